What follows belongs to an exercise in optimizing a design on an open flow for small area and few clock cycles per item; a production flow would make more cautious choices.
At most, simulation tests tie the RTL to the original design; equivalence was not proved.
The runs stand in the order in which they began. Some may have run side by side, so a run need not build on the results above it, and the first need not be the original design.
Not every run is shown, and edits may drop behaviour that the tests do not exercise.
For runs 3 to 6, 13 to 16 and 29 to 32, only the layout was checked, not whether the RTL still works.
Power is estimated from default activity; no workload was simulated.

--- flow/run.sh ---
#!/bin/bash
# synth_recipe.tcl (not shown) runs the flow's synth.tcl, then flattens the netlist and writes it again
# the make line also repeats each setting of config.mk as NAME=value (left out here)
make -C /OpenROAD-flow-scripts/flow DESIGN_CONFIG=/design/flow/config.mk WORK_HOME=/design/flow/orfs CLKGATE_MAP_FILE= SYNTH_SCRIPT=/design/flow/synth_recipe.tcl finish
--- flow/design.v ---
package fpu_mul_pkg;
  localparam int FP_W     = 32;
  localparam int EXP_W    = 8;
  localparam int FRAC_W   = 23;
  localparam int MANT_W   = FRAC_W + 1;
  localparam int PROD_W   = 2 * MANT_W;
  localparam int LOPD_W   = 8;
  localparam int BIAS     = 127;
  localparam int EXP_MAX  = 254;
  typedef struct packed {
    logic              sign;
    logic [EXP_W-1:0]  exp;
    logic [MANT_W-1:0] mant;
  } operand_t;
  typedef struct packed {
    logic              sign;
    logic [EXP_W-1:0]  data_exp;
    logic              exp_oor;
    logic [PROD_W-1:0] mant_prod;
    logic              ov_flag;
    logic              un_flag;
    logic [LOPD_W-1:0] one_pos;
    logic              zero_flag;
  } result_t;
endpackage
module fpu_mul_lopd48 #(
  parameter int SIZE_LOPD = 8
) (
  input  logic [46:0]          prod_low,
  output logic [SIZE_LOPD-1:0] one_pos,
  output logic                 all_zero
);
  always_comb begin
    one_pos = '0;
    for (int i = 0; i < 47; i++) begin
      if (prod_low[i]) one_pos = SIZE_LOPD'(46 - i);
    end
  end
  assign all_zero = ~|prod_low;
endmodule
module fpu_mul_prenorm_pipe #(
  parameter int SIZE_DATA = 8,
  parameter int SIZE_MANT = 24,
  parameter int SIZE_LOPD = 8,
  parameter int BIAS      = 127
) (
  input  logic                   i_clk,
  input  logic                   i_rst_n,
  input  logic                   i_valid,
  output logic                   o_ready,
  input  logic [31:0]            i_data_a,
  input  logic [31:0]            i_data_b,
  output logic                   o_valid,
  input  logic                   i_ready,
  output logic                   o_sign,
  output logic [SIZE_DATA-1:0]   o_data_exp,
  output logic                   o_exp_oor,
  output logic [2*SIZE_MANT-1:0] o_mant_prod,
  output logic                   o_ov_flag,
  output logic                   o_un_flag,
  output logic [SIZE_LOPD-1:0]   o_one_pos,
  output logic                   o_zero_flag
);
  localparam int FP_W    = fpu_mul_pkg::FP_W;
  localparam int EXP_W   = fpu_mul_pkg::EXP_W;
  localparam int FRAC_W  = fpu_mul_pkg::FRAC_W;
  localparam int EXP_MAX = fpu_mul_pkg::EXP_MAX;
  localparam int SUM_W = SIZE_DATA + 2;
  fpu_mul_pkg::operand_t                   op_a;
  fpu_mul_pkg::operand_t                   op_b;
  logic signed [SUM_W-1:0]    exp_sum;
  logic                       s1_valid;
  logic                       s1_sign;
  logic signed [SUM_W-1:0]    s1_exp_sum;
  logic [SIZE_MANT-1:0]       s1_mant_a;
  logic [SIZE_MANT-1:0]       s1_mant_b;
  logic                       s2_valid;
  fpu_mul_pkg::result_t                    s2_res;
  fpu_mul_pkg::result_t                    s2_next;
  logic                       s1_load;
  logic                       s2_load;
  logic [2*SIZE_MANT-1:0]     prod;
  logic [SIZE_LOPD-1:0]       lopd_pos;
  logic                       lopd_zero;
  assign op_a.sign = i_data_a[FP_W-1];
  assign op_a.exp  = (i_data_a[FP_W-2:FRAC_W] == '0) ? EXP_W'(1) : i_data_a[FP_W-2:FRAC_W];
  assign op_a.mant = {(i_data_a[FP_W-2:FRAC_W] != '0), i_data_a[FRAC_W-1:0]};
  assign op_b.sign = i_data_b[FP_W-1];
  assign op_b.exp  = (i_data_b[FP_W-2:FRAC_W] == '0) ? EXP_W'(1) : i_data_b[FP_W-2:FRAC_W];
  assign op_b.mant = {(i_data_b[FP_W-2:FRAC_W] != '0), i_data_b[FRAC_W-1:0]};
  assign exp_sum = $signed({2'b00, op_a.exp}) + $signed({2'b00, op_b.exp}) - SUM_W'(BIAS);
  assign s2_load     = ~s2_valid | i_ready;
  assign s1_load     = ~s1_valid | s2_load;
  assign o_ready = s1_load;
  always_ff @(posedge i_clk or negedge i_rst_n) begin
    if (!i_rst_n) begin
      s1_valid   <= 1'b0;
      s1_sign    <= 1'b0;
      s1_exp_sum <= '0;
      s1_mant_a  <= '0;
      s1_mant_b  <= '0;
    end else if (s1_load) begin
      s1_valid <= i_valid;
      if (i_valid) begin
        s1_sign    <= op_a.sign ^ op_b.sign;
        s1_exp_sum <= exp_sum;
        s1_mant_a  <= op_a.mant;
        s1_mant_b  <= op_b.mant;
      end
    end
  end
  assign prod = s1_mant_a * s1_mant_b;
  fpu_mul_lopd48 #(.SIZE_LOPD(SIZE_LOPD)) u_lopd (
    .prod_low (prod[46:0]),
    .one_pos  (lopd_pos),
    .all_zero (lopd_zero)
  );
  always_comb begin
    s2_next           = '0;
    s2_next.sign      = s1_sign;
    s2_next.data_exp  = s1_exp_sum[SIZE_DATA-1:0];
    s2_next.exp_oor   = (s1_exp_sum < SUM_W'(1)) || (s1_exp_sum > SUM_W'(EXP_MAX));
    s2_next.mant_prod = prod;
    s2_next.ov_flag   = prod[47];
    s2_next.un_flag   = ~prod[47] & prod[46];
    s2_next.zero_flag = ~prod[47] & lopd_zero;
    s2_next.one_pos   = (prod[47] | prod[46]) ? '0 : lopd_pos;
  end
  always_ff @(posedge i_clk or negedge i_rst_n) begin
    if (!i_rst_n) begin
      s2_valid <= 1'b0;
      s2_res   <= '0;
    end else if (s2_load) begin
      s2_valid <= s1_valid;
      if (s1_valid) s2_res <= s2_next;
    end
  end
  assign o_valid     = s2_valid;
  assign o_sign      = s2_res.sign;
  assign o_data_exp  = s2_res.data_exp;
  assign o_exp_oor   = s2_res.exp_oor;
  assign o_mant_prod = s2_res.mant_prod;
  assign o_ov_flag   = s2_res.ov_flag;
  assign o_un_flag   = s2_res.un_flag;
  assign o_one_pos   = s2_res.one_pos;
  assign o_zero_flag = s2_res.zero_flag;
endmodule
--- flow/constraint.sdc ---
create_clock -name core_clock -period 8.0 [get_ports {i_clk}]
set_input_delay 1.6000 -clock core_clock [delete_from_list [all_inputs] [get_ports {i_clk}]]
set_output_delay 1.6000 -clock core_clock [all_outputs]
set_load 0.01 [all_outputs]
--- flow/config.mk ---
export PLATFORM = sky130hd
export DESIGN_NAME = fpu_mul_prenorm_pipe
export DESIGN_NICKNAME = fpu_mul_prenorm_pipe
export VERILOG_FILES = /design/flow/design.v
export SDC_FILE = /design/flow/constraint.sdc
export NUM_CORES = 4
export LEC_CHECK = 0
export CAP_MARGIN = 20
export CORE_MARGIN = 2
export CORE_UTILIZATION = 40
export SLEW_MARGIN = 20
==> results.json, run 1 <==
{
  "cap_violations": 0,
  "ys.flop_type": "dfrtp_1",
  "syn2layout_area_growth_pct": 15.1,
  "cts_sinks": 127,
  "grt_first_pass_wirelength_um": 109000,
  "hp-start": "s1_sign",
  "r2r_slack_ns": 0.20,
  "nFillCells": 5778,
  "synth-seq-cells": 127,
  "drt-vias-per-instance": 5.14,
  "htree_levels": 4,
  "crit_path_start": "s1_mant_b[1]",
  "yosys.cell_types.count": 85,
  "reg2reg_to": "s2_res[4]",
  "seq_area_um2": 3240,
  "slew-limit-headroom_pct": 31.4,
  "netlist.area_leader.share_pct": 39.3,
  "finalClockSkew_ns": 0.0213,
  "slowest_delay_ns": 0.60,
  "diodes": 0,
  "yosys-top-cells-area": "fa_1, dfrtp_1, ha_1",
  "fmax_mhz": 128,
  "synth_area_per_cell_um2": 9.21,
  "antenna_found_initial": 0,
  "setup_viol": 0,
  "crit_family": "adder cells",
  "worstSetupPathType": "reg -> reg",
  "holdPathEnd": "s2_res[68]",
  "drtIter0Drc": 1172,
  "path_buf_inv": 7,
  "r2r-start": "s1_mant_b[1]",
  "globalplace.congestion": 0.869,
  "grt_pass1_vias": 20400,
  "nets": 3565,
  "timing.hold.ws_ns": 0.467,
  "ys_async_sr_fraction_pct": 100,
  "overflow": 0,
  "hold_violations": 0,
  "layout_min_cycle_time_ns": 7.80,
  "initial_core_util_pct": 40.6,
  "placement.io_buffers": 136,
  "min_path_cells": 2,
  "ys_seq_area_share_pct": 12.9,
  "die_w_um": 252,
  "dieArea_um2": 63500,
  "syn_inst": 2673,
  "drt.antenna.violating_nets": 0,
  "clk_root_buffer_cell": "clkbuf_16",
  "r2r_cells": 26,
  "crit_arrival_ns": 8.15,
  "clk_latency_ns": 0.49,
  "firstDrtPassIters": 5,
  "crit_slowest_cell": "fa_1",
  "tightest_slew_ns": 1.03,
  "vias": 18600,
  "clockBufferDepth": 2,
  "multi_input_area_um2": 19000,
  "wirelength_um": 66100,
  "final_layout_size_suffix_gt1_share_pct": 11.3,
  "worst_path_most_repeated_cell": "fa_1",
  "ys_warn_count": 2,
  "cp_max_fo": 6,
  "critPathRequiredTime_ns": 8.35,
  "synth-edff-count": 0,
  "cts_made_buffers": 17,
  "synth_top_area_cell": "fa_1",
  "core_area_um2": 60600,
  "grt_max_degree": 85,
  "die_y_um": 252,
  "syn-cell-area_um2": 24600,
  "status": "timing/DRC/antenna clean",
  "io_pins": 139,
  "clk_pin_slew_ns": 0.07,
  "cts_tree": "done",
  "start_kind": "flop",
  "post-dp-hpwl_um": 54600,
  "drc_errors": 0,
  "slew_violations": 0,
  "finalCritPeriodShare_pct": 97.5,
  "track_usage_pct": 21.8,
  "num_rows": 90,
  "endpoint_kind": "flop",
  "hold_class": "reg -> reg",
  "wl_per_cell_um": 18.3
}
-- layout make-up --
| type | count | area share (%) |
|---|---|---|
| flip-flops and latches | 127 | 11.5 |
| clock inverters | 15 | 0.654 |
| multi-input cells | 1874 | 66.9 |
| well taps | 782 | 3.45 |
| clock buffers | 17 | 1.50 |
| repair buffers | 275 | 9.00 |
| inverters | 530 | 7.02 |
-- placed cells by master, fill, tap and decap left out, drive strengths merged, types with 19 or more instances in the layout --
cell           count
nand2            508
inv              540
xor2              23
dfrtp            127
a21oi             55
clkdlybuf4s50    135
fa               483
xnor2             31
ha               189
nor2              41
and2             202
mux2              61
o21ai             78
clkbuf            19
a21o              22
buf              138
-- through the flow --
stage	utilization (%)	worst slack, ns	instances	area [um2]	setup TNS (ns)
6_report	46.8	0.203	3620	28300	0
3_5_place_dp	44.9	0.0305	3558	27200	0
5_1_grt	46.8	-0.00600	3620	28300	-0.00600
3_3_place_gp	44.9	0.142	3558	27200	0
4_1_cts	45.9	0.00505	3590	27800	0
2_1_floorplan	-	0.629	2674	24600	0
-- how the worst max path moves through the flow --
| stage | end | slack, ns | depth (start not counted) |
|---|---|---|---|
| floorplan | s2_res[4] | 0.63 | 27 |
| global placement | s2_res[0] | 0.14 | 25 |
| detailed placement | s2_res[2] | 0.03 | 26 |
| CTS | s2_res[4] | 0.005 | 25 |
| global route | s2_res[4] | -0.006 | 26 |
| finish | s2_res[4] | 0.20 | 26 |
-- registers in the layout (all words and copies together) (netlist names) --
name and count:
s2_res 66, s1_mant_a 24, s1_mant_b 24, s1_exp_sum 10
s1_sign 1, s1_valid 1, s2_valid 1
-- synth_stat cells, drive strengths merged, types with 15 or more instances --
cell type and n:
nand2 508, a21o 22, clkbuf 125, nor2 41, ha 189, nor3 15, fa 483, and2 202
xnor2 31, xor2 23, o21ai 78, a21oi 55, inv 530, dfrtp 127, mux2 61, buf 18
-- worst reg2reg max path: cells and delay by family (launching register included) --
family / cells / cell delay (ns)
flops: 1 / 0.56
simple gates: 5 / 1.45
fa+ha+maj: 8 / 3.77
buf+inv: 7 / 0.81
compound gates: 6 / 1.08
-- cell families (layout without fill, tap and decap cells) --
logic type | after synthesis | after routing | synth area share [%]
buffers and inverters | 673 | 837 | 10.6
and+or+nand+nor | 832 | 832 | 15.6
xor gates and xnor gates | 54 | 54 | 1.92
AOI/OAI and AO/OA | 252 | 252 | 7.23
adders and majority gates | 672 | 672 | 48.9
DFF | 127 | 127 | 12.9
muxes | 62 | 62 | 2.83
other | 1 | 2 | 0.0152
-- metal layers --
metal	global-route usage, %	part of all wire, %	vias to the layer above
met2	36.0	48	562
met1	29.9	44	9550
met3	3.83	6.1	80
li1	-	-	8403
met4	5.02	2.0	0
met5	0	0	-
-- what timing repair did --
| item | CTS | global route |
|---|---|---|
| hold buffers | 0 | 0 |
| pin swaps | 0 | 17 |
| endpoints found under the setup margin | 3 | 10 |
| setup buffers | 0 | 30 |
| gates resized for setup | 1 | 76 |
Testbench counts, summed over its fixed seeds: cycles 24,016, items 24,000.
Power of run 1 is not shown: default switching activity piles up to over one toggle a cycle in this logic, so the estimate is an artifact.
==> run 2, diff against run 1 <==
==> flow/design.v (replaced) <==
package fpu_mul_pkg;
  localparam int FP_W     = 32;
  localparam int EXP_W    = 8;
  localparam int FRAC_W   = 23;
  localparam int MANT_W   = FRAC_W + 1;
  localparam int PROD_W   = 2 * MANT_W;
  localparam int LOPD_W   = 8;
  localparam int BIAS     = 127;
  localparam int EXP_MAX  = 254;
  typedef struct packed {
    logic              sign;
    logic [EXP_W-1:0]  exp;
    logic [MANT_W-1:0] mant;
  } operand_t;
  typedef struct packed {
    logic              sign;
    logic [EXP_W-1:0]  data_exp;
    logic              exp_oor;
    logic [PROD_W-1:0] mant_prod;
    logic              ov_flag;
    logic              un_flag;
    logic [LOPD_W-1:0] one_pos;
    logic              zero_flag;
  } result_t;
endpackage
module fpu_mul_lopd48 #(
  parameter int SIZE_LOPD = 8
) (
  input  logic [46:0]          prod_low,
  output logic [SIZE_LOPD-1:0] one_pos,
  output logic                 all_zero
);
  always_comb begin
    one_pos = '0;
    for (int i = 0; i < 47; i++) begin
      if (prod_low[i]) one_pos = SIZE_LOPD'(46 - i);
    end
  end
  assign all_zero = ~|prod_low;
endmodule
module fpu_mul_prenorm_pipe #(
  parameter int SIZE_DATA = 8,
  parameter int SIZE_MANT = 24,
  parameter int SIZE_LOPD = 8,
  parameter int BIAS      = 127
) (
  input  logic                   i_clk,
  input  logic                   i_rst_n,
  input  logic                   i_valid,
  output logic                   o_ready,
  input  logic [31:0]            i_data_a,
  input  logic [31:0]            i_data_b,
  output logic                   o_valid,
  input  logic                   i_ready,
  output logic                   o_sign,
  output logic [SIZE_DATA-1:0]   o_data_exp,
  output logic                   o_exp_oor,
  output logic [2*SIZE_MANT-1:0] o_mant_prod,
  output logic                   o_ov_flag,
  output logic                   o_un_flag,
  output logic [SIZE_LOPD-1:0]   o_one_pos,
  output logic                   o_zero_flag
);
  localparam int FP_W    = fpu_mul_pkg::FP_W;
  localparam int EXP_W   = fpu_mul_pkg::EXP_W;
  localparam int FRAC_W  = fpu_mul_pkg::FRAC_W;
  localparam int EXP_MAX = fpu_mul_pkg::EXP_MAX;
  localparam int SUM_W   = SIZE_DATA + 2;
  logic                       a_nz, b_nz;
  logic [EXP_W-1:0]           ea, eb;
  logic [SIZE_MANT-1:0]       ma, mb;
  logic signed [SUM_W-1:0]    exp_sum;
  logic                       r_valid;
  logic                       r_sign;
  logic [SIZE_DATA-1:0]       r_exp;
  logic                       r_oor;
  logic [2*SIZE_MANT-1:0]     r_prod;
  logic                       load;
  logic [SIZE_LOPD-1:0]       lopd_pos;
  logic                       lopd_zero;
  logic [2*SIZE_MANT-1:0]     prod;
  assign a_nz = |i_data_a[FP_W-2:FRAC_W];
  assign b_nz = |i_data_b[FP_W-2:FRAC_W];
  assign ea   = a_nz ? i_data_a[FP_W-2:FRAC_W] : EXP_W'(1);
  assign eb   = b_nz ? i_data_b[FP_W-2:FRAC_W] : EXP_W'(1);
  assign ma   = {a_nz, i_data_a[FRAC_W-1:0]};
  assign mb   = {b_nz, i_data_b[FRAC_W-1:0]};
  assign exp_sum = $signed({2'b00, ea}) + $signed({2'b00, eb}) - SUM_W'(BIAS);
  fpu_mul_mant_mul u_mul (.a(ma), .b(mb), .p(prod));
  assign load    = ~r_valid | i_ready;
  assign o_ready = load;
  always_ff @(posedge i_clk or negedge i_rst_n) begin
    if (!i_rst_n) r_valid <= 1'b0;
    else if (load) r_valid <= i_valid;
  end
  always_ff @(posedge i_clk) begin
    if (load && i_valid) begin
      r_sign <= i_data_a[FP_W-1] ^ i_data_b[FP_W-1];
      r_exp  <= exp_sum[SIZE_DATA-1:0];
      r_oor  <= (exp_sum < SUM_W'(1)) || (exp_sum > SUM_W'(EXP_MAX));
      r_prod <= prod;
    end
  end
  fpu_mul_lopd48 #(.SIZE_LOPD(SIZE_LOPD)) u_lopd (
    .prod_low (r_prod[46:0]),
    .one_pos  (lopd_pos),
    .all_zero (lopd_zero)
  );
  assign o_valid     = r_valid;
  assign o_sign      = r_sign;
  assign o_data_exp  = r_exp;
  assign o_exp_oor   = r_oor;
  assign o_mant_prod = r_prod;
  assign o_ov_flag   = r_prod[47];
  assign o_un_flag   = ~r_prod[47] & r_prod[46];
  assign o_zero_flag = ~r_prod[47] & lopd_zero;
  assign o_one_pos   = (r_prod[47] | r_prod[46]) ? '0 : lopd_pos;
endmodule
module fpu_mul_mant_mul (
  input  logic [23:0] a,
  input  logic [23:0] b,
  output logic [47:0] p
);
  logic [575:0] pp;
  logic [47:0] x, y;
  logic s1;
  logic c2;
  logic s3;
  logic c4;
  logic s5;
  logic c6;
  logic s7;
  logic c8;
  logic s9;
  logic c10;
  logic s11;
  logic c12;
  logic s13;
  logic c14;
  logic s15;
  logic c16;
  logic s17;
  logic c18;
  logic s19;
  logic c20;
  logic s21;
  logic c22;
  logic s23;
  logic c24;
  logic s25;
  logic c26;
  logic s27;
  logic c28;
  logic s29;
  logic c30;
  logic s31;
  logic c32;
  logic s33;
  logic c34;
  logic s35;
  logic c36;
  logic s37;
  logic c38;
  logic s39;
  logic c40;
  logic s41;
  logic c42;
  logic s43;
  logic c44;
  logic s45;
  logic c46;
  logic s47;
  logic c48;
  logic s49;
  logic c50;
  logic s51;
  logic c52;
  logic s53;
  logic c54;
  logic s55;
  logic c56;
  logic s57;
  logic c58;
  logic s59;
  logic c60;
  logic s61;
  logic c62;
  logic s63;
  logic c64;
  logic s65;
  logic c66;
  logic s67;
  logic c68;
  logic s69;
  logic c70;
  logic s71;
  logic c72;
  logic s73;
  logic c74;
  logic s75;
  logic c76;
  logic s77;
  logic c78;
  logic s79;
  logic c80;
  logic s81;
  logic c82;
  logic s83;
  logic c84;
  logic s85;
  logic c86;
  logic s87;
  logic c88;
  logic s89;
  logic c90;
  logic s91;
  logic c92;
  logic s93;
  logic c94;
  logic s95;
  logic c96;
  logic s97;
  logic c98;
  logic s99;
  logic c100;
  logic s101;
  logic c102;
  logic s103;
  logic c104;
  logic s105;
  logic c106;
  logic s107;
  logic c108;
  logic s109;
  logic c110;
  logic s111;
  logic c112;
  logic s113;
  logic c114;
  logic s115;
  logic c116;
  logic s117;
  logic c118;
  logic s119;
  logic c120;
  logic s121;
  logic c122;
  logic s123;
  logic c124;
  logic s125;
  logic c126;
  logic s127;
  logic c128;
  logic s129;
  logic c130;
  logic s131;
  logic c132;
  logic s133;
  logic c134;
  logic s135;
  logic c136;
  logic s137;
  logic c138;
  logic s139;
  logic c140;
  logic s141;
  logic c142;
  logic s143;
  logic c144;
  logic s145;
  logic c146;
  logic s147;
  logic c148;
  logic s149;
  logic c150;
  logic s151;
  logic c152;
  logic s153;
  logic c154;
  logic s155;
  logic c156;
  logic s157;
  logic c158;
  logic s159;
  logic c160;
  logic s161;
  logic c162;
  logic s163;
  logic c164;
  logic s165;
  logic c166;
  logic s167;
  logic c168;
  logic s169;
  logic c170;
  logic s171;
  logic c172;
  logic s173;
  logic c174;
  logic s175;
  logic c176;
  logic s177;
  logic c178;
  logic s179;
  logic c180;
  logic s181;
  logic c182;
  logic s183;
  logic c184;
  logic s185;
  logic c186;
  logic s187;
  logic c188;
  logic s189;
  logic c190;
  logic s191;
  logic c192;
  logic s193;
  logic c194;
  logic s195;
  logic c196;
  logic s197;
  logic c198;
  logic s199;
  logic c200;
  logic s201;
  logic c202;
  logic s203;
  logic c204;
  logic s205;
  logic c206;
  logic s207;
  logic c208;
  logic s209;
  logic c210;
  logic s211;
  logic c212;
  logic s213;
  logic c214;
  logic s215;
  logic c216;
  logic s217;
  logic c218;
  logic s219;
  logic c220;
  logic s221;
  logic c222;
  logic s223;
  logic c224;
  logic s225;
  logic c226;
  logic s227;
  logic c228;
  logic s229;
  logic c230;
  logic s231;
  logic c232;
  logic s233;
  logic c234;
  logic s235;
  logic c236;
  logic s237;
  logic c238;
  logic s239;
  logic c240;
  logic s241;
  logic c242;
  logic s243;
  logic c244;
  logic s245;
  logic c246;
  logic s247;
  logic c248;
  logic s249;
  logic c250;
  logic s251;
  logic c252;
  logic s253;
  logic c254;
  logic s255;
  logic c256;
  logic s257;
  logic c258;
  logic s259;
  logic c260;
  logic s261;
  logic c262;
  logic s263;
  logic c264;
  logic s265;
  logic c266;
  logic s267;
  logic c268;
  logic s269;
  logic c270;
  logic s271;
  logic c272;
  logic s273;
  logic c274;
  logic s275;
  logic c276;
  logic s277;
  logic c278;
  logic s279;
  logic c280;
  logic s281;
  logic c282;
  logic s283;
  logic c284;
  logic s285;
  logic c286;
  logic s287;
  logic c288;
  logic s289;
  logic c290;
  logic s291;
  logic c292;
  logic s293;
  logic c294;
  logic s295;
  logic c296;
  logic s297;
  logic c298;
  logic s299;
  logic c300;
  logic s301;
  logic c302;
  logic s303;
  logic c304;
  logic s305;
  logic c306;
  logic s307;
  logic c308;
  logic s309;
  logic c310;
  logic s311;
  logic c312;
  logic s313;
  logic c314;
  logic s315;
  logic c316;
  logic s317;
  logic c318;
  logic s319;
  logic c320;
  logic s321;
  logic c322;
  logic s323;
  logic c324;
  logic s325;
  logic c326;
  logic s327;
  logic c328;
  logic s329;
  logic c330;
  logic s331;
  logic c332;
  logic s333;
  logic c334;
  logic s335;
  logic c336;
  logic s337;
  logic c338;
  logic s339;
  logic c340;
  logic s341;
  logic c342;
  logic s343;
  logic c344;
  logic s345;
  logic c346;
  logic s347;
  logic c348;
  logic s349;
  logic c350;
  logic s351;
  logic c352;
  logic s353;
  logic c354;
  logic s355;
  logic c356;
  logic s357;
  logic c358;
  logic s359;
  logic c360;
  logic s361;
  logic c362;
  logic s363;
  logic c364;
  logic s365;
  logic c366;
  logic s367;
  logic c368;
  logic s369;
  logic c370;
  logic s371;
  logic c372;
  logic s373;
  logic c374;
  logic s375;
  logic c376;
  logic s377;
  logic c378;
  logic s379;
  logic c380;
  logic s381;
  logic c382;
  logic s383;
  logic c384;
  logic s385;
  logic c386;
  logic s387;
  logic c388;
  logic s389;
  logic c390;
  logic s391;
  logic c392;
  logic s393;
  logic c394;
  logic s395;
  logic c396;
  logic s397;
  logic c398;
  logic s399;
  logic c400;
  logic s401;
  logic c402;
  logic s403;
  logic c404;
  logic s405;
  logic c406;
  logic s407;
  logic c408;
  logic s409;
  logic c410;
  logic s411;
  logic c412;
  logic s413;
  logic c414;
  logic s415;
  logic c416;
  logic s417;
  logic c418;
  logic s419;
  logic c420;
  logic s421;
  logic c422;
  logic s423;
  logic c424;
  logic s425;
  logic c426;
  logic s427;
  logic c428;
  logic s429;
  logic c430;
  logic s431;
  logic c432;
  logic s433;
  logic c434;
  logic s435;
  logic c436;
  logic s437;
  logic c438;
  logic s439;
  logic c440;
  logic s441;
  logic c442;
  logic s443;
  logic c444;
  logic s445;
  logic c446;
  logic s447;
  logic c448;
  logic s449;
  logic c450;
  logic s451;
  logic c452;
  logic s453;
  logic c454;
  logic s455;
  logic c456;
  logic s457;
  logic c458;
  logic s459;
  logic c460;
  logic s461;
  logic c462;
  logic s463;
  logic c464;
  logic s465;
  logic c466;
  logic s467;
  logic c468;
  logic s469;
  logic c470;
  logic s471;
  logic c472;
  logic s473;
  logic c474;
  logic s475;
  logic c476;
  logic s477;
  logic c478;
  logic s479;
  logic c480;
  logic s481;
  logic c482;
  logic s483;
  logic c484;
  logic s485;
  logic c486;
  logic s487;
  logic c488;
  logic s489;
  logic c490;
  logic s491;
  logic c492;
  logic s493;
  logic c494;
  logic s495;
  logic c496;
  logic s497;
  logic c498;
  logic s499;
  logic c500;
  logic s501;
  logic c502;
  logic s503;
  logic c504;
  logic s505;
  logic c506;
  logic s507;
  logic c508;
  logic s509;
  logic c510;
  logic s511;
  logic c512;
  logic s513;
  logic c514;
  logic s515;
  logic c516;
  logic s517;
  logic c518;
  logic s519;
  logic c520;
  logic s521;
  logic c522;
  logic s523;
  logic c524;
  logic s525;
  logic c526;
  logic s527;
  logic c528;
  logic s529;
  logic c530;
  logic s531;
  logic c532;
  logic s533;
  logic c534;
  logic s535;
  logic c536;
  logic s537;
  logic c538;
  logic s539;
  logic c540;
  logic s541;
  logic c542;
  logic s543;
  logic c544;
  logic s545;
  logic c546;
  logic s547;
  logic c548;
  logic s549;
  logic c550;
  logic s551;
  logic c552;
  logic s553;
  logic c554;
  logic s555;
  logic c556;
  logic s557;
  logic c558;
  logic s559;
  logic c560;
  logic s561;
  logic c562;
  logic s563;
  logic c564;
  logic s565;
  logic c566;
  logic s567;
  logic c568;
  logic s569;
  logic c570;
  logic s571;
  logic c572;
  logic s573;
  logic c574;
  logic s575;
  logic c576;
  logic s577;
  logic c578;
  logic s579;
  logic c580;
  logic s581;
  logic c582;
  logic s583;
  logic c584;
  logic s585;
  logic c586;
  logic s587;
  logic c588;
  logic s589;
  logic c590;
  logic s591;
  logic c592;
  logic s593;
  logic c594;
  logic s595;
  logic c596;
  logic s597;
  logic c598;
  logic s599;
  logic c600;
  logic s601;
  logic c602;
  logic s603;
  logic c604;
  logic s605;
  logic c606;
  logic s607;
  logic c608;
  logic s609;
  logic c610;
  logic s611;
  logic c612;
  logic s613;
  logic c614;
  logic s615;
  logic c616;
  logic s617;
  logic c618;
  logic s619;
  logic c620;
  logic s621;
  logic c622;
  logic s623;
  logic c624;
  logic s625;
  logic c626;
  logic s627;
  logic c628;
  logic s629;
  logic c630;
  logic s631;
  logic c632;
  logic s633;
  logic c634;
  logic s635;
  logic c636;
  logic s637;
  logic c638;
  logic s639;
  logic c640;
  logic s641;
  logic c642;
  logic s643;
  logic c644;
  logic s645;
  logic c646;
  logic s647;
  logic c648;
  logic s649;
  logic c650;
  logic s651;
  logic c652;
  logic s653;
  logic c654;
  logic s655;
  logic c656;
  logic s657;
  logic c658;
  logic s659;
  logic c660;
  logic s661;
  logic c662;
  logic s663;
  logic c664;
  logic s665;
  logic c666;
  logic s667;
  logic c668;
  logic s669;
  logic c670;
  logic s671;
  logic c672;
  logic s673;
  logic c674;
  logic s675;
  logic c676;
  logic s677;
  logic c678;
  logic s679;
  logic c680;
  logic s681;
  logic c682;
  logic s683;
  logic c684;
  logic s685;
  logic c686;
  logic s687;
  logic c688;
  logic s689;
  logic c690;
  logic s691;
  logic c692;
  logic s693;
  logic c694;
  logic s695;
  logic c696;
  logic s697;
  logic c698;
  logic s699;
  logic c700;
  logic s701;
  logic c702;
  logic s703;
  logic c704;
  logic s705;
  logic c706;
  logic s707;
  logic c708;
  logic s709;
  logic c710;
  logic s711;
  logic c712;
  logic s713;
  logic c714;
  logic s715;
  logic c716;
  logic s717;
  logic c718;
  logic s719;
  logic c720;
  logic s721;
  logic c722;
  logic s723;
  logic c724;
  logic s725;
  logic c726;
  logic s727;
  logic c728;
  logic s729;
  logic c730;
  logic s731;
  logic c732;
  logic s733;
  logic c734;
  logic s735;
  logic c736;
  logic s737;
  logic c738;
  logic s739;
  logic c740;
  logic s741;
  logic c742;
  logic s743;
  logic c744;
  logic s745;
  logic c746;
  logic s747;
  logic c748;
  logic s749;
  logic c750;
  logic s751;
  logic c752;
  logic s753;
  logic c754;
  logic s755;
  logic c756;
  logic s757;
  logic c758;
  logic s759;
  logic c760;
  logic s761;
  logic c762;
  logic s763;
  logic c764;
  logic s765;
  logic c766;
  logic s767;
  logic c768;
  logic s769;
  logic c770;
  logic s771;
  logic c772;
  logic s773;
  logic c774;
  logic s775;
  logic c776;
  logic s777;
  logic c778;
  logic s779;
  logic c780;
  logic s781;
  logic c782;
  logic s783;
  logic c784;
  logic s785;
  logic c786;
  logic s787;
  logic c788;
  logic s789;
  logic c790;
  logic s791;
  logic c792;
  logic s793;
  logic c794;
  logic s795;
  logic c796;
  logic s797;
  logic c798;
  logic s799;
  logic c800;
  logic s801;
  logic c802;
  logic s803;
  logic c804;
  logic s805;
  logic c806;
  logic s807;
  logic c808;
  logic s809;
  logic c810;
  logic s811;
  logic c812;
  logic s813;
  logic c814;
  logic s815;
  logic c816;
  logic s817;
  logic c818;
  logic s819;
  logic c820;
  logic s821;
  logic c822;
  logic s823;
  logic c824;
  logic s825;
  logic c826;
  logic s827;
  logic c828;
  logic s829;
  logic c830;
  logic s831;
  logic c832;
  logic s833;
  logic c834;
  logic s835;
  logic c836;
  logic s837;
  logic c838;
  logic s839;
  logic c840;
  logic s841;
  logic c842;
  logic s843;
  logic c844;
  logic s845;
  logic c846;
  logic s847;
  logic c848;
  logic s849;
  logic c850;
  logic s851;
  logic c852;
  logic s853;
  logic c854;
  logic s855;
  logic c856;
  logic s857;
  logic c858;
  logic s859;
  logic c860;
  logic s861;
  logic c862;
  logic s863;
  logic c864;
  logic s865;
  logic c866;
  logic s867;
  logic c868;
  logic s869;
  logic c870;
  logic s871;
  logic c872;
  logic s873;
  logic c874;
  logic s875;
  logic c876;
  logic s877;
  logic c878;
  logic s879;
  logic c880;
  logic s881;
  logic c882;
  logic s883;
  logic c884;
  logic s885;
  logic c886;
  logic s887;
  logic c888;
  logic s889;
  logic c890;
  logic s891;
  logic c892;
  logic s893;
  logic c894;
  logic s895;
  logic c896;
  logic s897;
  logic c898;
  logic s899;
  logic c900;
  logic s901;
  logic c902;
  logic s903;
  logic c904;
  logic s905;
  logic c906;
  logic s907;
  logic c908;
  logic s909;
  logic c910;
  logic s911;
  logic c912;
  logic s913;
  logic c914;
  logic s915;
  logic c916;
  logic s917;
  logic c918;
  logic s919;
  logic c920;
  logic s921;
  logic c922;
  logic s923;
  logic c924;
  logic s925;
  logic c926;
  logic s927;
  logic c928;
  logic s929;
  logic c930;
  logic s931;
  logic c932;
  logic s933;
  logic c934;
  logic s935;
  logic c936;
  logic s937;
  logic c938;
  logic s939;
  logic c940;
  logic s941;
  logic c942;
  logic s943;
  logic c944;
  logic s945;
  logic c946;
  logic s947;
  logic c948;
  logic s949;
  logic c950;
  logic s951;
  logic c952;
  logic s953;
  logic c954;
  logic s955;
  logic c956;
  logic s957;
  logic c958;
  logic s959;
  logic c960;
  logic s961;
  logic c962;
  logic s963;
  logic c964;
  logic s965;
  logic c966;
  logic s967;
  logic c968;
  logic s969;
  logic c970;
  logic s971;
  logic c972;
  logic s973;
  logic c974;
  logic s975;
  logic c976;
  logic s977;
  logic c978;
  logic s979;
  logic c980;
  logic s981;
  logic c982;
  logic s983;
  logic c984;
  logic s985;
  logic c986;
  logic s987;
  logic c988;
  logic s989;
  logic c990;
  logic s991;
  logic c992;
  logic s993;
  logic c994;
  logic s995;
  logic c996;
  logic s997;
  logic c998;
  logic s999;
  logic c1000;
  logic s1001;
  logic c1002;
  logic s1003;
  logic c1004;
  logic s1005;
  logic c1006;
  logic s1007;
  logic c1008;
  logic s1009;
  logic c1010;
  logic s1011;
  logic c1012;
  always_comb begin
    for (int i = 0; i < 24; i++)
      for (int j = 0; j < 24; j++)
        pp[i*24+j] = a[i] & b[j];
  end
  fpu_mul_ha u_s1 (.a(pp[111]), .b(pp[134]), .s(s1), .co(c2));
  fpu_mul_fa u_s3 (.a(pp[112]), .b(pp[135]), .c(pp[158]), .s(s3), .co(c4));
  fpu_mul_ha u_s5 (.a(pp[181]), .b(pp[204]), .s(s5), .co(c6));
  fpu_mul_fa u_s7 (.a(pp[113]), .b(pp[136]), .c(pp[159]), .s(s7), .co(c8));
  fpu_mul_fa u_s9 (.a(pp[182]), .b(pp[205]), .c(pp[21]), .s(s9), .co(c10));
  fpu_mul_ha u_s11 (.a(pp[228]), .b(pp[251]), .s(s11), .co(c12));
  fpu_mul_fa u_s13 (.a(pp[114]), .b(pp[137]), .c(pp[160]), .s(s13), .co(c14));
  fpu_mul_fa u_s15 (.a(pp[183]), .b(pp[206]), .c(pp[229]), .s(s15), .co(c16));
  fpu_mul_fa u_s17 (.a(pp[22]), .b(pp[252]), .c(pp[275]), .s(s17), .co(c18));
  fpu_mul_ha u_s19 (.a(pp[298]), .b(pp[321]), .s(s19), .co(c20));
  fpu_mul_fa u_s21 (.a(pp[115]), .b(pp[138]), .c(pp[161]), .s(s21), .co(c22));
  fpu_mul_fa u_s23 (.a(pp[184]), .b(pp[207]), .c(pp[230]), .s(s23), .co(c24));
  fpu_mul_fa u_s25 (.a(pp[23]), .b(pp[253]), .c(pp[276]), .s(s25), .co(c26));
  fpu_mul_fa u_s27 (.a(pp[299]), .b(pp[322]), .c(pp[345]), .s(s27), .co(c28));
  fpu_mul_ha u_s29 (.a(pp[368]), .b(pp[391]), .s(s29), .co(c30));
  fpu_mul_fa u_s31 (.a(pp[116]), .b(pp[139]), .c(pp[162]), .s(s31), .co(c32));
  fpu_mul_fa u_s33 (.a(pp[185]), .b(pp[208]), .c(pp[231]), .s(s33), .co(c34));
  fpu_mul_fa u_s35 (.a(pp[254]), .b(pp[277]), .c(pp[300]), .s(s35), .co(c36));
  fpu_mul_fa u_s37 (.a(pp[323]), .b(pp[346]), .c(pp[369]), .s(s37), .co(c38));
  fpu_mul_ha u_s39 (.a(pp[392]), .b(pp[415]), .s(s39), .co(c40));
  fpu_mul_fa u_s41 (.a(pp[117]), .b(pp[140]), .c(pp[163]), .s(s41), .co(c42));
  fpu_mul_fa u_s43 (.a(pp[186]), .b(pp[209]), .c(pp[232]), .s(s43), .co(c44));
  fpu_mul_fa u_s45 (.a(pp[255]), .b(pp[278]), .c(pp[301]), .s(s45), .co(c46));
  fpu_mul_fa u_s47 (.a(pp[324]), .b(pp[347]), .c(pp[370]), .s(s47), .co(c48));
  fpu_mul_fa u_s49 (.a(pp[118]), .b(pp[141]), .c(pp[164]), .s(s49), .co(c50));
  fpu_mul_fa u_s51 (.a(pp[187]), .b(pp[210]), .c(pp[233]), .s(s51), .co(c52));
  fpu_mul_fa u_s53 (.a(pp[256]), .b(pp[279]), .c(pp[302]), .s(s53), .co(c54));
  fpu_mul_fa u_s55 (.a(pp[119]), .b(pp[142]), .c(pp[165]), .s(s55), .co(c56));
  fpu_mul_fa u_s57 (.a(pp[188]), .b(pp[211]), .c(pp[234]), .s(s57), .co(c58));
  fpu_mul_fa u_s59 (.a(pp[143]), .b(pp[166]), .c(pp[189]), .s(s59), .co(c60));
  fpu_mul_ha u_s61 (.a(pp[105]), .b(pp[128]), .s(s61), .co(c62));
  fpu_mul_fa u_s63 (.a(pp[106]), .b(pp[129]), .c(pp[14]), .s(s63), .co(c64));
  fpu_mul_ha u_s65 (.a(pp[152]), .b(pp[175]), .s(s65), .co(c66));
  fpu_mul_fa u_s67 (.a(pp[107]), .b(pp[130]), .c(pp[153]), .s(s67), .co(c68));
  fpu_mul_fa u_s69 (.a(pp[15]), .b(pp[176]), .c(pp[199]), .s(s69), .co(c70));
  fpu_mul_ha u_s71 (.a(pp[222]), .b(pp[245]), .s(s71), .co(c72));
  fpu_mul_fa u_s73 (.a(pp[108]), .b(pp[131]), .c(pp[154]), .s(s73), .co(c74));
  fpu_mul_fa u_s75 (.a(pp[16]), .b(pp[177]), .c(pp[200]), .s(s75), .co(c76));
  fpu_mul_fa u_s77 (.a(pp[223]), .b(pp[246]), .c(pp[269]), .s(s77), .co(c78));
  fpu_mul_ha u_s79 (.a(pp[292]), .b(pp[315]), .s(s79), .co(c80));
  fpu_mul_fa u_s81 (.a(pp[109]), .b(pp[132]), .c(pp[155]), .s(s81), .co(c82));
  fpu_mul_fa u_s83 (.a(pp[178]), .b(pp[17]), .c(pp[201]), .s(s83), .co(c84));
  fpu_mul_fa u_s85 (.a(pp[224]), .b(pp[247]), .c(pp[270]), .s(s85), .co(c86));
  fpu_mul_fa u_s87 (.a(pp[293]), .b(pp[316]), .c(pp[339]), .s(s87), .co(c88));
  fpu_mul_ha u_s89 (.a(pp[362]), .b(pp[385]), .s(s89), .co(c90));
  fpu_mul_fa u_s91 (.a(pp[110]), .b(pp[133]), .c(pp[156]), .s(s91), .co(c92));
  fpu_mul_fa u_s93 (.a(pp[179]), .b(pp[18]), .c(pp[202]), .s(s93), .co(c94));
  fpu_mul_fa u_s95 (.a(pp[225]), .b(pp[248]), .c(pp[271]), .s(s95), .co(c96));
  fpu_mul_fa u_s97 (.a(pp[294]), .b(pp[317]), .c(pp[340]), .s(s97), .co(c98));
  fpu_mul_fa u_s99 (.a(pp[363]), .b(pp[386]), .c(pp[409]), .s(s99), .co(c100));
  fpu_mul_ha u_s101 (.a(pp[41]), .b(pp[432]), .s(s101), .co(c102));
  fpu_mul_fa u_s103 (.a(pp[157]), .b(pp[180]), .c(pp[19]), .s(s103), .co(c104));
  fpu_mul_fa u_s105 (.a(pp[203]), .b(pp[226]), .c(pp[249]), .s(s105), .co(c106));
  fpu_mul_fa u_s107 (.a(pp[272]), .b(pp[295]), .c(pp[318]), .s(s107), .co(c108));
  fpu_mul_fa u_s109 (.a(pp[341]), .b(pp[364]), .c(pp[387]), .s(s109), .co(c110));
  fpu_mul_fa u_s111 (.a(pp[410]), .b(pp[42]), .c(pp[433]), .s(s111), .co(c112));
  fpu_mul_fa u_s113 (.a(pp[456]), .b(pp[65]), .c(pp[88]), .s(s113), .co(c114));
  fpu_mul_fa u_s115 (.a(pp[20]), .b(pp[227]), .c(pp[250]), .s(s115), .co(c116));
  fpu_mul_fa u_s117 (.a(pp[273]), .b(pp[296]), .c(pp[319]), .s(s117), .co(c118));
  fpu_mul_fa u_s119 (.a(pp[342]), .b(pp[365]), .c(pp[388]), .s(s119), .co(c120));
  fpu_mul_fa u_s121 (.a(pp[411]), .b(pp[434]), .c(pp[43]), .s(s121), .co(c122));
  fpu_mul_fa u_s123 (.a(pp[457]), .b(pp[480]), .c(pp[66]), .s(s123), .co(c124));
  fpu_mul_fa u_s125 (.a(pp[89]), .b(c2), .c(s5), .s(s125), .co(c126));
  fpu_mul_fa u_s127 (.a(pp[274]), .b(pp[297]), .c(pp[320]), .s(s127), .co(c128));
  fpu_mul_fa u_s129 (.a(pp[343]), .b(pp[366]), .c(pp[389]), .s(s129), .co(c130));
  fpu_mul_fa u_s131 (.a(pp[412]), .b(pp[435]), .c(pp[44]), .s(s131), .co(c132));
  fpu_mul_fa u_s133 (.a(pp[458]), .b(pp[481]), .c(pp[504]), .s(s133), .co(c134));
  fpu_mul_fa u_s135 (.a(pp[67]), .b(pp[90]), .c(c6), .s(s135), .co(c136));
  fpu_mul_fa u_s137 (.a(s11), .b(c4), .c(s7), .s(s137), .co(c138));
  fpu_mul_fa u_s139 (.a(pp[344]), .b(pp[367]), .c(pp[390]), .s(s139), .co(c140));
  fpu_mul_fa u_s141 (.a(pp[413]), .b(pp[436]), .c(pp[459]), .s(s141), .co(c142));
  fpu_mul_fa u_s143 (.a(pp[45]), .b(pp[482]), .c(pp[505]), .s(s143), .co(c144));
  fpu_mul_fa u_s145 (.a(pp[528]), .b(pp[68]), .c(pp[91]), .s(s145), .co(c146));
  fpu_mul_fa u_s147 (.a(c12), .b(s19), .c(c10), .s(s147), .co(c148));
  fpu_mul_fa u_s149 (.a(c8), .b(s13), .c(s15), .s(s149), .co(c150));
  fpu_mul_fa u_s151 (.a(pp[414]), .b(pp[437]), .c(pp[460]), .s(s151), .co(c152));
  fpu_mul_fa u_s153 (.a(pp[46]), .b(pp[483]), .c(pp[506]), .s(s153), .co(c154));
  fpu_mul_fa u_s155 (.a(pp[529]), .b(pp[552]), .c(pp[69]), .s(s155), .co(c156));
  fpu_mul_fa u_s157 (.a(pp[92]), .b(c20), .c(s29), .s(s157), .co(c158));
  fpu_mul_fa u_s159 (.a(c14), .b(c16), .c(c18), .s(s159), .co(c160));
  fpu_mul_fa u_s161 (.a(s21), .b(s23), .c(s25), .s(s161), .co(c162));
  fpu_mul_fa u_s163 (.a(pp[438]), .b(pp[461]), .c(pp[47]), .s(s163), .co(c164));
  fpu_mul_fa u_s165 (.a(pp[484]), .b(pp[507]), .c(pp[530]), .s(s165), .co(c166));
  fpu_mul_fa u_s167 (.a(pp[553]), .b(pp[70]), .c(pp[93]), .s(s167), .co(c168));
  fpu_mul_fa u_s169 (.a(c30), .b(s39), .c(c22), .s(s169), .co(c170));
  fpu_mul_fa u_s171 (.a(c24), .b(c26), .c(c28), .s(s171), .co(c172));
  fpu_mul_fa u_s173 (.a(s31), .b(s33), .c(s35), .s(s173), .co(c174));
  fpu_mul_fa u_s175 (.a(pp[393]), .b(pp[416]), .c(pp[439]), .s(s175), .co(c176));
  fpu_mul_fa u_s177 (.a(pp[462]), .b(pp[485]), .c(pp[508]), .s(s177), .co(c178));
  fpu_mul_fa u_s179 (.a(pp[531]), .b(pp[554]), .c(pp[71]), .s(s179), .co(c180));
  fpu_mul_fa u_s181 (.a(pp[94]), .b(c40), .c(c32), .s(s181), .co(c182));
  fpu_mul_fa u_s183 (.a(c34), .b(c36), .c(c38), .s(s183), .co(c184));
  fpu_mul_fa u_s185 (.a(s41), .b(s43), .c(s45), .s(s185), .co(c186));
  fpu_mul_fa u_s187 (.a(pp[325]), .b(pp[348]), .c(pp[371]), .s(s187), .co(c188));
  fpu_mul_fa u_s189 (.a(pp[394]), .b(pp[417]), .c(pp[440]), .s(s189), .co(c190));
  fpu_mul_fa u_s191 (.a(pp[463]), .b(pp[486]), .c(pp[509]), .s(s191), .co(c192));
  fpu_mul_fa u_s193 (.a(pp[532]), .b(pp[555]), .c(pp[95]), .s(s193), .co(c194));
  fpu_mul_fa u_s195 (.a(c42), .b(c44), .c(c46), .s(s195), .co(c196));
  fpu_mul_fa u_s197 (.a(c48), .b(s49), .c(s51), .s(s197), .co(c198));
  fpu_mul_fa u_s199 (.a(pp[257]), .b(pp[280]), .c(pp[303]), .s(s199), .co(c200));
  fpu_mul_fa u_s201 (.a(pp[326]), .b(pp[349]), .c(pp[372]), .s(s201), .co(c202));
  fpu_mul_fa u_s203 (.a(pp[395]), .b(pp[418]), .c(pp[441]), .s(s203), .co(c204));
  fpu_mul_fa u_s205 (.a(pp[464]), .b(pp[487]), .c(pp[510]), .s(s205), .co(c206));
  fpu_mul_fa u_s207 (.a(pp[533]), .b(pp[556]), .c(c50), .s(s207), .co(c208));
  fpu_mul_fa u_s209 (.a(c52), .b(c54), .c(s55), .s(s209), .co(c210));
  fpu_mul_fa u_s211 (.a(pp[212]), .b(pp[235]), .c(pp[258]), .s(s211), .co(c212));
  fpu_mul_fa u_s213 (.a(pp[281]), .b(pp[304]), .c(pp[327]), .s(s213), .co(c214));
  fpu_mul_fa u_s215 (.a(pp[350]), .b(pp[373]), .c(pp[396]), .s(s215), .co(c216));
  fpu_mul_fa u_s217 (.a(pp[419]), .b(pp[442]), .c(pp[465]), .s(s217), .co(c218));
  fpu_mul_fa u_s219 (.a(pp[488]), .b(pp[511]), .c(pp[534]), .s(s219), .co(c220));
  fpu_mul_fa u_s221 (.a(pp[557]), .b(c56), .c(c58), .s(s221), .co(c222));
  fpu_mul_fa u_s223 (.a(pp[167]), .b(pp[190]), .c(pp[213]), .s(s223), .co(c224));
  fpu_mul_fa u_s225 (.a(pp[236]), .b(pp[259]), .c(pp[282]), .s(s225), .co(c226));
  fpu_mul_fa u_s227 (.a(pp[305]), .b(pp[328]), .c(pp[351]), .s(s227), .co(c228));
  fpu_mul_fa u_s229 (.a(pp[374]), .b(pp[397]), .c(pp[420]), .s(s229), .co(c230));
  fpu_mul_fa u_s231 (.a(pp[443]), .b(pp[466]), .c(pp[489]), .s(s231), .co(c232));
  fpu_mul_fa u_s233 (.a(pp[512]), .b(pp[535]), .c(pp[558]), .s(s233), .co(c234));
  fpu_mul_fa u_s235 (.a(pp[191]), .b(pp[214]), .c(pp[237]), .s(s235), .co(c236));
  fpu_mul_fa u_s237 (.a(pp[260]), .b(pp[283]), .c(pp[306]), .s(s237), .co(c238));
  fpu_mul_fa u_s239 (.a(pp[329]), .b(pp[352]), .c(pp[375]), .s(s239), .co(c240));
  fpu_mul_fa u_s241 (.a(pp[398]), .b(pp[421]), .c(pp[444]), .s(s241), .co(c242));
  fpu_mul_fa u_s243 (.a(pp[467]), .b(pp[490]), .c(pp[513]), .s(s243), .co(c244));
  fpu_mul_fa u_s245 (.a(pp[215]), .b(pp[238]), .c(pp[261]), .s(s245), .co(c246));
  fpu_mul_fa u_s247 (.a(pp[284]), .b(pp[307]), .c(pp[330]), .s(s247), .co(c248));
  fpu_mul_fa u_s249 (.a(pp[353]), .b(pp[376]), .c(pp[399]), .s(s249), .co(c250));
  fpu_mul_fa u_s251 (.a(pp[422]), .b(pp[445]), .c(pp[468]), .s(s251), .co(c252));
  fpu_mul_fa u_s253 (.a(pp[239]), .b(pp[262]), .c(pp[285]), .s(s253), .co(c254));
  fpu_mul_fa u_s255 (.a(pp[308]), .b(pp[331]), .c(pp[354]), .s(s255), .co(c256));
  fpu_mul_fa u_s257 (.a(pp[377]), .b(pp[400]), .c(pp[423]), .s(s257), .co(c258));
  fpu_mul_fa u_s259 (.a(pp[263]), .b(pp[286]), .c(pp[309]), .s(s259), .co(c260));
  fpu_mul_fa u_s261 (.a(pp[332]), .b(pp[355]), .c(pp[378]), .s(s261), .co(c262));
  fpu_mul_fa u_s263 (.a(pp[287]), .b(pp[310]), .c(pp[333]), .s(s263), .co(c264));
  fpu_mul_ha u_s265 (.a(pp[101]), .b(pp[124]), .s(s265), .co(c266));
  fpu_mul_fa u_s267 (.a(pp[102]), .b(pp[10]), .c(pp[125]), .s(s267), .co(c268));
  fpu_mul_ha u_s269 (.a(pp[148]), .b(pp[171]), .s(s269), .co(c270));
  fpu_mul_fa u_s271 (.a(pp[103]), .b(pp[11]), .c(pp[126]), .s(s271), .co(c272));
  fpu_mul_fa u_s273 (.a(pp[149]), .b(pp[172]), .c(pp[195]), .s(s273), .co(c274));
  fpu_mul_ha u_s275 (.a(pp[218]), .b(pp[241]), .s(s275), .co(c276));
  fpu_mul_fa u_s277 (.a(pp[104]), .b(pp[127]), .c(pp[12]), .s(s277), .co(c278));
  fpu_mul_fa u_s279 (.a(pp[150]), .b(pp[173]), .c(pp[196]), .s(s279), .co(c280));
  fpu_mul_fa u_s281 (.a(pp[219]), .b(pp[242]), .c(pp[265]), .s(s281), .co(c282));
  fpu_mul_ha u_s283 (.a(pp[288]), .b(pp[35]), .s(s283), .co(c284));
  fpu_mul_fa u_s285 (.a(pp[13]), .b(pp[151]), .c(pp[174]), .s(s285), .co(c286));
  fpu_mul_fa u_s287 (.a(pp[197]), .b(pp[220]), .c(pp[243]), .s(s287), .co(c288));
  fpu_mul_fa u_s289 (.a(pp[266]), .b(pp[289]), .c(pp[312]), .s(s289), .co(c290));
  fpu_mul_fa u_s291 (.a(pp[36]), .b(pp[59]), .c(pp[82]), .s(s291), .co(c292));
  fpu_mul_fa u_s293 (.a(pp[198]), .b(pp[221]), .c(pp[244]), .s(s293), .co(c294));
  fpu_mul_fa u_s295 (.a(pp[267]), .b(pp[290]), .c(pp[313]), .s(s295), .co(c296));
  fpu_mul_fa u_s297 (.a(pp[336]), .b(pp[37]), .c(pp[60]), .s(s297), .co(c298));
  fpu_mul_fa u_s299 (.a(pp[83]), .b(c62), .c(s65), .s(s299), .co(c300));
  fpu_mul_fa u_s301 (.a(pp[268]), .b(pp[291]), .c(pp[314]), .s(s301), .co(c302));
  fpu_mul_fa u_s303 (.a(pp[337]), .b(pp[360]), .c(pp[38]), .s(s303), .co(c304));
  fpu_mul_fa u_s305 (.a(pp[61]), .b(pp[84]), .c(c66), .s(s305), .co(c306));
  fpu_mul_fa u_s307 (.a(s71), .b(c64), .c(s67), .s(s307), .co(c308));
  fpu_mul_fa u_s309 (.a(pp[338]), .b(pp[361]), .c(pp[384]), .s(s309), .co(c310));
  fpu_mul_fa u_s311 (.a(pp[39]), .b(pp[62]), .c(pp[85]), .s(s311), .co(c312));
  fpu_mul_fa u_s313 (.a(c72), .b(s79), .c(c68), .s(s313), .co(c314));
  fpu_mul_fa u_s315 (.a(c70), .b(s73), .c(s75), .s(s315), .co(c316));
  fpu_mul_fa u_s317 (.a(pp[408]), .b(pp[40]), .c(pp[63]), .s(s317), .co(c318));
  fpu_mul_fa u_s319 (.a(pp[86]), .b(c80), .c(s89), .s(s319), .co(c320));
  fpu_mul_fa u_s321 (.a(c74), .b(c76), .c(c78), .s(s321), .co(c322));
  fpu_mul_fa u_s323 (.a(s81), .b(s83), .c(s85), .s(s323), .co(c324));
  fpu_mul_fa u_s325 (.a(pp[64]), .b(pp[87]), .c(c90), .s(s325), .co(c326));
  fpu_mul_fa u_s327 (.a(s101), .b(c82), .c(c84), .s(s327), .co(c328));
  fpu_mul_fa u_s329 (.a(c86), .b(c88), .c(s91), .s(s329), .co(c330));
  fpu_mul_fa u_s331 (.a(s93), .b(s95), .c(s97), .s(s331), .co(c332));
  fpu_mul_fa u_s333 (.a(c102), .b(s1), .c(c100), .s(s333), .co(c334));
  fpu_mul_fa u_s335 (.a(c92), .b(c94), .c(c96), .s(s335), .co(c336));
  fpu_mul_fa u_s337 (.a(c98), .b(s103), .c(s105), .s(s337), .co(c338));
  fpu_mul_fa u_s339 (.a(s107), .b(s109), .c(s111), .s(s339), .co(c340));
  fpu_mul_fa u_s341 (.a(c104), .b(c106), .c(c108), .s(s341), .co(c342));
  fpu_mul_fa u_s343 (.a(c110), .b(c112), .c(c114), .s(s343), .co(c344));
  fpu_mul_fa u_s345 (.a(s115), .b(s117), .c(s119), .s(s345), .co(c346));
  fpu_mul_fa u_s347 (.a(s121), .b(s123), .c(s3), .s(s347), .co(c348));
  fpu_mul_fa u_s349 (.a(c116), .b(c118), .c(c120), .s(s349), .co(c350));
  fpu_mul_fa u_s351 (.a(c122), .b(c124), .c(s127), .s(s351), .co(c352));
  fpu_mul_fa u_s353 (.a(s129), .b(s131), .c(s133), .s(s353), .co(c354));
  fpu_mul_fa u_s355 (.a(s9), .b(c126), .c(s135), .s(s355), .co(c356));
  fpu_mul_fa u_s357 (.a(c128), .b(c130), .c(c132), .s(s357), .co(c358));
  fpu_mul_fa u_s359 (.a(c134), .b(s139), .c(s141), .s(s359), .co(c360));
  fpu_mul_fa u_s361 (.a(s143), .b(s145), .c(s17), .s(s361), .co(c362));
  fpu_mul_fa u_s363 (.a(c136), .b(c138), .c(s147), .s(s363), .co(c364));
  fpu_mul_fa u_s365 (.a(c140), .b(c142), .c(c144), .s(s365), .co(c366));
  fpu_mul_fa u_s367 (.a(c146), .b(s151), .c(s153), .s(s367), .co(c368));
  fpu_mul_fa u_s369 (.a(s155), .b(s27), .c(s157), .s(s369), .co(c370));
  fpu_mul_fa u_s371 (.a(c148), .b(c150), .c(s159), .s(s371), .co(c372));
  fpu_mul_fa u_s373 (.a(c152), .b(c154), .c(c156), .s(s373), .co(c374));
  fpu_mul_fa u_s375 (.a(s163), .b(s165), .c(s167), .s(s375), .co(c376));
  fpu_mul_fa u_s377 (.a(s37), .b(c158), .c(c160), .s(s377), .co(c378));
  fpu_mul_fa u_s379 (.a(c162), .b(s169), .c(s171), .s(s379), .co(c380));
  fpu_mul_fa u_s381 (.a(c164), .b(c166), .c(c168), .s(s381), .co(c382));
  fpu_mul_fa u_s383 (.a(s175), .b(s177), .c(s179), .s(s383), .co(c384));
  fpu_mul_fa u_s385 (.a(s47), .b(c170), .c(c172), .s(s385), .co(c386));
  fpu_mul_fa u_s387 (.a(c174), .b(s181), .c(s183), .s(s387), .co(c388));
  fpu_mul_fa u_s389 (.a(c176), .b(c178), .c(c180), .s(s389), .co(c390));
  fpu_mul_fa u_s391 (.a(s187), .b(s189), .c(s191), .s(s391), .co(c392));
  fpu_mul_fa u_s393 (.a(s193), .b(s53), .c(c182), .s(s393), .co(c394));
  fpu_mul_fa u_s395 (.a(c184), .b(c186), .c(s195), .s(s395), .co(c396));
  fpu_mul_fa u_s397 (.a(c188), .b(c190), .c(c192), .s(s397), .co(c398));
  fpu_mul_fa u_s399 (.a(c194), .b(s199), .c(s201), .s(s399), .co(c400));
  fpu_mul_fa u_s401 (.a(s203), .b(s205), .c(s57), .s(s401), .co(c402));
  fpu_mul_fa u_s403 (.a(c196), .b(c198), .c(s207), .s(s403), .co(c404));
  fpu_mul_fa u_s405 (.a(c200), .b(c202), .c(c204), .s(s405), .co(c406));
  fpu_mul_fa u_s407 (.a(c206), .b(s211), .c(s213), .s(s407), .co(c408));
  fpu_mul_fa u_s409 (.a(s215), .b(s217), .c(s219), .s(s409), .co(c410));
  fpu_mul_fa u_s411 (.a(s59), .b(c208), .c(c210), .s(s411), .co(c412));
  fpu_mul_fa u_s413 (.a(c212), .b(c214), .c(c216), .s(s413), .co(c414));
  fpu_mul_fa u_s415 (.a(c218), .b(c220), .c(c60), .s(s415), .co(c416));
  fpu_mul_fa u_s417 (.a(s223), .b(s225), .c(s227), .s(s417), .co(c418));
  fpu_mul_fa u_s419 (.a(s229), .b(s231), .c(s233), .s(s419), .co(c420));
  fpu_mul_fa u_s421 (.a(pp[536]), .b(pp[559]), .c(c224), .s(s421), .co(c422));
  fpu_mul_fa u_s423 (.a(c226), .b(c228), .c(c230), .s(s423), .co(c424));
  fpu_mul_fa u_s425 (.a(c232), .b(c234), .c(s235), .s(s425), .co(c426));
  fpu_mul_fa u_s427 (.a(s237), .b(s239), .c(s241), .s(s427), .co(c428));
  fpu_mul_fa u_s429 (.a(pp[491]), .b(pp[514]), .c(pp[537]), .s(s429), .co(c430));
  fpu_mul_fa u_s431 (.a(pp[560]), .b(c236), .c(c238), .s(s431), .co(c432));
  fpu_mul_fa u_s433 (.a(c240), .b(c242), .c(c244), .s(s433), .co(c434));
  fpu_mul_fa u_s435 (.a(s245), .b(s247), .c(s249), .s(s435), .co(c436));
  fpu_mul_fa u_s437 (.a(pp[446]), .b(pp[469]), .c(pp[492]), .s(s437), .co(c438));
  fpu_mul_fa u_s439 (.a(pp[515]), .b(pp[538]), .c(pp[561]), .s(s439), .co(c440));
  fpu_mul_fa u_s441 (.a(c246), .b(c248), .c(c250), .s(s441), .co(c442));
  fpu_mul_fa u_s443 (.a(c252), .b(s253), .c(s255), .s(s443), .co(c444));
  fpu_mul_fa u_s445 (.a(pp[401]), .b(pp[424]), .c(pp[447]), .s(s445), .co(c446));
  fpu_mul_fa u_s447 (.a(pp[470]), .b(pp[493]), .c(pp[516]), .s(s447), .co(c448));
  fpu_mul_fa u_s449 (.a(pp[539]), .b(pp[562]), .c(c254), .s(s449), .co(c450));
  fpu_mul_fa u_s451 (.a(c256), .b(c258), .c(s259), .s(s451), .co(c452));
  fpu_mul_fa u_s453 (.a(pp[356]), .b(pp[379]), .c(pp[402]), .s(s453), .co(c454));
  fpu_mul_fa u_s455 (.a(pp[425]), .b(pp[448]), .c(pp[471]), .s(s455), .co(c456));
  fpu_mul_fa u_s457 (.a(pp[494]), .b(pp[517]), .c(pp[540]), .s(s457), .co(c458));
  fpu_mul_fa u_s459 (.a(pp[563]), .b(c260), .c(c262), .s(s459), .co(c460));
  fpu_mul_fa u_s461 (.a(pp[311]), .b(pp[334]), .c(pp[357]), .s(s461), .co(c462));
  fpu_mul_fa u_s463 (.a(pp[380]), .b(pp[403]), .c(pp[426]), .s(s463), .co(c464));
  fpu_mul_fa u_s465 (.a(pp[449]), .b(pp[472]), .c(pp[495]), .s(s465), .co(c466));
  fpu_mul_fa u_s467 (.a(pp[518]), .b(pp[541]), .c(pp[564]), .s(s467), .co(c468));
  fpu_mul_fa u_s469 (.a(pp[335]), .b(pp[358]), .c(pp[381]), .s(s469), .co(c470));
  fpu_mul_fa u_s471 (.a(pp[404]), .b(pp[427]), .c(pp[450]), .s(s471), .co(c472));
  fpu_mul_fa u_s473 (.a(pp[473]), .b(pp[496]), .c(pp[519]), .s(s473), .co(c474));
  fpu_mul_fa u_s475 (.a(pp[359]), .b(pp[382]), .c(pp[405]), .s(s475), .co(c476));
  fpu_mul_fa u_s477 (.a(pp[428]), .b(pp[451]), .c(pp[474]), .s(s477), .co(c478));
  fpu_mul_fa u_s479 (.a(pp[383]), .b(pp[406]), .c(pp[429]), .s(s479), .co(c480));
  fpu_mul_ha u_s481 (.a(pp[121]), .b(pp[144]), .s(s481), .co(c482));
  fpu_mul_fa u_s483 (.a(pp[122]), .b(pp[145]), .c(pp[168]), .s(s483), .co(c484));
  fpu_mul_ha u_s485 (.a(pp[30]), .b(pp[53]), .s(s485), .co(c486));
  fpu_mul_fa u_s487 (.a(pp[100]), .b(pp[123]), .c(pp[146]), .s(s487), .co(c488));
  fpu_mul_fa u_s489 (.a(pp[169]), .b(pp[192]), .c(pp[31]), .s(s489), .co(c490));
  fpu_mul_ha u_s491 (.a(pp[54]), .b(pp[77]), .s(s491), .co(c492));
  fpu_mul_fa u_s493 (.a(pp[147]), .b(pp[170]), .c(pp[193]), .s(s493), .co(c494));
  fpu_mul_fa u_s495 (.a(pp[216]), .b(pp[32]), .c(pp[55]), .s(s495), .co(c496));
  fpu_mul_fa u_s497 (.a(pp[78]), .b(pp[9]), .c(s265), .s(s497), .co(c498));
  fpu_mul_fa u_s499 (.a(pp[194]), .b(pp[217]), .c(pp[240]), .s(s499), .co(c500));
  fpu_mul_fa u_s501 (.a(pp[33]), .b(pp[56]), .c(pp[79]), .s(s501), .co(c502));
  fpu_mul_fa u_s503 (.a(c266), .b(s269), .c(s267), .s(s503), .co(c504));
  fpu_mul_fa u_s505 (.a(pp[264]), .b(pp[34]), .c(pp[57]), .s(s505), .co(c506));
  fpu_mul_fa u_s507 (.a(pp[80]), .b(c270), .c(s275), .s(s507), .co(c508));
  fpu_mul_fa u_s509 (.a(c268), .b(s271), .c(s273), .s(s509), .co(c510));
  fpu_mul_fa u_s511 (.a(pp[58]), .b(pp[81]), .c(c276), .s(s511), .co(c512));
  fpu_mul_fa u_s513 (.a(s283), .b(c272), .c(c274), .s(s513), .co(c514));
  fpu_mul_fa u_s515 (.a(s277), .b(s279), .c(s281), .s(s515), .co(c516));
  fpu_mul_fa u_s517 (.a(c284), .b(s61), .c(c278), .s(s517), .co(c518));
  fpu_mul_fa u_s519 (.a(c280), .b(c282), .c(s285), .s(s519), .co(c520));
  fpu_mul_fa u_s521 (.a(s287), .b(s289), .c(s291), .s(s521), .co(c522));
  fpu_mul_fa u_s523 (.a(c286), .b(c288), .c(c290), .s(s523), .co(c524));
  fpu_mul_fa u_s525 (.a(c292), .b(s293), .c(s295), .s(s525), .co(c526));
  fpu_mul_fa u_s527 (.a(s297), .b(s63), .c(s299), .s(s527), .co(c528));
  fpu_mul_fa u_s529 (.a(c294), .b(c296), .c(c298), .s(s529), .co(c530));
  fpu_mul_fa u_s531 (.a(s301), .b(s303), .c(s69), .s(s531), .co(c532));
  fpu_mul_fa u_s533 (.a(c300), .b(s305), .c(s307), .s(s533), .co(c534));
  fpu_mul_fa u_s535 (.a(c302), .b(c304), .c(s309), .s(s535), .co(c536));
  fpu_mul_fa u_s537 (.a(s311), .b(s77), .c(c306), .s(s537), .co(c538));
  fpu_mul_fa u_s539 (.a(c308), .b(s313), .c(s315), .s(s539), .co(c540));
  fpu_mul_fa u_s541 (.a(c310), .b(c312), .c(s317), .s(s541), .co(c542));
  fpu_mul_fa u_s543 (.a(s87), .b(s319), .c(c314), .s(s543), .co(c544));
  fpu_mul_fa u_s545 (.a(c316), .b(s321), .c(s323), .s(s545), .co(c546));
  fpu_mul_fa u_s547 (.a(c318), .b(s99), .c(c320), .s(s547), .co(c548));
  fpu_mul_fa u_s549 (.a(s325), .b(c322), .c(c324), .s(s549), .co(c550));
  fpu_mul_fa u_s551 (.a(s327), .b(s329), .c(s331), .s(s551), .co(c552));
  fpu_mul_fa u_s553 (.a(s113), .b(c326), .c(c328), .s(s553), .co(c554));
  fpu_mul_fa u_s555 (.a(c330), .b(c332), .c(s333), .s(s555), .co(c556));
  fpu_mul_fa u_s557 (.a(s335), .b(s337), .c(s339), .s(s557), .co(c558));
  fpu_mul_fa u_s559 (.a(s125), .b(c334), .c(c336), .s(s559), .co(c560));
  fpu_mul_fa u_s561 (.a(c338), .b(c340), .c(s341), .s(s561), .co(c562));
  fpu_mul_fa u_s563 (.a(s343), .b(s345), .c(s347), .s(s563), .co(c564));
  fpu_mul_fa u_s565 (.a(c342), .b(c344), .c(c346), .s(s565), .co(c566));
  fpu_mul_fa u_s567 (.a(c348), .b(s349), .c(s137), .s(s567), .co(c568));
  fpu_mul_fa u_s569 (.a(s351), .b(s353), .c(s355), .s(s569), .co(c570));
  fpu_mul_fa u_s571 (.a(c350), .b(c352), .c(c354), .s(s571), .co(c572));
  fpu_mul_fa u_s573 (.a(s357), .b(s149), .c(s359), .s(s573), .co(c574));
  fpu_mul_fa u_s575 (.a(s361), .b(c356), .c(s363), .s(s575), .co(c576));
  fpu_mul_fa u_s577 (.a(c358), .b(c360), .c(c362), .s(s577), .co(c578));
  fpu_mul_fa u_s579 (.a(s365), .b(s161), .c(s367), .s(s579), .co(c580));
  fpu_mul_fa u_s581 (.a(s369), .b(c364), .c(s371), .s(s581), .co(c582));
  fpu_mul_fa u_s583 (.a(c366), .b(c368), .c(s373), .s(s583), .co(c584));
  fpu_mul_fa u_s585 (.a(s173), .b(s375), .c(c370), .s(s585), .co(c586));
  fpu_mul_fa u_s587 (.a(c372), .b(s377), .c(s379), .s(s587), .co(c588));
  fpu_mul_fa u_s589 (.a(c374), .b(c376), .c(s381), .s(s589), .co(c590));
  fpu_mul_fa u_s591 (.a(s185), .b(s383), .c(c378), .s(s591), .co(c592));
  fpu_mul_fa u_s593 (.a(c380), .b(s385), .c(s387), .s(s593), .co(c594));
  fpu_mul_fa u_s595 (.a(c382), .b(c384), .c(s389), .s(s595), .co(c596));
  fpu_mul_fa u_s597 (.a(s197), .b(s391), .c(c386), .s(s597), .co(c598));
  fpu_mul_fa u_s599 (.a(c388), .b(s393), .c(s395), .s(s599), .co(c600));
  fpu_mul_fa u_s601 (.a(c390), .b(c392), .c(s397), .s(s601), .co(c602));
  fpu_mul_fa u_s603 (.a(s209), .b(s399), .c(s401), .s(s603), .co(c604));
  fpu_mul_fa u_s605 (.a(c394), .b(c396), .c(s403), .s(s605), .co(c606));
  fpu_mul_fa u_s607 (.a(c398), .b(c400), .c(c402), .s(s607), .co(c608));
  fpu_mul_fa u_s609 (.a(s221), .b(s405), .c(s407), .s(s609), .co(c610));
  fpu_mul_fa u_s611 (.a(s409), .b(c404), .c(s411), .s(s611), .co(c612));
  fpu_mul_fa u_s613 (.a(c222), .b(c406), .c(c408), .s(s613), .co(c614));
  fpu_mul_fa u_s615 (.a(c410), .b(s413), .c(s415), .s(s615), .co(c616));
  fpu_mul_fa u_s617 (.a(s417), .b(s419), .c(c412), .s(s617), .co(c618));
  fpu_mul_fa u_s619 (.a(s243), .b(c414), .c(c416), .s(s619), .co(c620));
  fpu_mul_fa u_s621 (.a(c418), .b(c420), .c(s421), .s(s621), .co(c622));
  fpu_mul_fa u_s623 (.a(s423), .b(s425), .c(s427), .s(s623), .co(c624));
  fpu_mul_fa u_s625 (.a(s251), .b(s429), .c(c422), .s(s625), .co(c626));
  fpu_mul_fa u_s627 (.a(c424), .b(c426), .c(c428), .s(s627), .co(c628));
  fpu_mul_fa u_s629 (.a(s431), .b(s433), .c(s435), .s(s629), .co(c630));
  fpu_mul_fa u_s631 (.a(c430), .b(s257), .c(s437), .s(s631), .co(c632));
  fpu_mul_fa u_s633 (.a(s439), .b(c432), .c(c434), .s(s633), .co(c634));
  fpu_mul_fa u_s635 (.a(c436), .b(s441), .c(s443), .s(s635), .co(c636));
  fpu_mul_fa u_s637 (.a(c438), .b(c440), .c(s261), .s(s637), .co(c638));
  fpu_mul_fa u_s639 (.a(s445), .b(s447), .c(c442), .s(s639), .co(c640));
  fpu_mul_fa u_s641 (.a(c444), .b(s449), .c(s451), .s(s641), .co(c642));
  fpu_mul_fa u_s643 (.a(c446), .b(c448), .c(s263), .s(s643), .co(c644));
  fpu_mul_fa u_s645 (.a(s453), .b(s455), .c(s457), .s(s645), .co(c646));
  fpu_mul_fa u_s647 (.a(c450), .b(c452), .c(s459), .s(s647), .co(c648));
  fpu_mul_fa u_s649 (.a(c264), .b(c454), .c(c456), .s(s649), .co(c650));
  fpu_mul_fa u_s651 (.a(c458), .b(s461), .c(s463), .s(s651), .co(c652));
  fpu_mul_fa u_s653 (.a(s465), .b(s467), .c(c460), .s(s653), .co(c654));
  fpu_mul_fa u_s655 (.a(pp[542]), .b(pp[565]), .c(c462), .s(s655), .co(c656));
  fpu_mul_fa u_s657 (.a(c464), .b(c466), .c(c468), .s(s657), .co(c658));
  fpu_mul_fa u_s659 (.a(s469), .b(s471), .c(s473), .s(s659), .co(c660));
  fpu_mul_fa u_s661 (.a(pp[497]), .b(pp[520]), .c(pp[543]), .s(s661), .co(c662));
  fpu_mul_fa u_s663 (.a(pp[566]), .b(c470), .c(c472), .s(s663), .co(c664));
  fpu_mul_fa u_s665 (.a(c474), .b(s475), .c(s477), .s(s665), .co(c666));
  fpu_mul_fa u_s667 (.a(pp[452]), .b(pp[475]), .c(pp[498]), .s(s667), .co(c668));
  fpu_mul_fa u_s669 (.a(pp[521]), .b(pp[544]), .c(pp[567]), .s(s669), .co(c670));
  fpu_mul_fa u_s671 (.a(c476), .b(c478), .c(s479), .s(s671), .co(c672));
  fpu_mul_fa u_s673 (.a(pp[407]), .b(pp[430]), .c(pp[453]), .s(s673), .co(c674));
  fpu_mul_fa u_s675 (.a(pp[476]), .b(pp[499]), .c(pp[522]), .s(s675), .co(c676));
  fpu_mul_fa u_s677 (.a(pp[545]), .b(pp[568]), .c(c480), .s(s677), .co(c678));
  fpu_mul_fa u_s679 (.a(pp[431]), .b(pp[454]), .c(pp[477]), .s(s679), .co(c680));
  fpu_mul_fa u_s681 (.a(pp[500]), .b(pp[523]), .c(pp[546]), .s(s681), .co(c682));
  fpu_mul_fa u_s683 (.a(pp[455]), .b(pp[478]), .c(pp[501]), .s(s683), .co(c684));
  fpu_mul_ha u_s685 (.a(pp[27]), .b(pp[4]), .s(s685), .co(c686));
  fpu_mul_fa u_s687 (.a(pp[120]), .b(pp[28]), .c(pp[51]), .s(s687), .co(c688));
  fpu_mul_ha u_s689 (.a(pp[5]), .b(pp[74]), .s(s689), .co(c690));
  fpu_mul_fa u_s691 (.a(pp[29]), .b(pp[52]), .c(pp[6]), .s(s691), .co(c692));
  fpu_mul_fa u_s693 (.a(pp[75]), .b(pp[98]), .c(s481), .s(s693), .co(c694));
  fpu_mul_fa u_s695 (.a(pp[76]), .b(pp[7]), .c(pp[99]), .s(s695), .co(c696));
  fpu_mul_fa u_s697 (.a(c482), .b(s485), .c(s483), .s(s697), .co(c698));
  fpu_mul_fa u_s699 (.a(pp[8]), .b(c486), .c(s491), .s(s699), .co(c700));
  fpu_mul_fa u_s701 (.a(c484), .b(s487), .c(s489), .s(s701), .co(c702));
  fpu_mul_fa u_s703 (.a(c492), .b(c488), .c(c490), .s(s703), .co(c704));
  fpu_mul_fa u_s705 (.a(s493), .b(s495), .c(s497), .s(s705), .co(c706));
  fpu_mul_fa u_s707 (.a(c494), .b(c496), .c(s499), .s(s707), .co(c708));
  fpu_mul_fa u_s709 (.a(s501), .b(c498), .c(s503), .s(s709), .co(c710));
  fpu_mul_fa u_s711 (.a(c500), .b(c502), .c(s505), .s(s711), .co(c712));
  fpu_mul_fa u_s713 (.a(s507), .b(c504), .c(s509), .s(s713), .co(c714));
  fpu_mul_fa u_s715 (.a(c506), .b(c508), .c(s511), .s(s715), .co(c716));
  fpu_mul_fa u_s717 (.a(c510), .b(s513), .c(s515), .s(s717), .co(c718));
  fpu_mul_fa u_s719 (.a(c512), .b(c514), .c(c516), .s(s719), .co(c720));
  fpu_mul_fa u_s721 (.a(s517), .b(s519), .c(s521), .s(s721), .co(c722));
  fpu_mul_fa u_s723 (.a(c518), .b(c520), .c(c522), .s(s723), .co(c724));
  fpu_mul_fa u_s725 (.a(s523), .b(s525), .c(s527), .s(s725), .co(c726));
  fpu_mul_fa u_s727 (.a(c524), .b(c526), .c(s529), .s(s727), .co(c728));
  fpu_mul_fa u_s729 (.a(s531), .b(c528), .c(s533), .s(s729), .co(c730));
  fpu_mul_fa u_s731 (.a(c530), .b(c532), .c(s535), .s(s731), .co(c732));
  fpu_mul_fa u_s733 (.a(s537), .b(c534), .c(s539), .s(s733), .co(c734));
  fpu_mul_fa u_s735 (.a(c536), .b(s541), .c(c538), .s(s735), .co(c736));
  fpu_mul_fa u_s737 (.a(s543), .b(c540), .c(s545), .s(s737), .co(c738));
  fpu_mul_fa u_s739 (.a(c542), .b(s547), .c(c544), .s(s739), .co(c740));
  fpu_mul_fa u_s741 (.a(c546), .b(s549), .c(s551), .s(s741), .co(c742));
  fpu_mul_fa u_s743 (.a(c548), .b(c550), .c(s553), .s(s743), .co(c744));
  fpu_mul_fa u_s745 (.a(c552), .b(s555), .c(s557), .s(s745), .co(c746));
  fpu_mul_fa u_s747 (.a(c554), .b(c556), .c(s559), .s(s747), .co(c748));
  fpu_mul_fa u_s749 (.a(c558), .b(s561), .c(s563), .s(s749), .co(c750));
  fpu_mul_fa u_s751 (.a(c560), .b(c562), .c(c564), .s(s751), .co(c752));
  fpu_mul_fa u_s753 (.a(s565), .b(s567), .c(s569), .s(s753), .co(c754));
  fpu_mul_fa u_s755 (.a(c566), .b(c568), .c(s571), .s(s755), .co(c756));
  fpu_mul_fa u_s757 (.a(s573), .b(c570), .c(s575), .s(s757), .co(c758));
  fpu_mul_fa u_s759 (.a(c572), .b(c574), .c(s577), .s(s759), .co(c760));
  fpu_mul_fa u_s761 (.a(s579), .b(c576), .c(s581), .s(s761), .co(c762));
  fpu_mul_fa u_s763 (.a(c578), .b(c580), .c(s583), .s(s763), .co(c764));
  fpu_mul_fa u_s765 (.a(s585), .b(c582), .c(s587), .s(s765), .co(c766));
  fpu_mul_fa u_s767 (.a(c584), .b(s589), .c(c586), .s(s767), .co(c768));
  fpu_mul_fa u_s769 (.a(s591), .b(c588), .c(s593), .s(s769), .co(c770));
  fpu_mul_fa u_s771 (.a(c590), .b(s595), .c(c592), .s(s771), .co(c772));
  fpu_mul_fa u_s773 (.a(s597), .b(c594), .c(s599), .s(s773), .co(c774));
  fpu_mul_fa u_s775 (.a(c596), .b(s601), .c(s603), .s(s775), .co(c776));
  fpu_mul_fa u_s777 (.a(c598), .b(c600), .c(s605), .s(s777), .co(c778));
  fpu_mul_fa u_s779 (.a(c602), .b(c604), .c(s607), .s(s779), .co(c780));
  fpu_mul_fa u_s781 (.a(s609), .b(c606), .c(s611), .s(s781), .co(c782));
  fpu_mul_fa u_s783 (.a(c608), .b(c610), .c(s613), .s(s783), .co(c784));
  fpu_mul_fa u_s785 (.a(s615), .b(c612), .c(s617), .s(s785), .co(c786));
  fpu_mul_fa u_s787 (.a(c614), .b(c616), .c(s619), .s(s787), .co(c788));
  fpu_mul_fa u_s789 (.a(s621), .b(s623), .c(c618), .s(s789), .co(c790));
  fpu_mul_fa u_s791 (.a(c620), .b(c622), .c(s625), .s(s791), .co(c792));
  fpu_mul_fa u_s793 (.a(c624), .b(s627), .c(s629), .s(s793), .co(c794));
  fpu_mul_fa u_s795 (.a(s631), .b(c626), .c(c628), .s(s795), .co(c796));
  fpu_mul_fa u_s797 (.a(s633), .b(c630), .c(s635), .s(s797), .co(c798));
  fpu_mul_fa u_s799 (.a(c632), .b(s637), .c(c634), .s(s799), .co(c800));
  fpu_mul_fa u_s801 (.a(s639), .b(c636), .c(s641), .s(s801), .co(c802));
  fpu_mul_fa u_s803 (.a(c638), .b(s643), .c(s645), .s(s803), .co(c804));
  fpu_mul_fa u_s805 (.a(c640), .b(c642), .c(s647), .s(s805), .co(c806));
  fpu_mul_fa u_s807 (.a(c644), .b(c646), .c(s649), .s(s807), .co(c808));
  fpu_mul_fa u_s809 (.a(s651), .b(c648), .c(s653), .s(s809), .co(c810));
  fpu_mul_fa u_s811 (.a(c650), .b(c652), .c(s655), .s(s811), .co(c812));
  fpu_mul_fa u_s813 (.a(s657), .b(s659), .c(c654), .s(s813), .co(c814));
  fpu_mul_fa u_s815 (.a(s661), .b(c656), .c(c658), .s(s815), .co(c816));
  fpu_mul_fa u_s817 (.a(c660), .b(s663), .c(s665), .s(s817), .co(c818));
  fpu_mul_fa u_s819 (.a(c662), .b(s667), .c(s669), .s(s819), .co(c820));
  fpu_mul_fa u_s821 (.a(c664), .b(c666), .c(s671), .s(s821), .co(c822));
  fpu_mul_fa u_s823 (.a(c668), .b(c670), .c(s673), .s(s823), .co(c824));
  fpu_mul_fa u_s825 (.a(s675), .b(c672), .c(s677), .s(s825), .co(c826));
  fpu_mul_fa u_s827 (.a(pp[569]), .b(c674), .c(c676), .s(s827), .co(c828));
  fpu_mul_fa u_s829 (.a(s679), .b(s681), .c(c678), .s(s829), .co(c830));
  fpu_mul_fa u_s831 (.a(pp[524]), .b(pp[547]), .c(pp[570]), .s(s831), .co(c832));
  fpu_mul_fa u_s833 (.a(c680), .b(c682), .c(s683), .s(s833), .co(c834));
  fpu_mul_fa u_s835 (.a(pp[479]), .b(pp[502]), .c(pp[525]), .s(s835), .co(c836));
  fpu_mul_fa u_s837 (.a(pp[548]), .b(pp[571]), .c(c684), .s(s837), .co(c838));
  fpu_mul_fa u_s839 (.a(pp[503]), .b(pp[526]), .c(pp[549]), .s(s839), .co(c840));
  fpu_mul_ha u_s841 (.a(pp[26]), .b(pp[3]), .s(s841), .co(c842));
  fpu_mul_fa u_s843 (.a(pp[50]), .b(pp[73]), .c(pp[96]), .s(s843), .co(c844));
  fpu_mul_fa u_s845 (.a(pp[97]), .b(c686), .c(s689), .s(s845), .co(c846));
  fpu_mul_fa u_s847 (.a(c690), .b(c688), .c(s691), .s(s847), .co(c848));
  fpu_mul_fa u_s849 (.a(c692), .b(s695), .c(c694), .s(s849), .co(c850));
  fpu_mul_fa u_s851 (.a(c696), .b(s699), .c(c698), .s(s851), .co(c852));
  fpu_mul_fa u_s853 (.a(c700), .b(c702), .c(s703), .s(s853), .co(c854));
  fpu_mul_fa u_s855 (.a(c704), .b(s707), .c(c706), .s(s855), .co(c856));
  fpu_mul_fa u_s857 (.a(c708), .b(s711), .c(c710), .s(s857), .co(c858));
  fpu_mul_fa u_s859 (.a(c712), .b(s715), .c(c714), .s(s859), .co(c860));
  fpu_mul_fa u_s861 (.a(c716), .b(c718), .c(s719), .s(s861), .co(c862));
  fpu_mul_fa u_s863 (.a(c720), .b(c722), .c(s723), .s(s863), .co(c864));
  fpu_mul_fa u_s865 (.a(c724), .b(s727), .c(c726), .s(s865), .co(c866));
  fpu_mul_fa u_s867 (.a(c728), .b(s731), .c(c730), .s(s867), .co(c868));
  fpu_mul_fa u_s869 (.a(c732), .b(s735), .c(c734), .s(s869), .co(c870));
  fpu_mul_fa u_s871 (.a(c736), .b(s739), .c(c738), .s(s871), .co(c872));
  fpu_mul_fa u_s873 (.a(c740), .b(s743), .c(c742), .s(s873), .co(c874));
  fpu_mul_fa u_s875 (.a(c744), .b(s747), .c(c746), .s(s875), .co(c876));
  fpu_mul_fa u_s877 (.a(c748), .b(c750), .c(s751), .s(s877), .co(c878));
  fpu_mul_fa u_s879 (.a(c752), .b(s755), .c(c754), .s(s879), .co(c880));
  fpu_mul_fa u_s881 (.a(c756), .b(s759), .c(c758), .s(s881), .co(c882));
  fpu_mul_fa u_s883 (.a(c760), .b(s763), .c(c762), .s(s883), .co(c884));
  fpu_mul_fa u_s885 (.a(c764), .b(s767), .c(c766), .s(s885), .co(c886));
  fpu_mul_fa u_s887 (.a(c768), .b(s771), .c(c770), .s(s887), .co(c888));
  fpu_mul_fa u_s889 (.a(s775), .b(c772), .c(c774), .s(s889), .co(c890));
  fpu_mul_fa u_s891 (.a(c776), .b(s779), .c(c778), .s(s891), .co(c892));
  fpu_mul_fa u_s893 (.a(c780), .b(s783), .c(c782), .s(s893), .co(c894));
  fpu_mul_fa u_s895 (.a(c784), .b(s787), .c(s789), .s(s895), .co(c896));
  fpu_mul_fa u_s897 (.a(c788), .b(s791), .c(s793), .s(s897), .co(c898));
  fpu_mul_fa u_s899 (.a(c792), .b(s795), .c(c794), .s(s899), .co(c900));
  fpu_mul_fa u_s901 (.a(c796), .b(s799), .c(c798), .s(s901), .co(c902));
  fpu_mul_fa u_s903 (.a(s803), .b(c800), .c(c802), .s(s903), .co(c904));
  fpu_mul_fa u_s905 (.a(c804), .b(s807), .c(c806), .s(s905), .co(c906));
  fpu_mul_fa u_s907 (.a(c808), .b(s811), .c(c810), .s(s907), .co(c908));
  fpu_mul_fa u_s909 (.a(c812), .b(s815), .c(s817), .s(s909), .co(c910));
  fpu_mul_fa u_s911 (.a(s819), .b(c816), .c(c818), .s(s911), .co(c912));
  fpu_mul_fa u_s913 (.a(c820), .b(s823), .c(c822), .s(s913), .co(c914));
  fpu_mul_fa u_s915 (.a(c824), .b(s827), .c(c826), .s(s915), .co(c916));
  fpu_mul_fa u_s917 (.a(s831), .b(c828), .c(s833), .s(s917), .co(c918));
  fpu_mul_fa u_s919 (.a(c832), .b(s835), .c(c834), .s(s919), .co(c920));
  fpu_mul_fa u_s921 (.a(pp[572]), .b(c836), .c(s839), .s(s921), .co(c922));
  fpu_mul_fa u_s923 (.a(pp[527]), .b(pp[550]), .c(pp[573]), .s(s923), .co(c924));
  fpu_mul_ha u_s925 (.a(pp[25]), .b(pp[2]), .s(s925), .co(c926));
  fpu_mul_fa u_s927 (.a(pp[49]), .b(pp[72]), .c(s841), .s(s927), .co(c928));
  fpu_mul_fa u_s929 (.a(c842), .b(s685), .c(s843), .s(s929), .co(c930));
  fpu_mul_fa u_s931 (.a(c844), .b(s687), .c(s845), .s(s931), .co(c932));
  fpu_mul_fa u_s933 (.a(c846), .b(s693), .c(s847), .s(s933), .co(c934));
  fpu_mul_fa u_s935 (.a(c848), .b(s697), .c(s849), .s(s935), .co(c936));
  fpu_mul_fa u_s937 (.a(s701), .b(c850), .c(s851), .s(s937), .co(c938));
  fpu_mul_fa u_s939 (.a(s705), .b(c852), .c(s853), .s(s939), .co(c940));
  fpu_mul_fa u_s941 (.a(c854), .b(s709), .c(s855), .s(s941), .co(c942));
  fpu_mul_fa u_s943 (.a(s713), .b(c856), .c(s857), .s(s943), .co(c944));
  fpu_mul_fa u_s945 (.a(s717), .b(c858), .c(s859), .s(s945), .co(c946));
  fpu_mul_fa u_s947 (.a(s721), .b(c860), .c(s861), .s(s947), .co(c948));
  fpu_mul_fa u_s949 (.a(s725), .b(c862), .c(s863), .s(s949), .co(c950));
  fpu_mul_fa u_s951 (.a(c864), .b(s729), .c(s865), .s(s951), .co(c952));
  fpu_mul_fa u_s953 (.a(s733), .b(c866), .c(s867), .s(s953), .co(c954));
  fpu_mul_fa u_s955 (.a(s737), .b(c868), .c(s869), .s(s955), .co(c956));
  fpu_mul_fa u_s957 (.a(s741), .b(c870), .c(s871), .s(s957), .co(c958));
  fpu_mul_fa u_s959 (.a(s745), .b(c872), .c(s873), .s(s959), .co(c960));
  fpu_mul_fa u_s961 (.a(s749), .b(c874), .c(s875), .s(s961), .co(c962));
  fpu_mul_fa u_s963 (.a(s753), .b(c876), .c(s877), .s(s963), .co(c964));
  fpu_mul_fa u_s965 (.a(c878), .b(s757), .c(s879), .s(s965), .co(c966));
  fpu_mul_fa u_s967 (.a(s761), .b(c880), .c(s881), .s(s967), .co(c968));
  fpu_mul_fa u_s969 (.a(s765), .b(c882), .c(s883), .s(s969), .co(c970));
  fpu_mul_fa u_s971 (.a(s769), .b(c884), .c(s885), .s(s971), .co(c972));
  fpu_mul_fa u_s973 (.a(s773), .b(c886), .c(s887), .s(s973), .co(c974));
  fpu_mul_fa u_s975 (.a(s777), .b(c888), .c(s889), .s(s975), .co(c976));
  fpu_mul_fa u_s977 (.a(s781), .b(c890), .c(s891), .s(s977), .co(c978));
  fpu_mul_fa u_s979 (.a(s785), .b(c892), .c(s893), .s(s979), .co(c980));
  fpu_mul_fa u_s981 (.a(c786), .b(s895), .c(c894), .s(s981), .co(c982));
  fpu_mul_fa u_s983 (.a(c790), .b(s897), .c(c896), .s(s983), .co(c984));
  fpu_mul_fa u_s985 (.a(s797), .b(c898), .c(s899), .s(s985), .co(c986));
  fpu_mul_fa u_s987 (.a(s801), .b(c900), .c(s901), .s(s987), .co(c988));
  fpu_mul_fa u_s989 (.a(s805), .b(c902), .c(s903), .s(s989), .co(c990));
  fpu_mul_fa u_s991 (.a(s809), .b(c904), .c(s905), .s(s991), .co(c992));
  fpu_mul_fa u_s993 (.a(s813), .b(s907), .c(c906), .s(s993), .co(c994));
  fpu_mul_fa u_s995 (.a(c814), .b(s909), .c(c908), .s(s995), .co(c996));
  fpu_mul_fa u_s997 (.a(s821), .b(c910), .c(s911), .s(s997), .co(c998));
  fpu_mul_fa u_s999 (.a(s825), .b(c912), .c(s913), .s(s999), .co(c1000));
  fpu_mul_fa u_s1001 (.a(s829), .b(c914), .c(s915), .s(s1001), .co(c1002));
  fpu_mul_fa u_s1003 (.a(c830), .b(s917), .c(c916), .s(s1003), .co(c1004));
  fpu_mul_fa u_s1005 (.a(s837), .b(c918), .c(s919), .s(s1005), .co(c1006));
  fpu_mul_fa u_s1007 (.a(c838), .b(s921), .c(c920), .s(s1007), .co(c1008));
  fpu_mul_fa u_s1009 (.a(c840), .b(s923), .c(c922), .s(s1009), .co(c1010));
  fpu_mul_fa u_s1011 (.a(pp[551]), .b(pp[574]), .c(c924), .s(s1011), .co(c1012));
  assign x[0] = pp[0];
  assign y[0] = 1'b0;
  assign x[1] = pp[1];
  assign y[1] = pp[24];
  assign x[2] = s925;
  assign y[2] = pp[48];
  assign x[3] = c926;
  assign y[3] = s927;
  assign x[4] = c928;
  assign y[4] = s929;
  assign x[5] = c930;
  assign y[5] = s931;
  assign x[6] = c932;
  assign y[6] = s933;
  assign x[7] = c934;
  assign y[7] = s935;
  assign x[8] = c936;
  assign y[8] = s937;
  assign x[9] = c938;
  assign y[9] = s939;
  assign x[10] = c940;
  assign y[10] = s941;
  assign x[11] = c942;
  assign y[11] = s943;
  assign x[12] = c944;
  assign y[12] = s945;
  assign x[13] = c946;
  assign y[13] = s947;
  assign x[14] = c948;
  assign y[14] = s949;
  assign x[15] = c950;
  assign y[15] = s951;
  assign x[16] = c952;
  assign y[16] = s953;
  assign x[17] = c954;
  assign y[17] = s955;
  assign x[18] = c956;
  assign y[18] = s957;
  assign x[19] = c958;
  assign y[19] = s959;
  assign x[20] = c960;
  assign y[20] = s961;
  assign x[21] = c962;
  assign y[21] = s963;
  assign x[22] = c964;
  assign y[22] = s965;
  assign x[23] = c966;
  assign y[23] = s967;
  assign x[24] = c968;
  assign y[24] = s969;
  assign x[25] = c970;
  assign y[25] = s971;
  assign x[26] = c972;
  assign y[26] = s973;
  assign x[27] = c974;
  assign y[27] = s975;
  assign x[28] = c976;
  assign y[28] = s977;
  assign x[29] = c978;
  assign y[29] = s979;
  assign x[30] = c980;
  assign y[30] = s981;
  assign x[31] = c982;
  assign y[31] = s983;
  assign x[32] = c984;
  assign y[32] = s985;
  assign x[33] = c986;
  assign y[33] = s987;
  assign x[34] = c988;
  assign y[34] = s989;
  assign x[35] = c990;
  assign y[35] = s991;
  assign x[36] = c992;
  assign y[36] = s993;
  assign x[37] = c994;
  assign y[37] = s995;
  assign x[38] = c996;
  assign y[38] = s997;
  assign x[39] = c998;
  assign y[39] = s999;
  assign x[40] = c1000;
  assign y[40] = s1001;
  assign x[41] = c1002;
  assign y[41] = s1003;
  assign x[42] = c1004;
  assign y[42] = s1005;
  assign x[43] = c1006;
  assign y[43] = s1007;
  assign x[44] = c1008;
  assign y[44] = s1009;
  assign x[45] = c1010;
  assign y[45] = s1011;
  assign x[46] = c1012;
  assign y[46] = pp[575];
  assign x[47] = 1'b0;
  assign y[47] = 1'b0;
  assign p = x + y;
endmodule
module fpu_mul_fa (input logic a, input logic b, input logic c, output logic s, output logic co);
  assign s  = a ^ b ^ c;
  assign co = (a & b) | (a & c) | (b & c);
endmodule
module fpu_mul_ha (input logic a, input logic b, output logic s, output logic co);
  assign s  = a ^ b;
  assign co = a & b;
endmodule
--- a/flow/config.mk
+++ b/flow/config.mk
@@ -9,3 +9,5 @@
 export CORE_MARGIN = 2
 export CORE_UTILIZATION = 40
 export SLEW_MARGIN = 20
+export SYNTH_HIERARCHICAL = 1
+export SYNTH_MINIMUM_KEEP_SIZE = 0
==> run 2 against run 1 <==
Still clean; design area is 18% lower; global-route usage is 2.4 points higher; register-to-register slack better by 6.1 ns; routed wire length is 9.3% lower; critical path depth is 4 lower; worst hold slack better by 0.088 ns; critical path type is now in -> reg; highest routed layer unchanged.
==> results.json, run 2 <==
{
  "status": "timing/DRC/antenna clean",
  "wl_met1_um": 25900,
  "drt-vias-per-instance": 5.42,
  "cap_violations": 0,
  "final_cell_mix": "and2_1, fa_1, clkdlybuf4s50_1",
  "dr.max_layer_used": "met4",
  "hp-start": "r_valid",
  "ys_async_sr_fraction_pct": 1.69,
  "clk_pin_slew_ns": 0.05,
  "r2r_cells": 3,
  "grt_first_pass_wirelength_um": 94000,
  "endpoint_kind": "flop",
  "drtIter0Drc": 898,
  "r2r_slack_ns": 6.35,
  "syn-cell-area_um2": 19800,
  "reg_top3": "r_prod (48), r_exp (8)",
  "holdPathEnd": "r_valid",
  "nets": 2636,
  "slew-limit-headroom_pct": 49.8,
  "syn2layout_area_growth_pct": 17.5,
  "drt.antenna.violating_nets": 0,
  "htree_levels": 3,
  "setup_viol": 0,
  "crit_arrival_ns": 7.82,
  "dieArea_um2": 51300,
  "wl_met3_um": 4520,
  "cts_tree": "done",
  "post-dp-hpwl_um": 46400,
  "io_pins": 139,
  "finalClockSkew_ns": 0.00611,
  "final_common_cell": "and2_1",
  "dp.cells": 2652,
  "antenna_found_initial": 0,
  "hold_violations": 0,
  "wirelength_um": 60000,
  "synth_area_per_cell_um2": 10.7,
  "yosysMostFrequentCell": "and2_1",
  "overflow": 0,
  "drc_errors": 0,
  "cts_sinks": 59,
  "synthTopCellsByCount": "and2_1, fa_1, clkbuf_1",
  "tightest_slew_ns": 0.754,
  "timing.hold.ws_ns": 0.555,
  "fmax_mhz": 129,
  "ys.flop_type": "edfxtp_1",
  "cp_max_fo": 8,
  "initial_core_util_pct": 40.5,
  "slew_violations": 0,
  "track_usage_pct": 24.1,
  "die_y_um": 226,
  "cts_hold_buf": 0,
  "vias": 14500,
  "syn_inst": 1843,
  "layout_min_cycle_time_ns": 7.75,
  "wl_per_cell_um": 22.5,
  "r2r-start": "r_valid",
  "clk_latency_ns": 0.33,
  "grt_max_degree": 59,
  "yosys-top-cells-area": "fa_1, and2_1, edfxtp_1",
  "clk_root_buffer_cell": "clkbuf_16",
  "num_rows": 81,
  "synth-edff-count": 58,
  "synth_top_area_cell": "fa_1",
  "wl_met2_um": 28700,
  "yosys.cell_types.count": 75,
  "firstDrtPassIters": 6,
  "globalplace.congestion": 0.910,
  "largest_reg_flops": 48,
  "instances_no_fill": 2670,
  "ys_seq_area_share_pct": 8.93,
  "ys_warn_count": 9,
  "placement.io_buffers": 136,
  "grt_pass1_vias": 16200,
  "core_area_um2": 48800,
  "final_layout_size_suffix_gt1_share_pct": 9.53,
  "die_w_um": 226,
  "min_path_cells": 2,
  "hold_class": "reg -> reg",
  "finalCritPeriodShare_pct": 96.9,
  "critPathRequiredTime_ns": 8.07,
  "worstSetupPathType": "in -> reg",
  "clockBufferDepth": 2,
  "netlist.area_leader.share_pct": 49.1,
  "cts_made_buffers": 9,
  "regMostFlops": "r_prod",
  "synth-seq-cells": 59,
  "reg2reg_to": "r_prod[18]",
  "start_kind": "input pin"
}
run 2: cell count changes in the layout (fill, tap and decap cells not counted), moves of 13 or more:
cell / delta
inv_1: -492
nand2_1: -462
and2_1: +387
ha_1: -99
dfrtp_1: -91
mux2_2: -61
edfxtp_1: +58
o21ai_0: -46
dfrtp_2: -26
buf_12: +18
buf_4: -15
nor4_1: +13
run 2: timing repair:
action,4_1_cts,5_1_grt
resized for setup,0,11
hold endpoints to repair,0,0
setup buffers,0,0
setup endpoints to repair,0,13
run 2: Yosys stat by module (local to each module, per instance), excerpt:
| module | times used | cells inside | area (um2) | flip-flops and latches |
|---|---|---|---|---|
| fpu_mul_fa | 483 | 1 | 20.0 | 0 |
| fpu_mul_mant_mul | 1 | 1072 | 6760 | 0 |
| fpu_mul_prenorm_pipe | 1 | 159 | 2440 | 59 |
| fpu_mul_ha | 23 | 1 | 12.5 | 0 |
run 2: critical path, cell delays in order:
cell             delay [ns]
clkdlybuf4s50_1        0.45
nor4_2                 0.29
buf_4                  0.15
nand2_1                0.11
buf_12                 0.18
and2_1                 0.15
fa_1                   0.49
fa_1                   0.40
fa_1                   0.52
fa_1                   0.44
fa_1                   0.40
fa_1                   0.51
fa_1                   0.42
ha_1                   0.31
a21oi_2                0.15
o21bai_1               0.09
a21oi_2                0.17
nand3_1                0.09
or3_4                  0.36
a311oi_4               0.24
o21a_2                 0.21
o211ai_2               0.09
run 2: metrics by stage:
step                instance area [um2]  setup TNS, ns  utilization, %  setup WS (ns)
detailed placement                22900         -0.911            46.8         -0.145
CTS                               23200              0            47.5          0.179
floorplan                         19800              0               -          0.383
global route                      23200        -0.0801            47.6        -0.0235
finish                            23200              0            47.6          0.245
global placement                  22900         -0.183            46.8        -0.0928
run 2: layout make-up:
type / instances / area (um2)
well taps: 664 / 831
clock inverters: 7 / 100
flip-flops and latches: 59 / 1770
multi-input cells: 1619 / 17400
clock buffers: 9 / 225
repair buffers: 272 / 2730
fillers: 4537 / 25600
diodes: 2 / 5.00
inverters: 38 / 143
run 2: cell families after synthesis:
group / Yosys count / synth area share (%)
DFF: 59 / 8.93
buffers and inverters: 166 / 3.23
AOI/OAI and AO/OA: 208 / 7.25
xor gates and xnor gates: 43 / 1.90
other: 1 / 0.0190
adders and majority gates: 569 / 54.4
and+or+nand+nor: 797 / 24.3
run 2: worst max path at each step:
stage	start	to	slack, ns	depth (start not counted)
after floorplan	i_data_b[27]	r_prod[44]	0.38	21
after global placement	i_data_b[23]	r_prod[44]	-0.09	22
after detailed placement	i_data_b[23]	r_prod[44]	-0.14	22
after CTS	i_data_b[23]	r_prod[44]	0.18	22
after global routing	i_data_b[29]	r_prod[37]	-0.02	20
final	i_data_b[29]	r_prod[44]	0.25	22
run 2: metal layers:
metal,vias up,track usage (%)
li1,6270,-
met1,7580,33.5
met2,566,40.1
met3,64,3.98
met4,0,4.86
met5,-,0
Testbench counts for the RTL of run 2, summed over its fixed seeds: cycles 24,008, items 24,000.
Power of run 2 is left out for the same reason.
==> run 3: too many edits to list; what changed since run 2 <==
flow/design.v: 1754 -> 1839 lines; modules unchanged: 4
  fpu_mul_mant_mul: edited, 1628 -> 1393 lines, shown in part
  fpu_mul_cpa48: new, 317 lines, not shown
  fpu_mul_bsel: new, 3 lines
==> module fpu_mul_mant_mul, changes in run 3, first 111 of 1831 lines <==
@@ -3,7 +3,20 @@
   input  logic [23:0] b,
   output logic [47:0] p
 );
-  logic [575:0] pp;
+  logic [11:0] one, two, neg, negn;
+  logic [24:0] pp0;
+  logic [24:0] pp1;
+  logic [24:0] pp2;
+  logic [24:0] pp3;
+  logic [24:0] pp4;
+  logic [24:0] pp5;
+  logic [24:0] pp6;
+  logic [24:0] pp7;
+  logic [24:0] pp8;
+  logic [24:0] pp9;
+  logic [24:0] pp10;
+  logic [24:0] pp11;
+  logic [23:0] ph;
   logic [47:0] x, y;
   logic s1;
   logic c2;
@@ -599,1030 +612,782 @@
   logic c592;
   logic s593;
   logic c594;
-  logic s595;
-  logic c596;
-  logic s597;
-  logic c598;
-  logic s599;
-  logic c600;
-  logic s601;
-  logic c602;
-  logic s603;
-  logic c604;
-  logic s605;
-  logic c606;
-  logic s607;
-  logic c608;
-  logic s609;
-  logic c610;
-  logic s611;
-  logic c612;
-  logic s613;
-  logic c614;
-  logic s615;
-  logic c616;
-  logic s617;
-  logic c618;
-  logic s619;
-  logic c620;
-  logic s621;
-  logic c622;
-  logic s623;
-  logic c624;
-  logic s625;
-  logic c626;
-  logic s627;
-  logic c628;
-  logic s629;
-  logic c630;
-  logic s631;
-  logic c632;
-  logic s633;
-  logic c634;
-  logic s635;
-  logic c636;
-  logic s637;
-  logic c638;
-  logic s639;
-  logic c640;
-  logic s641;
-  logic c642;
-  logic s643;
-  logic c644;
-  logic s645;
-  logic c646;
-  logic s647;
-  logic c648;
-  logic s649;
-  logic c650;
-  logic s651;
-  logic c652;
-  logic s653;
-  logic c654;
-  logic s655;
-  logic c656;
-  logic s657;
-  logic c658;
-  logic s659;
-  logic c660;
-  logic s661;
-  logic c662;
-  logic s663;
-  logic c664;
-  logic s665;
-  logic c666;
-  logic s667;
-  logic c668;
-  logic s669;
-  logic c670;
-  logic s671;
-  logic c672;
-  logic s673;
-  logic c674;
-  logic s675;
-  logic c676;
-  logic s677;
-  logic c678;
-  logic s679;
==> module fpu_mul_bsel as of run 3 <==
module fpu_mul_bsel (input logic one, input logic two, input logic neg, input logic a0, input logic a1, output logic pp);
  assign pp = ((one & a0) | (two & a1)) ^ neg;
endmodule
==> run 3 against run 2 <==
Still clean; critical path depth fell by 1; maximum frequency down 0.33%; routed wire length is 7.8% lower; global-route usage up 1.2 points; flip-flop and latch count is the same; core utilization grew 3.3 points; worst hold slack worse by 0.016 ns; non-clock buffer count increased by 57; via count down 7.7%; design area down 7.7%; first-iteration DRC count increased by 18%; cell count shrank 13%; critical endpoint is now r_prod[41].
==> results.json, run 3 <==
{
  "status": "timing/DRC/antenna clean",
  "netlist.area_leader.share_pct": 32.9,
  "nets": 2235,
  "hold_class": "reg -> reg",
  "dieArea_um2": 44500,
  "pre_cts_slack_ns": -0.158,
  "worstSetupPathType": "in -> reg",
  "synth-seq-cells": 59,
  "final_common_cell": "fa_1",
  "largest_reg_flops": 48,
  "track_usage_pct": 25.3,
  "clockBufferDepth": 2,
  "setup_slack_ns": 0.220,
  "crit_arrival_ns": 7.85,
  "hold_violations": 0,
  "clk_pin_slew_ns": 0.05,
  "firstDrtPassIters": 5,
  "synth_area_per_cell_um2": 11.6,
  "syn-cell-area_um2": 17100,
  "synth_top_area_cell": "fa_1",
  "reg_top3": "r_prod (48), r_exp (8)",
  "cts_made_buffers": 9,
  "yosysMostFrequentCell": "fa_1",
  "cp_max_fo": 7,
  "cap_violations": 0,
  "clk_latency_ns": 0.32,
  "finalClockSkew_ns": 0.00716,
  "die_w_um": 211,
  "fmax_mhz": 129,
  "grt_max_degree": 59,
  "drc_errors": 0,
  "cts_setup_buffers": 0,
  "grt_pass1_vias": 14500,
  "ys_seq_area_share_pct": 10.3,
  "critPathRequiredTime_ns": 8.07,
  "overflow": 0,
  "clk_root_buffer_cell": "clkbuf_16",
  "regMostFlops": "r_prod",
  "syn2layout_area_growth_pct": 25.1,
  "post-dp-hpwl_um": 45100,
  "final_util_pct": 50.9,
  "syn_inst": 1482,
  "diodes": 0,
  "slew_violations": 0,
  "initial_core_util_pct": 40.7,
  "drt-vias-per-instance": 5.72,
  "multi_input_area_um2": 15100,
  "final_cell_mix": "fa_1, xnor2_1, a22oi_2",
  "wirelength_um": 55300,
  "ys_async_sr_fraction_pct": 1.69,
  "yosys-top-cells-area": "fa_1, a22oi_2, xnor2_1",
  "start_kind": "input pin",
  "yosys.cell_types.count": 60,
  "htree_levels": 3,
  "drt.antenna.violating_nets": 0,
  "cts_sinks": 59,
  "num_rows": 75,
  "rsz0062_at_grt": "no",
  "antenna_found_initial": 3,
  "synthTopCellsByCount": "fa_1, xnor2_1, a22oi_2",
  "layout_min_cycle_time_ns": 7.78,
  "setup_viol": 0,
  "endpoint_kind": "flop",
  "nFillCells": 3735,
  "ys_warn_count": 8,
  "tightest_slew_ns": 0.702,
  "final_layout_size_suffix_gt1_share_pct": 29.0,
  "synth-edff-count": 58,
  "finalCritPeriodShare_pct": 97.3,
  "grt_first_pass_wirelength_um": 86000,
  "slew-limit-headroom_pct": 53.2,
  "drtIter0Drc": 1056,
  "cts_tree": "done",
  "globalplace.congestion": 1.00,
  "ys.flop_type": "edfxtp_1",
  "vias": 13400,
  "placement.io_buffers": 136,
  "io_pins": 139,
  "die_y_um": 211,
  "core_area_um2": 42100,
  "seq_area_um2": 1770,
  "wl_per_cell_um": 23.7
}
run 3: cell types whose count changed in the layout (fill, tap and decap cells not counted), sizes merged, moves of 13 or more:
cell,delta
a21o,-25
nor2,-18
xnor2,+250
and2,-554
clkdlybuf4s50,-13
a22o,+15
inv,+44
fa,-203
buf,+68
a22oi,+260
a21oi,-15
run 3: worst paths after layout:
path | start | to | slack [ns] | cells past startpoint
max in group asynchronous | i_rst_n | r_valid | 6.49 | 1
min in group asynchronous | i_rst_n | r_valid | 1.41 | 1
setup / recovery | i_data_b[20] | r_prod[41] | 0.22 | 21
hold reg to reg | r_valid | r_valid | 0.54 | 2
setup reg to reg | r_valid | r_prod[16] | 6.41 | 3
hold / removal | r_valid | r_valid | 0.54 | 2
run 3: repair_timing:
| item | CTS | global route |
|---|---|---|
| setup endpoints to repair | 0 | 5 |
| hold buffers | 0 | 0 |
| hold endpoints to repair | 0 | 0 |
| resized for setup | 0 | 13 |
run 3: layer usage:
metal,GRT usage (%),wire length (um)
met5,0,44
met4,8.45,1690
met3,5.31,4030
met2,39.6,24700
met1,35.0,24800
run 3: Yosys stat by module (local to each module, per instance), excerpt:
module | times used | flip-flops and latches | cell area [um2] | cells inside
fpu_mul_prenorm_pipe | 1 | 59 | 2410 | 155
fpu_mul_cpa48 | 1 | 0 | 1990 | 229
fpu_mul_mant_mul | 1 | 0 | 1240 | 202
fpu_mul_bsel | 253 | 0 | 21.3 | 2
fpu_mul_fa | 257 | 0 | 20.0 | 1
fpu_mul_ha | 27 | 0 | 12.5 | 1
run 3: cell families after synthesis:
logic type               Yosys count  share of synthesized area (%)
other                              2                         0.0438
XOR/XNOR                         304                           15.5
buffers and inverters            117                           2.85
flip-flops                        59                           10.3
AO/OA/AOI/OAI                    409                           24.4
AND/OR/NAND/NOR                  215                           7.07
adder cells (fa/ha/maj)          376                           39.8
run 3: final cells by class:
type / instances / area share (%)
clock inverter: 7 / 0.496
timing repair buffer: 329 / 15.1
clock buffer: 9 / 1.05
sequential: 59 / 8.24
tap: 539 / 3.14
multi-input combinational: 1307 / 70.5
inverter: 85 / 1.49
run 3: worst max-delay path: stages:
cell and delay [ns]:
clkdlybuf4s50_1 0.52, buf_4 0.16, nand3_1 0.09, o21ai_2 0.17, buf_6 0.20, a22oi_2 0.08
xnor2_2 0.19, fa_1 0.60, fa_1 0.45, fa_1 0.41, fa_1 0.52, fa_1 0.48
ha_1 0.34, nand4_1 0.16, or3_1 0.41, or4_4 0.52, o21ai_2 0.19, nor2_1 0.09
buf_4 0.14, fa_1 0.39, xnor2_1 0.13
run 3: per-stage QoR:
stage | std cells | area, um2 | hold WS, ns | setup TNS, ns
2_1_floorplan | 1483 | 17300 | 0.622 | 0
3_3_place_gp | 2319 | 21000 | 0.509 | -0.579
3_5_place_dp | 2319 | 21000 | 0.538 | -0.842
4_1_cts | 2335 | 21400 | 0.553 | 0
5_1_grt | 2335 | 21400 | 0.565 | 0
6_report | 2335 | 21400 | 0.539 | 0
Power of run 3 is left out for the same reason.
--- run 4: outline of the changes from run 3 ---
flow/design.v: 1839 -> 1848 lines; modules unchanged: 3
  fpu_mul_prenorm_pipe: edited, 78 -> 84 lines, not shown
  fpu_mul_mant_mul: edited, 1393 -> 1679 lines, shown in part
  fpu_mul_mant_fin: new, 27 lines
  fpu_mul_hac: new, 4 lines
  fpu_mul_bx: new, 3 lines
  fpu_mul_bs: new, 3 lines
  removed: fpu_mul_cpa48, fpu_mul_bsel
==> module fpu_mul_mant_mul, changes in run 4, first 67 of 2375 lines <==
@@ -1,25 +1,38 @@
 module fpu_mul_mant_mul (
   input  logic [23:0] a,
   input  logic [23:0] b,
-  output logic [47:0] p
+  output logic [47:0] sn,
+  output logic [7:0] gn
 );
-  logic [11:0] one, two, neg, negn;
-  logic [24:0] pp0;
-  logic [24:0] pp1;
-  logic [24:0] pp2;
-  logic [24:0] pp3;
-  logic [24:0] pp4;
-  logic [24:0] pp5;
-  logic [24:0] pp6;
-  logic [24:0] pp7;
-  logic [24:0] pp8;
-  logic [24:0] pp9;
-  logic [24:0] pp10;
-  logic [24:0] pp11;
-  logic [23:0] ph;
-  logic [47:0] x, y;
+  logic [11:0] one, two;
+  logic [10:0] neg, negn;
+  logic [25:0] u0;
+  logic [25:0] u1;
+  logic [25:0] u2;
+  logic [25:0] u3;
+  logic [25:0] u4;
+  logic [25:0] u5;
+  logic [25:0] u6;
+  logic [25:0] u7;
+  logic [25:0] u8;
+  logic [25:0] u9;
+  logic [25:0] u10;
+  logic [25:0] az;
+  logic [24:0] ppn0;
+  logic [24:0] ppn1;
+  logic [24:0] ppn2;
+  logic [24:0] ppn3;
+  logic [24:0] ppn4;
+  logic [24:0] ppn5;
+  logic [24:0] ppn6;
+  logic [24:0] ppn7;
+  logic [24:0] ppn8;
+  logic [24:0] ppn9;
+  logic [24:0] ppn10;
+  logic [24:0] ppn11;
+  logic [23:0] phn;
   logic s1;
-  logic c2;
+  logic s2;
   logic s3;
   logic c4;
   logic s5;
@@ -121,167 +134,167 @@
   logic s101;
   logic c102;
   logic s103;
-  logic c104;
-  logic s105;
-  logic c106;
-  logic s107;
-  logic c108;
-  logic s109;
-  logic c110;
==> module fpu_mul_mant_fin as of run 4 <==
module fpu_mul_mant_fin (
  input  logic [47:0] sn,
  input  logic [7:0] gn,
  output logic [47:0] p
);
  logic [47:0] s;
  logic [8:0] cin;
  assign s = ~sn;
  assign cin[0] = 1'b0;
  assign p[10:0] = s[10:0] + 11'(cin[0]);
  assign cin[1] = ~gn[0] | (cin[0] & (&s[10:0]));
  assign p[16:11] = s[16:11] + 6'(cin[1]);
  assign cin[2] = ~gn[1] | (cin[1] & (&s[16:11]));
  assign p[21:17] = s[21:17] + 5'(cin[2]);
  assign cin[3] = ~gn[2] | (cin[2] & (&s[21:17]));
  assign p[26:22] = s[26:22] + 5'(cin[3]);
  assign cin[4] = ~gn[3] | (cin[3] & (&s[26:22]));
  assign p[30:27] = s[30:27] + 4'(cin[4]);
  assign cin[5] = ~gn[4] | (cin[4] & (&s[30:27]));
  assign p[35:31] = s[35:31] + 5'(cin[5]);
  assign cin[6] = ~gn[5] | (cin[5] & (&s[35:31]));
  assign p[40:36] = s[40:36] + 5'(cin[6]);
  assign cin[7] = ~gn[6] | (cin[6] & (&s[40:36]));
  assign p[46:41] = s[46:41] + 6'(cin[7]);
  assign cin[8] = ~gn[7] | (cin[7] & (&s[46:41]));
  assign p[47:47] = s[47:47] + 1'(cin[8]);
endmodule
==> module fpu_mul_hac as of run 4 <==
module fpu_mul_hac (input logic a, input logic b, output logic s, output logic co);
  assign s  = ~(a ^ b);
  assign co = a | b;
endmodule
==> module fpu_mul_bx as of run 4 <==
module fpu_mul_bx (input logic a, input logic n, output logic u);
  assign u = a ^ n;
endmodule
==> module fpu_mul_bs as of run 4 <==
module fpu_mul_bs (input logic one, input logic two, input logic u0, input logic u1, output logic ppn);
  assign ppn = ~((one & u0) | (two & u1));
endmodule
removed: flow/run.sh
==> flow/flow/run.sh (new file) <==
#!/bin/bash
# Standard layout, with power recovery (downsizing of cells off the critical
# paths) after global routing.
set -euo pipefail
bash standard.sh RECOVER_POWER=100 finish > make_finish.log 2>&1
==> flow/standard.sh (new file) <==
#!/bin/bash
# synth_recipe.tcl (not shown) runs the flow's synth.tcl, then flattens the netlist and writes it again
# the make line also repeats each setting of config.mk as NAME=value (left out here)
make -C /OpenROAD-flow-scripts/flow DESIGN_CONFIG=/design/flow/config.mk WORK_HOME=/design/flow/orfs CLKGATE_MAP_FILE= SYNTH_SCRIPT=/design/flow/synth_recipe.tcl "${@:-finish}"
==> run 4 against run 3 <==
Now fails the layout checks on max-capacitance violations, max-slew violations; global-route usage is 2.3 points lower; clock-buffer cell count is 2 higher; non-clock buffer count is 78 lower; area after synthesis is 3.7% higher; critical endpoint is now r_sn[35]; highest routed layer is now met4.
==> results.json, run 4 <==
{
  "firstDrtPassIters": 5,
  "drtIter0Drc": 905,
  "nFillCells": 4097,
  "rsz0062_at_grt": "no",
  "cp_max_fo": 13,
  "regMostFlops": "r_sn",
  "antenna_found_initial": 0,
  "r2r-start": "r_valid",
  "endpoint_kind": "flop",
  "so_faults": "max-capacitance violations, max-slew violations",
  "tns_ns": 0,
  "clk_latency_ns": 0.34,
  "wirelength_um": 52800,
  "start_kind": "input pin",
  "diodes": 0,
  "finalClockSkew_ns": 0.00604,
  "grt_max_degree": 67,
  "cts_setup_buffers": 0,
  "cts_hold_buf": 0,
  "post-dp-hpwl_um": 44700,
  "layout_min_cycle_time_ns": 7.52,
  "critPathRequiredTime_ns": 8.09,
  "clockBufferDepth": 2,
  "tightest_slew_ns": 3.59,
  "io_pins": 139,
  "p_per_area_nw_per_um2": 437,
  "cts_made_buffers": 9,
  "hold_violations": 0,
  "status": "finished with violations",
  "syn2layout_area_growth_pct": 18.5,
  "syn-cell-area_um2": 17800,
  "overflow": 0,
  "final_cell_mix": "a22oi_2, fa_1, xor2_1",
  "setup_viol": 0,
  "multi_input_area_um2": 14900,
  "htree_levels": 3,
  "slew_violations": 67,
  "fmax_mhz": 133,
  "hold_class": "reg -> reg",
  "die_y_um": 215,
  "grt_first_pass_wirelength_um": 81500,
  "finalCritPeriodShare_pct": 94.0,
  "core_area_um2": 44000,
  "crit_path_start": "i_data_b[15]",
  "drt-vias-per-instance": 5.46,
  "ys_warn_count": 8,
  "r2r_cells": 3,
  "dieArea_um2": 46100,
  "final_common_cell": "a22oi_2",
  "cts_resized": 0,
  "wl_per_cell_um": 22.2,
  "pre_cts_slack_ns": 0.150,
  "nets": 2230,
  "clk_root_buffer_cell": "clkbuf_16",
  "cts_sinks": 67,
  "setup_slack_ns": 0.478,
  "vias": 13000,
  "globalplace.congestion": 0.921,
  "reg_top3": "r_sn (48), r_exp (8), r_gn (8)",
  "placement.io_buffers": 136,
  "reg2reg_to": "r_sn[14]",
  "largest_reg_flops": 48,
  "drt.antenna.violating_nets": 0,
  "final_layout_size_suffix_gt1_share_pct": 25.1,
  "initial_core_util_pct": 40.4,
  "r2r_slack_ns": 4.34,
  "slew-limit-headroom_pct": -139,
  "clk_pin_slew_ns": 0.06,
  "drc_errors": 0,
  "seq_area_um2": 2010,
  "syn_inst": 1544,
  "num_rows": 77,
  "crit_arrival_ns": 7.61,
  "synth_area_per_cell_um2": 11.5,
  "crit_path_end": "r_sn[35]",
  "grt_pass1_vias": 13800,
  "cap_violations": 1,
  "cts_tree": "done",
  "ir_worst_vdd_mv": 0.307,
  "die_w_um": 215,
  "worstSetupPathType": "in -> reg",
  "leakage_nw": 8.14,
  "track_usage_pct": 23.1
}
[run 4: area by class of cell]
type	count	share of cell area [%]
clock buffers	11	1.10
clock inverters	5	0.368
inverters	210	3.74
multi-input cells	1244	70.6
flip-flops and latches	67	9.53
well taps	592	3.52
repair buffers	251	11.1
[run 4: critical path, stage by stage]
cell,delay [ns]
dlygate4sd3_1,0.65
ha_1,0.23
and2b_1,0.35
buf_4,0.30
xor2_1,0.27
a22oi_2,0.13
fa_1,0.48
fa_1,0.44
fa_1,0.46
fa_1,0.46
fa_1,0.37
inv_1,0.07
ha_1,0.15
inv_1,0.05
fa_1,0.37
fa_1,0.39
fa_1,0.40
fa_1,0.44
[run 4: routing by layer]
| layer | part of all wire (%) | track usage [%] |
|---|---|---|
| met5 | 0 | 0 |
| met4 | 2.4 | 6.46 |
| met3 | 5.4 | 3.01 |
| met2 | 46 | 37.6 |
| met1 | 46 | 32.3 |
[run 4: stage by stage]
| step | instance area [um2] | util [%] | std cells | hold WS (ns) | power, mW |
|---|---|---|---|---|---|
| 3_5_place_dp | 20800 | 47.2 | 2364 | 0.523 | 8.85 |
| 3_3_place_gp | 20800 | 47.2 | 2364 | 0.506 | 8.61 |
| 5_1_grt | 21100 | 47.8 | 2380 | 0.566 | 10.0 |
| 6_report | 21100 | 47.8 | 2380 | 0.527 | 9.21 |
| 2_1_floorplan | 17800 | - | 1546 | 0.622 | 6.06 |
| 4_1_cts | 21100 | 47.9 | 2380 | 0.537 | 9.29 |
[run 4: worst min path at each step]
stage	from	endpoint	slack [ns]	cells after the start
after global routing	r_valid	r_valid	0.57	2
after floorplan	r_valid	r_valid	0.62	2
final	r_valid	r_valid	0.53	2
after detailed placement	r_valid	r_valid	0.52	2
after global placement	r_valid	r_valid	0.51	2
after CTS	r_valid	r_valid	0.54	2
[run 4: power breakdown]
part           internal [mW]  switching [mW]
clock                  0.272           0.146
combinational           3.33            4.23
sequential              1.12           0.109
total                   4.72            4.49
==> run 5, diff against run 4 <==
==> flow/run.sh (new file) <==
#!/bin/bash
# synth_recipe.tcl (not shown) runs the flow's synth.tcl, then flattens the netlist and writes it again
# the make line also repeats each setting of config.mk as NAME=value (left out here)
make -C /OpenROAD-flow-scripts/flow DESIGN_CONFIG=/design/flow/config.mk WORK_HOME=/design/flow/orfs CLKGATE_MAP_FILE= SYNTH_SCRIPT=/design/flow/synth_recipe.tcl finish
removed: flow/flow/run.sh
removed: flow/standard.sh
==> run 5 against run 4 <==
The run now finishes clean; sequential share of layout area about the same; power grew 0.95%; clock skew rose by 0.00078 ns; critical endpoint unchanged; largest cell class unchanged; highest routed layer unchanged.
==> results.json, run 5 <==
{
  "status": "timing/DRC/antenna clean",
  "grt_first_pass_wirelength_um": 81500,
  "syn-cell-area_um2": 17800,
  "hold_violations": 0,
  "largest_reg_flops": 48,
  "cts_setup_buffers": 0,
  "firstDrtPassIters": 5,
  "cap_violations": 0,
  "wl_per_cell_um": 22.2,
  "cts_resized": 0,
  "slew-limit-headroom_pct": 41.6,
  "power.share.sequential_pct": 13.2,
  "hold_class": "reg -> reg",
  "leakage_nw": 8.12,
  "htree_levels": 3,
  "slowest_delay_ns": 0.55,
  "placed_area_um2": 20800,
  "worstSetupPathType": "in -> reg",
  "clk_latency_ns": 0.35,
  "final_cell_mix": "a22oi_2, fa_1, xor2_1",
  "cp_max_fo": 13,
  "slew_violations": 0,
  "clockBufferDepth": 2,
  "clk_root_buffer_cell": "clkbuf_16",
  "finalCritPeriodShare_pct": 93.0,
  "finalClockSkew_ns": 0.00682,
  "p_int_mw": 4.80,
  "stdcell_area_um2": 21100,
  "grt_pass1_vias": 13800,
  "io_pins": 139,
  "crit_arrival_ns": 7.53,
  "overflow": 0,
  "p_comb_share_pct": 82.3,
  "switching_share_pct": 48.4,
  "tns_ns": 0,
  "cts_tree": "done",
  "final_layout_size_suffix_gt1_share_pct": 25.6,
  "initial_core_util_pct": 40.4,
  "regMostFlops": "r_sn",
  "clockPowerShare_pct": 4.5,
  "core_area_um2": 44000,
  "cts_sinks": 67,
  "num_rows": 77,
  "track_usage_pct": 23.1,
  "die_w_um": 215,
  "cts_hold_buf": 0,
  "ys_warn_count": 8,
  "synth_area_per_cell_um2": 11.5,
  "drtIter0Drc": 955,
  "cts_made_buffers": 9,
  "nets": 2230,
  "p_sw_mw": 4.50,
  "syn2layout_area_growth_pct": 18.7,
  "final_util_pct": 47.9,
  "critPathRequiredTime_ns": 8.09,
  "globalplace.congestion": 0.921,
  "nFillCells": 4094,
  "drc_errors": 0,
  "dieArea_um2": 46100,
  "p_per_area_nw_per_um2": 441,
  "wirelength_um": 52800,
  "seq_area_um2": 2010,
  "fmax_mhz": 134,
  "post-dp-hpwl_um": 44700,
  "drt-vias-per-instance": 5.47,
  "rsz0062_at_grt": "no",
  "setup_viol": 0,
  "placement.io_buffers": 136,
  "grt_max_degree": 67,
  "diodes": 0,
  "syn_inst": 1544,
  "vias": 13000,
  "ir_worst_vdd_mv": 0.307,
  "multi_input_area_um2": 14900,
  "final_common_cell": "a22oi_2",
  "die_y_um": 215,
  "start_kind": "input pin",
  "timing.hold.ws_ns": 0.535,
  "tightest_slew_ns": 0.876,
  "clk_pin_slew_ns": 0.06,
  "path_cells": "clkdlybuf4s50_1 > ha_1 > and2b_1 > buf_4 > xor2_1 > a22oi_2 > fa_1 > fa_1 > fa_1 > fa_1 > fa_1 > inv_1 > ha_1 > inv_1 > fa_1 > fa_1 > fa_1 > fa_1",
  "crit_slowest_cell": "clkdlybuf4s50_1",
  "endpoint_kind": "flop",
  "layout_min_cycle_time_ns": 7.44,
  "reg_top3": "r_sn (48), r_exp (8), r_gn (8)",
  "drt.antenna.violating_nets": 0,
  "antenna_found_initial": 0,
  "worst_path_most_repeated_cell": "fa_1"
}
-- run 5: path summary, 6_finish.rpt --
check | startpoint | end | slack [ns] | depth (start not counted)
max in group asynchronous | i_rst_n | r_valid | 6.51 | 1
min in group asynchronous | i_rst_n | r_valid | 1.40 | 1
worst min-delay path | r_valid | r_valid | 0.53 | 2
worst min register to register | r_valid | r_valid | 0.53 | 2
worst max register to register | r_valid | r_sn[9] | 6.29 | 3
worst max-delay path | i_data_b[15] | r_sn[35] | 0.56 | 18
-- run 5: through the flow --
stage | instances | setup slack [ns] | power (mW)
final | 2380 | 0.561 | 9.30
after global routing | 2380 | 0.341 | 10.1
after CTS | 2380 | 0.544 | 9.29
after detailed placement | 2364 | 0.150 | 8.85
after global placement | 2364 | 0.288 | 8.61
after floorplan | 1546 | 0.144 | 6.06
-- run 5: critical path: cells and delay by family --
family,cells,cell delay [ns]
AO/OA/AOI/OAI,1,0.13
XOR/XNOR,1,0.27
adder cells (fa/ha/maj),11,4.22
buffers and inverters,4,0.97
AND/OR/NAND/NOR,1,0.35
-- run 5: final cells by class --
cell class | instances | share of cell area, %
clock buffer | 11 | 1.10
clock inverter | 5 | 0.368
inverter | 210 | 3.74
multi-input combinational | 1244 | 70.7
sequential | 67 | 9.51
tap | 592 | 3.51
timing repair buffer | 251 | 11.1
-- run 5: routing by layer --
layer	track usage (%)	vias up	wire, um
met3	3.01	51	2740
met4	6.46	0	1220
met5	0	-	0
met2	37.6	394	24400
li1	-	5838	-
met1	32.3	6730	24400
-- run 5: power groups by stage --
| stage | Clock, mW | Sequential [mW] | Combinational [mW] |
|---|---|---|---|
| finish | 0.419 | 1.23 | 7.65 |
| global route | 0.441 | 1.25 | 8.44 |
| CTS | 0.427 | 1.23 | 7.63 |
| detailed placement | 0 | 1.24 | 7.61 |
| global placement | 0 | 1.23 | 7.38 |
| floorplan | 0 | 1.20 | 4.85 |
--- run 6: outline of the changes from run 5 ---
flow/design.v: 1848 -> 1747 lines; modules unchanged: 6
  fpu_mul_mant_mul: edited, 1679 -> 1572 lines, shown in part
  fpu_mul_xn: new, 3 lines
  fpu_mul_or: new, 3 lines
  fpu_mul_bs2: new, 4 lines
  fpu_mul_bs: edited, 3 -> 3 lines
  removed: fpu_mul_hac
==> module fpu_mul_mant_mul as of run 6, first 119 of 1572 lines <==
module fpu_mul_mant_mul (
  input  logic [23:0] a,
  input  logic [23:0] b,
  output logic [47:0] sn,
  output logic [7:0] gn
);
  logic [11:0] one, two;
  logic [10:0] neg, negn;
  logic [25:0] u0;
  logic [25:0] u1;
  logic [25:0] u2;
  logic [25:0] u3;
  logic [25:0] u4;
  logic [25:0] u5;
  logic [25:0] u6;
  logic [25:0] u7;
  logic [25:0] u8;
  logic [25:0] u9;
  logic [25:0] u10;
  logic [25:0] az;
  logic [24:0] ppn0;
  logic [24:0] ppn1;
  logic [24:0] ppn2;
  logic [24:0] ppn3;
  logic [24:0] ppn4;
  logic [24:0] ppn5;
  logic [24:0] ppn6;
  logic [24:0] ppn7;
  logic [24:0] ppn8;
  logic [24:0] ppn9;
  logic [24:0] ppn10;
  logic [24:0] ppn11;
  logic [23:0] phn;
  logic s1;
  logic s2;
  logic s3;
  logic c4;
  logic s5;
  logic c6;
  logic s7;
  logic c8;
  logic s9;
  logic c10;
  logic s11;
  logic c12;
  logic s13;
  logic c14;
  logic s15;
  logic c16;
  logic s17;
  logic c18;
  logic s19;
  logic c20;
  logic s21;
  logic c22;
  logic s23;
  logic c24;
  logic s25;
  logic c26;
  logic s27;
  logic c28;
  logic s29;
  logic c30;
  logic s31;
  logic c32;
  logic s33;
  logic c34;
  logic s35;
  logic c36;
  logic s37;
  logic c38;
  logic s39;
  logic c40;
  logic s41;
  logic c42;
  logic s43;
  logic c44;
  logic s45;
  logic c46;
  logic s47;
  logic c48;
  logic s49;
  logic c50;
  logic s51;
  logic c52;
  logic s53;
  logic c54;
  logic s55;
  logic c56;
  logic s57;
  logic c58;
  logic s59;
  logic c60;
  logic s61;
  logic c62;
  logic s63;
  logic c64;
  logic s65;
  logic c66;
  logic s67;
  logic c68;
  logic s69;
  logic c70;
  logic s71;
  logic c72;
  logic s73;
  logic c74;
  logic s75;
  logic c76;
  logic s77;
  logic c78;
  logic s79;
  logic c80;
  logic s81;
  logic c82;
  logic s83;
  logic c84;
  logic s85;
  logic c86;
==> module fpu_mul_xn as of run 6 <==
module fpu_mul_xn (input logic a, input logic b, output logic y);
  assign y = ~(a ^ b);
endmodule
==> module fpu_mul_or as of run 6 <==
module fpu_mul_or (input logic a, input logic b, output logic y);
  assign y = a | b;
endmodule
==> module fpu_mul_bs2 as of run 6 <==
module fpu_mul_bs2 (input logic one, input logic two, input logic [2:0] u, output logic [1:0] ppn);
  assign ppn[0] = ~((one & u[1]) | (two & u[0]));
  assign ppn[1] = ~((one & u[2]) | (two & u[1]));
endmodule
==> module fpu_mul_bs as of run 6 <==
module fpu_mul_bs (input logic one, input logic two, input logic [1:0] u, output logic ppn);
  assign ppn = ~((one & u[1]) | (two & u[0]));
endmodule
==> run 6 against run 5 <==
Highest routed layer unchanged; global-route usage is 1.4 points higher; clock-buffer cell count did not move; cell count down 8.6%; register-to-register slack barely moved; flip-flop and latch count is the same; sequential share of layout area up 1.1 points.
==> results.json, run 6 <==
{
  "ys_warn_count": 8,
  "antenna_found_initial": 0,
  "endpoint_kind": "flop",
  "synth_area_per_cell_um2": 11.1,
  "grt_pass1_vias": 12700,
  "synth_top_area_cell": "fa_1",
  "setup_viol": 0,
  "syn_inst": 1433,
  "leakage_nw": 6.99,
  "grt_max_degree": 67,
  "final_layout_size_suffix_gt1_share_pct": 8.81,
  "critPathRequiredTime_ns": 8.08,
  "cts_tree": "done",
  "core_area_um2": 38900,
  "diodes": 0,
  "final_cell_mix": "fa_1, a22oi_1, xor2_1",
  "crit_family": "adder cells",
  "power.share.sequential_pct": 14.0,
  "worstSetupPathType": "in -> reg",
  "syn2layout_area_growth_pct": 19.0,
  "cts_setup_buffers": 0,
  "start_kind": "input pin",
  "drtIter0Drc": 1340,
  "clk_pin_slew_ns": 0.05,
  "drt-vias-per-instance": 5.85,
  "p_per_area_nw_per_um2": 463,
  "clockPowerShare_pct": 4.7,
  "timing.hold.ws_ns": 0.530,
  "drt.antenna.violating_nets": 0,
  "yosysMostFrequentCell": "fa_1",
  "stdcell_area_um2": 18900,
  "p_int_mw": 4.62,
  "ys_seq_area_share_pct": 12.6,
  "dp.cells": 2160,
  "finalCritPeriodShare_pct": 93.0,
  "instances_no_fill": 2176,
  "vias": 12700,
  "drc_errors": 0,
  "cts_sinks": 67,
  "switching_share_pct": 47.1,
  "reg_top3": "r_sn (48), r_exp (8), r_gn (8)",
  "wirelength_um": 50300,
  "synthTopCellsByCount": "fa_1, a22oi_1, xor2_1",
  "finalClockSkew_ns": 0.00714,
  "path_buf_inv": 2,
  "ys.flop_type": "edfxtp_1",
  "fmax_mhz": 134,
  "slew-limit-headroom_pct": 38.3,
  "netlist.area_leader.share_pct": 37.3,
  "wl_per_cell_um": 23.1,
  "cp_max_fo": 28,
  "slew_violations": 0,
  "largest_reg_flops": 48,
  "hold_class": "reg -> reg",
  "p_comb_share_pct": 81.3,
  "placement.io_buffers": 136,
  "syn-cell-area_um2": 15900,
  "cap_violations": 0,
  "slowest_delay_ns": 0.66,
  "worst_path_most_repeated_cell": "fa_1",
  "cts_resized": 0,
  "post-dp-hpwl_um": 41900,
  "cts_hold_buf": 0,
  "crit_slowest_cell": "clkdlybuf4s50_1",
  "synth-edff-count": 66,
  "cts_made_buffers": 9,
  "tightest_slew_ns": 0.925,
  "path_cells": "clkdlybuf4s50_1 > ha_1 > and2b_1 > buf_12 > xor2_1 > a22oi_1 > fa_1 > fa_1 > fa_1 > fa_1 > fa_1 > or2_1 > fa_1 > fa_1 > fa_1 > fa_1",
  "grt_first_pass_wirelength_um": 77100,
  "tns_ns": 0,
  "ir_worst_vdd_mv": 0.375,
  "final_util_pct": 48.5,
  "overflow": 0,
  "crit_arrival_ns": 7.52,
  "rsz0062_at_grt": "no",
  "io_pins": 139,
  "yosys-top-cells-area": "fa_1, xor2_1, a22oi_1",
  "nets": 2063,
  "num_rows": 72,
  "placed_area_um2": 18600,
  "clk_root_buffer_cell": "clkbuf_16",
  "dieArea_um2": 41300,
  "clockBufferDepth": 2,
  "firstDrtPassIters": 6,
  "status": "timing/DRC/antenna clean",
  "regMostFlops": "r_sn",
  "track_usage_pct": 24.5,
  "p_sw_mw": 4.12,
  "yosys.cell_types.count": 61,
  "htree_levels": 3,
  "initial_core_util_pct": 40.8,
  "final_common_cell": "fa_1",
  "ys_async_sr_fraction_pct": 1.49,
  "globalplace.congestion": 0.953,
  "synth-seq-cells": 67,
  "die_w_um": 203,
  "hold_violations": 0,
  "clk_latency_ns": 0.34,
  "die_y_um": 203,
  "layout_min_cycle_time_ns": 7.44
}
==> run 6: layer usage <==
layer	global-route usage, %	wire length [um]	vias up
li1	-	-	5587
met1	36.2	23100	6461
met2	36.8	21700	627
met3	5.10	4560	58
met4	5.94	946	0
met5	0	0	-
==> run 6: power groups by stage <==
| stage | sequential [mW] | combinational, mW | clock, mW |
|---|---|---|---|
| detailed placement | 1.23 | 7.09 | 0 |
| global route | 1.24 | 7.92 | 0.436 |
| finish | 1.22 | 7.11 | 0.411 |
| CTS | 1.22 | 7.09 | 0.422 |
| global placement | 1.23 | 6.89 | 0 |
| floorplan | 1.20 | 4.73 | 0 |
==> run 6: final cells by class <==
cell class | count | area (um2)
repair buffers | 232 | 2160
clock buffers | 11 | 233
inverters | 63 | 236
multi-input cells | 1280 | 13500
flip-flops and latches | 67 | 2010
clock inverters | 5 | 77.6
well taps | 518 | 648
fillers | 3614 | 20000
==> run 6: worst paths after layout <==
check	slack, ns	startpoint	to	cells past startpoint
min in group asynchronous	1.40	i_rst_n	r_valid	1
setup / recovery	0.56	i_data_b[9]	r_sn[35]	16
max in group asynchronous	6.50	i_rst_n	r_valid	1
setup reg to reg	6.30	r_valid	r_sn[14]	3
hold reg to reg	0.53	r_valid	r_valid	2
hold / removal	0.53	r_valid	r_valid	2
==> run 6: logic make-up after synthesis <==
logic type / after synthesis / share of synthesized area [%]
buffers and inverters: 88 / 2.44
adder cells (fa/ha/maj): 342 / 41.0
AO/OA/AOI/OAI: 366 / 17.3
flip-flops: 67 / 12.6
XOR/XNOR: 328 / 18.1
other: 2 / 0.0473
AND/OR/NAND/NOR: 240 / 8.48
==> run 6: worst min-delay path: stages, from the launching register on <==
cell and delay (ns):
dfrtp_1 0.34, nand2b_1 0.08, nand2b_1 0.07
==> run 6: through the flow <==
stage	worst slack, ns	total power [mW]
3_3_place_gp	0.275	8.12
4_1_cts	0.574	8.74
6_report	0.561	8.75
5_1_grt	0.303	9.60
3_5_place_dp	0.207	8.32
2_1_floorplan	0.141	5.93
==> run 6: per-module statistics from Yosys, one instance, submodules excluded, a selection <==
module                cell area, um2  flops+latches  cells inside  times used
fpu_mul_mant_mul                 632              0           102           1
fpu_mul_mant_fin                 795              0           123           1
fpu_mul_fa                      20.0              0             1         295
fpu_mul_bx                      8.76              0             1         264
fpu_mul_ha                      12.5              0             1           6
fpu_mul_prenorm_pipe            2670             67           164           1
fpu_mul_or                      6.26              0             1          36
fpu_mul_bs                      12.5              0             1          12
==> run 7, diff against run 6 <==
--- a/flow/design.v
+++ b/flow/design.v
@@ -30,13 +30,44 @@
   output logic [SIZE_LOPD-1:0] one_pos,
   output logic                 all_zero
 );
+  logic [63:0] x;
+  logic [31:0] v1;
+  logic [31:0] c1;
+  logic [15:0] v2;
+  logic [1:0]  c2 [16];
+  logic [7:0]  v4;
+  logic [2:0]  c4 [8];
+  logic [3:0]  v8;
+  logic [3:0]  c8 [4];
+  logic [1:0]  v16;
+  logic [4:0]  c16 [2];
+  logic [5:0]  lz;
+  assign x = {prod_low, 1'b1, 16'b0};
   always_comb begin
-    one_pos = '0;
-    for (int i = 0; i < 47; i++) begin
-      if (prod_low[i]) one_pos = SIZE_LOPD'(46 - i);
+    for (int i = 0; i < 32; i++) begin
+      v1[i] = x[2*i+1] | x[2*i];
+      c1[i] = ~x[2*i+1];
     end
+    for (int i = 0; i < 16; i++) begin
+      v2[i] = v1[2*i+1] | v1[2*i];
+      c2[i] = v1[2*i+1] ? {1'b0, c1[2*i+1]} : {1'b1, c1[2*i]};
+    end
+    for (int i = 0; i < 8; i++) begin
+      v4[i] = v2[2*i+1] | v2[2*i];
+      c4[i] = v2[2*i+1] ? {1'b0, c2[2*i+1]} : {1'b1, c2[2*i]};
+    end
+    for (int i = 0; i < 4; i++) begin
+      v8[i] = v4[2*i+1] | v4[2*i];
+      c8[i] = v4[2*i+1] ? {1'b0, c4[2*i+1]} : {1'b1, c4[2*i]};
+    end
+    for (int i = 0; i < 2; i++) begin
+      v16[i] = v8[2*i+1] | v8[2*i];
+      c16[i] = v8[2*i+1] ? {1'b0, c8[2*i+1]} : {1'b1, c8[2*i]};
+    end
+    lz = v16[1] ? {1'b0, c16[1]} : {1'b1, c16[0]};
   end
   assign all_zero = ~|prod_low;
+  assign one_pos  = all_zero ? '0 : SIZE_LOPD'(lz);
 endmodule
 module fpu_mul_prenorm_pipe #(
   parameter int SIZE_DATA = 8,
@@ -64,13 +95,12 @@
   localparam int FP_W    = fpu_mul_pkg::FP_W;
   localparam int EXP_W   = fpu_mul_pkg::EXP_W;
   localparam int FRAC_W  = fpu_mul_pkg::FRAC_W;
-  localparam int EXP_MAX = fpu_mul_pkg::EXP_MAX;
-  localparam int SUM_W   = SIZE_DATA + 2;
   localparam int NBLK    = 9;
   logic                       a_nz, b_nz;
   logic [EXP_W-1:0]           ea, eb;
   logic [SIZE_MANT-1:0]       ma, mb;
-  logic signed [SUM_W-1:0]    exp_sum;
+  logic [EXP_W:0]             exp_t;
+  logic                       exp_oor;
   logic                       r_valid;
   logic                       r_sign;
   logic [SIZE_DATA-1:0]       r_exp;
@@ -89,7 +119,9 @@
   assign eb   = b_nz ? i_data_b[FP_W-2:FRAC_W] : EXP_W'(1);
   assign ma   = {a_nz, i_data_a[FRAC_W-1:0]};
   assign mb   = {b_nz, i_data_b[FRAC_W-1:0]};
-  assign exp_sum = $signed({2'b00, ea}) + $signed({2'b00, eb}) - SUM_W'(BIAS);
+  assign exp_t   = {1'b0, ea} + {1'b0, eb} + (EXP_W+1)'(1);
+  assign exp_oor = exp_t[EXP_W] ? (exp_t[EXP_W-1] | (&exp_t[EXP_W-2:0]))
+                                : (~exp_t[EXP_W-1] | ~(|exp_t[EXP_W-2:0]));
   fpu_mul_mant_mul u_mul (.a(ma), .b(mb), .sn(mul_sn), .gn(mul_gn));
   assign load    = ~r_valid | i_ready;
   assign o_ready = load;
@@ -100,8 +132,8 @@
   always_ff @(posedge i_clk) begin
     if (load && i_valid) begin
       r_sign <= i_data_a[FP_W-1] ^ i_data_b[FP_W-1];
-      r_exp  <= exp_sum[SIZE_DATA-1:0];
-      r_oor  <= (exp_sum < SUM_W'(1)) || (exp_sum > SUM_W'(EXP_MAX));
+      r_exp  <= {~exp_t[EXP_W-1], exp_t[EXP_W-2:0]};
+      r_oor  <= exp_oor;
       r_sn   <= mul_sn;
       r_gn   <= mul_gn;
     end
==> run 7 against run 6 <==
Still clean on timing, DRC and antenna; register-to-register slack improved by 0.02 ns; combinational power decreased by 3.7%; die area is 0.69% lower; design area down 0.54%; maximum frequency shrank 0.52%; non-clock buffer count increased by 5; flip-flop and latch count did not move; critical path depth increased by 1; core utilization about the same; highest routed layer unchanged.
==> results.json, run 7 <==
{
  "vias": 12700,
  "final_common_cell": "fa_1",
  "cts_setup_buffers": 0,
  "synth_top_area_cell": "fa_1",
  "die_y_um": 202,
  "yosys-top-cells-area": "fa_1, xor2_1, a22oi_1",
  "final_layout_size_suffix_gt1_share_pct": 9.15,
  "slew_violations": 0,
  "grt_pass1_vias": 13100,
  "ys_warn_count": 12,
  "crit_cells": 17,
  "initial_core_util_pct": 40.7,
  "wirelength_um": 49600,
  "cts_resized": 0,
  "synthTopCellsByCount": "fa_1, a22oi_1, xor2_1",
  "final_cell_mix": "fa_1, a22oi_1, xor2_1",
  "ir_worst_vdd_mv": 0.297,
  "clockBufferDepth": 2,
  "synth-seq-cells": 67,
  "min_path_cells": 2,
  "crit_path_start": "i_data_b[19]",
  "syn_inst": 1412,
  "crit_slowest_cell": "fa_1",
  "yosysMostFrequentCell": "fa_1",
  "rsz0062_at_grt": "no",
  "wl_met1_um": 21900,
  "stdcell_area_um2": 18800,
  "start_kind": "input pin",
  "drt-vias-per-instance": 5.87,
  "path_buf_inv": 3,
  "hp-start": "r_valid",
  "io_pins": 139,
  "ys.flop_type": "edfxtp_1",
  "p_per_area_nw_per_um2": 450,
  "status": "timing/DRC/antenna clean",
  "crit_family": "adder cells",
  "worstSetupPathType": "in -> reg",
  "wl_per_cell_um": 23.0,
  "antenna_found_initial": 0,
  "hold_violations": 0,
  "grt_max_degree": 67,
  "critPathRequiredTime_ns": 8.07,
  "path_cells": "clkdlybuf4s50_1 > ha_1 > nand2b_1 > inv_1 > buf_12 > xor2_1 > a22oi_1 > fa_1 > fa_1 > fa_1 > fa_1 > fa_1 > or2_1 > fa_1 > fa_1 > fa_1 > fa_1",
  "leakage_nw": 6.97,
  "finalCritPeriodShare_pct": 93.5,
  "r2r-start": "r_valid",
  "dieArea_um2": 41000,
  "post-dp-hpwl_um": 41700,
  "htree_levels": 3,
  "cts_made_buffers": 9,
  "ys_async_sr_fraction_pct": 1.49,
  "diodes": 0,
  "num_rows": 72,
  "track_usage_pct": 24.4,
  "largest_reg_flops": 48,
  "syn-cell-area_um2": 15800,
  "tns_ns": 0,
  "regMostFlops": "r_sn",
  "fmax_mhz": 134,
  "nets": 2038,
  "endpoint_kind": "flop",
  "finalClockSkew_ns": 0.00707,
  "globalplace.congestion": 0.956,
  "die_w_um": 202,
  "wl_met2_um": 21800,
  "synth_area_per_cell_um2": 11.2,
  "cts_hold_buf": 0,
  "hold_class": "reg -> reg",
  "dr.max_layer_used": "met4",
  "cts_tree": "done",
  "core_area_um2": 38700,
  "wl_met3_um": 4650,
  "netlist.area_leader.share_pct": 37.6,
  "ys_seq_area_share_pct": 12.7,
  "syn2layout_area_growth_pct": 19.2,
  "overflow": 0,
  "nFillCells": 3575,
  "cts_sinks": 67,
  "placed_area_um2": 18500,
  "clk_latency_ns": 0.34,
  "slew-limit-headroom_pct": 43.9,
  "tightest_slew_ns": 0.842,
  "drt.antenna.violating_nets": 0,
  "clk_pin_slew_ns": 0.06,
  "setup_viol": 0,
  "yosys.cell_types.count": 61,
  "firstDrtPassIters": 6,
  "drc_errors": 0,
  "placement.io_buffers": 136,
  "worst_path_most_repeated_cell": "fa_1",
  "grt_first_pass_wirelength_um": 77000,
  "slowest_delay_ns": 0.61,
  "synth-edff-count": 66,
  "cp_max_fo": 27,
  "drtIter0Drc": 1324,
  "r2r_cells": 3,
  "clk_root_buffer_cell": "clkbuf_16",
  "crit_arrival_ns": 7.55,
  "cap_violations": 0,
  "layout_min_cycle_time_ns": 7.48,
  "reg_top3": "r_sn (48), r_exp (8), r_gn (8)"
}
run 7: cell count changes after synthesis, moves of 3 or more:
cell	change
nor3_1	-9
inv_1	-7
nor2_1	-3
nor2b_1	+6
nand3_1	-3
o21ai_0	+4
ha_1	-7
nand2_1	-5
run 7: cell families (layout without fill, tap and decap cells):
family / count (synthesis) / after routing / share of synthesized area (%)
fa+ha+maj: 335 / 335 / 40.7
xor+xnor: 329 / 329 / 18.3
buf+inv: 83 / 309 / 2.33
flops: 67 / 67 / 12.7
other cells: 2 / 4 / 0.0477
compound gates: 369 / 369 / 17.6
simple gates: 227 / 227 / 8.29
run 7: cell type report:
class | instances | area [um2] | share of cell area, %
Inverter | 56 | 210 | 1.12
Timing Repair Buffer | 237 | 2210 | 11.8
Clock buffer | 9 | 225 | 1.20
Tap cell | 518 | 648 | 3.45
Sequential cell | 67 | 2010 | 10.7
Clock inverter | 7 | 58.8 | 0.313
Multi-Input combinational cell | 1264 | 13400 | 71.4
run 7: layer usage:
| metal | global-route usage (%) | vias to the layer above |
|---|---|---|
| li1 | - | 5517 |
| met1 | 34.5 | 6460 |
| met2 | 37.2 | 615 |
| met3 | 5.71 | 77 |
| met4 | 7.69 | 0 |
| met5 | 0 | - |
run 7: where the power goes:
part | internal, mW | total (mW) | switching (mW)
registers | 1.12 | 1.22 | 0.105
clock network | 0.236 | 0.377 | 0.141
logic | 3.18 | 6.85 | 3.67
total | 4.53 | 8.45 | 3.91
run 7: Yosys stat by module, one instance, submodules excluded, excerpt:
module                times used  cells inside  flops+latches
fpu_mul_prenorm_pipe           1           157             67
fpu_mul_mant_fin               1           123              0
fpu_mul_mant_mul               1           102              0
fpu_mul_fa                   295             1              0
fpu_mul_bs2                  144             2              0
fpu_mul_bs                    12             1              0
fpu_mul_ha                     6             1              0
fpu_mul_bx                   264             1              0
fpu_mul_xn                    37             1              0
fpu_mul_or                    36             1              0
run 7: worst reg2reg max path: cells and delay by family, from the launching register on:
family                 cells  cell delay, ns
and+or+nand+nor            2            0.24
DFF                        1            0.37
buffers and inverters      1            0.64
run 7: final timing paths:
path / end / slack, ns
setup / recovery: r_sn[26] / 0.52
hold / removal: r_valid / 0.53
setup reg to reg: r_sn[15] / 6.32
hold reg to reg: r_valid / 0.53
max in group asynchronous: r_valid / 6.49
min in group asynchronous: r_valid / 1.40
run 7: stage by stage:
stage / utilization, % / cells / total power, mW / hold slack (ns) / setup WS (ns)
after global placement: 47.7 / 2142 / 7.95 / 0.504 / 0.279
after floorplan: - / 1414 / 5.86 / 0.622 / 0.141
after detailed placement: 47.7 / 2142 / 8.15 / 0.539 / 0.227
after CTS: 48.5 / 2158 / 8.53 / 0.553 / 0.580
final: 48.5 / 2158 / 8.45 / 0.535 / 0.522
after global routing: 48.5 / 2158 / 9.40 / 0.597 / 0.326
Testbench counts for the RTL of run 7, summed over its fixed seeds: cycles 24,008, items 24,000.
==> run 8, diff against run 7 <==
--- a/flow/config.mk
+++ b/flow/config.mk
@@ -5,9 +5,10 @@
 export SDC_FILE = /design/flow/constraint.sdc
 export NUM_CORES = 4
 export LEC_CHECK = 0
-export CAP_MARGIN = 20
+export CAP_MARGIN = 0
 export CORE_MARGIN = 2
 export CORE_UTILIZATION = 40
-export SLEW_MARGIN = 20
+export CTS_BUF_LIST = sky130_fd_sc_hd__clkbuf_4
+export SLEW_MARGIN = 0
 export SYNTH_HIERARCHICAL = 1
 export SYNTH_MINIMUM_KEEP_SIZE = 0
==> run 8 against run 7 <==
Die area unchanged; power down 1.8%; critical path depth is the same.
==> results.json, run 8 <==
{
  "status": "timing/DRC/antenna clean",
  "netlist.area_leader.share_pct": 37.6,
  "setup_slack_ns": 0.623,
  "leakage_nw": 6.90,
  "antenna_found_initial": 1,
  "vias": 12700,
  "worstSetupPathType": "in -> reg",
  "path_cells": "clkdlybuf4s50_1 > ha_1 > nand2b_1 > inv_1 > buf_12 > xor2_1 > a22oi_1 > fa_1 > fa_1 > fa_1 > fa_1 > fa_1 > or2_1 > fa_1 > fa_1 > fa_1 > fa_1",
  "largest_reg_flops": 48,
  "final_layout_size_suffix_gt1_share_pct": 9.15,
  "clk_latency_ns": 0.43,
  "stdcell_area_um2": 18600,
  "synth-edff-count": 66,
  "nFillCells": 3594,
  "fmax_mhz": 136,
  "overflow": 0,
  "reg2reg_to": "r_sn[15]",
  "ys.flop_type": "edfxtp_1",
  "syn-cell-area_um2": 15800,
  "hold_class": "reg -> reg",
  "reg_top3": "r_sn (48), r_exp (8), r_gn (8)",
  "cts_setup_buffers": 0,
  "finalClockSkew_ns": 0.0177,
  "drt-vias-per-instance": 5.86,
  "cts_resized": 0,
  "tns_ns": 0,
  "regMostFlops": "r_sn",
  "crit_arrival_ns": 7.56,
  "synth_comb_area_leader": "adder cells",
  "core_area_um2": 38700,
  "cts_sinks": 67,
  "dieArea_um2": 41000,
  "setup_viol": 0,
  "critPathRequiredTime_ns": 8.18,
  "slew-limit-headroom_pct": 43.3,
  "num_rows": 72,
  "htree_levels": 3,
  "crit_slowest_cell": "fa_1",
  "clk_pin_slew_ns": 0.11,
  "firstDrtPassIters": 6,
  "wl_met3_um": 4210,
  "cp_max_fo": 27,
  "cts_hold_buf": 0,
  "drt.antenna.violating_nets": 0,
  "yosys.cell_types.count": 61,
  "synth-compound-area-share_pct": 17.6,
  "ys_warn_count": 12,
  "synth-simple-area-share_pct": 8.29,
  "placement.io_buffers": 136,
  "muxShareOfSynthArea_pct": 0,
  "cts_tree": "done",
  "initial_core_util_pct": 40.7,
  "grt_max_degree": 67,
  "worst_path_most_repeated_cell": "fa_1",
  "crit_family": "adder cells",
  "multi_input_area_um2": 13400,
  "placed_area_um2": 18500,
  "crit_path_end": "r_sn[26]",
  "seq_area_um2": 2010,
  "finalCritPeriodShare_pct": 92.2,
  "track_usage_pct": 24.4,
  "crit_path_start": "i_data_b[19]",
  "clk_root_buffer_cell": "clkbuf_4",
  "r2r_cells": 3,
  "hold_violations": 0,
  "syn_inst": 1412,
  "crit_cells": 17,
  "clockBufferDepth": 2,
  "synth_area_per_cell_um2": 11.2,
  "die_w_um": 202,
  "post-dp-hpwl_um": 41700,
  "cap_violations": 0,
  "die_y_um": 202,
  "cts_made_buffers": 9,
  "pre_cts_slack_ns": 0.227,
  "wl_met2_um": 22000,
  "final_common_cell": "fa_1",
  "layout_min_cycle_time_ns": 7.38,
  "slew_violations": 0,
  "grt_first_pass_wirelength_um": 77000,
  "globalplace.congestion": 0.956,
  "drc_errors": 0,
  "ys_seq_area_share_pct": 12.7,
  "wl_per_cell_um": 22.9,
  "endpoint_kind": "flop",
  "synthXorXnorAreaFrac_pct": 18.3,
  "yosysMostFrequentCell": "fa_1",
  "r2r_slack_ns": 6.30,
  "synthAdderAreaFrac_pct": 40.7,
  "nets": 2038,
  "path_buf_inv": 3,
  "slowest_delay_ns": 0.61,
  "dr.max_layer_used": "met4",
  "final_cell_mix": "fa_1, a22oi_1, xor2_1",
  "rsz0062_at_grt": "no",
  "ir_worst_vdd_mv": 0.285,
  "ys_async_sr_fraction_pct": 1.49,
  "start_kind": "input pin",
  "grt_pass1_vias": 13000,
  "wl_met1_um": 22100,
  "p_per_area_nw_per_um2": 446,
  "io_pins": 139,
  "wirelength_um": 49500,
  "yosys-top-cells-area": "fa_1, xor2_1, a22oi_1",
  "r2r-start": "r_valid",
  "drtIter0Drc": 1360,
  "synth-seq-cells": 67,
  "synthTopCellsByCount": "fa_1, a22oi_1, xor2_1",
  "syn2layout_area_growth_pct": 18.2,
  "tightest_slew_ns": 0.848,
  "synth_top_area_cell": "fa_1"
}
==> run 8: changes by cell type in the layout (fill, tap and decap cells not counted) <==
cell | previous run | this run
clkbuf_16 | 9 | 0
clkbuf_4 | 0 | 9
diode_2 | 0 | 1
==> run 8: area by class of cell <==
class | instances | share of cell area, %
Sequential cell | 67 | 10.8
Clock buffer | 9 | 0.363
Inverter | 56 | 1.13
Clock inverter | 7 | 0.316
Timing Repair Buffer | 237 | 11.9
Multi-Input combinational cell | 1264 | 72.0
Tap cell | 518 | 3.48
Antenna cell | 1 | 0.0134
==> run 8: cell families (layout without fill, tap and decap cells) <==
kind of cell | count (synthesis) | in the layout
fa+ha+maj | 335 | 335
xor+xnor | 329 | 329
simple gates | 227 | 227
buf+inv | 83 | 309
other cells | 2 | 5
flops | 67 | 67
compound gates | 369 | 369
==> run 8: worst register-to-register path: cells and delay by family, from the launching register on <==
family                 cells  cell delay [ns]
AND/OR/NAND/NOR            2             0.24
buffers and inverters      1             0.64
flip-flops                 1             0.40
==> run 8: per-stage QoR <==
stage / hold slack (ns) / cells / power [mW] / utilization [%]
after floorplan: 0.622 / 1414 / 5.86 / -
after global placement: 0.504 / 2142 / 7.95 / 47.7
after detailed placement: 0.539 / 2142 / 8.15 / 47.7
after CTS: 0.567 / 2158 / 8.36 / 48.1
after global routing: 0.613 / 2159 / 9.23 / 48.1
final: 0.547 / 2159 / 8.30 / 48.1
==> run 8: worst min path at each step <==
stage	start	end	slack, ns	cells past startpoint
after floorplan	r_valid	r_valid	0.62	2
after global placement	r_valid	r_valid	0.50	2
after detailed placement	r_valid	r_valid	0.54	2
after CTS	r_valid	r_valid	0.57	2
after global routing	r_valid	r_valid	0.61	2
final	r_valid	r_valid	0.55	2
==> run 8: power breakdown <==
group	total [mW]	switching, mW	internal [mW]
combinational	6.87	3.68	3.19
sequential	1.22	0.104	1.11
clock	0.210	0.119	0.0910
==> run 8: layer usage <==
metal  global-route usage, %  vias to the layer above
li1                        -                     5523
met2                    37.5                      611
met5                       0                        -
met3                    4.82                       75
met4                    7.27                        0
met1                    35.0                     6453
==> run 8: modules after synthesis, one instance, submodules excluded, a selection <==
| module | flip-flops and latches | area (um2) |
|---|---|---|
| fpu_mul_bs | 0 | 12.5 |
| fpu_mul_bs2 | 0 | 15.0 |
| fpu_mul_bx | 0 | 8.76 |
| fpu_mul_fa | 0 | 20.0 |
| fpu_mul_ha | 0 | 12.5 |
| fpu_mul_mant_fin | 0 | 795 |
| fpu_mul_mant_mul | 0 | 632 |
| fpu_mul_or | 0 | 6.26 |
| fpu_mul_prenorm_pipe | 67 | 2610 |
| fpu_mul_xn | 0 | 8.76 |
==> run 9, diff against run 8 <==
==> flow/config.mk (replaced) <==
export PLATFORM = sky130hd
export DESIGN_NAME = fpu_mul_prenorm_pipe
export DESIGN_NICKNAME = fpu_mul_prenorm_pipe
export VERILOG_FILES = /design/flow/design.v
export SDC_FILE = /design/flow/constraint.sdc
export NUM_CORES = 4
export LEC_CHECK = 0
export CAP_MARGIN = 20
export CORE_MARGIN = 2
export CORE_UTILIZATION = 40
export GPL_TIMING_DRIVEN = 0
export SLEW_MARGIN = 20
export SYNTH_HIERARCHICAL = 1
export SYNTH_MINIMUM_KEEP_SIZE = 0
==> run 9 against run 8 <==
Still clean; clock-buffer cell count is 5 higher; critical path depth is 3 lower; design area is 0.73% lower; worst setup slack worse by 0.48 ns; routed wire length is 4.8% lower; global-route usage is 1.3 points lower; synthesized cell count stayed put; sequential share of layout area is 0.079 points higher.
==> results.json, run 9 <==
{
  "final_util_pct": 47.7,
  "antenna_found_initial": 0,
  "yosys-top-cells-area": "fa_1, xor2_1, a22oi_1",
  "initial_core_util_pct": 40.7,
  "clk_root_buffer_cell": "clkbuf_16",
  "status": "timing/DRC/antenna clean",
  "num_rows": 72,
  "crit_path_end": "r_gn[5]",
  "cts_sinks": 67,
  "reg2reg_to": "r_sn[11]",
  "overflow": 0,
  "ys_seq_area_share_pct": 12.7,
  "synth_top_area_cell": "fa_1",
  "track_usage_pct": 23.1,
  "cts_setup_buffers": 0,
  "ys_async_sr_fraction_pct": 1.49,
  "cp_max_fo": 25,
  "drc_errors": 0,
  "crit_path_start": "i_data_b[17]",
  "syn_inst": 1412,
  "syn2layout_area_growth_pct": 17.3,
  "start_kind": "input pin",
  "muxShareOfSynthArea_pct": 0,
  "yosys.cell_types.count": 61,
  "wirelength_um": 47200,
  "slew_violations": 0,
  "placement.io_buffers": 136,
  "clk_latency_ns": 0.33,
  "tightest_slew_ns": 1.21,
  "final_cell_mix": "fa_1, a22oi_1, xor2_1",
  "drt.antenna.violating_nets": 0,
  "r2r_slack_ns": 6.59,
  "r2r-start": "r_valid",
  "rsz0062_at_grt": "no",
  "final_common_cell": "fa_1",
  "grt_max_degree": 57,
  "setup_viol": 0,
  "vias": 12300,
  "synthXorXnorAreaFrac_pct": 18.3,
  "critPathRequiredTime_ns": 8.08,
  "synth_comb_area_leader": "adder cells",
  "synthAdderAreaFrac_pct": 40.7,
  "synth-seq-cells": 67,
  "cts_resized": 2,
  "regMostFlops": "r_sn",
  "core_area_um2": 38700,
  "fmax_mhz": 127,
  "slew-limit-headroom_pct": 19.0,
  "finalCritPeriodShare_pct": 98.2,
  "drt-vias-per-instance": 5.85,
  "post-dp-hpwl_um": 37400,
  "die_w_um": 202,
  "globalplace.congestion": 0.902,
  "netlist.area_leader.share_pct": 37.6,
  "drtIter0Drc": 1086,
  "clockBufferDepth": 2,
  "synth_area_per_cell_um2": 11.2,
  "grt_pass1_vias": 12700,
  "grt_first_pass_wirelength_um": 73600,
  "htree_levels": 3,
  "r2r_cells": 3,
  "ys.flop_type": "edfxtp_1",
  "largest_reg_flops": 48,
  "layout_min_cycle_time_ns": 7.85,
  "hold_class": "reg -> reg",
  "cts_tree": "done",
  "synth-edff-count": 66,
  "synth-compound-area-share_pct": 17.6,
  "finalClockSkew_ns": 0.00593,
  "syn-cell-area_um2": 15800,
  "io_pins": 139,
  "cap_violations": 0,
  "firstDrtPassIters": 6,
  "ys_warn_count": 12,
  "final_layout_size_suffix_gt1_share_pct": 6.20,
  "cts_made_buffers": 9,
  "cts_hold_buf": 0,
  "diodes": 0,
  "yosysMostFrequentCell": "fa_1",
  "crit_arrival_ns": 7.94,
  "reg_top3": "r_sn (48), r_exp (8), r_gn (8)",
  "dieArea_um2": 41000,
  "clk_pin_slew_ns": 0.05,
  "nets": 1978,
  "wl_per_cell_um": 22.5,
  "die_y_um": 202,
  "endpoint_kind": "flop",
  "synth-simple-area-share_pct": 8.29,
  "synthTopCellsByCount": "fa_1, a22oi_1, xor2_1",
  "worstSetupPathType": "in -> reg",
  "hold_violations": 0
}
[run 9: modules after synthesis (local to each module, per instance), a selection]
module / flip-flops and latches / cell area, um2 / cells
fpu_mul_prenorm_pipe: 67 / 2610 / 157
fpu_mul_mant_fin: 0 / 795 / 123
fpu_mul_mant_mul: 0 / 632 / 102
fpu_mul_fa: 0 / 20.0 / 1
fpu_mul_bs2: 0 / 15.0 / 2
fpu_mul_bs: 0 / 12.5 / 1
fpu_mul_ha: 0 / 12.5 / 1
fpu_mul_bx: 0 / 8.76 / 1
fpu_mul_xn: 0 / 8.76 / 1
fpu_mul_or: 0 / 6.26 / 1
[run 9: how the worst min path moves through the flow]
stage / end / cells past startpoint / from / slack, ns
final: r_valid / 2 / r_valid / 0.54
after global routing: r_valid / 2 / r_valid / 0.59
after CTS: r_valid / 2 / r_valid / 0.55
after detailed placement: r_valid / 2 / r_valid / 0.54
after global placement: r_valid / 2 / r_valid / 0.51
after floorplan: r_valid / 2 / r_valid / 0.62
[run 9: per-stage QoR]
stage	setup slack (ns)	cell area, um2	std cells	hold slack, ns	TNS, ns
floorplan	0.141	15800	1414	0.622	0
CTS	0.0522	18400	2098	0.552	0
detailed placement	-0.440	18100	2082	0.539	-1.89
finish	0.146	18500	2098	0.541	0
global route	0.00153	18500	2098	0.588	0
global placement	-2.46	17800	2068	0.506	-58.53
[run 9: layout make-up]
| class | instances | area, um2 |
|---|---|---|
| Clock inverter | 2 | 35.0 |
| Clock buffer | 14 | 264 |
| Inverter | 56 | 234 |
| Sequential cell | 67 | 2010 |
| Multi-Input combinational cell | 1264 | 13500 |
| Tap cell | 518 | 648 |
| Fill cell | 3554 | 20300 |
| Buffer | 27 | 158 |
| Timing Repair Buffer | 150 | 1630 |
[run 9: metal layers]
layer	GRT usage (%)	up-vias	share of wire (%)
li1	-	5408	-
met1	32.6	6245	44
met2	36.6	542	45
met3	4.01	73	8.4
met4	6.99	0	2.6
met5	0	-	0
[run 9: logic make-up (layout without fill, tap and decap cells)]
kind of cell    count (synthesis)  count (layout)
xor+xnor                      329             329
simple gates                  227             227
buf+inv                        83             249
compound gates                369             369
other cells                     2               4
fa+ha+maj                     335             335
flops                          67              67
[run 9: worst max-delay path: stages]
cell	delay (ns)
clkdlybuf4s50_1	0.55
ha_1	1.09
a22oi_1	0.26
fa_1	0.46
fa_1	0.58
fa_1	0.44
fa_1	0.40
fa_1	0.49
or2_1	0.26
fa_1	0.39
fa_1	0.39
fa_1	0.39
fa_1	0.45
buf_4	0.16
Power of run 9 is not shown: the default activity estimate is doubtful for this run.
==> run 10, diff against run 9 <==
--- a/flow/config.mk
+++ b/flow/config.mk
@@ -8,6 +8,7 @@
 export CAP_MARGIN = 20
 export CORE_MARGIN = 2
 export CORE_UTILIZATION = 40
+export CTS_BUF_LIST = sky130_fd_sc_hd__clkbuf_8
 export GPL_TIMING_DRIVEN = 0
 export SLEW_MARGIN = 20
 export SYNTH_HIERARCHICAL = 1
==> run 10 against run 9 <==
Still clean on timing, DRC and antenna; routed wire length shrank 0.28%; critical path depth up 3; synthesized cell count stayed put; flip-flop and latch count is the same.
==> results.json, run 10 <==
{
  "clk_root_buffer_cell": "clkbuf_8",
  "drc_errors": 0,
  "slew_violations": 0,
  "vias": 12300,
  "setup_viol": 0,
  "track_usage_pct": 23.1,
  "crit_family": "adder cells",
  "path_buf_inv": 3,
  "synthTopCellsByCount": "fa_1, a22oi_1, xor2_1",
  "hold_violations": 0,
  "wl_per_cell_um": 22.4,
  "num_rows": 72,
  "cts_hold_buf": 0,
  "syn2layout_area_growth_pct": 16.7,
  "overflow": 0,
  "final_layout_size_suffix_gt1_share_pct": 6.20,
  "synth-simple-area-share_pct": 8.29,
  "cts_setup_buffers": 0,
  "slew-limit-headroom_pct": 19.9,
  "path_cells": "clkdlybuf4s50_1 > ha_1 > nand2b_1 > inv_4 > xor2_1 > a22oi_1 > fa_1 > fa_1 > fa_1 > fa_1 > fa_1 > or2_1 > fa_1 > fa_1 > fa_1 > fa_1 > buf_4",
  "core_area_um2": 38700,
  "timing.hold.ws_ns": 0.545,
  "globalplace.congestion": 0.902,
  "dieArea_um2": 41000,
  "cts_made_buffers": 9,
  "nets": 1978,
  "ys_seq_area_share_pct": 12.7,
  "cts_sinks": 67,
  "drt.antenna.violating_nets": 0,
  "instances_no_fill": 2098,
  "synth_comb_area_leader": "adder cells",
  "finalClockSkew_ns": 0.0116,
  "dp.cells": 2082,
  "clk_pin_slew_ns": 0.07,
  "firstDrtPassIters": 5,
  "start_kind": "input pin",
  "synthAdderAreaFrac_pct": 40.7,
  "tightest_slew_ns": 1.20,
  "final_cell_mix": "fa_1, a22oi_1, xor2_1",
  "die_y_um": 202,
  "endpoint_kind": "flop",
  "finalCritPeriodShare_pct": 97.8,
  "cts_tree": "done",
  "synth-edff-count": 66,
  "antenna_found_initial": 0,
  "cp_max_fo": 27,
  "yosys.cell_types.count": 61,
  "wirelength_um": 47000,
  "io_pins": 139,
  "slowest_delay_ns": 0.57,
  "ys_warn_count": 12,
  "yosys-top-cells-area": "fa_1, xor2_1, a22oi_1",
  "die_w_um": 202,
  "grt_pass1_vias": 12700,
  "clk_latency_ns": 0.35,
  "initial_core_util_pct": 40.7,
  "worst_path_most_repeated_cell": "fa_1",
  "grt_first_pass_wirelength_um": 73600,
  "post-dp-hpwl_um": 37400,
  "status": "timing/DRC/antenna clean",
  "reg_top3": "r_sn (48), r_exp (8), r_gn (8)",
  "layout_min_cycle_time_ns": 7.83,
  "grt_max_degree": 57,
  "syn-cell-area_um2": 15800,
  "rsz0062_at_grt": "no",
  "ys.flop_type": "edfxtp_1",
  "worstSetupPathType": "in -> reg",
  "ys_async_sr_fraction_pct": 1.49,
  "synth-compound-area-share_pct": 17.6,
  "muxShareOfSynthArea_pct": 0,
  "synth_top_area_cell": "fa_1",
  "largest_reg_flops": 48,
  "hold_class": "reg -> reg",
  "synth-seq-cells": 67,
  "clockBufferDepth": 2,
  "htree_levels": 3,
  "final_common_cell": "fa_1",
  "fmax_mhz": 128,
  "syn_inst": 1412,
  "synthXorXnorAreaFrac_pct": 18.3,
  "placement.io_buffers": 136,
  "drt-vias-per-instance": 5.86,
  "crit_arrival_ns": 7.93,
  "regMostFlops": "r_sn",
  "diodes": 0,
  "drtIter0Drc": 1113,
  "synth_area_per_cell_um2": 11.2,
  "crit_slowest_cell": "fa_1",
  "netlist.area_leader.share_pct": 37.6,
  "yosysMostFrequentCell": "fa_1",
  "critPathRequiredTime_ns": 8.10,
  "cap_violations": 0
}
[run 10: what timing repair did]
action                                  4_1_cts  5_1_grt
endpoints found under the setup margin        2        6
pin swaps                                     0        0
resized for setup                             1       20
[run 10: logic make-up after synthesis]
logic type / Yosys count
AO/OA/AOI/OAI: 369
XOR/XNOR: 329
adder cells (fa/ha/maj): 335
buffers and inverters: 83
flip-flops: 67
other: 2
AND/OR/NAND/NOR: 227
[run 10: area by class of cell]
cell class                 instances  area, um2
fill                            3567      20400
multi-input combinational       1264      13500
sequential                        67       2010
timing repair buffer             150       1630
tap                              518        648
inverter                          56        234
buffer                            27        158
clock buffer                      11        151
clock inverter                     5       46.3
[run 10: final timing paths]
kind | from | end | slack [ns] | cells past startpoint
worst max-delay path | i_data_b[19] | r_gn[5] | 0.17 | 17
worst min-delay path | r_valid | r_valid | 0.55 | 2
worst max register to register | r_valid | r_sn[10] | 6.59 | 3
worst min register to register | r_valid | r_valid | 0.55 | 2
max in group asynchronous | i_rst_n | r_valid | 6.52 | 1
min in group asynchronous | i_rst_n | r_valid | 1.39 | 1
[run 10: layer usage]
metal / global-route usage (%) / routed length (um) / up-vias
li1: - / - / 5411
met1: 32.5 / 20700 / 6290
met2: 36.6 / 21300 / 520
met3: 4.11 / 3840 / 65
met4: 6.99 / 1200 / 0
met5: 0 / 0 / -
[run 10: modules after synthesis, one instance, submodules excluded, a selection]
module / copies in the design / flip-flops and latches / cell area, um2 / cells
fpu_mul_mant_fin: 1 / 0 / 795 / 123
fpu_mul_bs: 12 / 0 / 12.5 / 1
fpu_mul_bx: 264 / 0 / 8.76 / 1
fpu_mul_or: 36 / 0 / 6.26 / 1
fpu_mul_ha: 6 / 0 / 12.5 / 1
fpu_mul_prenorm_pipe: 1 / 67 / 2610 / 157
fpu_mul_fa: 295 / 0 / 20.0 / 1
fpu_mul_mant_mul: 1 / 0 / 632 / 102
fpu_mul_xn: 37 / 0 / 8.76 / 1
[run 10: worst reg2reg max path, stage by stage, from the launching register on]
cell      delay [ns]
dfrtp_1         0.38
nand2b_1        0.11
and2_4          0.28
buf_16          0.29
[run 10: per-stage QoR]
stage | util [%] | TNS, ns | worst slack (ns) | cell area [um2]
2_1_floorplan | - | 0 | 0.141 | 15800
3_3_place_gp | 45.9 | -58.53 | -2.46 | 17800
3_5_place_dp | 46.8 | -1.89 | -0.440 | 18100
4_1_cts | 47.3 | 0 | 0.0188 | 18300
5_1_grt | 47.5 | 0 | 0.0326 | 18400
6_report | 47.5 | 0 | 0.173 | 18400
Power of run 10 is not shown: the default activity estimate is doubtful for this run.
==> run 11, diff against run 10 <==
--- a/flow/design.v
+++ b/flow/design.v
@@ -1671,9 +1671,9 @@
   fpu_mul_fa u_k595 (.a(c506), .b(s507), .c(k594), .s(sn[7]), .co(k595));
   fpu_mul_fa u_k596 (.a(c508), .b(s509), .c(k595), .s(sn[8]), .co(k596));
   fpu_mul_fa u_k597 (.a(c510), .b(s511), .c(k596), .s(sn[9]), .co(k597));
-  fpu_mul_fa u_k598 (.a(c512), .b(s513), .c(k597), .s(sn[10]), .co(k598));
-  fpu_mul_xn u_xk599 (.a(c514), .b(s515), .y(sn[11]));
-  fpu_mul_or u_k599 (.a(c514), .b(s515), .y(k599));
+  fpu_mul_xn u_xk598 (.a(c512), .b(s513), .y(sn[10]));
+  fpu_mul_or u_k598 (.a(c512), .b(s513), .y(k598));
+  fpu_mul_fa u_k599 (.a(c514), .b(s515), .c(k598), .s(sn[11]), .co(k599));
   fpu_mul_fa u_k600 (.a(c516), .b(s517), .c(k599), .s(sn[12]), .co(k600));
   fpu_mul_fa u_k601 (.a(c518), .b(s519), .c(k600), .s(sn[13]), .co(k601));
   fpu_mul_fa u_k602 (.a(c520), .b(s521), .c(k601), .s(sn[14]), .co(k602));
@@ -1690,41 +1690,41 @@
   fpu_mul_fa u_k611 (.a(c538), .b(s539), .c(k610), .s(sn[23]), .co(k611));
   fpu_mul_fa u_k612 (.a(c540), .b(s541), .c(k611), .s(sn[24]), .co(k612));
   fpu_mul_fa u_k613 (.a(c542), .b(s543), .c(k612), .s(sn[25]), .co(k613));
-  fpu_mul_fa u_k614 (.a(c544), .b(s545), .c(k613), .s(sn[26]), .co(k614));
-  fpu_mul_xn u_xk615 (.a(c546), .b(s547), .y(sn[27]));
-  fpu_mul_or u_k615 (.a(c546), .b(s547), .y(k615));
+  fpu_mul_xn u_xk614 (.a(c544), .b(s545), .y(sn[26]));
+  fpu_mul_or u_k614 (.a(c544), .b(s545), .y(k614));
+  fpu_mul_fa u_k615 (.a(c546), .b(s547), .c(k614), .s(sn[27]), .co(k615));
   fpu_mul_fa u_k616 (.a(c548), .b(s549), .c(k615), .s(sn[28]), .co(k616));
   fpu_mul_fa u_k617 (.a(c550), .b(s551), .c(k616), .s(sn[29]), .co(k617));
-  fpu_mul_fa u_k618 (.a(c552), .b(s553), .c(k617), .s(sn[30]), .co(k618));
-  fpu_mul_xn u_xk619 (.a(c554), .b(s555), .y(sn[31]));
-  fpu_mul_or u_k619 (.a(c554), .b(s555), .y(k619));
+  fpu_mul_xn u_xk618 (.a(c552), .b(s553), .y(sn[30]));
+  fpu_mul_or u_k618 (.a(c552), .b(s553), .y(k618));
+  fpu_mul_fa u_k619 (.a(c554), .b(s555), .c(k618), .s(sn[31]), .co(k619));
   fpu_mul_fa u_k620 (.a(c556), .b(s557), .c(k619), .s(sn[32]), .co(k620));
   fpu_mul_fa u_k621 (.a(c558), .b(s559), .c(k620), .s(sn[33]), .co(k621));
-  fpu_mul_fa u_k622 (.a(c560), .b(s561), .c(k621), .s(sn[34]), .co(k622));
+  fpu_mul_xn u_xk622 (.a(c560), .b(s561), .y(sn[34]));
+  fpu_mul_or u_k622 (.a(c560), .b(s561), .y(k622));
   fpu_mul_fa u_k623 (.a(c562), .b(s563), .c(k622), .s(sn[35]), .co(k623));
-  fpu_mul_xn u_xk624 (.a(c564), .b(s565), .y(sn[36]));
-  fpu_mul_or u_k624 (.a(c564), .b(s565), .y(k624));
+  fpu_mul_fa u_k624 (.a(c564), .b(s565), .c(k623), .s(sn[36]), .co(k624));
   fpu_mul_fa u_k625 (.a(c566), .b(s567), .c(k624), .s(sn[37]), .co(k625));
-  fpu_mul_fa u_k626 (.a(c568), .b(s569), .c(k625), .s(sn[38]), .co(k626));
+  fpu_mul_xn u_xk626 (.a(c568), .b(s569), .y(sn[38]));
+  fpu_mul_or u_k626 (.a(c568), .b(s569), .y(k626));
   fpu_mul_fa u_k627 (.a(c570), .b(s571), .c(k626), .s(sn[39]), .co(k627));
   fpu_mul_fa u_k628 (.a(c572), .b(s573), .c(k627), .s(sn[40]), .co(k628));
-  fpu_mul_xn u_xk629 (.a(c574), .b(s575), .y(sn[41]));
-  fpu_mul_or u_k629 (.a(c574), .b(s575), .y(k629));
+  fpu_mul_fa u_k629 (.a(c574), .b(s575), .c(k628), .s(sn[41]), .co(k629));
   fpu_mul_fa u_k630 (.a(c576), .b(s577), .c(k629), .s(sn[42]), .co(k630));
-  fpu_mul_fa u_k631 (.a(c578), .b(s579), .c(k630), .s(sn[43]), .co(k631));
+  fpu_mul_xn u_xk631 (.a(c578), .b(s579), .y(sn[43]));
+  fpu_mul_or u_k631 (.a(c578), .b(s579), .y(k631));
   fpu_mul_fa u_k632 (.a(c580), .b(s581), .c(k631), .s(sn[44]), .co(k632));
   fpu_mul_fa u_k633 (.a(c582), .b(s583), .c(k632), .s(sn[45]), .co(k633));
   fpu_mul_fa u_k634 (.a(c584), .b(s585), .c(k633), .s(sn[46]), .co(k634));
-  fpu_mul_xn u_xk635 (.a(c586), .b(s587), .y(sn[47]));
-  fpu_mul_or u_k635 (.a(c586), .b(s587), .y(k635));
-  assign gn[0] = k598;
+  fpu_mul_fa u_k635 (.a(c586), .b(s587), .c(k634), .s(sn[47]), .co(k635));
+  assign gn[0] = k597;
   assign gn[1] = k604;
   assign gn[2] = k609;
-  assign gn[3] = k614;
-  assign gn[4] = k618;
-  assign gn[5] = k623;
-  assign gn[6] = k628;
-  assign gn[7] = k634;
+  assign gn[3] = k613;
+  assign gn[4] = k617;
+  assign gn[5] = k621;
+  assign gn[6] = k625;
+  assign gn[7] = k630;
 endmodule
 module fpu_mul_mant_fin (
   input  logic [47:0] sn,
@@ -1735,23 +1735,23 @@
   logic [8:0] cin;
   assign s = ~sn;
   assign cin[0] = 1'b0;
-  assign p[10:0] = s[10:0] + 11'(cin[0]);
-  assign cin[1] = ~gn[0] | (cin[0] & (&s[10:0]));
-  assign p[16:11] = s[16:11] + 6'(cin[1]);
-  assign cin[2] = ~gn[1] | (cin[1] & (&s[16:11]));
+  assign p[9:0] = s[9:0] + 10'(cin[0]);
+  assign cin[1] = ~gn[0] | (cin[0] & (&s[9:0]));
+  assign p[16:10] = s[16:10] + 7'(cin[1]);
+  assign cin[2] = ~gn[1] | (cin[1] & (&s[16:10]));
   assign p[21:17] = s[21:17] + 5'(cin[2]);
   assign cin[3] = ~gn[2] | (cin[2] & (&s[21:17]));
-  assign p[26:22] = s[26:22] + 5'(cin[3]);
-  assign cin[4] = ~gn[3] | (cin[3] & (&s[26:22]));
-  assign p[30:27] = s[30:27] + 4'(cin[4]);
-  assign cin[5] = ~gn[4] | (cin[4] & (&s[30:27]));
-  assign p[35:31] = s[35:31] + 5'(cin[5]);
-  assign cin[6] = ~gn[5] | (cin[5] & (&s[35:31]));
-  assign p[40:36] = s[40:36] + 5'(cin[6]);
-  assign cin[7] = ~gn[6] | (cin[6] & (&s[40:36]));
-  assign p[46:41] = s[46:41] + 6'(cin[7]);
-  assign cin[8] = ~gn[7] | (cin[7] & (&s[46:41]));
-  assign p[47:47] = s[47:47] + 1'(cin[8]);
+  assign p[25:22] = s[25:22] + 4'(cin[3]);
+  assign cin[4] = ~gn[3] | (cin[3] & (&s[25:22]));
+  assign p[29:26] = s[29:26] + 4'(cin[4]);
+  assign cin[5] = ~gn[4] | (cin[4] & (&s[29:26]));
+  assign p[33:30] = s[33:30] + 4'(cin[5]);
+  assign cin[6] = ~gn[5] | (cin[5] & (&s[33:30]));
+  assign p[37:34] = s[37:34] + 4'(cin[6]);
+  assign cin[7] = ~gn[6] | (cin[6] & (&s[37:34]));
+  assign p[42:38] = s[42:38] + 5'(cin[7]);
+  assign cin[8] = ~gn[7] | (cin[7] & (&s[42:38]));
+  assign p[47:43] = s[47:43] + 5'(cin[8]);
 endmodule
 module fpu_mul_fa (input logic a, input logic b, input logic c, output logic s, output logic co);
   assign s  = a ^ b ^ c;
--- a/flow/config.mk
+++ b/flow/config.mk
@@ -8,7 +8,9 @@
 export CAP_MARGIN = 20
 export CORE_MARGIN = 2
 export CORE_UTILIZATION = 40
-export CTS_BUF_LIST = sky130_fd_sc_hd__clkbuf_8
+export CTS_BUF_LIST = sky130_fd_sc_hd__clkbuf_16
+export CTS_CLUSTER_DIAMETER = 200
+export CTS_CLUSTER_SIZE = 40
 export GPL_TIMING_DRIVEN = 0
 export SLEW_MARGIN = 20
 export SYNTH_HIERARCHICAL = 1
==> run 11 against run 10 <==
Still clean; synthesized cell count fell by 0.42%; area after synthesis about the same; maximum frequency about the same; worst hold slack lost 0.0078 ns; design area grew 0.12%; clock-buffer cell count decreased by 2; cell count shrank 0.24%; register-to-register slack gained 0.02 ns; critical endpoint is now r_gn[7].
==> results.json, run 11 <==
{
  "status": "timing/DRC/antenna clean",
  "yosys.cell_types.count": 62,
  "drt.antenna.violating_nets": 0,
  "cap_violations": 0,
  "worst_path_most_repeated_cell": "fa_1",
  "clk_root_buffer_cell": "clkbuf_16",
  "slowest_delay_ns": 0.63,
  "vias": 12300,
  "cts_tree": "done",
  "grt_first_pass_wirelength_um": 74000,
  "cts_hold_buf": 0,
  "htree_levels": 3,
  "grt_max_degree": 57,
  "placement.io_buffers": 136,
  "cts_setup_buffers": 0,
  "nFillCells": 3555,
  "final_common_cell": "fa_1",
  "crit_slowest_cell": "inv_2",
  "yosys-top-cells-area": "fa_1, xor2_1, a22oi_1",
  "syn2layout_area_growth_pct": 16.9,
  "synth_top_area_cell": "fa_1",
  "nets": 1975,
  "core_area_um2": 38700,
  "synth-edff-count": 66,
  "setup_slack_ns": 0.178,
  "syn-cell-area_um2": 15700,
  "final_layout_size_suffix_gt1_share_pct": 6.10,
  "globalplace.congestion": 0.890,
  "synth-seq-cells": 67,
  "cp_max_fo": 27,
  "synth_area_per_cell_um2": 11.2,
  "rsz0062_at_grt": "no",
  "ys_warn_count": 12,
  "io_pins": 139,
  "start_kind": "input pin",
  "fmax_mhz": 128,
  "slew_violations": 0,
  "hold_violations": 0,
  "firstDrtPassIters": 7,
  "ys.flop_type": "edfxtp_1",
  "num_rows": 72,
  "clockBufferDepth": 2,
  "wirelength_um": 47600,
  "regMostFlops": "r_sn",
  "yosysMostFrequentCell": "fa_1",
  "overflow": 0,
  "tightest_slew_ns": 1.17,
  "pre_cts_slack_ns": -0.211,
  "crit_family": "adder cells",
  "drtIter0Drc": 1206,
  "critPathRequiredTime_ns": 8.11,
  "post-dp-hpwl_um": 37200,
  "largest_reg_flops": 48,
  "stdcell_area_um2": 18400,
  "netlist.area_leader.share_pct": 37.6,
  "slew-limit-headroom_pct": 21.6,
  "drc_errors": 0,
  "syn_inst": 1406,
  "crit_arrival_ns": 7.93,
  "final_cell_mix": "fa_1, a22oi_1, xor2_1",
  "path_cells": "clkdlybuf4s50_1 > ha_1 > nand2b_1 > inv_2 > xor2_1 > a22oi_1 > fa_1 > fa_1 > fa_1 > fa_1 > fa_1 > or2_1 > fa_1 > fa_1 > fa_1 > fa_1 > buf_4",
  "track_usage_pct": 23.4,
  "ys_seq_area_share_pct": 12.7,
  "placed_area_um2": 18100,
  "die_y_um": 202,
  "diodes": 0,
  "synthTopCellsByCount": "fa_1, a22oi_1, xor2_1",
  "cts_sinks": 67,
  "hold_class": "reg -> reg",
  "worstSetupPathType": "in -> reg",
  "finalCritPeriodShare_pct": 97.8,
  "finalClockSkew_ns": 0.00331,
  "cts_made_buffers": 9,
  "antenna_found_initial": 1,
  "clk_pin_slew_ns": 0.05,
  "endpoint_kind": "flop",
  "reg_top3": "r_sn (48), r_exp (8), r_gn (8)",
  "drt-vias-per-instance": 5.87,
  "initial_core_util_pct": 40.6,
  "ys_async_sr_fraction_pct": 1.49,
  "clk_latency_ns": 0.34,
  "wl_per_cell_um": 22.7,
  "grt_pass1_vias": 12700,
  "layout_min_cycle_time_ns": 7.82,
  "cts_resized": 0,
  "path_buf_inv": 3,
  "setup_viol": 0,
  "die_w_um": 202,
  "dieArea_um2": 41000
}
[run 11: cell count changes in the layout (fill, tap and decap cells not counted), moves of 5 or more]
| cell | change |
|---|---|
| clkbuf_8 | -11 |
| clkbuf_16 | +9 |
| nand3_1 | -7 |
| nor2_1 | -6 |
| ha_1 | +5 |
| nand2_1 | -5 |
[run 11: final timing paths]
check                                  start        to  slack, ns  cells past startpoint
worst max register to register       r_valid  r_sn[11]       6.61                      3
max in group asynchronous            i_rst_n   r_valid       6.51                      1
worst min register to register       r_valid   r_valid       0.54                      2
worst min-delay path                 r_valid   r_valid       0.54                      2
worst max-delay path            i_data_b[19]   r_gn[7]       0.18                     17
min in group asynchronous            i_rst_n   r_valid       1.39                      1
[run 11: cell type report]
cell class                 count  area, um2  share of cell area (%)
multi-input combinational   1254      13500                    73.1
timing repair buffer         151       1640                    8.88
sequential                    67       2010                    10.9
tap                          518        648                    3.52
clock buffer                   9        225                    1.22
clock inverter                 7       36.3                   0.197
buffer                        27        158                   0.857
inverter                      60        233                    1.26
[run 11: cell families after synthesis]
logic type | Yosys count | synth area share, %
AO/OA/AOI/OAI | 372 | 17.7
adder cells (fa/ha/maj) | 337 | 40.9
XOR/XNOR | 328 | 18.2
AND/OR/NAND/NOR | 213 | 7.89
buffers and inverters | 87 | 2.43
flip-flops | 67 | 12.7
other | 2 | 0.0477
[run 11: metrics by stage]
stage,cells,setup TNS (ns),hold WS [ns],util [%]
detailed placement,2076,-0.637,0.526,46.8
floorplan,1408,0,0.622,-
global route,2093,0,0.582,47.5
global placement,2062,-54.27,0.504,45.8
finish,2093,0,0.537,47.5
CTS,2092,0,0.543,47.5
[run 11: per-layer routing]
layer	vias to the layer above	GRT usage, %	routed length (um)
met5	-	0	0
met4	0	7.79	1310
met3	75	4.40	4000
met2	595	36.4	21300
met1	6232	32.9	21000
li1	5384	-	-
[run 11: per-module statistics from Yosys (local to each module, per instance), a selection]
module,copies in the design,flops+latches
fpu_mul_bs,12,0
fpu_mul_bs2,144,0
fpu_mul_bx,264,0
fpu_mul_fa,295,0
fpu_mul_ha,6,0
fpu_mul_mant_fin,1,0
fpu_mul_mant_mul,1,0
fpu_mul_or,37,0
fpu_mul_prenorm_pipe,1,67
fpu_mul_xn,37,0
[run 11: worst register-to-register path, stage by stage (launching register included)]
cell	delay [ns]
dfrtp_1	0.37
nand2b_1	0.11
and2_4	0.27
buf_16	0.29
Testbench counts for the RTL of run 11, summed over its fixed seeds: cycles 24,008, items 24,000.
Power of run 11 is not shown: the default activity estimate is doubtful for this run.
==> run 12, diff against run 11 <==
--- a/flow/config.mk
+++ b/flow/config.mk
@@ -8,9 +8,7 @@
 export CAP_MARGIN = 20
 export CORE_MARGIN = 2
 export CORE_UTILIZATION = 40
-export CTS_BUF_LIST = sky130_fd_sc_hd__clkbuf_16
-export CTS_CLUSTER_DIAMETER = 200
-export CTS_CLUSTER_SIZE = 40
+export CTS_BUF_LIST = sky130_fd_sc_hd__clkbuf_8
 export GPL_TIMING_DRIVEN = 0
 export SLEW_MARGIN = 20
 export SYNTH_HIERARCHICAL = 1
==> run 12 against run 11 <==
Still clean; worst setup slack got worse by 0.040 ns; area after synthesis did not move; clock-buffer cell count did not move; sequential share of layout area rose by 0.065 points; highest routed layer unchanged.
==> results.json, run 12 <==
{
  "syn_inst": 1406,
  "synth-seq-cells": 67,
  "diodes": 0,
  "fmax_mhz": 127,
  "final_layout_size_suffix_gt1_share_pct": 6.10,
  "grt_first_pass_wirelength_um": 73800,
  "num_rows": 72,
  "cts_tree": "done",
  "nets": 1975,
  "drt-vias-per-instance": 5.87,
  "dieArea_um2": 41000,
  "finalCritPeriodShare_pct": 98.3,
  "antenna_found_initial": 1,
  "htree_levels": 3,
  "ys.flop_type": "edfxtp_1",
  "placement.io_buffers": 136,
  "r2r_cells": 3,
  "synth_top_area_cell": "fa_1",
  "drtIter0Drc": 1095,
  "regMostFlops": "r_sn",
  "nFillCells": 3571,
  "seq_area_um2": 2010,
  "synth_area_per_cell_um2": 11.2,
  "cts_hold_buf": 0,
  "drt.antenna.violating_nets": 0,
  "min_path_cells": 2,
  "initial_core_util_pct": 40.6,
  "cap_violations": 0,
  "drc_errors": 0,
  "reg_top3": "r_sn (48), r_exp (8), r_gn (8)",
  "syn-cell-area_um2": 15700,
  "cts_resized": 0,
  "die_w_um": 202,
  "start_kind": "input pin",
  "ys_seq_area_share_pct": 12.7,
  "yosys.cell_types.count": 62,
  "slowest_delay_ns": 0.97,
  "final_common_cell": "fa_1",
  "largest_reg_flops": 48,
  "wirelength_um": 47500,
  "die_y_um": 202,
  "clk_root_buffer_cell": "clkbuf_8",
  "ys_warn_count": 12,
  "cp_max_fo": 26,
  "endpoint_kind": "flop",
  "netlist.area_leader.share_pct": 37.6,
  "track_usage_pct": 23.3,
  "overflow": 0,
  "crit_arrival_ns": 7.98,
  "multi_input_area_um2": 13500,
  "firstDrtPassIters": 7,
  "finalClockSkew_ns": 0.00576,
  "syn2layout_area_growth_pct": 16.2,
  "vias": 12300,
  "cts_sinks": 67,
  "slew_violations": 0,
  "clockBufferDepth": 2,
  "synth-edff-count": 66,
  "hold_violations": 0,
  "globalplace.congestion": 0.890,
  "worstSetupPathType": "in -> reg",
  "tightest_slew_ns": 1.17,
  "cts_setup_buffers": 0,
  "rsz0062_at_grt": "no",
  "post-dp-hpwl_um": 37200,
  "critPathRequiredTime_ns": 8.12,
  "core_area_um2": 38700,
  "wl_per_cell_um": 22.7,
  "io_pins": 139,
  "grt_pass1_vias": 12700,
  "slew-limit-headroom_pct": 21.6,
  "clk_latency_ns": 0.36,
  "crit_slowest_cell": "clkdlybuf4s50_1",
  "hold_class": "reg -> reg",
  "yosys-top-cells-area": "fa_1, xor2_1, a22oi_1",
  "worst_path_most_repeated_cell": "fa_1",
  "status": "timing/DRC/antenna clean",
  "ys_async_sr_fraction_pct": 1.49,
  "final_util_pct": 47.2,
  "grt_max_degree": 57,
  "path_cells": "clkdlybuf4s50_1 > nor2_2 > buf_6 > a22oi_1 > fa_1 > fa_1 > fa_1 > or2_1 > fa_1 > fa_1 > fa_1 > fa_1 > fa_1 > fa_1 > buf_4",
  "clk_pin_slew_ns": 0.07,
  "setup_viol": 0,
  "layout_min_cycle_time_ns": 7.86,
  "synthTopCellsByCount": "fa_1, a22oi_1, xor2_1",
  "final_cell_mix": "fa_1, a22oi_1, xor2_1",
  "yosysMostFrequentCell": "fa_1",
  "cts_made_buffers": 9
}
==> run 12: cell types whose count changed in the layout (fill, tap and decap cells not counted) <==
cell / change
clkbuf_16: -9
clkbuf_8: +9
inv_2: +1
inv_4: -1
nor2_2: +1
nor2_4: -1
==> run 12: modules after synthesis (local to each module, per instance), excerpt <==
module | area [um2] | times used | flip-flops and latches | cells inside
fpu_mul_mant_mul | 632 | 1 | 0 | 102
fpu_mul_bs2 | 15.0 | 144 | 0 | 2
fpu_mul_fa | 20.0 | 295 | 0 | 1
fpu_mul_bx | 8.76 | 264 | 0 | 1
fpu_mul_xn | 8.76 | 37 | 0 | 1
fpu_mul_ha | 12.5 | 6 | 0 | 1
fpu_mul_or | 6.26 | 37 | 0 | 1
fpu_mul_prenorm_pipe | 2610 | 1 | 67 | 157
fpu_mul_bs | 12.5 | 12 | 0 | 1
==> run 12: kinds of logic after synthesis <==
group	after synthesis	share of synthesized area (%)
AOI/OAI and AO/OA	372	17.7
adders and majority gates	337	40.9
xor gates and xnor gates	328	18.2
and+or+nand+nor	213	7.89
buffers and inverters	87	2.43
DFF	67	12.7
other	2	0.0477
==> run 12: cell type report <==
cell class	instances	share of cell area (%)
buffer	27	0.862
clock buffer	9	0.677
clock inverter	7	0.198
inverter	60	1.26
multi-input combinational	1254	73.6
sequential	67	11.0
tap	518	3.54
timing repair buffer	151	8.94
==> run 12: final timing paths <==
kind | slack, ns | to | startpoint
max | 0.14 | r_gn[1] | i_data_b[0]
min | 0.54 | r_valid | r_valid
max reg2reg | 6.60 | r_sn[15] | r_valid
min reg2reg | 0.54 | r_valid | r_valid
max in group asynchronous | 6.53 | r_valid | i_rst_n
min in group asynchronous | 1.37 | r_valid | i_rst_n
==> run 12: stage by stage <==
stage	instance area (um2)	setup WS (ns)	TNS (ns)	cells	hold slack, ns
global placement	17800	-2.41	-54.27	2062	0.504
finish	18300	0.138	0	2093	0.541
floorplan	15800	0.256	0	1408	0.622
detailed placement	18100	-0.211	-0.637	2076	0.526
CTS	18300	0.176	0	2092	0.547
global route	18300	0.00467	0	2093	0.586
==> run 12: critical path: cells and delay by family <==
kind                       cells  cell delay (ns)
and+or+nand+nor                2             0.94
AOI/OAI and AO/OA              1             0.11
buffers and inverters          3             1.38
adders and majority gates      9             3.93
==> run 12: routing by layer <==
| layer | track usage [%] | wire length (um) |
|---|---|---|
| met5 | 0 | 0 |
| met2 | 36.4 | 21100 |
| met4 | 7.33 | 1330 |
| met3 | 4.31 | 3910 |
| met1 | 32.9 | 21100 |
Power of run 12 is not shown: the default activity estimate is doubtful for this run.
==> run 13, diff against run 12 <==
--- a/flow/design.v
+++ b/flow/design.v
@@ -95,7 +95,7 @@
   localparam int FP_W    = fpu_mul_pkg::FP_W;
   localparam int EXP_W   = fpu_mul_pkg::EXP_W;
   localparam int FRAC_W  = fpu_mul_pkg::FRAC_W;
-  localparam int NBLK    = 9;
+  localparam int NBLK    = 10;
   logic                       a_nz, b_nz;
   logic [EXP_W-1:0]           ea, eb;
   logic [SIZE_MANT-1:0]       ma, mb;
@@ -158,7 +158,7 @@
   input  logic [23:0] a,
   input  logic [23:0] b,
   output logic [47:0] sn,
-  output logic [7:0] gn
+  output logic [8:0] gn
 );
   logic [11:0] one, two;
   logic [10:0] neg, negn;
@@ -1336,7 +1336,7 @@
   assign phn[22] = ~(b[23] & a[22]);
   assign phn[23] = ~(b[23] & a[23]);
   assign s1 = ~neg[0];
-  assign s2 = ~ppn10[6];
+  assign s2 = ~phn[3];
   fpu_mul_xn u_s3 (.a(negn[8]), .b(ppn0[16]), .y(s3));
   fpu_mul_or u_c4 (.a(negn[8]), .b(ppn0[16]), .y(c4));
   fpu_mul_xn u_s5 (.a(ppn0[17]), .b(ppn1[15]), .y(s5));
@@ -1358,46 +1358,46 @@
   fpu_mul_fa u_s27 (.a(ppn0[22]), .b(ppn10[2]), .c(ppn11[0]), .s(s27), .co(c28));
   fpu_mul_fa u_s29 (.a(ppn1[20]), .b(ppn2[18]), .c(ppn3[16]), .s(s29), .co(c30));
   fpu_mul_fa u_s31 (.a(ppn4[14]), .b(ppn5[12]), .c(ppn6[10]), .s(s31), .co(c32));
-  fpu_mul_fa u_s33 (.a(ppn10[3]), .b(ppn11[1]), .c(ppn1[21]), .s(s33), .co(c34));
-  fpu_mul_fa u_s35 (.a(ppn2[19]), .b(ppn3[17]), .c(ppn4[15]), .s(s35), .co(c36));
-  fpu_mul_fa u_s37 (.a(ppn5[13]), .b(ppn6[11]), .c(ppn7[9]), .s(s37), .co(c38));
-  fpu_mul_xn u_s39 (.a(ppn8[7]), .b(ppn9[5]), .y(s39));
-  fpu_mul_or u_c40 (.a(ppn8[7]), .b(ppn9[5]), .y(c40));
-  fpu_mul_fa u_s41 (.a(ppn10[4]), .b(ppn11[2]), .c(ppn1[22]), .s(s41), .co(c42));
-  fpu_mul_fa u_s43 (.a(ppn2[20]), .b(ppn3[18]), .c(ppn4[16]), .s(s43), .co(c44));
-  fpu_mul_fa u_s45 (.a(ppn5[14]), .b(ppn6[12]), .c(ppn7[10]), .s(s45), .co(c46));
-  fpu_mul_fa u_s47 (.a(ppn8[8]), .b(ppn9[6]), .c(phn[1]), .s(s47), .co(c48));
-  fpu_mul_fa u_s49 (.a(s1), .b(ppn10[5]), .c(ppn11[3]), .s(s49), .co(c50));
-  fpu_mul_fa u_s51 (.a(ppn2[21]), .b(ppn3[19]), .c(ppn4[17]), .s(s51), .co(c52));
-  fpu_mul_fa u_s53 (.a(ppn5[15]), .b(ppn6[13]), .c(ppn7[11]), .s(s53), .co(c54));
-  fpu_mul_fa u_s55 (.a(ppn8[9]), .b(ppn9[7]), .c(phn[2]), .s(s55), .co(c56));
-  fpu_mul_fa u_s57 (.a(neg[0]), .b(ppn11[4]), .c(ppn2[22]), .s(s57), .co(c58));
-  fpu_mul_fa u_s59 (.a(ppn3[20]), .b(ppn4[18]), .c(ppn5[16]), .s(s59), .co(c60));
-  fpu_mul_fa u_s61 (.a(ppn6[14]), .b(ppn7[12]), .c(ppn8[10]), .s(s61), .co(c62));
-  fpu_mul_fa u_s63 (.a(ppn9[8]), .b(s2), .c(phn[3]), .s(s63), .co(c64));
-  fpu_mul_fa u_s65 (.a(neg[1]), .b(ppn10[6]), .c(ppn10[7]), .s(s65), .co(c66));
-  fpu_mul_fa u_s67 (.a(ppn11[5]), .b(ppn3[21]), .c(ppn4[19]), .s(s67), .co(c68));
-  fpu_mul_fa u_s69 (.a(ppn5[17]), .b(ppn6[15]), .c(ppn7[13]), .s(s69), .co(c70));
-  fpu_mul_fa u_s71 (.a(ppn8[11]), .b(ppn9[9]), .c(phn[4]), .s(s71), .co(c72));
-  fpu_mul_ha u_s73 (.a(ppn10[8]), .b(ppn11[6]), .s(s73), .co(c74));
-  fpu_mul_fa u_s75 (.a(ppn3[22]), .b(ppn4[20]), .c(ppn5[18]), .s(s75), .co(c76));
-  fpu_mul_fa u_s77 (.a(ppn6[16]), .b(ppn7[14]), .c(ppn8[12]), .s(s77), .co(c78));
-  fpu_mul_xn u_s79 (.a(ppn9[10]), .b(phn[5]), .y(s79));
-  fpu_mul_or u_c80 (.a(ppn9[10]), .b(phn[5]), .y(c80));
-  fpu_mul_fa u_s81 (.a(neg[2]), .b(ppn10[9]), .c(ppn11[7]), .s(s81), .co(c82));
-  fpu_mul_fa u_s83 (.a(ppn4[21]), .b(ppn5[19]), .c(ppn6[17]), .s(s83), .co(c84));
-  fpu_mul_fa u_s85 (.a(ppn7[15]), .b(ppn8[13]), .c(ppn9[11]), .s(s85), .co(c86));
-  fpu_mul_ha u_s87 (.a(ppn10[10]), .b(ppn11[8]), .s(s87), .co(c88));
-  fpu_mul_fa u_s89 (.a(ppn4[22]), .b(ppn5[20]), .c(ppn6[18]), .s(s89), .co(c90));
-  fpu_mul_xn u_s91 (.a(ppn7[16]), .b(ppn8[14]), .y(s91));
-  fpu_mul_or u_c92 (.a(ppn7[16]), .b(ppn8[14]), .y(c92));
-  fpu_mul_fa u_s93 (.a(neg[3]), .b(ppn10[11]), .c(ppn11[9]), .s(s93), .co(c94));
-  fpu_mul_fa u_s95 (.a(ppn5[21]), .b(ppn6[19]), .c(ppn7[17]), .s(s95), .co(c96));
-  fpu_mul_ha u_s97 (.a(ppn10[12]), .b(ppn11[10]), .s(s97), .co(c98));
-  fpu_mul_xn u_s99 (.a(ppn5[22]), .b(ppn6[20]), .y(s99));
-  fpu_mul_or u_c100 (.a(ppn5[22]), .b(ppn6[20]), .y(c100));
-  fpu_mul_fa u_s101 (.a(neg[4]), .b(ppn10[13]), .c(ppn11[11]), .s(s101), .co(c102));
-  assign s103 = ~ppn10[14];
+  fpu_mul_fa u_s33 (.a(phn[0]), .b(ppn10[3]), .c(ppn11[1]), .s(s33), .co(c34));
+  fpu_mul_fa u_s35 (.a(ppn1[21]), .b(ppn2[19]), .c(ppn3[17]), .s(s35), .co(c36));
+  fpu_mul_fa u_s37 (.a(ppn4[15]), .b(ppn5[13]), .c(ppn6[11]), .s(s37), .co(c38));
+  fpu_mul_xn u_s39 (.a(ppn7[9]), .b(ppn8[7]), .y(s39));
+  fpu_mul_or u_c40 (.a(ppn7[9]), .b(ppn8[7]), .y(c40));
+  fpu_mul_fa u_s41 (.a(phn[1]), .b(ppn10[4]), .c(ppn11[2]), .s(s41), .co(c42));
+  fpu_mul_fa u_s43 (.a(ppn1[22]), .b(ppn2[20]), .c(ppn3[18]), .s(s43), .co(c44));
+  fpu_mul_fa u_s45 (.a(ppn4[16]), .b(ppn5[14]), .c(ppn6[12]), .s(s45), .co(c46));
+  fpu_mul_fa u_s47 (.a(ppn7[10]), .b(ppn8[8]), .c(ppn9[6]), .s(s47), .co(c48));
+  fpu_mul_fa u_s49 (.a(s1), .b(phn[2]), .c(ppn10[5]), .s(s49), .co(c50));
+  fpu_mul_fa u_s51 (.a(ppn11[3]), .b(ppn2[21]), .c(ppn3[19]), .s(s51), .co(c52));
+  fpu_mul_fa u_s53 (.a(ppn4[17]), .b(ppn5[15]), .c(ppn6[13]), .s(s53), .co(c54));
+  fpu_mul_fa u_s55 (.a(ppn7[11]), .b(ppn8[9]), .c(ppn9[7]), .s(s55), .co(c56));
+  fpu_mul_fa u_s57 (.a(neg[0]), .b(ppn10[6]), .c(ppn11[4]), .s(s57), .co(c58));
+  fpu_mul_fa u_s59 (.a(ppn2[22]), .b(ppn3[20]), .c(ppn4[18]), .s(s59), .co(c60));
+  fpu_mul_fa u_s61 (.a(ppn5[16]), .b(ppn6[14]), .c(ppn7[12]), .s(s61), .co(c62));
+  fpu_mul_fa u_s63 (.a(ppn8[10]), .b(ppn9[8]), .c(s2), .s(s63), .co(c64));
+  fpu_mul_fa u_s65 (.a(neg[1]), .b(phn[3]), .c(phn[4]), .s(s65), .co(c66));
+  fpu_mul_fa u_s67 (.a(ppn10[7]), .b(ppn11[5]), .c(ppn3[21]), .s(s67), .co(c68));
+  fpu_mul_fa u_s69 (.a(ppn4[19]), .b(ppn5[17]), .c(ppn6[15]), .s(s69), .co(c70));
+  fpu_mul_fa u_s71 (.a(ppn7[13]), .b(ppn8[11]), .c(ppn9[9]), .s(s71), .co(c72));
+  fpu_mul_ha u_s73 (.a(phn[5]), .b(ppn10[8]), .s(s73), .co(c74));
+  fpu_mul_fa u_s75 (.a(ppn11[6]), .b(ppn3[22]), .c(ppn4[20]), .s(s75), .co(c76));
+  fpu_mul_fa u_s77 (.a(ppn5[18]), .b(ppn6[16]), .c(ppn7[14]), .s(s77), .co(c78));
+  fpu_mul_xn u_s79 (.a(ppn8[12]), .b(ppn9[10]), .y(s79));
+  fpu_mul_or u_c80 (.a(ppn8[12]), .b(ppn9[10]), .y(c80));
+  fpu_mul_fa u_s81 (.a(neg[2]), .b(phn[6]), .c(ppn10[9]), .s(s81), .co(c82));
+  fpu_mul_fa u_s83 (.a(ppn11[7]), .b(ppn4[21]), .c(ppn5[19]), .s(s83), .co(c84));
+  fpu_mul_fa u_s85 (.a(ppn6[17]), .b(ppn7[15]), .c(ppn8[13]), .s(s85), .co(c86));
+  fpu_mul_ha u_s87 (.a(phn[7]), .b(ppn10[10]), .s(s87), .co(c88));
+  fpu_mul_fa u_s89 (.a(ppn11[8]), .b(ppn4[22]), .c(ppn5[20]), .s(s89), .co(c90));
+  fpu_mul_xn u_s91 (.a(ppn6[18]), .b(ppn7[16]), .y(s91));
+  fpu_mul_or u_c92 (.a(ppn6[18]), .b(ppn7[16]), .y(c92));
+  fpu_mul_fa u_s93 (.a(neg[3]), .b(phn[8]), .c(ppn10[11]), .s(s93), .co(c94));
+  fpu_mul_fa u_s95 (.a(ppn11[9]), .b(ppn5[21]), .c(ppn6[19]), .s(s95), .co(c96));
+  fpu_mul_ha u_s97 (.a(phn[9]), .b(ppn10[12]), .s(s97), .co(c98));
+  fpu_mul_xn u_s99 (.a(ppn11[10]), .b(ppn5[22]), .y(s99));
+  fpu_mul_or u_c100 (.a(ppn11[10]), .b(ppn5[22]), .y(c100));
+  fpu_mul_fa u_s101 (.a(neg[4]), .b(phn[10]), .c(ppn10[13]), .s(s101), .co(c102));
+  assign s103 = ~phn[11];
   fpu_mul_xn u_s104 (.a(negn[5]), .b(ppn0[10]), .y(s104));
   fpu_mul_or u_c105 (.a(negn[5]), .b(ppn0[10]), .y(c105));
   fpu_mul_xn u_s106 (.a(ppn0[11]), .b(ppn1[9]), .y(s106));
@@ -1437,56 +1437,56 @@
   fpu_mul_fa u_s164 (.a(ppn7[8]), .b(ppn8[6]), .c(ppn9[4]), .s(s164), .co(c165));
   fpu_mul_fa u_s166 (.a(c26), .b(c22), .c(c24), .s(s166), .co(c167));
   fpu_mul_fa u_s168 (.a(s27), .b(s29), .c(s31), .s(s168), .co(c169));
-  fpu_mul_fa u_s170 (.a(phn[0]), .b(s39), .c(c28), .s(s170), .co(c171));
+  fpu_mul_fa u_s170 (.a(ppn9[5]), .b(s39), .c(c28), .s(s170), .co(c171));
   fpu_mul_fa u_s172 (.a(c30), .b(c32), .c(ppn0[23]), .s(s172), .co(c173));
   fpu_mul_fa u_s174 (.a(s33), .b(s35), .c(s37), .s(s174), .co(c175));
   fpu_mul_fa u_s176 (.a(c40), .b(c34), .c(c36), .s(s176), .co(c177));
   fpu_mul_fa u_s178 (.a(c38), .b(ppn0[24]), .c(s41), .s(s178), .co(c179));
   fpu_mul_fa u_s180 (.a(s43), .b(s45), .c(s47), .s(s180), .co(c181));
   fpu_mul_fa u_s182 (.a(c42), .b(c44), .c(c46), .s(s182), .co(c183));
-  fpu_mul_fa u_s184 (.a(ppn1[23]), .b(s49), .c(s51), .s(s184), .co(c185));
-  fpu_mul_fa u_s186 (.a(s53), .b(c48), .c(s55), .s(s186), .co(c187));
+  fpu_mul_fa u_s184 (.a(c48), .b(ppn1[23]), .c(s49), .s(s184), .co(c185));
+  fpu_mul_fa u_s186 (.a(s51), .b(s53), .c(s55), .s(s186), .co(c187));
   fpu_mul_fa u_s188 (.a(c50), .b(c52), .c(c54), .s(s188), .co(c189));
-  fpu_mul_fa u_s190 (.a(ppn1[24]), .b(s57), .c(s59), .s(s190), .co(c191));
-  fpu_mul_fa u_s192 (.a(s61), .b(c56), .c(s63), .s(s192), .co(c193));
+  fpu_mul_fa u_s190 (.a(c56), .b(ppn1[24]), .c(s57), .s(s190), .co(c191));
+  fpu_mul_fa u_s192 (.a(s59), .b(s61), .c(s63), .s(s192), .co(c193));
   fpu_mul_fa u_s194 (.a(c58), .b(c60), .c(c62), .s(s194), .co(c195));
-  fpu_mul_fa u_s196 (.a(ppn2[23]), .b(s65), .c(s67), .s(s196), .co(c197));
-  fpu_mul_fa u_s198 (.a(s69), .b(c64), .c(s71), .s(s198), .co(c199));
-  fpu_mul_fa u_s200 (.a(s73), .b(c66), .c(c68), .s(s200), .co(c201));
-  fpu_mul_fa u_s202 (.a(c70), .b(ppn2[24]), .c(s75), .s(s202), .co(c203));
-  fpu_mul_fa u_s204 (.a(s77), .b(s79), .c(c72), .s(s204), .co(c205));
-  fpu_mul_fa u_s206 (.a(c74), .b(phn[6]), .c(c76), .s(s206), .co(c207));
-  fpu_mul_fa u_s208 (.a(c78), .b(c80), .c(ppn3[23]), .s(s208), .co(c209));
+  fpu_mul_fa u_s196 (.a(c64), .b(ppn2[23]), .c(s65), .s(s196), .co(c197));
+  fpu_mul_fa u_s198 (.a(s67), .b(s69), .c(s71), .s(s198), .co(c199));
+  fpu_mul_fa u_s200 (.a(s73), .b(s79), .c(c66), .s(s200), .co(c201));
+  fpu_mul_fa u_s202 (.a(c68), .b(c70), .c(c72), .s(s202), .co(c203));
+  fpu_mul_fa u_s204 (.a(ppn2[24]), .b(s75), .c(s77), .s(s204), .co(c205));
+  fpu_mul_fa u_s206 (.a(ppn9[11]), .b(c74), .c(c80), .s(s206), .co(c207));
+  fpu_mul_fa u_s208 (.a(c76), .b(c78), .c(ppn3[23]), .s(s208), .co(c209));
   fpu_mul_fa u_s210 (.a(s81), .b(s83), .c(s85), .s(s210), .co(c211));
-  fpu_mul_fa u_s212 (.a(ppn9[12]), .b(phn[7]), .c(s87), .s(s212), .co(c213));
+  fpu_mul_fa u_s212 (.a(ppn8[14]), .b(ppn9[12]), .c(s87), .s(s212), .co(c213));
   fpu_mul_fa u_s214 (.a(s91), .b(c82), .c(c84), .s(s214), .co(c215));
   fpu_mul_fa u_s216 (.a(c86), .b(ppn3[24]), .c(s89), .s(s216), .co(c217));
-  fpu_mul_fa u_s218 (.a(ppn8[15]), .b(ppn9[13]), .c(c88), .s(s218), .co(c219));
-  fpu_mul_fa u_s220 (.a(c92), .b(phn[8]), .c(c90), .s(s220), .co(c221));
+  fpu_mul_fa u_s218 (.a(ppn7[17]), .b(ppn8[15]), .c(ppn9[13]), .s(s218), .co(c219));
+  fpu_mul_fa u_s220 (.a(c88), .b(c92), .c(c90), .s(s220), .co(c221));
   fpu_mul_fa u_s222 (.a(ppn4[23]), .b(s93), .c(s95), .s(s222), .co(c223));
-  fpu_mul_fa u_s224 (.a(ppn7[18]), .b(ppn8[16]), .c(ppn9[14]), .s(s224), .co(c225));
-  fpu_mul_fa u_s226 (.a(phn[9]), .b(s97), .c(s99), .s(s226), .co(c227));
+  fpu_mul_fa u_s224 (.a(ppn6[20]), .b(ppn7[18]), .c(ppn8[16]), .s(s224), .co(c225));
+  fpu_mul_fa u_s226 (.a(ppn9[14]), .b(s97), .c(s99), .s(s226), .co(c227));
   fpu_mul_fa u_s228 (.a(c94), .b(c96), .c(ppn4[24]), .s(s228), .co(c229));
-  fpu_mul_fa u_s230 (.a(ppn6[21]), .b(ppn7[19]), .c(ppn8[17]), .s(s230), .co(c231));
-  fpu_mul_fa u_s232 (.a(ppn9[15]), .b(c100), .c(c98), .s(s232), .co(c233));
-  fpu_mul_fa u_s234 (.a(phn[10]), .b(ppn5[23]), .c(s101), .s(s234), .co(c235));
-  fpu_mul_fa u_s236 (.a(ppn11[12]), .b(ppn6[22]), .c(ppn7[20]), .s(s236), .co(c237));
-  fpu_mul_fa u_s238 (.a(ppn8[18]), .b(ppn9[16]), .c(s103), .s(s238), .co(c239));
-  fpu_mul_fa u_s240 (.a(phn[11]), .b(c102), .c(ppn5[24]), .s(s240), .co(c241));
-  fpu_mul_fa u_s242 (.a(neg[5]), .b(ppn10[14]), .c(ppn10[15]), .s(s242), .co(c243));
-  fpu_mul_fa u_s244 (.a(ppn11[13]), .b(ppn7[21]), .c(ppn8[19]), .s(s244), .co(c245));
-  fpu_mul_fa u_s246 (.a(ppn9[17]), .b(phn[12]), .c(ppn6[23]), .s(s246), .co(c247));
-  fpu_mul_ha u_s248 (.a(ppn10[16]), .b(ppn11[14]), .s(s248), .co(c249));
-  fpu_mul_fa u_s250 (.a(ppn7[22]), .b(ppn8[20]), .c(ppn9[18]), .s(s250), .co(c251));
-  fpu_mul_xn u_s252 (.a(phn[13]), .b(ppn6[24]), .y(s252));
-  fpu_mul_or u_c253 (.a(phn[13]), .b(ppn6[24]), .y(c253));
-  fpu_mul_fa u_s254 (.a(neg[6]), .b(ppn10[17]), .c(ppn11[15]), .s(s254), .co(c255));
-  fpu_mul_fa u_s256 (.a(ppn8[21]), .b(ppn9[19]), .c(phn[14]), .s(s256), .co(c257));
-  fpu_mul_ha u_s258 (.a(ppn10[18]), .b(ppn11[16]), .s(s258), .co(c259));
-  fpu_mul_xn u_s260 (.a(ppn8[22]), .b(ppn9[20]), .y(s260));
-  fpu_mul_or u_c261 (.a(ppn8[22]), .b(ppn9[20]), .y(c261));
-  fpu_mul_fa u_s262 (.a(neg[7]), .b(ppn10[19]), .c(ppn11[17]), .s(s262), .co(c263));
-  assign s264 = ~ppn10[20];
+  fpu_mul_fa u_s230 (.a(ppn11[11]), .b(ppn6[21]), .c(ppn7[19]), .s(s230), .co(c231));
+  fpu_mul_fa u_s232 (.a(ppn8[17]), .b(ppn9[15]), .c(c100), .s(s232), .co(c233));
+  fpu_mul_fa u_s234 (.a(c98), .b(ppn5[23]), .c(s101), .s(s234), .co(c235));
+  fpu_mul_fa u_s236 (.a(ppn10[14]), .b(ppn11[12]), .c(ppn6[22]), .s(s236), .co(c237));
+  fpu_mul_fa u_s238 (.a(ppn7[20]), .b(ppn8[18]), .c(ppn9[16]), .s(s238), .co(c239));
+  fpu_mul_fa u_s240 (.a(s103), .b(c102), .c(ppn5[24]), .s(s240), .co(c241));
+  fpu_mul_fa u_s242 (.a(neg[5]), .b(phn[11]), .c(phn[12]), .s(s242), .co(c243));
+  fpu_mul_fa u_s244 (.a(ppn10[15]), .b(ppn11[13]), .c(ppn7[21]), .s(s244), .co(c245));
+  fpu_mul_fa u_s246 (.a(ppn8[19]), .b(ppn9[17]), .c(ppn6[23]), .s(s246), .co(c247));
+  fpu_mul_ha u_s248 (.a(phn[13]), .b(ppn10[16]), .s(s248), .co(c249));
+  fpu_mul_fa u_s250 (.a(ppn11[14]), .b(ppn7[22]), .c(ppn8[20]), .s(s250), .co(c251));
+  fpu_mul_xn u_s252 (.a(ppn9[18]), .b(ppn6[24]), .y(s252));
+  fpu_mul_or u_c253 (.a(ppn9[18]), .b(ppn6[24]), .y(c253));
+  fpu_mul_fa u_s254 (.a(neg[6]), .b(phn[14]), .c(ppn10[17]), .s(s254), .co(c255));
+  fpu_mul_fa u_s256 (.a(ppn11[15]), .b(ppn8[21]), .c(ppn9[19]), .s(s256), .co(c257));
+  fpu_mul_ha u_s258 (.a(phn[15]), .b(ppn10[18]), .s(s258), .co(c259));
+  fpu_mul_xn u_s260 (.a(ppn11[16]), .b(ppn8[22]), .y(s260));
+  fpu_mul_or u_c261 (.a(ppn11[16]), .b(ppn8[22]), .y(c261));
+  fpu_mul_fa u_s262 (.a(neg[7]), .b(phn[16]), .c(ppn10[19]), .s(s262), .co(c263));
+  assign s264 = ~phn[17];
   fpu_mul_xn u_s265 (.a(negn[3]), .b(ppn0[6]), .y(s265));
   fpu_mul_or u_c266 (.a(negn[3]), .b(ppn0[6]), .y(c266));
   fpu_mul_xn u_s267 (.a(ppn0[7]), .b(ppn1[5]), .y(s267));
@@ -1527,21 +1527,21 @@
   fpu_mul_fa u_s331 (.a(s170), .b(s172), .c(s174), .s(s331), .co(c332));
   fpu_mul_fa u_s333 (.a(c171), .b(c173), .c(c175), .s(s333), .co(c334));
   fpu_mul_fa u_s335 (.a(s176), .b(s178), .c(s180), .s(s335), .co(c336));
-  fpu_mul_fa u_s337 (.a(c177), .b(c179), .c(s182), .s(s337), .co(c338));
-  fpu_mul_fa u_s339 (.a(s184), .b(c181), .c(s186), .s(s339), .co(c340));
-  fpu_mul_fa u_s341 (.a(c183), .b(c185), .c(s188), .s(s341), .co(c342));
-  fpu_mul_fa u_s343 (.a(s190), .b(c187), .c(s192), .s(s343), .co(c344));
+  fpu_mul_fa u_s337 (.a(c177), .b(c179), .c(c181), .s(s337), .co(c338));
+  fpu_mul_fa u_s339 (.a(s182), .b(s184), .c(s186), .s(s339), .co(c340));
+  fpu_mul_fa u_s341 (.a(c183), .b(c185), .c(c187), .s(s341), .co(c342));
+  fpu_mul_fa u_s343 (.a(s188), .b(s190), .c(s192), .s(s343), .co(c344));
   fpu_mul_fa u_s345 (.a(c189), .b(c191), .c(s194), .s(s345), .co(c346));
-  fpu_mul_fa u_s347 (.a(s196), .b(c193), .c(s198), .s(s347), .co(c348));
-  fpu_mul_fa u_s349 (.a(c195), .b(c197), .c(s200), .s(s349), .co(c350));
-  fpu_mul_fa u_s351 (.a(s202), .b(c199), .c(s204), .s(s351), .co(c352));
-  fpu_mul_fa u_s353 (.a(c201), .b(c203), .c(s206), .s(s353), .co(c354));
-  fpu_mul_fa u_s355 (.a(s208), .b(s210), .c(c205), .s(s355), .co(c356));
-  fpu_mul_fa u_s357 (.a(s212), .b(c207), .c(c209), .s(s357), .co(c358));
+  fpu_mul_fa u_s347 (.a(c193), .b(s196), .c(s198), .s(s347), .co(c348));
+  fpu_mul_fa u_s349 (.a(c195), .b(c197), .c(c199), .s(s349), .co(c350));
+  fpu_mul_fa u_s351 (.a(s200), .b(s202), .c(s204), .s(s351), .co(c352));
+  fpu_mul_fa u_s353 (.a(s206), .b(c201), .c(c203), .s(s353), .co(c354));
+  fpu_mul_fa u_s355 (.a(c205), .b(s208), .c(s210), .s(s355), .co(c356));
+  fpu_mul_fa u_s357 (.a(c207), .b(s212), .c(c209), .s(s357), .co(c358));
   fpu_mul_fa u_s359 (.a(c211), .b(s214), .c(s216), .s(s359), .co(c360));
-  fpu_mul_fa u_s361 (.a(c213), .b(s218), .c(c215), .s(s361), .co(c362));
+  fpu_mul_fa u_s361 (.a(s218), .b(c213), .c(c215), .s(s361), .co(c362));
   fpu_mul_fa u_s363 (.a(c217), .b(s220), .c(s222), .s(s363), .co(c364));
-  fpu_mul_fa u_s365 (.a(s224), .b(c219), .c(s226), .s(s365), .co(c366));
+  fpu_mul_fa u_s365 (.a(c219), .b(s224), .c(s226), .s(s365), .co(c366));
   fpu_mul_fa u_s367 (.a(c221), .b(c223), .c(s228), .s(s367), .co(c368));
   fpu_mul_fa u_s369 (.a(c225), .b(s230), .c(c227), .s(s369), .co(c370));
   fpu_mul_fa u_s371 (.a(s232), .b(c229), .c(s234), .s(s371), .co(c372));
@@ -1552,20 +1552,20 @@
   fpu_mul_fa u_s381 (.a(s248), .b(c243), .c(c245), .s(s381), .co(c382));
   fpu_mul_fa u_s383 (.a(s250), .b(s252), .c(c247), .s(s383), .co(c384));
   fpu_mul_fa u_s385 (.a(c249), .b(c251), .c(ppn7[23]), .s(s385), .co(c386));
-  fpu_mul_fa u_s387 (.a(s254), .b(c253), .c(s256), .s(s387), .co(c388));
-  fpu_mul_fa u_s389 (.a(phn[15]), .b(s258), .c(s260), .s(s389), .co(c390));
-  fpu_mul_fa u_s391 (.a(c255), .b(ppn7[24]), .c(c257), .s(s391), .co(c392));
-  fpu_mul_fa u_s393 (.a(ppn9[21]), .b(c259), .c(c261), .s(s393), .co(c394));
-  fpu_mul_fa u_s395 (.a(phn[16]), .b(ppn8[23]), .c(s262), .s(s395), .co(c396));
-  fpu_mul_fa u_s397 (.a(ppn11[18]), .b(ppn9[22]), .c(s264), .s(s397), .co(c398));
-  fpu_mul_fa u_s399 (.a(phn[17]), .b(c263), .c(ppn8[24]), .s(s399), .co(c400));
-  fpu_mul_fa u_s401 (.a(neg[8]), .b(ppn10[20]), .c(ppn10[21]), .s(s401), .co(c402));
-  fpu_mul_fa u_s403 (.a(ppn11[19]), .b(phn[18]), .c(ppn9[23]), .s(s403), .co(c404));
-  fpu_mul_ha u_s405 (.a(ppn10[22]), .b(ppn11[20]), .s(s405), .co(c406));
-  fpu_mul_xn u_s407 (.a(phn[19]), .b(ppn9[24]), .y(s407));
-  fpu_mul_or u_c408 (.a(phn[19]), .b(ppn9[24]), .y(c408));
-  fpu_mul_fa u_s409 (.a(neg[9]), .b(ppn11[21]), .c(phn[20]), .s(s409), .co(c410));
-  assign s411 = ~ppn11[22];
+  fpu_mul_fa u_s387 (.a(s254), .b(s256), .c(c253), .s(s387), .co(c388));
+  fpu_mul_fa u_s389 (.a(ppn9[20]), .b(s258), .c(s260), .s(s389), .co(c390));
+  fpu_mul_fa u_s391 (.a(c255), .b(c257), .c(ppn7[24]), .s(s391), .co(c392));
+  fpu_mul_fa u_s393 (.a(ppn11[17]), .b(ppn9[21]), .c(c259), .s(s393), .co(c394));
+  fpu_mul_fa u_s395 (.a(c261), .b(ppn8[23]), .c(s262), .s(s395), .co(c396));
+  fpu_mul_fa u_s397 (.a(ppn10[20]), .b(ppn11[18]), .c(ppn9[22]), .s(s397), .co(c398));
+  fpu_mul_fa u_s399 (.a(s264), .b(c263), .c(ppn8[24]), .s(s399), .co(c400));
+  fpu_mul_fa u_s401 (.a(neg[8]), .b(phn[17]), .c(phn[18]), .s(s401), .co(c402));
+  fpu_mul_fa u_s403 (.a(ppn10[21]), .b(ppn11[19]), .c(ppn9[23]), .s(s403), .co(c404));
+  fpu_mul_ha u_s405 (.a(phn[19]), .b(ppn10[22]), .s(s405), .co(c406));
+  fpu_mul_xn u_s407 (.a(ppn11[20]), .b(ppn9[24]), .y(s407));
+  fpu_mul_or u_c408 (.a(ppn11[20]), .b(ppn9[24]), .y(c408));
+  fpu_mul_fa u_s409 (.a(neg[9]), .b(phn[20]), .c(ppn11[21]), .s(s409), .co(c410));
+  assign s411 = ~phn[21];
   fpu_mul_xn u_s412 (.a(negn[2]), .b(ppn0[4]), .y(s412));
   fpu_mul_or u_c413 (.a(negn[2]), .b(ppn0[4]), .y(c413));
   fpu_mul_xn u_s414 (.a(ppn0[5]), .b(ppn1[3]), .y(s414));
@@ -1589,12 +1589,12 @@
   fpu_mul_fa u_s448 (.a(c322), .b(s325), .c(c324), .s(s448), .co(c449));
   fpu_mul_fa u_s450 (.a(c326), .b(c328), .c(s329), .s(s450), .co(c451));
   fpu_mul_fa u_s452 (.a(c330), .b(c332), .c(s333), .s(s452), .co(c453));
-  fpu_mul_fa u_s454 (.a(c334), .b(s337), .c(c336), .s(s454), .co(c455));
-  fpu_mul_fa u_s456 (.a(c338), .b(s341), .c(c340), .s(s456), .co(c457));
+  fpu_mul_fa u_s454 (.a(c334), .b(c336), .c(s337), .s(s454), .co(c455));
+  fpu_mul_fa u_s456 (.a(c338), .b(c340), .c(s341), .s(s456), .co(c457));
   fpu_mul_fa u_s458 (.a(c342), .b(s345), .c(c344), .s(s458), .co(c459));
-  fpu_mul_fa u_s460 (.a(c346), .b(s349), .c(s351), .s(s460), .co(c461));
-  fpu_mul_fa u_s462 (.a(c350), .b(s353), .c(s355), .s(s462), .co(c463));
-  fpu_mul_fa u_s464 (.a(c354), .b(s357), .c(s359), .s(s464), .co(c465));
+  fpu_mul_fa u_s460 (.a(c346), .b(c348), .c(s349), .s(s460), .co(c461));
+  fpu_mul_fa u_s462 (.a(c350), .b(s353), .c(c352), .s(s462), .co(c463));
+  fpu_mul_fa u_s464 (.a(c354), .b(c356), .c(s357), .s(s464), .co(c465));
   fpu_mul_fa u_s466 (.a(c358), .b(s361), .c(c360), .s(s466), .co(c467));
   fpu_mul_fa u_s468 (.a(c362), .b(s365), .c(c364), .s(s468), .co(c469));
   fpu_mul_fa u_s470 (.a(c366), .b(s369), .c(c368), .s(s470), .co(c471));
@@ -1602,14 +1602,14 @@
   fpu_mul_fa u_s474 (.a(c374), .b(s377), .c(c376), .s(s474), .co(c475));
   fpu_mul_fa u_s476 (.a(c378), .b(s381), .c(c380), .s(s476), .co(c477));
   fpu_mul_fa u_s478 (.a(c382), .b(s385), .c(s387), .s(s478), .co(c479));
-  fpu_mul_fa u_s480 (.a(s389), .b(c386), .c(c388), .s(s480), .co(c481));
-  fpu_mul_fa u_s482 (.a(c390), .b(s393), .c(s395), .s(s482), .co(c483));
+  fpu_mul_fa u_s480 (.a(s389), .b(c386), .c(s391), .s(s480), .co(c481));
+  fpu_mul_fa u_s482 (.a(c390), .b(s393), .c(c392), .s(s482), .co(c483));
   fpu_mul_fa u_s484 (.a(s397), .b(c394), .c(c396), .s(s484), .co(c485));
   fpu_mul_fa u_s486 (.a(c398), .b(s401), .c(c400), .s(s486), .co(c487));
   fpu_mul_fa u_s488 (.a(s405), .b(c402), .c(s407), .s(s488), .co(c489));
-  fpu_mul_fa u_s490 (.a(c406), .b(ppn10[23]), .c(c408), .s(s490), .co(c491));
-  fpu_mul_fa u_s492 (.a(s411), .b(phn[21]), .c(ppn10[24]), .s(s492), .co(c493));
-  fpu_mul_fa u_s494 (.a(neg[10]), .b(ppn11[22]), .c(phn[22]), .s(s494), .co(c495));
+  fpu_mul_fa u_s490 (.a(c406), .b(ppn10[23]), .c(s409), .s(s490), .co(c491));
+  fpu_mul_fa u_s492 (.a(ppn11[22]), .b(s411), .c(c410), .s(s492), .co(c493));
+  fpu_mul_fa u_s494 (.a(neg[10]), .b(phn[21]), .c(phn[22]), .s(s494), .co(c495));
   assign s496 = ~phn[23];
   fpu_mul_xn u_s497 (.a(negn[1]), .b(ppn0[2]), .y(s497));
   fpu_mul_or u_c498 (.a(negn[1]), .b(ppn0[2]), .y(c498));
@@ -1639,9 +1639,9 @@
   fpu_mul_fa u_s543 (.a(s339), .b(c453), .c(s454), .s(s543), .co(c544));
   fpu_mul_fa u_s545 (.a(s343), .b(c455), .c(s456), .s(s545), .co(c546));
   fpu_mul_fa u_s547 (.a(s347), .b(c457), .c(s458), .s(s547), .co(c548));
-  fpu_mul_fa u_s549 (.a(c348), .b(c459), .c(s460), .s(s549), .co(c550));
-  fpu_mul_fa u_s551 (.a(c352), .b(c461), .c(s462), .s(s551), .co(c552));
-  fpu_mul_fa u_s553 (.a(c356), .b(s464), .c(c463), .s(s553), .co(c554));
+  fpu_mul_fa u_s549 (.a(s351), .b(c459), .c(s460), .s(s549), .co(c550));
+  fpu_mul_fa u_s551 (.a(s355), .b(c461), .c(s462), .s(s551), .co(c552));
+  fpu_mul_fa u_s553 (.a(s359), .b(c463), .c(s464), .s(s553), .co(c554));
   fpu_mul_fa u_s555 (.a(s363), .b(c465), .c(s466), .s(s555), .co(c556));
   fpu_mul_fa u_s557 (.a(s367), .b(c467), .c(s468), .s(s557), .co(c558));
   fpu_mul_fa u_s559 (.a(s371), .b(c469), .c(s470), .s(s559), .co(c560));
@@ -1649,15 +1649,15 @@
   fpu_mul_fa u_s563 (.a(s379), .b(c473), .c(s474), .s(s563), .co(c564));
   fpu_mul_fa u_s565 (.a(s383), .b(c475), .c(s476), .s(s565), .co(c566));
   fpu_mul_fa u_s567 (.a(c384), .b(s478), .c(c477), .s(s567), .co(c568));
-  fpu_mul_fa u_s569 (.a(s391), .b(s480), .c(c479), .s(s569), .co(c570));
-  fpu_mul_fa u_s571 (.a(c392), .b(s482), .c(c481), .s(s571), .co(c572));
+  fpu_mul_fa u_s569 (.a(c388), .b(s480), .c(c479), .s(s569), .co(c570));
+  fpu_mul_fa u_s571 (.a(s395), .b(c481), .c(s482), .s(s571), .co(c572));
   fpu_mul_fa u_s573 (.a(s399), .b(c483), .c(s484), .s(s573), .co(c574));
   fpu_mul_fa u_s575 (.a(s403), .b(c485), .c(s486), .s(s575), .co(c576));
   fpu_mul_fa u_s577 (.a(c404), .b(s488), .c(c487), .s(s577), .co(c578));
-  fpu_mul_fa u_s579 (.a(s409), .b(c489), .c(s490), .s(s579), .co(c580));
-  fpu_mul_fa u_s581 (.a(c410), .b(s492), .c(c491), .s(s581), .co(c582));
+  fpu_mul_fa u_s579 (.a(c408), .b(s490), .c(c489), .s(s579), .co(c580));
+  fpu_mul_fa u_s581 (.a(ppn10[24]), .b(c491), .c(s492), .s(s581), .co(c582));
   fpu_mul_fa u_s583 (.a(ppn11[23]), .b(s494), .c(c493), .s(s583), .co(c584));
-  fpu_mul_fa u_s585 (.a(s496), .b(ppn11[24]), .c(c495), .s(s585), .co(c586));
+  fpu_mul_fa u_s585 (.a(s496), .b(c495), .c(ppn11[24]), .s(s585), .co(c586));
   assign s587 = ~phn[23];
   fpu_mul_xn u_xk588 (.a(negn[0]), .b(ppn0[0]), .y(sn[0]));
   fpu_mul_or u_k588 (.a(negn[0]), .b(ppn0[0]), .y(k588));
@@ -1678,80 +1678,84 @@
   fpu_mul_fa u_k601 (.a(c518), .b(s519), .c(k600), .s(sn[13]), .co(k601));
   fpu_mul_fa u_k602 (.a(c520), .b(s521), .c(k601), .s(sn[14]), .co(k602));
   fpu_mul_fa u_k603 (.a(c522), .b(s523), .c(k602), .s(sn[15]), .co(k603));
-  fpu_mul_fa u_k604 (.a(c524), .b(s525), .c(k603), .s(sn[16]), .co(k604));
-  fpu_mul_xn u_xk605 (.a(c526), .b(s527), .y(sn[17]));
-  fpu_mul_or u_k605 (.a(c526), .b(s527), .y(k605));
+  fpu_mul_xn u_xk604 (.a(c524), .b(s525), .y(sn[16]));
+  fpu_mul_or u_k604 (.a(c524), .b(s525), .y(k604));
+  fpu_mul_fa u_k605 (.a(c526), .b(s527), .c(k604), .s(sn[17]), .co(k605));
   fpu_mul_fa u_k606 (.a(c528), .b(s529), .c(k605), .s(sn[18]), .co(k606));
   fpu_mul_fa u_k607 (.a(c530), .b(s531), .c(k606), .s(sn[19]), .co(k607));
   fpu_mul_fa u_k608 (.a(c532), .b(s533), .c(k607), .s(sn[20]), .co(k608));
-  fpu_mul_fa u_k609 (.a(c534), .b(s535), .c(k608), .s(sn[21]), .co(k609));
-  fpu_mul_xn u_xk610 (.a(c536), .b(s537), .y(sn[22]));
-  fpu_mul_or u_k610 (.a(c536), .b(s537), .y(k610));
+  fpu_mul_xn u_xk609 (.a(c534), .b(s535), .y(sn[21]));
+  fpu_mul_or u_k609 (.a(c534), .b(s535), .y(k609));
+  fpu_mul_fa u_k610 (.a(c536), .b(s537), .c(k609), .s(sn[22]), .co(k610));
   fpu_mul_fa u_k611 (.a(c538), .b(s539), .c(k610), .s(sn[23]), .co(k611));
   fpu_mul_fa u_k612 (.a(c540), .b(s541), .c(k611), .s(sn[24]), .co(k612));
-  fpu_mul_fa u_k613 (.a(c542), .b(s543), .c(k612), .s(sn[25]), .co(k613));
-  fpu_mul_xn u_xk614 (.a(c544), .b(s545), .y(sn[26]));
-  fpu_mul_or u_k614 (.a(c544), .b(s545), .y(k614));
+  fpu_mul_xn u_xk613 (.a(c542), .b(s543), .y(sn[25]));
+  fpu_mul_or u_k613 (.a(c542), .b(s543), .y(k613));
+  fpu_mul_fa u_k614 (.a(c544), .b(s545), .c(k613), .s(sn[26]), .co(k614));
   fpu_mul_fa u_k615 (.a(c546), .b(s547), .c(k614), .s(sn[27]), .co(k615));
   fpu_mul_fa u_k616 (.a(c548), .b(s549), .c(k615), .s(sn[28]), .co(k616));
-  fpu_mul_fa u_k617 (.a(c550), .b(s551), .c(k616), .s(sn[29]), .co(k617));
-  fpu_mul_xn u_xk618 (.a(c552), .b(s553), .y(sn[30]));
-  fpu_mul_or u_k618 (.a(c552), .b(s553), .y(k618));
+  fpu_mul_xn u_xk617 (.a(c550), .b(s551), .y(sn[29]));
+  fpu_mul_or u_k617 (.a(c550), .b(s551), .y(k617));
+  fpu_mul_fa u_k618 (.a(c552), .b(s553), .c(k617), .s(sn[30]), .co(k618));
   fpu_mul_fa u_k619 (.a(c554), .b(s555), .c(k618), .s(sn[31]), .co(k619));
   fpu_mul_fa u_k620 (.a(c556), .b(s557), .c(k619), .s(sn[32]), .co(k620));
-  fpu_mul_fa u_k621 (.a(c558), .b(s559), .c(k620), .s(sn[33]), .co(k621));
-  fpu_mul_xn u_xk622 (.a(c560), .b(s561), .y(sn[34]));
-  fpu_mul_or u_k622 (.a(c560), .b(s561), .y(k622));
+  fpu_mul_xn u_xk621 (.a(c558), .b(s559), .y(sn[33]));
+  fpu_mul_or u_k621 (.a(c558), .b(s559), .y(k621));
+  fpu_mul_fa u_k622 (.a(c560), .b(s561), .c(k621), .s(sn[34]), .co(k622));
   fpu_mul_fa u_k623 (.a(c562), .b(s563), .c(k622), .s(sn[35]), .co(k623));
   fpu_mul_fa u_k624 (.a(c564), .b(s565), .c(k623), .s(sn[36]), .co(k624));
-  fpu_mul_fa u_k625 (.a(c566), .b(s567), .c(k624), .s(sn[37]), .co(k625));
-  fpu_mul_xn u_xk626 (.a(c568), .b(s569), .y(sn[38]));
-  fpu_mul_or u_k626 (.a(c568), .b(s569), .y(k626));
+  fpu_mul_xn u_xk625 (.a(c566), .b(s567), .y(sn[37]));
+  fpu_mul_or u_k625 (.a(c566), .b(s567), .y(k625));
+  fpu_mul_fa u_k626 (.a(c568), .b(s569), .c(k625), .s(sn[38]), .co(k626));
   fpu_mul_fa u_k627 (.a(c570), .b(s571), .c(k626), .s(sn[39]), .co(k627));
   fpu_mul_fa u_k628 (.a(c572), .b(s573), .c(k627), .s(sn[40]), .co(k628));
-  fpu_mul_fa u_k629 (.a(c574), .b(s575), .c(k628), .s(sn[41]), .co(k629));
+  fpu_mul_xn u_xk629 (.a(c574), .b(s575), .y(sn[41]));
+  fpu_mul_or u_k629 (.a(c574), .b(s575), .y(k629));
   fpu_mul_fa u_k630 (.a(c576), .b(s577), .c(k629), .s(sn[42]), .co(k630));
-  fpu_mul_xn u_xk631 (.a(c578), .b(s579), .y(sn[43]));
-  fpu_mul_or u_k631 (.a(c578), .b(s579), .y(k631));
+  fpu_mul_fa u_k631 (.a(c578), .b(s579), .c(k630), .s(sn[43]), .co(k631));
   fpu_mul_fa u_k632 (.a(c580), .b(s581), .c(k631), .s(sn[44]), .co(k632));
   fpu_mul_fa u_k633 (.a(c582), .b(s583), .c(k632), .s(sn[45]), .co(k633));
-  fpu_mul_fa u_k634 (.a(c584), .b(s585), .c(k633), .s(sn[46]), .co(k634));
+  fpu_mul_xn u_xk634 (.a(c584), .b(s585), .y(sn[46]));
+  fpu_mul_or u_k634 (.a(c584), .b(s585), .y(k634));
   fpu_mul_fa u_k635 (.a(c586), .b(s587), .c(k634), .s(sn[47]), .co(k635));
   assign gn[0] = k597;
-  assign gn[1] = k604;
-  assign gn[2] = k609;
-  assign gn[3] = k613;
-  assign gn[4] = k617;
-  assign gn[5] = k621;
-  assign gn[6] = k625;
-  assign gn[7] = k630;
+  assign gn[1] = k603;
+  assign gn[2] = k608;
+  assign gn[3] = k612;
+  assign gn[4] = k616;
+  assign gn[5] = k620;
+  assign gn[6] = k624;
+  assign gn[7] = k628;
+  assign gn[8] = k633;
 endmodule
 module fpu_mul_mant_fin (
   input  logic [47:0] sn,
-  input  logic [7:0] gn,
+  input  logic [8:0] gn,
   output logic [47:0] p
 );
   logic [47:0] s;
-  logic [8:0] cin;
+  logic [9:0] cin;
   assign s = ~sn;
   assign cin[0] = 1'b0;
   assign p[9:0] = s[9:0] + 10'(cin[0]);
   assign cin[1] = ~gn[0] | (cin[0] & (&s[9:0]));
-  assign p[16:10] = s[16:10] + 7'(cin[1]);
-  assign cin[2] = ~gn[1] | (cin[1] & (&s[16:10]));
-  assign p[21:17] = s[21:17] + 5'(cin[2]);
-  assign cin[3] = ~gn[2] | (cin[2] & (&s[21:17]));
-  assign p[25:22] = s[25:22] + 4'(cin[3]);
-  assign cin[4] = ~gn[3] | (cin[3] & (&s[25:22]));
-  assign p[29:26] = s[29:26] + 4'(cin[4]);
-  assign cin[5] = ~gn[4] | (cin[4] & (&s[29:26]));
-  assign p[33:30] = s[33:30] + 4'(cin[5]);
-  assign cin[6] = ~gn[5] | (cin[5] & (&s[33:30]));
-  assign p[37:34] = s[37:34] + 4'(cin[6]);
-  assign cin[7] = ~gn[6] | (cin[6] & (&s[37:34]));
-  assign p[42:38] = s[42:38] + 5'(cin[7]);
-  assign cin[8] = ~gn[7] | (cin[7] & (&s[42:38]));
-  assign p[47:43] = s[47:43] + 5'(cin[8]);
+  assign p[15:10] = s[15:10] + 6'(cin[1]);
+  assign cin[2] = ~gn[1] | (cin[1] & (&s[15:10]));
+  assign p[20:16] = s[20:16] + 5'(cin[2]);
+  assign cin[3] = ~gn[2] | (cin[2] & (&s[20:16]));
+  assign p[24:21] = s[24:21] + 4'(cin[3]);
+  assign cin[4] = ~gn[3] | (cin[3] & (&s[24:21]));
+  assign p[28:25] = s[28:25] + 4'(cin[4]);
+  assign cin[5] = ~gn[4] | (cin[4] & (&s[28:25]));
+  assign p[32:29] = s[32:29] + 4'(cin[5]);
+  assign cin[6] = ~gn[5] | (cin[5] & (&s[32:29]));
+  assign p[36:33] = s[36:33] + 4'(cin[6]);
+  assign cin[7] = ~gn[6] | (cin[6] & (&s[36:33]));
+  assign p[40:37] = s[40:37] + 4'(cin[7]);
+  assign cin[8] = ~gn[7] | (cin[7] & (&s[40:37]));
+  assign p[45:41] = s[45:41] + 5'(cin[8]);
+  assign cin[9] = ~gn[8] | (cin[8] & (&s[45:41]));
+  assign p[47:46] = s[47:46] + 2'(cin[9]);
 endmodule
 module fpu_mul_fa (input logic a, input logic b, input logic c, output logic s, output logic co);
   assign s  = a ^ b ^ c;
==> run 13 against run 12 <==
Still clean; via count up 0.63%; worst setup slack better by 0.14 ns; first-iteration DRC count up 2.5%; clock skew up 0.0061 ns; critical path depth up 1; area after synthesis up 0.54%; non-clock buffer count unchanged; critical path type unchanged; highest routed layer unchanged.
==> results.json, run 13 <==
{
  "status": "timing/DRC/antenna clean",
  "dp.cells": 2085,
  "syn_inst": 1416,
  "antenna_found_initial": 3,
  "wirelength_um": 48200,
  "cts_resized": 0,
  "drtIter0Drc": 1122,
  "overflow": 0,
  "drt.antenna.violating_nets": 0,
  "ys.flop_type": "edfxtp_1",
  "grt_pass1_vias": 12900,
  "worstSetupPathType": "in -> reg",
  "final_cell_mix": "fa_1, a22oi_1, xor2_1",
  "drt-vias-per-instance": 5.88,
  "final_layout_size_suffix_gt1_share_pct": 6.76,
  "wl_per_cell_um": 22.9,
  "instances_no_fill": 2103,
  "regMostFlops": "r_sn",
  "layout_min_cycle_time_ns": 7.72,
  "track_usage_pct": 23.8,
  "finalCritPeriodShare_pct": 96.5,
  "slew-limit-headroom_pct": 20.4,
  "timing.hold.ws_ns": 0.544,
  "ys_async_sr_fraction_pct": 1.47,
  "fmax_mhz": 130,
  "synth-edff-count": 67,
  "core_area_um2": 38800,
  "final_util_pct": 47.3,
  "initial_core_util_pct": 40.8,
  "hold_class": "reg -> reg",
  "synth_area_per_cell_um2": 11.2,
  "wl_met2_um": 21500,
  "wl_met1_um": 21100,
  "die_w_um": 203,
  "finalClockSkew_ns": 0.0119,
  "slew_violations": 0,
  "cts_sinks": 68,
  "setup_viol": 0,
  "cts_made_buffers": 9,
  "clk_pin_slew_ns": 0.07,
  "setup_slack_ns": 0.282,
  "endpoint_kind": "flop",
  "largest_reg_flops": 48,
  "clk_root_buffer_cell": "clkbuf_8",
  "clockBufferDepth": 2,
  "pre_cts_slack_ns": -0.161,
  "cap_violations": 0,
  "placement.io_buffers": 136,
  "globalplace.congestion": 0.898,
  "dr.max_layer_used": "met4",
  "io_pins": 139,
  "yosysMostFrequentCell": "fa_1",
  "clk_latency_ns": 0.36,
  "reg_top3": "r_sn (48), r_gn (9), r_exp (8)",
  "htree_levels": 3,
  "die_y_um": 203,
  "syn-cell-area_um2": 15800,
  "synth-seq-cells": 68,
  "yosys.cell_types.count": 65,
  "critPathRequiredTime_ns": 8.11,
  "cts_hold_buf": 0,
  "drc_errors": 0,
  "ys_warn_count": 12,
  "cts_tree": "done",
  "num_rows": 72,
  "ys_seq_area_share_pct": 12.9,
  "final_common_cell": "fa_1",
  "netlist.area_leader.share_pct": 37.3,
  "grt_first_pass_wirelength_um": 75500,
  "hold_violations": 0,
  "synth_top_area_cell": "fa_1",
  "post-dp-hpwl_um": 37500,
  "synthTopCellsByCount": "fa_1, a22oi_1, xor2_1",
  "cp_max_fo": 27,
  "nets": 1984,
  "vias": 12400,
  "dieArea_um2": 41200,
  "firstDrtPassIters": 5,
  "wl_met3_um": 4290,
  "cts_setup_buffers": 0,
  "tightest_slew_ns": 1.19,
  "syn2layout_area_growth_pct": 16.1,
  "start_kind": "input pin",
  "crit_arrival_ns": 7.82,
  "yosys-top-cells-area": "fa_1, xor2_1, a22oi_1",
  "grt_max_degree": 52,
  "rsz0062_at_grt": "no"
}
[run 13: cell count changes after synthesis, sizes merged, moves of 2 or more]
| cell | delta |
|---|---|
| a31oi | -2 |
| nand2 | +8 |
| nand3 | +2 |
| o41ai | +2 |
| or4 | -3 |
[run 13: final cells by class]
| class | count | area (um2) |
|---|---|---|
| Clock buffer | 9 | 124 |
| Sequential cell | 68 | 2040 |
| Buffer | 28 | 161 |
| Antenna cell | 1 | 2.50 |
| Multi-Input combinational cell | 1262 | 13500 |
| Timing Repair Buffer | 150 | 1570 |
| Inverter | 60 | 225 |
| Fill cell | 3564 | 20500 |
| Clock inverter | 7 | 98.8 |
| Tap cell | 518 | 648 |
[run 13: cells by family (layout without fill, tap and decap cells)]
kind of cell    Yosys count  in the layout  synth area share (%)
flops                    68             68                  12.9
compound gates          371            371                  17.8
simple gates            222            222                  8.05
xor+xnor                328            328                  18.2
fa+ha+maj               337            337                  40.6
other cells               2              5                0.0474
buf+inv                  88            254                  2.44
[run 13: modules after synthesis (local to each module, per instance), a selection]
| module | cells | copies in the design | cell area, um2 | flip-flops and latches |
|---|---|---|---|---|
| fpu_mul_mant_mul | 103 | 1 | 642 | 0 |
| fpu_mul_fa | 1 | 294 | 20.0 | 0 |
| fpu_mul_bs2 | 2 | 144 | 15.0 | 0 |
| fpu_mul_ha | 1 | 6 | 12.5 | 0 |
| fpu_mul_bs | 1 | 12 | 12.5 | 0 |
| fpu_mul_xn | 1 | 38 | 8.76 | 0 |
[run 13: worst max-delay path: stages]
cell and delay [ns]:
clkdlybuf4s50_1 0.54, ha_1 0.25, nand2b_1 0.25, inv_2 0.65, xor2_1 0.25, a22oi_1 0.29, fa_1 0.50, fa_1 0.42
fa_1 0.45, fa_1 0.40, fa_1 0.49, or2_1 0.26, fa_1 0.39, fa_1 0.39, fa_1 0.49, buf_4 0.18
[run 13: routing by layer]
metal	vias to the layer above	global-route usage, %
met5	-	0
li1	5422	-
met1	6229	33.8
met2	630	36.7
met3	80	4.37
met4	0	8.13
[run 13: metrics by stage]
stage	area, um2	TNS [ns]
finish	18400	0
global route	18400	0
CTS	18400	0
detailed placement	18200	-0.531
global placement	17800	-59.83
floorplan	15800	0
[run 13: final timing paths]
path	cells after the start	to	startpoint	slack, ns
max in group asynchronous	1	r_valid	i_rst_n	6.52
hold reg to reg	2	r_valid	r_valid	0.54
setup reg to reg	3	r_sn[0]	r_valid	6.54
hold / removal	2	r_valid	r_valid	0.54
min in group asynchronous	1	r_valid	i_rst_n	1.39
setup / recovery	16	r_gn[6]	i_data_b[7]	0.28
Power of run 13 is not shown: the default activity estimate is doubtful for this run.
==> run 14, diff against run 13 <==
==> flow/flow/run.sh (new file) <==
#!/bin/bash
# The standard layout, except that the port buffers are sky130_fd_sc_hd__buf_1
# cells (resized later by repair as needed) instead of the delay cells
# buffer_ports picks by default. Every port still gets its own buffer.
set -euo pipefail
bash standard.sh 'BUFFER_PORTS_ARGS=-buffer_cell sky130_fd_sc_hd__buf_1' finish > orfs_make.log 2>&1
==> flow/standard.sh (new file) <==
#!/bin/bash
# synth_recipe.tcl (not shown) runs the flow's synth.tcl, then flattens the netlist and writes it again
# the make line also repeats each setting of config.mk as NAME=value (left out here)
make -C /OpenROAD-flow-scripts/flow DESIGN_CONFIG=/design/flow/config.mk WORK_HOME=/design/flow/orfs CLKGATE_MAP_FILE= SYNTH_SCRIPT=/design/flow/synth_recipe.tcl "${@:-finish}"
removed: flow/run.sh
==> run 14 against run 13 <==
Clock skew rose by 0.00062 ns; cell count shrank 0.14%; design area fell by 4.5%; still clean.
==> results.json, run 14 <==
{
  "clk_pin_slew_ns": 0.08,
  "drc_errors": 0,
  "die_y_um": 203,
  "stdcell_area_um2": 17600,
  "hp-start": "r_valid",
  "slew_violations": 0,
  "final_common_cell": "fa_1",
  "ys_warn_count": 12,
  "wl_met2_um": 21500,
  "final_layout_size_suffix_gt1_share_pct": 7.59,
  "syn-cell-area_um2": 15800,
  "ys_seq_area_share_pct": 12.9,
  "grt_pass1_vias": 13000,
  "syn2layout_area_growth_pct": 10.9,
  "cts_resized": 0,
  "worstSetupPathType": "in -> reg",
  "clockBufferDepth": 2,
  "r2r-start": "r_valid",
  "antenna_found_initial": 0,
  "synth-seq-cells": 68,
  "post-dp-hpwl_um": 37500,
  "core_area_um2": 38800,
  "layout_min_cycle_time_ns": 7.43,
  "htree_levels": 3,
  "holdPathEnd": "r_valid",
  "hold_class": "reg -> reg",
  "finalCritPeriodShare_pct": 92.8,
  "wl_per_cell_um": 23.0,
  "final_util_pct": 45.2,
  "synthTopCellsByCount": "fa_1, a22oi_1, xor2_1",
  "yosysMostFrequentCell": "fa_1",
  "hold_violations": 0,
  "clk_latency_ns": 0.36,
  "ys_async_sr_fraction_pct": 1.47,
  "multi_input_area_um2": 13500,
  "rsz0062_at_grt": "no",
  "status": "timing/DRC/antenna clean",
  "cts_tree": "done",
  "syn_inst": 1416,
  "seq_area_um2": 2040,
  "reg2reg_to": "r_sn[2]",
  "synth_area_per_cell_um2": 11.2,
  "dieArea_um2": 41200,
  "wirelength_um": 48400,
  "placed_area_um2": 17300,
  "cts_sinks": 68,
  "crit_path_start": "i_data_b[1]",
  "drt-vias-per-instance": 5.86,
  "yosys-top-cells-area": "fa_1, xor2_1, a22oi_1",
  "critPathRequiredTime_ns": 8.13,
  "placement.io_buffers": 136,
  "grt_max_degree": 54,
  "cts_hold_buf": 0,
  "die_w_um": 203,
  "r2r_slack_ns": 6.55,
  "synth_top_area_cell": "fa_1",
  "vias": 12300,
  "cts_setup_buffers": 0,
  "overflow": 0,
  "firstDrtPassIters": 5,
  "num_rows": 72,
  "cp_max_fo": 27,
  "nFillCells": 3714,
  "diodes": 0,
  "largest_reg_flops": 48,
  "grt_first_pass_wirelength_um": 75600,
  "dp.cells": 2083,
  "final_cell_mix": "fa_1, a22oi_1, xor2_1",
  "r2r_cells": 3,
  "dr.max_layer_used": "met4",
  "track_usage_pct": 23.9,
  "ys.flop_type": "edfxtp_1",
  "endpoint_kind": "flop",
  "min_path_cells": 2,
  "instances_no_fill": 2100,
  "wl_met1_um": 21400,
  "finalClockSkew_ns": 0.0125,
  "synth-edff-count": 67,
  "drt.antenna.violating_nets": 0,
  "crit_arrival_ns": 7.55,
  "yosys.cell_types.count": 65,
  "setup_viol": 0,
  "globalplace.congestion": 0.932,
  "io_pins": 139,
  "clk_root_buffer_cell": "clkbuf_8",
  "drtIter0Drc": 1319,
  "timing.hold.ws_ns": 0.544,
  "cap_violations": 0,
  "nets": 1982,
  "tightest_slew_ns": 1.16,
  "initial_core_util_pct": 40.8,
  "netlist.area_leader.share_pct": 37.3,
  "slew-limit-headroom_pct": 22.5,
  "regMostFlops": "r_sn",
  "wl_met3_um": 4280,
  "fmax_mhz": 135,
  "reg_top3": "r_sn (48), r_gn (9), r_exp (8)",
  "start_kind": "input pin",
  "cts_made_buffers": 9
}
[run 14: cell counts after synthesis]
Identical to the previous run, type by type.
[run 14: logic make-up (layout without fill, tap and decap cells)]
group	after synthesis	count (layout)	synth area share [%]
compound gates	371	371	17.8
simple gates	222	222	8.05
xor+xnor	328	328	18.2
flops	68	68	12.9
buf+inv	88	252	2.44
other cells	2	4	0.0474
fa+ha+maj	337	337	40.6
[run 14: area by class of cell]
cell class	instances	share of cell area, %
plain buffers	28	0.920
clock buffers	9	0.706
clock inverters	7	0.471
inverters	60	1.28
multi-input cells	1262	77.1
flip-flops and latches	68	11.6
well taps	518	3.69
repair buffers	148	4.26
[run 14: worst max-delay path by stage]
stage | to | slack [ns] | depth (start not counted)
final | r_gn[3] | 0.57 | 17
after global routing | r_gn[2] | 0.38 | 17
after CTS | r_gn[2] | 0.58 | 17
after detailed placement | r_gn[2] | 0.19 | 17
after global placement | r_gn[2] | -2.02 | 13
after floorplan | r_gn[4] | 0.49 | 13
[run 14: stage by stage]
step	setup TNS, ns	worst slack, ns
floorplan	0	0.486
global placement	-45.75	-2.02
detailed placement	0	0.193
CTS	0	0.581
global route	0	0.378
finish	0	0.575
[run 14: Yosys stat by module, one instance, submodules excluded, excerpt]
module	flops+latches	copies in the design
fpu_mul_bx	0	264
fpu_mul_mant_mul	0	1
fpu_mul_prenorm_pipe	68	1
fpu_mul_mant_fin	0	1
fpu_mul_or	0	38
fpu_mul_bs2	0	144
fpu_mul_xn	0	38
fpu_mul_bs	0	12
fpu_mul_ha	0	6
fpu_mul_fa	0	294
[run 14: metal layers]
layer / vias up / GRT usage (%)
met4: 0 / 7.25
met5: - / 0
met2: 590 / 37.5
met3: 78 / 4.72
met1: 6219 / 33.5
li1: 5412 / -
[run 14: worst max-delay path, cell delays in order]
cell      delay [ns]
buf_2           0.19
buf_12          0.21
ha_1            0.20
nand2b_1        0.19
inv_2           0.60
xor2_1          0.27
a22oi_1         0.15
fa_1            0.63
fa_1            0.46
fa_1            0.40
fa_1            0.53
fa_1            0.47
or2_1           0.27
fa_1            0.41
fa_1            0.42
fa_1            0.37
buf_4           0.13
Power of run 14 is not shown: the default activity estimate is doubtful for this run.
==> run 15, diff against run 14 <==
--- a/flow/design.v
+++ b/flow/design.v
@@ -95,7 +95,7 @@
   localparam int FP_W    = fpu_mul_pkg::FP_W;
   localparam int EXP_W   = fpu_mul_pkg::EXP_W;
   localparam int FRAC_W  = fpu_mul_pkg::FRAC_W;
-  localparam int NBLK    = 10;
+  localparam int NBLK    = 7;
   logic                       a_nz, b_nz;
   logic [EXP_W-1:0]           ea, eb;
   logic [SIZE_MANT-1:0]       ma, mb;
@@ -158,7 +158,7 @@
   input  logic [23:0] a,
   input  logic [23:0] b,
   output logic [47:0] sn,
-  output logic [8:0] gn
+  output logic [5:0] gn
 );
   logic [11:0] one, two;
   logic [10:0] neg, negn;
@@ -1671,91 +1671,79 @@
   fpu_mul_fa u_k595 (.a(c506), .b(s507), .c(k594), .s(sn[7]), .co(k595));
   fpu_mul_fa u_k596 (.a(c508), .b(s509), .c(k595), .s(sn[8]), .co(k596));
   fpu_mul_fa u_k597 (.a(c510), .b(s511), .c(k596), .s(sn[9]), .co(k597));
-  fpu_mul_xn u_xk598 (.a(c512), .b(s513), .y(sn[10]));
-  fpu_mul_or u_k598 (.a(c512), .b(s513), .y(k598));
-  fpu_mul_fa u_k599 (.a(c514), .b(s515), .c(k598), .s(sn[11]), .co(k599));
+  fpu_mul_fa u_k598 (.a(c512), .b(s513), .c(k597), .s(sn[10]), .co(k598));
+  fpu_mul_xn u_xk599 (.a(c514), .b(s515), .y(sn[11]));
+  fpu_mul_or u_k599 (.a(c514), .b(s515), .y(k599));
   fpu_mul_fa u_k600 (.a(c516), .b(s517), .c(k599), .s(sn[12]), .co(k600));
   fpu_mul_fa u_k601 (.a(c518), .b(s519), .c(k600), .s(sn[13]), .co(k601));
   fpu_mul_fa u_k602 (.a(c520), .b(s521), .c(k601), .s(sn[14]), .co(k602));
   fpu_mul_fa u_k603 (.a(c522), .b(s523), .c(k602), .s(sn[15]), .co(k603));
-  fpu_mul_xn u_xk604 (.a(c524), .b(s525), .y(sn[16]));
-  fpu_mul_or u_k604 (.a(c524), .b(s525), .y(k604));
+  fpu_mul_fa u_k604 (.a(c524), .b(s525), .c(k603), .s(sn[16]), .co(k604));
   fpu_mul_fa u_k605 (.a(c526), .b(s527), .c(k604), .s(sn[17]), .co(k605));
-  fpu_mul_fa u_k606 (.a(c528), .b(s529), .c(k605), .s(sn[18]), .co(k606));
+  fpu_mul_xn u_xk606 (.a(c528), .b(s529), .y(sn[18]));
+  fpu_mul_or u_k606 (.a(c528), .b(s529), .y(k606));
   fpu_mul_fa u_k607 (.a(c530), .b(s531), .c(k606), .s(sn[19]), .co(k607));
   fpu_mul_fa u_k608 (.a(c532), .b(s533), .c(k607), .s(sn[20]), .co(k608));
-  fpu_mul_xn u_xk609 (.a(c534), .b(s535), .y(sn[21]));
-  fpu_mul_or u_k609 (.a(c534), .b(s535), .y(k609));
+  fpu_mul_fa u_k609 (.a(c534), .b(s535), .c(k608), .s(sn[21]), .co(k609));
   fpu_mul_fa u_k610 (.a(c536), .b(s537), .c(k609), .s(sn[22]), .co(k610));
   fpu_mul_fa u_k611 (.a(c538), .b(s539), .c(k610), .s(sn[23]), .co(k611));
-  fpu_mul_fa u_k612 (.a(c540), .b(s541), .c(k611), .s(sn[24]), .co(k612));
-  fpu_mul_xn u_xk613 (.a(c542), .b(s543), .y(sn[25]));
-  fpu_mul_or u_k613 (.a(c542), .b(s543), .y(k613));
+  fpu_mul_xn u_xk612 (.a(c540), .b(s541), .y(sn[24]));
+  fpu_mul_or u_k612 (.a(c540), .b(s541), .y(k612));
+  fpu_mul_fa u_k613 (.a(c542), .b(s543), .c(k612), .s(sn[25]), .co(k613));
   fpu_mul_fa u_k614 (.a(c544), .b(s545), .c(k613), .s(sn[26]), .co(k614));
   fpu_mul_fa u_k615 (.a(c546), .b(s547), .c(k614), .s(sn[27]), .co(k615));
   fpu_mul_fa u_k616 (.a(c548), .b(s549), .c(k615), .s(sn[28]), .co(k616));
-  fpu_mul_xn u_xk617 (.a(c550), .b(s551), .y(sn[29]));
-  fpu_mul_or u_k617 (.a(c550), .b(s551), .y(k617));
-  fpu_mul_fa u_k618 (.a(c552), .b(s553), .c(k617), .s(sn[30]), .co(k618));
+  fpu_mul_fa u_k617 (.a(c550), .b(s551), .c(k616), .s(sn[29]), .co(k617));
+  fpu_mul_xn u_xk618 (.a(c552), .b(s553), .y(sn[30]));
+  fpu_mul_or u_k618 (.a(c552), .b(s553), .y(k618));
   fpu_mul_fa u_k619 (.a(c554), .b(s555), .c(k618), .s(sn[31]), .co(k619));
   fpu_mul_fa u_k620 (.a(c556), .b(s557), .c(k619), .s(sn[32]), .co(k620));
-  fpu_mul_xn u_xk621 (.a(c558), .b(s559), .y(sn[33]));
-  fpu_mul_or u_k621 (.a(c558), .b(s559), .y(k621));
+  fpu_mul_fa u_k621 (.a(c558), .b(s559), .c(k620), .s(sn[33]), .co(k621));
   fpu_mul_fa u_k622 (.a(c560), .b(s561), .c(k621), .s(sn[34]), .co(k622));
   fpu_mul_fa u_k623 (.a(c562), .b(s563), .c(k622), .s(sn[35]), .co(k623));
-  fpu_mul_fa u_k624 (.a(c564), .b(s565), .c(k623), .s(sn[36]), .co(k624));
-  fpu_mul_xn u_xk625 (.a(c566), .b(s567), .y(sn[37]));
-  fpu_mul_or u_k625 (.a(c566), .b(s567), .y(k625));
+  fpu_mul_xn u_xk624 (.a(c564), .b(s565), .y(sn[36]));
+  fpu_mul_or u_k624 (.a(c564), .b(s565), .y(k624));
+  fpu_mul_fa u_k625 (.a(c566), .b(s567), .c(k624), .s(sn[37]), .co(k625));
   fpu_mul_fa u_k626 (.a(c568), .b(s569), .c(k625), .s(sn[38]), .co(k626));
   fpu_mul_fa u_k627 (.a(c570), .b(s571), .c(k626), .s(sn[39]), .co(k627));
   fpu_mul_fa u_k628 (.a(c572), .b(s573), .c(k627), .s(sn[40]), .co(k628));
-  fpu_mul_xn u_xk629 (.a(c574), .b(s575), .y(sn[41]));
-  fpu_mul_or u_k629 (.a(c574), .b(s575), .y(k629));
-  fpu_mul_fa u_k630 (.a(c576), .b(s577), .c(k629), .s(sn[42]), .co(k630));
+  fpu_mul_fa u_k629 (.a(c574), .b(s575), .c(k628), .s(sn[41]), .co(k629));
+  fpu_mul_xn u_xk630 (.a(c576), .b(s577), .y(sn[42]));
+  fpu_mul_or u_k630 (.a(c576), .b(s577), .y(k630));
   fpu_mul_fa u_k631 (.a(c578), .b(s579), .c(k630), .s(sn[43]), .co(k631));
   fpu_mul_fa u_k632 (.a(c580), .b(s581), .c(k631), .s(sn[44]), .co(k632));
   fpu_mul_fa u_k633 (.a(c582), .b(s583), .c(k632), .s(sn[45]), .co(k633));
-  fpu_mul_xn u_xk634 (.a(c584), .b(s585), .y(sn[46]));
-  fpu_mul_or u_k634 (.a(c584), .b(s585), .y(k634));
+  fpu_mul_fa u_k634 (.a(c584), .b(s585), .c(k633), .s(sn[46]), .co(k634));
   fpu_mul_fa u_k635 (.a(c586), .b(s587), .c(k634), .s(sn[47]), .co(k635));
-  assign gn[0] = k597;
-  assign gn[1] = k603;
-  assign gn[2] = k608;
-  assign gn[3] = k612;
-  assign gn[4] = k616;
-  assign gn[5] = k620;
-  assign gn[6] = k624;
-  assign gn[7] = k628;
-  assign gn[8] = k633;
+  assign gn[0] = k598;
+  assign gn[1] = k605;
+  assign gn[2] = k611;
+  assign gn[3] = k617;
+  assign gn[4] = k623;
+  assign gn[5] = k629;
 endmodule
 module fpu_mul_mant_fin (
   input  logic [47:0] sn,
-  input  logic [8:0] gn,
+  input  logic [5:0] gn,
   output logic [47:0] p
 );
   logic [47:0] s;
-  logic [9:0] cin;
+  logic [6:0] cin;
   assign s = ~sn;
   assign cin[0] = 1'b0;
-  assign p[9:0] = s[9:0] + 10'(cin[0]);
-  assign cin[1] = ~gn[0] | (cin[0] & (&s[9:0]));
-  assign p[15:10] = s[15:10] + 6'(cin[1]);
-  assign cin[2] = ~gn[1] | (cin[1] & (&s[15:10]));
-  assign p[20:16] = s[20:16] + 5'(cin[2]);
-  assign cin[3] = ~gn[2] | (cin[2] & (&s[20:16]));
-  assign p[24:21] = s[24:21] + 4'(cin[3]);
-  assign cin[4] = ~gn[3] | (cin[3] & (&s[24:21]));
-  assign p[28:25] = s[28:25] + 4'(cin[4]);
-  assign cin[5] = ~gn[4] | (cin[4] & (&s[28:25]));
-  assign p[32:29] = s[32:29] + 4'(cin[5]);
-  assign cin[6] = ~gn[5] | (cin[5] & (&s[32:29]));
-  assign p[36:33] = s[36:33] + 4'(cin[6]);
-  assign cin[7] = ~gn[6] | (cin[6] & (&s[36:33]));
-  assign p[40:37] = s[40:37] + 4'(cin[7]);
-  assign cin[8] = ~gn[7] | (cin[7] & (&s[40:37]));
-  assign p[45:41] = s[45:41] + 5'(cin[8]);
-  assign cin[9] = ~gn[8] | (cin[8] & (&s[45:41]));
-  assign p[47:46] = s[47:46] + 2'(cin[9]);
+  assign p[10:0] = s[10:0] + 11'(cin[0]);
+  assign cin[1] = ~gn[0] | (cin[0] & (&s[10:0]));
+  assign p[17:11] = s[17:11] + 7'(cin[1]);
+  assign cin[2] = ~gn[1] | (cin[1] & (&s[17:11]));
+  assign p[23:18] = s[23:18] + 6'(cin[2]);
+  assign cin[3] = ~gn[2] | (cin[2] & (&s[23:18]));
+  assign p[29:24] = s[29:24] + 6'(cin[3]);
+  assign cin[4] = ~gn[3] | (cin[3] & (&s[29:24]));
+  assign p[35:30] = s[35:30] + 6'(cin[4]);
+  assign cin[5] = ~gn[4] | (cin[4] & (&s[35:30]));
+  assign p[41:36] = s[41:36] + 6'(cin[5]);
+  assign cin[6] = ~gn[5] | (cin[5] & (&s[41:36]));
+  assign p[47:42] = s[47:42] + 6'(cin[6]);
 endmodule
 module fpu_mul_fa (input logic a, input logic b, input logic c, output logic s, output logic co);
   assign s  = a ^ b ^ c;
==> run 15 against run 14 <==
Still clean; worst setup slack got worse by 0.41 ns; routed wire length decreased by 2.1%; sequential share of layout area shrank 0.51 points; critical path depth is 2 lower; clock-buffer cell count is 5 higher; critical endpoint is now r_gn[4]; highest routed layer unchanged.
==> results.json, run 15 <==
{
  "status": "timing/DRC/antenna clean",
  "ys_warn_count": 12,
  "dieArea_um2": 40700,
  "reg2reg_to": "r_sn[2]",
  "dp.cells": 2067,
  "ys_async_sr_fraction_pct": 1.54,
  "wirelength_um": 47400,
  "hp-start": "r_valid",
  "core_area_um2": 38600,
  "r2r_cells": 3,
  "antenna_found_initial": 2,
  "clockBufferDepth": 2,
  "ys.flop_type": "edfxtp_1",
  "worst_path_most_repeated_cell": "fa_1",
  "nets": 1964,
  "path_cells": "buf_1 > ha_1 > a22oi_1 > fa_1 > fa_1 > fa_1 > fa_1 > fa_1 > or2_1 > fa_1 > fa_1 > fa_1 > fa_1 > fa_1 > buf_4",
  "grt_first_pass_wirelength_um": 73600,
  "worstSetupPathType": "in -> reg",
  "hold_violations": 0,
  "cp_max_fo": 25,
  "path_buf_inv": 2,
  "ys_seq_area_share_pct": 12.5,
  "holdPathEnd": "r_valid",
  "track_usage_pct": 23.4,
  "slew_violations": 0,
  "drc_errors": 0,
  "synthTopCellsByCount": "fa_1, a22oi_1, xor2_1",
  "cts_setup_buffers": 0,
  "clk_root_buffer_cell": "clkbuf_8",
  "hold_class": "reg -> reg",
  "regMostFlops": "r_sn",
  "syn-cell-area_um2": 15600,
  "overflow": 0,
  "layout_min_cycle_time_ns": 7.84,
  "clk_latency_ns": 0.35,
  "drtIter0Drc": 1091,
  "die_w_um": 202,
  "num_rows": 72,
  "synth_top_area_cell": "fa_1",
  "synth_area_per_cell_um2": 11.2,
  "syn_inst": 1395,
  "instances_no_fill": 2084,
  "vias": 12200,
  "yosysMostFrequentCell": "fa_1",
  "diodes": 0,
  "globalplace.congestion": 0.880,
  "synth-edff-count": 64,
  "reg_top3": "r_sn (48), r_exp (8), r_gn (6)",
  "grt_pass1_vias": 12600,
  "drt.antenna.violating_nets": 0,
  "wl_per_cell_um": 22.7,
  "r2r-start": "r_valid",
  "syn2layout_area_growth_pct": 12.2,
  "firstDrtPassIters": 5,
  "final_common_cell": "fa_1",
  "drt-vias-per-instance": 5.85,
  "tightest_slew_ns": 1.10,
  "setup_viol": 0,
  "start_kind": "input pin",
  "crit_arrival_ns": 7.95,
  "yosys.cell_types.count": 61,
  "final_cell_mix": "fa_1, a22oi_1, xor2_1",
  "cts_made_buffers": 9,
  "final_layout_size_suffix_gt1_share_pct": 7.98,
  "cts_tree": "done",
  "finalCritPeriodShare_pct": 98.0,
  "htree_levels": 3,
  "fmax_mhz": 128,
  "rsz0062_at_grt": "yes",
  "crit_family": "adder cells",
  "slew-limit-headroom_pct": 26.8,
  "cts_hold_buf": 0,
  "largest_reg_flops": 48,
  "synth-seq-cells": 65,
  "initial_core_util_pct": 40.4,
  "r2r_slack_ns": 6.62,
  "cts_sinks": 65,
  "grt_max_degree": 59,
  "finalClockSkew_ns": 0.00894,
  "die_y_um": 202,
  "clk_pin_slew_ns": 0.07,
  "cap_violations": 0,
  "min_path_cells": 2,
  "io_pins": 139,
  "netlist.area_leader.share_pct": 38.2,
  "endpoint_kind": "flop",
  "crit_slowest_cell": "ha_1",
  "critPathRequiredTime_ns": 8.11,
  "placement.io_buffers": 136,
  "post-dp-hpwl_um": 37200,
  "slowest_delay_ns": 0.96,
  "yosys-top-cells-area": "fa_1, xor2_1, a22oi_1"
}
==> run 15: cells by family after synthesis <==
logic type,Yosys count,share of synthesized area (%)
DFF,65,12.5
and+or+nand+nor,215,8.03
buffers and inverters,82,2.26
AOI/OAI and AO/OA,367,17.7
xor gates and xnor gates,329,18.4
other,2,0.0480
adders and majority gates,335,41.1
==> run 15: per-layer routing <==
| layer | global-route usage (%) | up-vias | routed length [um] |
|---|---|---|---|
| li1 | - | 5351 | - |
| met1 | 32.9 | 6195 | 20700 |
| met2 | 37.2 | 585 | 21600 |
| met3 | 4.42 | 66 | 4130 |
| met4 | 6.17 | 0 | 911 |
| met5 | 0 | - | 0 |
==> run 15: final cells by class <==
| class | instances | area [um2] |
|---|---|---|
| fillers | 3655 | 21100 |
| flip-flops and latches | 65 | 1950 |
| multi-input cells | 1250 | 13400 |
| inverters | 57 | 258 |
| repair buffers | 152 | 870 |
| clock inverters | 2 | 33.8 |
| clock buffers | 14 | 193 |
| repair inverters | 1 | 8.76 |
| plain buffers | 25 | 139 |
| well taps | 518 | 648 |
==> run 15: worst max-delay path by stage <==
stage,endpoint,start,slack [ns],cells after the start
2_1_floorplan,r_gn[4],i_data_b[11],0.07,16
3_3_place_gp,r_gn[3],i_data_b[1],-2.30,16
3_5_place_dp,r_gn[3],i_data_b[1],-0.62,19
4_1_cts,r_gn[3],i_data_b[1],0.007,19
5_1_grt,r_gn[4],i_data_b[17],-0.003,15
6_report,r_gn[4],i_data_b[7],0.16,15
==> run 15: metrics by stage <==
step,cell area [um2],worst slack [ns],setup TNS [ns],hold slack [ns],util [%]
5_1_grt,17500,-0.00341,-0.00341,0.598,45.4
4_1_cts,17500,0.00654,0,0.561,45.2
3_5_place_dp,17200,-0.615,-3.64,0.544,44.6
2_1_floorplan,15600,0.0684,0,0.622,-
3_3_place_gp,16800,-2.30,-38.51,0.504,43.5
6_report,17500,0.160,0,0.548,45.4
==> run 15: per-module statistics from Yosys (local to each module, per instance), a selection <==
module                flops+latches  copies in the design  cells inside
fpu_mul_ha                        0                     6             1
fpu_mul_mant_mul                  0                     1           100
fpu_mul_mant_fin                  0                     1           111
fpu_mul_bs2                       0                   144             2
fpu_mul_xn                        0                    35             1
fpu_mul_prenorm_pipe             65                     1           155
fpu_mul_bx                        0                   264             1
fpu_mul_fa                        0                   297             1
fpu_mul_bs                        0                    12             1
fpu_mul_or                        0                    35             1
==> run 15: worst reg2reg max path: cells and delay by family, from the launching register on <==
family / cells / cell delay (ns)
flops: 1 / 0.38
simple gates: 2 / 0.34
buf+inv: 1 / 0.26
==> run 15: what timing repair did <==
action / in CTS / in global routing
pin swaps: 0 / 0
resized for setup: 4 / 22
gates cloned: 0 / 1
endpoints found under the setup margin: 4 / 6
Power of run 15 is not shown: the default activity estimate is doubtful for this run.
==> run 16, diff against run 15 <==
--- a/flow/design.v
+++ b/flow/design.v
@@ -95,7 +95,7 @@
   localparam int FP_W    = fpu_mul_pkg::FP_W;
   localparam int EXP_W   = fpu_mul_pkg::EXP_W;
   localparam int FRAC_W  = fpu_mul_pkg::FRAC_W;
-  localparam int NBLK    = 7;
+  localparam int NBLK    = 8;
   logic                       a_nz, b_nz;
   logic [EXP_W-1:0]           ea, eb;
   logic [SIZE_MANT-1:0]       ma, mb;
@@ -158,7 +158,7 @@
   input  logic [23:0] a,
   input  logic [23:0] b,
   output logic [47:0] sn,
-  output logic [5:0] gn
+  output logic [6:0] gn
 );
   logic [11:0] one, two;
   logic [10:0] neg, negn;
@@ -1686,64 +1686,68 @@
   fpu_mul_fa u_k608 (.a(c532), .b(s533), .c(k607), .s(sn[20]), .co(k608));
   fpu_mul_fa u_k609 (.a(c534), .b(s535), .c(k608), .s(sn[21]), .co(k609));
   fpu_mul_fa u_k610 (.a(c536), .b(s537), .c(k609), .s(sn[22]), .co(k610));
-  fpu_mul_fa u_k611 (.a(c538), .b(s539), .c(k610), .s(sn[23]), .co(k611));
-  fpu_mul_xn u_xk612 (.a(c540), .b(s541), .y(sn[24]));
-  fpu_mul_or u_k612 (.a(c540), .b(s541), .y(k612));
+  fpu_mul_xn u_xk611 (.a(c538), .b(s539), .y(sn[23]));
+  fpu_mul_or u_k611 (.a(c538), .b(s539), .y(k611));
+  fpu_mul_fa u_k612 (.a(c540), .b(s541), .c(k611), .s(sn[24]), .co(k612));
   fpu_mul_fa u_k613 (.a(c542), .b(s543), .c(k612), .s(sn[25]), .co(k613));
   fpu_mul_fa u_k614 (.a(c544), .b(s545), .c(k613), .s(sn[26]), .co(k614));
   fpu_mul_fa u_k615 (.a(c546), .b(s547), .c(k614), .s(sn[27]), .co(k615));
-  fpu_mul_fa u_k616 (.a(c548), .b(s549), .c(k615), .s(sn[28]), .co(k616));
+  fpu_mul_xn u_xk616 (.a(c548), .b(s549), .y(sn[28]));
+  fpu_mul_or u_k616 (.a(c548), .b(s549), .y(k616));
   fpu_mul_fa u_k617 (.a(c550), .b(s551), .c(k616), .s(sn[29]), .co(k617));
-  fpu_mul_xn u_xk618 (.a(c552), .b(s553), .y(sn[30]));
-  fpu_mul_or u_k618 (.a(c552), .b(s553), .y(k618));
+  fpu_mul_fa u_k618 (.a(c552), .b(s553), .c(k617), .s(sn[30]), .co(k618));
   fpu_mul_fa u_k619 (.a(c554), .b(s555), .c(k618), .s(sn[31]), .co(k619));
   fpu_mul_fa u_k620 (.a(c556), .b(s557), .c(k619), .s(sn[32]), .co(k620));
-  fpu_mul_fa u_k621 (.a(c558), .b(s559), .c(k620), .s(sn[33]), .co(k621));
+  fpu_mul_xn u_xk621 (.a(c558), .b(s559), .y(sn[33]));
+  fpu_mul_or u_k621 (.a(c558), .b(s559), .y(k621));
   fpu_mul_fa u_k622 (.a(c560), .b(s561), .c(k621), .s(sn[34]), .co(k622));
   fpu_mul_fa u_k623 (.a(c562), .b(s563), .c(k622), .s(sn[35]), .co(k623));
-  fpu_mul_xn u_xk624 (.a(c564), .b(s565), .y(sn[36]));
-  fpu_mul_or u_k624 (.a(c564), .b(s565), .y(k624));
+  fpu_mul_fa u_k624 (.a(c564), .b(s565), .c(k623), .s(sn[36]), .co(k624));
   fpu_mul_fa u_k625 (.a(c566), .b(s567), .c(k624), .s(sn[37]), .co(k625));
-  fpu_mul_fa u_k626 (.a(c568), .b(s569), .c(k625), .s(sn[38]), .co(k626));
+  fpu_mul_xn u_xk626 (.a(c568), .b(s569), .y(sn[38]));
+  fpu_mul_or u_k626 (.a(c568), .b(s569), .y(k626));
   fpu_mul_fa u_k627 (.a(c570), .b(s571), .c(k626), .s(sn[39]), .co(k627));
   fpu_mul_fa u_k628 (.a(c572), .b(s573), .c(k627), .s(sn[40]), .co(k628));
   fpu_mul_fa u_k629 (.a(c574), .b(s575), .c(k628), .s(sn[41]), .co(k629));
-  fpu_mul_xn u_xk630 (.a(c576), .b(s577), .y(sn[42]));
-  fpu_mul_or u_k630 (.a(c576), .b(s577), .y(k630));
-  fpu_mul_fa u_k631 (.a(c578), .b(s579), .c(k630), .s(sn[43]), .co(k631));
+  fpu_mul_fa u_k630 (.a(c576), .b(s577), .c(k629), .s(sn[42]), .co(k630));
+  fpu_mul_xn u_xk631 (.a(c578), .b(s579), .y(sn[43]));
+  fpu_mul_or u_k631 (.a(c578), .b(s579), .y(k631));
   fpu_mul_fa u_k632 (.a(c580), .b(s581), .c(k631), .s(sn[44]), .co(k632));
   fpu_mul_fa u_k633 (.a(c582), .b(s583), .c(k632), .s(sn[45]), .co(k633));
   fpu_mul_fa u_k634 (.a(c584), .b(s585), .c(k633), .s(sn[46]), .co(k634));
   fpu_mul_fa u_k635 (.a(c586), .b(s587), .c(k634), .s(sn[47]), .co(k635));
   assign gn[0] = k598;
   assign gn[1] = k605;
-  assign gn[2] = k611;
-  assign gn[3] = k617;
-  assign gn[4] = k623;
-  assign gn[5] = k629;
+  assign gn[2] = k610;
+  assign gn[3] = k615;
+  assign gn[4] = k620;
+  assign gn[5] = k625;
+  assign gn[6] = k630;
 endmodule
 module fpu_mul_mant_fin (
   input  logic [47:0] sn,
-  input  logic [5:0] gn,
+  input  logic [6:0] gn,
   output logic [47:0] p
 );
   logic [47:0] s;
-  logic [6:0] cin;
+  logic [7:0] cin;
   assign s = ~sn;
   assign cin[0] = 1'b0;
   assign p[10:0] = s[10:0] + 11'(cin[0]);
   assign cin[1] = ~gn[0] | (cin[0] & (&s[10:0]));
   assign p[17:11] = s[17:11] + 7'(cin[1]);
   assign cin[2] = ~gn[1] | (cin[1] & (&s[17:11]));
-  assign p[23:18] = s[23:18] + 6'(cin[2]);
-  assign cin[3] = ~gn[2] | (cin[2] & (&s[23:18]));
-  assign p[29:24] = s[29:24] + 6'(cin[3]);
-  assign cin[4] = ~gn[3] | (cin[3] & (&s[29:24]));
-  assign p[35:30] = s[35:30] + 6'(cin[4]);
-  assign cin[5] = ~gn[4] | (cin[4] & (&s[35:30]));
-  assign p[41:36] = s[41:36] + 6'(cin[5]);
-  assign cin[6] = ~gn[5] | (cin[5] & (&s[41:36]));
-  assign p[47:42] = s[47:42] + 6'(cin[6]);
+  assign p[22:18] = s[22:18] + 5'(cin[2]);
+  assign cin[3] = ~gn[2] | (cin[2] & (&s[22:18]));
+  assign p[27:23] = s[27:23] + 5'(cin[3]);
+  assign cin[4] = ~gn[3] | (cin[3] & (&s[27:23]));
+  assign p[32:28] = s[32:28] + 5'(cin[4]);
+  assign cin[5] = ~gn[4] | (cin[4] & (&s[32:28]));
+  assign p[37:33] = s[37:33] + 5'(cin[5]);
+  assign cin[6] = ~gn[5] | (cin[5] & (&s[37:33]));
+  assign p[42:38] = s[42:38] + 5'(cin[6]);
+  assign cin[7] = ~gn[6] | (cin[6] & (&s[42:38]));
+  assign p[47:43] = s[47:43] + 5'(cin[7]);
 endmodule
 module fpu_mul_fa (input logic a, input logic b, input logic c, output logic s, output logic co);
   assign s  = a ^ b ^ c;
==> run 16 against run 15 <==
Core utilization fell by 0.19 points; routed wire length is essentially flat; critical endpoint is now r_gn[5]; clock skew up 0.0065 ns; critical path type unchanged; highest routed layer unchanged; still clean.
==> results.json, run 16 <==
{
  "yosys-top-cells-area": "fa_1, xor2_1, a22oi_1",
  "final_layout_size_suffix_gt1_share_pct": 7.70,
  "final_cell_mix": "fa_1, a22oi_1, xor2_1",
  "wirelength_um": 47300,
  "yosysMostFrequentCell": "fa_1",
  "clk_latency_ns": 0.35,
  "vias": 12300,
  "grt_first_pass_wirelength_um": 73800,
  "finalClockSkew_ns": 0.0154,
  "largest_reg_flops": 48,
  "placement.io_buffers": 136,
  "clk_root_buffer_cell": "clkbuf_8",
  "cts_hold_buf": 0,
  "reg_top3": "r_sn (48), r_exp (8), r_gn (7)",
  "globalplace.congestion": 0.887,
  "min_path_cells": 2,
  "drt-vias-per-instance": 5.86,
  "ys_async_sr_fraction_pct": 1.52,
  "track_usage_pct": 23.3,
  "cts_sinks": 66,
  "tightest_slew_ns": 1.20,
  "cts_setup_buffers": 0,
  "start_kind": "input pin",
  "r2r_cells": 3,
  "firstDrtPassIters": 6,
  "reg2reg_to": "r_sn[4]",
  "syn-cell-area_um2": 15700,
  "synth_area_per_cell_um2": 11.2,
  "num_rows": 72,
  "drt.antenna.violating_nets": 0,
  "worstSetupPathType": "in -> reg",
  "cp_max_fo": 27,
  "antenna_found_initial": 1,
  "htree_levels": 3,
  "nets": 1971,
  "hp-start": "r_valid",
  "crit_arrival_ns": 7.68,
  "drtIter0Drc": 1289,
  "rsz0062_at_grt": "no",
  "synth-edff-count": 65,
  "yosys.cell_types.count": 65,
  "finalCritPeriodShare_pct": 94.6,
  "post-dp-hpwl_um": 37100,
  "io_pins": 139,
  "cts_resized": 0,
  "status": "timing/DRC/antenna clean",
  "setup_slack_ns": 0.434,
  "die_w_um": 202,
  "nFillCells": 3699,
  "ys_seq_area_share_pct": 12.6,
  "regMostFlops": "r_sn",
  "r2r_slack_ns": 6.58,
  "synth_top_area_cell": "fa_1",
  "cts_made_buffers": 9,
  "syn_inst": 1403,
  "netlist.area_leader.share_pct": 37.9,
  "wl_per_cell_um": 22.6,
  "dieArea_um2": 40900,
  "ys.flop_type": "edfxtp_1",
  "layout_min_cycle_time_ns": 7.57,
  "hold_violations": 0,
  "r2r-start": "r_valid",
  "clockBufferDepth": 2,
  "core_area_um2": 38700,
  "critPathRequiredTime_ns": 8.11,
  "endpoint_kind": "flop",
  "holdPathEnd": "r_valid",
  "cts_tree": "done",
  "fmax_mhz": 132,
  "clk_pin_slew_ns": 0.08,
  "setup_viol": 0,
  "hold_class": "reg -> reg",
  "slew-limit-headroom_pct": 20.1,
  "final_common_cell": "fa_1",
  "grt_pass1_vias": 12700,
  "synthTopCellsByCount": "fa_1, a22oi_1, xor2_1",
  "ys_warn_count": 12,
  "pre_cts_slack_ns": 0.0665,
  "initial_core_util_pct": 40.5,
  "drc_errors": 0,
  "synth-seq-cells": 66,
  "overflow": 0,
  "syn2layout_area_growth_pct": 11.5,
  "grt_max_degree": 56,
  "slew_violations": 0,
  "diodes": 0,
  "die_y_um": 202,
  "cap_violations": 0
}
[run 16: changes by cell type after synthesis, moves of 3 or more]
| cell | previous run | this run |
|---|---|---|
| or4_1 | 5 | 2 |
| nand2_1 | 38 | 47 |
| xnor2_1 | 49 | 46 |
| nor3b_1 | 4 | 1 |
| nor2_1 | 34 | 38 |
[run 16: area by class of cell]
type                            count  area (um2)  share of cell area, %
Tap cell                          518         648                   3.70
Buffer                             26         146                  0.836
Clock buffer                       10         138                  0.786
Sequential cell                    66        1980                   11.3
Timing Repair Buffer              151         827                   4.72
Inverter                           58         218                   1.24
Clock inverter                      6        90.1                  0.514
Multi-Input combinational cell   1255       13500                   76.9
[run 16: per-module statistics from Yosys, one instance, submodules excluded, a selection]
module	flip-flops and latches	cell area, um2
fpu_mul_fa	0	20.0
fpu_mul_bs	0	12.5
fpu_mul_bx	0	8.76
fpu_mul_mant_mul	0	627
fpu_mul_bs2	0	15.0
fpu_mul_xn	0	8.76
fpu_mul_or	0	6.26
fpu_mul_prenorm_pipe	66	2580
fpu_mul_mant_fin	0	763
fpu_mul_ha	0	12.5
[run 16: worst max-delay path, cell delays in order]
cell and delay, ns:
buf_1 0.13, ha_1 0.21, nand2b_1 0.23, inv_2 0.66, xor2_1 0.37, a22oi_1 0.14, fa_1 0.53, fa_1 0.46
fa_1 0.46, fa_1 0.42, fa_1 0.43, or2_1 0.24, fa_1 0.38, fa_1 0.40, fa_1 0.40, fa_1 0.45
buf_4 0.16
[run 16: routing by layer]
layer / vias to the layer above / share of wire, % / track usage, %
li1: 5360 / - / -
met1: 6214 / 44 / 32.7
met2: 594 / 44 / 36.2
met3: 82 / 8.9 / 4.97
met4: 0 / 2.6 / 7.38
met5: - / 0 / 0
[run 16: logic make-up after synthesis]
group / count (synthesis) / share of synthesized area (%)
fa+ha+maj: 336 / 41.0
xor+xnor: 328 / 18.3
simple gates: 220 / 8.10
buf+inv: 84 / 2.32
flops: 66 / 12.6
compound gates: 367 / 17.7
other cells: 2 / 0.0478
[run 16: worst max path at each step]
stage                       startpoint       to  slack, ns  cells past startpoint
after floorplan            i_data_b[4]  r_gn[4]       0.09                     14
after detailed placement   i_data_b[7]  r_gn[3]       0.07                     17
after global routing       i_data_b[7]  r_gn[3]       0.20                     17
after CTS                  i_data_b[7]  r_gn[3]       0.45                     17
final                     i_data_b[19]  r_gn[5]       0.43                     17
after global placement     i_data_b[1]  r_gn[3]      -1.88                     14
[run 16: metrics by stage]
step	hold slack [ns]	util, %	std cells	TNS, ns	area [um2]
after floorplan	0.622	-	1405	0	15700
after global placement	0.501	43.5	2059	-40.50	16900
after detailed placement	0.533	44.6	2074	0	17300
after CTS	0.555	45.2	2090	0	17500
after global routing	0.588	45.2	2090	0	17500
final	0.543	45.2	2090	0	17500
Power of run 16 is not shown: the default activity estimate is doubtful for this run.
==> run 17, diff against run 16 <==
--- a/flow/design.v
+++ b/flow/design.v
@@ -26,10 +26,11 @@
 module fpu_mul_lopd48 #(
   parameter int SIZE_LOPD = 8
 ) (
-  input  logic [46:0]          prod_low,
+  input  logic [47:0]          prod,
   output logic [SIZE_LOPD-1:0] one_pos,
-  output logic                 all_zero
+  output logic                 zero
 );
+  logic        low_zero;
   logic [63:0] x;
   logic [31:0] v1;
   logic [31:0] c1;
@@ -42,7 +43,7 @@
   logic [1:0]  v16;
   logic [4:0]  c16 [2];
   logic [5:0]  lz;
-  assign x = {prod_low, 1'b1, 16'b0};
+  assign x = {prod[46:0], 1'b1, 16'b0};
   always_comb begin
     for (int i = 0; i < 32; i++) begin
       v1[i] = x[2*i+1] | x[2*i];
@@ -66,8 +67,9 @@
     end
     lz = v16[1] ? {1'b0, c16[1]} : {1'b1, c16[0]};
   end
-  assign all_zero = ~|prod_low;
-  assign one_pos  = all_zero ? '0 : SIZE_LOPD'(lz);
+  assign low_zero = ~|prod[46:0];
+  assign zero     = ~prod[47] & low_zero;
+  assign one_pos  = (prod[47] | low_zero) ? '0 : SIZE_LOPD'(lz);
 endmodule
 module fpu_mul_prenorm_pipe #(
   parameter int SIZE_DATA = 8,
@@ -109,8 +111,6 @@
   logic [NBLK-2:0]            r_gn;
   logic [2*SIZE_MANT-1:0]     r_prod;
   logic                       load;
-  logic [SIZE_LOPD-1:0]       lopd_pos;
-  logic                       lopd_zero;
   logic [2*SIZE_MANT-1:0]     mul_sn;
   logic [NBLK-2:0]            mul_gn;
   assign a_nz = |i_data_a[FP_W-2:FRAC_W];
@@ -140,9 +140,9 @@
   end
   fpu_mul_mant_fin u_fin (.sn(r_sn), .gn(r_gn), .p(r_prod));
   fpu_mul_lopd48 #(.SIZE_LOPD(SIZE_LOPD)) u_lopd (
-    .prod_low (r_prod[46:0]),
-    .one_pos  (lopd_pos),
-    .all_zero (lopd_zero)
+    .prod    (r_prod),
+    .one_pos (o_one_pos),
+    .zero    (o_zero_flag)
   );
   assign o_valid     = r_valid;
   assign o_sign      = r_sign;
@@ -151,8 +151,6 @@
   assign o_mant_prod = r_prod;
   assign o_ov_flag   = r_prod[47];
   assign o_un_flag   = ~r_prod[47] & r_prod[46];
-  assign o_zero_flag = ~r_prod[47] & lopd_zero;
-  assign o_one_pos   = (r_prod[47] | r_prod[46]) ? '0 : lopd_pos;
 endmodule
 module fpu_mul_mant_mul (
   input  logic [23:0] a,
==> run 17 against run 16 <==
Via count fell by 0.56%; worst hold slack improved by 0.0053 ns; design area fell by 0.81%; worst setup slack got worse by 0.083 ns; area after synthesis fell by 0.59%; critical path depth did not move; cell count fell by 0.57%; non-clock buffer count fell by 1; core utilization fell by 0.16 points; highest routed layer unchanged.
==> results.json, run 17 <==
{
  "setup_viol": 0,
  "drt.antenna.violating_nets": 0,
  "grt_pass1_vias": 12700,
  "rsz0062_at_grt": "no",
  "globalplace.congestion": 0.907,
  "clk_pin_slew_ns": 0.08,
  "hold_violations": 0,
  "reg2reg_to": "r_sn[14]",
  "hold_class": "reg -> reg",
  "track_usage_pct": 23.5,
  "ys_warn_count": 12,
  "synth_area_per_cell_um2": 11.2,
  "netlist.area_leader.share_pct": 38.1,
  "cts_resized": 0,
  "crit_arrival_ns": 7.76,
  "yosys.cell_types.count": 65,
  "r2r_slack_ns": 6.52,
  "antenna_found_initial": 0,
  "htree_levels": 3,
  "cap_violations": 0,
  "grt_first_pass_wirelength_um": 74000,
  "initial_core_util_pct": 40.5,
  "drc_errors": 0,
  "slew-limit-headroom_pct": 21.2,
  "fmax_mhz": 131,
  "drt-vias-per-instance": 5.86,
  "yosys-top-cells-area": "fa_1, xor2_1, a22oi_1",
  "cts_tree": "done",
  "synth_top_area_cell": "fa_1",
  "synth-seq-cells": 66,
  "synthTopCellsByCount": "fa_1, a22oi_1, xor2_1",
  "largest_reg_flops": 48,
  "syn2layout_area_growth_pct": 11.3,
  "reg_top3": "r_sn (48), r_exp (8), r_gn (7)",
  "cts_made_buffers": 9,
  "post-dp-hpwl_um": 36900,
  "dr.max_layer_used": "met4",
  "die_y_um": 202,
  "dieArea_um2": 40600,
  "finalCritPeriodShare_pct": 95.6,
  "min_path_cells": 2,
  "crit_path_start": "i_data_b[19]",
  "r2r_cells": 3,
  "wl_met2_um": 21100,
  "r2r-start": "r_valid",
  "nets": 1958,
  "final_common_cell": "fa_1",
  "cts_setup_buffers": 0,
  "io_pins": 139,
  "yosysMostFrequentCell": "fa_1",
  "wl_met1_um": 20800,
  "worstSetupPathType": "in -> reg",
  "final_cell_mix": "fa_1, a22oi_1, xor2_1",
  "vias": 12200,
  "crit_path_end": "r_gn[3]",
  "synth-edff-count": 65,
  "dp.cells": 2061,
  "ys.flop_type": "edfxtp_1",
  "cts_sinks": 66,
  "critPathRequiredTime_ns": 8.11,
  "syn-cell-area_um2": 15600,
  "tightest_slew_ns": 1.18,
  "die_w_um": 202,
  "core_area_um2": 38600,
  "cp_max_fo": 27,
  "ys_async_sr_fraction_pct": 1.52,
  "wl_met3_um": 3980,
  "start_kind": "input pin",
  "grt_max_degree": 42,
  "wl_per_cell_um": 22.7,
  "status": "timing/DRC/antenna clean",
  "clk_latency_ns": 0.34,
  "slew_violations": 0,
  "nFillCells": 3652,
  "finalClockSkew_ns": 0.0114,
  "ys_seq_area_share_pct": 12.7,
  "syn_inst": 1391,
  "cts_hold_buf": 0,
  "final_layout_size_suffix_gt1_share_pct": 8.02,
  "overflow": 0,
  "num_rows": 72,
  "layout_min_cycle_time_ns": 7.65,
  "clockBufferDepth": 2,
  "clk_root_buffer_cell": "clkbuf_8",
  "regMostFlops": "r_sn",
  "instances_no_fill": 2078,
  "wirelength_um": 47200,
  "firstDrtPassIters": 6,
  "placement.io_buffers": 136,
  "drtIter0Drc": 1359,
  "endpoint_kind": "flop"
}
-- run 17: cell count changes after synthesis, sizes merged, moves of 2 or more --
cell    previous run  this run
nor4b              3         1
or3                2         4
nor4              17        14
nand2             48        52
nor2              38        40
inv               58        56
a211oi             2         0
nor2b              9         7
and2              10         2
-- run 17: metal layers --
layer / track usage, % / up-vias
met3: 4.16 / 84
li1: - / 5324
met2: 36.5 / 635
met1: 33.4 / 6139
met5: 0 / -
met4: 7.62 / 0
-- run 17: cell families (layout without fill, tap and decap cells) --
logic type / after synthesis / count (layout) / synth area share (%)
fa+ha+maj: 336 / 336 / 41.2
simple gates: 212 / 212 / 7.67
other cells: 2 / 5 / 0.0481
buf+inv: 82 / 248 / 2.28
compound gates: 365 / 365 / 17.7
xor+xnor: 328 / 328 / 18.4
flops: 66 / 66 / 12.7
-- run 17: metrics by stage --
| step | setup TNS (ns) | hold slack (ns) | utilization, % | instance area [um2] | setup slack [ns] |
|---|---|---|---|---|---|
| finish | 0 | 0.548 | 45.0 | 17400 | 0.351 |
| global route | 0 | 0.581 | 45.0 | 17400 | 0.149 |
| CTS | 0 | 0.550 | 45.0 | 17400 | 0.430 |
| detailed placement | 0 | 0.530 | 44.5 | 17200 | 0.0356 |
| global placement | -40.26 | 0.502 | 43.5 | 16800 | -1.87 |
| floorplan | 0 | 0.622 | - | 15600 | 0.0919 |
-- run 17: final cells by class --
| class | count | area (um2) | area share, % |
|---|---|---|---|
| Timing Repair Buffer | 150 | 797 | 4.59 |
| Inverter | 56 | 210 | 1.21 |
| Tap cell | 518 | 648 | 3.73 |
| Buffer | 26 | 146 | 0.843 |
| Sequential cell | 66 | 1980 | 11.4 |
| Clock buffer | 10 | 138 | 0.792 |
| Antenna cell | 1 | 2.50 | 0.0144 |
| Clock inverter | 6 | 66.3 | 0.382 |
| Multi-Input combinational cell | 1245 | 13400 | 77.1 |
-- run 17: worst min path at each step --
stage               startpoint  slack, ns       to
finish                 r_valid       0.55  r_valid
global route           r_valid       0.58  r_valid
CTS                    r_valid       0.55  r_valid
detailed placement     r_valid       0.53  r_valid
global placement       r_valid       0.50  r_valid
floorplan              r_valid       0.62  r_valid
-- run 17: modules after synthesis, one instance, submodules excluded, excerpt --
module                copies in the design  cells  cell area, um2
fpu_mul_prenorm_pipe                     1    146            2510
fpu_mul_mant_fin                         1    116             763
fpu_mul_mant_mul                         1    101             627
fpu_mul_fa                             296      1            20.0
fpu_mul_bs2                            144      2            15.0
fpu_mul_bs                              12      1            12.5
fpu_mul_ha                               6      1            12.5
fpu_mul_bx                             264      1            8.76
fpu_mul_xn                              36      1            8.76
fpu_mul_or                              36      1            6.26
-- run 17: worst max-delay path, cell delays in order --
cell and delay [ns]:
buf_1 0.14, ha_1 0.22, nand2b_1 0.23, inv_2 0.68, xor2_1 0.19, a22oi_1 0.28, fa_1 0.51, fa_1 0.51
fa_1 0.42, fa_1 0.58, fa_1 0.45, or2_1 0.26, fa_1 0.38, fa_1 0.39, fa_1 0.40, fa_1 0.36
buf_4 0.13
Testbench counts for the RTL of run 17, summed over its fixed seeds: cycles 24,008, items 24,000.
Power of run 17 is not shown: the default activity estimate is doubtful for this run.
==> run 18, diff against run 17 <==
--- a/flow/config.mk
+++ b/flow/config.mk
@@ -7,9 +7,10 @@
 export LEC_CHECK = 0
 export CAP_MARGIN = 20
 export CORE_MARGIN = 2
-export CORE_UTILIZATION = 40
+export CORE_UTILIZATION = 65
 export CTS_BUF_LIST = sky130_fd_sc_hd__clkbuf_8
 export GPL_TIMING_DRIVEN = 0
+export PLACE_DENSITY = 0.8
 export SLEW_MARGIN = 20
 export SYNTH_HIERARCHICAL = 1
 export SYNTH_MINIMUM_KEEP_SIZE = 0
==> run 18 against run 17 <==
Still clean; worst setup slack lost 0.028 ns; worst hold slack lost 0.010 ns; flip-flop and latch count is the same; synthesized cell count is the same; first-iteration DRC count grew 31%; largest cell class unchanged.
==> results.json, run 18 <==
{
  "status": "timing/DRC/antenna clean",
  "hold_class": "reg -> reg",
  "synth-seq-cells": 66,
  "grt_first_pass_wirelength_um": 70900,
  "final_cell_mix": "fa_1, a22oi_1, xor2_1",
  "yosys-top-cells-area": "fa_1, xor2_1, a22oi_1",
  "crit_path_start": "i_data_b[7]",
  "post-dp-hpwl_um": 34600,
  "cts_tree": "done",
  "ys_warn_count": 12,
  "synth-edff-count": 65,
  "setup_slack_ns": 0.323,
  "io_pins": 139,
  "cts_sinks": 66,
  "cts_resized": 0,
  "fmax_mhz": 130,
  "crit_arrival_ns": 7.78,
  "stdcell_area_um2": 17100,
  "die_w_um": 159,
  "clk_root_buffer_cell": "clkbuf_8",
  "start_kind": "input pin",
  "clk_pin_slew_ns": 0.07,
  "placed_area_um2": 16900,
  "pre_cts_slack_ns": 0.0852,
  "r2r-start": "r_valid",
  "core_area_um2": 23500,
  "cp_max_fo": 27,
  "dieArea_um2": 25300,
  "setup_viol": 0,
  "globalplace.congestion": 0.979,
  "drc_errors": 0,
  "syn-cell-area_um2": 15600,
  "drt-vias-per-instance": 6.73,
  "crit_path_end": "r_gn[5]",
  "die_y_um": 159,
  "synth_area_per_cell_um2": 11.2,
  "clockBufferDepth": 2,
  "reg2reg_to": "r_sn[11]",
  "layout_min_cycle_time_ns": 7.68,
  "slew_violations": 0,
  "tightest_slew_ns": 1.17,
  "ys_seq_area_share_pct": 12.7,
  "firstDrtPassIters": 7,
  "finalCritPeriodShare_pct": 96.0,
  "clk_latency_ns": 0.34,
  "largest_reg_flops": 48,
  "regMostFlops": "r_sn",
  "wl_per_cell_um": 23.9,
  "grt_pass1_vias": 13000,
  "vias": 12700,
  "syn_inst": 1391,
  "num_rows": 56,
  "r2r_slack_ns": 6.62,
  "nets": 1963,
  "ys_async_sr_fraction_pct": 1.52,
  "cts_made_buffers": 9,
  "wirelength_um": 44900,
  "syn2layout_area_growth_pct": 9.56,
  "cap_violations": 0,
  "final_util_pct": 72.6,
  "critPathRequiredTime_ns": 8.10,
  "htree_levels": 3,
  "cts_setup_buffers": 0,
  "yosys.cell_types.count": 65,
  "track_usage_pct": 36.0,
  "rsz0062_at_grt": "no",
  "grt_max_degree": 56,
  "drt.antenna.violating_nets": 0,
  "r2r_cells": 3,
  "final_layout_size_suffix_gt1_share_pct": 8.06,
  "synth_top_area_cell": "fa_1",
  "synthTopCellsByCount": "fa_1, a22oi_1, xor2_1",
  "nFillCells": 1756,
  "hold_violations": 0,
  "slew-limit-headroom_pct": 22.0,
  "finalClockSkew_ns": 0.00482,
  "cts_hold_buf": 0,
  "netlist.area_leader.share_pct": 38.1,
  "overflow": 0,
  "drtIter0Drc": 1780,
  "placement.io_buffers": 136,
  "reg_top3": "r_sn (48), r_exp (8), r_gn (7)",
  "yosysMostFrequentCell": "fa_1",
  "initial_core_util_pct": 66.3,
  "final_common_cell": "fa_1",
  "worstSetupPathType": "in -> reg",
  "diodes": 0,
  "antenna_found_initial": 0,
  "endpoint_kind": "flop",
  "ys.flop_type": "edfxtp_1",
  "tns_ns": 0
}
-- run 18: cell counts after synthesis --
Identical to the previous run, type by type.
-- run 18: cells by family after synthesis --
group | synth area share, %
xor+xnor | 18.4
other cells | 0.0481
flops | 12.7
buf+inv | 2.28
fa+ha+maj | 41.2
compound gates | 17.7
simple gates | 7.67
-- run 18: through the flow --
stage / instances / hold WS, ns
after floorplan: 1393 / 0.622
after global placement: 1848 / 0.505
after detailed placement: 1867 / 0.525
after CTS: 1883 / 0.543
after global routing: 1883 / 0.577
final: 1883 / 0.538
-- run 18: worst min-delay path by stage --
stage | start | endpoint | slack [ns] | depth (start not counted)
3_3_place_gp | r_valid | r_valid | 0.51 | 2
6_report | r_valid | r_valid | 0.54 | 2
4_1_cts | r_valid | r_valid | 0.54 | 2
3_5_place_dp | r_valid | r_valid | 0.52 | 2
2_1_floorplan | r_valid | r_valid | 0.62 | 2
5_1_grt | r_valid | r_valid | 0.58 | 2
-- run 18: Yosys stat by module (local to each module, per instance), a selection --
module	flops+latches	times used
fpu_mul_bs2	0	144
fpu_mul_bx	0	264
fpu_mul_prenorm_pipe	66	1
fpu_mul_fa	0	296
fpu_mul_or	0	36
fpu_mul_mant_fin	0	1
fpu_mul_ha	0	6
fpu_mul_bs	0	12
-- run 18: routing by layer --
layer  vias to the layer above  routed length [um]  global-route usage (%)
li1                       5333                   -                       -
met1                      6208               17800                    50.8
met2                       981               19700                    54.7
met3                       160                5550                    8.47
met4                         0                1940                    14.0
met5                         -                   0                       0
-- run 18: layout make-up --
cell class	count	area [um2]	area share [%]
plain buffers	26	146	0.856
clock buffers	9	124	0.724
multi-input cells	1245	13400	78.1
clock inverters	7	52.6	0.307
repair buffers	155	840	4.91
well taps	319	399	2.33
flip-flops and latches	66	1980	11.6
inverters	56	210	1.23
-- run 18: critical path, stage by stage --
cell      delay, ns
buf_1          0.15
ha_1           0.22
nand2b_1       0.20
inv_2          0.62
xor2_1         0.23
a22oi_1        0.30
fa_1           0.50
fa_1           0.41
fa_1           0.46
fa_1           0.42
fa_1           0.50
or2_1          0.26
fa_1           0.39
fa_1           0.40
fa_1           0.42
fa_1           0.49
buf_4          0.18
Power of run 18 is not shown: the default activity estimate is doubtful for this run.
==> run 19, diff against run 18 <==
--- a/flow/design.v
+++ b/flow/design.v
@@ -813,13 +813,6 @@
   logic k626;
   logic k627;
   logic k628;
-  logic k629;
-  logic k630;
-  logic k631;
-  logic k632;
-  logic k633;
-  logic k634;
-  logic k635;
   assign one[0] = b[0] ^ 1'b0;
   assign two[0] = (b[1] & ~b[0] & ~1'b0) | (~b[1] & b[0] & 1'b0);
   assign neg[0] = b[1] & ~(b[0] & 1'b0);
@@ -1669,58 +1662,51 @@
   fpu_mul_fa u_k595 (.a(c506), .b(s507), .c(k594), .s(sn[7]), .co(k595));
   fpu_mul_fa u_k596 (.a(c508), .b(s509), .c(k595), .s(sn[8]), .co(k596));
   fpu_mul_fa u_k597 (.a(c510), .b(s511), .c(k596), .s(sn[9]), .co(k597));
-  fpu_mul_fa u_k598 (.a(c512), .b(s513), .c(k597), .s(sn[10]), .co(k598));
-  fpu_mul_xn u_xk599 (.a(c514), .b(s515), .y(sn[11]));
-  fpu_mul_or u_k599 (.a(c514), .b(s515), .y(k599));
-  fpu_mul_fa u_k600 (.a(c516), .b(s517), .c(k599), .s(sn[12]), .co(k600));
-  fpu_mul_fa u_k601 (.a(c518), .b(s519), .c(k600), .s(sn[13]), .co(k601));
-  fpu_mul_fa u_k602 (.a(c520), .b(s521), .c(k601), .s(sn[14]), .co(k602));
-  fpu_mul_fa u_k603 (.a(c522), .b(s523), .c(k602), .s(sn[15]), .co(k603));
-  fpu_mul_fa u_k604 (.a(c524), .b(s525), .c(k603), .s(sn[16]), .co(k604));
-  fpu_mul_fa u_k605 (.a(c526), .b(s527), .c(k604), .s(sn[17]), .co(k605));
-  fpu_mul_xn u_xk606 (.a(c528), .b(s529), .y(sn[18]));
-  fpu_mul_or u_k606 (.a(c528), .b(s529), .y(k606));
-  fpu_mul_fa u_k607 (.a(c530), .b(s531), .c(k606), .s(sn[19]), .co(k607));
-  fpu_mul_fa u_k608 (.a(c532), .b(s533), .c(k607), .s(sn[20]), .co(k608));
-  fpu_mul_fa u_k609 (.a(c534), .b(s535), .c(k608), .s(sn[21]), .co(k609));
-  fpu_mul_fa u_k610 (.a(c536), .b(s537), .c(k609), .s(sn[22]), .co(k610));
-  fpu_mul_xn u_xk611 (.a(c538), .b(s539), .y(sn[23]));
-  fpu_mul_or u_k611 (.a(c538), .b(s539), .y(k611));
-  fpu_mul_fa u_k612 (.a(c540), .b(s541), .c(k611), .s(sn[24]), .co(k612));
-  fpu_mul_fa u_k613 (.a(c542), .b(s543), .c(k612), .s(sn[25]), .co(k613));
-  fpu_mul_fa u_k614 (.a(c544), .b(s545), .c(k613), .s(sn[26]), .co(k614));
-  fpu_mul_fa u_k615 (.a(c546), .b(s547), .c(k614), .s(sn[27]), .co(k615));
-  fpu_mul_xn u_xk616 (.a(c548), .b(s549), .y(sn[28]));
-  fpu_mul_or u_k616 (.a(c548), .b(s549), .y(k616));
-  fpu_mul_fa u_k617 (.a(c550), .b(s551), .c(k616), .s(sn[29]), .co(k617));
-  fpu_mul_fa u_k618 (.a(c552), .b(s553), .c(k617), .s(sn[30]), .co(k618));
-  fpu_mul_fa u_k619 (.a(c554), .b(s555), .c(k618), .s(sn[31]), .co(k619));
-  fpu_mul_fa u_k620 (.a(c556), .b(s557), .c(k619), .s(sn[32]), .co(k620));
-  fpu_mul_xn u_xk621 (.a(c558), .b(s559), .y(sn[33]));
-  fpu_mul_or u_k621 (.a(c558), .b(s559), .y(k621));
-  fpu_mul_fa u_k622 (.a(c560), .b(s561), .c(k621), .s(sn[34]), .co(k622));
-  fpu_mul_fa u_k623 (.a(c562), .b(s563), .c(k622), .s(sn[35]), .co(k623));
-  fpu_mul_fa u_k624 (.a(c564), .b(s565), .c(k623), .s(sn[36]), .co(k624));
-  fpu_mul_fa u_k625 (.a(c566), .b(s567), .c(k624), .s(sn[37]), .co(k625));
-  fpu_mul_xn u_xk626 (.a(c568), .b(s569), .y(sn[38]));
-  fpu_mul_or u_k626 (.a(c568), .b(s569), .y(k626));
-  fpu_mul_fa u_k627 (.a(c570), .b(s571), .c(k626), .s(sn[39]), .co(k627));
-  fpu_mul_fa u_k628 (.a(c572), .b(s573), .c(k627), .s(sn[40]), .co(k628));
-  fpu_mul_fa u_k629 (.a(c574), .b(s575), .c(k628), .s(sn[41]), .co(k629));
-  fpu_mul_fa u_k630 (.a(c576), .b(s577), .c(k629), .s(sn[42]), .co(k630));
-  fpu_mul_xn u_xk631 (.a(c578), .b(s579), .y(sn[43]));
-  fpu_mul_or u_k631 (.a(c578), .b(s579), .y(k631));
-  fpu_mul_fa u_k632 (.a(c580), .b(s581), .c(k631), .s(sn[44]), .co(k632));
-  fpu_mul_fa u_k633 (.a(c582), .b(s583), .c(k632), .s(sn[45]), .co(k633));
-  fpu_mul_fa u_k634 (.a(c584), .b(s585), .c(k633), .s(sn[46]), .co(k634));
-  fpu_mul_fa u_k635 (.a(c586), .b(s587), .c(k634), .s(sn[47]), .co(k635));
-  assign gn[0] = k598;
-  assign gn[1] = k605;
-  assign gn[2] = k610;
-  assign gn[3] = k615;
-  assign gn[4] = k620;
-  assign gn[5] = k625;
-  assign gn[6] = k630;
+  fpu_mul_fa u_gn_0 (.a(c512), .b(s513), .c(k597), .s(sn[10]), .co(gn[0]));
+  fpu_mul_xn u_xk598 (.a(c514), .b(s515), .y(sn[11]));
+  fpu_mul_or u_k598 (.a(c514), .b(s515), .y(k598));
+  fpu_mul_fa u_k599 (.a(c516), .b(s517), .c(k598), .s(sn[12]), .co(k599));
+  fpu_mul_fa u_k600 (.a(c518), .b(s519), .c(k599), .s(sn[13]), .co(k600));
+  fpu_mul_fa u_k601 (.a(c520), .b(s521), .c(k600), .s(sn[14]), .co(k601));
+  fpu_mul_fa u_k602 (.a(c522), .b(s523), .c(k601), .s(sn[15]), .co(k602));
+  fpu_mul_fa u_k603 (.a(c524), .b(s525), .c(k602), .s(sn[16]), .co(k603));
+  fpu_mul_fa u_gn_1 (.a(c526), .b(s527), .c(k603), .s(sn[17]), .co(gn[1]));
+  fpu_mul_xn u_xk604 (.a(c528), .b(s529), .y(sn[18]));
+  fpu_mul_or u_k604 (.a(c528), .b(s529), .y(k604));
+  fpu_mul_fa u_k605 (.a(c530), .b(s531), .c(k604), .s(sn[19]), .co(k605));
+  fpu_mul_fa u_k606 (.a(c532), .b(s533), .c(k605), .s(sn[20]), .co(k606));
+  fpu_mul_fa u_k607 (.a(c534), .b(s535), .c(k606), .s(sn[21]), .co(k607));
+  fpu_mul_fa u_gn_2 (.a(c536), .b(s537), .c(k607), .s(sn[22]), .co(gn[2]));
+  fpu_mul_xn u_xk608 (.a(c538), .b(s539), .y(sn[23]));
+  fpu_mul_or u_k608 (.a(c538), .b(s539), .y(k608));
+  fpu_mul_fa u_k609 (.a(c540), .b(s541), .c(k608), .s(sn[24]), .co(k609));
+  fpu_mul_fa u_k610 (.a(c542), .b(s543), .c(k609), .s(sn[25]), .co(k610));
+  fpu_mul_fa u_k611 (.a(c544), .b(s545), .c(k610), .s(sn[26]), .co(k611));
+  fpu_mul_fa u_gn_3 (.a(c546), .b(s547), .c(k611), .s(sn[27]), .co(gn[3]));
+  fpu_mul_xn u_xk612 (.a(c548), .b(s549), .y(sn[28]));
+  fpu_mul_or u_k612 (.a(c548), .b(s549), .y(k612));
+  fpu_mul_fa u_k613 (.a(c550), .b(s551), .c(k612), .s(sn[29]), .co(k613));
+  fpu_mul_fa u_k614 (.a(c552), .b(s553), .c(k613), .s(sn[30]), .co(k614));
+  fpu_mul_fa u_k615 (.a(c554), .b(s555), .c(k614), .s(sn[31]), .co(k615));
+  fpu_mul_fa u_gn_4 (.a(c556), .b(s557), .c(k615), .s(sn[32]), .co(gn[4]));
+  fpu_mul_xn u_xk616 (.a(c558), .b(s559), .y(sn[33]));
+  fpu_mul_or u_k616 (.a(c558), .b(s559), .y(k616));
+  fpu_mul_fa u_k617 (.a(c560), .b(s561), .c(k616), .s(sn[34]), .co(k617));
+  fpu_mul_fa u_k618 (.a(c562), .b(s563), .c(k617), .s(sn[35]), .co(k618));
+  fpu_mul_fa u_k619 (.a(c564), .b(s565), .c(k618), .s(sn[36]), .co(k619));
+  fpu_mul_fa u_gn_5 (.a(c566), .b(s567), .c(k619), .s(sn[37]), .co(gn[5]));
+  fpu_mul_xn u_xk620 (.a(c568), .b(s569), .y(sn[38]));
+  fpu_mul_or u_k620 (.a(c568), .b(s569), .y(k620));
+  fpu_mul_fa u_k621 (.a(c570), .b(s571), .c(k620), .s(sn[39]), .co(k621));
+  fpu_mul_fa u_k622 (.a(c572), .b(s573), .c(k621), .s(sn[40]), .co(k622));
+  fpu_mul_fa u_k623 (.a(c574), .b(s575), .c(k622), .s(sn[41]), .co(k623));
+  fpu_mul_fa u_gn_6 (.a(c576), .b(s577), .c(k623), .s(sn[42]), .co(gn[6]));
+  fpu_mul_xn u_xk624 (.a(c578), .b(s579), .y(sn[43]));
+  fpu_mul_or u_k624 (.a(c578), .b(s579), .y(k624));
+  fpu_mul_fa u_k625 (.a(c580), .b(s581), .c(k624), .s(sn[44]), .co(k625));
+  fpu_mul_fa u_k626 (.a(c582), .b(s583), .c(k625), .s(sn[45]), .co(k626));
+  fpu_mul_fa u_k627 (.a(c584), .b(s585), .c(k626), .s(sn[46]), .co(k627));
+  fpu_mul_fa u_k628 (.a(c586), .b(s587), .c(k627), .s(sn[47]), .co(k628));
 endmodule
 module fpu_mul_mant_fin (
   input  logic [47:0] sn,
--- a/flow/config.mk
+++ b/flow/config.mk
@@ -7,10 +7,9 @@
 export LEC_CHECK = 0
 export CAP_MARGIN = 20
 export CORE_MARGIN = 2
-export CORE_UTILIZATION = 65
+export CORE_UTILIZATION = 40
 export CTS_BUF_LIST = sky130_fd_sc_hd__clkbuf_8
 export GPL_TIMING_DRIVEN = 0
-export PLACE_DENSITY = 0.8
 export SLEW_MARGIN = 20
 export SYNTH_HIERARCHICAL = 1
 export SYNTH_MINIMUM_KEEP_SIZE = 0
==> run 19 against run 18 <==
Area after synthesis is 0.34% lower; non-clock buffer count is 6 lower; via count is 2.1% lower; critical path depth is 2 lower; cell count is 10% higher; core utilization is 28 points lower; die area is 60% higher; largest cell class unchanged.
==> results.json, run 19 <==
{
  "firstDrtPassIters": 6,
  "die_w_um": 201,
  "io_pins": 139,
  "clk_pin_slew_ns": 0.07,
  "syn-cell-area_um2": 15600,
  "regMostFlops": "r_sn",
  "yosysMostFrequentCell": "fa_1",
  "timing.hold.ws_ns": 0.541,
  "nets": 1957,
  "final_layout_size_suffix_gt1_share_pct": 7.77,
  "grt_pass1_vias": 13000,
  "clk_latency_ns": 0.35,
  "drt-vias-per-instance": 5.98,
  "worstSetupPathType": "in -> reg",
  "final_cell_mix": "fa_1, a22oi_1, xor2_1",
  "cap_violations": 0,
  "synth_top_area_cell": "fa_1",
  "yosys.cell_types.count": 65,
  "placement.io_buffers": 136,
  "tightest_slew_ns": 1.15,
  "wl_per_cell_um": 23.2,
  "overflow": 0,
  "slew_violations": 0,
  "syn2layout_area_growth_pct": 11.8,
  "seq_area_um2": 1980,
  "diodes": 0,
  "slowest_delay_ns": 0.62,
  "die_y_um": 201,
  "drt.antenna.violating_nets": 0,
  "syn_inst": 1384,
  "grt_max_degree": 56,
  "globalplace.congestion": 0.908,
  "layout_min_cycle_time_ns": 7.55,
  "worst_path_most_repeated_cell": "fa_1",
  "drtIter0Drc": 1294,
  "track_usage_pct": 23.8,
  "finalClockSkew_ns": 0.0131,
  "dieArea_um2": 40500,
  "hold_violations": 0,
  "cts_hold_buf": 0,
  "synth-edff-count": 65,
  "largest_reg_flops": 48,
  "finalCritPeriodShare_pct": 94.4,
  "cts_resized": 0,
  "clk_root_buffer_cell": "clkbuf_8",
  "synth_area_per_cell_um2": 11.2,
  "vias": 12400,
  "post-dp-hpwl_um": 37600,
  "core_area_um2": 38600,
  "grt_first_pass_wirelength_um": 75400,
  "critPathRequiredTime_ns": 8.09,
  "cts_setup_buffers": 0,
  "synthTopCellsByCount": "fa_1, a22oi_1, xor2_1",
  "crit_slowest_cell": "inv_2",
  "cts_tree": "done",
  "endpoint_kind": "flop",
  "cts_sinks": 66,
  "clockBufferDepth": 2,
  "final_common_cell": "fa_1",
  "dp.cells": 2059,
  "reg_top3": "r_sn (48), r_exp (8), r_gn (7)",
  "wirelength_um": 48100,
  "ys_seq_area_share_pct": 12.7,
  "slew-limit-headroom_pct": 23.1,
  "cts_made_buffers": 9,
  "start_kind": "input pin",
  "yosys-top-cells-area": "fa_1, xor2_1, a22oi_1",
  "htree_levels": 3,
  "synth-seq-cells": 66,
  "nFillCells": 3708,
  "cp_max_fo": 27,
  "ys.flop_type": "edfxtp_1",
  "status": "timing/DRC/antenna clean",
  "ys_async_sr_fraction_pct": 1.52,
  "multi_input_area_um2": 13400,
  "instances_no_fill": 2076,
  "hold_class": "reg -> reg",
  "initial_core_util_pct": 40.3,
  "path_buf_inv": 2,
  "antenna_found_initial": 0,
  "ys_warn_count": 12,
  "num_rows": 72,
  "netlist.area_leader.share_pct": 38.2,
  "rsz0062_at_grt": "no",
  "fmax_mhz": 132,
  "crit_arrival_ns": 7.64,
  "path_cells": "buf_1 > nand2b_1 > inv_2 > xor2_1 > a22oi_1 > fa_1 > fa_1 > fa_1 > fa_1 > fa_1 > or2_1 > fa_1 > fa_1 > fa_1 > fa_1",
  "final_util_pct": 45.1,
  "crit_family": "adder cells",
  "drc_errors": 0,
  "setup_viol": 0
}
==> run 19: changes by cell type in the layout (fill, tap and decap cells not counted), sizes merged <==
cell,before,now
clkbuf,28,27
buf,162,158
inv,58,59
clkinv,4,2
==> run 19: through the flow <==
stage | setup TNS [ns] | setup WS (ns) | area, um2
after CTS | 0 | 0.492 | 17400
final | 0 | 0.449 | 17400
after global routing | 0 | 0.200 | 17400
after global placement | -38.72 | -1.80 | 16700
after detailed placement | 0 | 0.103 | 17200
after floorplan | 0 | 0.143 | 15600
==> run 19: tightest hold or removal path, stage by stage (launching register included) <==
cell and delay (ns):
dfrtp_1 0.34, nand2b_1 0.09, nand2b_1 0.08
==> run 19: cells by family after synthesis <==
group / count (synthesis) / synth area share, %
AOI/OAI and AO/OA: 365 / 17.8
adders and majority gates: 336 / 41.4
xor gates and xnor gates: 328 / 18.5
and+or+nand+nor: 212 / 7.70
buffers and inverters: 75 / 1.95
DFF: 66 / 12.7
other: 2 / 0.0483
==> run 19: path summary, 6_finish.rpt <==
check	from	endpoint	slack, ns	cells after the start
max	i_data_b[9]	r_sn[27]	0.45	15
min	r_valid	r_valid	0.54	2
max reg2reg	r_valid	r_sn[16]	6.60	3
min reg2reg	r_valid	r_valid	0.54	2
max in group asynchronous	i_rst_n	r_valid	6.90	1
min in group asynchronous	i_rst_n	r_valid	1.00	1
==> run 19: area by class of cell <==
class                      instances  share of cell area, %
multi-input combinational       1245                   76.9
sequential                        66                   11.4
timing repair buffer             156                   5.27
tap                              518                   3.73
inverter                          56                   1.21
clock buffer                      10                  0.791
buffer                            19                  0.539
clock inverter                     6                  0.209
==> run 19: per-module statistics from Yosys (local to each module, per instance), a selection <==
module	flip-flops and latches	copies in the design	cell area, um2	cells inside
fpu_mul_ha	0	6	12.5	1
fpu_mul_xn	0	36	8.76	1
fpu_mul_fa	0	296	20.0	1
fpu_mul_mant_mul	0	1	574	94
fpu_mul_or	0	36	6.26	1
fpu_mul_prenorm_pipe	66	1	2510	146
fpu_mul_bs2	0	144	15.0	2
fpu_mul_bx	0	264	8.76	1
fpu_mul_mant_fin	0	1	763	116
fpu_mul_bs	0	12	12.5	1
==> run 19: routing by layer <==
metal / vias up / share of wire, % / global-route usage (%)
li1: 5322 / - / -
met1: 6354 / 43 / 33.0
met2: 639 / 46 / 37.8
met3: 95 / 8.2 / 4.18
met4: 0 / 3.0 / 8.53
met5: - / 0 / 0
Testbench counts for the RTL of run 19, summed over its fixed seeds: cycles 24,008, items 24,000.
Power of run 19 is not shown: the default activity estimate is doubtful for this run.
==> run 20, diff against run 19 <==
--- a/flow/design.v
+++ b/flow/design.v
@@ -813,10 +813,7 @@
   logic k626;
   logic k627;
   logic k628;
-  assign one[0] = b[0] ^ 1'b0;
-  assign two[0] = (b[1] & ~b[0] & ~1'b0) | (~b[1] & b[0] & 1'b0);
-  assign neg[0] = b[1] & ~(b[0] & 1'b0);
-  assign negn[0] = ~neg[0];
+  fpu_mul_benc u_e0 (.b({b[1], b[0], 1'b0}), .one(one[0]), .two(two[0]), .neg(neg[0]), .negn(negn[0]));
   fpu_mul_bx u_x0_0 (.a(a[0]), .n(neg[0]), .u(u0[1]));
   fpu_mul_bx u_x0_1 (.a(a[1]), .n(neg[0]), .u(u0[2]));
   fpu_mul_bx u_x0_2 (.a(a[2]), .n(neg[0]), .u(u0[3]));
@@ -856,10 +853,7 @@
   fpu_mul_bs2 u_s0_20 (.one(one[0]), .two(two[0]), .u(u0[22:20]), .ppn(ppn0[21:20]));
   fpu_mul_bs2 u_s0_22 (.one(one[0]), .two(two[0]), .u(u0[24:22]), .ppn(ppn0[23:22]));
   fpu_mul_bs u_s0_24 (.one(one[0]), .two(two[0]), .u(u0[25:24]), .ppn(ppn0[24]));
-  assign one[1] = b[2] ^ b[1];
-  assign two[1] = (b[3] & ~b[2] & ~b[1]) | (~b[3] & b[2] & b[1]);
-  assign neg[1] = b[3] & ~(b[2] & b[1]);
-  assign negn[1] = ~neg[1];
+  fpu_mul_benc u_e1 (.b({b[3], b[2], b[1]}), .one(one[1]), .two(two[1]), .neg(neg[1]), .negn(negn[1]));
   fpu_mul_bx u_x1_0 (.a(a[0]), .n(neg[1]), .u(u1[1]));
   fpu_mul_bx u_x1_1 (.a(a[1]), .n(neg[1]), .u(u1[2]));
   fpu_mul_bx u_x1_2 (.a(a[2]), .n(neg[1]), .u(u1[3]));
@@ -899,10 +893,7 @@
   fpu_mul_bs2 u_s1_20 (.one(one[1]), .two(two[1]), .u(u1[22:20]), .ppn(ppn1[21:20]));
   fpu_mul_bs2 u_s1_22 (.one(one[1]), .two(two[1]), .u(u1[24:22]), .ppn(ppn1[23:22]));
   fpu_mul_bs u_s1_24 (.one(one[1]), .two(two[1]), .u(u1[25:24]), .ppn(ppn1[24]));
-  assign one[2] = b[4] ^ b[3];
-  assign two[2] = (b[5] & ~b[4] & ~b[3]) | (~b[5] & b[4] & b[3]);
-  assign neg[2] = b[5] & ~(b[4] & b[3]);
-  assign negn[2] = ~neg[2];
+  fpu_mul_benc u_e2 (.b({b[5], b[4], b[3]}), .one(one[2]), .two(two[2]), .neg(neg[2]), .negn(negn[2]));
   fpu_mul_bx u_x2_0 (.a(a[0]), .n(neg[2]), .u(u2[1]));
   fpu_mul_bx u_x2_1 (.a(a[1]), .n(neg[2]), .u(u2[2]));
   fpu_mul_bx u_x2_2 (.a(a[2]), .n(neg[2]), .u(u2[3]));
@@ -942,10 +933,7 @@
   fpu_mul_bs2 u_s2_20 (.one(one[2]), .two(two[2]), .u(u2[22:20]), .ppn(ppn2[21:20]));
   fpu_mul_bs2 u_s2_22 (.one(one[2]), .two(two[2]), .u(u2[24:22]), .ppn(ppn2[23:22]));
   fpu_mul_bs u_s2_24 (.one(one[2]), .two(two[2]), .u(u2[25:24]), .ppn(ppn2[24]));
-  assign one[3] = b[6] ^ b[5];
-  assign two[3] = (b[7] & ~b[6] & ~b[5]) | (~b[7] & b[6] & b[5]);
-  assign neg[3] = b[7] & ~(b[6] & b[5]);
-  assign negn[3] = ~neg[3];
+  fpu_mul_benc u_e3 (.b({b[7], b[6], b[5]}), .one(one[3]), .two(two[3]), .neg(neg[3]), .negn(negn[3]));
   fpu_mul_bx u_x3_0 (.a(a[0]), .n(neg[3]), .u(u3[1]));
   fpu_mul_bx u_x3_1 (.a(a[1]), .n(neg[3]), .u(u3[2]));
   fpu_mul_bx u_x3_2 (.a(a[2]), .n(neg[3]), .u(u3[3]));
@@ -985,10 +973,7 @@
   fpu_mul_bs2 u_s3_20 (.one(one[3]), .two(two[3]), .u(u3[22:20]), .ppn(ppn3[21:20]));
   fpu_mul_bs2 u_s3_22 (.one(one[3]), .two(two[3]), .u(u3[24:22]), .ppn(ppn3[23:22]));
   fpu_mul_bs u_s3_24 (.one(one[3]), .two(two[3]), .u(u3[25:24]), .ppn(ppn3[24]));
-  assign one[4] = b[8] ^ b[7];
-  assign two[4] = (b[9] & ~b[8] & ~b[7]) | (~b[9] & b[8] & b[7]);
-  assign neg[4] = b[9] & ~(b[8] & b[7]);
-  assign negn[4] = ~neg[4];
+  fpu_mul_benc u_e4 (.b({b[9], b[8], b[7]}), .one(one[4]), .two(two[4]), .neg(neg[4]), .negn(negn[4]));
   fpu_mul_bx u_x4_0 (.a(a[0]), .n(neg[4]), .u(u4[1]));
   fpu_mul_bx u_x4_1 (.a(a[1]), .n(neg[4]), .u(u4[2]));
   fpu_mul_bx u_x4_2 (.a(a[2]), .n(neg[4]), .u(u4[3]));
@@ -1028,10 +1013,7 @@
   fpu_mul_bs2 u_s4_20 (.one(one[4]), .two(two[4]), .u(u4[22:20]), .ppn(ppn4[21:20]));
   fpu_mul_bs2 u_s4_22 (.one(one[4]), .two(two[4]), .u(u4[24:22]), .ppn(ppn4[23:22]));
   fpu_mul_bs u_s4_24 (.one(one[4]), .two(two[4]), .u(u4[25:24]), .ppn(ppn4[24]));
-  assign one[5] = b[10] ^ b[9];
-  assign two[5] = (b[11] & ~b[10] & ~b[9]) | (~b[11] & b[10] & b[9]);
-  assign neg[5] = b[11] & ~(b[10] & b[9]);
-  assign negn[5] = ~neg[5];
+  fpu_mul_benc u_e5 (.b({b[11], b[10], b[9]}), .one(one[5]), .two(two[5]), .neg(neg[5]), .negn(negn[5]));
   fpu_mul_bx u_x5_0 (.a(a[0]), .n(neg[5]), .u(u5[1]));
   fpu_mul_bx u_x5_1 (.a(a[1]), .n(neg[5]), .u(u5[2]));
   fpu_mul_bx u_x5_2 (.a(a[2]), .n(neg[5]), .u(u5[3]));
@@ -1071,10 +1053,7 @@
   fpu_mul_bs2 u_s5_20 (.one(one[5]), .two(two[5]), .u(u5[22:20]), .ppn(ppn5[21:20]));
   fpu_mul_bs2 u_s5_22 (.one(one[5]), .two(two[5]), .u(u5[24:22]), .ppn(ppn5[23:22]));
   fpu_mul_bs u_s5_24 (.one(one[5]), .two(two[5]), .u(u5[25:24]), .ppn(ppn5[24]));
-  assign one[6] = b[12] ^ b[11];
-  assign two[6] = (b[13] & ~b[12] & ~b[11]) | (~b[13] & b[12] & b[11]);
-  assign neg[6] = b[13] & ~(b[12] & b[11]);
-  assign negn[6] = ~neg[6];
+  fpu_mul_benc u_e6 (.b({b[13], b[12], b[11]}), .one(one[6]), .two(two[6]), .neg(neg[6]), .negn(negn[6]));
   fpu_mul_bx u_x6_0 (.a(a[0]), .n(neg[6]), .u(u6[1]));
   fpu_mul_bx u_x6_1 (.a(a[1]), .n(neg[6]), .u(u6[2]));
   fpu_mul_bx u_x6_2 (.a(a[2]), .n(neg[6]), .u(u6[3]));
@@ -1114,10 +1093,7 @@
   fpu_mul_bs2 u_s6_20 (.one(one[6]), .two(two[6]), .u(u6[22:20]), .ppn(ppn6[21:20]));
   fpu_mul_bs2 u_s6_22 (.one(one[6]), .two(two[6]), .u(u6[24:22]), .ppn(ppn6[23:22]));
   fpu_mul_bs u_s6_24 (.one(one[6]), .two(two[6]), .u(u6[25:24]), .ppn(ppn6[24]));
-  assign one[7] = b[14] ^ b[13];
-  assign two[7] = (b[15] & ~b[14] & ~b[13]) | (~b[15] & b[14] & b[13]);
-  assign neg[7] = b[15] & ~(b[14] & b[13]);
-  assign negn[7] = ~neg[7];
+  fpu_mul_benc u_e7 (.b({b[15], b[14], b[13]}), .one(one[7]), .two(two[7]), .neg(neg[7]), .negn(negn[7]));
   fpu_mul_bx u_x7_0 (.a(a[0]), .n(neg[7]), .u(u7[1]));
   fpu_mul_bx u_x7_1 (.a(a[1]), .n(neg[7]), .u(u7[2]));
   fpu_mul_bx u_x7_2 (.a(a[2]), .n(neg[7]), .u(u7[3]));
@@ -1157,10 +1133,7 @@
   fpu_mul_bs2 u_s7_20 (.one(one[7]), .two(two[7]), .u(u7[22:20]), .ppn(ppn7[21:20]));
   fpu_mul_bs2 u_s7_22 (.one(one[7]), .two(two[7]), .u(u7[24:22]), .ppn(ppn7[23:22]));
   fpu_mul_bs u_s7_24 (.one(one[7]), .two(two[7]), .u(u7[25:24]), .ppn(ppn7[24]));
-  assign one[8] = b[16] ^ b[15];
-  assign two[8] = (b[17] & ~b[16] & ~b[15]) | (~b[17] & b[16] & b[15]);
-  assign neg[8] = b[17] & ~(b[16] & b[15]);
-  assign negn[8] = ~neg[8];
+  fpu_mul_benc u_e8 (.b({b[17], b[16], b[15]}), .one(one[8]), .two(two[8]), .neg(neg[8]), .negn(negn[8]));
   fpu_mul_bx u_x8_0 (.a(a[0]), .n(neg[8]), .u(u8[1]));
   fpu_mul_bx u_x8_1 (.a(a[1]), .n(neg[8]), .u(u8[2]));
   fpu_mul_bx u_x8_2 (.a(a[2]), .n(neg[8]), .u(u8[3]));
@@ -1200,10 +1173,7 @@
   fpu_mul_bs2 u_s8_20 (.one(one[8]), .two(two[8]), .u(u8[22:20]), .ppn(ppn8[21:20]));
   fpu_mul_bs2 u_s8_22 (.one(one[8]), .two(two[8]), .u(u8[24:22]), .ppn(ppn8[23:22]));
   fpu_mul_bs u_s8_24 (.one(one[8]), .two(two[8]), .u(u8[25:24]), .ppn(ppn8[24]));
-  assign one[9] = b[18] ^ b[17];
-  assign two[9] = (b[19] & ~b[18] & ~b[17]) | (~b[19] & b[18] & b[17]);
-  assign neg[9] = b[19] & ~(b[18] & b[17]);
-  assign negn[9] = ~neg[9];
+  fpu_mul_benc u_e9 (.b({b[19], b[18], b[17]}), .one(one[9]), .two(two[9]), .neg(neg[9]), .negn(negn[9]));
   fpu_mul_bx u_x9_0 (.a(a[0]), .n(neg[9]), .u(u9[1]));
   fpu_mul_bx u_x9_1 (.a(a[1]), .n(neg[9]), .u(u9[2]));
   fpu_mul_bx u_x9_2 (.a(a[2]), .n(neg[9]), .u(u9[3]));
@@ -1243,10 +1213,7 @@
   fpu_mul_bs2 u_s9_20 (.one(one[9]), .two(two[9]), .u(u9[22:20]), .ppn(ppn9[21:20]));
   fpu_mul_bs2 u_s9_22 (.one(one[9]), .two(two[9]), .u(u9[24:22]), .ppn(ppn9[23:22]));
   fpu_mul_bs u_s9_24 (.one(one[9]), .two(two[9]), .u(u9[25:24]), .ppn(ppn9[24]));
-  assign one[10] = b[20] ^ b[19];
-  assign two[10] = (b[21] & ~b[20] & ~b[19]) | (~b[21] & b[20] & b[19]);
-  assign neg[10] = b[21] & ~(b[20] & b[19]);
-  assign negn[10] = ~neg[10];
+  fpu_mul_benc u_e10 (.b({b[21], b[20], b[19]}), .one(one[10]), .two(two[10]), .neg(neg[10]), .negn(negn[10]));
   fpu_mul_bx u_x10_0 (.a(a[0]), .n(neg[10]), .u(u10[1]));
   fpu_mul_bx u_x10_1 (.a(a[1]), .n(neg[10]), .u(u10[2]));
   fpu_mul_bx u_x10_2 (.a(a[2]), .n(neg[10]), .u(u10[3]));
@@ -1747,6 +1714,12 @@
 module fpu_mul_or (input logic a, input logic b, output logic y);
   assign y = a | b;
 endmodule
+module fpu_mul_benc (input logic [2:0] b, output logic one, output logic two, output logic neg, output logic negn);
+  assign one  = b[1] ^ b[0];
+  assign two  = (b[2] & ~b[1] & ~b[0]) | (~b[2] & b[1] & b[0]);
+  assign neg  = b[2] & ~(b[1] & b[0]);
+  assign negn = ~neg;
+endmodule
 module fpu_mul_bx (input logic a, input logic n, output logic u);
   assign u = a ^ n;
 endmodule
==> run 20 against run 19 <==
Global-route usage is essentially flat; non-clock buffer count shrank 14; worst hold slack gained 0.0030 ns; flip-flop and latch count is the same; area after synthesis grew 1.2%; clock skew shrank 0.0040 ns; critical endpoint is now r_sn[37]; sequential share of layout area is essentially flat; cell count shrank 0.14%; worst setup slack lost 0.22 ns; core utilization shrank 0.39 points.
==> results.json, run 20 <==
{
  "yosys.cell_types.count": 66,
  "finalClockSkew_ns": 0.00912,
  "nets": 1954,
  "met3_usage_pct": 3.74,
  "placement.io_buffers": 136,
  "hold_violations": 0,
  "largest_reg_flops": 48,
  "slowest_delay_ns": 0.85,
  "rsz0062_at_grt": "no",
  "dieArea_um2": 41000,
  "muxShareOfSynthArea_pct": 0,
  "final_cell_mix": "fa_1, a22oi_1, xor2_1",
  "core_area_um2": 38700,
  "cts_made_buffers": 9,
  "io_pins": 139,
  "ys.flop_type": "edfxtp_1",
  "die_y_um": 202,
  "firstDrtPassIters": 6,
  "nFillCells": 3717,
  "cp_max_fo": 28,
  "track_usage_pct": 23.9,
  "ys_warn_count": 12,
  "cts_resized": 0,
  "synth-compound-area-share_pct": 18.1,
  "grtUsageMet2_pct": 36.9,
  "synth-simple-area-share_pct": 8.12,
  "endpoint_kind": "flop",
  "hold_class": "reg -> reg",
  "synthAdderAreaFrac_pct": 40.9,
  "slew-limit-headroom_pct": 20.2,
  "setup_slack_ns": 0.226,
  "synth_comb_area_leader": "adder cells",
  "synth_area_per_cell_um2": 11.3,
  "syn_inst": 1390,
  "fmax_mhz": 129,
  "final_layout_size_suffix_gt1_share_pct": 7.08,
  "antenna_found_initial": 0,
  "cts_setup_buffers": 0,
  "synthTopCellsByCount": "fa_1, a22oi_1, xor2_1",
  "wirelength_um": 48800,
  "seq_area_um2": 1980,
  "clk_latency_ns": 0.35,
  "drt-vias-per-instance": 5.93,
  "path_cells": "buf_1 > ha_1 > nor2b_4 > xor2_1 > a22oi_1 > fa_1 > fa_1 > fa_1 > fa_1 > fa_1 > or2_1 > fa_1 > fa_1 > fa_1 > fa_1",
  "clk_pin_slew_ns": 0.07,
  "multi_input_area_um2": 13600,
  "ys_seq_area_share_pct": 12.6,
  "ys_async_sr_fraction_pct": 1.52,
  "hp-start": "r_valid",
  "yosys-top-cells-area": "fa_1, xor2_1, a22oi_1",
  "clockBufferDepth": 2,
  "busiest_layer": "met2",
  "synth-edff-count": 65,
  "grt_max_degree": 56,
  "post-dp-hpwl_um": 37000,
  "final_common_cell": "fa_1",
  "htree_levels": 3,
  "holdPathEnd": "r_valid",
  "finalCritPeriodShare_pct": 97.2,
  "synth-seq-cells": 66,
  "status": "timing/DRC/antenna clean",
  "worstSetupPathType": "in -> reg",
  "drtIter0Drc": 1198,
  "synthXorXnorAreaFrac_pct": 18.2,
  "vias": 12300,
  "layout_min_cycle_time_ns": 7.77,
  "setup_viol": 0,
  "r2r-start": "r_valid",
  "crit_slowest_cell": "nor2b_4",
  "min_path_cells": 2,
  "grt_pass1_vias": 13200,
  "num_rows": 72,
  "cts_sinks": 66,
  "clk_root_buffer_cell": "clkbuf_8",
  "grt_first_pass_wirelength_um": 75500,
  "tns_ns": 0,
  "start_kind": "input pin",
  "r2r_cells": 3,
  "drc_errors": 0,
  "reg_top3": "r_sn (48), r_exp (8), r_gn (7)",
  "wl_per_cell_um": 23.5,
  "syn2layout_area_growth_pct": 10.0,
  "globalplace.congestion": 0.897,
  "gr-usage-met1_pct": 33.3,
  "tightest_slew_ns": 1.19,
  "r2r_slack_ns": 6.60,
  "synth_top_area_cell": "fa_1",
  "cts_hold_buf": 0,
  "crit_family": "adder cells",
  "syn-cell-area_um2": 15700,
  "initial_core_util_pct": 40.7,
  "worst_path_most_repeated_cell": "fa_1",
  "reg2reg_to": "r_gn[1]",
  "yosysMostFrequentCell": "fa_1",
  "drt.antenna.violating_nets": 0,
  "netlist.area_leader.share_pct": 37.8,
  "regMostFlops": "r_sn",
  "cts_tree": "done",
  "cap_violations": 0,
  "crit_arrival_ns": 7.84,
  "overflow": 0,
  "path_buf_inv": 1,
  "critPathRequiredTime_ns": 8.06,
  "die_w_um": 202,
  "slew_violations": 0,
  "pre_cts_slack_ns": -0.148
}
==> run 20: changes by cell type after synthesis, sizes merged, moves of 4 or more <==
cell / previous run / this run
nand2: 52 / 62
o21ai: 20 / 11
and2b: 6 / 1
o22ai: 1 / 11
and2: 2 / 6
nand3b: 10 / 1
nand2b: 19 / 15
nor2b: 7 / 18
==> run 20: per-module statistics from Yosys (local to each module, per instance), excerpt <==
| module | cells inside | cell area, um2 | flip-flops and latches | copies in the design |
|---|---|---|---|---|
| fpu_mul_prenorm_pipe | 146 | 2510 | 66 | 1 |
| fpu_mul_ha | 1 | 12.5 | 0 | 6 |
| fpu_mul_bs2 | 2 | 15.0 | 0 | 144 |
| fpu_mul_mant_fin | 116 | 763 | 0 | 1 |
| fpu_mul_mant_mul | 34 | 188 | 0 | 1 |
| fpu_mul_bx | 1 | 8.76 | 0 | 264 |
==> run 20: worst reg2reg max path, stage by stage (launching register included) <==
cell,delay (ns)
dfrtp_1,0.37
nand2b_1,0.12
and2_4,0.27
buf_16,0.28
==> run 20: area by class of cell <==
class / instances / share of cell area (%)
clock buffer: 9 / 0.715
inverter: 53 / 1.15
tap: 518 / 3.74
sequential: 66 / 11.4
antenna: 1 / 0.0144
clock inverter: 7 / 0.354
timing repair buffer: 141 / 3.60
buffer: 20 / 0.672
multi-input combinational: 1258 / 78.3
==> run 20: worst max path at each step <==
stage,cells after the start,endpoint,from
2_1_floorplan,14,r_sn[32],i_data_b[3]
4_1_cts,14,r_sn[32],i_data_b[11]
3_3_place_gp,15,r_sn[32],i_data_b[11]
3_5_place_dp,14,r_sn[27],i_data_b[11]
6_report,15,r_sn[37],i_data_b[19]
5_1_grt,15,r_sn[37],i_data_b[19]
==> run 20: routing by layer <==
metal | wire [um] | up-vias
li1 | - | 5327
met1 | 20900 | 6223
met2 | 22000 | 644
met3 | 4030 | 104
met4 | 1810 | 0
met5 | 0 | -
==> run 20: cell families after synthesis <==
kind of cell | Yosys count
other | 2
buffers and inverters | 73
AO/OA/AOI/OAI | 366
flip-flops | 66
adder cells (fa/ha/maj) | 337
AND/OR/NAND/NOR | 218
XOR/XNOR | 328
==> run 20: stage by stage <==
| stage | hold slack [ns] | instances | utilization, % | cell area (um2) |
|---|---|---|---|---|
| global placement | 0.502 | 2049 | 43.7 | 16900 |
| CTS | 0.551 | 2068 | 44.5 | 17200 |
| floorplan | 0.622 | 1395 | - | 15800 |
| global route | 0.594 | 2072 | 44.7 | 17300 |
| detailed placement | 0.531 | 2052 | 44.0 | 17000 |
| finish | 0.544 | 2073 | 44.7 | 17300 |
Testbench counts for the RTL of run 20, summed over its fixed seeds: cycles 24,008, items 24,000.
Power of run 20 is not shown: the default activity estimate is doubtful for this run.
==> run 21, diff against run 20 <==
==> flow/design.v: back to that of run 19 <==
==> flow/flow/run.sh (replaced) <==
#!/bin/bash
# The standard layout, except that the port buffers are sky130_fd_sc_hd__buf_1
# cells (resized later by repair as needed) instead of the delay cells
# buffer_ports picks by default, and clock tree synthesis uses larger sink
# clusters and no dummy loads.
set -euo pipefail
bash standard.sh 'BUFFER_PORTS_ARGS=-buffer_cell sky130_fd_sc_hd__buf_1' \
  'CTS_ARGS=-sink_clustering_enable -repair_clock_nets -dont_use_dummy_load -buf_list sky130_fd_sc_hd__clkbuf_16 -sink_clustering_size 34 -sink_clustering_max_diameter 150 -sink_buffer_max_cap_derate 1.0' \
  finish > orfs_make.log 2>&1
==> run 21 against run 20 <==
Highest routed layer unchanged; synthesized cell count shrank 0.43%; sequential share of layout area shrank 0.079 points; largest cell class unchanged; flip-flop and latch count is the same; critical path depth grew 1; core utilization grew 0.52 points; non-clock buffer count grew 14; cell count shrank 0.19%; global-route usage is essentially flat; die area shrank 1.2%.
==> results.json, run 21 <==
{
  "endpoint_kind": "flop",
  "cts_made_buffers": 9,
  "wl_per_cell_um": 23.2,
  "start_kind": "input pin",
  "hold_violations": 0,
  "nets": 1957,
  "syn_inst": 1384,
  "placement.io_buffers": 136,
  "regMostFlops": "r_sn",
  "ys_seq_area_share_pct": 12.7,
  "synthTopCellsByCount": "fa_1, a22oi_1, xor2_1",
  "cts_resized": 0,
  "grt_max_degree": 56,
  "die_w_um": 201,
  "io_pins": 139,
  "crit_arrival_ns": 7.56,
  "final_layout_size_suffix_gt1_share_pct": 7.54,
  "ys_async_sr_fraction_pct": 1.52,
  "synth-seq-cells": 66,
  "finalClockSkew_ns": 0.0179,
  "tightest_slew_ns": 1.17,
  "drc_errors": 0,
  "clk_latency_ns": 0.33,
  "cap_violations": 0,
  "clk_root_buffer_cell": "clkbuf_16",
  "layout_min_cycle_time_ns": 7.54,
  "cp_max_fo": 27,
  "num_rows": 72,
  "overflow": 0,
  "rsz0062_at_grt": "no",
  "synth_area_per_cell_um2": 11.2,
  "initial_core_util_pct": 40.3,
  "slew_violations": 0,
  "synth_top_area_cell": "fa_1",
  "yosysMostFrequentCell": "fa_1",
  "final_cell_mix": "fa_1, a22oi_1, xor2_1",
  "drt-vias-per-instance": 5.95,
  "final_util_pct": 45.2,
  "finalCritPeriodShare_pct": 94.3,
  "post-dp-hpwl_um": 37600,
  "vias": 12300,
  "cts_setup_buffers": 0,
  "worstSetupPathType": "in -> reg",
  "fmax_mhz": 133,
  "cts_tree": "done",
  "ys_warn_count": 12,
  "cts_sinks": 66,
  "reg_top3": "r_sn (48), r_exp (8), r_gn (7)",
  "hold_class": "reg -> reg",
  "yosys-top-cells-area": "fa_1, xor2_1, a22oi_1",
  "firstDrtPassIters": 6,
  "status": "timing/DRC/antenna clean",
  "core_area_um2": 38600,
  "largest_reg_flops": 48,
  "track_usage_pct": 23.8,
  "cts_hold_buf": 0,
  "final_common_cell": "fa_1",
  "r2r_cells": 3,
  "syn-cell-area_um2": 15600,
  "grt_first_pass_wirelength_um": 75300,
  "netlist.area_leader.share_pct": 38.2,
  "critPathRequiredTime_ns": 8.02,
  "synth-edff-count": 65,
  "clockBufferDepth": 2,
  "htree_levels": 3,
  "globalplace.congestion": 0.908,
  "wirelength_um": 48000,
  "dieArea_um2": 40500,
  "diodes": 0,
  "slew-limit-headroom_pct": 22.3,
  "setup_viol": 0,
  "ys.flop_type": "edfxtp_1",
  "die_y_um": 201,
  "drt.antenna.violating_nets": 0,
  "clk_pin_slew_ns": 0.05,
  "syn2layout_area_growth_pct": 12.1,
  "grt_pass1_vias": 13000,
  "yosys.cell_types.count": 65,
  "min_path_cells": 2,
  "antenna_found_initial": 0,
  "drtIter0Drc": 1238
}
-- run 21: changes by cell type in the layout (fill, tap and decap cells not counted), sizes merged, moves of 3 or more --
cell,previous run,this run
buf,145,158
nor2b,20,7
nand2,62,52
o22ai,11,1
nand3b,1,10
o21ai,11,20
and2b,1,6
and2,6,2
nand2b,15,19
clkinv,3,0
conb,7,4
-- run 21: worst max-delay path, stage by stage --
cell and delay (ns):
buf_1 0.15, ha_1 0.22, nand2b_1 0.23, inv_2 0.61
xor2_1 0.29, a22oi_1 0.16, fa_1 0.55, fa_1 0.53
fa_1 0.44, or2_1 0.27, fa_1 0.40, fa_1 0.39
fa_1 0.39, fa_1 0.39, fa_1 0.39, fa_1 0.55
-- run 21: cells by family after synthesis --
kind of cell	share of synthesized area, %
AO/OA/AOI/OAI	17.8
adder cells (fa/ha/maj)	41.4
XOR/XNOR	18.5
AND/OR/NAND/NOR	7.70
buffers and inverters	1.95
flip-flops	12.7
other	0.0483
-- run 21: per-layer routing --
metal | vias to the layer above | global-route usage, % | part of all wire (%)
met2 | 608 | 37.8 | 46
met5 | - | 0 | 0
met4 | 0 | 8.69 | 2.9
li1 | 5314 | - | -
met1 | 6290 | 32.9 | 43
met3 | 93 | 4.18 | 7.8
-- run 21: per-module statistics from Yosys, one instance, submodules excluded, excerpt --
module,cells inside,flops+latches,area (um2)
fpu_mul_prenorm_pipe,146,66,2510
fpu_mul_mant_fin,116,0,763
fpu_mul_mant_mul,94,0,574
fpu_mul_fa,1,0,20.0
fpu_mul_bs2,2,0,15.0
fpu_mul_bs,1,0,12.5
fpu_mul_ha,1,0,12.5
fpu_mul_bx,1,0,8.76
fpu_mul_xn,1,0,8.76
fpu_mul_or,1,0,6.26
-- run 21: area by class of cell --
class	count	area, um2
inverter	56	210
multi-input combinational	1245	13400
tap	518	648
buffer	19	93.8
timing repair buffer	156	917
sequential	66	1980
clock buffer	9	225
fill	3702	21100
-- run 21: final timing paths --
kind | startpoint | end | slack, ns
setup / recovery | i_data_b[3] | r_sn[17] | 0.46
hold / removal | r_valid | r_valid | 0.54
setup reg to reg | r_valid | r_sn[14] | 6.60
hold reg to reg | r_valid | r_valid | 0.54
max in group asynchronous | i_rst_n | r_valid | 6.88
min in group asynchronous | i_rst_n | r_valid | 1.02
-- run 21: stage by stage --
step	TNS [ns]	area [um2]	worst slack [ns]	std cells	hold slack, ns
floorplan	0	15600	0.143	1386	0.622
global placement	-38.72	16700	-1.80	2040	0.505
detailed placement	0	17200	0.103	2059	0.521
CTS	0	17400	0.451	2068	0.539
global route	0	17400	0.166	2069	0.560
finish	0	17400	0.455	2069	0.537
Testbench counts for the RTL of run 21, summed over its fixed seeds: cycles 24,008, items 24,000.
Power of run 21 is not shown: the default activity estimate is doubtful for this run.
==> run 22, diff against run 21 <==
==> flow/flow/run.sh (replaced) <==
#!/bin/bash
# The standard layout, except that the port buffers are sky130_fd_sc_hd__buf_1
# cells (resized later by repair as needed) instead of the delay cells
# buffer_ports picks by default, and clock tree synthesis inserts no dummy loads.
set -euo pipefail
bash standard.sh 'BUFFER_PORTS_ARGS=-buffer_cell sky130_fd_sc_hd__buf_1' \
  'CTS_ARGS=-sink_clustering_enable -repair_clock_nets -dont_use_dummy_load -buf_list sky130_fd_sc_hd__clkbuf_8' \
  finish > orfs_make.log 2>&1
==> run 22 against run 21 <==
Register-to-register slack hardly changed; non-clock buffer count unchanged; largest cell class unchanged; die area is the same; area after synthesis stayed put; clock-buffer cell count unchanged; clock skew up 0.011 ns.
==> results.json, run 22 <==
{
  "drt.antenna.violating_nets": 0,
  "synthTopCellsByCount": "fa_1, a22oi_1, xor2_1",
  "worstSetupPathType": "in -> reg",
  "die_w_um": 201,
  "ys.flop_type": "edfxtp_1",
  "overflow": 0,
  "num_rows": 72,
  "wl_per_cell_um": 23.2,
  "hold_violations": 0,
  "core_area_um2": 38600,
  "syn-cell-area_um2": 15600,
  "io_pins": 139,
  "yosys.cell_types.count": 65,
  "cts_setup_buffers": 0,
  "track_usage_pct": 23.8,
  "cts_hold_buf": 0,
  "globalplace.congestion": 0.908,
  "crit_arrival_ns": 7.59,
  "synth-edff-count": 65,
  "cts_made_buffers": 9,
  "instances_no_fill": 2069,
  "diodes": 0,
  "cts_tree": "done",
  "grt_pass1_vias": 13000,
  "pre_cts_slack_ns": 0.103,
  "cts_sinks": 66,
  "final_common_cell": "fa_1",
  "drt-vias-per-instance": 5.95,
  "initial_core_util_pct": 40.3,
  "timing.hold.ws_ns": 0.541,
  "ys_seq_area_share_pct": 12.7,
  "synth-seq-cells": 66,
  "regMostFlops": "r_sn",
  "setup_slack_ns": 0.443,
  "ys_async_sr_fraction_pct": 1.52,
  "slew_violations": 0,
  "tightest_slew_ns": 1.17,
  "drc_errors": 0,
  "synth_top_area_cell": "fa_1",
  "antenna_found_initial": 0,
  "dieArea_um2": 40500,
  "clk_root_buffer_cell": "clkbuf_8",
  "rsz0062_at_grt": "no",
  "endpoint_kind": "flop",
  "cp_max_fo": 25,
  "dp.cells": 2059,
  "grt_max_degree": 56,
  "start_kind": "input pin",
  "post-dp-hpwl_um": 37600,
  "ys_warn_count": 12,
  "reg_top3": "r_sn (48), r_exp (8), r_gn (7)",
  "status": "timing/DRC/antenna clean",
  "htree_levels": 3,
  "syn_inst": 1384,
  "yosysMostFrequentCell": "fa_1",
  "setup_viol": 0,
  "drtIter0Drc": 1285,
  "vias": 12300,
  "cap_violations": 0,
  "final_util_pct": 45.0,
  "firstDrtPassIters": 8,
  "clk_pin_slew_ns": 0.07,
  "synth_area_per_cell_um2": 11.2,
  "placement.io_buffers": 136,
  "wirelength_um": 48100,
  "yosys-top-cells-area": "fa_1, xor2_1, a22oi_1",
  "critPathRequiredTime_ns": 8.03,
  "finalClockSkew_ns": 0.0290,
  "cts_resized": 0,
  "fmax_mhz": 132,
  "final_layout_size_suffix_gt1_share_pct": 7.54,
  "layout_min_cycle_time_ns": 7.56,
  "finalCritPeriodShare_pct": 94.5,
  "syn2layout_area_growth_pct": 11.5,
  "slew-limit-headroom_pct": 21.7,
  "final_cell_mix": "fa_1, a22oi_1, xor2_1",
  "largest_reg_flops": 48,
  "clockBufferDepth": 2,
  "hold_class": "reg -> reg",
  "clk_latency_ns": 0.34,
  "netlist.area_leader.share_pct": 38.2,
  "nets": 1957,
  "grt_first_pass_wirelength_um": 75300,
  "die_y_um": 201
}
run 22: area by class of cell:
cell class	instances	area (um2)
Timing Repair Buffer	156	917
Sequential cell	66	1980
Tap cell	518	648
Multi-Input combinational cell	1245	13400
Buffer	19	93.8
Fill cell	3715	21200
Inverter	56	210
Clock buffer	9	124
run 22: worst paths after layout:
| kind | start | to | slack (ns) | cells after the start |
|---|---|---|---|---|
| worst min register to register | r_valid | r_valid | 0.54 | 2 |
| worst min-delay path | r_valid | r_valid | 0.54 | 2 |
| worst max register to register | r_valid | r_sn[4] | 6.59 | 3 |
| min in group asynchronous | i_rst_n | r_valid | 1.00 | 1 |
| max in group asynchronous | i_rst_n | r_valid | 6.90 | 1 |
| worst max-delay path | i_data_b[9] | r_sn[37] | 0.44 | 13 |
run 22: metrics by stage:
stage	area [um2]	setup TNS [ns]
after global routing	17300	0
after global placement	16700	-38.72
after floorplan	15600	0
final	17300	0
after detailed placement	17200	0
after CTS	17300	0
run 22: critical path, cell delays in order:
cell	delay, ns
buf_1	0.38
ha_1	0.97
a22oi_1	0.27
fa_1	0.61
fa_1	0.44
fa_1	0.40
fa_1	0.40
fa_1	0.49
or2_1	0.26
fa_1	0.39
fa_1	0.42
fa_1	0.40
fa_1	0.51
run 22: metal layers:
layer  global-route usage (%)  share of wire, %
met3                     4.24               8.0
met4                     8.53               3.0
met5                        0                 0
met2                     37.8                46
met1                     32.9                43
run 22: cells by family (layout without fill, tap and decap cells):
logic type                 after synthesis  in the layout  synth area share, %
adders and majority gates              336            336                 41.4
xor gates and xnor gates               328            328                 18.5
DFF                                     66             66                 12.7
buffers and inverters                   75            240                 1.95
and+or+nand+nor                        212            212                 7.70
AOI/OAI and AO/OA                      365            365                 17.8
other                                    2              4               0.0483
run 22: Yosys stat by module (local to each module, per instance), a selection:
module            cells  copies in the design  area [um2]
fpu_mul_bs2           2                   144        15.0
fpu_mul_bx            1                   264        8.76
fpu_mul_mant_mul     94                     1         574
fpu_mul_mant_fin    116                     1         763
fpu_mul_bs            1                    12        12.5
fpu_mul_xn            1                    36        8.76
fpu_mul_fa            1                   296        20.0
fpu_mul_ha            1                     6        12.5
fpu_mul_or            1                    36        6.26
Power of run 22 is not shown: the default activity estimate is doubtful for this run.
==> run 23, diff against run 22 <==
==> flow/flow/run.sh (replaced) <==
#!/bin/bash
# The standard layout, except that the port buffers are sky130_fd_sc_hd__buf_1
# cells (resized later by repair as needed) instead of the delay cells
# buffer_ports picks by default. Every port still gets its own buffer.
set -euo pipefail
bash standard.sh 'BUFFER_PORTS_ARGS=-buffer_cell sky130_fd_sc_hd__buf_1' finish > orfs_make.log 2>&1
--- a/flow/config.mk
+++ b/flow/config.mk
@@ -5,11 +5,11 @@
 export SDC_FILE = /design/flow/constraint.sdc
 export NUM_CORES = 4
 export LEC_CHECK = 0
-export CAP_MARGIN = 20
+export CAP_MARGIN = 5
 export CORE_MARGIN = 2
 export CORE_UTILIZATION = 40
 export CTS_BUF_LIST = sky130_fd_sc_hd__clkbuf_8
 export GPL_TIMING_DRIVEN = 0
-export SLEW_MARGIN = 20
+export SLEW_MARGIN = 5
 export SYNTH_HIERARCHICAL = 1
 export SYNTH_MINIMUM_KEEP_SIZE = 0
==> run 23 against run 22 <==
Still clean on timing, DRC and antenna; die area did not move; core utilization fell by 0.078 points; global-route usage rose by 0.059 points; worst setup slack got worse by 0.19 ns.
==> results.json, run 23 <==
{
  "status": "timing/DRC/antenna clean",
  "clk_pin_slew_ns": 0.07,
  "final_util_pct": 44.9,
  "die_y_um": 201,
  "final_cell_mix": "fa_1, a22oi_1, xor2_1",
  "yosys-top-cells-area": "fa_1, xor2_1, a22oi_1",
  "clockBufferDepth": 2,
  "rsz0062_at_grt": "no",
  "crit_arrival_ns": 7.84,
  "path_buf_inv": 3,
  "clk_root_buffer_cell": "clkbuf_8",
  "cts_hold_buf": 0,
  "die_w_um": 201,
  "dp.cells": 2056,
  "syn2layout_area_growth_pct": 11.3,
  "dieArea_um2": 40500,
  "grt_first_pass_wirelength_um": 75400,
  "tns_ns": 0,
  "tightest_slew_ns": 1.39,
  "diodes": 0,
  "worstSetupPathType": "in -> reg",
  "core_area_um2": 38600,
  "crit_family": "adder cells",
  "r2r_slack_ns": 6.41,
  "drt.antenna.violating_nets": 0,
  "antenna_found_initial": 1,
  "cap_violations": 0,
  "timing.hold.ws_ns": 0.537,
  "wirelength_um": 48200,
  "slew_violations": 0,
  "slowest_delay_ns": 0.58,
  "finalClockSkew_ns": 0.00821,
  "syn-cell-area_um2": 15600,
  "slew-limit-headroom_pct": 7.38,
  "synth-seq-cells": 66,
  "setup_viol": 0,
  "finalCritPeriodShare_pct": 96.9,
  "cts_sinks": 66,
  "ys_seq_area_share_pct": 12.7,
  "regMostFlops": "r_sn",
  "htree_levels": 3,
  "synth_area_per_cell_um2": 11.2,
  "drt-vias-per-instance": 5.95,
  "start_kind": "input pin",
  "reg_top3": "r_sn (48), r_exp (8), r_gn (7)",
  "num_rows": 72,
  "endpoint_kind": "flop",
  "hold_violations": 0,
  "instances_no_fill": 2077,
  "grt_pass1_vias": 13100,
  "yosys.cell_types.count": 65,
  "cp_max_fo": 31,
  "fmax_mhz": 129,
  "crit_slowest_cell": "fa_1",
  "hold_class": "reg -> reg",
  "critPathRequiredTime_ns": 8.09,
  "ys.flop_type": "edfxtp_1",
  "netlist.area_leader.share_pct": 38.2,
  "grt_max_degree": 66,
  "initial_core_util_pct": 40.3,
  "vias": 12400,
  "ys_async_sr_fraction_pct": 1.52,
  "cts_tree": "done",
  "post-dp-hpwl_um": 37200,
  "yosysMostFrequentCell": "fa_1",
  "final_layout_size_suffix_gt1_share_pct": 6.48,
  "worst_path_most_repeated_cell": "fa_1",
  "track_usage_pct": 23.9,
  "drc_errors": 0,
  "syn_inst": 1384,
  "drtIter0Drc": 1331,
  "io_pins": 139,
  "placement.io_buffers": 136,
  "synth-edff-count": 65,
  "synthTopCellsByCount": "fa_1, a22oi_1, xor2_1",
  "ys_warn_count": 12,
  "clk_latency_ns": 0.34,
  "largest_reg_flops": 48,
  "firstDrtPassIters": 6,
  "layout_min_cycle_time_ns": 7.75,
  "nets": 1958,
  "synth_top_area_cell": "fa_1",
  "final_common_cell": "fa_1",
  "cts_made_buffers": 9,
  "path_cells": "buf_4 > ha_1 > nand2b_1 > clkinvlp_4 > buf_4 > xor2_1 > a22oi_1 > fa_1 > fa_1 > fa_1 > fa_1 > fa_1 > or2_1 > fa_1 > fa_1 > fa_1 > fa_1",
  "globalplace.congestion": 0.908,
  "overflow": 0,
  "wl_per_cell_um": 23.2
}
run 23: what timing repair did:
item,in CTS,in global routing
gates cloned,1,0
endpoints found under the setup margin,8,5
gates resized for setup,3,0
setup buffers,0,3
run 23: final timing paths:
path,to,cells after the start,from
max,r_sn[27],17,i_data_b[1]
min,r_valid,2,r_valid
max reg2reg,r_sn[14],2,r_valid
min reg2reg,r_valid,2,r_valid
max in group asynchronous,r_valid,1,i_rst_n
min in group asynchronous,r_valid,1,i_rst_n
run 23: worst reg2reg max path: cells and delay by family (launching register included):
kind          cells  cell delay, ns
flops             1            0.37
simple gates      2            0.80
run 23: layer usage:
metal	part of all wire [%]	global-route usage, %	vias up
met2	45	37.5	607
met5	0.021	0	-
met4	2.9	8.69	2
li1	-	-	5321
met1	43	33.3	6330
met3	8.6	4.20	97
run 23: area by class of cell:
type	count	area, um2
fillers	3741	21200
multi-input cells	1245	13300
flip-flops and latches	66	1980
repair buffers	156	825
well taps	518	648
inverters	56	214
clock buffers	12	165
plain buffers	19	93.8
clock inverters	4	50.0
repair inverters	1	7.51
run 23: Yosys stat by module, one instance, submodules excluded, excerpt:
| module | times used | flip-flops and latches | area [um2] |
|---|---|---|---|
| fpu_mul_mant_fin | 1 | 0 | 763 |
| fpu_mul_or | 36 | 0 | 6.26 |
| fpu_mul_xn | 36 | 0 | 8.76 |
| fpu_mul_ha | 6 | 0 | 12.5 |
| fpu_mul_bs | 12 | 0 | 12.5 |
| fpu_mul_bx | 264 | 0 | 8.76 |
| fpu_mul_fa | 296 | 0 | 20.0 |
| fpu_mul_bs2 | 144 | 0 | 15.0 |
| fpu_mul_prenorm_pipe | 1 | 66 | 2510 |
| fpu_mul_mant_mul | 1 | 0 | 574 |
run 23: kinds of logic after synthesis:
group / synth area share, %
other cells: 0.0483
compound gates: 17.8
fa+ha+maj: 41.4
simple gates: 7.70
buf+inv: 1.95
xor+xnor: 18.5
flops: 12.7
run 23: per-stage QoR:
step                      cell area [um2]  setup WS [ns]
after floorplan                     15600          0.143
after global placement              16700          -1.80
after detailed placement            17000         -0.685
after CTS                           17300         0.0750
after global routing                17300         0.0427
final                               17300          0.252
Power of run 23 is not shown: the default activity estimate is doubtful for this run.
==> run 24, diff against run 23 <==
==> flow/flow/run.sh (replaced) <==
#!/bin/bash
# The standard layout, except that the port buffers are sky130_fd_sc_hd__buf_1
# cells (resized later by repair as needed) instead of the delay cells
# buffer_ports picks by default, and clock tree synthesis inserts no dummy loads.
set -euo pipefail
bash standard.sh 'BUFFER_PORTS_ARGS=-buffer_cell sky130_fd_sc_hd__buf_1' \
  'CTS_ARGS=-sink_clustering_enable -repair_clock_nets -dont_use_dummy_load -buf_list sky130_fd_sc_hd__clkbuf_8' \
  finish > orfs_make.log 2>&1
==> run 24 against run 23 <==
Non-clock buffer count unchanged; critical endpoint unchanged; worst setup slack improved by 0.024 ns; synthesized cell count stayed put; register-to-register slack is essentially flat; clock skew grew 0.018 ns; critical path depth did not move; clock-buffer cell count shrank 3; global-route usage barely moved; largest cell class unchanged; highest routed layer unchanged.
==> results.json, run 24 <==
{
  "status": "timing/DRC/antenna clean",
  "grt_max_degree": 66,
  "post-dp-hpwl_um": 37200,
  "cts_made_buffers": 9,
  "reg2reg_to": "r_sn[4]",
  "rsz0062_at_grt": "no",
  "hp-start": "r_valid",
  "netlist.area_leader.share_pct": 38.2,
  "finalClockSkew_ns": 0.0262,
  "synth_top_area_cell": "fa_1",
  "clockBufferDepth": 2,
  "final_layout_size_suffix_gt1_share_pct": 6.12,
  "track_usage_pct": 23.8,
  "seq_area_um2": 1980,
  "dp.cells": 2056,
  "cp_max_fo": 31,
  "worstSetupPathType": "in -> reg",
  "die_w_um": 201,
  "start_kind": "input pin",
  "placed_area_um2": 17000,
  "io_pins": 139,
  "num_rows": 72,
  "grt_first_pass_wirelength_um": 75300,
  "ys_async_sr_fraction_pct": 1.52,
  "final_util_pct": 44.7,
  "yosysMostFrequentCell": "fa_1",
  "setup_viol": 0,
  "ys_warn_count": 12,
  "stdcell_area_um2": 17200,
  "syn2layout_area_growth_pct": 10.7,
  "slew_violations": 0,
  "syn_inst": 1384,
  "synth-edff-count": 65,
  "reg_top3": "r_sn (48), r_exp (8), r_gn (7)",
  "finalCritPeriodShare_pct": 96.5,
  "critPathRequiredTime_ns": 8.09,
  "nets": 1958,
  "drt.antenna.violating_nets": 0,
  "antenna_found_initial": 1,
  "overflow": 0,
  "hold_class": "reg -> reg",
  "r2r_slack_ns": 6.40,
  "fmax_mhz": 129,
  "layout_min_cycle_time_ns": 7.72,
  "diodes": 0,
  "yosys-top-cells-area": "fa_1, xor2_1, a22oi_1",
  "holdPathEnd": "r_valid",
  "largest_reg_flops": 48,
  "cts_sinks": 66,
  "endpoint_kind": "flop",
  "clk_pin_slew_ns": 0.07,
  "drtIter0Drc": 1327,
  "synthTopCellsByCount": "fa_1, a22oi_1, xor2_1",
  "die_y_um": 201,
  "firstDrtPassIters": 6,
  "crit_arrival_ns": 7.81,
  "r2r-start": "r_valid",
  "cap_violations": 0,
  "grt_pass1_vias": 13100,
  "instances_no_fill": 2070,
  "cts_tree": "done",
  "clk_latency_ns": 0.35,
  "htree_levels": 3,
  "yosys.cell_types.count": 65,
  "drc_errors": 0,
  "drt-vias-per-instance": 5.97,
  "hold_violations": 0,
  "min_path_cells": 2,
  "final_common_cell": "fa_1",
  "initial_core_util_pct": 40.3,
  "multi_input_area_um2": 13300,
  "synth_area_per_cell_um2": 11.2,
  "r2r_cells": 2,
  "globalplace.congestion": 0.908,
  "ys.flop_type": "edfxtp_1",
  "wirelength_um": 48100,
  "ys_seq_area_share_pct": 12.7,
  "final_cell_mix": "fa_1, a22oi_1, xor2_1",
  "placement.io_buffers": 136,
  "wl_per_cell_um": 23.2,
  "vias": 12300,
  "dieArea_um2": 40500,
  "slew-limit-headroom_pct": 6.71,
  "synth-seq-cells": 66,
  "tightest_slew_ns": 1.40,
  "regMostFlops": "r_sn",
  "core_area_um2": 38600,
  "nFillCells": 3753,
  "syn-cell-area_um2": 15600,
  "clk_root_buffer_cell": "clkbuf_8"
}
[run 24: cell type report]
type / instances / area share, %
multi-input cells: 1245 / 77.4
flip-flops and latches: 66 / 11.5
repair buffers: 156 / 4.79
well taps: 518 / 3.76
inverters: 56 / 1.24
clock buffers: 9 / 0.719
plain buffers: 19 / 0.545
repair inverters: 1 / 0.0436
[run 24: timing repair]
| item | in CTS | in global routing |
|---|---|---|
| setup buffers | 0 | 3 |
| cloned | 1 | 0 |
| gates resized for setup | 3 | 0 |
| hold buffers | 0 | 0 |
| setup endpoints to repair | 8 | 5 |
[run 24: logic make-up (layout without fill, tap and decap cells)]
logic type	count (synthesis)	count (layout)	synth area share [%]
adders and majority gates	336	336	41.4
DFF	66	66	12.7
other	2	4	0.0483
xor gates and xnor gates	328	328	18.5
buffers and inverters	75	241	1.95
and+or+nand+nor	212	212	7.70
AOI/OAI and AO/OA	365	365	17.8
[run 24: per-stage QoR]
step	hold slack (ns)	setup TNS (ns)	setup slack [ns]
final	0.537	0	0.276
after global routing	0.573	0	0.0407
after CTS	0.545	0	0.0704
after global placement	0.505	-38.72	-1.80
after floorplan	0.622	0	0.143
after detailed placement	0.526	-4.82	-0.685
[run 24: metal layers]
layer,wire length (um),up-vias,track usage [%]
met1,21100,6337,33.2
met4,1330,2,8.69
met5,10,-,0
li1,-,5316,-
met3,3820,94,4.15
met2,21900,600,37.4
[run 24: per-module statistics from Yosys, one instance, submodules excluded, excerpt]
module | copies in the design | cell area [um2] | flops+latches | cells
fpu_mul_or | 36 | 6.26 | 0 | 1
fpu_mul_xn | 36 | 8.76 | 0 | 1
fpu_mul_bx | 264 | 8.76 | 0 | 1
fpu_mul_mant_fin | 1 | 763 | 0 | 116
fpu_mul_ha | 6 | 12.5 | 0 | 1
fpu_mul_prenorm_pipe | 1 | 2510 | 66 | 146
[run 24: worst max path at each step]
stage	from	end	slack, ns	cells after the start
after detailed placement	i_data_b[1]	r_sn[27]	-0.68	16
after global placement	i_data_b[1]	r_sn[27]	-1.80	13
after CTS	i_data_b[3]	r_sn[17]	0.07	16
after global routing	i_data_b[1]	r_sn[27]	0.04	17
final	i_data_b[1]	r_sn[27]	0.28	17
after floorplan	i_data_b[4]	r_sn[32]	0.14	13
[run 24: worst max-delay path, stage by stage]
cell	delay (ns)
buf_4	0.40
ha_1	0.22
nand2b_1	0.35
clkinvlp_4	0.20
buf_4	0.23
xor2_1	0.19
a22oi_1	0.28
fa_1	0.49
fa_1	0.45
fa_1	0.45
fa_1	0.58
fa_1	0.46
or2_1	0.26
fa_1	0.39
fa_1	0.40
fa_1	0.40
fa_1	0.44
Power of run 24 is not shown: the default activity estimate is doubtful for this run.
==> run 25, diff against run 24 <==
==> flow/design.v: back to that of run 20 <==
==> run 25 against run 24 <==
Still clean on timing, DRC and antenna; cell count decreased by 0.43%; sequential share of layout area increased by 0.083 points; maximum frequency shrank 1.0%; critical endpoint unchanged; largest cell class unchanged.
==> results.json, run 25 <==
{
  "rsz0062_at_grt": "no",
  "largest_reg_flops": 48,
  "tightest_slew_ns": 1.42,
  "yosys-top-cells-area": "fa_1, xor2_1, a22oi_1",
  "firstDrtPassIters": 6,
  "finalCritPeriodShare_pct": 97.5,
  "cts_resized": 0,
  "clk_pin_slew_ns": 0.08,
  "drtIter0Drc": 1426,
  "syn2layout_area_growth_pct": 8.58,
  "core_area_um2": 38700,
  "wl_per_cell_um": 23.7,
  "nets": 1950,
  "io_pins": 139,
  "setup_viol": 0,
  "r2r_cells": 2,
  "track_usage_pct": 23.9,
  "hp-start": "r_valid",
  "final_layout_size_suffix_gt1_share_pct": 5.64,
  "synth-edff-count": 65,
  "grt_pass1_vias": 13100,
  "critPathRequiredTime_ns": 8.10,
  "crit_arrival_ns": 7.90,
  "num_rows": 72,
  "overflow": 0,
  "instances_no_fill": 2061,
  "placement.io_buffers": 136,
  "holdPathEnd": "r_valid",
  "syn-cell-area_um2": 15700,
  "globalplace.congestion": 0.897,
  "synth_top_area_cell": "fa_1",
  "die_y_um": 202,
  "regMostFlops": "r_sn",
  "start_kind": "input pin",
  "r2r_slack_ns": 6.40,
  "slew_violations": 0,
  "synthTopCellsByCount": "fa_1, a22oi_1, xor2_1",
  "tns_ns": 0,
  "cap_violations": 0,
  "dieArea_um2": 41000,
  "yosys.cell_types.count": 66,
  "vias": 12300,
  "slew-limit-headroom_pct": 5.52,
  "drt.antenna.violating_nets": 0,
  "yosysMostFrequentCell": "fa_1",
  "layout_min_cycle_time_ns": 7.80,
  "cts_tree": "done",
  "clk_latency_ns": 0.35,
  "wirelength_um": 48900,
  "post-dp-hpwl_um": 36700,
  "ys_async_sr_fraction_pct": 1.52,
  "ys_seq_area_share_pct": 12.6,
  "final_cell_mix": "fa_1, a22oi_1, xor2_1",
  "nFillCells": 3707,
  "grt_max_degree": 66,
  "syn_inst": 1390,
  "r2r-start": "r_valid",
  "min_path_cells": 2,
  "cts_setup_buffers": 0,
  "drc_errors": 0,
  "netlist.area_leader.share_pct": 37.8,
  "cts_hold_buf": 0,
  "synth-seq-cells": 66,
  "ys.flop_type": "edfxtp_1",
  "clockBufferDepth": 2,
  "status": "timing/DRC/antenna clean",
  "finalClockSkew_ns": 0.0184,
  "endpoint_kind": "flop",
  "hold_class": "reg -> reg",
  "reg_top3": "r_sn (48), r_exp (8), r_gn (7)",
  "initial_core_util_pct": 40.7,
  "diodes": 0,
  "final_common_cell": "fa_1",
  "antenna_found_initial": 0,
  "ys_warn_count": 12,
  "cts_made_buffers": 9,
  "drt-vias-per-instance": 5.97,
  "fmax_mhz": 128,
  "clk_root_buffer_cell": "clkbuf_8",
  "worstSetupPathType": "in -> reg",
  "htree_levels": 3,
  "synth_area_per_cell_um2": 11.3,
  "dp.cells": 2049,
  "die_w_um": 202,
  "cp_max_fo": 25,
  "cts_sinks": 66,
  "grt_first_pass_wirelength_um": 75500,
  "reg2reg_to": "r_sn[44]",
  "hold_violations": 0
}
run 25: cell types whose count changed after synthesis, sizes merged, moves of 3 or more:
cell    before  now
o21ai       20   11
nand2       52   62
and2b        6    1
inv         56   53
nor2b        7   18
and2         2    6
nand3b      10    1
o22ai        1   11
nand2b      19   15
run 25: per-module statistics from Yosys (local to each module, per instance), excerpt:
module	copies in the design	cells inside	flops+latches	cell area, um2
fpu_mul_mant_fin	1	116	0	763
fpu_mul_ha	6	1	0	12.5
fpu_mul_xn	36	1	0	8.76
fpu_mul_mant_mul	1	34	0	188
fpu_mul_bx	264	1	0	8.76
fpu_mul_prenorm_pipe	1	146	66	2510
fpu_mul_fa	296	1	0	20.0
run 25: cell families after synthesis:
group	share of synthesized area (%)
AOI/OAI and AO/OA	18.1
xor gates and xnor gates	18.2
and+or+nand+nor	8.12
DFF	12.6
other	0.0477
buffers and inverters	2.00
adders and majority gates	40.9
run 25: layer usage:
layer,part of all wire [%],global-route usage [%]
met1,43,33.0
met2,46,38.3
met3,8.5,3.81
met4,3.1,8.21
met5,0,0
run 25: worst max-delay path, cell delays in order:
cell and delay [ns]:
buf_1 0.46, nand2b_1 0.13, o22ai_2 1.03, a22oi_1 0.25, fa_1 0.62, fa_1 0.43
fa_1 0.40, fa_1 0.57, fa_1 0.46, or2_1 0.26, fa_1 0.40, fa_1 0.41
fa_1 0.42, fa_1 0.45
run 25: worst max path at each step:
stage	from	to	slack, ns
floorplan	i_data_b[3]	r_sn[32]	0.77
global placement	i_data_b[11]	r_sn[32]	-0.03
detailed placement	i_data_b[11]	r_sn[27]	-0.12
CTS	i_data_b[11]	r_sn[32]	0.28
global route	i_data_b[19]	r_sn[37]	0.02
finish	i_data_b[11]	r_sn[27]	0.20
run 25: area by class of cell:
type,instances,area [um2],share of cell area (%)
Buffer,20,116,0.681
Clock buffer,9,124,0.724
Inverter,53,199,1.16
Multi-Input combinational cell,1258,13500,79.0
Sequential cell,66,1980,11.6
Tap cell,518,648,3.79
Timing Repair Buffer,137,533,3.12
run 25: per-stage QoR:
stage	instance area, um2	worst slack (ns)	hold WS [ns]	utilization (%)
detailed placement	16900	-0.122	0.529	43.7
CTS	17100	0.280	0.545	44.0
global route	17100	0.0163	0.581	44.1
global placement	16900	-0.0345	0.502	43.7
floorplan	15800	0.765	0.622	-
finish	17100	0.199	0.541	44.1
Testbench counts for the RTL of run 25, summed over its fixed seeds: cycles 24,008, items 24,000.
Power of run 25 is not shown: the default activity estimate is doubtful for this run.
==> run 26, diff against run 25 <==
--- a/flow/config.mk
+++ b/flow/config.mk
@@ -5,11 +5,11 @@
 export SDC_FILE = /design/flow/constraint.sdc
 export NUM_CORES = 4
 export LEC_CHECK = 0
-export CAP_MARGIN = 5
+export CAP_MARGIN = 10
 export CORE_MARGIN = 2
 export CORE_UTILIZATION = 40
 export CTS_BUF_LIST = sky130_fd_sc_hd__clkbuf_8
 export GPL_TIMING_DRIVEN = 0
-export SLEW_MARGIN = 5
+export SLEW_MARGIN = 10
 export SYNTH_HIERARCHICAL = 1
 export SYNTH_MINIMUM_KEEP_SIZE = 0
==> run 26 against run 25 <==
Still clean on timing, DRC and antenna; global-route usage fell by 0.13 points; first-iteration DRC count fell by 18%; via count rose by 0.15%; non-clock buffer count rose by 13; clock skew rose by 0.0069 ns; core utilization rose by 0.54 points; critical path type unchanged.
==> results.json, run 26 <==
{
  "core_area_um2": 38700,
  "wirelength_um": 48700,
  "io_pins": 139,
  "yosys.cell_types.count": 66,
  "ys.flop_type": "edfxtp_1",
  "firstDrtPassIters": 8,
  "reg2reg_to": "r_gn[1]",
  "placement.io_buffers": 136,
  "setup_viol": 0,
  "synth-seq-cells": 66,
  "rsz0062_at_grt": "no",
  "wl_per_cell_um": 23.5,
  "ys_seq_area_share_pct": 12.6,
  "antenna_found_initial": 0,
  "tightest_slew_ns": 1.31,
  "fmax_mhz": 129,
  "layout_min_cycle_time_ns": 7.77,
  "cts_tree": "done",
  "clockBufferDepth": 2,
  "final_layout_size_suffix_gt1_share_pct": 6.49,
  "slew_violations": 0,
  "clk_latency_ns": 0.36,
  "grt_max_degree": 66,
  "overflow": 0,
  "grt_pass1_vias": 13200,
  "nFillCells": 3721,
  "hold_class": "reg -> reg",
  "die_w_um": 202,
  "htree_levels": 3,
  "drt.antenna.violating_nets": 0,
  "drtIter0Drc": 1167,
  "crit_arrival_ns": 7.85,
  "drc_errors": 0,
  "post-dp-hpwl_um": 37100,
  "ys_warn_count": 12,
  "final_cell_mix": "fa_1, a22oi_1, xor2_1",
  "start_kind": "input pin",
  "crit_path_start": "i_data_b[13]",
  "crit_path_end": "r_sn[32]",
  "r2r_slack_ns": 6.41,
  "finalCritPeriodShare_pct": 97.1,
  "vias": 12300,
  "yosysMostFrequentCell": "fa_1",
  "cp_max_fo": 28,
  "worstSetupPathType": "in -> reg",
  "num_rows": 72,
  "r2r-start": "r_valid",
  "netlist.area_leader.share_pct": 37.8,
  "yosys-top-cells-area": "fa_1, xor2_1, a22oi_1",
  "final_util_pct": 44.7,
  "syn-cell-area_um2": 15700,
  "track_usage_pct": 23.8,
  "final_common_cell": "fa_1",
  "critPathRequiredTime_ns": 8.08,
  "clk_pin_slew_ns": 0.06,
  "ys_async_sr_fraction_pct": 1.52,
  "syn_inst": 1390,
  "synth-edff-count": 65,
  "regMostFlops": "r_sn",
  "synth_area_per_cell_um2": 11.3,
  "largest_reg_flops": 48,
  "diodes": 0,
  "synthTopCellsByCount": "fa_1, a22oi_1, xor2_1",
  "cap_violations": 0,
  "syn2layout_area_growth_pct": 9.91,
  "die_y_um": 202,
  "synth_top_area_cell": "fa_1",
  "slew-limit-headroom_pct": 12.6,
  "globalplace.congestion": 0.897,
  "nets": 1963,
  "cts_made_buffers": 9,
  "endpoint_kind": "flop",
  "grt_first_pass_wirelength_um": 75200,
  "finalClockSkew_ns": 0.0253,
  "cts_sinks": 66,
  "initial_core_util_pct": 40.7,
  "clk_root_buffer_cell": "clkbuf_8",
  "hold_violations": 0,
  "dieArea_um2": 41000,
  "r2r_cells": 2,
  "status": "timing/DRC/antenna clean",
  "hp-start": "r_valid",
  "reg_top3": "r_sn (48), r_exp (8), r_gn (7)",
  "drt-vias-per-instance": 5.94
}
## run 26: cell counts after synthesis
Identical to the previous run, type by type.
## run 26: how the worst min path moves through the flow
stage / cells after the start / end / slack [ns]
floorplan: 2 / r_valid / 0.62
global placement: 2 / r_valid / 0.50
detailed placement: 2 / r_valid / 0.53
CTS: 2 / r_valid / 0.54
global route: 2 / r_valid / 0.58
finish: 2 / r_valid / 0.53
## run 26: Yosys stat by module, one instance, submodules excluded, excerpt
| module | area (um2) | cells |
|---|---|---|
| fpu_mul_ha | 12.5 | 1 |
| fpu_mul_bx | 8.76 | 1 |
| fpu_mul_fa | 20.0 | 1 |
| fpu_mul_benc | 52.6 | 6 |
| fpu_mul_prenorm_pipe | 2510 | 146 |
| fpu_mul_or | 6.26 | 1 |
| fpu_mul_bs2 | 15.0 | 2 |
| fpu_mul_mant_fin | 763 | 116 |
| fpu_mul_bs | 12.5 | 1 |
| fpu_mul_xn | 8.76 | 1 |
| fpu_mul_mant_mul | 188 | 34 |
## run 26: timing repair
item	in CTS	in global routing
setup buffers	0	0
endpoints found under the setup margin	0	2
gates resized for setup	0	1
hold buffers	0	0
## run 26: critical path, stage by stage
cell	delay [ns]
buf_1	0.25
ha_1	0.32
nor2b_4	0.84
xor2_1	0.20
a22oi_1	0.41
fa_1	0.50
fa_1	0.48
fa_1	0.41
fa_1	0.53
fa_1	0.44
or2_1	0.25
fa_1	0.38
fa_1	0.39
fa_1	0.39
fa_1	0.43
## run 26: kinds of logic (layout without fill, tap and decap cells)
kind of cell | count (synthesis) | in the layout | synth area share [%]
XOR/XNOR | 328 | 328 | 18.2
AO/OA/AOI/OAI | 366 | 366 | 18.1
other | 2 | 7 | 0.0477
buffers and inverters | 73 | 232 | 2.00
AND/OR/NAND/NOR | 218 | 220 | 8.12
flip-flops | 66 | 66 | 12.6
adder cells (fa/ha/maj) | 337 | 337 | 40.9
## run 26: area by class of cell
class | count | area (um2) | area share (%)
multi-input cells | 1258 | 13500 | 78.1
flip-flops and latches | 66 | 1980 | 11.4
repair buffers | 150 | 727 | 4.20
well taps | 518 | 648 | 3.74
inverters | 53 | 199 | 1.15
clock buffers | 9 | 124 | 0.716
plain buffers | 20 | 116 | 0.672
## run 26: metal layers
layer,vias up,GRT usage (%),share of wire [%],routed length (um)
met2,651,37.7,45,22200
met5,-,0,0,0
li1,5348,-,-,-
met3,94,4.71,8.4,4100
met4,0,8.99,3.2,1560
met1,6219,32.2,43,20900
## run 26: through the flow
| stage | hold WS [ns] | setup TNS (ns) | instances | setup slack (ns) | cell area (um2) |
|---|---|---|---|---|---|
| after floorplan | 0.622 | 0 | 1395 | 0.765 | 15800 |
| after global placement | 0.502 | -0.114 | 2049 | -0.0345 | 16900 |
| after detailed placement | 0.529 | -0.378 | 2054 | -0.106 | 17000 |
| after CTS | 0.543 | 0 | 2063 | 0.275 | 17100 |
| after global routing | 0.583 | 0 | 2074 | 0.0594 | 17300 |
| final | 0.535 | 0 | 2074 | 0.230 | 17300 |
Power of run 26 is not shown: the default activity estimate is doubtful for this run.
==> run 27, diff against run 26 <==
==> flow/flow/run.sh (replaced) <==
#!/bin/bash
# The standard layout, except that the port buffers are sky130_fd_sc_hd__buf_1
# cells (resized later by repair as needed) instead of the delay cells
# buffer_ports picks by default, and clock tree synthesis inserts no dummy loads.
set -euo pipefail
bash standard.sh 'BUFFER_PORTS_ARGS=-buffer_cell sky130_fd_sc_hd__buf_1' \
  'CTS_ARGS=-repair_clock_nets -dont_use_dummy_load -buf_list sky130_fd_sc_hd__clkbuf_8' \
  finish > orfs_make.log 2>&1
--- a/flow/config.mk
+++ b/flow/config.mk
@@ -5,11 +5,11 @@
 export SDC_FILE = /design/flow/constraint.sdc
 export NUM_CORES = 4
 export LEC_CHECK = 0
-export CAP_MARGIN = 10
+export CAP_MARGIN = 5
 export CORE_MARGIN = 2
 export CORE_UTILIZATION = 40
 export CTS_BUF_LIST = sky130_fd_sc_hd__clkbuf_8
 export GPL_TIMING_DRIVEN = 0
-export SLEW_MARGIN = 10
+export SLEW_MARGIN = 5
 export SYNTH_HIERARCHICAL = 1
 export SYNTH_MINIMUM_KEEP_SIZE = 0
==> run 27 against run 26 <==
Worst hold slack improved by 0.0061 ns; cell count decreased by 0.63%; global-route usage increased by 0.13 points; flip-flop and latch count unchanged; first-iteration DRC count increased by 22%; clock-buffer cell count unchanged; non-clock buffer count decreased by 13; core utilization decreased by 0.54 points; sequential share of layout area increased by 0.14 points.
==> results.json, run 27 <==
{
  "status": "timing/DRC/antenna clean",
  "synth_area_per_cell_um2": 11.3,
  "dieArea_um2": 41000,
  "ys_async_sr_fraction_pct": 1.52,
  "grt_max_degree": 66,
  "largest_reg_flops": 48,
  "stdcell_area_um2": 17100,
  "globalplace.congestion": 0.897,
  "reg_top3": "r_sn (48), r_exp (8), r_gn (7)",
  "antenna_found_initial": 0,
  "endpoint_kind": "flop",
  "wirelength_um": 48900,
  "wl_per_cell_um": 23.7,
  "num_rows": 72,
  "hold_class": "reg -> reg",
  "worstSetupPathType": "in -> reg",
  "overflow": 0,
  "crit_arrival_ns": 7.90,
  "slew-limit-headroom_pct": 5.52,
  "drtIter0Drc": 1426,
  "cts_tree": "done",
  "clk_pin_slew_ns": 0.08,
  "start_kind": "input pin",
  "synth-edff-count": 65,
  "htree_levels": 3,
  "layout_min_cycle_time_ns": 7.80,
  "netlist.area_leader.share_pct": 37.8,
  "clk_latency_ns": 0.35,
  "cts_setup_buffers": 0,
  "synthTopCellsByCount": "fa_1, a22oi_1, xor2_1",
  "grt_pass1_vias": 13100,
  "cts_sinks": 66,
  "synth_top_area_cell": "fa_1",
  "firstDrtPassIters": 6,
  "finalCritPeriodShare_pct": 97.5,
  "clockBufferDepth": 2,
  "hold_violations": 0,
  "timing.hold.ws_ns": 0.541,
  "cts_made_buffers": 9,
  "yosysMostFrequentCell": "fa_1",
  "cts_resized": 0,
  "critPathRequiredTime_ns": 8.10,
  "yosys-top-cells-area": "fa_1, xor2_1, a22oi_1",
  "io_pins": 139,
  "cap_violations": 0,
  "synth-seq-cells": 66,
  "ys_seq_area_share_pct": 12.6,
  "regMostFlops": "r_sn",
  "final_common_cell": "fa_1",
  "syn2layout_area_growth_pct": 8.58,
  "yosys.cell_types.count": 66,
  "initial_core_util_pct": 40.7,
  "setup_viol": 0,
  "finalClockSkew_ns": 0.0184,
  "cts_hold_buf": 0,
  "cp_max_fo": 25,
  "track_usage_pct": 23.9,
  "pre_cts_slack_ns": -0.122,
  "tightest_slew_ns": 1.42,
  "drt-vias-per-instance": 5.97,
  "rsz0062_at_grt": "no",
  "nets": 1950,
  "syn_inst": 1390,
  "ys.flop_type": "edfxtp_1",
  "ys_warn_count": 12,
  "drc_errors": 0,
  "clk_root_buffer_cell": "clkbuf_8",
  "placement.io_buffers": 136,
  "slew_violations": 0,
  "core_area_um2": 38700,
  "vias": 12300,
  "final_cell_mix": "fa_1, a22oi_1, xor2_1",
  "placed_area_um2": 16900,
  "drt.antenna.violating_nets": 0,
  "die_y_um": 202,
  "setup_slack_ns": 0.199,
  "grt_first_pass_wirelength_um": 75500,
  "die_w_um": 202,
  "diodes": 0,
  "nFillCells": 3707,
  "post-dp-hpwl_um": 36700,
  "final_util_pct": 44.1,
  "fmax_mhz": 128,
  "syn-cell-area_um2": 15700,
  "final_layout_size_suffix_gt1_share_pct": 5.64
}
run 27: area by class of cell:
cell class                 count  area (um2)  area share [%]
buffer                        20         116           0.681
clock buffer                   9         124           0.724
inverter                      53         199            1.16
multi-input combinational   1258       13500            79.0
sequential                    66        1980            11.6
tap                          518         648            3.79
timing repair buffer         137         533            3.12
run 27: metal layers:
layer	vias to the layer above	routed length [um]	part of all wire [%]	track usage [%]
li1	5305	-	-	-
met1	6202	20900	43	33.0
met2	687	22300	46	38.3
met3	100	4170	8.5	3.81
met4	0	1530	3.1	8.21
met5	-	0	0	0
run 27: final timing paths:
kind                       slack [ns]       end         start  cells past startpoint
hold / removal                   0.54   r_valid       r_valid                      2
hold reg to reg                  0.54   r_valid       r_valid                      2
setup reg to reg                 6.40  r_sn[44]       r_valid                      2
max in group asynchronous        6.89   r_valid       i_rst_n                      1
min in group asynchronous        1.01   r_valid       i_rst_n                      1
setup / recovery                 0.20  r_sn[27]  i_data_b[11]                     14
run 27: kinds of logic (layout without fill, tap and decap cells):
| family | Yosys count | after routing | synth area share (%) |
|---|---|---|---|
| buffers and inverters | 73 | 219 | 2.00 |
| AND/OR/NAND/NOR | 218 | 220 | 8.12 |
| XOR/XNOR | 328 | 328 | 18.2 |
| other | 2 | 7 | 0.0477 |
| adder cells (fa/ha/maj) | 337 | 337 | 40.9 |
| AO/OA/AOI/OAI | 366 | 366 | 18.1 |
| flip-flops | 66 | 66 | 12.6 |
run 27: through the flow:
step | instances | setup TNS (ns)
detailed placement | 2049 | -0.404
global route | 2061 | 0
CTS | 2058 | 0
finish | 2061 | 0
floorplan | 1395 | 0
global placement | 2049 | -0.114
run 27: per-module statistics from Yosys (local to each module, per instance), a selection:
module,flip-flops and latches,copies in the design
fpu_mul_ha,0,6
fpu_mul_mant_fin,0,1
fpu_mul_mant_mul,0,1
fpu_mul_or,0,36
fpu_mul_bs,0,12
fpu_mul_benc,0,11
fpu_mul_bx,0,264
run 27: critical path, cell delays in order:
cell and delay (ns):
buf_1 0.46, nand2b_1 0.13, o22ai_2 1.03, a22oi_1 0.25
fa_1 0.62, fa_1 0.43, fa_1 0.40, fa_1 0.57
fa_1 0.46, or2_1 0.26, fa_1 0.40, fa_1 0.41
fa_1 0.42, fa_1 0.45
Power of run 27 is not shown: the default activity estimate is doubtful for this run.
==> run 28, diff against run 27 <==
--- a/flow/flow/run.sh
+++ b/flow/flow/run.sh
@@ -4,5 +4,5 @@
 # buffer_ports picks by default, and clock tree synthesis inserts no dummy loads.
 set -euo pipefail
 bash standard.sh 'BUFFER_PORTS_ARGS=-buffer_cell sky130_fd_sc_hd__buf_1' \
-  'CTS_ARGS=-repair_clock_nets -dont_use_dummy_load -buf_list sky130_fd_sc_hd__clkbuf_8' \
+  'CTS_ARGS=-sink_clustering_enable -repair_clock_nets -dont_use_dummy_load -buf_list sky130_fd_sc_hd__clkbuf_8 -sink_clustering_size 30 -sink_clustering_max_diameter 250' \
   finish > orfs_make.log 2>&1
==> run 28 against run 27 <==
Worst hold slack unchanged; clock skew unchanged; first-iteration DRC count unchanged; maximum frequency unchanged; flip-flop and latch count unchanged; synthesized cell count unchanged; critical path depth unchanged; global-route usage unchanged; sequential share of layout area unchanged.
==> results.json, run 28 <==
{
  "placement.io_buffers": 136,
  "initial_core_util_pct": 40.7,
  "status": "timing/DRC/antenna clean",
  "synthTopCellsByCount": "fa_1, a22oi_1, xor2_1",
  "clockBufferDepth": 2,
  "muxShareOfSynthArea_pct": 0,
  "synth-seq-cells": 66,
  "cp_max_fo": 25,
  "ys.flop_type": "edfxtp_1",
  "layout_min_cycle_time_ns": 7.80,
  "hp-start": "r_valid",
  "drt-vias-per-instance": 5.97,
  "clk_root_buffer_cell": "clkbuf_8",
  "cts_tree": "done",
  "synthXorXnorAreaFrac_pct": 18.2,
  "finalCritPeriodShare_pct": 97.5,
  "die_y_um": 202,
  "ys_seq_area_share_pct": 12.6,
  "final_layout_size_suffix_gt1_share_pct": 5.64,
  "globalplace.congestion": 0.897,
  "drt.antenna.violating_nets": 0,
  "clk_latency_ns": 0.35,
  "final_util_pct": 44.1,
  "wirelength_um": 48900,
  "dieArea_um2": 41000,
  "overflow": 0,
  "drc_errors": 0,
  "r2r_cells": 2,
  "fmax_mhz": 128,
  "slew_violations": 0,
  "diodes": 0,
  "slew-limit-headroom_pct": 5.52,
  "io_pins": 139,
  "synth_area_per_cell_um2": 11.3,
  "synth-edff-count": 65,
  "yosys-top-cells-area": "fa_1, xor2_1, a22oi_1",
  "yosysMostFrequentCell": "fa_1",
  "cts_made_buffers": 9,
  "setup_viol": 0,
  "regMostFlops": "r_sn",
  "hold_class": "reg -> reg",
  "min_path_cells": 2,
  "netlist.area_leader.share_pct": 37.8,
  "ys_async_sr_fraction_pct": 1.52,
  "cts_setup_buffers": 0,
  "synth-simple-area-share_pct": 8.12,
  "r2r-start": "r_valid",
  "cap_violations": 0,
  "synth_top_area_cell": "fa_1",
  "critPathRequiredTime_ns": 8.10,
  "hold_violations": 0,
  "synth_comb_area_leader": "adder cells",
  "nets": 1950,
  "clk_pin_slew_ns": 0.08,
  "syn2layout_area_growth_pct": 8.58,
  "num_rows": 72,
  "track_usage_pct": 23.9,
  "synth-compound-area-share_pct": 18.1,
  "rsz0062_at_grt": "no",
  "final_common_cell": "fa_1",
  "crit_path_start": "i_data_b[11]",
  "antenna_found_initial": 0,
  "endpoint_kind": "flop",
  "syn-cell-area_um2": 15700,
  "finalClockSkew_ns": 0.0184,
  "htree_levels": 3,
  "die_w_um": 202,
  "cts_sinks": 66,
  "grt_first_pass_wirelength_um": 75500,
  "grt_pass1_vias": 13100,
  "vias": 12300,
  "wl_per_cell_um": 23.7,
  "ys_warn_count": 12,
  "crit_arrival_ns": 7.90,
  "worstSetupPathType": "in -> reg",
  "final_cell_mix": "fa_1, a22oi_1, xor2_1",
  "yosys.cell_types.count": 66,
  "largest_reg_flops": 48,
  "core_area_um2": 38700,
  "drtIter0Drc": 1426,
  "syn_inst": 1390,
  "firstDrtPassIters": 6,
  "tightest_slew_ns": 1.42,
  "tns_ns": 0,
  "post-dp-hpwl_um": 36700,
  "grt_max_degree": 66,
  "start_kind": "input pin",
  "reg_top3": "r_sn (48), r_exp (8), r_gn (7)",
  "synthAdderAreaFrac_pct": 40.9
}
-- run 28: final cells by class --
class / instances / area (um2)
Timing Repair Buffer: 137 / 533
Tap cell: 518 / 648
Inverter: 53 / 199
Clock buffer: 9 / 124
Buffer: 20 / 116
Multi-Input combinational cell: 1258 / 13500
Fill cell: 3707 / 21600
Sequential cell: 66 / 1980
-- run 28: stage by stage --
stage | hold WS (ns) | instance area [um2] | cells | worst slack (ns)
CTS | 0.545 | 17100 | 2058 | 0.280
global route | 0.581 | 17100 | 2061 | 0.0163
floorplan | 0.622 | 15800 | 1395 | 0.765
finish | 0.541 | 17100 | 2061 | 0.199
global placement | 0.502 | 16900 | 2049 | -0.0345
detailed placement | 0.529 | 16900 | 2049 | -0.122
-- run 28: final timing paths --
| path | to | slack, ns |
|---|---|---|
| worst max-delay path | r_sn[27] | 0.20 |
| worst min-delay path | r_valid | 0.54 |
| worst max register to register | r_sn[44] | 6.40 |
| worst min register to register | r_valid | 0.54 |
| max in group asynchronous | r_valid | 6.89 |
| min in group asynchronous | r_valid | 1.01 |
-- run 28: logic make-up after synthesis --
| logic type | after synthesis |
|---|---|
| and+or+nand+nor | 218 |
| AOI/OAI and AO/OA | 366 |
| DFF | 66 |
| adders and majority gates | 337 |
| buffers and inverters | 73 |
| xor gates and xnor gates | 328 |
| other | 2 |
-- run 28: per-layer routing --
metal / routed length (um) / vias up / global-route usage, % / share of wire, %
li1: - / 5305 / - / -
met1: 20900 / 6202 / 33.0 / 43
met2: 22300 / 687 / 38.3 / 46
met3: 4170 / 100 / 3.81 / 8.5
met4: 1530 / 0 / 8.21 / 3.1
met5: 0 / - / 0 / 0
-- run 28: critical path, cell delays in order --
cell and delay, ns:
buf_1 0.46, nand2b_1 0.13, o22ai_2 1.03, a22oi_1 0.25, fa_1 0.62, fa_1 0.43
fa_1 0.40, fa_1 0.57, fa_1 0.46, or2_1 0.26, fa_1 0.40, fa_1 0.41
fa_1 0.42, fa_1 0.45
-- run 28: timing repair --
item / in CTS / in global routing
resized for setup: 0 / 0
endpoints found under the setup margin: 0 / 1
hold buffers: 0 / 0
-- run 28: Yosys stat by module (local to each module, per instance), excerpt --
module | times used | cell area [um2] | flops+latches
fpu_mul_benc | 11 | 52.6 | 0
fpu_mul_fa | 296 | 20.0 | 0
fpu_mul_ha | 6 | 12.5 | 0
fpu_mul_prenorm_pipe | 1 | 2510 | 66
fpu_mul_or | 36 | 6.26 | 0
fpu_mul_bs2 | 144 | 15.0 | 0
fpu_mul_bs | 12 | 12.5 | 0
fpu_mul_mant_fin | 1 | 763 | 0
fpu_mul_mant_mul | 1 | 188 | 0
fpu_mul_xn | 36 | 8.76 | 0
fpu_mul_bx | 264 | 8.76 | 0
Power of run 28 is not shown: the default activity estimate is doubtful for this run.
==> run 29: too many edits to list; what changed since run 28 <==
flow/design.v: 1732 -> 1732 lines; modules unchanged: 11
  fpu_mul_mant_mul: edited, 1523 -> 1523 lines, shown in part
==> module fpu_mul_mant_mul, changes in run 29, first 33 of 649 lines <==
@@ -660,32 +660,32 @@
   logic k627;
   logic k628;
   fpu_mul_benc u_e0 (.b({b[1], b[0], 1'b0}), .one(one[0]), .two(two[0]), .neg(neg[0]), .negn(negn[0]));
-  fpu_mul_bx u_x0_0 (.a(a[0]), .n(neg[0]), .u(u0[1]));
-  fpu_mul_bx u_x0_1 (.a(a[1]), .n(neg[0]), .u(u0[2]));
-  fpu_mul_bx u_x0_2 (.a(a[2]), .n(neg[0]), .u(u0[3]));
-  fpu_mul_bx u_x0_3 (.a(a[3]), .n(neg[0]), .u(u0[4]));
-  fpu_mul_bx u_x0_4 (.a(a[4]), .n(neg[0]), .u(u0[5]));
-  fpu_mul_bx u_x0_5 (.a(a[5]), .n(neg[0]), .u(u0[6]));
-  fpu_mul_bx u_x0_6 (.a(a[6]), .n(neg[0]), .u(u0[7]));
-  fpu_mul_bx u_x0_7 (.a(a[7]), .n(neg[0]), .u(u0[8]));
-  fpu_mul_bx u_x0_8 (.a(a[8]), .n(neg[0]), .u(u0[9]));
-  fpu_mul_bx u_x0_9 (.a(a[9]), .n(neg[0]), .u(u0[10]));
-  fpu_mul_bx u_x0_10 (.a(a[10]), .n(neg[0]), .u(u0[11]));
-  fpu_mul_bx u_x0_11 (.a(a[11]), .n(neg[0]), .u(u0[12]));
-  fpu_mul_bx u_x0_12 (.a(a[12]), .n(neg[0]), .u(u0[13]));
-  fpu_mul_bx u_x0_13 (.a(a[13]), .n(neg[0]), .u(u0[14]));
-  fpu_mul_bx u_x0_14 (.a(a[14]), .n(neg[0]), .u(u0[15]));
-  fpu_mul_bx u_x0_15 (.a(a[15]), .n(neg[0]), .u(u0[16]));
-  fpu_mul_bx u_x0_16 (.a(a[16]), .n(neg[0]), .u(u0[17]));
-  fpu_mul_bx u_x0_17 (.a(a[17]), .n(neg[0]), .u(u0[18]));
-  fpu_mul_bx u_x0_18 (.a(a[18]), .n(neg[0]), .u(u0[19]));
-  fpu_mul_bx u_x0_19 (.a(a[19]), .n(neg[0]), .u(u0[20]));
-  fpu_mul_bx u_x0_20 (.a(a[20]), .n(neg[0]), .u(u0[21]));
-  fpu_mul_bx u_x0_21 (.a(a[21]), .n(neg[0]), .u(u0[22]));
-  fpu_mul_bx u_x0_22 (.a(a[22]), .n(neg[0]), .u(u0[23]));
-  fpu_mul_bx u_x0_23 (.a(a[23]), .n(neg[0]), .u(u0[24]));
-  assign u0[0] = neg[0];
-  assign u0[25] = neg[0];
+  fpu_mul_bx u_x0_0 (.a(a[0]), .n(b[1]), .u(u0[1]));
+  fpu_mul_bx u_x0_1 (.a(a[1]), .n(b[1]), .u(u0[2]));
+  fpu_mul_bx u_x0_2 (.a(a[2]), .n(b[1]), .u(u0[3]));
==> flow/flow/run.sh (replaced) <==
#!/bin/bash
# The standard layout, except that the port buffers are sky130_fd_sc_hd__buf_1
# cells (resized later by repair as needed) instead of the delay cells
# buffer_ports picks by default, and clock tree synthesis inserts no dummy loads.
set -euo pipefail
bash standard.sh 'BUFFER_PORTS_ARGS=-buffer_cell sky130_fd_sc_hd__buf_1' \
  'CTS_ARGS=-sink_clustering_enable -repair_clock_nets -dont_use_dummy_load -buf_list sky130_fd_sc_hd__clkbuf_8' \
  finish > orfs_make.log 2>&1
==> run 29 against run 28 <==
Still clean on timing, DRC and antenna; worst hold slack improved by 0.0028 ns; critical path depth is the same; sequential share of layout area fell by 0.089 points; die area did not move; maximum frequency shrank 0.31%; area after synthesis unchanged; register-to-register slack hardly changed; synthesized cell count unchanged; cell count is the same; core utilization up 0.34 points; via count decreased by 1.1%; highest routed layer is now met5.
==> results.json, run 29 <==
{
  "cts_sinks": 66,
  "layout_min_cycle_time_ns": 7.83,
  "timing.hold.ws_ns": 0.544,
  "drtIter0Drc": 1170,
  "track_usage_pct": 23.3,
  "hold_class": "reg -> reg",
  "start_kind": "input pin",
  "finalCritPeriodShare_pct": 97.8,
  "endpoint_kind": "flop",
  "slew_violations": 0,
  "post-dp-hpwl_um": 37300,
  "slew-limit-headroom_pct": 3.86,
  "largest_reg_flops": 48,
  "num_rows": 72,
  "rsz0062_at_grt": "no",
  "diodes": 0,
  "wl_per_cell_um": 23.1,
  "reg_top3": "r_sn (48), r_exp (8), r_gn (7)",
  "syn-cell-area_um2": 15700,
  "syn_inst": 1390,
  "slowest_delay_ns": 0.70,
  "clk_latency_ns": 0.33,
  "busiest_layer": "met2",
  "ys.flop_type": "edfxtp_1",
  "globalplace.congestion": 0.912,
  "final_cell_mix": "fa_1, a22oi_1, xor2_1",
  "overflow": 0,
  "gr-usage-met1_pct": 31.4,
  "yosys.cell_types.count": 66,
  "worstSetupPathType": "in -> reg",
  "critPathRequiredTime_ns": 8.03,
  "wirelength_um": 47700,
  "antenna_found_initial": 1,
  "netlist.area_leader.share_pct": 37.8,
  "grt_first_pass_wirelength_um": 73200,
  "clk_pin_slew_ns": 0.07,
  "cts_made_buffers": 9,
  "synthTopCellsByCount": "fa_1, a22oi_1, xor2_1",
  "stdcell_area_um2": 17200,
  "synth-seq-cells": 66,
  "r2r_slack_ns": 6.39,
  "clockBufferDepth": 2,
  "nets": 1950,
  "ys_seq_area_share_pct": 12.6,
  "fmax_mhz": 128,
  "path_cells": "buf_2 > nand2_1 > o22ai_4 > a22oi_1 > fa_1 > fa_1 > fa_1 > fa_1 > fa_1 > or2_1 > fa_1 > fa_1 > fa_1 > fa_1",
  "ys_warn_count": 12,
  "ys_async_sr_fraction_pct": 1.52,
  "htree_levels": 3,
  "grt_max_degree": 66,
  "cap_violations": 0,
  "finalClockSkew_ns": 0.0223,
  "firstDrtPassIters": 6,
  "instances_no_fill": 2061,
  "status": "timing/DRC/antenna clean",
  "synth_area_per_cell_um2": 11.3,
  "drc_errors": 0,
  "core_area_um2": 38700,
  "synth-edff-count": 65,
  "crit_slowest_cell": "buf_2",
  "dp.cells": 2051,
  "initial_core_util_pct": 40.7,
  "cp_max_fo": 32,
  "synth_top_area_cell": "fa_1",
  "vias": 12200,
  "final_layout_size_suffix_gt1_share_pct": 6.61,
  "cts_tree": "done",
  "worst_path_most_repeated_cell": "fa_1",
  "die_w_um": 202,
  "clk_root_buffer_cell": "clkbuf_8",
  "setup_viol": 0,
  "cts_hold_buf": 0,
  "setup_slack_ns": 0.174,
  "io_pins": 139,
  "grtUsageMet2_pct": 37.5,
  "yosys-top-cells-area": "fa_1, xor2_1, a22oi_1",
  "yosysMostFrequentCell": "fa_1",
  "crit_arrival_ns": 7.86,
  "final_common_cell": "fa_1",
  "cts_setup_buffers": 0,
  "tightest_slew_ns": 1.44,
  "drt-vias-per-instance": 5.90,
  "met3_usage_pct": 5.19,
  "grt_pass1_vias": 12600,
  "drt.antenna.violating_nets": 0,
  "pre_cts_slack_ns": -0.356,
  "die_y_um": 202,
  "regMostFlops": "r_sn",
  "dieArea_um2": 41000,
  "hold_violations": 0,
  "placement.io_buffers": 136,
  "placed_area_um2": 17000,
  "syn2layout_area_growth_pct": 9.42
}
-- run 29: path summary, 6_finish.rpt --
path / cells after the start / end / from
worst max-delay path: 14 / r_sn[37] / i_data_b[11]
worst min-delay path: 2 / r_valid / r_valid
worst max register to register: 2 / r_sn[1] / r_valid
worst min register to register: 2 / r_valid / r_valid
max in group asynchronous: 1 / r_valid / i_rst_n
min in group asynchronous: 1 / r_valid / i_rst_n
-- run 29: timing repair --
| action | 4_1_cts | 5_1_grt |
|---|---|---|
| resized for setup | 1 | 21 |
| gates cloned | 0 | 0 |
| endpoints found under the setup margin | 1 | 9 |
| pin swaps | 0 | 0 |
-- run 29: cell families (layout without fill, tap and decap cells) --
| family | after synthesis | count (layout) | share of synthesized area, % |
|---|---|---|---|
| other | 2 | 7 | 0.0477 |
| XOR/XNOR | 328 | 328 | 18.2 |
| adder cells (fa/ha/maj) | 337 | 337 | 40.9 |
| AO/OA/AOI/OAI | 366 | 366 | 18.1 |
| flip-flops | 66 | 66 | 12.6 |
| AND/OR/NAND/NOR | 218 | 218 | 8.12 |
| buffers and inverters | 73 | 221 | 2.00 |
-- run 29: final cells by class --
class	count	area, um2
Clock buffer	9	124
Inverter	53	199
Fill cell	3699	21500
Sequential cell	66	1980
Multi-Input combinational cell	1256	13600
Buffer	20	116
Tap cell	518	648
Timing Repair Buffer	139	586
-- run 29: metrics by stage --
stage	utilization [%]	TNS [ns]
3_3_place_gp	43.7	-19.43
3_5_place_dp	43.8	-2.10
4_1_cts	44.2	0
6_report	44.5	0
5_1_grt	44.5	0
2_1_floorplan	-	0
-- run 29: metal layers --
| metal | up-vias | routed length (um) |
|---|---|---|
| met5 | - | 11 |
| met4 | 2 | 1320 |
| met3 | 77 | 4110 |
| met2 | 560 | 22000 |
| met1 | 6192 | 20200 |
| li1 | 5323 | - |
-- run 29: worst max-delay path: cells and delay by family --
family | cells | cell delay [ns]
buf+inv | 1 | 0.70
fa+ha+maj | 9 | 4.07
simple gates | 2 | 0.47
compound gates | 2 | 0.97
-- run 29: per-module statistics from Yosys (local to each module, per instance), excerpt --
module                area, um2  times used  cells
fpu_mul_mant_mul            188           1     34
fpu_mul_bx                 8.76         264      1
fpu_mul_prenorm_pipe       2510           1    146
fpu_mul_ha                 12.5           6      1
fpu_mul_xn                 8.76          36      1
fpu_mul_bs                 12.5          12      1
fpu_mul_bs2                15.0         144      2
fpu_mul_benc               52.6          11      6
fpu_mul_mant_fin            763           1    116
fpu_mul_or                 6.26          36      1
fpu_mul_fa                 20.0         296      1
Power of run 29 is not shown: the default activity estimate is doubtful for this run.
==> run 30, diff against run 29 <==
--- a/flow/design.v
+++ b/flow/design.v
@@ -97,7 +97,7 @@
   localparam int FP_W    = fpu_mul_pkg::FP_W;
   localparam int EXP_W   = fpu_mul_pkg::EXP_W;
   localparam int FRAC_W  = fpu_mul_pkg::FRAC_W;
-  localparam int NBLK    = 8;
+  localparam int NBLK    = 7;
   logic                       a_nz, b_nz;
   logic [EXP_W-1:0]           ea, eb;
   logic [SIZE_MANT-1:0]       ma, mb;
@@ -156,7 +156,7 @@
   input  logic [23:0] a,
   input  logic [23:0] b,
   output logic [47:0] sn,
-  output logic [6:0] gn
+  output logic [5:0] gn
 );
   logic [11:0] one, two;
   logic [10:0] neg, negn;
@@ -813,6 +813,7 @@
   logic k626;
   logic k627;
   logic k628;
+  logic k629;
   fpu_mul_benc u_e0 (.b({b[1], b[0], 1'b0}), .one(one[0]), .two(two[0]), .neg(neg[0]), .negn(negn[0]));
   fpu_mul_bx u_x0_0 (.a(a[0]), .n(b[1]), .u(u0[1]));
   fpu_mul_bx u_x0_1 (.a(a[1]), .n(b[1]), .u(u0[2]));
@@ -1643,62 +1644,59 @@
   fpu_mul_fa u_k605 (.a(c530), .b(s531), .c(k604), .s(sn[19]), .co(k605));
   fpu_mul_fa u_k606 (.a(c532), .b(s533), .c(k605), .s(sn[20]), .co(k606));
   fpu_mul_fa u_k607 (.a(c534), .b(s535), .c(k606), .s(sn[21]), .co(k607));
-  fpu_mul_fa u_gn_2 (.a(c536), .b(s537), .c(k607), .s(sn[22]), .co(gn[2]));
-  fpu_mul_xn u_xk608 (.a(c538), .b(s539), .y(sn[23]));
-  fpu_mul_or u_k608 (.a(c538), .b(s539), .y(k608));
-  fpu_mul_fa u_k609 (.a(c540), .b(s541), .c(k608), .s(sn[24]), .co(k609));
+  fpu_mul_fa u_k608 (.a(c536), .b(s537), .c(k607), .s(sn[22]), .co(k608));
+  fpu_mul_fa u_gn_2 (.a(c538), .b(s539), .c(k608), .s(sn[23]), .co(gn[2]));
+  fpu_mul_xn u_xk609 (.a(c540), .b(s541), .y(sn[24]));
+  fpu_mul_or u_k609 (.a(c540), .b(s541), .y(k609));
   fpu_mul_fa u_k610 (.a(c542), .b(s543), .c(k609), .s(sn[25]), .co(k610));
   fpu_mul_fa u_k611 (.a(c544), .b(s545), .c(k610), .s(sn[26]), .co(k611));
-  fpu_mul_fa u_gn_3 (.a(c546), .b(s547), .c(k611), .s(sn[27]), .co(gn[3]));
-  fpu_mul_xn u_xk612 (.a(c548), .b(s549), .y(sn[28]));
-  fpu_mul_or u_k612 (.a(c548), .b(s549), .y(k612));
-  fpu_mul_fa u_k613 (.a(c550), .b(s551), .c(k612), .s(sn[29]), .co(k613));
-  fpu_mul_fa u_k614 (.a(c552), .b(s553), .c(k613), .s(sn[30]), .co(k614));
+  fpu_mul_fa u_k612 (.a(c546), .b(s547), .c(k611), .s(sn[27]), .co(k612));
+  fpu_mul_fa u_k613 (.a(c548), .b(s549), .c(k612), .s(sn[28]), .co(k613));
+  fpu_mul_fa u_gn_3 (.a(c550), .b(s551), .c(k613), .s(sn[29]), .co(gn[3]));
+  fpu_mul_xn u_xk614 (.a(c552), .b(s553), .y(sn[30]));
+  fpu_mul_or u_k614 (.a(c552), .b(s553), .y(k614));
   fpu_mul_fa u_k615 (.a(c554), .b(s555), .c(k614), .s(sn[31]), .co(k615));
-  fpu_mul_fa u_gn_4 (.a(c556), .b(s557), .c(k615), .s(sn[32]), .co(gn[4]));
-  fpu_mul_xn u_xk616 (.a(c558), .b(s559), .y(sn[33]));
-  fpu_mul_or u_k616 (.a(c558), .b(s559), .y(k616));
-  fpu_mul_fa u_k617 (.a(c560), .b(s561), .c(k616), .s(sn[34]), .co(k617));
-  fpu_mul_fa u_k618 (.a(c562), .b(s563), .c(k617), .s(sn[35]), .co(k618));
-  fpu_mul_fa u_k619 (.a(c564), .b(s565), .c(k618), .s(sn[36]), .co(k619));
-  fpu_mul_fa u_gn_5 (.a(c566), .b(s567), .c(k619), .s(sn[37]), .co(gn[5]));
-  fpu_mul_xn u_xk620 (.a(c568), .b(s569), .y(sn[38]));
-  fpu_mul_or u_k620 (.a(c568), .b(s569), .y(k620));
-  fpu_mul_fa u_k621 (.a(c570), .b(s571), .c(k620), .s(sn[39]), .co(k621));
-  fpu_mul_fa u_k622 (.a(c572), .b(s573), .c(k621), .s(sn[40]), .co(k622));
-  fpu_mul_fa u_k623 (.a(c574), .b(s575), .c(k622), .s(sn[41]), .co(k623));
-  fpu_mul_fa u_gn_6 (.a(c576), .b(s577), .c(k623), .s(sn[42]), .co(gn[6]));
-  fpu_mul_xn u_xk624 (.a(c578), .b(s579), .y(sn[43]));
-  fpu_mul_or u_k624 (.a(c578), .b(s579), .y(k624));
-  fpu_mul_fa u_k625 (.a(c580), .b(s581), .c(k624), .s(sn[44]), .co(k625));
-  fpu_mul_fa u_k626 (.a(c582), .b(s583), .c(k625), .s(sn[45]), .co(k626));
-  fpu_mul_fa u_k627 (.a(c584), .b(s585), .c(k626), .s(sn[46]), .co(k627));
-  fpu_mul_fa u_k628 (.a(c586), .b(s587), .c(k627), .s(sn[47]), .co(k628));
+  fpu_mul_fa u_k616 (.a(c556), .b(s557), .c(k615), .s(sn[32]), .co(k616));
+  fpu_mul_fa u_k617 (.a(c558), .b(s559), .c(k616), .s(sn[33]), .co(k617));
+  fpu_mul_fa u_k618 (.a(c560), .b(s561), .c(k617), .s(sn[34]), .co(k618));
+  fpu_mul_fa u_gn_4 (.a(c562), .b(s563), .c(k618), .s(sn[35]), .co(gn[4]));
+  fpu_mul_xn u_xk619 (.a(c564), .b(s565), .y(sn[36]));
+  fpu_mul_or u_k619 (.a(c564), .b(s565), .y(k619));
+  fpu_mul_fa u_k620 (.a(c566), .b(s567), .c(k619), .s(sn[37]), .co(k620));
+  fpu_mul_fa u_k621 (.a(c568), .b(s569), .c(k620), .s(sn[38]), .co(k621));
+  fpu_mul_fa u_k622 (.a(c570), .b(s571), .c(k621), .s(sn[39]), .co(k622));
+  fpu_mul_fa u_k623 (.a(c572), .b(s573), .c(k622), .s(sn[40]), .co(k623));
+  fpu_mul_fa u_gn_5 (.a(c574), .b(s575), .c(k623), .s(sn[41]), .co(gn[5]));
+  fpu_mul_xn u_xk624 (.a(c576), .b(s577), .y(sn[42]));
+  fpu_mul_or u_k624 (.a(c576), .b(s577), .y(k624));
+  fpu_mul_fa u_k625 (.a(c578), .b(s579), .c(k624), .s(sn[43]), .co(k625));
+  fpu_mul_fa u_k626 (.a(c580), .b(s581), .c(k625), .s(sn[44]), .co(k626));
+  fpu_mul_fa u_k627 (.a(c582), .b(s583), .c(k626), .s(sn[45]), .co(k627));
+  fpu_mul_fa u_k628 (.a(c584), .b(s585), .c(k627), .s(sn[46]), .co(k628));
+  fpu_mul_fa u_k629 (.a(c586), .b(s587), .c(k628), .s(sn[47]), .co(k629));
 endmodule
 module fpu_mul_mant_fin (
   input  logic [47:0] sn,
-  input  logic [6:0] gn,
+  input  logic [5:0] gn,
   output logic [47:0] p
 );
   logic [47:0] s;
-  logic [7:0] cin;
+  logic [6:0] cin;
   assign s = ~sn;
   assign cin[0] = 1'b0;
   assign p[10:0] = s[10:0] + 11'(cin[0]);
   assign cin[1] = ~gn[0] | (cin[0] & (&s[10:0]));
   assign p[17:11] = s[17:11] + 7'(cin[1]);
   assign cin[2] = ~gn[1] | (cin[1] & (&s[17:11]));
-  assign p[22:18] = s[22:18] + 5'(cin[2]);
-  assign cin[3] = ~gn[2] | (cin[2] & (&s[22:18]));
-  assign p[27:23] = s[27:23] + 5'(cin[3]);
-  assign cin[4] = ~gn[3] | (cin[3] & (&s[27:23]));
-  assign p[32:28] = s[32:28] + 5'(cin[4]);
-  assign cin[5] = ~gn[4] | (cin[4] & (&s[32:28]));
-  assign p[37:33] = s[37:33] + 5'(cin[5]);
-  assign cin[6] = ~gn[5] | (cin[5] & (&s[37:33]));
-  assign p[42:38] = s[42:38] + 5'(cin[6]);
-  assign cin[7] = ~gn[6] | (cin[6] & (&s[42:38]));
-  assign p[47:43] = s[47:43] + 5'(cin[7]);
+  assign p[23:18] = s[23:18] + 6'(cin[2]);
+  assign cin[3] = ~gn[2] | (cin[2] & (&s[23:18]));
+  assign p[29:24] = s[29:24] + 6'(cin[3]);
+  assign cin[4] = ~gn[3] | (cin[3] & (&s[29:24]));
+  assign p[35:30] = s[35:30] + 6'(cin[4]);
+  assign cin[5] = ~gn[4] | (cin[4] & (&s[35:30]));
+  assign p[41:36] = s[41:36] + 6'(cin[5]);
+  assign cin[6] = ~gn[5] | (cin[5] & (&s[41:36]));
+  assign p[47:42] = s[47:42] + 6'(cin[6]);
 endmodule
 module fpu_mul_fa (input logic a, input logic b, input logic c, output logic s, output logic co);
   assign s  = a ^ b ^ c;
==> run 30 against run 29 <==
Clock-buffer cell count is the same; global-route usage up 0.66 points; first-iteration DRC count grew 17%; area after synthesis is 0.39% lower; worst setup slack better by 0.026 ns; die area down 0.38%; maximum frequency increased by 0.34%; clock skew down 0.0092 ns; critical path depth is 1 higher; still clean on timing, DRC and antenna.
==> results.json, run 30 <==
{
  "post-dp-hpwl_um": 37200,
  "netlist.area_leader.share_pct": 38.0,
  "vias": 12300,
  "ir_worst_vdd_mv": 0.340,
  "cts_tree": "done",
  "layout_min_cycle_time_ns": 7.80,
  "ys_warn_count": 12,
  "start_kind": "input pin",
  "tightest_slew_ns": 1.43,
  "yosys-top-cells-area": "fa_1, xor2_1, a22oi_1",
  "tns_ns": 0,
  "crit_arrival_ns": 7.90,
  "die_y_um": 202,
  "drc_errors": 0,
  "p_per_area_nw_per_um2": 459,
  "firstDrtPassIters": 7,
  "yosysMostFrequentCell": "fa_1",
  "worstSetupPathType": "in -> reg",
  "cap_violations": 0,
  "slew-limit-headroom_pct": 4.35,
  "syn-cell-area_um2": 15700,
  "diodes": 0,
  "overflow": 0,
  "regMostFlops": "r_sn",
  "synth-edff-count": 64,
  "drt-vias-per-instance": 5.95,
  "yosys.cell_types.count": 63,
  "hold_violations": 0,
  "clockBufferDepth": 2,
  "final_layout_size_suffix_gt1_share_pct": 6.80,
  "synth-seq-cells": 65,
  "fmax_mhz": 128,
  "nets": 1949,
  "syn_inst": 1383,
  "synthTopCellsByCount": "fa_1, a22oi_1, xor2_1",
  "clk_latency_ns": 0.36,
  "track_usage_pct": 24.0,
  "placement.io_buffers": 136,
  "grt_max_degree": 65,
  "path_cells": "buf_4 > nand2b_1 > o22ai_4 > a22oi_1 > fa_1 > fa_1 > fa_1 > fa_1 > fa_1 > or2_1 > fa_1 > fa_1 > fa_1 > fa_1 > fa_1",
  "endpoint_kind": "flop",
  "cts_sinks": 65,
  "finalClockSkew_ns": 0.0131,
  "path_buf_inv": 1,
  "wl_per_cell_um": 24.0,
  "htree_levels": 3,
  "dieArea_um2": 40800,
  "cts_made_buffers": 9,
  "clk_pin_slew_ns": 0.06,
  "leakage_nw": 5.93,
  "cts_setup_buffers": 0,
  "globalplace.congestion": 0.891,
  "r2r_slack_ns": 6.40,
  "setup_viol": 0,
  "final_common_cell": "fa_1",
  "reg_top3": "r_sn (48), r_exp (8), r_gn (6)",
  "slew_violations": 0,
  "wirelength_um": 49500,
  "hold_class": "reg -> reg",
  "initial_core_util_pct": 40.6,
  "crit_family": "adder cells",
  "critPathRequiredTime_ns": 8.10,
  "ys.flop_type": "edfxtp_1",
  "finalCritPeriodShare_pct": 97.5,
  "final_cell_mix": "fa_1, a22oi_1, xor2_1",
  "io_pins": 139,
  "syn2layout_area_growth_pct": 10.2,
  "die_w_um": 202,
  "timing.hold.ws_ns": 0.543,
  "slowest_delay_ns": 0.59,
  "num_rows": 72,
  "crit_slowest_cell": "fa_1",
  "status": "timing/DRC/antenna clean",
  "antenna_found_initial": 1,
  "ys_async_sr_fraction_pct": 1.54,
  "clk_root_buffer_cell": "clkbuf_8",
  "ys_seq_area_share_pct": 12.4,
  "worst_path_most_repeated_cell": "fa_1",
  "drt.antenna.violating_nets": 0,
  "synth_top_area_cell": "fa_1",
  "grt_pass1_vias": 12700,
  "synth_area_per_cell_um2": 11.3,
  "largest_reg_flops": 48,
  "grt_first_pass_wirelength_um": 75300,
  "rsz0062_at_grt": "no",
  "cp_max_fo": 34,
  "drtIter0Drc": 1364,
  "core_area_um2": 38600
}
[run 30: cell types whose count changed after synthesis, sizes merged, moves of 2 or more]
| cell | before | now |
|---|---|---|
| nor3b | 1 | 4 |
| xnor2 | 46 | 49 |
| xor2 | 282 | 280 |
| or3 | 4 | 6 |
| ha | 40 | 38 |
| nand3 | 1 | 3 |
| o31ai | 5 | 3 |
| nor2 | 39 | 35 |
| or4 | 4 | 7 |
| nand2 | 62 | 53 |
[run 30: layout make-up]
class | count | area (um2)
clock buffer | 9 | 124
buffer | 20 | 116
multi-input combinational | 1257 | 13600
inverter | 52 | 195
timing repair buffer | 140 | 624
fill | 3691 | 21400
tap | 518 | 648
sequential | 65 | 1950
[run 30: logic make-up (layout without fill, tap and decap cells)]
kind of cell | count (synthesis) | count (layout) | share of synthesized area, %
buffers and inverters | 72 | 221 | 1.99
other | 2 | 7 | 0.0479
adders and majority gates | 336 | 336 | 41.1
AOI/OAI and AO/OA | 366 | 372 | 18.1
and+or+nand+nor | 213 | 213 | 8.05
DFF | 65 | 65 | 12.4
xor gates and xnor gates | 329 | 329 | 18.4
[run 30: worst paths after layout]
check                             startpoint  endpoint  cells past startpoint
worst min register to register       r_valid   r_valid                      2
worst max-delay path            i_data_b[11]  r_sn[29]                     15
min in group asynchronous            i_rst_n   r_valid                      1
worst min-delay path                 r_valid   r_valid                      2
worst max register to register       r_valid   r_sn[3]                      2
max in group asynchronous            i_rst_n   r_valid                      1
[run 30: what timing repair did]
action | 4_1_cts | 5_1_grt
cloned | 0 | 6
pin swaps | 0 | 7
setup endpoints to repair | 6 | 8
hold buffers | 0 | 0
resized for setup | 25 | 6
[run 30: Yosys stat by module (local to each module, per instance), a selection]
module,area [um2],flops+latches,cells
fpu_mul_or,6.26,0,1
fpu_mul_fa,20.0,0,1
fpu_mul_bs,12.5,0,1
fpu_mul_prenorm_pipe,2480,65,145
fpu_mul_bx,8.76,0,1
fpu_mul_mant_fin,727,0,111
fpu_mul_ha,12.5,0,1
fpu_mul_benc,52.6,0,6
fpu_mul_bs2,15.0,0,2
fpu_mul_xn,8.76,0,1
fpu_mul_mant_mul,188,0,34
[run 30: worst reg2reg max path, stage by stage (launching register included)]
cell	delay (ns)
dfrtp_1	0.38
nand2b_1	0.11
and2_4	0.70
[run 30: layer usage]
| layer | global-route usage, % | part of all wire [%] | vias to the layer above |
|---|---|---|---|
| met2 | 37.0 | 45 | 588 |
| met5 | 0 | 0.022 | - |
| li1 | - | - | 5349 |
| met1 | 34.6 | 44 | 6250 |
| met4 | 6.64 | 2.4 | 2 |
| met3 | 4.43 | 8.8 | 68 |
[run 30: report_power, final]
group	internal [mW]	switching (mW)	total [mW]
logic	2.84	3.72	6.56
registers	1.07	0.0941	1.17
clock network	0.0998	0.112	0.211
total	4.01	3.93	7.94
[run 30: stage by stage]
step                total power, mW  instances  cell area [um2]  util (%)  setup WS, ns
floorplan                      5.25       1388            15700         -         0.672
global placement               7.50       2042            16900      43.6         -1.65
detailed placement             7.69       2045            16900      43.8        -0.759
CTS                            7.92       2054            17200      44.5        0.0257
global route                   8.78       2061            17300      44.7       0.00548
finish                         7.94       2061            17300      44.7         0.201
## Run 31: large edit since run 30, in outline
flow/design.v: 1730 -> 1730 lines; modules unchanged: 11
  fpu_mul_mant_mul: edited, 1523 -> 1523 lines, shown in part
==> module fpu_mul_mant_mul, changes in run 31, first 34 of 649 lines <==
@@ -661,32 +661,32 @@
   logic k628;
   logic k629;
   fpu_mul_benc u_e0 (.b({b[1], b[0], 1'b0}), .one(one[0]), .two(two[0]), .neg(neg[0]), .negn(negn[0]));
-  fpu_mul_bx u_x0_0 (.a(a[0]), .n(b[1]), .u(u0[1]));
-  fpu_mul_bx u_x0_1 (.a(a[1]), .n(b[1]), .u(u0[2]));
-  fpu_mul_bx u_x0_2 (.a(a[2]), .n(b[1]), .u(u0[3]));
-  fpu_mul_bx u_x0_3 (.a(a[3]), .n(b[1]), .u(u0[4]));
-  fpu_mul_bx u_x0_4 (.a(a[4]), .n(b[1]), .u(u0[5]));
-  fpu_mul_bx u_x0_5 (.a(a[5]), .n(b[1]), .u(u0[6]));
-  fpu_mul_bx u_x0_6 (.a(a[6]), .n(b[1]), .u(u0[7]));
-  fpu_mul_bx u_x0_7 (.a(a[7]), .n(b[1]), .u(u0[8]));
-  fpu_mul_bx u_x0_8 (.a(a[8]), .n(b[1]), .u(u0[9]));
-  fpu_mul_bx u_x0_9 (.a(a[9]), .n(b[1]), .u(u0[10]));
-  fpu_mul_bx u_x0_10 (.a(a[10]), .n(b[1]), .u(u0[11]));
-  fpu_mul_bx u_x0_11 (.a(a[11]), .n(b[1]), .u(u0[12]));
-  fpu_mul_bx u_x0_12 (.a(a[12]), .n(b[1]), .u(u0[13]));
-  fpu_mul_bx u_x0_13 (.a(a[13]), .n(b[1]), .u(u0[14]));
-  fpu_mul_bx u_x0_14 (.a(a[14]), .n(b[1]), .u(u0[15]));
-  fpu_mul_bx u_x0_15 (.a(a[15]), .n(b[1]), .u(u0[16]));
-  fpu_mul_bx u_x0_16 (.a(a[16]), .n(b[1]), .u(u0[17]));
-  fpu_mul_bx u_x0_17 (.a(a[17]), .n(b[1]), .u(u0[18]));
-  fpu_mul_bx u_x0_18 (.a(a[18]), .n(b[1]), .u(u0[19]));
-  fpu_mul_bx u_x0_19 (.a(a[19]), .n(b[1]), .u(u0[20]));
-  fpu_mul_bx u_x0_20 (.a(a[20]), .n(b[1]), .u(u0[21]));
-  fpu_mul_bx u_x0_21 (.a(a[21]), .n(b[1]), .u(u0[22]));
-  fpu_mul_bx u_x0_22 (.a(a[22]), .n(b[1]), .u(u0[23]));
-  fpu_mul_bx u_x0_23 (.a(a[23]), .n(b[1]), .u(u0[24]));
-  assign u0[0] = b[1];
-  assign u0[25] = b[1];
+  fpu_mul_bx u_x0_0 (.a(a[0]), .n(neg[0]), .u(u0[1]));
+  fpu_mul_bx u_x0_1 (.a(a[1]), .n(neg[0]), .u(u0[2]));
+  fpu_mul_bx u_x0_2 (.a(a[2]), .n(neg[0]), .u(u0[3]));
+  fpu_mul_bx u_x0_3 (.a(a[3]), .n(neg[0]), .u(u0[4]));
==> run 31 against run 30 <==
Still clean on timing, DRC and antenna; flip-flop and latch count is the same; worst setup slack lost 0.14 ns; synthesized cell count is the same; first-iteration DRC count grew 38%; global-route usage grew 1.2 points; clock-buffer cell count is the same; design area grew 4.3%; register-to-register slack is essentially flat; cell count grew 3.9%; die area is the same; non-clock buffer count grew 64.
==> results.json, run 31 <==
{
  "die_w_um": 202,
  "final_cell_mix": "fa_1, a22oi_1, xor2_1",
  "dieArea_um2": 40800,
  "fmax_mhz": 126,
  "tightest_slew_ns": 1.46,
  "ys.flop_type": "edfxtp_1",
  "syn-cell-area_um2": 15700,
  "cts_made_buffers": 9,
  "muxShareOfSynthArea_pct": 0,
  "io_pins": 139,
  "post-dp-hpwl_um": 36400,
  "slowest_delay_ns": 1.04,
  "drtIter0Drc": 1886,
  "largest_reg_flops": 48,
  "reg_top3": "r_sn (48), r_exp (8), r_gn (6)",
  "grt_pass1_vias": 12800,
  "overflow": 0,
  "rsz0062_at_grt": "no",
  "finalClockSkew_ns": 0.0262,
  "synth-seq-cells": 65,
  "cts_sinks": 65,
  "finalCritPeriodShare_pct": 99.2,
  "firstDrtPassIters": 6,
  "worst_path_most_repeated_cell": "fa_1",
  "synth-simple-area-share_pct": 8.05,
  "clk_pin_slew_ns": 0.08,
  "setup_viol": 0,
  "tns_ns": 0,
  "critPathRequiredTime_ns": 8.05,
  "clk_latency_ns": 0.34,
  "nets": 2029,
  "crit_arrival_ns": 7.99,
  "placement.io_buffers": 136,
  "regMostFlops": "r_sn",
  "drt.antenna.violating_nets": 0,
  "netlist.area_leader.share_pct": 38.0,
  "worstSetupPathType": "in -> reg",
  "syn_inst": 1383,
  "drc_errors": 0,
  "track_usage_pct": 25.1,
  "clk_root_buffer_cell": "clkbuf_8",
  "layout_min_cycle_time_ns": 7.94,
  "synthAdderAreaFrac_pct": 41.1,
  "endpoint_kind": "flop",
  "final_layout_size_suffix_gt1_share_pct": 11.7,
  "wirelength_um": 55000,
  "start_kind": "input pin",
  "path_cells": "buf_1 > xor2_1 > a22oi_1 > fa_1 > fa_1 > fa_1 > fa_1 > fa_1 > or2_1 > fa_1 > fa_1 > fa_1 > fa_1 > fa_1",
  "yosys.cell_types.count": 63,
  "cts_tree": "done",
  "num_rows": 72,
  "grt_max_degree": 65,
  "slew_violations": 0,
  "hold_class": "reg -> reg",
  "final_common_cell": "fa_1",
  "status": "timing/DRC/antenna clean",
  "synth_comb_area_leader": "adder cells",
  "htree_levels": 3,
  "hold_violations": 0,
  "yosysMostFrequentCell": "fa_1",
  "ys_warn_count": 12,
  "slew-limit-headroom_pct": 2.55,
  "die_y_um": 202,
  "synthXorXnorAreaFrac_pct": 18.4,
  "synth_top_area_cell": "fa_1",
  "ys_async_sr_fraction_pct": 1.54,
  "drt-vias-per-instance": 6.18,
  "cap_violations": 0,
  "syn2layout_area_growth_pct": 15.0,
  "ys_seq_area_share_pct": 12.4,
  "vias": 13200,
  "crit_slowest_cell": "buf_1",
  "synth_area_per_cell_um2": 11.3,
  "diodes": 0,
  "clockBufferDepth": 2,
  "synthTopCellsByCount": "fa_1, a22oi_1, xor2_1",
  "antenna_found_initial": 1,
  "grt_first_pass_wirelength_um": 78000,
  "cp_max_fo": 15,
  "yosys-top-cells-area": "fa_1, xor2_1, a22oi_1",
  "synth-edff-count": 64,
  "synth-compound-area-share_pct": 18.1,
  "globalplace.congestion": 0.878,
  "initial_core_util_pct": 40.6,
  "wl_per_cell_um": 25.7,
  "core_area_um2": 38600
}
## run 31: logic make-up (layout without fill, tap and decap cells)
family / count (synthesis) / count (layout)
AOI/OAI and AO/OA: 366 / 377
xor gates and xnor gates: 329 / 329
adders and majority gates: 336 / 336
buffers and inverters: 72 / 285
DFF: 65 / 65
other: 2 / 7
and+or+nand+nor: 213 / 224
## run 31: area by class of cell
cell class                      instances  area, um2
Buffer                                 20        116
Clock buffer                            9        124
Fill cell                            3615      20600
Inverter                               52        195
Multi-Input combinational cell       1273      13800
Sequential cell                        65       1950
Tap cell                              518        648
Timing Repair Buffer                  204       1190
## run 31: final timing paths
kind,start,depth (start not counted),endpoint,slack [ns]
max,i_data_a[17],14,r_sn[35],0.06
min,r_valid,2,r_valid,0.54
max reg2reg,r_valid,2,r_sn[11],6.39
min reg2reg,r_valid,2,r_valid,0.54
max in group asynchronous,i_rst_n,1,r_valid,6.90
min in group asynchronous,i_rst_n,1,r_valid,1.00
## run 31: Yosys stat by module, one instance, submodules excluded, a selection
module,flip-flops and latches,cell area [um2],cells inside
fpu_mul_benc,0,52.6,6
fpu_mul_bs,0,12.5,1
fpu_mul_bs2,0,15.0,2
fpu_mul_bx,0,8.76,1
fpu_mul_fa,0,20.0,1
fpu_mul_ha,0,12.5,1
fpu_mul_mant_fin,0,727,111
fpu_mul_prenorm_pipe,65,2480,145
fpu_mul_xn,0,8.76,1
## run 31: repair_timing
| item | CTS | global route |
|---|---|---|
| pin swaps | 1 | 11 |
| cloned | 9 | 13 |
| resized for setup | 11 | 27 |
| hold buffers | 0 | 0 |
| setup buffers | 0 | 65 |
| endpoints found under the setup margin | 4 | 10 |
## run 31: worst max-delay path, delay by kind of cell
| family | cells | cell delay [ns] |
|---|---|---|
| AND/OR/NAND/NOR | 1 | 0.28 |
| adder cells (fa/ha/maj) | 10 | 4.46 |
| XOR/XNOR | 1 | 0.25 |
| AO/OA/AOI/OAI | 1 | 0.35 |
| buffers and inverters | 1 | 1.04 |
## run 31: stage by stage
stage                     cells  utilization [%]  hold WS [ns]  instance area (um2)  worst slack (ns)
after floorplan            1388                -         0.622                15700             0.408
after global placement     2042             43.6         0.505                16900            -0.562
after detailed placement   2042             43.6         0.529                16900            -0.585
after CTS                  2060             44.3         0.552                17100           0.00393
after global routing       2141             46.7         0.613                18000            0.0107
final                      2141             46.7         0.544                18000            0.0602
## run 31: routing by layer
layer	up-vias	wire (um)	GRT usage, %
met4	2	2260	9.14
met1	6635	22800	35.1
met5	-	13	0
li1	5521	-	-
met3	159	5590	3.82
met2	908	24300	39.7
Power of run 31 is not shown: the default activity estimate is doubtful for this run.
==> run 32, diff against run 31 <==
--- a/flow/design.v
+++ b/flow/design.v
@@ -97,7 +97,7 @@
   localparam int FP_W    = fpu_mul_pkg::FP_W;
   localparam int EXP_W   = fpu_mul_pkg::EXP_W;
   localparam int FRAC_W  = fpu_mul_pkg::FRAC_W;
-  localparam int NBLK    = 7;
+  localparam int NBLK    = 9;
   logic                       a_nz, b_nz;
   logic [EXP_W-1:0]           ea, eb;
   logic [SIZE_MANT-1:0]       ma, mb;
@@ -156,7 +156,7 @@
   input  logic [23:0] a,
   input  logic [23:0] b,
   output logic [47:0] sn,
-  output logic [5:0] gn
+  output logic [7:0] gn
 );
   logic [11:0] one, two;
   logic [10:0] neg, negn;
@@ -812,8 +812,6 @@
   logic k625;
   logic k626;
   logic k627;
-  logic k628;
-  logic k629;
   fpu_mul_benc u_e0 (.b({b[1], b[0], 1'b0}), .one(one[0]), .two(two[0]), .neg(neg[0]), .negn(negn[0]));
   fpu_mul_bx u_x0_0 (.a(a[0]), .n(neg[0]), .u(u0[1]));
   fpu_mul_bx u_x0_1 (.a(a[1]), .n(neg[0]), .u(u0[2]));
@@ -1629,74 +1627,80 @@
   fpu_mul_fa u_k594 (.a(c504), .b(s505), .c(k593), .s(sn[6]), .co(k594));
   fpu_mul_fa u_k595 (.a(c506), .b(s507), .c(k594), .s(sn[7]), .co(k595));
   fpu_mul_fa u_k596 (.a(c508), .b(s509), .c(k595), .s(sn[8]), .co(k596));
-  fpu_mul_fa u_k597 (.a(c510), .b(s511), .c(k596), .s(sn[9]), .co(k597));
-  fpu_mul_fa u_gn_0 (.a(c512), .b(s513), .c(k597), .s(sn[10]), .co(gn[0]));
-  fpu_mul_xn u_xk598 (.a(c514), .b(s515), .y(sn[11]));
-  fpu_mul_or u_k598 (.a(c514), .b(s515), .y(k598));
+  fpu_mul_fa u_gn_0 (.a(c510), .b(s511), .c(k596), .s(sn[9]), .co(gn[0]));
+  fpu_mul_xn u_xk597 (.a(c512), .b(s513), .y(sn[10]));
+  fpu_mul_or u_k597 (.a(c512), .b(s513), .y(k597));
+  fpu_mul_fa u_k598 (.a(c514), .b(s515), .c(k597), .s(sn[11]), .co(k598));
   fpu_mul_fa u_k599 (.a(c516), .b(s517), .c(k598), .s(sn[12]), .co(k599));
   fpu_mul_fa u_k600 (.a(c518), .b(s519), .c(k599), .s(sn[13]), .co(k600));
   fpu_mul_fa u_k601 (.a(c520), .b(s521), .c(k600), .s(sn[14]), .co(k601));
   fpu_mul_fa u_k602 (.a(c522), .b(s523), .c(k601), .s(sn[15]), .co(k602));
-  fpu_mul_fa u_k603 (.a(c524), .b(s525), .c(k602), .s(sn[16]), .co(k603));
-  fpu_mul_fa u_gn_1 (.a(c526), .b(s527), .c(k603), .s(sn[17]), .co(gn[1]));
-  fpu_mul_xn u_xk604 (.a(c528), .b(s529), .y(sn[18]));
-  fpu_mul_or u_k604 (.a(c528), .b(s529), .y(k604));
+  fpu_mul_fa u_gn_1 (.a(c524), .b(s525), .c(k602), .s(sn[16]), .co(gn[1]));
+  fpu_mul_xn u_xk603 (.a(c526), .b(s527), .y(sn[17]));
+  fpu_mul_or u_k603 (.a(c526), .b(s527), .y(k603));
+  fpu_mul_fa u_k604 (.a(c528), .b(s529), .c(k603), .s(sn[18]), .co(k604));
   fpu_mul_fa u_k605 (.a(c530), .b(s531), .c(k604), .s(sn[19]), .co(k605));
   fpu_mul_fa u_k606 (.a(c532), .b(s533), .c(k605), .s(sn[20]), .co(k606));
-  fpu_mul_fa u_k607 (.a(c534), .b(s535), .c(k606), .s(sn[21]), .co(k607));
-  fpu_mul_fa u_k608 (.a(c536), .b(s537), .c(k607), .s(sn[22]), .co(k608));
-  fpu_mul_fa u_gn_2 (.a(c538), .b(s539), .c(k608), .s(sn[23]), .co(gn[2]));
-  fpu_mul_xn u_xk609 (.a(c540), .b(s541), .y(sn[24]));
-  fpu_mul_or u_k609 (.a(c540), .b(s541), .y(k609));
-  fpu_mul_fa u_k610 (.a(c542), .b(s543), .c(k609), .s(sn[25]), .co(k610));
-  fpu_mul_fa u_k611 (.a(c544), .b(s545), .c(k610), .s(sn[26]), .co(k611));
-  fpu_mul_fa u_k612 (.a(c546), .b(s547), .c(k611), .s(sn[27]), .co(k612));
-  fpu_mul_fa u_k613 (.a(c548), .b(s549), .c(k612), .s(sn[28]), .co(k613));
-  fpu_mul_fa u_gn_3 (.a(c550), .b(s551), .c(k613), .s(sn[29]), .co(gn[3]));
-  fpu_mul_xn u_xk614 (.a(c552), .b(s553), .y(sn[30]));
-  fpu_mul_or u_k614 (.a(c552), .b(s553), .y(k614));
-  fpu_mul_fa u_k615 (.a(c554), .b(s555), .c(k614), .s(sn[31]), .co(k615));
-  fpu_mul_fa u_k616 (.a(c556), .b(s557), .c(k615), .s(sn[32]), .co(k616));
-  fpu_mul_fa u_k617 (.a(c558), .b(s559), .c(k616), .s(sn[33]), .co(k617));
-  fpu_mul_fa u_k618 (.a(c560), .b(s561), .c(k617), .s(sn[34]), .co(k618));
-  fpu_mul_fa u_gn_4 (.a(c562), .b(s563), .c(k618), .s(sn[35]), .co(gn[4]));
-  fpu_mul_xn u_xk619 (.a(c564), .b(s565), .y(sn[36]));
-  fpu_mul_or u_k619 (.a(c564), .b(s565), .y(k619));
-  fpu_mul_fa u_k620 (.a(c566), .b(s567), .c(k619), .s(sn[37]), .co(k620));
-  fpu_mul_fa u_k621 (.a(c568), .b(s569), .c(k620), .s(sn[38]), .co(k621));
-  fpu_mul_fa u_k622 (.a(c570), .b(s571), .c(k621), .s(sn[39]), .co(k622));
-  fpu_mul_fa u_k623 (.a(c572), .b(s573), .c(k622), .s(sn[40]), .co(k623));
-  fpu_mul_fa u_gn_5 (.a(c574), .b(s575), .c(k623), .s(sn[41]), .co(gn[5]));
-  fpu_mul_xn u_xk624 (.a(c576), .b(s577), .y(sn[42]));
-  fpu_mul_or u_k624 (.a(c576), .b(s577), .y(k624));
-  fpu_mul_fa u_k625 (.a(c578), .b(s579), .c(k624), .s(sn[43]), .co(k625));
-  fpu_mul_fa u_k626 (.a(c580), .b(s581), .c(k625), .s(sn[44]), .co(k626));
-  fpu_mul_fa u_k627 (.a(c582), .b(s583), .c(k626), .s(sn[45]), .co(k627));
-  fpu_mul_fa u_k628 (.a(c584), .b(s585), .c(k627), .s(sn[46]), .co(k628));
-  fpu_mul_fa u_k629 (.a(c586), .b(s587), .c(k628), .s(sn[47]), .co(k629));
+  fpu_mul_fa u_gn_2 (.a(c534), .b(s535), .c(k606), .s(sn[21]), .co(gn[2]));
+  fpu_mul_xn u_xk607 (.a(c536), .b(s537), .y(sn[22]));
+  fpu_mul_or u_k607 (.a(c536), .b(s537), .y(k607));
+  fpu_mul_fa u_k608 (.a(c538), .b(s539), .c(k607), .s(sn[23]), .co(k608));
+  fpu_mul_fa u_k609 (.a(c540), .b(s541), .c(k608), .s(sn[24]), .co(k609));
+  fpu_mul_fa u_gn_3 (.a(c542), .b(s543), .c(k609), .s(sn[25]), .co(gn[3]));
+  fpu_mul_xn u_xk610 (.a(c544), .b(s545), .y(sn[26]));
+  fpu_mul_or u_k610 (.a(c544), .b(s545), .y(k610));
+  fpu_mul_fa u_k611 (.a(c546), .b(s547), .c(k610), .s(sn[27]), .co(k611));
+  fpu_mul_fa u_k612 (.a(c548), .b(s549), .c(k611), .s(sn[28]), .co(k612));
+  fpu_mul_fa u_gn_4 (.a(c550), .b(s551), .c(k612), .s(sn[29]), .co(gn[4]));
+  fpu_mul_xn u_xk613 (.a(c552), .b(s553), .y(sn[30]));
+  fpu_mul_or u_k613 (.a(c552), .b(s553), .y(k613));
+  fpu_mul_fa u_k614 (.a(c554), .b(s555), .c(k613), .s(sn[31]), .co(k614));
+  fpu_mul_fa u_k615 (.a(c556), .b(s557), .c(k614), .s(sn[32]), .co(k615));
+  fpu_mul_fa u_gn_5 (.a(c558), .b(s559), .c(k615), .s(sn[33]), .co(gn[5]));
+  fpu_mul_xn u_xk616 (.a(c560), .b(s561), .y(sn[34]));
+  fpu_mul_or u_k616 (.a(c560), .b(s561), .y(k616));
+  fpu_mul_fa u_k617 (.a(c562), .b(s563), .c(k616), .s(sn[35]), .co(k617));
+  fpu_mul_fa u_k618 (.a(c564), .b(s565), .c(k617), .s(sn[36]), .co(k618));
+  fpu_mul_fa u_gn_6 (.a(c566), .b(s567), .c(k618), .s(sn[37]), .co(gn[6]));
+  fpu_mul_xn u_xk619 (.a(c568), .b(s569), .y(sn[38]));
+  fpu_mul_or u_k619 (.a(c568), .b(s569), .y(k619));
+  fpu_mul_fa u_k620 (.a(c570), .b(s571), .c(k619), .s(sn[39]), .co(k620));
+  fpu_mul_fa u_k621 (.a(c572), .b(s573), .c(k620), .s(sn[40]), .co(k621));
+  fpu_mul_fa u_k622 (.a(c574), .b(s575), .c(k621), .s(sn[41]), .co(k622));
+  fpu_mul_fa u_gn_7 (.a(c576), .b(s577), .c(k622), .s(sn[42]), .co(gn[7]));
+  fpu_mul_xn u_xk623 (.a(c578), .b(s579), .y(sn[43]));
+  fpu_mul_or u_k623 (.a(c578), .b(s579), .y(k623));
+  fpu_mul_fa u_k624 (.a(c580), .b(s581), .c(k623), .s(sn[44]), .co(k624));
+  fpu_mul_fa u_k625 (.a(c582), .b(s583), .c(k624), .s(sn[45]), .co(k625));
+  fpu_mul_fa u_k626 (.a(c584), .b(s585), .c(k625), .s(sn[46]), .co(k626));
+  fpu_mul_fa u_k627 (.a(c586), .b(s587), .c(k626), .s(sn[47]), .co(k627));
 endmodule
 module fpu_mul_mant_fin (
   input  logic [47:0] sn,
-  input  logic [5:0] gn,
+  input  logic [7:0] gn,
   output logic [47:0] p
 );
   logic [47:0] s;
-  logic [6:0] cin;
+  logic [8:0] cin;
   assign s = ~sn;
   assign cin[0] = 1'b0;
-  assign p[10:0] = s[10:0] + 11'(cin[0]);
-  assign cin[1] = ~gn[0] | (cin[0] & (&s[10:0]));
-  assign p[17:11] = s[17:11] + 7'(cin[1]);
-  assign cin[2] = ~gn[1] | (cin[1] & (&s[17:11]));
-  assign p[23:18] = s[23:18] + 6'(cin[2]);
-  assign cin[3] = ~gn[2] | (cin[2] & (&s[23:18]));
-  assign p[29:24] = s[29:24] + 6'(cin[3]);
-  assign cin[4] = ~gn[3] | (cin[3] & (&s[29:24]));
-  assign p[35:30] = s[35:30] + 6'(cin[4]);
-  assign cin[5] = ~gn[4] | (cin[4] & (&s[35:30]));
-  assign p[41:36] = s[41:36] + 6'(cin[5]);
-  assign cin[6] = ~gn[5] | (cin[5] & (&s[41:36]));
-  assign p[47:42] = s[47:42] + 6'(cin[6]);
+  assign p[9:0] = s[9:0] + 10'(cin[0]);
+  assign cin[1] = ~gn[0] | (cin[0] & (&s[9:0]));
+  assign p[16:10] = s[16:10] + 7'(cin[1]);
+  assign cin[2] = ~gn[1] | (cin[1] & (&s[16:10]));
+  assign p[21:17] = s[21:17] + 5'(cin[2]);
+  assign cin[3] = ~gn[2] | (cin[2] & (&s[21:17]));
+  assign p[25:22] = s[25:22] + 4'(cin[3]);
+  assign cin[4] = ~gn[3] | (cin[3] & (&s[25:22]));
+  assign p[29:26] = s[29:26] + 4'(cin[4]);
+  assign cin[5] = ~gn[4] | (cin[4] & (&s[29:26]));
+  assign p[33:30] = s[33:30] + 4'(cin[5]);
+  assign cin[6] = ~gn[5] | (cin[5] & (&s[33:30]));
+  assign p[37:34] = s[37:34] + 4'(cin[6]);
+  assign cin[7] = ~gn[6] | (cin[6] & (&s[37:34]));
+  assign p[42:38] = s[42:38] + 5'(cin[7]);
+  assign cin[8] = ~gn[7] | (cin[7] & (&s[42:38]));
+  assign p[47:43] = s[47:43] + 5'(cin[8]);
 endmodule
 module fpu_mul_fa (input logic a, input logic b, input logic c, output logic s, output logic co);
   assign s  = a ^ b ^ c;
==> run 32 against run 31 <==
Clock skew is 0.013 ns lower; flip-flop and latch count is 2 higher; core utilization is 2.4 points lower; critical endpoint is now r_sn[16].
==> results.json, run 32 <==
{
  "setup_viol": 0,
  "netlist.area_leader.share_pct": 37.5,
  "hp-start": "r_valid",
  "track_usage_pct": 24.0,
  "endpoint_kind": "flop",
  "drt.antenna.violating_nets": 0,
  "num_rows": 72,
  "io_pins": 139,
  "r2r_slack_ns": 6.38,
  "cts_setup_buffers": 0,
  "final_cell_mix": "fa_1, a22oi_1, xor2_1",
  "fmax_mhz": 132,
  "placement.io_buffers": 136,
  "start_kind": "input pin",
  "core_area_um2": 38800,
  "rsz0062_at_grt": "no",
  "largest_reg_flops": 48,
  "finalCritPeriodShare_pct": 95.0,
  "synth-edff-count": 66,
  "vias": 12500,
  "tightest_slew_ns": 1.38,
  "cts_hold_buf": 0,
  "grt_max_degree": 67,
  "clk_pin_slew_ns": 0.06,
  "cts_resized": 0,
  "wl_per_cell_um": 23.8,
  "diodes": 0,
  "die_w_um": 203,
  "regMostFlops": "r_sn",
  "setup_slack_ns": 0.399,
  "cts_sinks": 67,
  "cts_tree": "done",
  "firstDrtPassIters": 6,
  "post-dp-hpwl_um": 36500,
  "synth_area_per_cell_um2": 11.3,
  "syn-cell-area_um2": 15800,
  "synth_top_area_cell": "fa_1",
  "cap_violations": 0,
  "syn2layout_area_growth_pct": 8.80,
  "final_common_cell": "fa_1",
  "min_path_cells": 2,
  "yosys.cell_types.count": 65,
  "layout_min_cycle_time_ns": 7.60,
  "clockBufferDepth": 2,
  "htree_levels": 3,
  "globalplace.congestion": 0.892,
  "yosysMostFrequentCell": "fa_1",
  "clk_latency_ns": 0.34,
  "r2r_cells": 2,
  "reg2reg_to": "r_gn[2]",
  "tns_ns": 0,
  "cts_made_buffers": 9,
  "drtIter0Drc": 1196,
  "slew-limit-headroom_pct": 7.81,
  "final_util_pct": 44.2,
  "drt-vias-per-instance": 6.04,
  "syn_inst": 1392,
  "dr.max_layer_used": "met4",
  "drc_errors": 0,
  "synthTopCellsByCount": "fa_1, a22oi_1, xor2_1",
  "r2r-start": "r_valid",
  "grt_first_pass_wirelength_um": 75800,
  "antenna_found_initial": 0,
  "nFillCells": 3721,
  "ys_seq_area_share_pct": 12.7,
  "ys_warn_count": 12,
  "status": "timing/DRC/antenna clean",
  "wl_met3_um": 4480,
  "wirelength_um": 49100,
  "nets": 1952,
  "hold_violations": 0,
  "finalClockSkew_ns": 0.0135,
  "crit_arrival_ns": 7.64,
  "wl_met2_um": 22100,
  "critPathRequiredTime_ns": 8.04,
  "cp_max_fo": 28,
  "crit_path_start": "i_data_b[5]",
  "clk_root_buffer_cell": "clkbuf_8",
  "grt_pass1_vias": 13000,
  "yosys-top-cells-area": "fa_1, xor2_1, a22oi_1",
  "synth-seq-cells": 67,
  "final_layout_size_suffix_gt1_share_pct": 5.63,
  "dieArea_um2": 41100,
  "reg_top3": "r_sn (48), r_exp (8), r_gn (8)",
  "worstSetupPathType": "in -> reg",
  "wl_met1_um": 20900,
  "pre_cts_slack_ns": 0.0891,
  "overflow": 0,
  "initial_core_util_pct": 40.7,
  "hold_class": "reg -> reg",
  "holdPathEnd": "r_valid",
  "ys.flop_type": "edfxtp_1",
  "ys_async_sr_fraction_pct": 1.49,
  "die_y_um": 203,
  "slew_violations": 0
}
run 32: cell count changes after synthesis, sizes merged, moves of 3 or more:
cell and change:
ha +4, or3 -3, o21ai +3, inv +3, nor3b -3
run 32: worst max-delay path: stages:
cell,delay (ns)
buf_1,0.17
ha_1,0.28
nor2b_4,0.91
xor2_1,0.22
a22oi_1,0.28
fa_1,0.48
fa_1,0.51
fa_1,0.44
or2_1,0.26
fa_1,0.38
fa_1,0.39
fa_1,0.40
fa_1,0.39
fa_1,0.39
fa_1,0.53
run 32: layout make-up:
| type | count | area [um2] | area share [%] |
|---|---|---|---|
| buffer | 20 | 116 | 0.678 |
| sequential | 67 | 2010 | 11.7 |
| inverter | 55 | 206 | 1.20 |
| tap | 518 | 648 | 3.77 |
| multi-input combinational | 1255 | 13500 | 78.7 |
| clock buffer | 9 | 124 | 0.721 |
| timing repair buffer | 138 | 551 | 3.21 |
run 32: worst max-delay path by stage:
stage	to	slack (ns)	cells past startpoint
floorplan	r_sn[16]	0.94	14
global placement	r_sn[16]	0.16	15
detailed placement	r_sn[16]	0.09	15
CTS	r_sn[16]	0.44	15
global route	r_sn[16]	0.14	15
finish	r_sn[16]	0.40	15
run 32: Yosys stat by module (local to each module, per instance), excerpt:
module                cells  area (um2)  times used  flip-flops and latches
fpu_mul_benc              6        52.6          11                       0
fpu_mul_bs                1        12.5          12                       0
fpu_mul_bs2               2        15.0         144                       0
fpu_mul_bx                1        8.76         264                       0
fpu_mul_fa                1        20.0         295                       0
fpu_mul_ha                1        12.5           6                       0
fpu_mul_mant_fin        116         774           1                       0
fpu_mul_mant_mul         34         188           1                       0
fpu_mul_or                1        6.26          37                       0
fpu_mul_prenorm_pipe    147        2540           1                      67
fpu_mul_xn                1        8.76          37                       0
run 32: kinds of logic (layout without fill, tap and decap cells):
logic type,after synthesis,count (layout),synth area share [%]
AO/OA/AOI/OAI,371,371,18.2
adder cells (fa/ha/maj),338,338,40.9
XOR/XNOR,328,328,18.2
AND/OR/NAND/NOR,211,211,7.96
buffers and inverters,75,222,2.05
flip-flops,67,67,12.7
other,2,7,0.0476
run 32: stage by stage:
stage | std cells | area (um2) | hold WS, ns
2_1_floorplan | 1397 | 15800 | 0.622
3_3_place_gp | 2051 | 17000 | 0.506
3_5_place_dp | 2051 | 17000 | 0.526
4_1_cts | 2060 | 17100 | 0.545
5_1_grt | 2062 | 17200 | 0.582
6_report | 2062 | 17200 | 0.542
run 32: layer usage:
| metal | vias to the layer above | global-route usage [%] |
|---|---|---|
| li1 | 5333 | - |
| met1 | 6280 | 33.4 |
| met2 | 739 | 38.6 |
| met3 | 104 | 3.68 |
| met4 | 0 | 7.79 |
| met5 | - | 0 |
Power of run 32 is not shown: the default activity estimate is doubtful for this run.

==> afterwards: timing with drivers on the ports <==
How much do the figures lean on ideal ports? The routed layouts below were timed once more, with nothing changed but the port constraints.
Step 1 assumes that a clkbuf_16 drives the clock port and a buf_2 every other input.
Step 2 adds t to the input delays and takes it off the output delays; t is the mean of the earliest and latest rising clock arrival at the registers after step 1. Input paths then give back, and output paths get back, about the clock's delay inside the block.
a / b / c = ideal ports / drivers / drivers and shift; a / b = the first two.
run	t, ns	setup WS [ns]	hold WS [ns]
run 1	0.530	0.203 / 0.203 / 0.203	0.467 / 0.467 / 0.467
run 2	0.359	0.245 / 0.254 / -0.105	0.555 / 0.555 / 0.555
run 3	0.364	0.220 / 0.239 / -0.125	0.539 / 0.539 / 0.539
run 4	0.386	0.478 / 0.501 / 0.115	0.527 / 0.527 / 0.527
run 5	0.389	0.561 / 0.581 / 0.192	0.535 / 0.535 / 0.535
run 6	0.385	0.561 / 0.584 / 0.199	0.530 / 0.530 / 0.530
run 7	0.382	0.522 / 0.550 / 0.168	0.535 / 0.535 / 0.535
run 8	0.470	0.623 / 0.646 / 0.176	0.547 / 0.547 / 0.547
run 9	0.369	0.146 / 0.160 / -0.209	0.541 / 0.541 / 0.541
run 10	0.379	0.173 / 0.178 / -0.201	0.545 / 0.545 / 0.545
run 11	0.387	0.178 / 0.194 / -0.192	0.537 / 0.537 / 0.537
run 12	0.392	0.138 / 0.153 / -0.239	0.541 / 0.541 / 0.541
run 13	0.389	0.282 / 0.302 / -0.087	0.544 / 0.544 / 0.544
run 14	0.398	0.575 / 0.597 / 0.199	0.544 / 0.544 / 0.544
run 15	0.383	0.160 / 0.175 / -0.208	0.548 / 0.548 / 0.548
run 16	0.384	0.434 / 0.444 / 0.060	0.543 / 0.543 / 0.543
run 17	0.380	0.351 / 0.353 / -0.026	0.548 / 0.548 / 0.548
run 18	0.373	0.323 / 0.339 / -0.034	0.538 / 0.538 / 0.538
run 19	0.381	0.449 / 0.466 / 0.085	0.541 / 0.541 / 0.541
run 20	0.383	0.226 / 0.244 / -0.139	0.544 / 0.544 / 0.544
run 21	0.367	0.455 / 0.464 / 0.097	0.537 / 0.537 / 0.537
run 22	0.372	0.443 / 0.459 / 0.087	0.541 / 0.541 / 0.541
run 23	0.384	0.252 / 0.268 / -0.115	0.537 / 0.537 / 0.537
run 24	0.376	0.276 / 0.295 / -0.080	0.537 / 0.537 / 0.537
run 25	0.377	0.199 / 0.201 / -0.175	0.541 / 0.541 / 0.541
run 26	0.382	0.230 / 0.238 / -0.144	0.535 / 0.535 / 0.535
run 27	0.377	0.199 / 0.201 / -0.175	0.541 / 0.541 / 0.541
run 28	0.377	0.199 / 0.201 / -0.175	0.541 / 0.541 / 0.541
run 29	0.354	0.174 / 0.171 / -0.183	0.544 / 0.544 / 0.544
run 30	0.396	0.201 / 0.210 / -0.186	0.543 / 0.543 / 0.543
run 31	0.364	0.060 / 0.057 / -0.307	0.544 / 0.544 / 0.544
run 32	0.369	0.399 / 0.412 / 0.043	0.542 / 0.542 / 0.542
Met with ideal ports but missed after step 2: setup timing in 20 of these runs. The setup slack of run 8, which loses most, moves by +0.023 ns with the drivers and by -0.447 ns with both steps.
